From an optimization exercise on the open Yosys and OpenROAD flow, aimed at small area and a short achievable clock period; shortcuts taken in it are not production practice.
The RTL was checked by simulation tests, not by an equivalence proof against the original design.
The runs stand in the order in which they began. Some may have run side by side, so a run need not build on the results above it, and the first need not be the original design.
Some runs may be left out. An edit can pass the tests and still lose a function that they never use.

$ cat flow/run.sh
#!/bin/bash
# synth_recipe.tcl (not shown) runs the flow's synth.tcl, then flattens the netlist and writes it again
# the make line also repeats each setting of config.mk as NAME=value (left out here)
make -C /OpenROAD-flow-scripts/flow DESIGN_CONFIG=/design/flow/config.mk WORK_HOME=/design/flow/orfs CLKGATE_MAP_FILE= SYNTH_SCRIPT=/design/flow/synth_recipe.tcl finish
$ cat flow/config.mk
export PLATFORM = sky130hd
export DESIGN_NAME = alu_result_stream
export DESIGN_NICKNAME = alu_result_stream
export VERILOG_FILES = /design/flow/design.v
export SDC_FILE = /design/flow/constraint.sdc
export NUM_CORES = 4
export LEC_CHECK = 0
export CAP_MARGIN = 20
export CORE_MARGIN = 2
export CORE_UTILIZATION = 40
export SLEW_MARGIN = 20
$ cat flow/constraint.sdc
create_clock -name core_clock -period 5.5 [get_ports {clk}]
set_input_delay 1.1000 -clock core_clock [delete_from_list [all_inputs] [get_ports {clk}]]
set_output_delay 1.1000 -clock core_clock [all_outputs]
set_load 0.01 [all_outputs]
$ cat flow/design.v
`default_nettype none
module alu_result_stream #(
  parameter int DEPTH        = 180,
  parameter int NUM_FUNC     = 18,
  parameter int OPS_PER_FUNC = 10
) (
  input  logic       clk,
  input  logic       reset,
  input  logic       clear,
  input  logic       wr_en,
  input  logic [7:0] wr_o,
  input  logic       wr_zr,
  input  logic       wr_ng,
  output logic       wr_full,
  output logic       overflow,
  output logic [7:0] count,
  output logic       rd_valid,
  input  logic       rd_ready,
  output logic [7:0] rd_o,
  output logic       rd_zr,
  output logic       rd_ng,
  output logic [4:0] rd_func,
  output logic [3:0] rd_opnd,
  output logic       rd_last
);
  localparam int               PTR_W       = $clog2(DEPTH);
  localparam logic [PTR_W-1:0] C_LAST_PTR  = PTR_W'(DEPTH - 1);
  localparam logic [7:0]       C_DEPTH     = 8'(DEPTH);
  localparam logic [4:0]       C_LAST_FUNC = 5'(NUM_FUNC - 1);
  localparam logic [3:0]       C_LAST_OPND = 4'(OPS_PER_FUNC - 1);
  logic [9:0]       r_mem [DEPTH];
  logic [PTR_W-1:0] r_wp;
  logic [PTR_W-1:0] r_rp;
  logic [7:0]       r_count;
  logic [4:0]       r_func;
  logic [3:0]       r_opnd;
  logic             r_ovf;
  logic             w_full;
  logic             w_valid;
  logic             w_accept;
  logic             w_pop;
  logic             w_drop;
  logic [9:0]       w_head;
  assign w_full   = (r_count == C_DEPTH);
  assign w_valid  = (r_count != 8'd0);
  assign w_accept = wr_en && !w_full && !clear;
  assign w_drop   = wr_en &&  w_full && !clear;
  assign w_pop    = w_valid && rd_ready && !clear;
  assign w_head   = r_mem[r_rp];
  always_ff @(posedge clk) begin
    if (w_accept) begin
      r_mem[r_wp] <= {wr_zr, wr_ng, wr_o};
    end
  end
  always_ff @(posedge clk or negedge reset) begin
    if (!reset) begin
      r_wp    <= '0;
      r_rp    <= '0;
      r_count <= 8'd0;
      r_func  <= 5'd0;
      r_opnd  <= 4'd0;
      r_ovf   <= 1'b0;
    end else if (clear) begin
      r_wp    <= '0;
      r_rp    <= '0;
      r_count <= 8'd0;
      r_func  <= 5'd0;
      r_opnd  <= 4'd0;
      r_ovf   <= 1'b0;
    end else begin
      if (w_accept) begin
        r_wp <= (r_wp == C_LAST_PTR) ? '0 : r_wp + PTR_W'(1);
      end
      if (w_drop) begin
        r_ovf <= 1'b1;
      end
      if (w_pop) begin
        r_rp <= (r_rp == C_LAST_PTR) ? '0 : r_rp + PTR_W'(1);
        if (r_opnd == C_LAST_OPND) begin
          r_opnd <= 4'd0;
          r_func <= (r_func == C_LAST_FUNC) ? 5'd0 : r_func + 5'd1;
        end else begin
          r_opnd <= r_opnd + 4'd1;
        end
      end
      case ({w_accept, w_pop})
        2'b10:   r_count <= r_count + 8'd1;
        2'b01:   r_count <= r_count - 8'd1;
        default: r_count <= r_count;
      endcase
    end
  end
  assign wr_full  = w_full;
  assign overflow = r_ovf;
  assign count    = r_count;
  assign rd_valid = w_valid;
  assign rd_o     = w_valid ? w_head[7:0] : 8'd0;
  assign rd_ng    = w_valid ? w_head[8]   : 1'b0;
  assign rd_zr    = w_valid ? w_head[9]   : 1'b0;
  assign rd_func  = r_func;
  assign rd_opnd  = r_opnd;
  assign rd_last  = w_valid && (r_func == C_LAST_FUNC) && (r_opnd == C_LAST_OPND);
endmodule
`default_nettype wire
==> out/metrics.csv, run 1 <==
stage,metric,value,unit
place,Setup WS pre-CTS,478.8,ps
critical_path,CP dominant cell by count,mux4_2,
floorplan,Initial Util,40.35,%
synth,synth top area cells,"edfxtp_1 (76%), mux4_2 (17%), dfrtp_1 (1.2%)",
route,1st-pass router iterations,5,
critical_path,critical path type,reg2out,
timing,Highest Clock Rate,184.4,MHz
synth,syn_nets,3186,
place,RePlAce Congestion,0.8410,
route,DRC violations left,0,
critical_path,r2r setup slk,1950,ps
synth,top-count cell post-synth,edfxtp_1,
critical_path,Crit path largest cell delay,550,ps
global_routing,first-pass GRT wire length,248.8,mm
floorplan,die height,426.2,um
critical_path,R2R cell count,10,
place,Post-DP Area,0.07596,sq mm
clocking,clock sink count,1834,
clocking,CTS tree,done,
timing,crit share post-route,98.59,%
cells_and_area,final design utilization,46.64,%
synth,Yosys top cell by area,edfxtp_1,
critical_path,crit-path leading delay family,buffers and inverters,
place,DP HPWL,105.4,mm
timing,post-route minimum period,5422,ps
place,number of port buffers,45,
cells_and_area,cell area after layout,0.08241,sq mm
critical_path,CP Data Arrival Time,4320,ps
route,antenna-violating nets left,0,
critical_path,Stages on worst setup path,9,
timing,RSZ-0062 raised after global routing,yes,
global_routing,vias in the first global route,34010,
synth,register area share after synthesis,77.00,%
route,Avg WL per Cell,29.15,um
critical_path,CP max FO,19,
clocking,Num CTS Buffers,187,
floorplan,core area,0.1767,sq mm
timing,Rel. slew slack,21.53,%
cells_and_area,share of cells above drive strength 1,31.57,%
route,Routed WL,173.3,mm
timing,WHS,403.5,ps
synth,top cell type's share of synthesized area,75.81,%
synth,Synth Area per Inst,22.58,sq um
clocking,Hold Buf Count CTS,0,
synth,Syn Std Cell Area,0.07130,sq mm
clocking,Clk Tree Root Cell,clkbuf_16,
critical_path,CP endpoint kind,output port,
synth,"FF+latch count, synth",1834,
min_path,Hold WC Path Type,in2async,
synth,Yosys cell types,55,
cells_and_area,Layout Area Growth over Synthesis,15.58,%
clocking,clock latency on the worst-skew pair,830,ps
clocking,clock buffer depth,3,
synth,cells after synthesis,3158,
timing,worst slew pin tran,1165,ps
critical_path,Critical Path RT,4400,ps
floorplan,Die Area,0.1816,sq mm
cells_and_area,Nets,3488,
critical_path,startpoint type of the worst setup path,flop,
timing,final hold violations,0,
synth,"EDFF count, synth",1800,
critical_path,CP cell instances,buf_16 > buf_12 > mux4_2 > mux4_2 > a22oi_2 > nand3_1 > nand2_1 > a21oi_1 > clkdlybuf4s50_1,
timing,Post-Route Skew,46.30,ps
global_routing,initial antenna violation count,3,
synth,Synth top cells by count,"edfxtp_1 (1,800), mux4_2 (543), nor2_1 (211), clkbuf_1 (97), nand2_1 (51)",
floorplan,Cell Rows,154,
timing,final slew viol count,0,
cells_and_area,n_diodes,0,
route,vias per inst,5.689,
floorplan,I/O Pins,46,
timing,fin worst setup slack,77.79,ps
run_status,status,"complete, no violations",
critical_path,Slowest cell on crit path,clkdlybuf4s50_1,
floorplan,Horiz. Die Dim,426.2,um
flow_run,MaxCap Viol Count,0,
clocking,H-tree Lvls,4,
timing,"Setup violations, final",0,
global_routing,Congestion Overflow GR,0,
synth,"Async S/R FF share, synth",1.854,%
critical_path,Buf/Inv on CP,3,
synth,synth warn,1,
clocking,Clock Pin Slew Worst Setup and Hold Paths,60,ps
global_routing,largest net degree at the start of global routing,130,
route,DRT iter0 DRCs,3886,
route,vias,33820,
synth,Post-synth top flop,edfxtp_1,
global_routing,global-route usage over all layers,19.10,%
routing by layer:
| metal | vias up | wire, um | global-route usage, % |
|---|---|---|---|
| met1 | 18350 | 74250 | 27.36 |
| met2 | 1229 | 83540 | 30.39 |
| li1 | 14000 | - | - |
| met5 | - | 27 | 0 |
| met4 | 4 | 4330 | 5.247 |
| met3 | 244 | 11170 | 3.305 |
placed cells by master, fill, tap and decap left out, drive strengths merged, types with 4 or more instances in the layout:
| cell | synthesis | layout |
|---|---|---|
| a21oi | 29 | 29 |
| a221oi | 10 | 10 |
| a22oi | 36 | 36 |
| a31oi | 7 | 7 |
| and2 | 6 | 6 |
| buf | 86 | 261 |
| bufinv | 0 | 14 |
| clkbuf | 97 | 235 |
| clkdlybuf4s50 | 0 | 32 |
| clkinv | 0 | 75 |
| dfrtp | 34 | 34 |
| edfxtp | 1800 | 1800 |
| ha | 13 | 13 |
| inv | 8 | 17 |
| mux2 | 11 | 11 |
| mux2i | 24 | 24 |
| mux4 | 543 | 543 |
| nand2 | 51 | 51 |
| nand2b | 6 | 6 |
| nand3 | 38 | 38 |
| nor2 | 211 | 211 |
| nor2b | 15 | 15 |
| nor3 | 17 | 17 |
| nor4 | 8 | 8 |
| o21ai | 46 | 46 |
| o221ai | 7 | 7 |
| o22ai | 4 | 4 |
| o31ai | 8 | 8 |
| or4 | 4 | 4 |
| xor2 | 5 | 5 |
worst paths after layout:
check,start,endpoint
max,r_rp[0]$_DFFE_PN0P_,rd_ng
min,reset,r_func[4]$_DFFE_PN0P_
max reg2reg,r_count[1]$_DFFE_PN0P_,r_count[6]$_DFFE_PN0P_
min reg2reg,r_ovf$_DFFE_PN0P_,r_ovf$_DFFE_PN0P_
max in group asynchronous,reset,r_rp[1]$_DFFE_PN0P_
min in group core_clock,r_ovf$_DFFE_PN0P_,r_ovf$_DFFE_PN0P_
final cells by class:
type / instances / area, sq um
Fill cell: 14340 / 94280
Multi-Input combinational cell: 1133 / 15760
Clock inverter: 100 / 1028
Inverter: 8 / 30.03
Tap cell: 2340 / 2928
Sequential cell: 1834 / 54920
Clock buffer: 234 / 4908
Timing Repair Buffer: 296 / 2831
repair_timing:
item,4_1_cts,5_1_grt
setup buffers,5,13
pin swaps,2,1
setup endpoints to repair,10,7
gates cloned,1,1
resized for setup,35,10
sequential cells by signal (all words and copies together), names as in the netlist:
register	count
r_opnd	4
r_wp	8
r_count	8
r_mem	1800
r_ovf	1
r_func	5
r_rp	8
through the flow:
step / setup TNS [ps] / std cells
3_3_place_gp: 0 / 5586
2_1_floorplan: 0 / 3158
3_5_place_dp: 0 / 5589
6_report: 0 / 5945
5_1_grt: -59.19 / 5945
4_1_cts: -77.24 / 5929
cells by family after synthesis:
logic type      synth area share [%]
compound gates                 1.495
xor+xnor                     0.08599
fa+ha+maj                     0.2281
buf+inv                        1.225
flops                          77.00
mux                            17.66
simple gates                   2.304
Power of run 1 is not shown: the default activity estimate is doubtful for this run.
==> run 2: changes to the inputs <==
==> flow/design.v (replaced) <==
`default_nettype none
module alu_result_stream (
  input  logic       clk,
  input  logic       reset,
  input  logic       clear,
  input  logic       wr_en,
  input  logic [7:0] wr_o,
  input  logic       wr_zr,
  input  logic       wr_ng,
  output logic       wr_full,
  output logic       overflow,
  output logic [7:0] count,
  output logic       rd_valid,
  input  logic       rd_ready,
  output logic [7:0] rd_o,
  output logic       rd_zr,
  output logic       rd_ng,
  output logic [4:0] rd_func,
  output logic [3:0] rd_opnd,
  output logic       rd_last
);
  logic [9:0] r_mem [18][10];
  logic [4:0] r_wrow;    
  logic [3:0] r_wcol;
  logic [7:0] r_count;
  logic [4:0] r_func;
  logic [3:0] r_opnd;
  logic       r_ovf;
  logic       r_full;
  logic       r_valid;
  logic       r_last;
  logic [9:0] r_head;    
  logic       w_acc, w_pop;
  logic [9:0] w_din;
  logic [9:0] w_next;    
  assign w_din  = {wr_zr, wr_ng, wr_o};
  assign w_acc  = wr_en && !r_full;
  assign w_pop  = r_valid && rd_ready;
  assign w_next = r_mem[r_func][r_opnd];
  always_ff @(posedge clk) begin
    if (w_acc && !clear) begin
      r_mem[r_wrow][r_wcol] <= w_din;
    end
  end
  logic c_is0, c_is1, c_is179;
  assign c_is0   = !r_valid;
  assign c_is1   = (r_count == 8'd1);
  assign c_is179 = (r_count == 8'd179);
  logic i_is178, i_is179;
  assign i_is178 = (r_func == 5'd17) && (r_opnd == 4'd8);
  assign i_is179 = (r_func == 5'd17) && (r_opnd == 4'd9);
  always_ff @(posedge clk or negedge reset) begin
    if (!reset) begin
      r_wrow  <= 5'd17;
      r_wcol  <= 4'd9;
      r_count <= 8'd0;
      r_func  <= 5'd0;
      r_opnd  <= 4'd0;
      r_ovf   <= 1'b0;
      r_full  <= 1'b0;
      r_valid <= 1'b0;
      r_last  <= 1'b0;
      r_head  <= 10'd0;
    end else if (clear) begin
      r_wrow  <= 5'd17;
      r_wcol  <= 4'd9;
      r_count <= 8'd0;
      r_func  <= 5'd0;
      r_opnd  <= 4'd0;
      r_ovf   <= 1'b0;
      r_full  <= 1'b0;
      r_valid <= 1'b0;
      r_last  <= 1'b0;
      r_head  <= 10'd0;
    end else begin
      if (wr_en && r_full) begin
        r_ovf <= 1'b1;
      end
      if (w_acc) begin
        if (r_wcol == 4'd9) begin
          r_wcol <= 4'd0;
          r_wrow <= (r_wrow == 5'd17) ? 5'd0 : r_wrow + 5'd1;
        end else begin
          r_wcol <= r_wcol + 4'd1;
        end
      end
      if (w_pop) begin
        if (r_opnd == 4'd9) begin
          r_opnd <= 4'd0;
          r_func <= (r_func == 5'd17) ? 5'd0 : r_func + 5'd1;
        end else begin
          r_opnd <= r_opnd + 4'd1;
        end
      end
      case ({w_acc, w_pop})
        2'b10: begin
          r_count <= r_count + 8'd1;
          r_full  <= c_is179;
          r_valid <= 1'b1;
        end
        2'b01: begin
          r_count <= r_count - 8'd1;
          r_full  <= 1'b0;
          r_valid <= !c_is1;
        end
        default: ;
      endcase
      if (w_pop) begin
        r_last <= i_is178 && (w_acc || !c_is1);
      end else begin
        r_last <= i_is179 && (w_acc || !c_is0);
      end
      if (w_pop) begin
        if (c_is1) begin
          r_head <= w_acc ? w_din : 10'd0;
        end else begin
          r_head <= w_next;
        end
      end else if (c_is0 && w_acc) begin
        r_head <= w_din;
      end
    end
  end
  assign wr_full  = r_full;
  assign overflow = r_ovf;
  assign count    = r_count;
  assign rd_valid = r_valid;
  assign rd_o     = r_head[7:0];
  assign rd_ng    = r_head[8];
  assign rd_zr    = r_head[9];
  assign rd_func  = r_func;
  assign rd_opnd  = r_opnd;
  assign rd_last  = r_last;
endmodule
`default_nettype wire
==> run 2 against run 1 <==
  * Still clean
  * Sequential share of layout area decreased by 0.60 points
  * Non-clock buffer count grew 33
  * Flip-flop and latch count is 6 higher
  * Hold slack worse by 51 ps
  * Wire length increased by 6.3%
  * Register-to-register slack got worse by 1000 ps
  * Global-route usage grew 0.88 points
  * First-iteration DRC count up 6.4%
  * Count of clock-buffer cells in the layout increased by 13
  * Largest cell class unchanged
==> out/metrics.csv, run 2 <==
stage,metric,value,unit
run_status,status,"complete, no violations",
critical_path,critical path type,reg2reg,
synth,Synth top cells by count,"edfxtp_1 (1,800), mux4_2 (527), nor2_1 (257), nand2_1 (129), buf_2 (56)",
cells_and_area,"commonest non-fill, non-tap cell in the layout",edfxtp_1,
synth,top-count cell post-synth,edfxtp_1,
cells_and_area,Layout Area Growth over Synthesis,14.93,%
timing,"Setup violations, final",0,
critical_path,Critical Path RT,6230,ps
clocking,clock buffer depth,3,
cells_and_area,max reg flops,1800,
timing,post-route minimum period,4567,ps
synth,Yosys top cell by area,edfxtp_1,
cells_and_area,largest registers,"r_mem x1800, r_head x10, r_count x8",
timing,worst slew pin tran,1187,ps
clocking,Hold Buf Count CTS,0,
critical_path,CP Data Arrival Time,5290,ps
place,DP HPWL,113.3,mm
clocking,CTS tree,done,
floorplan,Cell Rows,156,
synth,"FF+latch count, synth",1840,
clocking,CTS resizes,0,
route,Routed WL,184.2,mm
synth,"Async S/R FF share, synth",2.174,%
cells_and_area,share of cells above drive strength 1,28.98,%
synth,syn_nets,3383,
route,vias,35510,
route,Avg WL per Cell,29.76,um
timing,Highest Clock Rate,219.0,MHz
global_routing,global-route usage over all layers,19.98,%
global_routing,largest net degree at the start of global routing,132,
clocking,Num CTS Buffers,185,
timing,final slew viol count,0,
route,DRC violations left,0,
synth,Syn Std Cell Area,0.07255,sq mm
route,antenna-violating nets left,0,
critical_path,startpoint type of the worst setup path,flop,
place,number of port buffers,45,
floorplan,I/O Pins,46,
synth,top cell type's share of synthesized area,74.51,%
cells_and_area,Nets,3714,
synth,Post-synth top flop,edfxtp_1,
synth,synth warn,1,
floorplan,Die Area,0.1848,sq mm
timing,RSZ-0062 raised after global routing,no,
route,1st-pass router iterations,5,
route,DRT iter0 DRCs,4134,
global_routing,Congestion Overflow GR,0,
min_path,Hold WC Path Type,in2async,
route,vias per inst,5.737,
cells_and_area,# fillers,14830,
timing,final hold violations,0,
synth,cells after synthesis,3337,
floorplan,core area,0.1805,sq mm
global_routing,first-pass GRT wire length,264.7,mm
critical_path,CP max FO,31,
synth,"EDFF count, synth",1800,
synth,Yosys cell types,73,
clocking,clock latency on the worst-skew pair,830,ps
timing,Rel. slew slack,20.02,%
place,RePlAce Congestion,0.8691,
clocking,clock sink count,1840,
synth,Synth Area per Inst,21.74,sq um
cells_and_area,Top reg by flops,r_mem,
synth,synth top area cells,"edfxtp_1 (75%), mux4_2 (16%), nor2_1 (1.3%)",
floorplan,die height,429.9,um
clocking,H-tree Lvls,4,
synth,register area share after synthesis,75.89,%
floorplan,Horiz. Die Dim,429.9,um
timing,accumulated negative setup slack,0,ps
flow_run,MaxCap Viol Count,0,
global_routing,initial antenna violation count,3,
timing,crit share post-route,83.03,%
timing,Post-Route Skew,54.61,ps
clocking,Clock Pin Slew Worst Setup and Hold Paths,60,ps
floorplan,Initial Util,40.18,%
global_routing,vias in the first global route,35320,
clocking,Clk Tree Root Cell,clkbuf_16,
critical_path,CP endpoint kind,flop,
clocking,"Setup Fix Bufs, Post-CTS",0,
cells_and_area,most frequent cells in the layout,"edfxtp_1 (1,800), mux4_2 (527), buf_4 (261)",
## run 2: logic make-up after synthesis
| group | after synthesis | synth area share [%] |
|---|---|---|
| mux | 555 | 16.80 |
| simple gates | 498 | 2.937 |
| fa+ha+maj | 31 | 0.5760 |
| xor+xnor | 25 | 0.3380 |
| buf+inv | 195 | 1.649 |
| compound gates | 193 | 1.806 |
| flops | 1840 | 75.89 |
## run 2: routing by layer
metal  up-vias  track usage [%]  part of all wire, %
li1      14620                -                    -
met1     19100            29.19                   43
met2      1511            30.47                   47
met3       280            3.526                  7.5
met4         0            6.829                  3.3
met5         -                0                    0
## run 2: stage by stage
stage	setup WS [ps]	hold slack (ps)	area [sq um]	utilization (%)	std cells
global placement	1049	479.9	77250	42.78	5849
floorplan	1959	526.4	72550	-	3337
global route	796.8	356.8	83380	46.18	6187
CTS	987.8	314.8	83320	46.15	6184
finish	933.5	352.6	83380	46.18	6189
detailed placement	985.4	488.7	77250	42.78	5849
## run 2: worst max-delay path: stages (launching register included)
cell and delay [ps]:
dfrtp_1 510, ha_4 200, inv_1 60, fa_4 1160
buf_4 310, nand2b_1 660, nor2_1 110, a211oi_1 260
o21ai_0 140, o211ai_1 560, nand4_1 150, a311oi_1 320
## run 2: layout make-up
class | instances | area (sq um) | area share (%)
antenna | 3 | 7.507 | 0.009004
clock buffer | 247 | 4974 | 5.965
clock inverter | 88 | 1097 | 1.316
inverter | 10 | 37.54 | 0.04502
multi-input combinational | 1302 | 16350 | 19.61
sequential | 1840 | 55060 | 66.04
tap | 2370 | 2965 | 3.556
timing repair buffer | 329 | 2888 | 3.463
## run 2: worst paths after layout
check / start / cells after the start / to / slack, ps
min in group core_clock: r_ovf$_DFFE_PN0P_ / 2 / r_ovf$_DFFE_PN0P_ / 500
setup / recovery: r_func[0]$_DFFE_PN0P_ / 11 / r_head[0]$_DFFE_PN0P_ / 930
hold reg to reg: r_ovf$_DFFE_PN0P_ / 2 / r_ovf$_DFFE_PN0P_ / 500
hold / removal: reset / 2 / r_full$_DFFE_PN0P_ / 350
max in group asynchronous: reset / 2 / r_opnd[0]$_DFFE_PN0P_ / 4680
setup reg to reg: r_func[0]$_DFFE_PN0P_ / 11 / r_head[0]$_DFFE_PN0P_ / 930
Power of run 2 is not shown: the default activity estimate is doubtful for this run.
==> run 3: changes to the inputs <==
--- a/flow/design.v
+++ b/flow/design.v
@@ -19,27 +19,47 @@
   output logic [3:0] rd_opnd,
   output logic       rd_last
 );
-  logic [9:0] r_mem [18][10];
-  logic [4:0] r_wrow;    
-  logic [3:0] r_wcol;
-  logic [7:0] r_count;
-  logic [4:0] r_func;
-  logic [3:0] r_opnd;
-  logic       r_ovf;
-  logic       r_full;
-  logic       r_valid;
-  logic       r_last;
-  logic [9:0] r_head;    
-  logic       w_acc, w_pop;
-  logic [9:0] w_din;
-  logic [9:0] w_next;    
+  localparam int ROWS = 18;
+  localparam int COLS = 10;
+  logic [9:0]      r_mem [ROWS][COLS];
+  logic [ROWS-1:0] r_wrow;    
+  logic [COLS-1:0] r_wcol;
+  logic [ROWS-1:0] r_rrow;    
+  logic [COLS-1:0] r_rcol;
+  logic [7:0]      r_count;
+  logic [4:0]      r_func;
+  logic [3:0]      r_opnd;
+  logic            r_ovf;
+  logic            r_full;
+  logic            r_valid;
+  logic            r_last;
+  logic [9:0]      r_head;    
+  logic            w_acc, w_pop;
+  logic [9:0]      w_din;
+  logic [9:0]      w_next;    
   assign w_din  = {wr_zr, wr_ng, wr_o};
   assign w_acc  = wr_en && !r_full;
   assign w_pop  = r_valid && rd_ready;
-  assign w_next = r_mem[r_func][r_opnd];
-  always_ff @(posedge clk) begin
-    if (w_acc && !clear) begin
-      r_mem[r_wrow][r_wcol] <= w_din;
+  for (genvar r = 0; r < ROWS; r++) begin : g_wr
+    for (genvar c = 0; c < COLS; c++) begin : g_wc
+      always_ff @(posedge clk) begin
+        if (r_wrow[r] && r_wcol[c]) begin
+          r_mem[r][c] <= w_din;
+        end
+      end
+    end
+  end
+  logic [9:0] w_rowsel [ROWS];
+  always_comb begin
+    for (int r = 0; r < ROWS; r++) begin
+      w_rowsel[r] = '0;
+      for (int c = 0; c < COLS; c++) begin
+        w_rowsel[r] = w_rowsel[r] | (r_mem[r][c] & {10{r_rcol[c]}});
+      end
+    end
+    w_next = '0;
+    for (int r = 0; r < ROWS; r++) begin
+      w_next = w_next | (w_rowsel[r] & {10{r_rrow[r]}});
     end
   end
   logic c_is0, c_is1, c_is179;
@@ -51,8 +71,10 @@
   assign i_is179 = (r_func == 5'd17) && (r_opnd == 4'd9);
   always_ff @(posedge clk or negedge reset) begin
     if (!reset) begin
-      r_wrow  <= 5'd17;
-      r_wcol  <= 4'd9;
+      r_wrow  <= ROWS'(1) << (ROWS - 1);
+      r_wcol  <= COLS'(1) << (COLS - 1);
+      r_rrow  <= ROWS'(1);
+      r_rcol  <= COLS'(1);
       r_count <= 8'd0;
       r_func  <= 5'd0;
       r_opnd  <= 4'd0;
@@ -62,8 +84,10 @@
       r_last  <= 1'b0;
       r_head  <= 10'd0;
     end else if (clear) begin
-      r_wrow  <= 5'd17;
-      r_wcol  <= 4'd9;
+      r_wrow  <= ROWS'(1) << (ROWS - 1);
+      r_wcol  <= COLS'(1) << (COLS - 1);
+      r_rrow  <= ROWS'(1);
+      r_rcol  <= COLS'(1);
       r_count <= 8'd0;
       r_func  <= 5'd0;
       r_opnd  <= 4'd0;
@@ -77,14 +101,16 @@
         r_ovf <= 1'b1;
       end
       if (w_acc) begin
-        if (r_wcol == 4'd9) begin
-          r_wcol <= 4'd0;
-          r_wrow <= (r_wrow == 5'd17) ? 5'd0 : r_wrow + 5'd1;
-        end else begin
-          r_wcol <= r_wcol + 4'd1;
+        r_wcol <= {r_wcol[COLS-2:0], r_wcol[COLS-1]};
+        if (r_wcol[COLS-1]) begin
+          r_wrow <= {r_wrow[ROWS-2:0], r_wrow[ROWS-1]};
         end
       end
       if (w_pop) begin
+        r_rcol <= {r_rcol[COLS-2:0], r_rcol[COLS-1]};
+        if (r_rcol[COLS-1]) begin
+          r_rrow <= {r_rrow[ROWS-2:0], r_rrow[ROWS-1]};
+        end
         if (r_opnd == 4'd9) begin
           r_opnd <= 4'd0;
           r_func <= (r_func == 5'd17) ? 5'd0 : r_func + 5'd1;
@@ -110,14 +136,10 @@
       end else begin
         r_last <= i_is179 && (w_acc || !c_is0);
       end
-      if (w_pop) begin
-        if (c_is1) begin
-          r_head <= w_acc ? w_din : 10'd0;
-        end else begin
-          r_head <= w_next;
-        end
-      end else if (c_is0 && w_acc) begin
-        r_head <= w_din;
+      if (c_is0 || (c_is1 && w_pop)) begin
+        r_head <= w_acc ? w_din : 10'd0;
+      end else if (w_pop) begin
+        r_head <= w_next;
       end
     end
   end
--- a/flow/config.mk
+++ b/flow/config.mk
@@ -8,4 +8,5 @@
 export CAP_MARGIN = 20
 export CORE_MARGIN = 2
 export CORE_UTILIZATION = 40
+export SETUP_SLACK_MARGIN = 3.2
 export SLEW_MARGIN = 20
==> run 3 against run 2 <==
  * Still clean on timing, DRC and antenna
  * Global-route usage rose by 3.0 points
  * Design area fell by 3.9%
  * First-iteration DRC count rose by 37%
  * Register-to-register slack improved by 1700 ps
  * Critical path depth fell by 4
  * Synthesized cell count rose by 16%
  * Fmax rose by 59%
  * Worst setup slack improved by 1700 ps
  * Sequential share of layout area rose by 4.2 points
  * Flip-flop and latch count rose by 47
  * Die area fell by 4.5%
  * Critical path type unchanged
==> out/metrics.csv, run 3 <==
stage,metric,value,unit
timing,accumulated negative setup slack,0,ps
critical_path,CP Data Arrival Time,3530,ps
place,DP HPWL,107.9,mm
floorplan,die height,420.2,um
synth,synth top area cells,"edfxtp_1 (78%), a22oi_1 (6.6%), dfrtp_1 (3.0%)",
global_routing,Congestion Overflow GR,0,
cells_and_area,largest registers,"r_mem x1800, r_rrow x18, r_wrow x18",
critical_path,startpoint type of the worst setup path,flop,
route,Avg WL per Cell,31.80,um
cells_and_area,area of the multi-input gates,0.01244,sq mm
timing,"Setup violations, final",0,
synth,synth warn,3,
timing,crit share post-route,52.37,%
synth,"Async S/R FF share, synth",4.610,%
place,number of port buffers,45,
place,RePlAce Congestion,0.8427,
cells_and_area,"commonest non-fill, non-tap cell in the layout",edfxtp_1,
clocking,Clk Tree Root Cell,clkbuf_16,
floorplan,Initial Util,40.30,%
flow_run,MaxCap Viol Count,0,
route,antenna-violating nets left,0,
route,DRC violations left,0,
global_routing,largest net degree at the start of global routing,127,
timing,Highest Clock Rate,347.2,MHz
global_routing,global-route usage over all layers,22.96,%
synth,cells after synthesis,3865,
floorplan,Cell Rows,152,
route,vias,39970,
cells_and_area,# fillers,14460,
synth,top cell type's share of synthesized area,78.01,%
clocking,clock sink count,1887,
cells_and_area,most frequent cells in the layout,"edfxtp_1 (1,800), a22oi_1 (572), nand4_1 (183), clkbuf_16 (183)",
synth,Syn Std Cell Area,0.06929,sq mm
critical_path,CP max FO,72,
cells_and_area,Nets,4022,
synth,Post-synth top flop,edfxtp_1,
route,1st-pass router iterations,6,
clocking,clock latency on the worst-skew pair,830,ps
floorplan,I/O Pins,46,
cells_and_area,share of cells above drive strength 1,14.49,%
synth,syn_nets,3885,
critical_path,Critical Path RT,6140,ps
critical_path,critical path type,reg2reg,
timing,post-route minimum period,2881,ps
timing,final hold violations,0,
synth,"FF+latch count, synth",1887,
route,Routed WL,206.1,mm
floorplan,Die Area,0.1766,sq mm
clocking,Hold Buf Count CTS,0,
synth,Synth top cells by count,"edfxtp_1 (1,800), a22oi_1 (611), a221oi_1 (190), clkbuf_1 (189)",
cells_and_area,Top reg by flops,r_mem,
route,DRT iter0 DRCs,5643,
cells_and_area,Layout Area Growth over Synthesis,15.64,%
timing,Post-Route Skew,24.92,ps
route,vias per inst,6.168,
global_routing,first-pass GRT wire length,289.5,mm
global_routing,initial antenna violation count,9,
timing,RSZ-0062 raised after global routing,yes,
synth,Yosys top cell by area,edfxtp_1,
floorplan,core area,0.1719,sq mm
clocking,Clock Pin Slew Worst Setup and Hold Paths,60,ps
synth,"EDFF count, synth",1800,
timing,Rel. slew slack,18.83,%
timing,final slew viol count,0,
floorplan,Horiz. Die Dim,420.2,um
clocking,Num CTS Buffers,182,
synth,top-count cell post-synth,edfxtp_1,
critical_path,CP endpoint kind,flop,
synth,Synth Area per Inst,17.93,sq um
critical_path,Slowest cell on crit path,a221oi_1,
clocking,H-tree Lvls,4,
critical_path,Crit path largest cell delay,600,ps
critical_path,CP cell instances,buf_4 > buf_12 > a221oi_1 > nand4_1 > a22oi_1 > and4_1 > a31oi_1,
cells_and_area,max reg flops,1800,
timing,worst slew pin tran,1218,ps
global_routing,vias in the first global route,38010,
clocking,clock buffer depth,3,
cells_and_area,register area,0.05631,sq mm
min_path,Hold WC Path Type,in2async,
synth,register area share after synthesis,81.16,%
synth,Yosys cell types,44,
run_status,status,"complete, no violations",
clocking,CTS tree,done,
run 3: cell type report:
| class | count | share of cell area, % |
|---|---|---|
| diodes | 15 | 0.04685 |
| clock buffers | 236 | 5.937 |
| clock inverters | 102 | 0.9229 |
| inverters | 4 | 0.01874 |
| multi-input cells | 1691 | 15.52 |
| flip-flops and latches | 1887 | 70.27 |
| well taps | 2310 | 3.607 |
| repair buffers | 236 | 3.674 |
run 3: path summary, 6_finish.rpt:
check,start,to,slack [ps],cells after the start
worst min-delay path,reset,r_count[4]$_DFFE_PN0P_,380,1
min in group core_clock,r_func[1]$_DFFE_PN0P_,r_func[1]$_DFFE_PN0P_,600,3
worst max register to register,r_rcol[5]$_DFFE_PN0P_,r_head[5]$_DFFE_PN0P_,2620,7
worst max-delay path,r_rcol[5]$_DFFE_PN0P_,r_head[5]$_DFFE_PN0P_,2620,7
worst min register to register,r_func[1]$_DFFE_PN0P_,r_func[1]$_DFFE_PN0P_,600,3
max in group asynchronous,reset,r_wrow[17]$_DFFE_PN1P_,4140,2
run 3: repair_timing:
| item | 4_1_cts | 5_1_grt |
|---|---|---|
| pin swaps | 42 | 34 |
| cloned | 12 | 2 |
| setup buffers | 92 | 16 |
| setup endpoints to repair | 615 | 44 |
| resized for setup | 281 | 31 |
run 3: routing by layer:
layer / routed length, um / global-route usage (%) / vias up
li1: - / - / 16490
met4: 6893 / 8.329 / 4
met2: 95620 / 35.42 / 2115
met1: 84790 / 32.63 / 21010
met3: 18760 / 4.205 / 353
met5: 28 / 0 / -
run 3: cell families (layout without fill, tap and decap cells):
kind of cell | count (synthesis) | in the layout | share of synthesized area (%)
AO/OA/AOI/OAI | 1105 | 1106 | 12.32
XOR/XNOR | 7 | 7 | 0.08849
adder cells (fa/ha/maj) | 5 | 5 | 0.09029
buffers and inverters | 288 | 578 | 1.641
flip-flops | 1887 | 1887 | 81.16
multiplexers | 1 | 1 | 0.01625
other | 0 | 15 | 0
AND/OR/NAND/NOR | 572 | 572 | 4.684
run 3: per-stage QoR:
| stage | worst slack (ps) | std cells | util [%] | hold slack [ps] | area, sq um |
|---|---|---|---|---|---|
| 2_1_floorplan | 2979 | 3865 | - | 486.2 | 69310 |
| 3_3_place_gp | 2123 | 6004 | 42.04 | 480.9 | 72270 |
| 3_5_place_dp | 2086 | 6005 | 42.04 | 508.3 | 72280 |
| 4_1_cts | 2727 | 6447 | 46.36 | 368.8 | 79700 |
| 5_1_grt | 2606 | 6467 | 46.58 | 436.6 | 80090 |
| 6_report | 2619 | 6481 | 46.61 | 380.6 | 80130 |
run 3: worst max-delay path: cells and delay by family (launching register included):
family | cells | cell delay [ps]
buffers and inverters | 2 | 380
AOI/OAI and AO/OA | 3 | 960
and+or+nand+nor | 2 | 630
DFF | 1 | 560
Power of run 3 is not shown: the default activity estimate is doubtful for this run.
==> run 4: changes to the inputs <==
--- a/flow/config.mk
+++ b/flow/config.mk
@@ -8,5 +8,4 @@
 export CAP_MARGIN = 20
 export CORE_MARGIN = 2
 export CORE_UTILIZATION = 40
-export SETUP_SLACK_MARGIN = 3.2
 export SLEW_MARGIN = 20
==> run 4 against run 3 <==
  * Design area fell by 2.6%
  * Flip-flop and latch count did not move
  * Critical path depth did not move
  * Largest cell class unchanged
  * Highest routed layer unchanged
  * Non-clock buffer count fell by 118
  * Wire length fell by 6.7%
==> out/metrics.csv, run 4 <==
stage,metric,value,unit
global_routing,Congestion Overflow GR,0,
critical_path,critical path type,reg2reg,
critical_path,Worst Setup EP,r_head[7]$_DFFE_PN0P_,
critical_path,crit-path leading delay family,compound AO/OA/AOI/OAI gates,
critical_path,crit path from,r_rcol[7]$_DFFE_PN0P_,
clocking,Num CTS Buffers,182,
clocking,clock sink count,1887,
critical_path,Critical Path RT,6160,ps
timing,"Setup violations, final",0,
cells_and_area,share of cells above drive strength 1,8.664,%
route,Avg WL per Cell,30.27,um
route,DRC violations left,0,
clocking,CTS resizes,0,
timing,final slew viol count,0,
timing,Post-Route Skew,23.13,ps
synth,top-count cell post-synth,edfxtp_1,
critical_path,r2r setup slk,2290,ps
critical_path,Buf/Inv on CP,1,
floorplan,Initial Util,40.30,%
timing,Rel. slew slack,19.18,%
floorplan,I/O Pins,46,
critical_path,R2R cell count,7,
route,antenna-violating nets left,0,
synth,cells after synthesis,3865,
cells_and_area,Top reg by flops,r_mem,
route,DRT iter0 DRCs,4965,
critical_path,FF-to-FF End,r_head[7]$_DFFE_PN0P_,
route,vias per inst,6.076,
synth,Post-synth top flop,edfxtp_1,
global_routing,vias in the first global route,36950,
clocking,Clk Tree Root Cell,clkbuf_16,
floorplan,Cell Rows,152,
cells_and_area,register area,0.05627,sq mm
place,DP HPWL,107.1,mm
cells_and_area,largest registers,"r_mem x1800, r_rrow x18, r_wrow x18",
route,vias,38580,
route,Routed WL,192.2,mm
cells_and_area,most frequent cells in the layout,"edfxtp_1 (1,800), a22oi_1 (611), a221oi_1 (190)",
clocking,Hold Buf Count CTS,0,
global_routing,initial antenna violation count,9,
min_path,Hold WC Path Type,in2async,
critical_path,CP endpoint kind,flop,
synth,"FF+latch count, synth",1887,
cells_and_area,# fillers,14720,
floorplan,die height,420.2,um
cells_and_area,Layout Area Growth over Synthesis,12.64,%
run_status,status,"complete, no violations",
global_routing,first-pass GRT wire length,274.5,mm
synth,synth warn,3,
synth,top cell type's share of synthesized area,78.01,%
timing,Highest Clock Rate,311.7,MHz
clocking,H-tree Lvls,4,
critical_path,Stages on worst setup path,7,
place,number of port buffers,45,
timing,final hold violations,0,
cells_and_area,Nets,3903,
clocking,clock latency on the worst-skew pair,820,ps
synth,syn_nets,3885,
synth,Syn Std Cell Area,0.06929,sq mm
critical_path,Slowest cell on crit path,a22oi_1,
clocking,CTS tree,done,
critical_path,Reg-to-Reg Start,r_rcol[7]$_DFFE_PN0P_,
critical_path,CP Data Arrival Time,3870,ps
clocking,Clock Pin Slew Worst Setup and Hold Paths,60,ps
synth,Yosys cell types,44,
floorplan,Die Area,0.1766,sq mm
timing,RSZ-0062 raised after global routing,no,
global_routing,largest net degree at the start of global routing,143,
synth,Synth top cells by count,"edfxtp_1 (1,800), a22oi_1 (611), a221oi_1 (190), clkbuf_1 (189)",
timing,crit share post-route,58.32,%
clocking,clock buffer depth,3,
route,1st-pass router iterations,6,
timing,worst slew pin tran,1212,ps
critical_path,CP cell instances,buf_4 > a22o_1 > a221oi_1 > nand4_1 > a22oi_1 > and4_1 > a31oi_1,
place,RePlAce Congestion,0.8522,
floorplan,core area,0.1719,sq mm
synth,Yosys top cell by area,edfxtp_1,
synth,synth top area cells,"edfxtp_1 (78%), a22oi_1 (6.6%), dfrtp_1 (3.0%)",
global_routing,global-route usage over all layers,21.55,%
synth,"Async S/R FF share, synth",4.610,%
critical_path,CP max FO,28,
cells_and_area,max reg flops,1800,
timing,post-route minimum period,3208,ps
cells_and_area,area of the multi-input gates,0.01193,sq mm
synth,"EDFF count, synth",1800,
timing,accumulated negative setup slack,0,ps
flow_run,MaxCap Viol Count,0,
critical_path,startpoint type of the worst setup path,flop,
synth,Synth Area per Inst,17.93,sq um
floorplan,Horiz. Die Dim,420.2,um
clocking,"Setup Fix Bufs, Post-CTS",0,
critical_path,Crit path largest cell delay,720,ps
cells_and_area,"commonest non-fill, non-tap cell in the layout",edfxtp_1,
synth,register area share after synthesis,81.16,%
[run 4: cell counts after synthesis]
No cell type changed its count.
[run 4: worst min path at each step]
| stage | slack (ps) | from | end |
|---|---|---|---|
| floorplan | 490 | r_wrow[17]$_DFFE_PN1P_ | r_wrow[0]$_DFFE_PN0P_ |
| finish | 280 | reset | r_ovf$_DFFE_PN0P_ |
| detailed placement | 500 | r_ovf$_DFFE_PN0P_ | r_ovf$_DFFE_PN0P_ |
| CTS | 240 | reset | r_rcol[9]$_DFFE_PN0P_ |
| global route | 290 | reset | r_opnd[2]$_DFFE_PN0P_ |
| global placement | 480 | r_ovf$_DFFE_PN0P_ | r_ovf$_DFFE_PN0P_ |
[run 4: area by class of cell]
class                   instances  share of cell area [%]
inverters                       4                 0.01924
flip-flops and latches       1887                   72.10
well taps                    2310                   3.703
clock buffers                 220                   6.073
clock inverters               109                   1.198
diodes                         12                 0.03848
repair buffers                118                   1.587
multi-input cells            1690                   15.28
[run 4: cell families (layout without fill, tap and decap cells)]
| logic type | count (synthesis) | after routing | synth area share (%) |
|---|---|---|---|
| flip-flops | 1887 | 1887 | 81.16 |
| AO/OA/AOI/OAI | 1105 | 1105 | 12.32 |
| AND/OR/NAND/NOR | 572 | 572 | 4.684 |
| buffers and inverters | 288 | 451 | 1.641 |
| XOR/XNOR | 7 | 7 | 0.08849 |
| adder cells (fa/ha/maj) | 5 | 5 | 0.09029 |
| multiplexers | 1 | 1 | 0.01625 |
| other | 0 | 12 | 0 |
[run 4: per-stage QoR]
stage          util [%]  std cells  hold slack (ps)  cell area [sq um]  setup WS [ps]
4_1_cts           45.36       6337            241.0              77990           2291
6_report          45.40       6350            277.8              78050           2292
5_1_grt           45.38       6338            289.9              78020           2169
2_1_floorplan         -       3865            486.2              69290           2937
3_5_place_dp      42.06       6008            495.5              72310           2002
3_3_place_gp      42.06       6008            480.2              72310           2026
[run 4: per-layer routing]
metal | GRT usage (%) | vias up | wire (um)
li1 | - | 16210 | -
met1 | 31.06 | 20230 | 80700
met2 | 33.31 | 1857 | 89530
met3 | 3.401 | 283 | 15760
met4 | 7.557 | 2 | 6196
met5 | 0 | - | 12
Power of run 4 is not shown: the default activity estimate is doubtful for this run.
==> run 5: changes to the inputs <==
--- a/flow/config.mk
+++ b/flow/config.mk
@@ -5,7 +5,12 @@
 export SDC_FILE = /design/flow/constraint.sdc
 export NUM_CORES = 4
 export LEC_CHECK = 0
+export ABC_CLOCK_PERIOD_IN_PS = 2000
 export CAP_MARGIN = 20
 export CORE_MARGIN = 2
-export CORE_UTILIZATION = 40
+export CORE_UTILIZATION = 60
+export CTS_BUF_LIST = sky130_fd_sc_hd__clkbuf_16
+export CTS_CLUSTER_DIAMETER = 150
+export CTS_CLUSTER_SIZE = 25
+export SETUP_SLACK_MARGIN = 3.4
 export SLEW_MARGIN = 20
==> run 5 against run 4 <==
  * Flip-flop and latch count unchanged
  * Synthesized area did not move
  * Highest routed layer unchanged
  * Synthesized cell count did not move
  * Still clean
  * Core utilization is 22 points higher
  * Global-route usage is 13 points higher
  * Clock skew grew 6.0 ps
  * Critical path depth stayed put
==> out/metrics.csv, run 5 <==
stage,metric,value,unit
route,DRT iter0 DRCs,6088,
critical_path,CP max FO,38,
floorplan,die height,343.8,um
critical_path,startpoint type of the worst setup path,flop,
synth,synth top area cells,"edfxtp_1 (78%), a22oi_1 (6.6%), dfrtp_1 (3.0%)",
place,DP HPWL,109.5,mm
clocking,Clock Pin Slew Worst Setup and Hold Paths,110,ps
cells_and_area,"commonest non-fill, non-tap cell in the layout",edfxtp_1,
timing,accumulated negative setup slack,0,ps
clocking,clock sink count,1887,
synth,top cell type's share of synthesized area,78.01,%
synth,Yosys top cell by area,edfxtp_1,
route,vias per inst,7.254,
route,vias,39860,
cells_and_area,largest registers,"r_mem x1800, r_rrow x18, r_wrow x18",
synth,"Async S/R FF share, synth",4.610,%
run_status,status,"complete, no violations",
global_routing,largest net degree at the start of global routing,132,
synth,Synth Area per Inst,17.93,sq um
clocking,Clk Tree Root Cell,clkbuf_16,
floorplan,core area,0.1145,sq mm
clocking,Num CTS Buffers,85,
global_routing,Congestion Overflow GR,0,
global_routing,first-pass GRT wire length,284.0,mm
place,RePlAce Congestion,0.8808,
synth,Yosys cell types,44,
timing,final slew viol count,0,
synth,"FF+latch count, synth",1887,
cells_and_area,most frequent cells in the layout,"edfxtp_1 (1,800), a22oi_1 (565), nand4_1 (183)",
clocking,Hold Buf Count CTS,0,
synth,"EDFF count, synth",1800,
timing,final hold violations,0,
floorplan,Horiz. Die Dim,343.8,um
route,Avg WL per Cell,37.90,um
floorplan,Die Area,0.1182,sq mm
timing,Highest Clock Rate,350.9,MHz
place,Setup WS pre-CTS,1979,ps
floorplan,Cell Rows,124,
floorplan,I/O Pins,46,
route,1st-pass router iterations,6,
synth,top-count cell post-synth,edfxtp_1,
cells_and_area,Layout Area Growth over Synthesis,10.67,%
global_routing,global-route usage over all layers,34.42,%
synth,Post-synth top flop,edfxtp_1,
clocking,CTS tree,done,
global_routing,vias in the first global route,37440,
clocking,H-tree Lvls,3,
clocking,clock buffer depth,3,
synth,register area share after synthesis,81.16,%
place,number of port buffers,45,
global_routing,initial antenna violation count,11,
critical_path,Critical Path RT,6050,ps
critical_path,CP Data Arrival Time,3400,ps
critical_path,CP endpoint kind,flop,
synth,Syn Std Cell Area,0.06929,sq mm
min_path,Hold WC Path Type,in2async,
route,DRC violations left,0,
clocking,clock latency on the worst-skew pair,720,ps
timing,post-route minimum period,2850,ps
cells_and_area,share of cells above drive strength 1,14.54,%
cells_and_area,Nets,3954,
timing,fin worst setup slack,2650,ps
cells_and_area,max reg flops,1800,
timing,RSZ-0062 raised after global routing,yes,
timing,crit share post-route,51.81,%
synth,Synth top cells by count,"edfxtp_1 (1,800), a22oi_1 (611), a221oi_1 (190), clkbuf_1 (189)",
synth,syn_nets,3885,
timing,Rel. slew slack,22.43,%
timing,worst slew pin tran,1164,ps
synth,cells after synthesis,3865,
cells_and_area,Top reg by flops,r_mem,
cells_and_area,final design utilization,66.97,%
timing,Post-Route Skew,29.12,ps
route,antenna-violating nets left,0,
floorplan,Initial Util,60.51,%
route,Routed WL,208.2,mm
critical_path,critical path type,reg2reg,
timing,"Setup violations, final",0,
flow_run,MaxCap Viol Count,0,
synth,synth warn,3,
==> run 5: cell counts after synthesis <==
No cell type changed its count.
==> run 5: layer usage <==
layer	global-route usage, %	vias up	wire, um
met5	0	-	20
met4	12.05	2	7995
met3	6.283	361	22190
met2	53.82	2476	99020
met1	49.52	20820	78980
li1	-	16200	-
==> run 5: cell families (layout without fill, tap and decap cells) <==
kind of cell,Yosys count,after routing,share of synthesized area [%]
compound gates,1105,1107,12.32
simple gates,572,572,4.684
xor+xnor,7,7,0.08849
flops,1887,1887,81.16
other cells,0,8,0
buf+inv,288,395,1.641
mux,1,1,0.01625
fa+ha+maj,5,5,0.09029
==> run 5: path summary, 6_finish.rpt <==
| path | endpoint | slack (ps) | cells after the start | startpoint |
|---|---|---|---|---|
| max reg2reg | r_head[8]$_DFFE_PN0P_ | 2650 | 7 | r_rcol[3]$_DFFE_PN0P_ |
| max | r_head[8]$_DFFE_PN0P_ | 2650 | 7 | r_rcol[3]$_DFFE_PN0P_ |
| min in group core_clock | r_ovf$_DFFE_PN0P_ | 530 | 2 | r_ovf$_DFFE_PN0P_ |
| max in group asynchronous | r_head[0]$_DFFE_PN0P_ | 3970 | 2 | reset |
| min reg2reg | r_ovf$_DFFE_PN0P_ | 530 | 2 | r_ovf$_DFFE_PN0P_ |
| min | r_opnd[2]$_DFFE_PN0P_ | 240 | 1 | reset |
==> run 5: repair_timing <==
action                     in CTS  in global routing
gates resized for setup       331                153
setup endpoints to repair    1217                324
setup buffers                  97                 30
pin swaps                      43                 79
cloned                          9                  9
==> run 5: critical path: stages (launching register included) <==
cell     delay [ps]
dfrtp_4         600
buf_12          200
buf_16          190
a22oi_1         230
nand4_1         350
a22oi_2         560
and4_4          330
a31oi_1          90
==> run 5: final cells by class <==
class	count	area (sq um)
diodes	8	20.02
clock buffers	87	2177
clock inverters	40	187.7
fillers	7596	37820
inverters	4	15.01
multi-input cells	1692	12800
flip-flops and latches	1887	56300
well taps	1512	1892
repair buffers	264	3289
==> run 5: per-stage QoR <==
stage | instance area, sq um | std cells | hold WS, ps
2_1_floorplan | 69330 | 3865 | 486.2
3_3_place_gp | 71240 | 5212 | 489.7
3_5_place_dp | 71240 | 5212 | 516.3
4_1_cts | 75520 | 5445 | 223.3
5_1_grt | 76660 | 5486 | 228.9
6_report | 76680 | 5494 | 237.2
Power of run 5 is not shown: the default activity estimate is doubtful for this run.
==> run 6: changes to the inputs <==
--- a/flow/config.mk
+++ b/flow/config.mk
@@ -5,7 +5,6 @@
 export SDC_FILE = /design/flow/constraint.sdc
 export NUM_CORES = 4
 export LEC_CHECK = 0
-export ABC_CLOCK_PERIOD_IN_PS = 2000
 export CAP_MARGIN = 20
 export CORE_MARGIN = 2
 export CORE_UTILIZATION = 60
==> run 6 against run 5 <==
  * Sequential share of layout area is the same
  * Register-to-register slack is essentially flat
  * Design area is the same
  * Fmax is the same
  * Non-clock buffer count is the same
  * Cell count is the same
  * Synthesized cell count is the same
  * Critical endpoint unchanged
  * Largest cell class unchanged
  * Highest routed layer unchanged
==> out/metrics.csv, run 6 <==
stage,metric,value,unit
floorplan,core area,0.1145,sq mm
timing,Post-Route Skew,29.12,ps
timing,"Setup violations, final",0,
synth,synth warn,3,
place,RePlAce Congestion,0.8808,
global_routing,first-pass GRT wire length,284.0,mm
timing,Highest Clock Rate,350.9,MHz
route,Routed WL,208.2,mm
timing,Rel. slew slack,22.43,%
global_routing,Congestion Overflow GR,0,
route,antenna-violating nets left,0,
clocking,clock sink count,1887,
run_status,status,"complete, no violations",
route,Avg WL per Cell,37.90,um
clocking,Num CTS Buffers,85,
critical_path,Reg-to-Reg Start,r_rcol[3]$_DFFE_PN0P_,
cells_and_area,max reg flops,1800,
synth,cells after synthesis,3865,
global_routing,initial antenna violation count,11,
timing,accumulated negative setup slack,0,ps
floorplan,Initial Util,60.51,%
synth,register area share after synthesis,81.16,%
route,vias per inst,7.254,
critical_path,crit path from,r_rcol[3]$_DFFE_PN0P_,
timing,final hold violations,0,
cells_and_area,most frequent cells in the layout,"edfxtp_1 (1,800), a22oi_1 (565), nand4_1 (183)",
critical_path,crit-path leading delay family,compound AO/OA/AOI/OAI gates,
synth,Yosys top cell by area,edfxtp_1,
flow_run,MaxCap Viol Count,0,
floorplan,Die Area,0.1182,sq mm
critical_path,CP Data Arrival Time,3400,ps
clocking,clock buffer depth,3,
clocking,Clk Tree Root Cell,clkbuf_16,
cells_and_area,Top reg by flops,r_mem,
cells_and_area,share of cells above drive strength 1,14.54,%
synth,synth top area cells,"edfxtp_1 (78%), a22oi_1 (6.6%), dfrtp_1 (3.0%)",
synth,Synth Area per Inst,17.93,sq um
synth,"FF+latch count, synth",1887,
critical_path,Buf/Inv on CP,2,
global_routing,largest net degree at the start of global routing,132,
timing,final slew viol count,0,
route,DRT iter0 DRCs,6088,
route,1st-pass router iterations,6,
place,number of port buffers,45,
cells_and_area,Layout Area Growth over Synthesis,10.67,%
synth,Post-synth top flop,edfxtp_1,
place,DP HPWL,109.5,mm
global_routing,global-route usage over all layers,34.42,%
cells_and_area,"commonest non-fill, non-tap cell in the layout",edfxtp_1,
clocking,clock latency on the worst-skew pair,720,ps
floorplan,Cell Rows,124,
critical_path,Slowest cell on crit path,dfrtp_4,
synth,Synth top cells by count,"edfxtp_1 (1,800), a22oi_1 (611), a221oi_1 (190), clkbuf_1 (189)",
route,DRC violations left,0,
timing,worst slew pin tran,1164,ps
timing,RSZ-0062 raised after global routing,yes,
floorplan,die height,343.8,um
clocking,CTS tree,done,
place,Post-DP Area,0.07124,sq mm
synth,syn_nets,3885,
critical_path,critical path type,reg2reg,
cells_and_area,largest registers,"r_mem x1800, r_rrow x18, r_wrow x18",
clocking,Clock Pin Slew Worst Setup and Hold Paths,110,ps
timing,post-route minimum period,2850,ps
critical_path,Critical Path RT,6050,ps
synth,top-count cell post-synth,edfxtp_1,
synth,"Async S/R FF share, synth",4.610,%
synth,Yosys cell types,44,
cells_and_area,cell area after layout,0.07668,sq mm
floorplan,Horiz. Die Dim,343.8,um
synth,top cell type's share of synthesized area,78.01,%
clocking,H-tree Lvls,3,
cells_and_area,# fillers,7596,
floorplan,I/O Pins,46,
timing,crit share post-route,51.81,%
critical_path,CP endpoint kind,flop,
critical_path,CP cell instances,buf_12 > buf_16 > a22oi_1 > nand4_1 > a22oi_2 > and4_4 > a31oi_1,
synth,"EDFF count, synth",1800,
synth,Syn Std Cell Area,0.06929,sq mm
critical_path,startpoint type of the worst setup path,flop,
critical_path,CP max FO,38,
critical_path,Crit path largest cell delay,600,ps
cells_and_area,Nets,3954,
route,vias,39860,
global_routing,vias in the first global route,37440,
min_path,Hold WC Path Type,in2async,
==> run 6: cell counts after synthesis <==
Identical to the previous run, type by type.
==> run 6: kinds of logic (layout without fill, tap and decap cells) <==
logic type	Yosys count	in the layout	share of synthesized area (%)
XOR/XNOR	7	7	0.08849
buffers and inverters	288	395	1.641
adder cells (fa/ha/maj)	5	5	0.09029
other	0	8	0
multiplexers	1	1	0.01625
flip-flops	1887	1887	81.16
AO/OA/AOI/OAI	1105	1107	12.32
AND/OR/NAND/NOR	572	572	4.684
==> run 6: final timing paths <==
check / end / slack, ps / depth (start not counted)
setup reg to reg: r_head[8]$_DFFE_PN0P_ / 2650 / 7
max in group asynchronous: r_head[0]$_DFFE_PN0P_ / 3970 / 2
min in group core_clock: r_ovf$_DFFE_PN0P_ / 530 / 2
hold reg to reg: r_ovf$_DFFE_PN0P_ / 530 / 2
setup / recovery: r_head[8]$_DFFE_PN0P_ / 2650 / 7
hold / removal: r_opnd[2]$_DFFE_PN0P_ / 240 / 1
==> run 6: through the flow <==
stage	cells	util (%)	setup WS, ps	hold WS, ps
final	5494	66.97	2650	237.2
after global routing	5486	66.95	2620	228.9
after CTS	5445	65.96	2733	223.3
after detailed placement	5212	62.22	1979	516.3
after global placement	5212	62.22	1972	489.7
after floorplan	3865	-	2979	486.2
==> run 6: repair_timing <==
action | CTS | global route
gates cloned | 9 | 9
setup endpoints to repair | 1217 | 324
hold buffers | 0 | 0
pin swaps | 43 | 79
setup buffers | 97 | 30
gates resized for setup | 331 | 153
==> run 6: layout make-up <==
cell class | instances | area, sq um | share of cell area (%)
multi-input cells | 1692 | 12800 | 16.69
clock buffers | 87 | 2177 | 2.839
clock inverters | 40 | 187.7 | 0.2448
inverters | 4 | 15.01 | 0.01958
repair buffers | 264 | 3289 | 4.290
well taps | 1512 | 1892 | 2.467
flip-flops and latches | 1887 | 56300 | 73.42
diodes | 8 | 20.02 | 0.02611
==> run 6: metal layers <==
| layer | GRT usage (%) | share of wire, % | vias to the layer above |
|---|---|---|---|
| met1 | 49.52 | 38 | 20820 |
| met4 | 12.05 | 3.8 | 2 |
| met2 | 53.82 | 48 | 2476 |
| li1 | - | - | 16200 |
| met5 | 0 | 0.0096 | - |
| met3 | 6.283 | 11 | 361 |
==> run 6: worst reg2reg max path, cell delays in order, from the launching register on <==
cell and delay [ps]:
dfrtp_4 600, buf_12 210, buf_16 200, a22oi_1 330
nand4_1 350, a22oi_2 570, and4_4 340, a31oi_1 90
Power of run 6 is not shown: the default activity estimate is doubtful for this run.
==> run 7: changes to the inputs <==
--- a/flow/design.v
+++ b/flow/design.v
@@ -21,11 +21,13 @@
 );
   localparam int ROWS = 18;
   localparam int COLS = 10;
+  localparam logic [ROWS-1:0] C_ROW0 = ~(ROWS'(1));
+  localparam logic [COLS-1:0] C_COL0 = ~(COLS'(1));
   logic [9:0]      r_mem [ROWS][COLS];
-  logic [ROWS-1:0] r_wrow;    
-  logic [COLS-1:0] r_wcol;
-  logic [ROWS-1:0] r_rrow;    
-  logic [COLS-1:0] r_rcol;
+  logic [ROWS-1:0] r_wrow_n;    
+  logic [COLS-1:0] r_wcol_n;
+  logic [ROWS-1:0] r_rrow_n;    
+  logic [COLS-1:0] r_rcol_n;
   logic [7:0]      r_count;
   logic [4:0]      r_func;
   logic [3:0]      r_opnd;
@@ -33,18 +35,22 @@
   logic            r_full;
   logic            r_valid;
   logic            r_last;
-  logic [9:0]      r_head;    
+  logic [9:0]      r_head;      
   logic            w_acc, w_pop;
   logic [9:0]      w_din;
-  logic [9:0]      w_next;    
+  logic [9:0]      w_next;      
   assign w_din  = {wr_zr, wr_ng, wr_o};
   assign w_acc  = wr_en && !r_full;
   assign w_pop  = r_valid && rd_ready;
+  logic [COLS-1:0] w_wcol_n;
+  assign w_wcol_n = r_wcol_n | {COLS{r_full}};
   for (genvar r = 0; r < ROWS; r++) begin : g_wr
     for (genvar c = 0; c < COLS; c++) begin : g_wc
-      always_ff @(posedge clk) begin
-        if (r_wrow[r] && r_wcol[c]) begin
-          r_mem[r][c] <= w_din;
+      if (r < ROWS - 1 || c < COLS - 1) begin : g_slot
+        always_ff @(posedge clk) begin
+          if (!(r_wrow_n[r] || w_wcol_n[c])) begin
+            r_mem[r][c] <= w_din;
+          end
         end
       end
     end
@@ -52,16 +58,21 @@
   logic [9:0] w_rowsel [ROWS];
   always_comb begin
     for (int r = 0; r < ROWS; r++) begin
-      w_rowsel[r] = '0;
+      w_rowsel[r] = '1;
       for (int c = 0; c < COLS; c++) begin
-        w_rowsel[r] = w_rowsel[r] | (r_mem[r][c] & {10{r_rcol[c]}});
+        if (r < ROWS - 1 || c < COLS - 1) begin
+          w_rowsel[r] = w_rowsel[r] & (r_mem[r][c] | {10{r_rcol_n[c]}});
+        end
       end
     end
-    w_next = '0;
+    w_next = '1;
     for (int r = 0; r < ROWS; r++) begin
-      w_next = w_next | (w_rowsel[r] & {10{r_rrow[r]}});
+      w_next = w_next & (w_rowsel[r] | {10{r_rrow_n[r]}});
     end
   end
+  logic w_wwrap, w_rwrap;
+  assign w_wwrap = !r_wcol_n[COLS-1] || (!r_wrow_n[ROWS-1] && !r_wcol_n[COLS-2]);
+  assign w_rwrap = !r_rcol_n[COLS-1] || (!r_rrow_n[ROWS-1] && !r_rcol_n[COLS-2]);
   logic c_is0, c_is1, c_is179;
   assign c_is0   = !r_valid;
   assign c_is1   = (r_count == 8'd1);
@@ -71,46 +82,52 @@
   assign i_is179 = (r_func == 5'd17) && (r_opnd == 4'd9);
   always_ff @(posedge clk or negedge reset) begin
     if (!reset) begin
-      r_wrow  <= ROWS'(1) << (ROWS - 1);
-      r_wcol  <= COLS'(1) << (COLS - 1);
-      r_rrow  <= ROWS'(1);
-      r_rcol  <= COLS'(1);
-      r_count <= 8'd0;
-      r_func  <= 5'd0;
-      r_opnd  <= 4'd0;
-      r_ovf   <= 1'b0;
-      r_full  <= 1'b0;
-      r_valid <= 1'b0;
-      r_last  <= 1'b0;
-      r_head  <= 10'd0;
+      r_wrow_n <= C_ROW0;
+      r_wcol_n <= C_COL0;
+      r_rrow_n <= C_ROW0;
+      r_rcol_n <= C_COL0;
+      r_count  <= 8'd0;
+      r_func   <= 5'd0;
+      r_opnd   <= 4'd0;
+      r_ovf    <= 1'b0;
+      r_full   <= 1'b0;
+      r_valid  <= 1'b0;
+      r_last   <= 1'b0;
+      r_head   <= 10'd0;
     end else if (clear) begin
-      r_wrow  <= ROWS'(1) << (ROWS - 1);
-      r_wcol  <= COLS'(1) << (COLS - 1);
-      r_rrow  <= ROWS'(1);
-      r_rcol  <= COLS'(1);
-      r_count <= 8'd0;
-      r_func  <= 5'd0;
-      r_opnd  <= 4'd0;
-      r_ovf   <= 1'b0;
-      r_full  <= 1'b0;
-      r_valid <= 1'b0;
-      r_last  <= 1'b0;
-      r_head  <= 10'd0;
+      r_wrow_n <= C_ROW0;
+      r_wcol_n <= C_COL0;
+      r_rrow_n <= C_ROW0;
+      r_rcol_n <= C_COL0;
+      r_count  <= 8'd0;
+      r_func   <= 5'd0;
+      r_opnd   <= 4'd0;
+      r_ovf    <= 1'b0;
+      r_full   <= 1'b0;
+      r_valid  <= 1'b0;
+      r_last   <= 1'b0;
+      r_head   <= 10'd0;
     end else begin
       if (wr_en && r_full) begin
         r_ovf <= 1'b1;
       end
-      if (w_acc) begin
-        r_wcol <= {r_wcol[COLS-2:0], r_wcol[COLS-1]};
-        if (r_wcol[COLS-1]) begin
-          r_wrow <= {r_wrow[ROWS-2:0], r_wrow[ROWS-1]};
+      if (w_acc && !(c_is0 || (c_is1 && w_pop))) begin
+        if (w_wwrap) begin
+          r_wcol_n <= C_COL0;
+          r_wrow_n <= {r_wrow_n[ROWS-2:0], r_wrow_n[ROWS-1]};
+        end else begin
+          r_wcol_n <= {r_wcol_n[COLS-2:0], r_wcol_n[COLS-1]};
+        end
+      end
+      if (w_pop && !c_is1) begin
+        if (w_rwrap) begin
+          r_rcol_n <= C_COL0;
+          r_rrow_n <= {r_rrow_n[ROWS-2:0], r_rrow_n[ROWS-1]};
+        end else begin
+          r_rcol_n <= {r_rcol_n[COLS-2:0], r_rcol_n[COLS-1]};
         end
       end
       if (w_pop) begin
-        r_rcol <= {r_rcol[COLS-2:0], r_rcol[COLS-1]};
-        if (r_rcol[COLS-1]) begin
-          r_rrow <= {r_rrow[ROWS-2:0], r_rrow[ROWS-1]};
-        end
         if (r_opnd == 4'd9) begin
           r_opnd <= 4'd0;
           r_func <= (r_func == 5'd17) ? 5'd0 : r_func + 5'd1;
--- a/flow/config.mk
+++ b/flow/config.mk
@@ -7,9 +7,9 @@
 export LEC_CHECK = 0
 export CAP_MARGIN = 20
 export CORE_MARGIN = 2
-export CORE_UTILIZATION = 60
+export CORE_UTILIZATION = 65
 export CTS_BUF_LIST = sky130_fd_sc_hd__clkbuf_16
 export CTS_CLUSTER_DIAMETER = 150
 export CTS_CLUSTER_SIZE = 25
-export SETUP_SLACK_MARGIN = 3.4
+export SETUP_SLACK_MARGIN = 3.1
 export SLEW_MARGIN = 20
==> run 7 against run 6 <==
  * Now fails the layout checks on capacitance limit, slew limit
  * Synthesized area fell by 2.1%
  * Die area fell by 9.5%
  * Critical path depth rose by 1
  * Global-route usage rose by 5.4 points
  * Core utilization rose by 9.7 points
  * Largest cell class unchanged
  * Fmax rose by 7.4%
  * Register-to-register slack improved by 200 ps
  * Non-clock buffer count rose by 173
  * Synthesized cell count rose by 7.2%
  * Design area rose by 3.5%
  * Flip-flop and latch count fell by 10
==> out/metrics.csv, run 7 <==
stage,metric,value,unit
synth,"FF+latch count, synth",1877,
synth,cells after synthesis,4143,
timing,final slew viol count,38,
synth,"EDFF count, synth",1790,
global_routing,largest net degree at the start of global routing,133,
synth,top cell type's share of synthesized area,79.26,%
synth,Synth top cells by count,"edfxtp_1 (1,790), o22ai_1 (890), nor2_1 (443), clkbuf_1 (251), nor3_1 (205)",
synth,Post-synth top flop,edfxtp_1,
floorplan,Initial Util,65.53,%
route,antenna-violating nets left,0,
synth,post-synthesis adder-cell area fraction,0.1070,%
critical_path,Crit path largest cell delay,660,ps
synth,syn_nets,4163,
critical_path,startpoint type of the worst setup path,flop,
place,number of port buffers,45,
critical_path,R2R cell count,8,
critical_path,CP cell instances,buf_12 > buf_4 > o22ai_1 > nor3_2 > a21oi_1 > nor4_4 > nand3_1 > o21ai_1,
timing,Highest Clock Rate,376.9,MHz
clocking,Num CTS Buffers,85,
route,DRC violations left,0,
timing,RSZ-0062 raised after global routing,yes,
critical_path,CP Data Arrival Time,3300,ps
timing,"Setup violations, final",0,
place,RePlAce Congestion,0.8772,
synth,Synth Area per Inst,16.37,sq um
cells_and_area,largest registers,"r_mem x1790, r_rrow_n x18, r_wrow_n x18",
timing,final hold violations,0,
route,Routed WL,219.8,mm
clocking,clock latency on the worst-skew pair,740,ps
clocking,H-tree Lvls,3,
critical_path,crit-path leading delay family,simple AND/OR/NAND/NOR gates,
synth,synth warn,3,
flow_run,MaxCap Viol Count,2,
cells_and_area,share of cells above drive strength 1,25.23,%
synth,Syn Std Cell Area,0.06782,sq mm
floorplan,Die Area,0.1069,sq mm
route,Avg WL per Cell,37.69,um
timing,crit share post-route,48.24,%
clocking,clock sink count,1877,
floorplan,Horiz. Die Dim,327.0,um
critical_path,Critical Path RT,6150,ps
synth,register area share after synthesis,82.57,%
critical_path,Slowest cell on crit path,dfstp_4,
run_status,status,"complete, but fails checks",
floorplan,die height,327.0,um
cells_and_area,Layout Area Growth over Synthesis,17.07,%
run_status,layout check faults,"capacitance limit, slew limit",
synth,Yosys cell types,46,
clocking,clock buffer depth,3,
timing,post-route minimum period,2653,ps
synth,top-count cell post-synth,edfxtp_1,
route,1st-pass router iterations,8,
synth,post-synthesis xor/xnor area fraction,0.1162,%
timing,Post-Route Skew,37.52,ps
synth,"Async S/R FF share, synth",4.635,%
critical_path,CP max FO,13,
route,vias,42960,
critical_path,FF-to-FF End,r_head[2]$_DFFE_PN0P_,
clocking,Clock Pin Slew Worst Setup and Hold Paths,100,ps
cells_and_area,most frequent cells in the layout,"edfxtp_1 (1,790), o22ai_1 (862), nor2_1 (252)",
cells_and_area,"commonest non-fill, non-tap cell in the layout",edfxtp_1,
synth,mux share of post-synthesis cell area,0.03321,%
timing,worst slew pin tran,1588,ps
global_routing,global-route usage over all layers,39.84,%
clocking,CTS tree,done,
global_routing,vias in the first global route,39820,
route,vias per inst,7.365,
critical_path,critical path type,reg2reg,
synth,Yosys top cell by area,edfxtp_1,
critical_path,Buf/Inv on CP,2,
synth,combinational family with the most area after synthesis,compound AO/OA/AOI/OAI gates,
route,DRT iter0 DRCs,7271,
min_path,Hold WC Path Type,in2async,
synth,post-synthesis compound-gate area fraction,10.43,%
place,DP HPWL,110.4,mm
synth,synth top area cells,"edfxtp_1 (79%), o22ai_1 (8.2%), nor2_1 (2.5%)",
global_routing,Congestion Overflow GR,0,
critical_path,CP endpoint kind,flop,
cells_and_area,max reg flops,1790,
global_routing,initial antenna violation count,4,
timing,accumulated negative setup slack,0,ps
clocking,Clk Tree Root Cell,clkbuf_16,
cells_and_area,cell area after layout,0.07939,sq mm
critical_path,r2r setup slk,2850,ps
global_routing,first-pass GRT wire length,296.8,mm
cells_and_area,Top reg by flops,r_mem,
timing,Rel. slew slack,-5.881,%
floorplan,core area,0.1035,sq mm
floorplan,I/O Pins,46,
place,Post-DP Area,0.07002,sq mm
synth,area share of and/or/nand/nor cells after synthesis,5.144,%
floorplan,Cell Rows,118,
cells_and_area,Nets,4414,
critical_path,Reg-to-Reg Start,r_rcol_n[7]$_DFFE_PN1P_,
==> run 7: worst max-delay path by stage <==
| stage | slack [ps] | startpoint | cells after the start | end |
|---|---|---|---|---|
| after detailed placement | 1730 | rd_ready | 6 | r_rrow_n[5]$_DFFE_PN1P_ |
| final | 2850 | r_rcol_n[7]$_DFFE_PN1P_ | 8 | r_head[2]$_DFFE_PN0P_ |
| after CTS | 2810 | r_full$_DFFE_PN0P_ | 3 | r_mem[140][1]$_DFFE_PN_ |
| after floorplan | 3120 | rd_ready | 6 | r_head[2]$_DFFE_PN0P_ |
| after global routing | 2850 | r_rcol_n[2]$_DFFE_PN1P_ | 11 | r_head[0]$_DFFE_PN0P_ |
| after global placement | 1820 | rd_ready | 7 | r_rrow_n[0]$_DFFE_PN0P_ |
==> run 7: per-stage QoR <==
stage | setup slack [ps] | instances | hold slack, ps | utilization, %
floorplan | 3115 | 4143 | 449.7 | -
global placement | 1824 | 5394 | 484.6 | 67.62
CTS | 2809 | 5746 | 332.4 | 74.61
global route | 2852 | 5831 | 361.5 | 76.71
detailed placement | 1726 | 5395 | 502.2 | 67.65
finish | 2847 | 5833 | 341.5 | 76.71
==> run 7: final cells by class <==
class	instances	area, sq um
Antenna cell	2	5.005
Clock buffer	87	2177
Clock inverter	57	265.3
Fill cell	5776	24100
Inverter	6	22.52
Multi-Input combinational cell	1987	13550
Sequential cell	1877	56060
Tap cell	1380	1727
Timing Repair Buffer	437	5592
==> run 7: cells by family after synthesis <==
logic type	count (synthesis)
flip-flops	1877
AO/OA/AOI/OAI	1169
AND/OR/NAND/NOR	796
buffers and inverters	284
XOR/XNOR	9
adder cells (fa/ha/maj)	6
multiplexers	2
==> run 7: layer usage <==
| metal | vias to the layer above | GRT usage (%) | share of wire [%] |
|---|---|---|---|
| met5 | - | 0 | 0.010 |
| met4 | 4 | 19.36 | 6.4 |
| met3 | 618 | 9.901 | 15 |
| met2 | 3728 | 59.15 | 45 |
| met1 | 21540 | 56.38 | 34 |
| li1 | 17060 | - | - |
==> run 7: timing repair <==
item | CTS | global route
hold buffers | 0 | 0
setup buffers | 187 | 70
endpoints found under the setup margin | 1874 | 598
pin swaps | 114 | 131
gates cloned | 20 | 14
resized for setup | 673 | 295
==> run 7: worst reg2reg max path, delay by kind of cell, from the launching register on <==
| kind | cells | cell delay, ps |
|---|---|---|
| compound gates | 3 | 560 |
| simple gates | 3 | 930 |
| buf+inv | 2 | 430 |
| flops | 1 | 660 |
Power of run 7 is not shown: the default activity estimate is doubtful for this run.
==> run 8: changes to the inputs <==
--- a/flow/config.mk
+++ b/flow/config.mk
@@ -7,9 +7,10 @@
 export LEC_CHECK = 0
 export CAP_MARGIN = 20
 export CORE_MARGIN = 2
-export CORE_UTILIZATION = 65
+export CORE_UTILIZATION = 80
 export CTS_BUF_LIST = sky130_fd_sc_hd__clkbuf_16
 export CTS_CLUSTER_DIAMETER = 150
 export CTS_CLUSTER_SIZE = 25
+export PLACE_DENSITY = 0.88
 export SETUP_SLACK_MARGIN = 3.1
 export SLEW_MARGIN = 20
==> run 8 against run 7 <==
  * The flow now stops in 5_1_grt
  * Synthesized cell count stayed put
  * Synthesized area stayed put
==> out/metrics.csv, run 8 <==
stage,metric,value,unit
synth,synth warn,3,
clocking,Clk Tree Root Cell,clkbuf_16,
synth,cells after synthesis,4143,
synth,Yosys cell types,46,
clocking,clock sink count,1877,
synth,top cell type's share of synthesized area,79.26,%
floorplan,Cell Rows,106,
clocking,Num CTS Buffers,85,
synth,post-synthesis adder-cell area fraction,0.1070,%
run_status,First Err,[ERROR GRT-0232] Routing congestion too high. Check the congestion heatmap in the GUI.,
place,number of port buffers,45,
run_status,status,stopped before the end,
synth,top-count cell post-synth,edfxtp_1,
clocking,clock buffer depth,3,
floorplan,I/O Pins,46,
floorplan,Horiz. Die Dim,295.2,um
floorplan,die height,295.2,um
global_routing,largest net degree at the start of global routing,147,
global_routing,global-route usage over all layers,85.26,%
place,DP HPWL,109.0,mm
floorplan,Initial Util,80.91,%
synth,"Async S/R FF share, synth",4.635,%
synth,"EDFF count, synth",1790,
clocking,H-tree Lvls,3,
synth,register area share after synthesis,82.57,%
synth,post-synthesis compound-gate area fraction,10.43,%
synth,post-synthesis xor/xnor area fraction,0.1162,%
synth,mux share of post-synthesis cell area,0.03321,%
global_routing,Congestion Overflow GR,308,
synth,area share of and/or/nand/nor cells after synthesis,5.144,%
synth,syn_nets,4163,
synth,Yosys top cell by area,edfxtp_1,
synth,synth top area cells,"edfxtp_1 (79%), o22ai_1 (8.2%), nor2_1 (2.5%)",
synth,"FF+latch count, synth",1877,
place,RePlAce Congestion,0.9732,
synth,Post-synth top flop,edfxtp_1,
synth,Syn Std Cell Area,0.06782,sq mm
synth,Synth top cells by count,"edfxtp_1 (1,790), o22ai_1 (890), nor2_1 (443), clkbuf_1 (251), nor3_1 (205)",
synth,combinational family with the most area after synthesis,compound AO/OA/AOI/OAI gates,
synth,Synth Area per Inst,16.37,sq um
run_status,Halt Stage,5_1_grt,
-- run 8: cell counts after synthesis --
Identical to the previous run, type by type.
-- run 8: cells by family after synthesis --
family          after synthesis
flops                      1877
compound gates             1169
simple gates                796
buf+inv                     284
xor+xnor                      9
fa+ha+maj                     6
mux                           2
-- run 8: per-stage QoR --
step | util, % | cell area, sq um | std cells | worst slack (ps)
floorplan | - | 67820 | 4143 | 3115
detailed placement | 82.89 | 69480 | 5128 | 1373
global placement | 82.88 | 69470 | 5128 | 1492
CTS | 90.63 | 75960 | 5430 | 2817
-- run 8: what timing repair did --
action,CTS
pin swaps,59
hold buffers,0
setup endpoints to repair,1841
gates cloned,27
resized for setup,647
setup buffers,140
-- run 8: worst max-delay path by stage --
stage,end,slack (ps),cells after the start
after floorplan,r_head[2]$_DFFE_PN0P_,3120,6
after global placement,r_rrow_n[0]$_DFFE_PN0P_,1490,6
after detailed placement,r_rrow_n[13]$_DFFE_PN1P_,1370,5
after CTS,r_head[3]$_DFFE_PN0P_,2820,8
-- run 8: metal layers --
layer | overflow | track usage [%]
met3 | 24 | 80.05
met1 | 33 | 84.51
met4 | 126 | 82.83
met5 | 6 | 62.08
met2 | 119 | 93.49
==> run 9: changes to the inputs <==
==> flow/config.mk (replaced) <==
export PLATFORM = sky130hd
export DESIGN_NAME = alu_result_stream
export DESIGN_NICKNAME = alu_result_stream
export VERILOG_FILES = /design/flow/design.v
export SDC_FILE = /design/flow/constraint.sdc
export NUM_CORES = 4
export LEC_CHECK = 0
export CAP_MARGIN = 40
export CORE_MARGIN = 2
export CORE_UTILIZATION = 65
export CTS_BUF_LIST = sky130_fd_sc_hd__clkbuf_16
export CTS_CLUSTER_DIAMETER = 150
export CTS_CLUSTER_SIZE = 25
export SETUP_SLACK_MARGIN = 3.1
export SLEW_MARGIN = 40
==> run 9 against run 8 <==
  * Synthesized area stayed put
  * Now clean on timing, DRC and antenna
  * Synthesized cell count unchanged
==> out/metrics.csv, run 9 <==
stage,metric,value,unit
timing,Post-Route Skew,33.81,ps
floorplan,core area,0.1035,sq mm
place,DP HPWL,111.5,mm
clocking,Num CTS Buffers,85,
global_routing,global-route usage over all layers,38.15,%
critical_path,startpoint type of the worst setup path,flop,
global_routing,initial antenna violation count,4,
synth,syn_nets,4163,
global_routing,first-pass GRT wire length,285.9,mm
route,DRC violations left,0,
synth,synth warn,3,
synth,top cell type's share of synthesized area,79.26,%
synth,register area share after synthesis,82.57,%
synth,"Async S/R FF share, synth",4.635,%
global_routing,largest net degree at the start of global routing,133,
critical_path,Buf/Inv on CP,3,
clocking,clock buffer depth,3,
synth,Synth Area per Inst,16.37,sq um
route,Routed WL,207.5,mm
timing,final slew viol count,0,
synth,synth top area cells,"edfxtp_1 (79%), o22ai_1 (8.2%), nor2_1 (2.5%)",
critical_path,CP dominant cell by count,buf_12,
clocking,Clk Tree Root Cell,clkbuf_16,
timing,RSZ-0062 raised after global routing,yes,
cells_and_area,share of cells above drive strength 1,20.57,%
critical_path,Reg-to-Reg Start,r_rcol_n[3]$_DFFE_PN1P_,
critical_path,CP endpoint kind,flop,
place,RePlAce Congestion,0.8772,
critical_path,CP cell instances,buf_12 > buf_12 > buf_16 > o22ai_1 > nor3_1 > a21oi_1 > nor4_1 > nand2_1 > o21ai_0,
timing,accumulated negative setup slack,0,ps
timing,Highest Clock Rate,389.8,MHz
critical_path,CP max FO,17,
synth,Yosys cell types,46,
route,DRT iter0 DRCs,7100,
synth,top-count cell post-synth,edfxtp_1,
synth,Post-synth top flop,edfxtp_1,
critical_path,Slowest cell on crit path,dfstp_4,
route,1st-pass router iterations,6,
global_routing,vias in the first global route,38890,
clocking,CTS tree,done,
clocking,clock latency on the worst-skew pair,720,ps
timing,worst slew pin tran,929.6,ps
synth,cells after synthesis,4143,
cells_and_area,largest registers,"r_mem x1790, r_rrow_n x18, r_wrow_n x18",
synth,"EDFF count, synth",1790,
cells_and_area,max reg flops,1790,
clocking,clock sink count,1877,
critical_path,R2R cell count,9,
critical_path,critical path type,reg2reg,
route,Avg WL per Cell,36.39,um
synth,Synth top cells by count,"edfxtp_1 (1,790), o22ai_1 (890), nor2_1 (443), clkbuf_1 (251), nor3_1 (205)",
timing,"Setup violations, final",0,
critical_path,r2r setup slk,2930,ps
critical_path,CP Data Arrival Time,3210,ps
floorplan,Horiz. Die Dim,327.0,um
clocking,Hold Buf Count CTS,0,
synth,"FF+latch count, synth",1877,
place,number of port buffers,45,
floorplan,Die Area,0.1069,sq mm
cells_and_area,most frequent cells in the layout,"edfxtp_1 (1,790), o22ai_1 (889), nor2_1 (262)",
clocking,H-tree Lvls,3,
route,vias,41560,
floorplan,Cell Rows,118,
clocking,Clock Pin Slew Worst Setup and Hold Paths,100,ps
min_path,Hold WC Path Type,in2async,
cells_and_area,Top reg by flops,r_mem,
route,antenna-violating nets left,0,
flow_run,MaxCap Viol Count,0,
critical_path,crit-path leading delay family,simple AND/OR/NAND/NOR gates,
cells_and_area,"commonest non-fill, non-tap cell in the layout",edfxtp_1,
global_routing,Congestion Overflow GR,0,
floorplan,I/O Pins,46,
critical_path,Crit path largest cell delay,720,ps
timing,final hold violations,0,
timing,Rel. slew slack,37.82,%
critical_path,Stages on worst setup path,9,
critical_path,FF-to-FF End,r_head[0]$_DFFE_PN0P_,
synth,Syn Std Cell Area,0.06782,sq mm
timing,crit share post-route,46.64,%
floorplan,die height,327.0,um
run_status,status,"complete, no violations",
critical_path,Critical Path RT,6140,ps
cells_and_area,Nets,4286,
floorplan,Initial Util,65.53,%
synth,Yosys top cell by area,edfxtp_1,
cells_and_area,Layout Area Growth over Synthesis,13.36,%
route,vias per inst,7.289,
timing,post-route minimum period,2565,ps
==> run 9: layout make-up <==
| class | instances | area, sq um |
|---|---|---|
| antenna | 4 | 10.01 |
| multi-input combinational | 1984 | 12560 |
| tap | 1380 | 1727 |
| timing repair buffer | 312 | 4104 |
| inverter | 6 | 22.52 |
| clock inverter | 51 | 222.7 |
| sequential | 1877 | 56060 |
| fill | 6098 | 26620 |
| clock buffer | 87 | 2177 |
==> run 9: worst max path at each step <==
stage | startpoint | to
after floorplan | rd_ready | r_head[2]$_DFFE_PN0P_
after global placement | rd_ready | r_rrow_n[0]$_DFFE_PN0P_
after detailed placement | rd_ready | r_head[1]$_DFFE_PN0P_
after CTS | r_rcol_n[6]$_DFFE_PN1P_ | r_head[7]$_DFFE_PN0P_
after global routing | r_rcol_n[1]$_DFFE_PN1P_ | r_head[2]$_DFFE_PN0P_
final | r_rcol_n[3]$_DFFE_PN1P_ | r_head[0]$_DFFE_PN0P_
==> run 9: through the flow <==
step	utilization, %	worst slack [ps]	hold slack (ps)	instances	area [sq um]
after CTS	73.25	3012	341.7	5668	75810
after global routing	74.27	2917	382.7	5699	76870
final	74.28	2935	347.4	5701	76880
after floorplan	-	3115	449.7	4143	67820
after global placement	67.62	1824	484.6	5394	69980
after detailed placement	68.19	1926	495.7	5401	70580
==> run 9: repair_timing <==
item,CTS,global route
endpoints found under the setup margin,105,81
resized for setup,395,133
setup buffers,111,15
endpoints found under the hold margin,0,0
gates cloned,18,8
pin swaps,59,50
==> run 9: routing by layer <==
layer | GRT usage [%] | up-vias | routed length, um
met4 | 16.07 | 2 | 9212
met3 | 9.083 | 402 | 29260
li1 | - | 16780 | -
met1 | 54.81 | 21070 | 73790
met5 | 0 | - | 20
met2 | 57.28 | 3294 | 95180
==> run 9: cell families after synthesis <==
group	Yosys count	synth area share, %
mux	2	0.03321
xor+xnor	9	0.1162
flops	1877	82.57
compound gates	1169	10.43
fa+ha+maj	6	0.1070
simple gates	796	5.144
buf+inv	284	1.605
Power of run 9 is not shown: the default activity estimate is doubtful for this run.
==> run 10: changes to the inputs <==
--- a/flow/design.v
+++ b/flow/design.v
@@ -19,15 +19,16 @@
   output logic [3:0] rd_opnd,
   output logic       rd_last
 );
-  localparam int ROWS = 18;
-  localparam int COLS = 10;
+  localparam int ROWS  = 18;
+  localparam int COLS  = 10;
+  localparam int GROWS = 9;     
   localparam logic [ROWS-1:0] C_ROW0 = ~(ROWS'(1));
   localparam logic [COLS-1:0] C_COL0 = ~(COLS'(1));
   logic [9:0]      r_mem [ROWS][COLS];
   logic [ROWS-1:0] r_wrow_n;    
   logic [COLS-1:0] r_wcol_n;
-  logic [ROWS-1:0] r_rrow_n;    
-  logic [COLS-1:0] r_rcol_n;
+  logic [ROWS-1:0] r_frow_n;    
+  logic [COLS-1:0] r_fcol_n;
   logic [7:0]      r_count;
   logic [4:0]      r_func;
   logic [3:0]      r_opnd;
@@ -36,9 +37,13 @@
   logic            r_valid;
   logic            r_last;
   logic [9:0]      r_head;      
+  logic [9:0]      r_m0, r_m1;  
+  logic            r_mg;        
+  logic            r_inf;       
+  logic [9:0]      r_q0, r_q1;  
+  logic            r_q0v, r_q1v;
   logic            w_acc, w_pop;
   logic [9:0]      w_din;
-  logic [9:0]      w_next;      
   assign w_din  = {wr_zr, wr_ng, wr_o};
   assign w_acc  = wr_en && !r_full;
   assign w_pop  = r_valid && rd_ready;
@@ -56,23 +61,37 @@
     end
   end
   logic [9:0] w_rowsel [ROWS];
+  logic [9:0] w_m0, w_m1;
   always_comb begin
     for (int r = 0; r < ROWS; r++) begin
       w_rowsel[r] = '1;
       for (int c = 0; c < COLS; c++) begin
         if (r < ROWS - 1 || c < COLS - 1) begin
-          w_rowsel[r] = w_rowsel[r] & (r_mem[r][c] | {10{r_rcol_n[c]}});
-        end
-      end
-    end
-    w_next = '1;
-    for (int r = 0; r < ROWS; r++) begin
-      w_next = w_next & (w_rowsel[r] | {10{r_rrow_n[r]}});
-    end
-  end
-  logic w_wwrap, w_rwrap;
+          w_rowsel[r] = w_rowsel[r] & (r_mem[r][c] | {10{r_fcol_n[c]}});
+        end
+      end
+    end
+    w_m0 = '1;
+    w_m1 = '1;
+    for (int r = 0; r < GROWS; r++) begin
+      w_m0 = w_m0 & (w_rowsel[r] | {10{r_frow_n[r]}});
+    end
+    for (int r = GROWS; r < ROWS; r++) begin
+      w_m1 = w_m1 & (w_rowsel[r] | {10{r_frow_n[r]}});
+    end
+  end
+  always_ff @(posedge clk) begin
+    r_m0 <= w_m0;
+    r_m1 <= w_m1;
+    r_mg <= !(&r_frow_n[ROWS-1:GROWS]);
+  end
+  logic [9:0] w_arr;
+  assign w_arr = r_mg ? r_m1 : r_m0;
+  logic w_wwrap, w_fwrap;
   assign w_wwrap = !r_wcol_n[COLS-1] || (!r_wrow_n[ROWS-1] && !r_wcol_n[COLS-2]);
-  assign w_rwrap = !r_rcol_n[COLS-1] || (!r_rrow_n[ROWS-1] && !r_rcol_n[COLS-2]);
+  assign w_fwrap = !r_fcol_n[COLS-1] || (!r_frow_n[ROWS-1] && !r_fcol_n[COLS-2]);
+  logic w_fall;
+  assign w_fall = (r_frow_n == r_wrow_n) && (r_fcol_n == r_wcol_n);
   logic c_is0, c_is1, c_is179;
   assign c_is0   = !r_valid;
   assign c_is1   = (r_count == 8'd1);
@@ -80,12 +99,38 @@
   logic i_is178, i_is179;
   assign i_is178 = (r_func == 5'd17) && (r_opnd == 4'd8);
   assign i_is179 = (r_func == 5'd17) && (r_opnd == 4'd9);
+  logic w_tohead;    
+  logic w_popq;      
+  logic w_keep1;     
+  logic w_keep2;     
+  logic w_room;      
+  logic w_iss;       
+  logic w_byp;       
+  assign w_tohead = c_is0 || (c_is1 && w_pop);
+  assign w_popq   = w_pop && !c_is1;
+  assign w_keep2  = r_q1v && !w_popq;
+  assign w_keep1  = w_popq ? r_q1v : r_q0v;
+  assign w_room   = !w_keep2 && !(w_keep1 && r_inf);
+  assign w_iss    = !w_fall && w_room;
+  assign w_byp    = w_acc && !w_tohead && w_fall && w_room;
+  always_ff @(posedge clk) begin
+    if (!clear) begin
+      if (w_keep1) begin
+        r_q0 <= w_popq ? r_q1 : r_q0;
+      end else begin
+        r_q0 <= r_inf ? w_arr : w_din;
+      end
+      if (!w_keep2) begin
+        r_q1 <= (w_keep1 && r_inf) ? w_arr : w_din;
+      end
+    end
+  end
   always_ff @(posedge clk or negedge reset) begin
     if (!reset) begin
       r_wrow_n <= C_ROW0;
       r_wcol_n <= C_COL0;
-      r_rrow_n <= C_ROW0;
-      r_rcol_n <= C_COL0;
+      r_frow_n <= C_ROW0;
+      r_fcol_n <= C_COL0;
       r_count  <= 8'd0;
       r_func   <= 5'd0;
       r_opnd   <= 4'd0;
@@ -94,11 +139,14 @@
       r_valid  <= 1'b0;
       r_last   <= 1'b0;
       r_head   <= 10'd0;
+      r_inf    <= 1'b0;
+      r_q0v    <= 1'b0;
+      r_q1v    <= 1'b0;
     end else if (clear) begin
       r_wrow_n <= C_ROW0;
       r_wcol_n <= C_COL0;
-      r_rrow_n <= C_ROW0;
-      r_rcol_n <= C_COL0;
+      r_frow_n <= C_ROW0;
+      r_fcol_n <= C_COL0;
       r_count  <= 8'd0;
       r_func   <= 5'd0;
       r_opnd   <= 4'd0;
@@ -107,11 +155,14 @@
       r_valid  <= 1'b0;
       r_last   <= 1'b0;
       r_head   <= 10'd0;
+      r_inf    <= 1'b0;
+      r_q0v    <= 1'b0;
+      r_q1v    <= 1'b0;
     end else begin
       if (wr_en && r_full) begin
         r_ovf <= 1'b1;
       end
-      if (w_acc && !(c_is0 || (c_is1 && w_pop))) begin
+      if (w_acc && !w_tohead) begin
         if (w_wwrap) begin
           r_wcol_n <= C_COL0;
           r_wrow_n <= {r_wrow_n[ROWS-2:0], r_wrow_n[ROWS-1]};
@@ -119,14 +170,17 @@
           r_wcol_n <= {r_wcol_n[COLS-2:0], r_wcol_n[COLS-1]};
         end
       end
-      if (w_pop && !c_is1) begin
-        if (w_rwrap) begin
-          r_rcol_n <= C_COL0;
-          r_rrow_n <= {r_rrow_n[ROWS-2:0], r_rrow_n[ROWS-1]};
+      if (w_iss || w_byp) begin
+        if (w_fwrap) begin
+          r_fcol_n <= C_COL0;
+          r_frow_n <= {r_frow_n[ROWS-2:0], r_frow_n[ROWS-1]};
         end else begin
-          r_rcol_n <= {r_rcol_n[COLS-2:0], r_rcol_n[COLS-1]};
-        end
-      end
+          r_fcol_n <= {r_fcol_n[COLS-2:0], r_fcol_n[COLS-1]};
+        end
+      end
+      r_inf <= w_iss;
+      r_q0v <= w_keep1 || r_inf || w_byp;
+      r_q1v <= w_keep2 || (w_keep1 && (r_inf || w_byp)) || (r_inf && w_byp);
       if (w_pop) begin
         if (r_opnd == 4'd9) begin
           r_opnd <= 4'd0;
@@ -153,10 +207,10 @@
       end else begin
         r_last <= i_is179 && (w_acc || !c_is0);
       end
-      if (c_is0 || (c_is1 && w_pop)) begin
+      if (w_tohead) begin
         r_head <= w_acc ? w_din : 10'd0;
-      end else if (w_pop) begin
-        r_head <= w_next;
+      end else if (w_popq) begin
+        r_head <= r_q0;
       end
     end
   end
==> run 10 against run 9 <==
  * Flip-flop and latch count up 44
  * Design area is 6.0% higher
  * Wire length is 5.7% higher
  * Non-clock buffer count increased by 113
  * Count of clock-buffer cells in the layout is 3 higher
  * Via count is 5.4% higher
  * Register-to-register slack worse by 100 ps
  * First-iteration DRC count increased by 3.9%
  * Synthesized cell count up 3.7%
==> out/metrics.csv, run 10 <==
stage,metric,value,unit
floorplan,I/O Pins,46,
cells_and_area,final design utilization,76.14,%
floorplan,Initial Util,65.46,%
global_routing,largest net degree at the start of global routing,149,
cells_and_area,max reg flops,1790,
run_status,status,"complete, no violations",
timing,Highest Clock Rate,374.5,MHz
global_routing,Congestion Overflow GR,0,
critical_path,CP endpoint kind,flop,
cells_and_area,Layout Area Growth over Synthesis,16.31,%
critical_path,Critical Path RT,6140,ps
synth,Post-synth top flop,edfxtp_1,
route,DRT iter0 DRCs,7379,
clocking,clock sink count,1921,
route,Routed WL,219.3,mm
timing,post-route minimum period,2670,ps
flow_run,MaxCap Viol Count,0,
floorplan,core area,0.1071,sq mm
clocking,Clk Tree Root Cell,clkbuf_16,
clocking,H-tree Lvls,3,
global_routing,initial antenna violation count,2,
timing,crit share post-route,48.55,%
cells_and_area,largest registers,"r_mem x1790, r_frow_n x18, r_wrow_n x18",
cells_and_area,share of cells above drive strength 1,23.61,%
synth,cells after synthesis,4297,
timing,accumulated negative setup slack,0,ps
route,DRC violations left,0,
cells_and_area,Top reg by flops,r_mem,
synth,"Async S/R FF share, synth",4.685,%
clocking,CTS tree,done,
critical_path,CP Data Arrival Time,3310,ps
global_routing,first-pass GRT wire length,294.8,mm
synth,top cell type's share of synthesized area,77.56,%
synth,synth warn,3,
route,vias,43810,
route,vias per inst,7.323,
synth,Synth Area per Inst,16.31,sq um
synth,top-count cell post-synth,edfxtp_1,
clocking,Num CTS Buffers,86,
critical_path,startpoint type of the worst setup path,flop,
global_routing,global-route usage over all layers,37.69,%
clocking,clock buffer depth,3,
timing,"Setup violations, final",0,
place,RePlAce Congestion,0.8970,
floorplan,Cell Rows,120,
synth,Syn Std Cell Area,0.07008,sq mm
floorplan,die height,332.3,um
route,1st-pass router iterations,6,
cells_and_area,Nets,4542,
synth,syn_nets,4317,
timing,Rel. slew slack,37.58,%
synth,Yosys top cell by area,edfxtp_1,
floorplan,Die Area,0.1105,sq mm
critical_path,CP max FO,6,
timing,final slew viol count,0,
route,antenna-violating nets left,0,
min_path,Hold WC Path Type,in2async,
place,DP HPWL,109.6,mm
timing,final hold violations,0,
floorplan,Horiz. Die Dim,332.3,um
route,Avg WL per Cell,36.65,um
synth,register area share after synthesis,81.47,%
synth,synth top area cells,"edfxtp_1 (78%), o22ai_1 (7.4%), nor2_1 (2.5%)",
clocking,clock latency on the worst-skew pair,720,ps
global_routing,vias in the first global route,39680,
clocking,Hold Buf Count CTS,0,
timing,worst slew pin tran,936.3,ps
clocking,Clock Pin Slew Worst Setup and Hold Paths,110,ps
cells_and_area,most frequent cells in the layout,"edfxtp_1 (1,810), o22ai_1 (811), nor2_1 (282)",
synth,Yosys cell types,52,
synth,Synth top cells by count,"edfxtp_1 (1,810), o22ai_1 (832), nor2_1 (462), nor3_1 (206), clkbuf_1 (156)",
cells_and_area,"commonest non-fill, non-tap cell in the layout",edfxtp_1,
timing,Post-Route Skew,40.94,ps
critical_path,critical path type,reg2reg,
synth,"FF+latch count, synth",1921,
synth,"EDFF count, synth",1810,
place,number of port buffers,45,
timing,RSZ-0062 raised after global routing,yes,
run 10: what timing repair did:
| action | CTS | global route |
|---|---|---|
| gates cloned | 25 | 20 |
| setup buffers | 128 | 107 |
| gates resized for setup | 372 | 318 |
| pin swaps | 49 | 131 |
| setup endpoints to repair | 127 | 109 |
run 10: critical path, cell delays in order, from the launching register on:
cell	delay [ps]
dfstp_4	680
buf_12	140
buf_12	140
buf_12	120
buf_12	120
clkbuf_16	170
o22ai_1	110
nor2_1	130
a21oi_1	230
nor4_4	390
o221ai_1	200
nor3_1	150
run 10: final timing paths:
path                                          from                        to  slack (ps)  depth (start not counted)
setup reg to reg           r_fcol_n[3]$_DFFE_PN1P_           r_m0[6]$_DFF_P_        2830                         11
hold reg to reg              r_head[5]$_DFFE_PN0P_     r_head[5]$_DFFE_PN0P_         490                          2
min in group core_clock      r_head[5]$_DFFE_PN0P_     r_head[5]$_DFFE_PN0P_         490                          2
setup / recovery           r_fcol_n[3]$_DFFE_PN1P_           r_m0[6]$_DFF_P_        2830                         11
hold / removal                               reset     r_head[9]$_DFFE_PN0P_         380                          1
max in group asynchronous                    reset  r_frow_n[17]$_DFFE_PN1P_        4150                          2
run 10: area by class of cell:
| class | count | area, sq um |
|---|---|---|
| diodes | 1 | 2.502 |
| clock buffers | 90 | 2252 |
| clock inverters | 55 | 255.2 |
| fillers | 6071 | 25550 |
| inverters | 8 | 33.78 |
| multi-input cells | 2080 | 14210 |
| flip-flops and latches | 1921 | 57200 |
| well taps | 1403 | 1755 |
| repair buffers | 425 | 5789 |
run 10: cells by family (layout without fill, tap and decap cells):
logic type	Yosys count	after routing	share of synthesized area (%)
compound gates	1172	1173	10.68
fa+ha+maj	6	6	0.1036
xor+xnor	37	37	0.4624
flops	1921	1921	81.47
buf+inv	300	578	1.735
simple gates	847	849	5.351
mux	14	15	0.2035
other cells	0	1	0
run 10: metal layers:
metal  up-vias  GRT usage, %  share of wire [%]
li1      17670             -                  -
met1     22100         54.97                 36
met2      3521         56.81                 45
met3       523         7.731                 14
met4         0         15.27                5.1
met5         -             0                  0
run 10: through the flow:
| stage | setup WS (ps) | instance area [sq um] | std cells | hold WS (ps) |
|---|---|---|---|---|
| final | 2830 | 81510 | 5983 | 376.6 |
| after global routing | 2865 | 81500 | 5982 | 409.5 |
| after CTS | 3012 | 78450 | 5854 | 495.1 |
| after detailed placement | 1846 | 72730 | 5556 | 472.4 |
| after global placement | 1730 | 72240 | 5554 | 463.6 |
| after floorplan | 3081 | 70200 | 4297 | 477.8 |
Power of run 10 is not shown: the default activity estimate is doubtful for this run.
==> run 11: changes to the inputs <==
==> flow/design.v (replaced) <==
`default_nettype none
module alu_result_stream (
  input  logic       clk,
  input  logic       reset,
  input  logic       clear,
  input  logic       wr_en,
  input  logic [7:0] wr_o,
  input  logic       wr_zr,
  input  logic       wr_ng,
  output logic       wr_full,
  output logic       overflow,
  output logic [7:0] count,
  output logic       rd_valid,
  input  logic       rd_ready,
  output logic [7:0] rd_o,
  output logic       rd_zr,
  output logic       rd_ng,
  output logic [4:0] rd_func,
  output logic [3:0] rd_opnd,
  output logic       rd_last
);
  localparam int ROWS = 18;
  localparam int COLS = 10;
  localparam logic [ROWS-1:0] C_ROW0 = ~(ROWS'(1));
  localparam logic [COLS-1:0] C_COL0 = ~(COLS'(1));
  logic [9:0]      r_mem [ROWS][COLS];
  logic [ROWS-1:0] r_wrow_n;    
  logic [COLS-1:0] r_wcol_n;
  logic [ROWS-1:0] r_rrow_n;    
  logic [COLS-1:0] r_rcol_n;
  logic [7:0]      r_count;
  logic [4:0]      r_func;
  logic [3:0]      r_opnd;
  logic            r_ovf;
  logic            r_full;
  logic            r_valid;
  logic            r_last;
  logic [9:0]      r_head;      
  logic            w_acc, w_pop;
  logic [9:0]      w_din;
  logic [9:0]      w_next;      
  assign w_din  = {wr_zr, wr_ng, wr_o};
  assign w_acc  = wr_en && !r_full;
  assign w_pop  = r_valid && rd_ready;
  logic [COLS-1:0] w_wcol_n;
  assign w_wcol_n = r_wcol_n | {COLS{r_full}};
  for (genvar r = 0; r < ROWS; r++) begin : g_wr
    for (genvar c = 0; c < COLS; c++) begin : g_wc
      if (r < ROWS - 1 || c < COLS - 1) begin : g_slot
        always_ff @(posedge clk) begin
          if (!(r_wrow_n[r] || w_wcol_n[c])) begin
            r_mem[r][c] <= w_din;
          end
        end
      end
    end
  end
  logic [9:0] w_colsel [COLS];
  always_comb begin
    for (int c = 0; c < COLS; c++) begin
      w_colsel[c] = '1;
      for (int r = 0; r < ROWS; r++) begin
        if (r < ROWS - 1 || c < COLS - 1) begin
          w_colsel[c] = w_colsel[c] & (r_mem[r][c] | {10{r_rrow_n[r]}});
        end
      end
    end
    w_next = '1;
    for (int c = 0; c < COLS; c++) begin
      w_next = w_next & (w_colsel[c] | {10{r_rcol_n[c]}});
    end
  end
  logic w_wwrap, w_rwrap;
  assign w_wwrap = !r_wcol_n[COLS-1] || (!r_wrow_n[ROWS-1] && !r_wcol_n[COLS-2]);
  assign w_rwrap = !r_rcol_n[COLS-1] || (!r_rrow_n[ROWS-1] && !r_rcol_n[COLS-2]);
  logic c_is0, c_is1, c_is179;
  assign c_is0   = !r_valid;
  assign c_is1   = (r_count == 8'd1);
  assign c_is179 = (r_count == 8'd179);
  logic i_is178, i_is179;
  assign i_is178 = (r_func == 5'd17) && (r_opnd == 4'd8);
  assign i_is179 = (r_func == 5'd17) && (r_opnd == 4'd9);
  always_ff @(posedge clk or negedge reset) begin
    if (!reset) begin
      r_wrow_n <= C_ROW0;
      r_wcol_n <= C_COL0;
      r_rrow_n <= C_ROW0;
      r_rcol_n <= C_COL0;
      r_count  <= 8'd0;
      r_func   <= 5'd0;
      r_opnd   <= 4'd0;
      r_ovf    <= 1'b0;
      r_full   <= 1'b0;
      r_valid  <= 1'b0;
      r_last   <= 1'b0;
      r_head   <= 10'd0;
    end else if (clear) begin
      r_wrow_n <= C_ROW0;
      r_wcol_n <= C_COL0;
      r_rrow_n <= C_ROW0;
      r_rcol_n <= C_COL0;
      r_count  <= 8'd0;
      r_func   <= 5'd0;
      r_opnd   <= 4'd0;
      r_ovf    <= 1'b0;
      r_full   <= 1'b0;
      r_valid  <= 1'b0;
      r_last   <= 1'b0;
      r_head   <= 10'd0;
    end else begin
      if (wr_en && r_full) begin
        r_ovf <= 1'b1;
      end
      if (w_acc && !(c_is0 || (c_is1 && w_pop))) begin
        if (w_wwrap) begin
          r_wcol_n <= C_COL0;
          r_wrow_n <= {r_wrow_n[ROWS-2:0], r_wrow_n[ROWS-1]};
        end else begin
          r_wcol_n <= {r_wcol_n[COLS-2:0], r_wcol_n[COLS-1]};
        end
      end
      if (w_pop && !c_is1) begin
        if (w_rwrap) begin
          r_rcol_n <= C_COL0;
          r_rrow_n <= {r_rrow_n[ROWS-2:0], r_rrow_n[ROWS-1]};
        end else begin
          r_rcol_n <= {r_rcol_n[COLS-2:0], r_rcol_n[COLS-1]};
        end
      end
      if (w_pop) begin
        if (r_opnd == 4'd9) begin
          r_opnd <= 4'd0;
          r_func <= (r_func == 5'd17) ? 5'd0 : r_func + 5'd1;
        end else begin
          r_opnd <= r_opnd + 4'd1;
        end
      end
      case ({w_acc, w_pop})
        2'b10: begin
          r_count <= r_count + 8'd1;
          r_full  <= c_is179;
          r_valid <= 1'b1;
        end
        2'b01: begin
          r_count <= r_count - 8'd1;
          r_full  <= 1'b0;
          r_valid <= !c_is1;
        end
        default: ;
      endcase
      if (w_pop) begin
        r_last <= i_is178 && (w_acc || !c_is1);
      end else begin
        r_last <= i_is179 && (w_acc || !c_is0);
      end
      if (c_is0 || (c_is1 && w_pop)) begin
        r_head <= w_acc ? w_din : 10'd0;
      end else if (w_pop) begin
        r_head <= w_next;
      end
    end
  end
  assign wr_full  = r_full;
  assign overflow = r_ovf;
  assign count    = r_count;
  assign rd_valid = r_valid;
  assign rd_o     = r_head[7:0];
  assign rd_ng    = r_head[8];
  assign rd_zr    = r_head[9];
  assign rd_func  = r_func;
  assign rd_opnd  = r_opnd;
  assign rd_last  = r_last;
endmodule
`default_nettype wire
==> run 11 against run 10 <==
  * Cell count is 6.3% lower
  * Hold slack worse by 130 ps
  * Core utilization up 0.48 points
  * Design area fell by 2.9%
  * Count of clock-buffer cells in the layout decreased by 1
  * Flip-flop and latch count fell by 44
  * Critical path depth is 4 lower
  * Via count fell by 2.6%
  * Sequential share of layout area is 0.64 points higher
  * Critical path type unchanged
  * Largest cell class unchanged
  * Highest routed layer is now met5
==> out/metrics.csv, run 11 <==
stage,metric,value,unit
route,vias,42680,
synth,Synth Area per Inst,17.24,sq um
timing,Highest Clock Rate,369.3,MHz
cells_and_area,Nets,4205,
clocking,clock sink count,1877,
clocking,Num CTS Buffers,85,
floorplan,core area,0.1033,sq mm
synth,synth top area cells,"edfxtp_1 (79%), o22ai_1 (6.3%), dfstp_2 (2.0%)",
place,number of port buffers,45,
critical_path,CP endpoint kind,flop,
timing,crit share post-route,49.23,%
clocking,clock buffer depth,3,
min_path,Hold WC Path Type,in2async,
synth,register area share after synthesis,82.70,%
route,vias per inst,7.614,
synth,synth warn,3,
run_status,status,"complete, no violations",
global_routing,initial antenna violation count,6,
route,1st-pass router iterations,10,
timing,final slew viol count,0,
critical_path,CP max FO,15,
critical_path,Slowest cell on crit path,dfstp_4,
place,RePlAce Congestion,0.9135,
global_routing,Congestion Overflow GR,0,
synth,cells after synthesis,3928,
cells_and_area,"commonest non-fill, non-tap cell in the layout",edfxtp_1,
flow_run,MaxCap Viol Count,0,
timing,RSZ-0062 raised after global routing,yes,
floorplan,Initial Util,65.51,%
clocking,clock latency on the worst-skew pair,730,ps
critical_path,CP cell instances,buf_4 > buf_16 > o22ai_1 > nor3_1 > a31oi_2 > nor3_4 > a31o_1,
synth,Syn Std Cell Area,0.06771,sq mm
synth,"FF+latch count, synth",1877,
critical_path,CP Data Arrival Time,3370,ps
cells_and_area,most frequent cells in the layout,"edfxtp_1 (1,790), o22ai_1 (675), buf_4 (203)",
route,DRT iter0 DRCs,7899,
route,Avg WL per Cell,41.74,um
timing,final hold violations,0,
clocking,Clk Tree Root Cell,clkbuf_16,
synth,syn_nets,3948,
global_routing,global-route usage over all layers,42.40,%
floorplan,Die Area,0.1068,sq mm
synth,Yosys top cell by area,edfxtp_1,
synth,"EDFF count, synth",1790,
critical_path,startpoint type of the worst setup path,flop,
critical_path,Buf/Inv on CP,2,
global_routing,vias in the first global route,39290,
floorplan,I/O Pins,46,
timing,post-route minimum period,2708,ps
global_routing,largest net degree at the start of global routing,123,
timing,"Setup violations, final",0,
critical_path,crit-path leading delay family,simple AND/OR/NAND/NOR gates,
timing,accumulated negative setup slack,0,ps
global_routing,first-pass GRT wire length,308.9,mm
cells_and_area,Layout Area Growth over Synthesis,16.95,%
critical_path,critical path type,reg2reg,
floorplan,Cell Rows,118,
route,DRC violations left,0,
clocking,Clock Pin Slew Worst Setup and Hold Paths,110,ps
clocking,H-tree Lvls,3,
cells_and_area,max reg flops,1790,
clocking,Hold Buf Count CTS,0,
route,Routed WL,234.0,mm
synth,Post-synth top flop,edfxtp_1,
timing,Post-Route Skew,39.07,ps
place,DP HPWL,116.3,mm
route,antenna-violating nets left,0,
floorplan,die height,326.7,um
synth,top cell type's share of synthesized area,79.39,%
synth,Synth top cells by count,"edfxtp_1 (1,790), o22ai_1 (680), nor2_1 (323), nor3_1 (206), o22a_1 (127)",
floorplan,Horiz. Die Dim,326.7,um
synth,"Async S/R FF share, synth",4.635,%
critical_path,Crit path largest cell delay,730,ps
timing,Rel. slew slack,35.76,%
cells_and_area,largest registers,"r_mem x1790, r_rrow_n x18, r_wrow_n x18",
clocking,CTS tree,done,
synth,Yosys cell types,48,
cells_and_area,Top reg by flops,r_mem,
critical_path,Critical Path RT,6160,ps
timing,worst slew pin tran,963.6,ps
cells_and_area,# fillers,5703,
synth,top-count cell post-synth,edfxtp_1,
cells_and_area,share of cells above drive strength 1,24.16,%
==> run 11: cell types whose count changed after synthesis, moves of 43 or more <==
| cell | previous run | this run |
|---|---|---|
| o22ai_1 | 832 | 680 |
| o22a_1 | 10 | 127 |
| a21oi_1 | 140 | 18 |
| a31oi_1 | 5 | 94 |
| clkbuf_1 | 156 | 94 |
| buf_2 | 54 | 97 |
| nor2_1 | 462 | 323 |
==> run 11: worst reg2reg max path, delay by kind of cell (launching register included) <==
kind / cells / cell delay (ps)
buf+inv: 2 / 510
simple gates: 2 / 860
flops: 1 / 730
compound gates: 3 / 550
==> run 11: logic make-up after synthesis <==
kind of cell	synth area share, %
flip-flops	82.70
AO/OA/AOI/OAI	11.06
AND/OR/NAND/NOR	4.308
buffers and inverters	1.709
XOR/XNOR	0.1035
adder cells (fa/ha/maj)	0.1090
multiplexers	0.01478
==> run 11: area by class of cell <==
class	count	area (sq um)	area share (%)
Sequential cell	1877	56080	70.83
Multi-Input combinational cell	1780	13070	16.51
Timing Repair Buffer	433	5874	7.419
Clock buffer	89	2227	2.813
Tap cell	1380	1727	2.181
Clock inverter	35	157.7	0.1991
Inverter	8	30.03	0.03792
Antenna cell	4	10.01	0.01264
==> run 11: what timing repair did <==
action	in CTS	in global routing
gates cloned	25	14
setup buffers	152	79
setup endpoints to repair	229	115
pin swaps	108	137
gates resized for setup	514	176
==> run 11: metrics by stage <==
step / setup slack (ps) / instances / utilization [%] / hold slack [ps] / instance area (sq um)
finish: 2792 / 5606 / 76.62 / 247.8 / 79180
global route: 2830 / 5603 / 76.61 / 256.5 / 79170
CTS: 2931 / 5508 / 74.55 / 241.5 / 77050
detailed placement: 1586 / 5207 / 68.02 / 500.0 / 70300
global placement: 1321 / 5206 / 67.64 / 483.0 / 69910
floorplan: 3111 / 3928 / - / 449.7 / 67710
==> run 11: worst paths after layout <==
path / start / end / slack, ps / depth (start not counted)
worst max-delay path: r_rrow_n[6]$_DFFE_PN1P_ / r_head[6]$_DFFE_PN0P_ / 2790 / 7
worst min-delay path: reset / r_count[5]$_DFFE_PN0P_ / 250 / 1
worst max register to register: r_rrow_n[6]$_DFFE_PN1P_ / r_head[6]$_DFFE_PN0P_ / 2790 / 7
worst min register to register: r_ovf$_DFFE_PN0P_ / r_ovf$_DFFE_PN0P_ / 530 / 2
max in group asynchronous: reset / r_head[4]$_DFFE_PN0P_ / 4250 / 2
min in group core_clock: r_ovf$_DFFE_PN0P_ / r_ovf$_DFFE_PN0P_ / 530 / 2
==> run 11: metal layers <==
layer | global-route usage, % | share of wire, % | vias to the layer above
met5 | 0 | 0.026 | -
met4 | 25.14 | 7.1 | 10
met3 | 11.79 | 16 | 769
met2 | 61.93 | 45 | 3977
met1 | 58.01 | 32 | 21400
li1 | - | - | 16530
Power of run 11 is not shown: the default activity estimate is doubtful for this run.
==> run 12: changes to the inputs <==
--- a/flow/design.v
+++ b/flow/design.v
@@ -26,8 +26,9 @@
   logic [9:0]      r_mem [ROWS][COLS];
   logic [ROWS-1:0] r_wrow_n;    
   logic [COLS-1:0] r_wcol_n;
-  logic [ROWS-1:0] r_rrow_n;    
-  logic [COLS-1:0] r_rcol_n;
+  logic [ROWS-1:0] r_rrow_a;    
+  logic [ROWS-1:0] r_rrow_b;    
+  logic [COLS-1:0] r_rcol;
   logic [7:0]      r_count;
   logic [4:0]      r_func;
   logic [3:0]      r_opnd;
@@ -58,21 +59,22 @@
   logic [9:0] w_colsel [COLS];
   always_comb begin
     for (int c = 0; c < COLS; c++) begin
-      w_colsel[c] = '1;
+      w_colsel[c] = '0;
       for (int r = 0; r < ROWS; r++) begin
         if (r < ROWS - 1 || c < COLS - 1) begin
-          w_colsel[c] = w_colsel[c] & (r_mem[r][c] | {10{r_rrow_n[r]}});
+          w_colsel[c] = w_colsel[c] |
+                        (r_mem[r][c] & {10{(c < COLS / 2) ? r_rrow_a[r] : r_rrow_b[r]}});
         end
       end
     end
-    w_next = '1;
+    w_next = '0;
     for (int c = 0; c < COLS; c++) begin
-      w_next = w_next & (w_colsel[c] | {10{r_rcol_n[c]}});
+      w_next = w_next | (w_colsel[c] & {10{r_rcol[c]}});
     end
   end
   logic w_wwrap, w_rwrap;
   assign w_wwrap = !r_wcol_n[COLS-1] || (!r_wrow_n[ROWS-1] && !r_wcol_n[COLS-2]);
-  assign w_rwrap = !r_rcol_n[COLS-1] || (!r_rrow_n[ROWS-1] && !r_rcol_n[COLS-2]);
+  assign w_rwrap = r_rcol[COLS-1] || (r_rrow_a[ROWS-1] && r_rcol[COLS-2]);
   logic c_is0, c_is1, c_is179;
   assign c_is0   = !r_valid;
   assign c_is1   = (r_count == 8'd1);
@@ -84,8 +86,9 @@
     if (!reset) begin
       r_wrow_n <= C_ROW0;
       r_wcol_n <= C_COL0;
-      r_rrow_n <= C_ROW0;
-      r_rcol_n <= C_COL0;
+      r_rrow_a <= ROWS'(1);
+      r_rrow_b <= ROWS'(1);
+      r_rcol   <= COLS'(1);
       r_count  <= 8'd0;
       r_func   <= 5'd0;
       r_opnd   <= 4'd0;
@@ -97,8 +100,9 @@
     end else if (clear) begin
       r_wrow_n <= C_ROW0;
       r_wcol_n <= C_COL0;
-      r_rrow_n <= C_ROW0;
-      r_rcol_n <= C_COL0;
+      r_rrow_a <= ROWS'(1);
+      r_rrow_b <= ROWS'(1);
+      r_rcol   <= COLS'(1);
       r_count  <= 8'd0;
       r_func   <= 5'd0;
       r_opnd   <= 4'd0;
@@ -121,10 +125,11 @@
       end
       if (w_pop && !c_is1) begin
         if (w_rwrap) begin
-          r_rcol_n <= C_COL0;
-          r_rrow_n <= {r_rrow_n[ROWS-2:0], r_rrow_n[ROWS-1]};
+          r_rcol   <= COLS'(1);
+          r_rrow_a <= {r_rrow_a[ROWS-2:0], r_rrow_a[ROWS-1]};
+          r_rrow_b <= {r_rrow_b[ROWS-2:0], r_rrow_b[ROWS-1]};
         end else begin
-          r_rcol_n <= {r_rcol_n[COLS-2:0], r_rcol_n[COLS-1]};
+          r_rcol   <= {r_rcol[COLS-2:0], r_rcol[COLS-1]};
         end
       end
       if (w_pop) begin
==> run 12 against run 11 <==
  * Clock skew fell by 14 ps
  * Sequential share of layout area rose by 1.9 points
  * Cell count rose by 0.18%
  * Critical path depth rose by 1
==> out/metrics.csv, run 12 <==
stage,metric,value,unit
synth,Synth Area per Inst,17.33,sq um
route,DRT iter0 DRCs,7356,
place,DP HPWL,120.5,mm
global_routing,vias in the first global route,39890,
global_routing,met1 track demand over resource,54.12,%
timing,final slew viol count,0,
floorplan,I/O Pins,46,
synth,register area share after synthesis,81.56,%
floorplan,Initial Util,65.61,%
clocking,clock latency on the worst-skew pair,710,ps
timing,Post-Route Skew,25.00,ps
critical_path,critical path type,reg2reg,
route,Avg WL per Cell,39.20,um
timing,RSZ-0062 raised after global routing,yes,
synth,syn_nets,4011,
cells_and_area,"commonest non-fill, non-tap cell in the layout",edfxtp_1,
critical_path,CP Data Arrival Time,3200,ps
global_routing,met2 Use GR,62.47,%
critical_path,CP max FO,30,
route,Routed WL,220.2,mm
clocking,Num CTS Buffers,85,
synth,"FF+latch count, synth",1895,
route,DRC violations left,0,
clocking,clock buffer depth,3,
min_path,Hold WC Path Type,in2async,
timing,Highest Clock Rate,385.3,MHz
cells_and_area,share of cells above drive strength 1,20.32,%
place,RePlAce Congestion,0.9241,
timing,accumulated negative setup slack,0,ps
critical_path,CP endpoint kind,flop,
timing,worst slew pin tran,1262,ps
clocking,clock sink count,1895,
synth,"EDFF count, synth",1790,
route,1st-pass router iterations,19,
synth,synth top area cells,"edfxtp_1 (78%), a22oi_1 (5.4%), dfrtp_1 (2.7%)",
cells_and_area,Layout Area Growth over Synthesis,12.42,%
place,number of port buffers,45,
synth,Yosys cell types,43,
cells_and_area,Nets,4198,
global_routing,initial antenna violation count,2,
floorplan,Die Area,0.1090,sq mm
floorplan,core area,0.1054,sq mm
clocking,Clock Pin Slew Worst Setup and Hold Paths,110,ps
timing,"Setup violations, final",0,
global_routing,met3 usage,9.867,%
global_routing,Top Usage Layer GRT,met2,
critical_path,Critical Path RT,6110,ps
clocking,CTS tree,done,
cells_and_area,most frequent cells in the layout,"edfxtp_1 (1,790), a22oi_1 (500), buf_4 (241)",
global_routing,Congestion Overflow GR,0,
cells_and_area,max reg flops,1790,
clocking,H-tree Lvls,3,
synth,top-count cell post-synth,edfxtp_1,
timing,crit share post-route,47.19,%
synth,top cell type's share of synthesized area,77.71,%
flow_run,MaxCap Viol Count,0,
run_status,status,"complete, no violations",
floorplan,die height,330.2,um
synth,Syn Std Cell Area,0.06917,sq mm
synth,cells after synthesis,3991,
synth,synth warn,3,
clocking,Hold Buf Count CTS,0,
synth,Yosys top cell by area,edfxtp_1,
timing,Rel. slew slack,15.88,%
global_routing,global-route usage over all layers,40.20,%
floorplan,Cell Rows,119,
global_routing,first-pass GRT wire length,302.3,mm
timing,post-route minimum period,2595,ps
synth,"Async S/R FF share, synth",5.541,%
route,vias per inst,7.468,
synth,Post-synth top flop,edfxtp_1,
floorplan,Horiz. Die Dim,330.2,um
cells_and_area,Top reg by flops,r_mem,
route,vias,41940,
synth,Synth top cells by count,"edfxtp_1 (1,790), a22oi_1 (501), nor2_1 (267), clkbuf_1 (238)",
route,antenna-violating nets left,0,
global_routing,largest net degree at the start of global routing,128,
critical_path,startpoint type of the worst setup path,flop,
clocking,Clk Tree Root Cell,clkbuf_16,
timing,final hold violations,0,
## run 12: cells by family (layout without fill, tap and decap cells)
logic type | Yosys count | count (layout) | synth area share [%]
adders and majority gates | 5 | 5 | 0.09045
AOI/OAI and AO/OA | 1109 | 1109 | 12.03
DFF | 1895 | 1895 | 81.56
xor gates and xnor gates | 8 | 8 | 0.1013
other | 0 | 3 | 0
buffers and inverters | 304 | 526 | 1.706
muxes | 3 | 3 | 0.04703
and+or+nand+nor | 667 | 676 | 4.459
## run 12: area by class of cell
class / count / area (sq um)
Antenna cell: 3 / 7.507
Clock buffer: 89 / 2227
Clock inverter: 42 / 161.4
Fill cell: 6325 / 27660
Inverter: 6 / 25.02
Multi-Input combinational cell: 1801 / 12990
Sequential cell: 1895 / 56570
Tap cell: 1391 / 1740
Timing Repair Buffer: 389 / 4040
## run 12: final timing paths
| kind | from | to | slack (ps) | cells after the start |
|---|---|---|---|---|
| setup / recovery | r_rrow_b[4]$_DFFE_PN0P_ | r_head[5]$_DFFE_PN0P_ | 2900 | 8 |
| hold / removal | reset | r_ovf$_DFFE_PN0P_ | 380 | 1 |
| setup reg to reg | r_rrow_b[4]$_DFFE_PN0P_ | r_head[5]$_DFFE_PN0P_ | 2900 | 8 |
| hold reg to reg | r_wcol_n[4]$_DFFE_PN1P_ | r_wcol_n[4]$_DFFE_PN1P_ | 520 | 2 |
| max in group asynchronous | reset | r_rrow_a[3]$_DFFE_PN0P_ | 4020 | 2 |
| min in group core_clock | r_wcol_n[4]$_DFFE_PN1P_ | r_wcol_n[4]$_DFFE_PN1P_ | 520 | 2 |
## run 12: through the flow
step / worst slack [ps] / utilization, % / hold WS (ps) / instances / cell area [sq um]
final: 2905 / 73.76 / 383.3 / 5616 / 77760
after global routing: 2901 / 73.76 / 431.5 / 5613 / 77750
after CTS: 3014 / 72.73 / 382.1 / 5568 / 76670
after detailed placement: 1929 / 68.16 / 507.6 / 5289 / 71850
after global placement: 1657 / 67.83 / 492.4 / 5286 / 71510
after floorplan: 3118 / - / 465.4 / 3991 / 69180
## run 12: per-layer routing
layer | routed length [um] | part of all wire, % | vias up
met1 | 75270 | 34 | 21300
met2 | 102000 | 46 | 3360
met5 | 0 | 0 | -
met4 | 13460 | 6.1 | 0
li1 | - | - | 16640
met3 | 29420 | 13 | 636
## run 12: worst max-delay path, stage by stage, from the launching register on
cell	delay, ps
dfrtp_2	450
buf_12	200
a22o_1	260
a221oi_1	310
nand4_1	390
o21ai_4	390
nand4_1	200
nor3_2	230
nor2_1	60
## run 12: timing repair
item                                    CTS  global route
setup buffers                           138            34
gates resized for setup                 433           111
gates cloned                             10             5
pin swaps                                64            80
endpoints found under the setup margin   97            94
endpoints found under the hold margin     0             0
Power of run 12 is not shown: the default activity estimate is doubtful for this run.
==> run 13: changes to the inputs <==
--- a/flow/config.mk
+++ b/flow/config.mk
@@ -11,5 +11,5 @@
 export CTS_BUF_LIST = sky130_fd_sc_hd__clkbuf_16
 export CTS_CLUSTER_DIAMETER = 150
 export CTS_CLUSTER_SIZE = 25
-export SETUP_SLACK_MARGIN = 3.1
+export SETUP_SLACK_MARGIN = 3.3
 export SLEW_MARGIN = 40
==> run 13 against run 12 <==
  * Still clean on timing, DRC and antenna
  * Synthesized cell count is the same
  * Non-clock buffer count shrank 23
  * Design area up 1.3%
  * Cell count fell by 0.27%
  * Count of clock-buffer cells in the layout down 2
  * Critical path depth stayed put
  * Worst setup slack worse by 11 ps
  * Flip-flop and latch count unchanged
  * Die area unchanged
  * First-iteration DRC count up 4.0%
  * Largest cell class unchanged
==> out/metrics.csv, run 13 <==
stage,metric,value,unit
synth,synth top area cells,"edfxtp_1 (78%), a22oi_1 (5.4%), dfrtp_1 (2.7%)",
floorplan,Initial Util,65.61,%
critical_path,Critical Path RT,6100,ps
critical_path,CP max FO,13,
timing,worst slew pin tran,1059,ps
cells_and_area,most frequent cells in the layout,"edfxtp_1 (1,790), a22oi_1 (499), buf_4 (210)",
synth,Syn Std Cell Area,0.06917,sq mm
clocking,clock buffer depth,3,
floorplan,die height,330.2,um
clocking,clock sink count,1895,
synth,top cell type's share of synthesized area,77.71,%
route,vias per inst,7.546,
timing,"Setup violations, final",0,
clocking,Clock Pin Slew Worst Setup and Hold Paths,110,ps
place,DP HPWL,119.3,mm
synth,Synth top cells by count,"edfxtp_1 (1,790), a22oi_1 (501), nor2_1 (267), clkbuf_1 (238)",
synth,Synth Area per Inst,17.33,sq um
critical_path,Slowest cell on crit path,dfrtp_4,
min_path,Hold WC Path Type,in2async,
route,antenna-violating nets left,0,
critical_path,CP Data Arrival Time,3210,ps
cells_and_area,register area,0.05657,sq mm
synth,"EDFF count, synth",1790,
clocking,Num CTS Buffers,85,
synth,Post-synth top flop,edfxtp_1,
route,Routed WL,217.2,mm
run_status,status,"complete, no violations",
route,DRT iter0 DRCs,7649,
timing,RSZ-0062 raised after global routing,yes,
cells_and_area,# fillers,6111,
critical_path,r2r setup slk,2890,ps
floorplan,core area,0.1054,sq mm
global_routing,global-route usage over all layers,39.92,%
critical_path,startpoint type of the worst setup path,flop,
cells_and_area,max reg flops,1790,
critical_path,CP dominant cell by count,nand4_1,
timing,accumulated negative setup slack,0,ps
global_routing,Congestion Overflow GR,0,
place,RePlAce Congestion,0.9333,
clocking,CTS tree,done,
floorplan,Cell Rows,119,
floorplan,I/O Pins,46,
cells_and_area,area of the multi-input gates,0.01419,sq mm
global_routing,first-pass GRT wire length,301.3,mm
timing,Highest Clock Rate,383.6,MHz
cells_and_area,share of cells above drive strength 1,22.49,%
route,Avg WL per Cell,38.78,um
route,DRC violations left,0,
synth,cells after synthesis,3991,
critical_path,FF-to-FF End,r_head[0]$_DFFE_PN0P_,
critical_path,critical path type,reg2reg,
timing,crit share post-route,47.40,%
cells_and_area,Layout Area Growth over Synthesis,13.84,%
floorplan,Horiz. Die Dim,330.2,um
clocking,clock latency on the worst-skew pair,710,ps
timing,Rel. slew slack,29.40,%
clocking,Hold Buf Count CTS,0,
synth,Yosys cell types,43,
timing,Post-Route Skew,33.00,ps
timing,post-route minimum period,2607,ps
critical_path,CP endpoint kind,flop,
synth,synth warn,3,
clocking,Clk Tree Root Cell,clkbuf_16,
route,vias,42260,
global_routing,largest net degree at the start of global routing,129,
timing,final hold violations,0,
flow_run,MaxCap Viol Count,0,
cells_and_area,Nets,4195,
cells_and_area,Top reg by flops,r_mem,
synth,"Async S/R FF share, synth",5.541,%
timing,final slew viol count,0,
synth,register area share after synthesis,81.56,%
global_routing,initial antenna violation count,1,
synth,top-count cell post-synth,edfxtp_1,
cells_and_area,"commonest non-fill, non-tap cell in the layout",edfxtp_1,
place,number of port buffers,45,
floorplan,Die Area,0.1090,sq mm
critical_path,Crit path largest cell delay,560,ps
route,1st-pass router iterations,19,
synth,"FF+latch count, synth",1895,
synth,syn_nets,4011,
synth,Yosys top cell by area,edfxtp_1,
clocking,H-tree Lvls,3,
critical_path,R2R cell count,8,
critical_path,CP cell instances,buf_16 > a22o_1 > a221oi_2 > nand4_1 > o21ai_2 > nand4_1 > nor3_1 > o31ai_1,
cells_and_area,n_diodes,0,
global_routing,vias in the first global route,39500,
critical_path,Reg-to-Reg Start,r_rrow_b[15]$_DFFE_PN0P_,
==> run 13: cell counts after synthesis <==
No cell type changed its count.
==> run 13: worst max path at each step <==
stage                                   startpoint                       end  slack, ps  cells past startpoint
after floorplan                              wr_en    r_count[5]$_DFFE_PN0P_       3140                      8
after global placement                    rd_ready  r_rrow_a[13]$_DFFE_PN0P_       1700                      6
after detailed placement                  rd_ready  r_rrow_b[16]$_DFFE_PN0P_       1920                      6
after CTS                    r_head[7]$_DFFE_PN0P_                   rd_o[7]       3030                      1
after global routing      r_rrow_b[13]$_DFFE_PN0P_     r_head[9]$_DFFE_PN0P_       2920                      9
final                     r_rrow_b[15]$_DFFE_PN0P_     r_head[0]$_DFFE_PN0P_       2890                      8
==> run 13: timing repair <==
action,CTS,global route
setup endpoints to repair,1310,265
setup buffers,133,24
gates cloned,33,5
pin swaps,139,74
resized for setup,728,145
==> run 13: cell type report <==
class,count,area share (%)
clock buffers,87,2.765
flip-flops and latches,1895,71.84
repair buffers,366,4.953
clock inverters,35,0.1780
multi-input cells,1821,18.02
well taps,1391,2.210
inverters,6,0.03178
==> run 13: kinds of logic (layout without fill, tap and decap cells) <==
group | after synthesis | count (layout) | synth area share, %
AOI/OAI and AO/OA | 1109 | 1112 | 12.03
xor gates and xnor gates | 8 | 8 | 0.1013
adders and majority gates | 5 | 5 | 0.09045
buffers and inverters | 304 | 494 | 1.706
DFF | 1895 | 1895 | 81.56
muxes | 3 | 3 | 0.04703
and+or+nand+nor | 667 | 693 | 4.459
==> run 13: worst max-delay path, delay by kind of cell (launching register included) <==
family                 cells  cell delay [ps]
flip-flops                 1              560
AO/OA/AOI/OAI              4              770
buffers and inverters      1              200
AND/OR/NAND/NOR            3              940
==> run 13: routing by layer <==
metal  part of all wire [%]  vias to the layer above  global-route usage, %
li1                       -                    16650                      -
met1                     35                    21550                  57.45
met2                     45                     3477                  60.26
met3                     14                      584                  8.101
met4                    5.4                        4                  17.76
met5                  0.059                        -                 0.7391
==> run 13: stage by stage <==
step	instance area, sq um	worst slack [ps]	instances	utilization [%]	hold slack, ps
2_1_floorplan	69220	3137	3991	-	465.4
3_3_place_gp	71470	1701	5277	67.80	482.1
3_5_place_dp	71800	1922	5278	68.11	503.9
4_1_cts	77710	3029	5566	73.71	456.6
5_1_grt	78740	2918	5601	74.70	502.5
6_report	78740	2893	5601	74.70	452.7
Power of run 13 is not shown: the default activity estimate is doubtful for this run.
==> run 14: changes to the inputs <==
--- a/flow/design.v
+++ b/flow/design.v
@@ -19,16 +19,16 @@
   output logic [3:0] rd_opnd,
   output logic       rd_last
 );
-  localparam int ROWS = 18;
-  localparam int COLS = 10;
+  localparam int ROWS  = 18;
+  localparam int COLS  = 10;
   localparam logic [ROWS-1:0] C_ROW0 = ~(ROWS'(1));
   localparam logic [COLS-1:0] C_COL0 = ~(COLS'(1));
   logic [9:0]      r_mem [ROWS][COLS];
   logic [ROWS-1:0] r_wrow_n;    
   logic [COLS-1:0] r_wcol_n;
-  logic [ROWS-1:0] r_rrow_a;    
-  logic [ROWS-1:0] r_rrow_b;    
-  logic [COLS-1:0] r_rcol;
+  logic [ROWS-1:0] r_frow_a;    
+  logic [ROWS-1:0] r_frow_b;    
+  logic [COLS-1:0] r_fcol;
   logic [7:0]      r_count;
   logic [4:0]      r_func;
   logic [3:0]      r_opnd;
@@ -37,9 +37,12 @@
   logic            r_valid;
   logic            r_last;
   logic [9:0]      r_head;      
+  logic [9:0]      r_m;         
+  logic            r_inf;       
+  logic [9:0]      r_q0, r_q1;  
+  logic            r_q0v, r_q1v;
   logic            w_acc, w_pop;
   logic [9:0]      w_din;
-  logic [9:0]      w_next;      
   assign w_din  = {wr_zr, wr_ng, wr_o};
   assign w_acc  = wr_en && !r_full;
   assign w_pop  = r_valid && rd_ready;
@@ -57,24 +60,32 @@
     end
   end
   logic [9:0] w_colsel [COLS];
+  logic [9:0] w_m;
   always_comb begin
     for (int c = 0; c < COLS; c++) begin
       w_colsel[c] = '0;
       for (int r = 0; r < ROWS; r++) begin
         if (r < ROWS - 1 || c < COLS - 1) begin
           w_colsel[c] = w_colsel[c] |
-                        (r_mem[r][c] & {10{(c < COLS / 2) ? r_rrow_a[r] : r_rrow_b[r]}});
-        end
-      end
-    end
-    w_next = '0;
+                        (r_mem[r][c] & {10{(c < COLS / 2) ? r_frow_a[r] : r_frow_b[r]}});
+        end
+      end
+    end
+    w_m = '0;
     for (int c = 0; c < COLS; c++) begin
-      w_next = w_next | (w_colsel[c] & {10{r_rcol[c]}});
-    end
-  end
-  logic w_wwrap, w_rwrap;
+      w_m = w_m | (w_colsel[c] & {10{r_fcol[c]}});
+    end
+  end
+  always_ff @(posedge clk) begin
+    r_m <= w_m;
+  end
+  logic [9:0] w_arr;
+  assign w_arr = r_m;
+  logic w_wwrap, w_fwrap;
   assign w_wwrap = !r_wcol_n[COLS-1] || (!r_wrow_n[ROWS-1] && !r_wcol_n[COLS-2]);
-  assign w_rwrap = r_rcol[COLS-1] || (r_rrow_a[ROWS-1] && r_rcol[COLS-2]);
+  assign w_fwrap = r_fcol[COLS-1] || (r_frow_a[ROWS-1] && r_fcol[COLS-2]);
+  logic w_fall;
+  assign w_fall = (r_frow_a == ~r_wrow_n) && (r_fcol == ~r_wcol_n);
   logic c_is0, c_is1, c_is179;
   assign c_is0   = !r_valid;
   assign c_is1   = (r_count == 8'd1);
@@ -82,13 +93,39 @@
   logic i_is178, i_is179;
   assign i_is178 = (r_func == 5'd17) && (r_opnd == 4'd8);
   assign i_is179 = (r_func == 5'd17) && (r_opnd == 4'd9);
+  logic w_tohead;    
+  logic w_popq;      
+  logic w_keep1;     
+  logic w_keep2;     
+  logic w_room;      
+  logic w_iss;       
+  logic w_byp;       
+  assign w_tohead = c_is0 || (c_is1 && w_pop);
+  assign w_popq   = w_pop && !c_is1;
+  assign w_keep2  = r_q1v && !w_popq;
+  assign w_keep1  = w_popq ? r_q1v : r_q0v;
+  assign w_room   = !w_keep2 && !(w_keep1 && r_inf);
+  assign w_iss    = !w_fall && w_room;
+  assign w_byp    = w_acc && !w_tohead && w_fall && w_room;
+  always_ff @(posedge clk) begin
+    if (!clear) begin
+      if (w_keep1) begin
+        r_q0 <= w_popq ? r_q1 : r_q0;
+      end else begin
+        r_q0 <= r_inf ? w_arr : w_din;
+      end
+      if (!w_keep2) begin
+        r_q1 <= (w_keep1 && r_inf) ? w_arr : w_din;
+      end
+    end
+  end
   always_ff @(posedge clk or negedge reset) begin
     if (!reset) begin
       r_wrow_n <= C_ROW0;
       r_wcol_n <= C_COL0;
-      r_rrow_a <= ROWS'(1);
-      r_rrow_b <= ROWS'(1);
-      r_rcol   <= COLS'(1);
+      r_frow_a <= ROWS'(1);
+      r_frow_b <= ROWS'(1);
+      r_fcol   <= COLS'(1);
       r_count  <= 8'd0;
       r_func   <= 5'd0;
       r_opnd   <= 4'd0;
@@ -97,12 +134,15 @@
       r_valid  <= 1'b0;
       r_last   <= 1'b0;
       r_head   <= 10'd0;
+      r_inf    <= 1'b0;
+      r_q0v    <= 1'b0;
+      r_q1v    <= 1'b0;
     end else if (clear) begin
       r_wrow_n <= C_ROW0;
       r_wcol_n <= C_COL0;
-      r_rrow_a <= ROWS'(1);
-      r_rrow_b <= ROWS'(1);
-      r_rcol   <= COLS'(1);
+      r_frow_a <= ROWS'(1);
+      r_frow_b <= ROWS'(1);
+      r_fcol   <= COLS'(1);
       r_count  <= 8'd0;
       r_func   <= 5'd0;
       r_opnd   <= 4'd0;
@@ -111,11 +151,14 @@
       r_valid  <= 1'b0;
       r_last   <= 1'b0;
       r_head   <= 10'd0;
+      r_inf    <= 1'b0;
+      r_q0v    <= 1'b0;
+      r_q1v    <= 1'b0;
     end else begin
       if (wr_en && r_full) begin
         r_ovf <= 1'b1;
       end
-      if (w_acc && !(c_is0 || (c_is1 && w_pop))) begin
+      if (w_acc && !w_tohead) begin
         if (w_wwrap) begin
           r_wcol_n <= C_COL0;
           r_wrow_n <= {r_wrow_n[ROWS-2:0], r_wrow_n[ROWS-1]};
@@ -123,15 +166,18 @@
           r_wcol_n <= {r_wcol_n[COLS-2:0], r_wcol_n[COLS-1]};
         end
       end
-      if (w_pop && !c_is1) begin
-        if (w_rwrap) begin
-          r_rcol   <= COLS'(1);
-          r_rrow_a <= {r_rrow_a[ROWS-2:0], r_rrow_a[ROWS-1]};
-          r_rrow_b <= {r_rrow_b[ROWS-2:0], r_rrow_b[ROWS-1]};
+      if (w_iss || w_byp) begin
+        if (w_fwrap) begin
+          r_fcol   <= COLS'(1);
+          r_frow_a <= {r_frow_a[ROWS-2:0], r_frow_a[ROWS-1]};
+          r_frow_b <= {r_frow_b[ROWS-2:0], r_frow_b[ROWS-1]};
         end else begin
-          r_rcol   <= {r_rcol[COLS-2:0], r_rcol[COLS-1]};
-        end
-      end
+          r_fcol   <= {r_fcol[COLS-2:0], r_fcol[COLS-1]};
+        end
+      end
+      r_inf <= w_iss;
+      r_q0v <= w_keep1 || r_inf || w_byp;
+      r_q1v <= w_keep2 || (w_keep1 && (r_inf || w_byp)) || (r_inf && w_byp);
       if (w_pop) begin
         if (r_opnd == 4'd9) begin
           r_opnd <= 4'd0;
@@ -158,10 +204,10 @@
       end else begin
         r_last <= i_is179 && (w_acc || !c_is0);
       end
-      if (c_is0 || (c_is1 && w_pop)) begin
+      if (w_tohead) begin
         r_head <= w_acc ? w_din : 10'd0;
-      end else if (w_pop) begin
-        r_head <= w_next;
+      end else if (w_popq) begin
+        r_head <= r_q0;
       end
     end
   end
--- a/flow/config.mk
+++ b/flow/config.mk
@@ -11,5 +11,5 @@
 export CTS_BUF_LIST = sky130_fd_sc_hd__clkbuf_16
 export CTS_CLUSTER_DIAMETER = 150
 export CTS_CLUSTER_SIZE = 25
-export SETUP_SLACK_MARGIN = 3.3
+export SETUP_SLACK_MARGIN = 3.1
 export SLEW_MARGIN = 40
==> run 14 against run 13 <==
  * Register-to-register slack lost 80 ps
  * First-iteration DRC count grew 1.7%
  * Hold slack lost 27 ps
  * Design area grew 2.3%
  * Flip-flop and latch count grew 33
  * Wire length grew 0.91%
  * Synthesized cell count grew 4.5%
  * Clock skew shrank 11 ps
  * Non-clock buffer count grew 7
  * Count of clock-buffer cells in the layout grew 5
  * Global-route usage shrank 1.5 points
  * Critical endpoint is now r_m[8]$_DFF_P_
==> out/metrics.csv, run 14 <==
stage,metric,value,unit
run_status,status,"complete, no violations",
global_routing,initial antenna violation count,8,
synth,syn_nets,4190,
place,Cells after DPL,5438,
synth,"Async S/R FF share, synth",5.602,%
floorplan,die height,335.3,um
timing,accumulated negative setup slack,0,ps
cells_and_area,Top reg by flops,r_mem,
synth,synth top area cells,"edfxtp_1 (76%), a22oi_1 (5.3%), dfrtp_1 (2.8%)",
timing,RSZ-0062 raised after global routing,yes,
clocking,Clk Tree Root Cell,clkbuf_16,
critical_path,R2R cell count,9,
clocking,H-tree Lvls,3,
place,number of port buffers,45,
flow_run,MaxCap Viol Count,0,
cells_and_area,Nets,4351,
synth,synth warn,3,
route,Routed WL,219.2,mm
route,DRT iter0 DRCs,7778,
timing,final hold violations,0,
global_routing,largest net degree at the start of global routing,111,
route,DRC violations left,0,
cells_and_area,fin cells,5786,
route,1st-pass router iterations,6,
clocking,Clock Pin Slew Worst Setup and Hold Paths,110,ps
cells_and_area,share of cells above drive strength 1,21.49,%
timing,crit share post-route,48.77,%
synth,register area share after synthesis,80.29,%
timing,post-route minimum period,2683,ps
cells_and_area,most frequent cells in the layout,"edfxtp_1 (1,810), a22oi_1 (503), buf_4 (212)",
timing,Rel. slew slack,41.11,%
floorplan,Cell Rows,121,
global_routing,vias in the first global route,41060,
floorplan,Die Area,0.1124,sq mm
floorplan,I/O Pins,46,
cells_and_area,Layout Area Growth over Synthesis,12.93,%
synth,Syn Std Cell Area,0.07136,sq mm
synth,top cell type's share of synthesized area,76.17,%
synth,top-count cell post-synth,edfxtp_1,
critical_path,CP Data Arrival Time,3280,ps
global_routing,global-route usage over all layers,38.38,%
floorplan,Horiz. Die Dim,335.3,um
synth,Post-synth top flop,edfxtp_1,
place,RePlAce Congestion,0.9193,
clocking,clock buffer depth,3,
timing,Post-Route Skew,21.77,ps
synth,Yosys cell types,63,
timing,worst slew pin tran,882.4,ps
synth,cells after synthesis,4170,
clocking,clock latency on the worst-skew pair,720,ps
synth,Synth top cells by count,"edfxtp_1 (1,810), a22oi_1 (504), nor2_1 (228), clkbuf_1 (213)",
cells_and_area,final design utilization,74.03,%
timing,final slew viol count,0,
critical_path,CP endpoint kind,flop,
critical_path,critical path type,reg2reg,
timing,"Setup violations, final",0,
timing,Highest Clock Rate,372.8,MHz
route,vias,43520,
global_routing,first-pass GRT wire length,302.4,mm
synth,Yosys top cell by area,edfxtp_1,
critical_path,CP max FO,22,
synth,"EDFF count, synth",1810,
min_path,Hold WC Path Type,in2async,
floorplan,core area,0.1089,sq mm
place,DP HPWL,119.8,mm
cells_and_area,"commonest non-fill, non-tap cell in the layout",edfxtp_1,
synth,"FF+latch count, synth",1928,
floorplan,Initial Util,65.55,%
clocking,clock sink count,1928,
critical_path,Critical Path RT,6100,ps
cells_and_area,max reg flops,1790,
critical_path,startpoint type of the worst setup path,flop,
route,vias per inst,7.522,
synth,Synth Area per Inst,17.11,sq um
global_routing,Congestion Overflow GR,0,
route,Avg WL per Cell,37.88,um
route,antenna-violating nets left,0,
clocking,Num CTS Buffers,87,
clocking,CTS tree,done,
## run 14: per-layer routing
metal | routed length, um | GRT usage, % | share of wire, %
met5 | 101 | 0.3040 | 0.046
met4 | 12950 | 17.12 | 5.9
met3 | 26710 | 7.502 | 12
met2 | 101800 | 60.10 | 46
met1 | 77660 | 53.25 | 35
## run 14: cell type report
| type | count | area (sq um) |
|---|---|---|
| flip-flops and latches | 1928 | 57500 |
| well taps | 1414 | 1769 |
| multi-input cells | 1915 | 14670 |
| repair buffers | 373 | 4061 |
| fillers | 6387 | 28270 |
| clock buffers | 92 | 2302 |
| clock inverters | 35 | 175.2 |
| inverters | 26 | 100.1 |
| diodes | 3 | 7.507 |
## run 14: final timing paths
kind                                     startpoint                       end  slack (ps)
max                        r_frow_a[14]$_DFFE_PN0P_            r_m[8]$_DFF_P_        2820
min                                           reset     r_head[3]$_DFFE_PN0P_         430
max reg2reg                r_frow_a[14]$_DFFE_PN0P_            r_m[8]$_DFF_P_        2820
min reg2reg                   r_head[5]$_DFFE_PN0P_     r_head[5]$_DFFE_PN0P_         510
max in group asynchronous                     reset  r_wrow_n[13]$_DFFE_PN1P_        4080
min in group core_clock       r_head[5]$_DFFE_PN0P_     r_head[5]$_DFFE_PN0P_         510
## run 14: cells by family (layout without fill, tap and decap cells)
logic type	Yosys count	after routing	synth area share, %
AO/OA/AOI/OAI	1133	1135	12.11
XOR/XNOR	35	35	0.4296
adder cells (fa/ha/maj)	6	6	0.1017
buffers and inverters	335	526	1.810
flip-flops	1928	1928	80.29
multiplexers	30	30	0.4419
other	0	3	0
AND/OR/NAND/NOR	703	709	4.815
## run 14: per-stage QoR
stage / worst slack (ps) / area [sq um] / hold WS [ps]
5_1_grt: 2866 / 80580 / 470.8
2_1_floorplan: 2892 / 71490 / 477.7
4_1_cts: 2922 / 79390 / 429.4
3_5_place_dp: 1549 / 73960 / 479.7
6_report: 2818 / 80580 / 425.3
3_3_place_gp: 1602 / 73540 / 475.5
## run 14: what timing repair did
item / CTS / global route
hold buffers: 0 / 0
setup buffers: 140 / 53
gates resized for setup: 530 / 119
cloned: 17 / 7
endpoints found under the setup margin: 160 / 123
pin swaps: 131 / 76
hold endpoints to repair: 0 / 0
## run 14: critical path, stage by stage (launching register included)
cell and delay (ps):
dfrtp_4 520, buf_12 150, buf_12 150, buf_12 170
a22o_1 240, a221oi_2 240, nand4_1 220, o21ai_2 190
nand4_1 230, or3_1 390
Power of run 14 is not shown: the default activity estimate is doubtful for this run.
==> run 15: changes to the inputs <==
==> flow/design.v: back to that of run 12 <==
--- a/flow/config.mk
+++ b/flow/config.mk
@@ -11,5 +11,5 @@
 export CTS_BUF_LIST = sky130_fd_sc_hd__clkbuf_16
 export CTS_CLUSTER_DIAMETER = 150
 export CTS_CLUSTER_SIZE = 25
-export SETUP_SLACK_MARGIN = 3.1
+export SETUP_SLACK_MARGIN = 2.9
 export SLEW_MARGIN = 40
==> run 15 against run 14 <==
  * Via count decreased by 5.5%
  * Fmax is 1.5% higher
  * Design area decreased by 5.5%
  * Synthesized cell count is 4.3% lower
  * Die area down 3.0%
  * Critical endpoint is now r_head[5]$_DFFE_PN0P_
  * Global-route usage barely moved
==> out/metrics.csv, run 15 <==
stage,metric,value,unit
route,Avg WL per Cell,38.02,um
cells_and_area,Layout Area Growth over Synthesis,10.05,%
synth,"Async S/R FF share, synth",5.541,%
place,number of port buffers,45,
cells_and_area,"commonest non-fill, non-tap cell in the layout",edfxtp_1,
synth,syn_nets,4011,
critical_path,Critical Path RT,6110,ps
timing,final hold violations,0,
floorplan,Initial Util,65.61,%
route,DRT iter0 DRCs,7422,
critical_path,CP endpoint kind,flop,
synth,Synth top cells by count,"edfxtp_1 (1,790), a22oi_1 (501), nor2_1 (267), clkbuf_1 (238)",
floorplan,Horiz. Die Dim,330.2,um
synth,Yosys cell types,43,
critical_path,Crit path largest cell delay,650,ps
route,DRC violations left,0,
synth,Yosys top cell by area,edfxtp_1,
critical_path,Slowest cell on crit path,dfrtp_4,
global_routing,global-route usage over all layers,38.34,%
critical_path,crit-path leading delay family,compound AO/OA/AOI/OAI gates,
global_routing,Congestion Overflow GR,0,
clocking,clock sink count,1895,
global_routing,first-pass GRT wire length,290.1,mm
clocking,clock buffer depth,3,
clocking,H-tree Lvls,3,
global_routing,largest net degree at the start of global routing,132,
critical_path,CP max FO,34,
place,RePlAce Congestion,0.9065,
flow_run,MaxCap Viol Count,0,
critical_path,CP cell instances,buf_12 > a22o_1 > a221oi_1 > nand4_1 > o21ai_1 > nand4_1 > nor3_1 > nor2_1,
floorplan,Die Area,0.1090,sq mm
place,DP HPWL,117.6,mm
min_path,Hold WC Path Type,in2async,
clocking,Hold Buf Count CTS,0,
global_routing,vias in the first global route,38440,
route,Routed WL,209.6,mm
timing,Highest Clock Rate,378.4,MHz
timing,accumulated negative setup slack,0,ps
floorplan,die height,330.2,um
route,vias per inst,7.459,
global_routing,initial antenna violation count,7,
synth,"FF+latch count, synth",1895,
timing,worst slew pin tran,893.7,ps
critical_path,CP dominant cell by count,nand4_1,
synth,top-count cell post-synth,edfxtp_1,
critical_path,startpoint type of the worst setup path,flop,
clocking,Num CTS Buffers,85,
floorplan,core area,0.1054,sq mm
critical_path,Buf/Inv on CP,1,
synth,Syn Std Cell Area,0.06917,sq mm
timing,"Setup violations, final",0,
run_status,status,"complete, no violations",
cells_and_area,final design utilization,72.20,%
clocking,CTS tree,done,
synth,register area share after synthesis,81.56,%
critical_path,critical path type,reg2reg,
synth,"EDFF count, synth",1790,
synth,Post-synth top flop,edfxtp_1,
critical_path,CP Data Arrival Time,3250,ps
timing,RSZ-0062 raised after global routing,yes,
route,antenna-violating nets left,0,
floorplan,I/O Pins,46,
synth,top cell type's share of synthesized area,77.71,%
timing,crit share post-route,48.04,%
synth,Synth Area per Inst,17.33,sq um
cells_and_area,share of cells above drive strength 1,16.33,%
clocking,Clk Tree Root Cell,clkbuf_16,
synth,synth top area cells,"edfxtp_1 (78%), a22oi_1 (5.4%), dfrtp_1 (2.7%)",
timing,Post-Route Skew,30.56,ps
timing,final slew viol count,0,
synth,synth warn,3,
cells_and_area,Nets,4087,
timing,Rel. slew slack,40.35,%
cells_and_area,Top reg by flops,r_mem,
timing,post-route minimum period,2642,ps
synth,cells after synthesis,3991,
route,1st-pass router iterations,17,
route,vias,41120,
cells_and_area,most frequent cells in the layout,"edfxtp_1 (1,790), a22oi_1 (501), a22o_1 (190)",
clocking,clock latency on the worst-skew pair,720,ps
clocking,Clock Pin Slew Worst Setup and Hold Paths,100,ps
floorplan,Cell Rows,119,
cells_and_area,max reg flops,1790,
[run 15: final timing paths]
path                       slack (ps)                       to               startpoint  cells after the start
hold reg to reg                   510    r_head[2]$_DFFE_PN0P_    r_head[2]$_DFFE_PN0P_                      2
min in group core_clock           510    r_head[2]$_DFFE_PN0P_    r_head[2]$_DFFE_PN0P_                      2
setup / recovery                 2860    r_head[5]$_DFFE_PN0P_  r_rrow_a[7]$_DFFE_PN0P_                      8
setup reg to reg                 2860    r_head[5]$_DFFE_PN0P_  r_rrow_a[7]$_DFFE_PN0P_                      8
hold / removal                    450        r_ovf$_DFFE_PN0P_                    reset                      1
max in group asynchronous        3870  r_rrow_a[6]$_DFFE_PN0P_                    reset                      2
[run 15: final cells by class]
cell class	count	area, sq um
fill	6381	29300
clock buffer	89	2227
multi-input combinational	1798	12530
clock inverter	51	225.2
sequential	1895	56560
inverter	6	22.52
tap	1391	1740
antenna	1	2.502
timing repair buffer	281	2811
[run 15: per-stage QoR]
step / setup WS [ps] / area, sq um / hold slack, ps / std cells
2_1_floorplan: 3020 / 69170 / 465.4 / 3991
3_3_place_gp: 1750 / 71390 / 469.7 / 5271
3_5_place_dp: 1935 / 71720 / 480.9 / 5271
4_1_cts: 2713 / 75220 / 448.4 / 5468
5_1_grt: 2847 / 76110 / 497.7 / 5511
6_report: 2858 / 76120 / 447.3 / 5512
[run 15: timing repair]
item | CTS | global route
cloned | 3 | 4
hold endpoints to repair | 0 | 0
pin swaps | 26 | 47
gates resized for setup | 227 | 87
endpoints found under the setup margin | 95 | 69
setup buffers | 54 | 34
[run 15: cell families (layout without fill, tap and decap cells)]
logic type                 count (synthesis)  count (layout)  share of synthesized area [%]
AOI/OAI and AO/OA                       1109            1109                          12.03
xor gates and xnor gates                   8               8                         0.1013
adders and majority gates                  5               5                        0.09045
buffers and inverters                    304             427                          1.706
DFF                                     1895            1895                          81.56
muxes                                      3               3                        0.04703
other                                      0               1                              0
and+or+nand+nor                          667             673                          4.459
[run 15: layer usage]
metal	vias up	part of all wire [%]	track usage, %	routed length [um]
met5	-	0.027	0	57
met4	8	5.0	16.78	10580
met3	549	13	8.546	28070
met2	3276	46	58.74	97050
met1	20870	35	54.00	73810
li1	16420	-	-	-
Power of run 15 is not shown: the default activity estimate is doubtful for this run.
==> run 16: changes to the inputs <==
--- a/flow/design.v
+++ b/flow/design.v
@@ -26,8 +26,8 @@
   logic [9:0]      r_mem [ROWS][COLS];
   logic [ROWS-1:0] r_wrow_n;    
   logic [COLS-1:0] r_wcol_n;
-  logic [ROWS-1:0] r_rrow_a;    
-  logic [ROWS-1:0] r_rrow_b;    
+  localparam int RCOPIES = 4;   
+  logic [ROWS-1:0] r_rrow [RCOPIES];  
   logic [COLS-1:0] r_rcol;
   logic [7:0]      r_count;
   logic [4:0]      r_func;
@@ -63,7 +63,7 @@
       for (int r = 0; r < ROWS; r++) begin
         if (r < ROWS - 1 || c < COLS - 1) begin
           w_colsel[c] = w_colsel[c] |
-                        (r_mem[r][c] & {10{(c < COLS / 2) ? r_rrow_a[r] : r_rrow_b[r]}});
+                        (r_mem[r][c] & {10{r_rrow[c * RCOPIES / COLS][r]}});
         end
       end
     end
@@ -74,7 +74,7 @@
   end
   logic w_wwrap, w_rwrap;
   assign w_wwrap = !r_wcol_n[COLS-1] || (!r_wrow_n[ROWS-1] && !r_wcol_n[COLS-2]);
-  assign w_rwrap = r_rcol[COLS-1] || (r_rrow_a[ROWS-1] && r_rcol[COLS-2]);
+  assign w_rwrap = r_rcol[COLS-1] || (r_rrow[0][ROWS-1] && r_rcol[COLS-2]);
   logic c_is0, c_is1, c_is179;
   assign c_is0   = !r_valid;
   assign c_is1   = (r_count == 8'd1);
@@ -86,8 +86,7 @@
     if (!reset) begin
       r_wrow_n <= C_ROW0;
       r_wcol_n <= C_COL0;
-      r_rrow_a <= ROWS'(1);
-      r_rrow_b <= ROWS'(1);
+      for (int k = 0; k < RCOPIES; k++) r_rrow[k] <= ROWS'(1);
       r_rcol   <= COLS'(1);
       r_count  <= 8'd0;
       r_func   <= 5'd0;
@@ -100,8 +99,7 @@
     end else if (clear) begin
       r_wrow_n <= C_ROW0;
       r_wcol_n <= C_COL0;
-      r_rrow_a <= ROWS'(1);
-      r_rrow_b <= ROWS'(1);
+      for (int k = 0; k < RCOPIES; k++) r_rrow[k] <= ROWS'(1);
       r_rcol   <= COLS'(1);
       r_count  <= 8'd0;
       r_func   <= 5'd0;
@@ -126,8 +124,9 @@
       if (w_pop && !c_is1) begin
         if (w_rwrap) begin
           r_rcol   <= COLS'(1);
-          r_rrow_a <= {r_rrow_a[ROWS-2:0], r_rrow_a[ROWS-1]};
-          r_rrow_b <= {r_rrow_b[ROWS-2:0], r_rrow_b[ROWS-1]};
+          for (int k = 0; k < RCOPIES; k++) begin
+            r_rrow[k] <= {r_rrow[k][ROWS-2:0], r_rrow[k][ROWS-1]};
+          end
         end else begin
           r_rcol   <= {r_rcol[COLS-2:0], r_rcol[COLS-1]};
         end
--- a/flow/config.mk
+++ b/flow/config.mk
@@ -11,5 +11,5 @@
 export CTS_BUF_LIST = sky130_fd_sc_hd__clkbuf_16
 export CTS_CLUSTER_DIAMETER = 150
 export CTS_CLUSTER_SIZE = 25
-export SETUP_SLACK_MARGIN = 2.9
+export SETUP_SLACK_MARGIN = 3.1
 export SLEW_MARGIN = 40
==> run 16 against run 15 <==
  * Critical endpoint is now r_head[6]$_DFFE_PN0P_
  * Via count grew 0.82%
  * Wire length shrank 2.1%
  * Still clean on timing, DRC and antenna
  * Fmax shrank 0.63%
  * Non-clock buffer count shrank 7
  * Register-to-register slack lost 20 ps
  * Cell count grew 3.0%
  * Clock skew shrank 5.2 ps
==> out/metrics.csv, run 16 <==
stage,metric,value,unit
synth,"FF+latch count, synth",1931,
critical_path,CP max FO,22,
synth,cells after synthesis,4122,
cells_and_area,cell area after layout,0.07784,sq mm
clocking,Num CTS Buffers,87,
route,DRT iter0 DRCs,6784,
synth,Post-synth top flop,edfxtp_1,
floorplan,core area,0.1074,sq mm
timing,final hold violations,0,
cells_and_area,area of the multi-input gates,0.01345,sq mm
clocking,Hold Buf Count CTS,0,
synth,Synth Area per Inst,17.13,sq um
clocking,clock sink count,1931,
critical_path,R2R cell count,8,
timing,worst slew pin tran,967.0,ps
cells_and_area,Nets,4235,
place,RePlAce Congestion,0.8730,
synth,"EDFF count, synth",1790,
cells_and_area,Layout Area Growth over Synthesis,10.27,%
synth,Yosys top cell by area,edfxtp_1,
route,DRC violations left,0,
timing,Rel. slew slack,35.54,%
route,Avg WL per Cell,36.13,um
critical_path,startpoint type of the worst setup path,flop,
timing,crit share post-route,48.35,%
route,vias,41450,
cells_and_area,max reg flops,1790,
cells_and_area,most frequent cells in the layout,"edfxtp_1 (1,790), a22oi_1 (501), nand2_1 (233)",
route,vias per inst,7.302,
synth,synth top area cells,"edfxtp_1 (76%), a22oi_1 (5.3%), dfrtp_1 (3.9%)",
timing,accumulated negative setup slack,0,ps
cells_and_area,share of cells above drive strength 1,18.31,%
timing,"Setup violations, final",0,
floorplan,die height,333.6,um
clocking,H-tree Lvls,3,
cells_and_area,largest registers,"r_mem x1790, r_rrow x72, r_wrow_n x18",
floorplan,Initial Util,65.76,%
synth,Syn Std Cell Area,0.07059,sq mm
cells_and_area,Top reg by flops,r_mem,
synth,syn_nets,4142,
floorplan,Horiz. Die Dim,333.6,um
synth,Synth top cells by count,"edfxtp_1 (1,790), a22oi_1 (501), nand2_1 (233), nor2_1 (233)",
place,Post-DP Area,0.07309,sq mm
min_path,Hold WC Path Type,in2async,
global_routing,Congestion Overflow GR,0,
clocking,clock buffer depth,3,
cells_and_area,# fillers,6486,
synth,top cell type's share of synthesized area,76.14,%
timing,post-route minimum period,2659,ps
flow_run,MaxCap Viol Count,0,
route,Routed WL,205.1,mm
global_routing,initial antenna violation count,6,
clocking,Clk Tree Root Cell,clkbuf_16,
clocking,clock latency on the worst-skew pair,720,ps
timing,Highest Clock Rate,376.1,MHz
place,number of port buffers,45,
synth,Yosys cell types,50,
global_routing,largest net degree at the start of global routing,129,
timing,RSZ-0062 raised after global routing,yes,
synth,synth warn,4,
clocking,Clock Pin Slew Worst Setup and Hold Paths,100,ps
synth,register area share after synthesis,81.19,%
global_routing,global-route usage over all layers,36.85,%
critical_path,critical path type,reg2reg,
floorplan,I/O Pins,46,
run_status,status,"complete, no violations",
critical_path,CP endpoint kind,flop,
floorplan,Cell Rows,120,
timing,Post-Route Skew,25.39,ps
global_routing,vias in the first global route,39320,
route,antenna-violating nets left,0,
cells_and_area,register area,0.05745,sq mm
cells_and_area,final design utilization,72.51,%
timing,final slew viol count,0,
global_routing,first-pass GRT wire length,288.7,mm
synth,"Async S/R FF share, synth",7.302,%
cells_and_area,"commonest non-fill, non-tap cell in the layout",edfxtp_1,
critical_path,Critical Path RT,6090,ps
synth,top-count cell post-synth,edfxtp_1,
place,DP HPWL,122.1,mm
critical_path,CP Data Arrival Time,3250,ps
route,1st-pass router iterations,6,
clocking,CTS tree,done,
floorplan,Die Area,0.1113,sq mm
[run 16: logic make-up after synthesis]
family | count (synthesis) | share of synthesized area (%)
AOI/OAI and AO/OA | 1140 | 12.02
xor gates and xnor gates | 8 | 0.09926
adders and majority gates | 5 | 0.08862
buffers and inverters | 279 | 1.717
DFF | 1931 | 81.19
muxes | 3 | 0.04431
and+or+nand+nor | 756 | 4.840
[run 16: final timing paths]
| kind | start | to | slack, ps |
|---|---|---|---|
| worst max-delay path | r_rrow[3][13]$_DFFE_PN0P_ | r_head[6]$_DFFE_PN0P_ | 2840 |
| worst min-delay path | reset | r_rrow[1][6]$_DFFE_PN0P_ | 200 |
| worst max register to register | r_rrow[3][13]$_DFFE_PN0P_ | r_head[6]$_DFFE_PN0P_ | 2840 |
| worst min register to register | r_wcol_n[2]$_DFFE_PN1P_ | r_wcol_n[2]$_DFFE_PN1P_ | 520 |
| max in group asynchronous | reset | r_rrow[0][1]$_DFFE_PN0P_ | 4280 |
| min in group core_clock | r_wcol_n[2]$_DFFE_PN1P_ | r_wcol_n[2]$_DFFE_PN1P_ | 520 |
[run 16: what timing repair did]
item                       4_1_cts  5_1_grt
resized for setup              489       88
setup buffers                   71       17
cloned                           2        2
setup endpoints to repair      183      122
pin swaps                       85       75
[run 16: area by class of cell]
class                   instances  area share [%]
multi-input cells            1915           17.28
inverters                       6         0.03215
well taps                    1403           2.255
flip-flops and latches       1931           73.81
diodes                          2        0.006429
repair buffers                274           3.391
clock inverters                55          0.3054
clock buffers                  91           2.925
[run 16: stage by stage]
step,std cells,setup slack (ps),hold slack (ps)
5_1_grt,5675,2911,194.0
4_1_cts,5654,2958,175.5
3_5_place_dp,5435,1820,501.5
6_report,5677,2841,202.2
2_1_floorplan,4122,3201,449.7
3_3_place_gp,5432,1480,487.1
[run 16: routing by layer]
layer / share of wire (%) / vias to the layer above / GRT usage (%)
met1: 36 / 21230 / 52.58
met4: 4.2 / 4 / 13.26
met5: 0.011 / - / 0
li1: - / 16900 / -
met2: 46 / 2892 / 56.26
met3: 13 / 430 / 9.175
[run 16: worst max-delay path, cell delays in order, from the launching register on]
cell	delay [ps]
dfrtp_1	410
buf_12	170
a22o_1	230
a221oi_2	240
nand4_1	280
o21ai_2	320
nand4_1	430
nor3_2	310
o21ai_1	120
Power of run 16 is not shown: the default activity estimate is doubtful for this run.
==> run 17: changes to the inputs <==
--- a/flow/design.v
+++ b/flow/design.v
@@ -26,8 +26,8 @@
   logic [9:0]      r_mem [ROWS][COLS];
   logic [ROWS-1:0] r_wrow_n;    
   logic [COLS-1:0] r_wcol_n;
-  localparam int RCOPIES = 4;   
-  logic [ROWS-1:0] r_rrow [RCOPIES];  
+  logic [ROWS-1:0] r_rrow_a;    
+  logic [ROWS-1:0] r_rrow_b;    
   logic [COLS-1:0] r_rcol;
   logic [7:0]      r_count;
   logic [4:0]      r_func;
@@ -63,7 +63,7 @@
       for (int r = 0; r < ROWS; r++) begin
         if (r < ROWS - 1 || c < COLS - 1) begin
           w_colsel[c] = w_colsel[c] |
-                        (r_mem[r][c] & {10{r_rrow[c * RCOPIES / COLS][r]}});
+                        (r_mem[r][c] & {10{(c < COLS / 2) ? r_rrow_a[r] : r_rrow_b[r]}});
         end
       end
     end
@@ -74,7 +74,7 @@
   end
   logic w_wwrap, w_rwrap;
   assign w_wwrap = !r_wcol_n[COLS-1] || (!r_wrow_n[ROWS-1] && !r_wcol_n[COLS-2]);
-  assign w_rwrap = r_rcol[COLS-1] || (r_rrow[0][ROWS-1] && r_rcol[COLS-2]);
+  assign w_rwrap = r_rcol[COLS-1] || (r_rrow_a[ROWS-1] && r_rcol[COLS-2]);
   logic c_is0, c_is1, c_is179;
   assign c_is0   = !r_valid;
   assign c_is1   = (r_count == 8'd1);
@@ -86,7 +86,8 @@
     if (!reset) begin
       r_wrow_n <= C_ROW0;
       r_wcol_n <= C_COL0;
-      for (int k = 0; k < RCOPIES; k++) r_rrow[k] <= ROWS'(1);
+      r_rrow_a <= ROWS'(1);
+      r_rrow_b <= ROWS'(1);
       r_rcol   <= COLS'(1);
       r_count  <= 8'd0;
       r_func   <= 5'd0;
@@ -99,7 +100,8 @@
     end else if (clear) begin
       r_wrow_n <= C_ROW0;
       r_wcol_n <= C_COL0;
-      for (int k = 0; k < RCOPIES; k++) r_rrow[k] <= ROWS'(1);
+      r_rrow_a <= ROWS'(1);
+      r_rrow_b <= ROWS'(1);
       r_rcol   <= COLS'(1);
       r_count  <= 8'd0;
       r_func   <= 5'd0;
@@ -124,9 +126,8 @@
       if (w_pop && !c_is1) begin
         if (w_rwrap) begin
           r_rcol   <= COLS'(1);
-          for (int k = 0; k < RCOPIES; k++) begin
-            r_rrow[k] <= {r_rrow[k][ROWS-2:0], r_rrow[k][ROWS-1]};
-          end
+          r_rrow_a <= {r_rrow_a[ROWS-2:0], r_rrow_a[ROWS-1]};
+          r_rrow_b <= {r_rrow_b[ROWS-2:0], r_rrow_b[ROWS-1]};
         end else begin
           r_rcol   <= {r_rcol[COLS-2:0], r_rcol[COLS-1]};
         end
--- a/flow/config.mk
+++ b/flow/config.mk
@@ -5,11 +5,11 @@
 export SDC_FILE = /design/flow/constraint.sdc
 export NUM_CORES = 4
 export LEC_CHECK = 0
-export CAP_MARGIN = 40
+export CAP_MARGIN = 30
 export CORE_MARGIN = 2
-export CORE_UTILIZATION = 65
+export CORE_UTILIZATION = 70
 export CTS_BUF_LIST = sky130_fd_sc_hd__clkbuf_16
 export CTS_CLUSTER_DIAMETER = 150
 export CTS_CLUSTER_SIZE = 25
 export SETUP_SLACK_MARGIN = 3.1
-export SLEW_MARGIN = 40
+export SLEW_MARGIN = 30
==> run 17 against run 16 <==
  * Hold slack improved by 290 ps
  * Sequential share of layout area is 0.35 points lower
  * Wire length increased by 3.3%
  * Cell count fell by 3.9%
  * Register-to-register slack better by 70 ps
  * Flip-flop and latch count decreased by 36
  * Still clean
  * Synthesized area decreased by 2.0%
==> out/metrics.csv, run 17 <==
stage,metric,value,unit
run_status,status,"complete, no violations",
route,antenna-violating nets left,0,
critical_path,Reg-to-Reg Start,r_rrow_b[7]$_DFFE_PN0P_,
synth,top cell type's share of synthesized area,77.71,%
clocking,H-tree Lvls,3,
floorplan,die height,318.3,um
synth,syn_nets,4011,
critical_path,CP max FO,21,
synth,Synth Area per Inst,17.33,sq um
timing,worst slew pin tran,1101,ps
synth,Syn Std Cell Area,0.06917,sq mm
synth,Synth top cells by count,"edfxtp_1 (1,790), a22oi_1 (501), nor2_1 (267), clkbuf_1 (238)",
cells_and_area,area of the multi-input gates,0.01316,sq mm
clocking,Clk Tree Root Cell,clkbuf_16,
route,DRC violations left,0,
critical_path,r2r setup slk,2910,ps
synth,cells after synthesis,3991,
route,DRT iter0 DRCs,7690,
synth,Post-synth top flop,edfxtp_1,
place,DP HPWL,117.8,mm
floorplan,Horiz. Die Dim,318.3,um
place,number of port buffers,45,
global_routing,largest net degree at the start of global routing,123,
global_routing,first-pass GRT wire length,292.7,mm
floorplan,I/O Pins,46,
flow_run,MaxCap Viol Count,0,
critical_path,FF-to-FF End,r_head[0]$_DFFE_PN0P_,
synth,"Async S/R FF share, synth",5.541,%
critical_path,startpoint type of the worst setup path,flop,
timing,Highest Clock Rate,386.2,MHz
synth,synth top area cells,"edfxtp_1 (78%), a22oi_1 (5.4%), dfrtp_1 (2.7%)",
timing,accumulated negative setup slack,0,ps
synth,synth warn,3,
synth,register area share after synthesis,81.56,%
critical_path,critical path type,reg2reg,
floorplan,Cell Rows,115,
global_routing,vias in the first global route,39540,
global_routing,initial antenna violation count,5,
critical_path,CP endpoint kind,flop,
critical_path,CP Data Arrival Time,3190,ps
clocking,Clock Pin Slew Worst Setup and Hold Paths,110,ps
min_path,Hold WC Path Type,in2async,
cells_and_area,register area,0.05657,sq mm
cells_and_area,Top reg by flops,r_mem,
floorplan,Initial Util,70.48,%
synth,"FF+latch count, synth",1895,
critical_path,Critical Path RT,6100,ps
global_routing,Congestion Overflow GR,0,
cells_and_area,share of cells above drive strength 1,19.98,%
timing,final hold violations,0,
timing,Post-Route Skew,22.52,ps
synth,Yosys cell types,43,
synth,top-count cell post-synth,edfxtp_1,
floorplan,Die Area,0.1013,sq mm
place,RePlAce Congestion,0.8931,
clocking,clock buffer depth,3,
critical_path,R2R cell count,8,
cells_and_area,max reg flops,1790,
cells_and_area,Nets,4141,
cells_and_area,Layout Area Growth over Synthesis,11.34,%
critical_path,crit path from,r_rrow_b[7]$_DFFE_PN0P_,
global_routing,global-route usage over all layers,41.35,%
clocking,Num CTS Buffers,85,
timing,crit share post-route,47.08,%
timing,post-route minimum period,2589,ps
cells_and_area,most frequent cells in the layout,"edfxtp_1 (1,790), a22oi_1 (500), buf_4 (199)",
timing,"Setup violations, final",0,
timing,Rel. slew slack,26.60,%
synth,Yosys top cell by area,edfxtp_1,
route,vias per inst,7.684,
cells_and_area,# fillers,5254,
route,Routed WL,211.9,mm
timing,final slew viol count,0,
clocking,CTS tree,done,
clocking,clock latency on the worst-skew pair,710,ps
floorplan,core area,0.09813,sq mm
synth,"EDFF count, synth",1790,
timing,RSZ-0062 raised after global routing,yes,
cells_and_area,"commonest non-fill, non-tap cell in the layout",edfxtp_1,
route,1st-pass router iterations,6,
route,Avg WL per Cell,38.86,um
clocking,clock sink count,1895,
route,vias,41910,
run 17: changes by cell type after synthesis, moves of 7 or more:
cell / change
o21ai_1: -53
clkbuf_2: -7
o21ai_0: -7
nand2_1: -127
dfrtp_1: -34
a21oi_1: +25
nor2_1: +34
clkbuf_1: +95
buf_2: -61
run 17: repair_timing:
item                                    CTS  global route
cloned                                   10            12
gates resized for setup                 497            89
hold buffers                              0             0
pin swaps                                82            81
setup buffers                           118            16
endpoints found under the setup margin  173           100
run 17: worst max-delay path by stage:
stage | end | slack [ps] | cells after the start
detailed placement | r_wrow_n[8]$_DFFE_PN1P_ | 1390 | 6
global placement | r_wrow_n[0]$_DFFE_PN0P_ | 1540 | 6
CTS | r_head[7]$_DFFE_PN0P_ | 3020 | 9
global route | r_count[5]$_DFFE_PN0P_ | 2910 | 9
finish | r_head[0]$_DFFE_PN0P_ | 2910 | 8
floorplan | r_count[5]$_DFFE_PN0P_ | 3120 | 8
run 17: area by class of cell:
class	instances	share of cell area (%)
Clock inverter	42	0.2096
Clock buffer	89	2.892
Inverter	6	0.02925
Timing Repair Buffer	325	4.228
Sequential cell	1895	73.46
Multi-Input combinational cell	1808	17.08
Tap cell	1287	2.091
Antenna cell	2	0.006499
run 17: logic make-up (layout without fill, tap and decap cells):
| family | Yosys count | in the layout | synth area share [%] |
|---|---|---|---|
| buf+inv | 304 | 462 | 1.706 |
| mux | 3 | 3 | 0.04703 |
| other cells | 0 | 2 | 0 |
| compound gates | 1109 | 1109 | 12.03 |
| simple gates | 667 | 683 | 4.459 |
| fa+ha+maj | 5 | 5 | 0.09045 |
| xor+xnor | 8 | 8 | 0.1013 |
| flops | 1895 | 1895 | 81.56 |
run 17: per-layer routing:
metal  GRT usage (%)  part of all wire (%)  up-vias  wire [um]
met5          0.9456                  0.11        -        241
met4           21.18                   6.2        6      13070
met3           12.01                    15      673      31860
met2           62.32                    45     3697      96420
met1           55.98                    33    21010      70340
li1                -                     -    16520          -
run 17: critical path, stage by stage (launching register included):
cell and delay [ps]:
dfrtp_4 580, buf_8 210, a22o_1 240, a221oi_2 190, nand4_1 300, o21ai_1 240
nand4_1 330, nor3_2 300, o31ai_1 80
run 17: stage by stage:
step                util, %  setup slack [ps]  hold slack (ps)  cells  instance area, sq um
global route          78.47              2909            541.7   5453                 77000
finish                78.47              2911            496.4   5454                 77010
detailed placement    72.88              1392            503.6   5164                 71510
floorplan                 -              3118            465.4   3991                 69180
global placement      72.54              1544            484.0   5161                 71190
CTS                   77.74              3017            518.2   5423                 76290
Power of run 17 is not shown: the default activity estimate is doubtful for this run.
==> run 18: changes to the inputs <==
--- a/flow/design.v
+++ b/flow/design.v
@@ -26,9 +26,8 @@
   logic [9:0]      r_mem [ROWS][COLS];
   logic [ROWS-1:0] r_wrow_n;    
   logic [COLS-1:0] r_wcol_n;
-  logic [ROWS-1:0] r_rrow_a;    
-  logic [ROWS-1:0] r_rrow_b;    
-  logic [COLS-1:0] r_rcol;
+  logic [ROWS-1:0] r_rrow_n;    
+  logic [COLS-1:0] r_rcol_n;
   logic [7:0]      r_count;
   logic [4:0]      r_func;
   logic [3:0]      r_opnd;
@@ -56,25 +55,39 @@
       end
     end
   end
+  localparam int PAIRS = ROWS / 2;
+  logic [9:0] w_pair [COLS][PAIRS];    
   logic [9:0] w_colsel [COLS];
-  always_comb begin
-    for (int c = 0; c < COLS; c++) begin
-      w_colsel[c] = '0;
-      for (int r = 0; r < ROWS; r++) begin
-        if (r < ROWS - 1 || c < COLS - 1) begin
-          w_colsel[c] = w_colsel[c] |
-                        (r_mem[r][c] & {10{(c < COLS / 2) ? r_rrow_a[r] : r_rrow_b[r]}});
+  for (genvar c = 0; c < COLS; c++) begin : g_rc
+    for (genvar p = 0; p < PAIRS; p++) begin : g_rp
+      for (genvar b = 0; b < 10; b++) begin : g_rb
+        if (2 * p + 1 < ROWS - 1 || c < COLS - 1) begin : g_two
+          ars_oai22 u_pair (
+            .a_n(r_rrow_n[2*p]),   .a(r_mem[2*p][c][b]),
+            .b_n(r_rrow_n[2*p+1]), .b(r_mem[2*p+1][c][b]),
+            .y(w_pair[c][p][b])
+          );
+        end else begin : g_one
+          assign w_pair[c][p][b] = !(r_rrow_n[2*p] || r_mem[2*p][c][b]);
         end
       end
     end
-    w_next = '0;
+  end
+  always_comb begin
     for (int c = 0; c < COLS; c++) begin
-      w_next = w_next | (w_colsel[c] & {10{r_rcol[c]}});
+      w_colsel[c] = '1;
+      for (int p = 0; p < PAIRS; p++) begin
+        w_colsel[c] = w_colsel[c] & ~w_pair[c][p];
+      end
+    end
+    w_next = '1;
+    for (int c = 0; c < COLS; c++) begin
+      w_next = w_next & (w_colsel[c] | {10{r_rcol_n[c]}});
     end
   end
   logic w_wwrap, w_rwrap;
   assign w_wwrap = !r_wcol_n[COLS-1] || (!r_wrow_n[ROWS-1] && !r_wcol_n[COLS-2]);
-  assign w_rwrap = r_rcol[COLS-1] || (r_rrow_a[ROWS-1] && r_rcol[COLS-2]);
+  assign w_rwrap = !r_rcol_n[COLS-1] || (!r_rrow_n[ROWS-1] && !r_rcol_n[COLS-2]);
   logic c_is0, c_is1, c_is179;
   assign c_is0   = !r_valid;
   assign c_is1   = (r_count == 8'd1);
@@ -86,9 +99,8 @@
     if (!reset) begin
       r_wrow_n <= C_ROW0;
       r_wcol_n <= C_COL0;
-      r_rrow_a <= ROWS'(1);
-      r_rrow_b <= ROWS'(1);
-      r_rcol   <= COLS'(1);
+      r_rrow_n <= C_ROW0;
+      r_rcol_n <= C_COL0;
       r_count  <= 8'd0;
       r_func   <= 5'd0;
       r_opnd   <= 4'd0;
@@ -100,9 +112,8 @@
     end else if (clear) begin
       r_wrow_n <= C_ROW0;
       r_wcol_n <= C_COL0;
-      r_rrow_a <= ROWS'(1);
-      r_rrow_b <= ROWS'(1);
-      r_rcol   <= COLS'(1);
+      r_rrow_n <= C_ROW0;
+      r_rcol_n <= C_COL0;
       r_count  <= 8'd0;
       r_func   <= 5'd0;
       r_opnd   <= 4'd0;
@@ -125,11 +136,10 @@
       end
       if (w_pop && !c_is1) begin
         if (w_rwrap) begin
-          r_rcol   <= COLS'(1);
-          r_rrow_a <= {r_rrow_a[ROWS-2:0], r_rrow_a[ROWS-1]};
-          r_rrow_b <= {r_rrow_b[ROWS-2:0], r_rrow_b[ROWS-1]};
+          r_rcol_n <= C_COL0;
+          r_rrow_n <= {r_rrow_n[ROWS-2:0], r_rrow_n[ROWS-1]};
         end else begin
-          r_rcol   <= {r_rcol[COLS-2:0], r_rcol[COLS-1]};
+          r_rcol_n <= {r_rcol_n[COLS-2:0], r_rcol_n[COLS-1]};
         end
       end
       if (w_pop) begin
@@ -176,4 +186,13 @@
   assign rd_opnd  = r_opnd;
   assign rd_last  = r_last;
 endmodule
+module ars_oai22 (
+  input  logic a_n,
+  input  logic a,
+  input  logic b_n,
+  input  logic b,
+  output logic y
+);
+  assign y = !((a_n || a) && (b_n || b));
+endmodule
 `default_nettype wire
--- a/flow/config.mk
+++ b/flow/config.mk
@@ -13,3 +13,4 @@
 export CTS_CLUSTER_SIZE = 25
 export SETUP_SLACK_MARGIN = 3.1
 export SLEW_MARGIN = 30
+export SYNTH_HIERARCHICAL = 1
==> run 18 against run 17 <==
  * Wire length grew 1.1%
  * Via count up 0.88%
  * Global-route usage up 1.2 points
  * Sequential share of layout area shrank 1.0 points
  * Cell count rose by 0.24%
  * Critical path type unchanged
  * Critical endpoint is now r_head[3]$_DFFE_PN0P_
  * Largest cell class unchanged
==> out/metrics.csv, run 18 <==
stage,metric,value,unit
run_status,status,"complete, no violations",
synth,syn_nets,3769,
synth,"FF+latch count, synth",1877,
synth,Yosys top cell by area,edfxtp_1,
critical_path,startpoint type of the worst setup path,flop,
cells_and_area,fin cells,5467,
floorplan,Cell Rows,113,
cells_and_area,Layout Area Growth over Synthesis,16.27,%
route,DRC violations left,0,
route,DRT iter0 DRCs,8060,
place,DP HPWL,106.3,mm
timing,fin worst setup slack,2762,ps
place,RePlAce Congestion,0.8924,
floorplan,Die Area,0.09763,sq mm
timing,RSZ-0062 raised after global routing,yes,
global_routing,first-pass GRT wire length,288.9,mm
flow_run,MaxCap Viol Count,0,
synth,top cell type's share of synthesized area,80.71,%
timing,"Setup violations, final",0,
global_routing,Congestion Overflow GR,0,
critical_path,CP max FO,11,
synth,register area share after synthesis,84.07,%
synth,synth warn,13,
critical_path,CP Data Arrival Time,3370,ps
route,vias per inst,7.733,
route,1st-pass router iterations,9,
clocking,CTS tree,done,
floorplan,Horiz. Die Dim,312.5,um
place,Cells after DPL,5070,
timing,Rel. slew slack,22.10,%
min_path,Hold WC Path Type,in2async,
global_routing,global-route usage over all layers,42.60,%
critical_path,R2R cell count,8,
synth,"EDFF count, synth",1790,
synth,Synth top cells by count,"edfxtp_1 (1,790), o22ai_1 (890), nor2_1 (322), nor4_1 (132), nor3_1 (107)",
critical_path,r2r setup slk,2760,ps
place,Setup WS pre-CTS,1641,ps
synth,"Async S/R FF share, synth",4.635,%
global_routing,initial antenna violation count,8,
clocking,Clk Tree Root Cell,clkbuf_16,
clocking,clock buffer depth,3,
cells_and_area,largest registers,"r_mem x1790, r_rrow_n x18, r_wrow_n x18",
route,vias,42280,
route,Routed WL,214.3,mm
place,number of port buffers,45,
critical_path,Reg-to-Reg Start,r_rrow_n[15]$_DFFE_PN1P_,
cells_and_area,share of cells above drive strength 1,21.61,%
cells_and_area,"commonest non-fill, non-tap cell in the layout",edfxtp_1,
cells_and_area,final design utilization,81.87,%
clocking,Num CTS Buffers,85,
synth,Post-synth top flop,edfxtp_1,
floorplan,core area,0.09459,sq mm
timing,final hold violations,0,
global_routing,vias in the first global route,39050,
timing,worst slew pin tran,1168,ps
critical_path,Critical Path RT,6130,ps
global_routing,largest net degree at the start of global routing,133,
floorplan,die height,312.5,um
timing,post-route minimum period,2738,ps
floorplan,Initial Util,70.41,%
cells_and_area,max reg flops,1790,
synth,Synth Area per Inst,17.76,sq um
synth,cells after synthesis,3749,
synth,top-count cell post-synth,edfxtp_1,
clocking,H-tree Lvls,3,
cells_and_area,Nets,4148,
critical_path,FF-to-FF End,r_head[3]$_DFFE_PN0P_,
floorplan,I/O Pins,46,
synth,Yosys cell types,53,
timing,Highest Clock Rate,365.3,MHz
timing,crit share post-route,49.77,%
critical_path,critical path type,reg2reg,
route,Avg WL per Cell,39.19,um
timing,accumulated negative setup slack,0,ps
clocking,clock latency on the worst-skew pair,690,ps
clocking,Clock Pin Slew Worst Setup and Hold Paths,100,ps
cells_and_area,Top reg by flops,r_mem,
synth,synth top area cells,"edfxtp_1 (81%), o22ai_1 (8.4%), dfstp_2 (2.1%)",
timing,Post-Route Skew,28.10,ps
cells_and_area,most frequent cells in the layout,"edfxtp_1 (1,790), o22ai_1 (880), nor2_1 (177)",
critical_path,CP endpoint kind,flop,
synth,Syn Std Cell Area,0.06660,sq mm
clocking,clock sink count,1877,
route,antenna-violating nets left,0,
timing,final slew viol count,0,
-- run 18: changes by cell type in the layout (fill, tap and decap cells not counted), moves of 47 or more --
| cell | before | now |
|---|---|---|
| o22ai_1 | 1 | 880 |
| nor4_2 | 1 | 55 |
| nand4_1 | 121 | 3 |
| nand3_1 | 111 | 15 |
| a221oi_2 | 61 | 0 |
| nor3_1 | 21 | 74 |
| a22o_1 | 190 | 0 |
| buf_12 | 22 | 69 |
| a221oi_1 | 126 | 2 |
| a22oi_1 | 500 | 10 |
-- run 18: worst max-delay path, cell delays in order, from the launching register on --
cell       delay, ps
dfstp_4          690
buf_4            250
clkbuf_16        280
o22ai_1          100
nor4_2           440
a31oi_4          210
nor4_4           420
nand3_1          160
nand2_1           90
-- run 18: timing repair --
item                                    4_1_cts  5_1_grt
pin swaps                                    68       69
hold buffers                                  0        0
setup buffers                               147       52
endpoints found under the setup margin      739      450
resized for setup                           416      139
cloned                                       18       13
hold endpoints to repair                      0        0
-- run 18: area by class of cell --
type                    count  area (sq um)
diodes                      4         10.01
well taps                1265          1583
inverters                   7         30.03
clock inverters            68         281.5
clock buffers              89          2227
flip-flops and latches   1877         56080
repair buffers            359          4666
multi-input cells        1798         12560
fillers                  4528         17150
-- run 18: modules after synthesis (local to each module, per instance) --
module / flops+latches / times used / cells
alu_result_stream: 1877 / 1 / 2859
ars_oai22: 0 / 890 / 1
-- run 18: worst max path at each step --
stage | from | depth (start not counted) | slack (ps) | end
6_report | r_rrow_n[15]$_DFFE_PN1P_ | 8 | 2760 | r_head[3]$_DFFE_PN0P_
5_1_grt | r_rrow_n[15]$_DFFE_PN1P_ | 8 | 2800 | r_head[9]$_DFFE_PN0P_
4_1_cts | r_rrow_n[10]$_DFFE_PN1P_ | 8 | 2940 | r_head[1]$_DFFE_PN0P_
3_5_place_dp | r_rrow_n[11]$_DFFE_PN1P_ | 7 | 1640 | r_head[3]$_DFFE_PN0P_
3_3_place_gp | r_rrow_n[10]$_DFFE_PN1P_ | 7 | 1510 | r_head[3]$_DFFE_PN0P_
2_1_floorplan | r_rrow_n[10]$_DFFE_PN1P_ | 6 | 3120 | r_head[1]$_DFFE_PN0P_
-- run 18: cells by family after synthesis --
logic type	synth area share, %
xor gates and xnor gates	0.1559
and+or+nand+nor	4.873
DFF	84.07
buffers and inverters	0.5148
AOI/OAI and AO/OA	10.17
adders and majority gates	0.09393
muxes	0.1202
-- run 18: metrics by stage --
stage	cell area, sq um	hold WS, ps
2_1_floorplan	66600	449.7
3_3_place_gp	69070	476.5
3_5_place_dp	69230	489.6
4_1_cts	75630	381.6
5_1_grt	77430	414.3
6_report	77440	386.7
-- run 18: layer usage --
layer | wire, um | track usage [%] | vias to the layer above | share of wire [%]
li1 | - | - | 16480 | -
met2 | 94180 | 61.64 | 4078 | 44
met4 | 14500 | 21.72 | 8 | 6.8
met3 | 37450 | 12.73 | 757 | 17
met1 | 68100 | 60.18 | 20950 | 32
met5 | 54 | 0 | - | 0.025
Power of run 18 is not shown: the default activity estimate is doubtful for this run.
==> run 19: changes to the inputs <==
==> flow/design.v: back to that of run 12 <==
--- a/flow/config.mk
+++ b/flow/config.mk
@@ -10,7 +10,6 @@
 export CORE_UTILIZATION = 70
 export CTS_BUF_LIST = sky130_fd_sc_hd__clkbuf_16
 export CTS_CLUSTER_DIAMETER = 150
-export CTS_CLUSTER_SIZE = 25
-export SETUP_SLACK_MARGIN = 3.1
+export CTS_CLUSTER_SIZE = 30
+export SETUP_SLACK_MARGIN = 3.0
 export SLEW_MARGIN = 30
-export SYNTH_HIERARCHICAL = 1
==> run 19 against run 18 <==
  * Non-clock buffer count shrank 47
  * Highest routed layer unchanged
  * Design area shrank 1.4%
  * Register-to-register slack gained 190 ps
  * Still clean on timing, DRC and antenna
  * Hold slack gained 49 ps
  * Core utilization shrank 4.1 points
  * Cell count shrank 0.86%
==> out/metrics.csv, run 19 <==
stage,metric,value,unit
critical_path,FF-to-FF End,r_head[9]$_DFFE_PN0P_,
timing,post-route minimum period,2552,ps
synth,cells after synthesis,3991,
cells_and_area,share of cells above drive strength 1,18.20,%
clocking,Hold Buf Count CTS,0,
floorplan,Die Area,0.1013,sq mm
cells_and_area,"commonest non-fill, non-tap cell in the layout",edfxtp_1,
timing,crit share post-route,46.40,%
synth,Synth top cells by count,"edfxtp_1 (1,790), a22oi_1 (501), nor2_1 (267), clkbuf_1 (238)",
timing,final slew viol count,0,
min_path,Hold WC Path Type,in2async,
critical_path,CP cell instances,buf_16 > a22o_1 > a221oi_2 > nand4_1 > o21ai_4 > nand4_1 > nor3_2 > o31ai_1,
critical_path,R2R cell count,8,
critical_path,Buf/Inv on CP,1,
synth,synth top area cells,"edfxtp_1 (78%), a22oi_1 (5.4%), dfrtp_1 (2.7%)",
floorplan,Horiz. Die Dim,318.3,um
synth,"FF+latch count, synth",1895,
timing,worst slew pin tran,1156,ps
timing,final hold violations,0,
global_routing,vias in the first global route,39340,
timing,Highest Clock Rate,391.8,MHz
clocking,clock latency on the worst-skew pair,720,ps
clocking,clock buffer depth,3,
synth,"Async S/R FF share, synth",5.541,%
synth,synth warn,3,
timing,accumulated negative setup slack,0,ps
run_status,status,"complete, no violations",
critical_path,CP max FO,5,
cells_and_area,most frequent cells in the layout,"edfxtp_1 (1,790), a22oi_1 (501), buf_4 (194)",
timing,Rel. slew slack,22.92,%
place,RePlAce Congestion,0.9182,
critical_path,critical path type,reg2reg,
synth,Post-synth top flop,edfxtp_1,
synth,Synth Area per Inst,17.33,sq um
critical_path,Crit path largest cell delay,550,ps
route,DRC violations left,0,
critical_path,crit-path leading delay family,compound AO/OA/AOI/OAI gates,
route,1st-pass router iterations,8,
cells_and_area,Layout Area Growth over Synthesis,10.38,%
synth,Yosys cell types,43,
critical_path,CP endpoint kind,flop,
critical_path,Slowest cell on crit path,dfrtp_4,
global_routing,Congestion Overflow GR,0,
global_routing,initial antenna violation count,9,
synth,register area share after synthesis,81.56,%
global_routing,largest net degree at the start of global routing,129,
cells_and_area,Top reg by flops,r_mem,
clocking,Clk Tree Root Cell,clkbuf_16,
floorplan,core area,0.09813,sq mm
synth,top-count cell post-synth,edfxtp_1,
clocking,Num CTS Buffers,73,
critical_path,crit path from,r_rrow_a[8]$_DFFE_PN0P_,
synth,Syn Std Cell Area,0.06917,sq mm
floorplan,Initial Util,70.48,%
route,DRT iter0 DRCs,7368,
critical_path,r2r setup slk,2950,ps
synth,Yosys top cell by area,edfxtp_1,
cells_and_area,Nets,4111,
clocking,Clock Pin Slew Worst Setup and Hold Paths,120,ps
critical_path,CP dominant cell by count,nand4_1,
critical_path,Stages on worst setup path,8,
timing,Post-Route Skew,72.63,ps
clocking,clock sink count,1895,
cells_and_area,register area,0.05657,sq mm
floorplan,Cell Rows,115,
cells_and_area,# fillers,5353,
critical_path,Critical Path RT,6090,ps
synth,top cell type's share of synthesized area,77.71,%
route,Avg WL per Cell,38.97,um
route,Routed WL,211.2,mm
route,antenna-violating nets left,0,
global_routing,first-pass GRT wire length,290.9,mm
clocking,CTS tree,done,
floorplan,die height,318.3,um
cells_and_area,max reg flops,1790,
route,vias per inst,7.765,
critical_path,CP Data Arrival Time,3140,ps
place,DP HPWL,117.8,mm
critical_path,startpoint type of the worst setup path,flop,
cells_and_area,area of the multi-input gates,0.01294,sq mm
place,number of port buffers,45,
timing,"Setup violations, final",0,
flow_run,MaxCap Viol Count,0,
route,vias,42090,
clocking,H-tree Lvls,3,
synth,"EDFF count, synth",1790,
floorplan,I/O Pins,46,
critical_path,Reg-to-Reg Start,r_rrow_a[8]$_DFFE_PN0P_,
timing,RSZ-0062 raised after global routing,yes,
synth,syn_nets,4011,
global_routing,global-route usage over all layers,41.01,%
## run 19: changes by cell type in the layout (fill, tap and decap cells not counted), moves of 38 or more
cell	before	now
o22ai_1	880	1
a221oi_2	0	46
a22oi_1	10	501
a31oi_2	45	0
nor2_1	177	139
a221oi_1	2	143
nand4_1	3	121
nand3_1	15	116
a22o_1	0	190
nor4_2	55	0
buf_12	69	22
nor4_4	45	0
nor3_1	74	19
## run 19: timing repair
item	CTS	global route
setup buffers	81	38
setup endpoints to repair	142	72
gates cloned	4	10
resized for setup	331	132
pin swaps	38	90
## run 19: per-layer routing
metal	vias up	routed length [um]	GRT usage [%]	part of all wire [%]
met1	21210	69500	55.32	33
met5	-	83	0	0.039
met2	3742	97590	62.97	46
met3	679	31260	11.02	15
met4	12	12800	20.61	6.1
li1	16450	-	-	-
## run 19: kinds of logic after synthesis
kind of cell | share of synthesized area [%]
adders and majority gates | 0.09045
muxes | 0.04703
and+or+nand+nor | 4.459
buffers and inverters | 1.706
AOI/OAI and AO/OA | 12.03
DFF | 81.56
xor gates and xnor gates | 0.1013
## run 19: how the worst max path moves through the flow
| stage | end | slack [ps] |
|---|---|---|
| final | r_head[9]$_DFFE_PN0P_ | 2950 |
| after floorplan | r_count[5]$_DFFE_PN0P_ | 3020 |
| after global placement | r_rrow_a[14]$_DFFE_PN0P_ | 1780 |
| after CTS | r_head[9]$_DFFE_PN0P_ | 2840 |
| after global routing | r_rcol[9]$_DFFE_PN0P_ | 2930 |
| after detailed placement | r_wrow_n[0]$_DFFE_PN0P_ | 1820 |
## run 19: through the flow
stage	worst slack, ps	util, %	hold WS, ps	instances	cell area [sq um]
2_1_floorplan	3020	-	465.4	3991	69170
3_3_place_gp	1778	72.56	487.6	5163	71200
3_5_place_dp	1825	72.84	495.0	5163	71480
4_1_cts	2843	76.41	451.7	5363	74990
5_1_grt	2930	77.80	494.4	5418	76340
6_report	2948	77.80	435.6	5420	76350
## run 19: cell type report
class	instances	share of cell area [%]
repair buffers	312	4.053
multi-input cells	1803	16.95
clock buffers	77	2.524
diodes	2	0.006555
clock inverters	38	0.2344
inverters	6	0.02950
well taps	1287	2.109
flip-flops and latches	1895	74.09
Power of run 19 is not shown: the default activity estimate is doubtful for this run.
==> run 20: changes to the inputs <==
--- a/flow/design.v
+++ b/flow/design.v
@@ -26,8 +26,8 @@
   logic [9:0]      r_mem [ROWS][COLS];
   logic [ROWS-1:0] r_wrow_n;    
   logic [COLS-1:0] r_wcol_n;
-  logic [ROWS-1:0] r_rrow_a;    
-  logic [ROWS-1:0] r_rrow_b;    
+  localparam int RCOPIES = 4;   
+  logic [ROWS-1:0] r_rrow [RCOPIES];  
   logic [COLS-1:0] r_rcol;
   logic [7:0]      r_count;
   logic [4:0]      r_func;
@@ -63,7 +63,7 @@
       for (int r = 0; r < ROWS; r++) begin
         if (r < ROWS - 1 || c < COLS - 1) begin
           w_colsel[c] = w_colsel[c] |
-                        (r_mem[r][c] & {10{(c < COLS / 2) ? r_rrow_a[r] : r_rrow_b[r]}});
+                        (r_mem[r][c] & {10{r_rrow[c * RCOPIES / COLS][r]}});
         end
       end
     end
@@ -74,7 +74,7 @@
   end
   logic w_wwrap, w_rwrap;
   assign w_wwrap = !r_wcol_n[COLS-1] || (!r_wrow_n[ROWS-1] && !r_wcol_n[COLS-2]);
-  assign w_rwrap = r_rcol[COLS-1] || (r_rrow_a[ROWS-1] && r_rcol[COLS-2]);
+  assign w_rwrap = r_rcol[COLS-1] || (r_rrow[0][ROWS-1] && r_rcol[COLS-2]);
   logic c_is0, c_is1, c_is179;
   assign c_is0   = !r_valid;
   assign c_is1   = (r_count == 8'd1);
@@ -86,8 +86,7 @@
     if (!reset) begin
       r_wrow_n <= C_ROW0;
       r_wcol_n <= C_COL0;
-      r_rrow_a <= ROWS'(1);
-      r_rrow_b <= ROWS'(1);
+      for (int k = 0; k < RCOPIES; k++) r_rrow[k] <= ROWS'(1);
       r_rcol   <= COLS'(1);
       r_count  <= 8'd0;
       r_func   <= 5'd0;
@@ -100,8 +99,7 @@
     end else if (clear) begin
       r_wrow_n <= C_ROW0;
       r_wcol_n <= C_COL0;
-      r_rrow_a <= ROWS'(1);
-      r_rrow_b <= ROWS'(1);
+      for (int k = 0; k < RCOPIES; k++) r_rrow[k] <= ROWS'(1);
       r_rcol   <= COLS'(1);
       r_count  <= 8'd0;
       r_func   <= 5'd0;
@@ -126,8 +124,9 @@
       if (w_pop && !c_is1) begin
         if (w_rwrap) begin
           r_rcol   <= COLS'(1);
-          r_rrow_a <= {r_rrow_a[ROWS-2:0], r_rrow_a[ROWS-1]};
-          r_rrow_b <= {r_rrow_b[ROWS-2:0], r_rrow_b[ROWS-1]};
+          for (int k = 0; k < RCOPIES; k++) begin
+            r_rrow[k] <= {r_rrow[k][ROWS-2:0], r_rrow[k][ROWS-1]};
+          end
         end else begin
           r_rcol   <= {r_rcol[COLS-2:0], r_rcol[COLS-1]};
         end
==> run 20 against run 19 <==
  * Non-clock buffer count down 85
  * Flip-flop and latch count grew 36
  * Hold slack gained 32 ps
  * Synthesized area increased by 2.1%
  * Via count decreased by 1.9%
  * Die area rose by 2.0%
  * First-iteration DRC count fell by 4.5%
  * Sequential share of layout area grew 1.2 points
  * Design area barely moved
  * Critical endpoint is now wr_full
==> out/metrics.csv, run 20 <==
stage,metric,value,unit
synth,"EDFF count, synth",1790,
synth,register area share after synthesis,81.19,%
critical_path,Buf/Inv on CP,1,
clocking,H-tree Lvls,3,
global_routing,met1 track demand over resource,56.71,%
cells_and_area,Nets,4174,
floorplan,Cell Rows,116,
cells_and_area,most frequent cells in the layout,"edfxtp_1 (1,790), a22oi_1 (501), nand2_1 (233)",
clocking,clock sink count,1931,
global_routing,first-pass GRT wire length,276.9,mm
synth,"FF+latch count, synth",1931,
timing,final slew viol count,0,
floorplan,Horiz. Die Dim,321.6,um
critical_path,R2R cell count,3,
synth,Syn Std Cell Area,0.07059,sq mm
cells_and_area,Top reg by flops,r_mem,
route,Routed WL,197.3,mm
clocking,Hold Buf Count CTS,0,
synth,cells after synthesis,4122,
critical_path,crit-path leading delay family,flip-flops,
synth,Yosys cell types,50,
timing,RSZ-0062 raised after global routing,yes,
timing,crit share post-route,45.99,%
clocking,Clk Tree Root Cell,clkbuf_16,
clocking,clock buffer depth,3,
timing,Rel. slew slack,29.28,%
route,vias,41290,
floorplan,die height,321.6,um
timing,accumulated negative setup slack,0,ps
clocking,CTS tree,done,
floorplan,core area,0.1000,sq mm
synth,top-count cell post-synth,edfxtp_1,
cells_and_area,share of cells above drive strength 1,15.93,%
synth,Synth top cells by count,"edfxtp_1 (1,790), a22oi_1 (501), nand2_1 (233), nor2_1 (233)",
floorplan,Die Area,0.1034,sq mm
place,DP HPWL,118.1,mm
timing,final hold violations,0,
route,vias per inst,7.509,
cells_and_area,largest registers,"r_mem x1790, r_rrow x72, r_wrow_n x18",
clocking,Clock Pin Slew Worst Setup and Hold Paths,120,ps
synth,"Async S/R FF share, synth",7.302,%
synth,synth warn,4,
route,DRT iter0 DRCs,7038,
critical_path,Slowest cell on crit path,dfrtp_4,
critical_path,CP cell instances,buf_2,
global_routing,met2 Use GR,56.22,%
critical_path,Critical Path RT,4400,ps
critical_path,CP Data Arrival Time,1430,ps
place,number of port buffers,45,
synth,top cell type's share of synthesized area,76.14,%
min_path,Hold WC Path Type,in2async,
timing,Highest Clock Rate,395.3,MHz
floorplan,Initial Util,70.59,%
route,1st-pass router iterations,6,
global_routing,largest net degree at the start of global routing,128,
synth,syn_nets,4142,
cells_and_area,"commonest non-fill, non-tap cell in the layout",edfxtp_1,
critical_path,Stages on worst setup path,1,
flow_run,MaxCap Viol Count,0,
critical_path,CP max FO,2,
route,Avg WL per Cell,35.88,um
cells_and_area,Layout Area Growth over Synthesis,8.075,%
synth,synth top area cells,"edfxtp_1 (76%), a22oi_1 (5.3%), dfrtp_1 (3.9%)",
run_status,status,"complete, no violations",
cells_and_area,max reg flops,1790,
global_routing,met3 usage,8.935,%
critical_path,Crit path largest cell delay,560,ps
timing,Post-Route Skew,42.30,ps
global_routing,initial antenna violation count,5,
timing,post-route minimum period,2530,ps
global_routing,vias in the first global route,38470,
clocking,Num CTS Buffers,74,
critical_path,CP endpoint kind,output port,
route,DRC violations left,0,
global_routing,Top Usage Layer GRT,met1,
critical_path,critical path type,reg2out,
synth,Post-synth top flop,edfxtp_1,
clocking,clock latency on the worst-skew pair,710,ps
global_routing,Congestion Overflow GR,0,
place,RePlAce Congestion,0.9383,
critical_path,startpoint type of the worst setup path,flop,
floorplan,I/O Pins,46,
route,antenna-violating nets left,0,
timing,"Setup violations, final",0,
timing,worst slew pin tran,1061,ps
global_routing,global-route usage over all layers,38.09,%
synth,Synth Area per Inst,17.13,sq um
synth,Yosys top cell by area,edfxtp_1,
run 20: worst reg2reg max path: cells and delay by family, from the launching register on:
family        cells  cell delay (ps)
buf+inv           1              230
simple gates      2             1330
flops             1              560
run 20: layout make-up:
cell class | instances | area [sq um]
inverters | 6 | 22.52
clock buffers | 79 | 1977
flip-flops and latches | 1931 | 57440
fillers | 5602 | 23710
well taps | 1298 | 1624
diodes | 1 | 2.502
repair buffers | 227 | 1916
clock inverters | 43 | 182.7
multi-input cells | 1914 | 13130
run 20: final timing paths:
path                                               start                        end  slack, ps
worst max-delay path                  r_full$_DFFE_PN0P_                    wr_full       2970
worst min-delay path                               reset  r_rrow[1][11]$_DFFE_PN0P_        470
worst max register to register        r_full$_DFFE_PN0P_    r_mem[126][2]$_DFFE_PN_       3000
worst min register to register  r_rrow[1][5]$_DFFE_PN0P_   r_rrow[1][5]$_DFFE_PN0P_        520
max in group asynchronous                          reset         r_full$_DFFE_PN0P_       3720
min in group core_clock         r_rrow[1][5]$_DFFE_PN0P_   r_rrow[1][5]$_DFFE_PN0P_        520
run 20: kinds of logic (layout without fill, tap and decap cells):
kind of cell / count (synthesis) / after routing / synth area share, %
XOR/XNOR: 8 / 8 / 0.09926
flip-flops: 1931 / 1931 / 81.19
multiplexers: 3 / 3 / 0.04431
other: 0 / 1 / 0
adder cells (fa/ha/maj): 5 / 5 / 0.08862
AND/OR/NAND/NOR: 756 / 757 / 4.840
AO/OA/AOI/OAI: 1140 / 1141 / 12.02
buffers and inverters: 279 / 355 / 1.717
run 20: timing repair:
action | CTS | global route
endpoints found under the setup margin | 303 | 236
gates cloned | 2 | 0
resized for setup | 323 | 122
pin swaps | 18 | 44
setup buffers | 38 | 26
run 20: per-stage QoR:
step	cells	util [%]	area, sq um	setup WS, ps	hold WS (ps)
floorplan	4122	-	70590	3201	449.7
global placement	5299	72.33	72330	1362	470.3
detailed placement	5307	72.69	72690	1762	498.1
CTS	5469	75.51	75510	2822	514.3
global route	5498	76.29	76290	2947	519.2
finish	5499	76.29	76290	2970	467.3
run 20: layer usage:
layer | wire [um] | vias up
met2 | 88060 | 3241
met4 | 8605 | 6
met3 | 28640 | 439
met1 | 71950 | 20870
li1 | - | 16730
met5 | 47 | -
Power of run 20 is not shown: the default activity estimate is doubtful for this run.
==> run 21: changes to the inputs <==
--- a/flow/design.v
+++ b/flow/design.v
@@ -21,11 +21,9 @@
 );
   localparam int ROWS = 18;
   localparam int COLS = 10;
-  localparam logic [ROWS-1:0] C_ROW0 = ~(ROWS'(1));
-  localparam logic [COLS-1:0] C_COL0 = ~(COLS'(1));
   logic [9:0]      r_mem [ROWS][COLS];
-  logic [ROWS-1:0] r_wrow_n;    
-  logic [COLS-1:0] r_wcol_n;
+  logic [4:0]      r_wrow;      
+  logic [3:0]      r_wcol;
   localparam int RCOPIES = 4;   
   logic [ROWS-1:0] r_rrow [RCOPIES];  
   logic [COLS-1:0] r_rcol;
@@ -43,13 +41,17 @@
   assign w_din  = {wr_zr, wr_ng, wr_o};
   assign w_acc  = wr_en && !r_full;
   assign w_pop  = r_valid && rd_ready;
-  logic [COLS-1:0] w_wcol_n;
-  assign w_wcol_n = r_wcol_n | {COLS{r_full}};
+  logic [ROWS-1:0] w_wrow;
+  logic [COLS-1:0] w_wcol;
+  always_comb begin
+    for (int r = 0; r < ROWS; r++) w_wrow[r] = (r_wrow == 5'(r));
+    for (int c = 0; c < COLS; c++) w_wcol[c] = (r_wcol == 4'(c)) && !r_full;
+  end
   for (genvar r = 0; r < ROWS; r++) begin : g_wr
     for (genvar c = 0; c < COLS; c++) begin : g_wc
       if (r < ROWS - 1 || c < COLS - 1) begin : g_slot
         always_ff @(posedge clk) begin
-          if (!(r_wrow_n[r] || w_wcol_n[c])) begin
+          if (w_wrow[r] && w_wcol[c]) begin
             r_mem[r][c] <= w_din;
           end
         end
@@ -73,7 +75,7 @@
     end
   end
   logic w_wwrap, w_rwrap;
-  assign w_wwrap = !r_wcol_n[COLS-1] || (!r_wrow_n[ROWS-1] && !r_wcol_n[COLS-2]);
+  assign w_wwrap = (r_wcol == 4'd9) || (r_wrow == 5'd17 && r_wcol == 4'd8);
   assign w_rwrap = r_rcol[COLS-1] || (r_rrow[0][ROWS-1] && r_rcol[COLS-2]);
   logic c_is0, c_is1, c_is179;
   assign c_is0   = !r_valid;
@@ -84,8 +86,8 @@
   assign i_is179 = (r_func == 5'd17) && (r_opnd == 4'd9);
   always_ff @(posedge clk or negedge reset) begin
     if (!reset) begin
-      r_wrow_n <= C_ROW0;
-      r_wcol_n <= C_COL0;
+      r_wrow   <= 5'd0;
+      r_wcol   <= 4'd0;
       for (int k = 0; k < RCOPIES; k++) r_rrow[k] <= ROWS'(1);
       r_rcol   <= COLS'(1);
       r_count  <= 8'd0;
@@ -97,8 +99,8 @@
       r_last   <= 1'b0;
       r_head   <= 10'd0;
     end else if (clear) begin
-      r_wrow_n <= C_ROW0;
-      r_wcol_n <= C_COL0;
+      r_wrow   <= 5'd0;
+      r_wcol   <= 4'd0;
       for (int k = 0; k < RCOPIES; k++) r_rrow[k] <= ROWS'(1);
       r_rcol   <= COLS'(1);
       r_count  <= 8'd0;
@@ -115,10 +117,10 @@
       end
       if (w_acc && !(c_is0 || (c_is1 && w_pop))) begin
         if (w_wwrap) begin
-          r_wcol_n <= C_COL0;
-          r_wrow_n <= {r_wrow_n[ROWS-2:0], r_wrow_n[ROWS-1]};
+          r_wcol <= 4'd0;
+          r_wrow <= (r_wrow == 5'd17) ? 5'd0 : r_wrow + 5'd1;
         end else begin
-          r_wcol_n <= {r_wcol_n[COLS-2:0], r_wcol_n[COLS-1]};
+          r_wcol <= r_wcol + 4'd1;
         end
       end
       if (w_pop && !c_is1) begin
--- a/flow/config.mk
+++ b/flow/config.mk
@@ -10,6 +10,6 @@
 export CORE_UTILIZATION = 70
 export CTS_BUF_LIST = sky130_fd_sc_hd__clkbuf_16
 export CTS_CLUSTER_DIAMETER = 150
-export CTS_CLUSTER_SIZE = 30
+export CTS_CLUSTER_SIZE = 27
 export SETUP_SLACK_MARGIN = 3.0
 export SLEW_MARGIN = 30
==> run 21 against run 20 <==
  * Count of clock-buffer cells in the layout is 2 higher
  * Critical endpoint is now r_mem[34][2]$_DFFE_PP_
  * Design area is 2.1% higher
  * Clock skew is 11 ps lower
  * Worst setup slack worse by 210 ps
  * Sequential share of layout area is 2.2 points lower
  * Wire length is 2.4% higher
  * Synthesized area is 0.50% lower
  * Cell count is 1.1% higher
  * Hold slack worse by 42 ps
  * Still clean
  * First-iteration DRC count is 12% higher
==> out/metrics.csv, run 21 <==
stage,metric,value,unit
run_status,status,"complete, no violations",
synth,top-count cell post-synth,edfxtp_1,
timing,"Setup violations, final",0,
route,DRT iter0 DRCs,7896,
synth,Syn Std Cell Area,0.07024,sq mm
critical_path,crit-path leading delay family,simple AND/OR/NAND/NOR gates,
critical_path,R2R cell count,4,
synth,Synth Area per Inst,17.32,sq um
place,number of port buffers,45,
timing,accumulated negative setup slack,0,ps
route,Routed WL,202.0,mm
synth,"FF+latch count, synth",1912,
synth,synth top area cells,"edfxtp_1 (77%), a22oi_1 (5.4%), dfrtp_1 (4.2%)",
critical_path,CP Data Arrival Time,3090,ps
critical_path,CP endpoint kind,flop,
timing,final slew viol count,0,
route,Avg WL per Cell,36.32,um
global_routing,Congestion Overflow GR,0,
critical_path,FF-to-FF End,r_mem[34][2]$_DFFE_PP_,
floorplan,die height,320.8,um
critical_path,Buf/Inv on CP,0,
cells_and_area,Layout Area Growth over Synthesis,10.88,%
place,RePlAce Congestion,0.9399,
critical_path,critical path type,reg2reg,
synth,synth warn,4,
clocking,clock latency on the worst-skew pair,710,ps
clocking,Clock Pin Slew Worst Setup and Hold Paths,110,ps
route,DRC violations left,0,
timing,Rel. slew slack,17.31,%
clocking,Num CTS Buffers,80,
critical_path,Critical Path RT,5850,ps
route,vias,42050,
min_path,Hold WC Path Type,in2async,
clocking,clock buffer depth,3,
timing,post-route minimum period,2741,ps
clocking,CTS tree,done,
critical_path,CP max FO,10,
place,Cells after DPL,5328,
synth,register area share after synthesis,80.88,%
critical_path,Slowest cell on crit path,nand2_2,
place,DP HPWL,117.0,mm
cells_and_area,max reg flops,1790,
timing,Post-Route Skew,31.00,ps
floorplan,Cell Rows,116,
synth,top cell type's share of synthesized area,76.52,%
synth,syn_nets,4085,
synth,cells after synthesis,4056,
cells_and_area,Nets,4242,
cells_and_area,fin cells,5560,
floorplan,Initial Util,70.45,%
floorplan,core area,0.09971,sq mm
synth,"EDFF count, synth",1790,
critical_path,startpoint type of the worst setup path,flop,
global_routing,global-route usage over all layers,38.78,%
global_routing,first-pass GRT wire length,281.4,mm
cells_and_area,"commonest non-fill, non-tap cell in the layout",edfxtp_1,
route,1st-pass router iterations,9,
flow_run,MaxCap Viol Count,0,
route,vias per inst,7.563,
cells_and_area,final design utilization,78.11,%
global_routing,vias in the first global route,39300,
critical_path,r2r setup slk,2760,ps
timing,WHS,425.1,ps
timing,crit share post-route,49.84,%
cells_and_area,share of cells above drive strength 1,17.60,%
synth,Yosys cell types,51,
critical_path,Reg-to-Reg Start,r_wrow[1]$_DFFE_PN0P_,
synth,Synth top cells by count,"edfxtp_1 (1,790), a22oi_1 (501), nor2_1 (211), a221oi_1 (190), a22o_1 (190)",
cells_and_area,Top reg by flops,r_mem,
critical_path,CP cell instances,ha_1 > nor2b_1 > nand2_2 > nor2_4,
synth,Post-synth top flop,edfxtp_1,
floorplan,Die Area,0.1029,sq mm
global_routing,largest net degree at the start of global routing,133,
clocking,clock sink count,1912,
critical_path,Crit path largest cell delay,640,ps
cells_and_area,largest registers,"r_mem x1790, r_rrow x72",
global_routing,initial antenna violation count,4,
route,antenna-violating nets left,0,
clocking,Clk Tree Root Cell,clkbuf_16,
synth,Yosys top cell by area,edfxtp_1,
timing,worst slew pin tran,1240,ps
cells_and_area,most frequent cells in the layout,"edfxtp_1 (1,790), a22oi_1 (501), buf_4 (228)",
clocking,H-tree Lvls,3,
synth,"Async S/R FF share, synth",6.381,%
timing,Highest Clock Rate,364.8,MHz
clocking,Hold Buf Count CTS,0,
floorplan,I/O Pins,46,
floorplan,Horiz. Die Dim,320.8,um
timing,RSZ-0062 raised after global routing,yes,
timing,final hold violations,0,
[run 21: cell types whose count changed after synthesis, moves of 7 or more]
cell      before  now
o21ai_1       53   44
o31ai_1        1   13
dfstp_2       31    5
nand2b_1       2   74
nand2_1      233  137
clkbuf_1     143   98
nor2b_1        5   12
nor2_1       233  211
dfrtp_1      110  117
or2_2         11    2
buf_2         68   95
nand3_1      117  125
o21ai_0      164  152
ha_1           5   14
[run 21: final cells by class]
| cell class | count | area (sq um) |
|---|---|---|
| Clock buffer | 81 | 2027 |
| Timing Repair Buffer | 320 | 2836 |
| Antenna cell | 1 | 2.502 |
| Inverter | 12 | 47.55 |
| Fill cell | 5415 | 21830 |
| Sequential cell | 1912 | 56920 |
| Tap cell | 1298 | 1624 |
| Multi-Input combinational cell | 1887 | 14220 |
| Clock inverter | 49 | 207.7 |
[run 21: metrics by stage]
stage / setup slack (ps) / instance area, sq um
finish: 2759 / 77880
global route: 2754 / 77880
CTS: 2508 / 76500
detailed placement: 1661 / 72750
global placement: 1767 / 72560
floorplan: 3149 / 70240
[run 21: kinds of logic (layout without fill, tap and decap cells)]
family | count (synthesis) | in the layout | synth area share (%)
fa+ha+maj | 14 | 14 | 0.2494
mux | 4 | 4 | 0.06412
compound gates | 1133 | 1134 | 12.06
other cells | 0 | 1 | 0
xor+xnor | 9 | 9 | 0.1122
buf+inv | 261 | 462 | 1.657
flops | 1912 | 1912 | 80.88
simple gates | 723 | 726 | 4.982
[run 21: metal layers]
layer,GRT usage [%],up-vias,share of wire [%]
li1,-,16880,-
met4,14.74,6,4.4
met2,58.69,3541,46
met1,56.07,21160,36
met3,9.319,467,14
met5,0,-,0.018
[run 21: worst max-delay path by stage]
stage	start	endpoint	slack, ps	cells past startpoint
after floorplan	wr_en	r_count[7]$_DFFE_PN0P_	3150	8
after global placement	rd_ready	r_rrow[1][1]$_DFFE_PN0P_	1770	7
after detailed placement	rd_ready	r_rrow[0][7]$_DFFE_PN0P_	1660	7
after CTS	r_wrow[0]$_DFFE_PN0P_	r_mem[104][3]$_DFFE_PP_	2510	5
after global routing	r_wrow[1]$_DFFE_PN0P_	r_mem[34][2]$_DFFE_PP_	2750	4
final	r_wrow[1]$_DFFE_PN0P_	r_mem[34][2]$_DFFE_PP_	2760	4
[run 21: repair_timing]
action,4_1_cts,5_1_grt
pin swaps,37,58
resized for setup,455,220
cloned,3,5
setup endpoints to repair,1551,1748
setup buffers,60,31
Power of run 21 is not shown: the default activity estimate is doubtful for this run.
==> run 22: changes to the inputs <==
==> flow/design.v: back to that of run 16 <==
==> run 22 against run 21 <==
  * Still clean on timing, DRC and antenna
  * Fmax up 8.3%
  * Cell count down 0.88%
  * Via count down 1.5%
  * First-iteration DRC count down 11%
  * Worst setup slack better by 210 ps
  * Core utilization down 1.7 points
  * Design area down 1.9%
  * Register-to-register slack better by 210 ps
  * Critical path depth up 3
  * Count of clock-buffer cells in the layout up 4
  * Clock skew up 24 ps
  * Global-route usage down 0.62 points
  * Critical path type unchanged
  * Critical endpoint is now r_head[2]$_DFFE_PN0P_
  * Largest cell class unchanged
==> out/metrics.csv, run 22 <==
stage,metric,value,unit
synth,Post-synth top flop,edfxtp_1,
route,DRT iter0 DRCs,7027,
clocking,clock sink count,1931,
synth,Synth Area per Inst,17.13,sq um
timing,Highest Clock Rate,395.0,MHz
critical_path,Slowest cell on crit path,dfrtp_2,
cells_and_area,Nets,4178,
global_routing,largest net degree at the start of global routing,128,
place,RePlAce Congestion,0.9383,
synth,Syn Std Cell Area,0.07059,sq mm
critical_path,CP max FO,21,
timing,post-route minimum period,2532,ps
cells_and_area,# fillers,5593,
timing,worst slew pin tran,1013,ps
timing,crit share post-route,46.03,%
synth,"FF+latch count, synth",1931,
floorplan,core area,0.1000,sq mm
timing,RSZ-0062 raised after global routing,yes,
synth,top-count cell post-synth,edfxtp_1,
route,antenna-violating nets left,0,
global_routing,Congestion Overflow GR,0,
critical_path,Buf/Inv on CP,1,
synth,register area share after synthesis,81.19,%
global_routing,vias in the first global route,38610,
route,vias per inst,7.518,
floorplan,Die Area,0.1034,sq mm
timing,"Setup violations, final",0,
clocking,clock latency on the worst-skew pair,720,ps
synth,top cell type's share of synthesized area,76.14,%
global_routing,global-route usage over all layers,38.16,%
synth,Yosys top cell by area,edfxtp_1,
place,Post-DP Area,0.07269,sq mm
timing,Post-Route Skew,54.85,ps
flow_run,MaxCap Viol Count,0,
clocking,Num CTS Buffers,81,
min_path,Hold WC Path Type,in2async,
critical_path,crit-path leading delay family,compound AO/OA/AOI/OAI gates,
cells_and_area,Layout Area Growth over Synthesis,8.274,%
timing,final hold violations,0,
cells_and_area,final design utilization,76.43,%
synth,"Async S/R FF share, synth",7.302,%
floorplan,Initial Util,70.59,%
floorplan,die height,321.6,um
global_routing,first-pass GRT wire length,277.7,mm
synth,Synth top cells by count,"edfxtp_1 (1,790), a22oi_1 (501), nand2_1 (233), nor2_1 (233)",
clocking,CTS tree,done,
critical_path,CP cell instances,buf_4 > a221oi_2 > nand4_1 > o21ai_2 > nand3_2 > nor3_2 > o21ai_1,
synth,synth top area cells,"edfxtp_1 (76%), a22oi_1 (5.3%), dfrtp_1 (3.9%)",
synth,"EDFF count, synth",1790,
cells_and_area,area of the multi-input gates,0.01307,sq mm
clocking,Clk Tree Root Cell,clkbuf_16,
global_routing,initial antenna violation count,4,
timing,Rel. slew slack,32.44,%
route,Routed WL,197.3,mm
run_status,status,"complete, no violations",
place,DP HPWL,118.1,mm
place,number of port buffers,45,
critical_path,Critical Path RT,6120,ps
timing,accumulated negative setup slack,0,ps
clocking,H-tree Lvls,3,
clocking,Clock Pin Slew Worst Setup and Hold Paths,110,ps
cells_and_area,register area,0.05744,sq mm
synth,Yosys cell types,50,
route,DRC violations left,0,
timing,WHS,446.1,ps
clocking,clock buffer depth,3,
route,1st-pass router iterations,8,
cells_and_area,largest registers,"r_mem x1790, r_rrow x72, r_wrow_n x18",
critical_path,CP Data Arrival Time,3150,ps
synth,syn_nets,4142,
critical_path,CP endpoint kind,flop,
route,vias,41430,
critical_path,Crit path largest cell delay,570,ps
cells_and_area,"commonest non-fill, non-tap cell in the layout",edfxtp_1,
cells_and_area,Top reg by flops,r_mem,
floorplan,I/O Pins,46,
synth,cells after synthesis,4122,
critical_path,critical path type,reg2reg,
timing,final slew viol count,0,
synth,synth warn,4,
cells_and_area,share of cells above drive strength 1,15.79,%
floorplan,Cell Rows,116,
cells_and_area,cell area after layout,0.07643,sq mm
cells_and_area,most frequent cells in the layout,"edfxtp_1 (1,790), a22oi_1 (501), nand2_1 (233)",
floorplan,Horiz. Die Dim,321.6,um
cells_and_area,max reg flops,1790,
critical_path,startpoint type of the worst setup path,flop,
route,Avg WL per Cell,35.79,um
-- run 22: changes by cell type in the layout (fill, tap and decap cells not counted), moves of 14 or more --
cell / change
nand2_1: +115
a221oi_2: -16
dfstp_2: +25
nor2_4: -108
nand2_4: -14
a221oi_1: +16
o21ai_1: +16
dfrtp_1: -14
nor2_2: +134
nand2b_1: -71
buf_4: -79
-- run 22: per-stage QoR --
step / std cells / setup slack (ps)
4_1_cts: 5482 / 2809
3_3_place_gp: 5299 / 1362
3_5_place_dp: 5307 / 1762
6_report: 5511 / 2968
5_1_grt: 5509 / 2924
2_1_floorplan: 4122 / 3201
-- run 22: worst paths after layout --
kind / startpoint / to / slack (ps) / cells past startpoint
setup / recovery: r_rrow[2][2]$_DFFE_PN0P_ / r_head[2]$_DFFE_PN0P_ / 2970 / 7
hold / removal: reset / r_rrow[1][17]$_DFFE_PN0P_ / 450 / 1
setup reg to reg: r_rrow[2][2]$_DFFE_PN0P_ / r_head[2]$_DFFE_PN0P_ / 2970 / 7
hold reg to reg: r_rrow[1][5]$_DFFE_PN0P_ / r_rrow[1][5]$_DFFE_PN0P_ / 520 / 2
max in group asynchronous: reset / r_rrow[3][13]$_DFFE_PN0P_ / 3710 / 2
min in group core_clock: r_rrow[1][5]$_DFFE_PN0P_ / r_rrow[1][5]$_DFFE_PN0P_ / 520 / 2
-- run 22: cell families after synthesis --
kind of cell             synth area share, %
AO/OA/AOI/OAI                          12.02
buffers and inverters                  1.717
multiplexers                         0.04431
AND/OR/NAND/NOR                        4.840
flip-flops                             81.19
XOR/XNOR                             0.09926
adder cells (fa/ha/maj)              0.08862
-- run 22: repair_timing --
action                     in CTS  in global routing
gates resized for setup       312                132
setup buffers                  37                 23
setup endpoints to repair     291                251
hold buffers                    0                  0
gates cloned                    2                  1
pin swaps                      16                 34
-- run 22: cell type report --
cell class	count	area share, %
sequential	1931	75.15
multi-input combinational	1915	17.10
clock buffer	85	2.783
timing repair buffer	223	2.526
tap	1298	2.125
clock inverter	51	0.2799
inverter	6	0.02947
antenna	2	0.006548
-- run 22: metal layers --
| layer | up-vias | track usage [%] | part of all wire, % |
|---|---|---|---|
| li1 | 16750 | - | - |
| met1 | 20980 | 56.62 | 36 |
| met2 | 3258 | 56.54 | 45 |
| met3 | 441 | 9.092 | 15 |
| met4 | 4 | 13.91 | 4.2 |
| met5 | - | 0 | 0.012 |
Power of run 22 is not shown: the default activity estimate is doubtful for this run.
==> run 23: changes to the inputs <==
--- a/flow/config.mk
+++ b/flow/config.mk
@@ -13,3 +13,4 @@
 export CTS_CLUSTER_SIZE = 27
 export SETUP_SLACK_MARGIN = 3.0
 export SLEW_MARGIN = 30
+export TNS_END_PERCENT = 10
==> run 23 against run 22 <==
  * Count of clock-buffer cells in the layout is the same
  * Hold slack lost 7.6 ps
  * Core utilization shrank 0.65 points
  * Register-to-register slack lost 240 ps
  * Die area is the same
  * Sequential share of layout area grew 0.59 points
  * Design area shrank 0.84%
  * First-iteration DRC count grew 3.6%
  * Flip-flop and latch count is the same
==> out/metrics.csv, run 23 <==
stage,metric,value,unit
synth,Syn Std Cell Area,0.07059,sq mm
synth,post-synthesis adder-cell area fraction,0.08862,%
critical_path,CP max FO,22,
global_routing,met1 track demand over resource,56.69,%
synth,register area share after synthesis,81.19,%
synth,area share of and/or/nand/nor cells after synthesis,4.840,%
cells_and_area,most frequent cells in the layout,"edfxtp_1 (1,790), a22oi_1 (501), nand2_1 (233)",
synth,"Async S/R FF share, synth",7.302,%
place,RePlAce Congestion,0.9383,
synth,synth top area cells,"edfxtp_1 (76%), a22oi_1 (5.3%), dfrtp_1 (3.9%)",
critical_path,Slowest cell on crit path,dfrtp_4,
synth,combinational family with the most area after synthesis,compound AO/OA/AOI/OAI gates,
floorplan,core area,0.1000,sq mm
critical_path,Crit path largest cell delay,610,ps
timing,post-route minimum period,2773,ps
clocking,H-tree Lvls,3,
critical_path,CP cell instances,buf_4 > a22o_1 > a221oi_1 > nand4_1 > o21ai_1 > nand4_1 > nor3_1 > o21ai_1,
cells_and_area,max reg flops,1790,
floorplan,die height,321.6,um
timing,worst slew pin tran,1005,ps
timing,fin worst setup slack,2727,ps
flow_run,MaxCap Viol Count,0,
synth,cells after synthesis,4122,
synth,Yosys cell types,50,
clocking,Hold Buf Count CTS,0,
floorplan,Horiz. Die Dim,321.6,um
synth,Synth top cells by count,"edfxtp_1 (1,790), a22oi_1 (501), nand2_1 (233), nor2_1 (233)",
synth,post-synthesis xor/xnor area fraction,0.09925,%
clocking,clock buffer depth,3,
run_status,status,"complete, no violations",
cells_and_area,share of cells above drive strength 1,13.00,%
synth,Synth Area per Inst,17.13,sq um
timing,final slew viol count,0,
clocking,CTS tree,done,
global_routing,global-route usage over all layers,38.15,%
synth,top-count cell post-synth,edfxtp_1,
clocking,Clk Tree Root Cell,clkbuf_16,
floorplan,Cell Rows,116,
clocking,clock latency on the worst-skew pair,720,ps
critical_path,critical path type,reg2reg,
timing,accumulated negative setup slack,0,ps
route,DRT iter0 DRCs,7280,
cells_and_area,fin cells,5486,
synth,mux share of post-synthesis cell area,0.04431,%
place,DP HPWL,118.1,mm
synth,top cell type's share of synthesized area,76.14,%
synth,post-synthesis compound-gate area fraction,12.02,%
route,vias,41390,
critical_path,CP Data Arrival Time,3390,ps
timing,Highest Clock Rate,360.6,MHz
timing,RSZ-0062 raised after global routing,yes,
timing,Post-Route Skew,52.32,ps
place,number of port buffers,45,
global_routing,initial antenna violation count,8,
critical_path,startpoint type of the worst setup path,flop,
global_routing,vias in the first global route,38580,
clocking,clock sink count,1931,
route,antenna-violating nets left,0,
floorplan,I/O Pins,46,
place,Setup WS pre-CTS,1762,ps
global_routing,met3 usage,8.991,%
clocking,Num CTS Buffers,81,
global_routing,met2 Use GR,56.53,%
route,1st-pass router iterations,11,
floorplan,Initial Util,70.59,%
route,vias per inst,7.545,
global_routing,Top Usage Layer GRT,met1,
critical_path,Buf/Inv on CP,1,
timing,"Setup violations, final",0,
cells_and_area,Top reg by flops,r_mem,
global_routing,Congestion Overflow GR,0,
synth,"FF+latch count, synth",1931,
clocking,Clock Pin Slew Worst Setup and Hold Paths,110,ps
cells_and_area,Nets,4153,
route,DRC violations left,0,
synth,syn_nets,4142,
route,Routed WL,196.6,mm
cells_and_area,Layout Area Growth over Synthesis,7.359,%
floorplan,Die Area,0.1034,sq mm
critical_path,Critical Path RT,6120,ps
place,Cells after DPL,5307,
synth,"EDFF count, synth",1790,
critical_path,CP endpoint kind,flop,
synth,synth warn,4,
cells_and_area,largest registers,"r_mem x1790, r_rrow x72, r_wrow_n x18",
cells_and_area,"commonest non-fill, non-tap cell in the layout",edfxtp_1,
global_routing,first-pass GRT wire length,277.5,mm
synth,Yosys top cell by area,edfxtp_1,
critical_path,crit-path leading delay family,compound AO/OA/AOI/OAI gates,
min_path,Hold WC Path Type,in2async,
timing,final hold violations,0,
timing,Rel. slew slack,33.01,%
global_routing,largest net degree at the start of global routing,128,
synth,Post-synth top flop,edfxtp_1,
route,Avg WL per Cell,35.84,um
timing,crit share post-route,50.42,%
==> run 23: cell counts after synthesis <==
No cell type changed its count.
==> run 23: per-layer routing <==
metal	wire [um]	share of wire, %
met4	8200	4.2
met5	69	0.035
met3	28450	14
met1	71140	36
met2	88760	45
==> run 23: layout make-up <==
type	count	area [sq um]
inverter	6	22.52
sequential	1931	57400
fill	5680	24210
antenna	2	5.005
clock buffer	85	2127
timing repair buffer	199	1722
multi-input combinational	1914	12670
clock inverter	51	214.0
tap	1298	1624
==> run 23: what timing repair did <==
action                                  CTS  global route
setup buffers                            30             5
pin swaps                                 9             6
resized for setup                       191            33
endpoints found under the setup margin  291           273
cloned                                    2             0
==> run 23: path summary, 6_finish.rpt <==
kind	start	endpoint	slack, ps	cells after the start
max	r_rrow[0][8]$_DFFE_PN0P_	r_head[4]$_DFFE_PN0P_	2730	8
min	reset	r_rrow[1][17]$_DFFE_PN0P_	440	1
max reg2reg	r_rrow[0][8]$_DFFE_PN0P_	r_head[4]$_DFFE_PN0P_	2730	8
min reg2reg	r_rrow[1][5]$_DFFE_PN0P_	r_rrow[1][5]$_DFFE_PN0P_	520	2
max in group asynchronous	reset	r_rrow[3][8]$_DFFE_PN0P_	3710	2
min in group core_clock	r_rrow[1][5]$_DFFE_PN0P_	r_rrow[1][5]$_DFFE_PN0P_	520	2
==> run 23: cell families (layout without fill, tap and decap cells) <==
| kind of cell | Yosys count | in the layout |
|---|---|---|
| other | 0 | 2 |
| buffers and inverters | 279 | 341 |
| multiplexers | 3 | 3 |
| AO/OA/AOI/OAI | 1140 | 1141 |
| XOR/XNOR | 8 | 8 |
| flip-flops | 1931 | 1931 |
| adder cells (fa/ha/maj) | 5 | 5 |
| AND/OR/NAND/NOR | 756 | 757 |
==> run 23: worst register-to-register path, stage by stage, from the launching register on <==
cell and delay (ps):
dfrtp_4 610, buf_4 300, a22o_1 250, a221oi_1 380
nand4_1 330, o21ai_1 390, nand4_1 140, nor3_1 200
o21ai_1 80
==> run 23: metrics by stage <==
step	util [%]	area, sq um	hold WS (ps)
2_1_floorplan	-	70590	449.7
3_3_place_gp	72.33	72330	470.3
3_5_place_dp	72.69	72690	498.1
4_1_cts	75.49	75490	499.4
5_1_grt	75.78	75780	487.9
6_report	75.79	75790	438.6
Power of run 23 is not shown: the default activity estimate is doubtful for this run.
==> run 24: changes to the inputs <==
--- a/flow/config.mk
+++ b/flow/config.mk
@@ -11,6 +11,6 @@
 export CTS_BUF_LIST = sky130_fd_sc_hd__clkbuf_16
 export CTS_CLUSTER_DIAMETER = 150
 export CTS_CLUSTER_SIZE = 27
-export SETUP_SLACK_MARGIN = 3.0
+export SETUP_SLACK_MARGIN = 3.2
 export SLEW_MARGIN = 30
 export TNS_END_PERCENT = 10
==> run 24 against run 23 <==
  * Still clean
  * Global-route usage increased by 0.64 points
  * Fmax increased by 9.3%
  * Wire length increased by 1.7%
  * Sequential share of layout area decreased by 1.3 points
  * Non-clock buffer count increased by 49
  * Via count increased by 0.99%
  * Worst setup slack improved by 230 ps
  * Critical path type is now reg2out
  * Largest cell class unchanged
  * Highest routed layer unchanged
==> out/metrics.csv, run 24 <==
stage,metric,value,unit
run_status,status,"complete, no violations",
place,RePlAce Congestion,0.9383,
place,DP HPWL,118.1,mm
floorplan,die height,321.6,um
clocking,Num CTS Buffers,81,
route,1st-pass router iterations,7,
clocking,clock sink count,1931,
timing,Highest Clock Rate,394.0,MHz
cells_and_area,Top reg by flops,r_mem,
synth,Synth Area per Inst,17.13,sq um
critical_path,CP Data Arrival Time,1440,ps
critical_path,CP cell instances,buf_2,
synth,cells after synthesis,4122,
cells_and_area,largest registers,"r_mem x1790, r_rrow x72, r_wrow_n x18",
synth,"FF+latch count, synth",1931,
synth,post-synthesis compound-gate area fraction,12.02,%
timing,Rel. slew slack,31.04,%
global_routing,global-route usage over all layers,38.79,%
cells_and_area,cell area after layout,0.07713,sq mm
clocking,clock latency on the worst-skew pair,720,ps
critical_path,startpoint type of the worst setup path,flop,
timing,accumulated negative setup slack,0,ps
clocking,H-tree Lvls,3,
route,Routed WL,199.9,mm
synth,register area share after synthesis,81.19,%
place,number of port buffers,45,
cells_and_area,"commonest non-fill, non-tap cell in the layout",edfxtp_1,
synth,Synth top cells by count,"edfxtp_1 (1,790), a22oi_1 (501), nand2_1 (233), nor2_1 (233)",
synth,syn_nets,4142,
critical_path,CP max FO,2,
synth,synth warn,4,
synth,"EDFF count, synth",1790,
flow_run,MaxCap Viol Count,0,
critical_path,Critical Path RT,4400,ps
floorplan,core area,0.1000,sq mm
timing,crit share post-route,46.15,%
route,antenna-violating nets left,0,
critical_path,Slowest cell on crit path,dfrtp_4,
place,Post-DP Area,0.07269,sq mm
synth,"Async S/R FF share, synth",7.302,%
critical_path,critical path type,reg2out,
synth,top cell type's share of synthesized area,76.14,%
critical_path,CP endpoint kind,output port,
global_routing,Congestion Overflow GR,0,
timing,worst slew pin tran,1034,ps
global_routing,initial antenna violation count,8,
cells_and_area,max reg flops,1790,
cells_and_area,Layout Area Growth over Synthesis,9.261,%
route,Avg WL per Cell,36.10,um
clocking,Clk Tree Root Cell,clkbuf_16,
floorplan,Die Area,0.1034,sq mm
route,DRC violations left,0,
synth,post-synthesis xor/xnor area fraction,0.09925,%
timing,Post-Route Skew,47.61,ps
place,Cells after DPL,5307,
floorplan,Cell Rows,116,
timing,final slew viol count,0,
synth,area share of and/or/nand/nor cells after synthesis,4.840,%
critical_path,Crit path largest cell delay,560,ps
floorplan,Horiz. Die Dim,321.6,um
cells_and_area,most frequent cells in the layout,"edfxtp_1 (1,790), a22oi_1 (501), nand2_1 (233)",
route,vias per inst,7.549,
timing,"Setup violations, final",0,
timing,final hold violations,0,
global_routing,first-pass GRT wire length,282.2,mm
synth,Syn Std Cell Area,0.07059,sq mm
floorplan,I/O Pins,46,
route,DRT iter0 DRCs,7529,
cells_and_area,fin cells,5537,
critical_path,crit-path leading delay family,flip-flops,
timing,post-route minimum period,2538,ps
clocking,clock buffer depth,3,
cells_and_area,Nets,4204,
synth,mux share of post-synthesis cell area,0.04431,%
synth,top-count cell post-synth,edfxtp_1,
floorplan,Initial Util,70.59,%
global_routing,largest net degree at the start of global routing,128,
synth,Post-synth top flop,edfxtp_1,
critical_path,Buf/Inv on CP,1,
route,vias,41800,
clocking,Clock Pin Slew Worst Setup and Hold Paths,110,ps
synth,combinational family with the most area after synthesis,compound AO/OA/AOI/OAI gates,
synth,post-synthesis adder-cell area fraction,0.08862,%
min_path,Hold WC Path Type,in2async,
clocking,CTS tree,done,
timing,RSZ-0062 raised after global routing,yes,
synth,Yosys top cell by area,edfxtp_1,
cells_and_area,share of cells above drive strength 1,17.32,%
global_routing,vias in the first global route,39200,
synth,synth top area cells,"edfxtp_1 (76%), a22oi_1 (5.3%), dfrtp_1 (3.9%)",
timing,fin worst setup slack,2962,ps
place,Setup WS pre-CTS,1762,ps
synth,Yosys cell types,50,
## run 24: cell counts after synthesis
No cell type changed its count.
## run 24: path summary, 6_finish.rpt
check,depth (start not counted),slack (ps),endpoint,start
max in group asynchronous,2,3690,r_rrow[3][13]$_DFFE_PN0P_,reset
hold / removal,1,440,r_rrow[1][17]$_DFFE_PN0P_,reset
setup reg to reg,3,2980,r_mem[167][5]$_DFFE_PN_,r_full$_DFFE_PN0P_
setup / recovery,1,2960,wr_full,r_full$_DFFE_PN0P_
min in group core_clock,2,530,r_ovf$_DFFE_PN0P_,r_ovf$_DFFE_PN0P_
hold reg to reg,2,530,r_ovf$_DFFE_PN0P_,r_ovf$_DFFE_PN0P_
## run 24: per-stage QoR
| stage | util [%] | hold slack, ps |
|---|---|---|
| 6_report | 77.13 | 439.6 |
| 5_1_grt | 77.13 | 489.7 |
| 4_1_cts | 76.78 | 499.5 |
| 3_5_place_dp | 72.69 | 498.1 |
| 3_3_place_gp | 72.33 | 470.3 |
| 2_1_floorplan | - | 449.7 |
## run 24: cell families (layout without fill, tap and decap cells)
group / after synthesis / count (layout)
flip-flops: 1931 / 1931
AO/OA/AOI/OAI: 1140 / 1141
AND/OR/NAND/NOR: 756 / 759
buffers and inverters: 279 / 390
XOR/XNOR: 8 / 8
adder cells (fa/ha/maj): 5 / 5
multiplexers: 3 / 3
other: 0 / 2
## run 24: metal layers
layer  vias to the layer above  routed length, um  global-route usage, %
met5                         -                 53                      0
met4                         8               8268                  14.36
met3                       431              28950                  9.494
met2                      3345              90490                  57.53
met1                     21190              72120                  57.21
li1                      16830                  -                      -
## run 24: layout make-up
type	count	area [sq um]
clock inverters	51	214.0
diodes	2	5.005
inverters	6	22.52
flip-flops and latches	1931	57450
well taps	1298	1624
clock buffers	85	2127
fillers	5507	22870
multi-input cells	1916	13350
repair buffers	248	2337
## run 24: what timing repair did
item,4_1_cts,5_1_grt
pin swaps,90,14
gates resized for setup,494,39
endpoints found under the hold margin,0,0
setup buffers,82,3
gates cloned,3,1
setup endpoints to repair,1078,1546
hold buffers,0,0
Power of run 24 is not shown: the default activity estimate is doubtful for this run.
==> run 25: changes to the inputs <==
--- a/flow/design.v
+++ b/flow/design.v
@@ -35,6 +35,8 @@
   logic            r_ovf;
   logic            r_full;
   logic            r_valid;
+  logic            r_full_o;    
+  logic            r_valid_o;   
   logic            r_last;
   logic [9:0]      r_head;      
   logic            w_acc, w_pop;
@@ -43,15 +45,11 @@
   assign w_din  = {wr_zr, wr_ng, wr_o};
   assign w_acc  = wr_en && !r_full;
   assign w_pop  = r_valid && rd_ready;
-  logic [COLS-1:0] w_wcol_n;
-  assign w_wcol_n = r_wcol_n | {COLS{r_full}};
   for (genvar r = 0; r < ROWS; r++) begin : g_wr
     for (genvar c = 0; c < COLS; c++) begin : g_wc
-      if (r < ROWS - 1 || c < COLS - 1) begin : g_slot
-        always_ff @(posedge clk) begin
-          if (!(r_wrow_n[r] || w_wcol_n[c])) begin
-            r_mem[r][c] <= w_din;
-          end
+      always_ff @(posedge clk) begin
+        if (!(r_wrow_n[r] || r_wcol_n[c])) begin
+          r_mem[r][c] <= w_din;
         end
       end
     end
@@ -61,10 +59,8 @@
     for (int c = 0; c < COLS; c++) begin
       w_colsel[c] = '0;
       for (int r = 0; r < ROWS; r++) begin
-        if (r < ROWS - 1 || c < COLS - 1) begin
-          w_colsel[c] = w_colsel[c] |
-                        (r_mem[r][c] & {10{r_rrow[c * RCOPIES / COLS][r]}});
-        end
+        w_colsel[c] = w_colsel[c] |
+                      (r_mem[r][c] & {10{r_rrow[c * RCOPIES / COLS][r]}});
       end
     end
     w_next = '0;
@@ -73,8 +69,8 @@
     end
   end
   logic w_wwrap, w_rwrap;
-  assign w_wwrap = !r_wcol_n[COLS-1] || (!r_wrow_n[ROWS-1] && !r_wcol_n[COLS-2]);
-  assign w_rwrap = r_rcol[COLS-1] || (r_rrow[0][ROWS-1] && r_rcol[COLS-2]);
+  assign w_wwrap = !r_wcol_n[COLS-1];
+  assign w_rwrap = r_rcol[COLS-1];
   logic c_is0, c_is1, c_is179;
   assign c_is0   = !r_valid;
   assign c_is1   = (r_count == 8'd1);
@@ -164,10 +160,22 @@
       end
     end
   end
-  assign wr_full  = r_full;
+  logic w_inc, w_dec;
+  assign w_inc = w_acc && !w_pop;
+  assign w_dec = w_pop && !w_acc;
+  always_ff @(posedge clk or negedge reset) begin
+    if (!reset) begin
+      r_full_o  <= 1'b0;
+      r_valid_o <= 1'b0;
+    end else begin
+      r_full_o  <= !clear && ((w_inc && c_is179) || (!w_inc && !w_dec && r_full_o));
+      r_valid_o <= !clear && (w_inc || (w_dec && !c_is1) || (!w_inc && !w_dec && r_valid_o));
+    end
+  end
+  assign wr_full  = r_full_o;
   assign overflow = r_ovf;
   assign count    = r_count;
-  assign rd_valid = r_valid;
+  assign rd_valid = r_valid_o;
   assign rd_o     = r_head[7:0];
   assign rd_ng    = r_head[8];
   assign rd_zr    = r_head[9];
--- a/flow/config.mk
+++ b/flow/config.mk
@@ -11,6 +11,5 @@
 export CTS_BUF_LIST = sky130_fd_sc_hd__clkbuf_16
 export CTS_CLUSTER_DIAMETER = 150
 export CTS_CLUSTER_SIZE = 27
-export SETUP_SLACK_MARGIN = 3.2
+export SETUP_SLACK_MARGIN = 3.0
 export SLEW_MARGIN = 30
-export TNS_END_PERCENT = 10
==> run 25 against run 24 <==
  * Die area is 0.66% higher
  * Core utilization grew 0.15 points
  * Design area up 0.63%
  * Fmax is 1.9% lower
  * Still clean on timing, DRC and antenna
  * Non-clock buffer count up 40
  * Synthesized cell count down 0.75%
  * Flip-flop and latch count up 12
  * Wire length up 3.5%
  * Cell count up 1.2%
  * Via count rose by 0.71%
==> out/metrics.csv, run 25 <==
stage,metric,value,unit
timing,Highest Clock Rate,386.6,MHz
global_routing,global-route usage over all layers,39.57,%
critical_path,CP Data Arrival Time,3180,ps
cells_and_area,Top reg by flops,r_mem,
route,metal3 WL,30.39,mm
cells_and_area,"commonest non-fill, non-tap cell in the layout",edfxtp_1,
critical_path,CP max FO,18,
synth,"Async S/R FF share, synth",7.360,%
route,WL met2,94.39,mm
synth,Syn Std Cell Area,0.07106,sq mm
timing,post-route minimum period,2586,ps
synth,register area share after synthesis,81.15,%
critical_path,FF-to-FF End,r_head[8]$_DFFE_PN0P_,
flow_run,MaxCap Viol Count,0,
clocking,clock latency on the worst-skew pair,710,ps
synth,Synth top cells by count,"edfxtp_1 (1,800), a22oi_1 (500), nor2_1 (216), clkbuf_1 (211)",
cells_and_area,Layout Area Growth over Synthesis,9.228,%
route,Routed WL,207.0,mm
synth,synth warn,4,
critical_path,R2R cell count,8,
place,DP HPWL,118.7,mm
synth,"EDFF count, synth",1800,
cells_and_area,share of cells above drive strength 1,16.54,%
timing,Rel. slew slack,15.04,%
timing,accumulated negative setup slack,0,ps
global_routing,Congestion Overflow GR,0,
route,1st-pass router iterations,8,
clocking,Clock Pin Slew Worst Setup and Hold Paths,110,ps
global_routing,initial antenna violation count,5,
route,DRT iter0 DRCs,7882,
timing,worst slew pin tran,1274,ps
critical_path,Critical Path RT,6090,ps
floorplan,Cell Rows,116,
run_status,status,"complete, no violations",
synth,top-count cell post-synth,edfxtp_1,
floorplan,core area,0.1004,sq mm
floorplan,Horiz. Die Dim,322.6,um
global_routing,largest net degree at the start of global routing,129,
synth,syn_nets,4113,
critical_path,CP endpoint kind,flop,
synth,synth top area cells,"edfxtp_1 (76%), a22oi_1 (5.3%), dfrtp_1 (3.9%)",
min_path,Hold WC Path Type,in2async,
clocking,clock sink count,1943,
synth,top cell type's share of synthesized area,76.06,%
clocking,H-tree Lvls,3,
place,RePlAce Congestion,0.9522,
timing,Post-Route Skew,24.05,ps
route,Avg WL per Cell,36.93,um
timing,final hold violations,0,
floorplan,Initial Util,70.75,%
clocking,Hold Buf Count CTS,0,
place,number of port buffers,45,
route,vias,42100,
clocking,CTS tree,done,
route,wl on met1,72.17,mm
synth,Yosys cell types,51,
global_routing,vias in the first global route,39660,
synth,cells after synthesis,4091,
timing,"Setup violations, final",0,
floorplan,Die Area,0.1041,sq mm
clocking,Clk Tree Root Cell,clkbuf_16,
critical_path,critical path type,reg2reg,
synth,Post-synth top flop,edfxtp_1,
clocking,clock buffer depth,3,
route,vias per inst,7.512,
synth,Yosys top cell by area,edfxtp_1,
cells_and_area,max reg flops,1800,
timing,final slew viol count,0,
cells_and_area,largest registers,"r_mem x1800, r_rrow x72, r_wrow_n x18",
timing,RSZ-0062 raised after global routing,yes,
timing,crit share post-route,47.02,%
synth,"FF+latch count, synth",1943,
floorplan,die height,322.6,um
cells_and_area,Nets,4210,
synth,Synth Area per Inst,17.37,sq um
floorplan,I/O Pins,46,
global_routing,first-pass GRT wire length,287.1,mm
critical_path,Reg-to-Reg Start,r_rrow[0][14]$_DFFE_PN0P_,
cells_and_area,most frequent cells in the layout,"edfxtp_1 (1,800), a22oi_1 (500), buf_4 (205)",
clocking,Num CTS Buffers,81,
critical_path,r2r setup slk,2910,ps
route,DRC violations left,0,
route,antenna-violating nets left,0,
route,Top Layer Used,met5,
critical_path,startpoint type of the worst setup path,flop,
run 25: cell count changes after synthesis, sizes merged, moves of 17 or more:
cell | previous run | this run
o22a | 0 | 17
o21ai | 219 | 181
buf | 123 | 65
nand2b | 2 | 71
nor2 | 233 | 216
clkbuf | 150 | 211
nand2 | 234 | 110
run 25: routing by layer:
metal | GRT usage [%] | vias to the layer above
li1 | - | 16860
met1 | 55.80 | 21170
met2 | 59.80 | 3508
met3 | 10.48 | 557
met4 | 16.66 | 4
met5 | 0 | -
run 25: area by class of cell:
type / instances / area, sq um
clock inverters: 59 / 241.5
clock buffers: 81 / 2027
multi-input cells: 1868 / 13290
fillers: 5625 / 22820
inverters: 6 / 25.02
repair buffers: 288 / 2549
diodes: 2 / 5.005
flip-flops and latches: 1943 / 57780
well taps: 1357 / 1698
run 25: what timing repair did:
item                       CTS  global route
setup buffers               42            44
setup endpoints to repair  136            52
resized for setup          325           107
cloned                       1             3
pin swaps                   24            56
run 25: cell families (layout without fill, tap and decap cells):
family	Yosys count	after routing	share of synthesized area, %
adders and majority gates	7	7	0.1232
DFF	1943	1943	81.15
xor gates and xnor gates	10	10	0.1232
AOI/OAI and AO/OA	1158	1160	12.24
and+or+nand+nor	690	690	4.770
other	0	2	0
buffers and inverters	282	434	1.572
muxes	1	1	0.01585
run 25: per-stage QoR:
step | cells | hold WS [ps] | cell area [sq um] | worst slack (ps) | utilization (%)
after detailed placement | 5368 | 512.0 | 73600 | 1848 | 73.28
final | 5604 | 333.9 | 77620 | 2914 | 77.28
after floorplan | 4091 | 488.9 | 71110 | 3003 | -
after CTS | 5551 | 335.8 | 76590 | 2777 | 76.26
after global routing | 5602 | 366.3 | 77620 | 2917 | 77.28
after global placement | 5366 | 491.7 | 73290 | 1948 | 72.97
run 25: worst max-delay path, stage by stage (launching register included):
cell and delay, ps:
dfrtp_4 620, buf_4 290, a22o_1 230, a221oi_1 210, nand4_1 130, o21ai_0 470
nand4_1 210, nor3_2 230, o31ai_1 90
run 25: worst max path at each step:
stage / cells after the start / slack [ps] / from / to
global placement: 8 / 1950 / rd_ready / r_rrow[0][4]$_DFFE_PN0P_
floorplan: 10 / 3000 / wr_en / r_count[7]$_DFFE_PN0P_
detailed placement: 5 / 1850 / rd_ready / r_wrow_n[8]$_DFFE_PN1P_
global route: 8 / 2920 / r_rrow[1][13]$_DFFE_PN0P_ / r_head[0]$_DFFE_PN0P_
CTS: 1 / 2780 / r_count[3]$_DFFE_PN0P_ / count[3]
finish: 8 / 2910 / r_rrow[0][14]$_DFFE_PN0P_ / r_head[8]$_DFFE_PN0P_
Power of run 25 is not shown: the default activity estimate is doubtful for this run.
==> run 26: changes to the inputs <==
==> flow/design.v: back to that of run 16 <==
--- a/flow/config.mk
+++ b/flow/config.mk
@@ -11,5 +11,5 @@
 export CTS_BUF_LIST = sky130_fd_sc_hd__clkbuf_16
 export CTS_CLUSTER_DIAMETER = 150
 export CTS_CLUSTER_SIZE = 27
-export SETUP_SLACK_MARGIN = 3.0
+export SETUP_SLACK_MARGIN = 3.2
 export SLEW_MARGIN = 30
==> run 26 against run 25 <==
  * Fmax grew 2.0%
  * Register-to-register slack gained 50 ps
  * Die area shrank 0.65%
==> out/metrics.csv, run 26 <==
stage,metric,value,unit
run_status,status,"complete, no violations",
floorplan,die height,321.6,um
clocking,Clk Tree Root Cell,clkbuf_16,
floorplan,Horiz. Die Dim,321.6,um
timing,final hold violations,0,
place,DP HPWL,118.1,mm
cells_and_area,# fillers,5270,
route,Routed WL,203.2,mm
cells_and_area,Layout Area Growth over Synthesis,11.78,%
synth,register area share after synthesis,81.19,%
synth,syn_nets,4142,
global_routing,global-route usage over all layers,38.87,%
synth,Yosys cell types,50,
clocking,clock latency on the worst-skew pair,720,ps
critical_path,CP cell instances,buf_4 > or2_2 > nor2_2,
route,antenna-violating nets left,0,
route,DRT iter0 DRCs,7475,
floorplan,Die Area,0.1034,sq mm
cells_and_area,most frequent cells in the layout,"edfxtp_1 (1,790), a22oi_1 (501), nand2_1 (232)",
floorplan,Initial Util,70.59,%
global_routing,first-pass GRT wire length,282.6,mm
cells_and_area,"commonest non-fill, non-tap cell in the layout",edfxtp_1,
synth,top cell type's share of synthesized area,76.14,%
critical_path,critical path type,reg2reg,
route,Avg WL per Cell,36.41,um
cells_and_area,Nets,4248,
critical_path,CP max FO,18,
critical_path,crit path from,r_full$_DFFE_PN0P_,
critical_path,Slowest cell on crit path,nor2_2,
synth,Synth Area per Inst,17.13,sq um
synth,Post-synth top flop,edfxtp_1,
synth,synth warn,4,
synth,"EDFF count, synth",1790,
timing,crit share post-route,46.12,%
floorplan,I/O Pins,46,
cells_and_area,max reg flops,1790,
timing,fin worst setup slack,2964,ps
synth,top-count cell post-synth,edfxtp_1,
synth,Syn Std Cell Area,0.07059,sq mm
global_routing,initial antenna violation count,2,
global_routing,Congestion Overflow GR,0,
timing,Rel. slew slack,22.09,%
cells_and_area,final design utilization,78.91,%
synth,"Async S/R FF share, synth",7.302,%
clocking,H-tree Lvls,3,
timing,Post-Route Skew,50.03,ps
place,RePlAce Congestion,0.9383,
floorplan,Cell Rows,116,
clocking,CTS tree,done,
timing,final slew viol count,0,
clocking,Num CTS Buffers,81,
global_routing,vias in the first global route,39160,
route,vias per inst,7.563,
timing,RSZ-0062 raised after global routing,yes,
route,1st-pass router iterations,8,
timing,Highest Clock Rate,394.3,MHz
critical_path,R2R cell count,3,
cells_and_area,share of cells above drive strength 1,20.25,%
route,vias,42200,
synth,cells after synthesis,4122,
critical_path,Critical Path RT,5820,ps
critical_path,startpoint type of the worst setup path,flop,
flow_run,MaxCap Viol Count,0,
synth,Synth top cells by count,"edfxtp_1 (1,790), a22oi_1 (501), nand2_1 (233), nor2_1 (233)",
critical_path,Reg-to-Reg Start,r_full$_DFFE_PN0P_,
clocking,clock buffer depth,3,
timing,"Setup violations, final",0,
place,Setup WS pre-CTS,1762,ps
timing,accumulated negative setup slack,0,ps
place,number of port buffers,45,
critical_path,FF-to-FF End,r_mem[174][7]$_DFFE_PN_,
cells_and_area,Top reg by flops,r_mem,
route,DRC violations left,0,
clocking,clock sink count,1931,
timing,worst slew pin tran,1169,ps
synth,Yosys top cell by area,edfxtp_1,
floorplan,core area,0.1000,sq mm
cells_and_area,largest registers,"r_mem x1790, r_rrow x72, r_wrow_n x18",
critical_path,Crit path largest cell delay,680,ps
critical_path,Worst Setup EP,r_mem[174][7]$_DFFE_PN_,
timing,post-route minimum period,2536,ps
min_path,Hold WC Path Type,in2async,
global_routing,largest net degree at the start of global routing,128,
critical_path,r2r setup slk,2960,ps
critical_path,CP endpoint kind,flop,
synth,synth top area cells,"edfxtp_1 (76%), a22oi_1 (5.3%), dfrtp_1 (3.9%)",
synth,"FF+latch count, synth",1931,
clocking,Clock Pin Slew Worst Setup and Hold Paths,110,ps
critical_path,CP Data Arrival Time,2850,ps
## run 26: cell types whose count changed after synthesis, sizes merged, moves of 12 or more
cell    delta
a21oi     -12
buf       +58
clkbuf    -61
nand2    +124
nand2b    -69
nor2      +17
o21ai     +38
o22a      -17
## run 26: metal layers
metal,vias up,GRT usage (%),share of wire (%)
met2,3386,57.27,45
met5,-,0,0.0064
met4,2,14.79,4.5
met1,21390,57.85,36
met3,481,9.073,15
li1,16950,-,-
## run 26: area by class of cell
cell class	instances	area, sq um	share of cell area (%)
sequential	1931	57470	72.83
multi-input combinational	1915	14480	18.35
timing repair buffer	293	2973	3.767
clock buffer	85	2127	2.696
tap	1298	1624	2.058
clock inverter	51	214.0	0.2711
inverter	6	22.52	0.02854
antenna	1	2.502	0.003171
## run 26: logic make-up (layout without fill, tap and decap cells)
| kind of cell | after synthesis | after routing | share of synthesized area [%] |
|---|---|---|---|
| simple gates | 756 | 758 | 4.840 |
| fa+ha+maj | 5 | 5 | 0.08862 |
| xor+xnor | 8 | 8 | 0.09926 |
| compound gates | 1140 | 1141 | 12.02 |
| mux | 3 | 3 | 0.04431 |
| flops | 1931 | 1931 | 81.19 |
| other cells | 0 | 1 | 0 |
| buf+inv | 279 | 435 | 1.717 |
## run 26: how the worst min path moves through the flow
stage                                           end  slack [ps]  depth (start not counted)
after global routing      r_rrow[1][11]$_DFFE_PN0P_         490                          1
after detailed placement   r_rrow[1][5]$_DFFE_PN0P_         500                          2
after floorplan            r_wrow_n[15]$_DFFE_PN1P_         450                          2
final                     r_rrow[1][17]$_DFFE_PN0P_         450                          1
after global placement     r_rrow[1][5]$_DFFE_PN0P_         470                          2
after CTS                  r_rrow[1][2]$_DFFE_PN0P_         500                          1
## run 26: critical path: cells and delay by family, from the launching register on
family	cells	cell delay, ps
flip-flops	1	560
AND/OR/NAND/NOR	2	1300
buffers and inverters	1	240
## run 26: stage by stage
step	hold WS [ps]	cell area, sq um	std cells
finish	449.6	78910	5580
global route	493.2	78910	5579
detailed placement	498.1	72690	5307
CTS	499.5	77170	5528
floorplan	449.7	70590	4122
global placement	470.3	72330	5299
## run 26: what timing repair did
action | 4_1_cts | 5_1_grt
gates resized for setup | 599 | 233
hold endpoints to repair | 0 | 0
hold buffers | 0 | 0
pin swaps | 90 | 121
setup endpoints to repair | 1078 | 1092
setup buffers | 82 | 44
cloned | 3 | 5
Power of run 26 is not shown: the default activity estimate is doubtful for this run.
==> run 27: changes to the inputs <==
--- a/flow/design.v
+++ b/flow/design.v
@@ -26,7 +26,7 @@
   logic [9:0]      r_mem [ROWS][COLS];
   logic [ROWS-1:0] r_wrow_n;    
   logic [COLS-1:0] r_wcol_n;
-  localparam int RCOPIES = 4;   
+  localparam int RCOPIES = 6;   
   logic [ROWS-1:0] r_rrow [RCOPIES];  
   logic [COLS-1:0] r_rcol;
   logic [7:0]      r_count;
--- a/flow/config.mk
+++ b/flow/config.mk
@@ -11,5 +11,5 @@
 export CTS_BUF_LIST = sky130_fd_sc_hd__clkbuf_16
 export CTS_CLUSTER_DIAMETER = 150
 export CTS_CLUSTER_SIZE = 27
-export SETUP_SLACK_MARGIN = 3.2
+export SETUP_SLACK_MARGIN = 3.0
 export SLEW_MARGIN = 30
==> run 27 against run 26 <==
  * Worst setup slack got worse by 130 ps
  * Clock skew decreased by 24 ps
  * Cell count increased by 2.6%
  * Synthesized cell count increased by 3.4%
  * Non-clock buffer count decreased by 56
  * Register-to-register slack got worse by 130 ps
  * Sequential share of layout area increased by 2.0 points
  * Global-route usage decreased by 0.75 points
  * Core utilization decreased by 2.4 points
  * Critical path depth increased by 4
  * Count of clock-buffer cells in the layout increased by 2
  * Wire length decreased by 0.53%
==> out/metrics.csv, run 27 <==
stage,metric,value,unit
run_status,status,"complete, no violations",
critical_path,Reg-to-Reg Start,r_rrow[4][6]$_DFFE_PN0P_,
global_routing,Congestion Overflow GR,0,
flow_run,MaxCap Viol Count,0,
synth,top cell type's share of synthesized area,74.77,%
cells_and_area,max reg flops,1790,
clocking,Num CTS Buffers,82,
route,Routed WL,202.1,mm
floorplan,core area,0.1019,sq mm
global_routing,initial antenna violation count,6,
critical_path,Crit path largest cell delay,660,ps
clocking,clock buffer depth,3,
timing,accumulated negative setup slack,0,ps
clocking,CTS tree,done,
timing,WHS,220.7,ps
timing,Rel. slew slack,28.06,%
synth,"Async S/R FF share, synth",8.998,%
synth,Syn Std Cell Area,0.07189,sq mm
global_routing,first-pass GRT wire length,286.3,mm
synth,synth top area cells,"edfxtp_1 (75%), a22oi_1 (5.2%), dfrtp_1 (5.0%)",
cells_and_area,most frequent cells in the layout,"edfxtp_1 (1,790), a22oi_1 (501), nand2_1 (269)",
clocking,clock sink count,1967,
route,1st-pass router iterations,6,
global_routing,largest net degree at the start of global routing,127,
synth,"EDFF count, synth",1790,
cells_and_area,Top reg by flops,r_mem,
synth,synth warn,4,
place,number of port buffers,45,
timing,final hold violations,0,
floorplan,die height,324.5,um
cells_and_area,final design utilization,76.55,%
critical_path,startpoint type of the worst setup path,flop,
critical_path,crit path from,r_rrow[4][6]$_DFFE_PN0P_,
cells_and_area,Nets,4324,
route,DRC violations left,0,
cells_and_area,share of cells above drive strength 1,16.00,%
route,vias per inst,7.402,
floorplan,Initial Util,70.56,%
cells_and_area,# fillers,5951,
synth,cells after synthesis,4262,
floorplan,Die Area,0.1053,sq mm
critical_path,CP endpoint kind,flop,
clocking,H-tree Lvls,3,
global_routing,vias in the first global route,39640,
global_routing,met1 track demand over resource,55.56,%
floorplan,Cell Rows,117,
timing,final slew viol count,0,
place,DP HPWL,119.5,mm
synth,register area share after synthesis,80.98,%
critical_path,critical path type,reg2reg,
synth,Yosys cell types,52,
cells_and_area,cell area after layout,0.07799,sq mm
cells_and_area,largest registers,"r_mem x1790, r_rrow x108, r_wrow_n x18",
route,DRT iter0 DRCs,6703,
synth,Synth Area per Inst,16.87,sq um
clocking,Hold Buf Count CTS,0,
timing,worst slew pin tran,1079,ps
synth,top-count cell post-synth,edfxtp_1,
critical_path,CP dominant cell by count,nand4_1,
place,Post-DP Area,0.07427,sq mm
synth,syn_nets,4282,
timing,"Setup violations, final",0,
critical_path,Slowest cell on crit path,dfrtp_4,
cells_and_area,"commonest non-fill, non-tap cell in the layout",edfxtp_1,
timing,crit share post-route,48.48,%
floorplan,Horiz. Die Dim,324.5,um
synth,Synth top cells by count,"edfxtp_1 (1,790), a22oi_1 (501), nand2_1 (269), nor2_1 (242)",
synth,Yosys top cell by area,edfxtp_1,
global_routing,Top Usage Layer GRT,met2,
clocking,Clock Pin Slew Worst Setup and Hold Paths,110,ps
global_routing,met3 usage,9.062,%
critical_path,CP cell instances,a22o_1 > a221oi_1 > nand4_1 > o21ai_1 > nand4_1 > nor3_1 > o31ai_1,
critical_path,CP max FO,22,
place,RePlAce Congestion,0.9276,
min_path,Hold WC Path Type,in2async,
route,antenna-violating nets left,0,
timing,Post-Route Skew,26.14,ps
clocking,Clk Tree Root Cell,clkbuf_16,
synth,"FF+latch count, synth",1967,
synth,Post-synth top flop,edfxtp_1,
clocking,clock latency on the worst-skew pair,730,ps
route,vias,42390,
route,Avg WL per Cell,35.30,um
critical_path,CP Data Arrival Time,3240,ps
timing,post-route minimum period,2666,ps
timing,Highest Clock Rate,375.1,MHz
cells_and_area,Layout Area Growth over Synthesis,8.486,%
floorplan,I/O Pins,46,
timing,RSZ-0062 raised after global routing,yes,
global_routing,met2 Use GR,57.21,%
critical_path,r2r setup slk,2830,ps
global_routing,global-route usage over all layers,38.11,%
critical_path,Critical Path RT,6080,ps
## run 27: cell count changes in the layout (fill, tap and decap cells not counted), sizes merged, moves of 4 or more
cell,previous run,this run
nor2,233,243
o21ai,219,247
a31oi,1,5
dfrtp,110,144
o31ai,1,11
nand2,234,272
buf,285,230
## run 27: path summary, 6_finish.rpt
| kind | to | depth (start not counted) |
|---|---|---|
| worst max register to register | r_head[9]$_DFFE_PN0P_ | 7 |
| max in group asynchronous | r_rrow[4][14]$_DFFE_PN0P_ | 3 |
| min in group core_clock | r_rrow[5][17]$_DFFE_PN0P_ | 2 |
| worst max-delay path | r_head[9]$_DFFE_PN0P_ | 7 |
| worst min register to register | r_rrow[5][17]$_DFFE_PN0P_ | 2 |
| worst min-delay path | r_rrow[3][15]$_DFFE_PN0P_ | 1 |
## run 27: timing repair
action | CTS | global route
hold endpoints to repair | 0 | 0
setup buffers | 34 | 16
pin swaps | 33 | 39
cloned | 6 | 1
resized for setup | 356 | 84
endpoints found under the setup margin | 215 | 152
## run 27: worst max-delay path: cells and delay by family, from the launching register on
family          cells  cell delay [ps]
simple gates        3              630
compound gates      4             1230
flops               1              660
## run 27: final cells by class
type	instances	area (sq um)	area share (%)
flip-flops and latches	1967	58330	74.79
multi-input cells	2010	13570	17.39
clock buffers	87	2177	2.791
repair buffers	237	1962	2.515
well taps	1368	1712	2.195
clock inverters	50	219.0	0.2807
inverters	6	25.02	0.03208
diodes	1	2.502	0.003208
## run 27: cell families (layout without fill, tap and decap cells)
group	after synthesis	after routing	share of synthesized area (%)
multiplexers	2	2	0.02959
adder cells (fa/ha/maj)	5	5	0.08702
AND/OR/NAND/NOR	808	813	5.061
other	0	1	0
XOR/XNOR	8	8	0.09746
flip-flops	1967	1967	80.98
buffers and inverters	291	380	1.650
AO/OA/AOI/OAI	1181	1182	12.09
## run 27: metrics by stage
step,instances,setup slack (ps)
after detailed placement,5529,1317
after global placement,5526,1533
final,5726,2834
after floorplan,4262,2974
after global routing,5725,2835
after CTS,5706,2991
## run 27: per-layer routing
metal	share of wire, %	vias up
li1	-	17240
met1	36	21600
met2	46	3122
met3	14	413
met4	4.3	8
met5	0.024	-
Power of run 27 is not shown: the default activity estimate is doubtful for this run.
==> run 28: changes to the inputs <==
--- a/flow/design.v
+++ b/flow/design.v
@@ -26,7 +26,7 @@
   logic [9:0]      r_mem [ROWS][COLS];
   logic [ROWS-1:0] r_wrow_n;    
   logic [COLS-1:0] r_wcol_n;
-  localparam int RCOPIES = 6;   
+  localparam int RCOPIES = 4;   
   logic [ROWS-1:0] r_rrow [RCOPIES];  
   logic [COLS-1:0] r_rcol;
   logic [7:0]      r_count;
--- a/flow/config.mk
+++ b/flow/config.mk
@@ -11,5 +11,6 @@
 export CTS_BUF_LIST = sky130_fd_sc_hd__clkbuf_16
 export CTS_CLUSTER_DIAMETER = 150
 export CTS_CLUSTER_SIZE = 27
+export GPL_ROUTABILITY_DRIVEN = 0
 export SETUP_SLACK_MARGIN = 3.0
 export SLEW_MARGIN = 30
==> run 28 against run 27 <==
  * Still clean on timing, DRC and antenna
  * Hold slack better by 260 ps
  * Die area is 1.8% lower
  * First-iteration DRC count is 12% higher
  * Cell count is 3.4% lower
  * Critical path depth stayed put
  * Largest cell class unchanged
  * Highest routed layer unchanged
==> out/metrics.csv, run 28 <==
stage,metric,value,unit
min_path,Hold WC Path Type,in2async,
synth,cells after synthesis,4122,
synth,synth warn,4,
critical_path,crit path from,r_rrow[1][1]$_DFFE_PN0P_,
route,1st-pass router iterations,8,
route,vias per inst,7.538,
global_routing,vias in the first global route,39160,
cells_and_area,largest registers,"r_mem x1790, r_rrow x72, r_wrow_n x18",
route,DRC violations left,0,
timing,RSZ-0062 raised after global routing,yes,
cells_and_area,Layout Area Growth over Synthesis,8.711,%
floorplan,I/O Pins,46,
route,vias,41690,
clocking,H-tree Lvls,3,
critical_path,r2r setup slk,2830,ps
critical_path,CP Data Arrival Time,3260,ps
cells_and_area,fin cells,5530,
synth,Post-synth top flop,edfxtp_1,
place,number of port buffers,45,
synth,top-count cell post-synth,edfxtp_1,
timing,Post-Route Skew,30.46,ps
route,antenna-violating nets left,0,
global_routing,global-route usage over all layers,38.65,%
global_routing,Congestion Overflow GR,0,
synth,Syn Std Cell Area,0.07059,sq mm
floorplan,Horiz. Die Dim,321.6,um
cells_and_area,Top reg by flops,r_mem,
critical_path,Buf/Inv on CP,1,
floorplan,Cell Rows,116,
timing,accumulated negative setup slack,0,ps
synth,Yosys top cell by area,edfxtp_1,
critical_path,FF-to-FF End,r_head[4]$_DFFE_PN0P_,
clocking,Hold Buf Count CTS,0,
timing,final hold violations,0,
synth,"EDFF count, synth",1790,
synth,top cell type's share of synthesized area,76.14,%
critical_path,R2R cell count,7,
floorplan,Die Area,0.1034,sq mm
timing,"Setup violations, final",0,
flow_run,MaxCap Viol Count,0,
timing,Rel. slew slack,31.09,%
clocking,clock sink count,1931,
timing,worst slew pin tran,1034,ps
route,DRT iter0 DRCs,7506,
global_routing,initial antenna violation count,8,
timing,final slew viol count,0,
floorplan,core area,0.1000,sq mm
floorplan,die height,321.6,um
critical_path,startpoint type of the worst setup path,flop,
synth,Synth Area per Inst,17.13,sq um
timing,post-route minimum period,2666,ps
clocking,clock latency on the worst-skew pair,710,ps
critical_path,Crit path largest cell delay,630,ps
clocking,clock buffer depth,3,
critical_path,crit-path leading delay family,compound AO/OA/AOI/OAI gates,
place,DP HPWL,118.6,mm
cells_and_area,most frequent cells in the layout,"edfxtp_1 (1,790), a22oi_1 (501), nand2_1 (233)",
global_routing,largest net degree at the start of global routing,126,
critical_path,CP endpoint kind,flop,
route,Avg WL per Cell,36.06,um
cells_and_area,final design utilization,76.74,%
critical_path,critical path type,reg2reg,
cells_and_area,n_diodes,0,
route,Routed WL,199.4,mm
synth,register area share after synthesis,81.19,%
critical_path,Reg-to-Reg Start,r_rrow[1][1]$_DFFE_PN0P_,
place,Cells after DPL,5311,
run_status,status,"complete, no violations",
clocking,Clock Pin Slew Worst Setup and Hold Paths,110,ps
synth,Yosys cell types,50,
cells_and_area,"commonest non-fill, non-tap cell in the layout",edfxtp_1,
critical_path,CP cell instances,buf_4 > a221oi_1 > nand4_1 > o21ai_1 > nand4_1 > nor3_1 > o21ai_1,
floorplan,Initial Util,70.59,%
synth,"FF+latch count, synth",1931,
cells_and_area,cell area after layout,0.07674,sq mm
timing,crit share post-route,48.47,%
critical_path,CP max FO,13,
synth,syn_nets,4142,
critical_path,Critical Path RT,6090,ps
cells_and_area,max reg flops,1790,
global_routing,first-pass GRT wire length,280.7,mm
clocking,Num CTS Buffers,81,
cells_and_area,Nets,4191,
critical_path,Slowest cell on crit path,dfrtp_1,
place,Post-DP Area,0.07271,sq mm
clocking,CTS tree,done,
synth,Synth top cells by count,"edfxtp_1 (1,790), a22oi_1 (501), nand2_1 (233), nor2_1 (233)",
clocking,Clk Tree Root Cell,clkbuf_16,
cells_and_area,share of cells above drive strength 1,16.12,%
timing,Highest Clock Rate,375.1,MHz
synth,synth top area cells,"edfxtp_1 (76%), a22oi_1 (5.3%), dfrtp_1 (3.9%)",
synth,"Async S/R FF share, synth",7.302,%
==> run 28: cell count changes in the layout (fill, tap and decap cells not counted), moves of 12 or more <==
| cell | change |
|---|---|
| nor2_4 | +24 |
| a221oi_2 | -17 |
| a221oi_1 | +17 |
| o21ai_0 | -34 |
| nor2_1 | -33 |
| dfrtp_1 | -30 |
| dfrtp_4 | +12 |
| dfrtp_2 | -16 |
| nand2_1 | -36 |
| buf_4 | -15 |
==> run 28: how the worst max path moves through the flow <==
stage                                      to  cells past startpoint
CTS                     r_head[4]$_DFFE_PN0P_                      7
global route            r_head[4]$_DFFE_PN0P_                      7
global placement     r_rrow[3][6]$_DFFE_PN0P_                      7
finish                  r_head[4]$_DFFE_PN0P_                      7
floorplan               r_head[0]$_DFFE_PN0P_                      7
detailed placement  r_rrow[3][14]$_DFFE_PN0P_                      7
==> run 28: worst reg2reg max path, stage by stage (launching register included) <==
cell and delay [ps]:
dfrtp_1 630, buf_4 320, a221oi_1 360, nand4_1 190
o21ai_1 490, nand4_1 190, nor3_1 290, o21ai_1 90
==> run 28: cell type report <==
type	count	area, sq um
Multi-Input combinational cell	1915	13220
Fill cell	5633	23260
Clock buffer	85	2127
Sequential cell	1931	57450
Inverter	6	22.52
Clock inverter	59	244.0
Tap cell	1298	1624
Timing Repair Buffer	236	2049
==> run 28: per-layer routing <==
metal / GRT usage (%) / share of wire [%] / vias up
met5: 0 / 0.081 / -
met4: 14.29 / 4.0 / 12
met3: 11.41 / 15 / 444
met2: 56.93 / 45 / 3244
met1: 55.97 / 36 / 21190
li1: - / - / 16800
==> run 28: kinds of logic after synthesis <==
group	Yosys count	synth area share, %
flops	1931	81.19
mux	3	0.04431
simple gates	756	4.840
buf+inv	279	1.717
xor+xnor	8	0.09926
compound gates	1140	12.02
fa+ha+maj	5	0.08862
==> run 28: what timing repair did <==
| item | in CTS | in global routing |
|---|---|---|
| cloned | 3 | 0 |
| gates resized for setup | 310 | 145 |
| pin swaps | 23 | 55 |
| setup buffers | 43 | 26 |
| endpoints found under the setup margin | 243 | 465 |
==> run 28: per-stage QoR <==
step	hold WS [ps]	worst slack, ps
detailed placement	487.2	1748
global placement	470.5	1410
global route	532.7	2826
floorplan	449.7	3201
finish	478.0	2834
CTS	509.5	2729
Power of run 28 is not shown: the default activity estimate is doubtful for this run.
==> run 29: changes to the inputs <==
--- a/flow/config.mk
+++ b/flow/config.mk
@@ -10,7 +10,6 @@
 export CORE_UTILIZATION = 70
 export CTS_BUF_LIST = sky130_fd_sc_hd__clkbuf_16
 export CTS_CLUSTER_DIAMETER = 150
-export CTS_CLUSTER_SIZE = 27
-export GPL_ROUTABILITY_DRIVEN = 0
-export SETUP_SLACK_MARGIN = 3.0
+export CTS_CLUSTER_SIZE = 28
+export SETUP_SLACK_MARGIN = 3.05
 export SLEW_MARGIN = 30
==> run 29 against run 28 <==
  * Still clean on timing, DRC and antenna
  * Design area increased by 0.27%
  * Fmax increased by 5.7%
  * Die area unchanged
  * Via count decreased by 0.20%
  * Cell count about the same
  * Non-clock buffer count increased by 14
  * Worst setup slack improved by 140 ps
  * Core utilization increased by 0.21 points
  * Wire length decreased by 0.23%
  * Highest routed layer unchanged
==> out/metrics.csv, run 29 <==
stage,metric,value,unit
timing,RSZ-0062 raised after global routing,yes,
critical_path,startpoint type of the worst setup path,flop,
route,DRT iter0 DRCs,7147,
critical_path,CP max FO,2,
synth,synth top area cells,"edfxtp_1 (76%), a22oi_1 (5.3%), dfrtp_1 (3.9%)",
place,DP HPWL,118.1,mm
route,Top Layer Used,met5,
critical_path,crit-path leading delay family,flip-flops,
synth,"Async S/R FF share, synth",7.302,%
cells_and_area,share of cells above drive strength 1,17.36,%
route,WL met2,89.48,mm
cells_and_area,most frequent cells in the layout,"edfxtp_1 (1,790), a22oi_1 (501), nand2_1 (233)",
global_routing,first-pass GRT wire length,278.0,mm
synth,register area share after synthesis,81.19,%
global_routing,vias in the first global route,38700,
run_status,status,"complete, no violations",
route,wl on met1,71.92,mm
clocking,H-tree Lvls,3,
synth,"FF+latch count, synth",1931,
synth,top-count cell post-synth,edfxtp_1,
route,DRC violations left,0,
clocking,Clock Pin Slew Worst Setup and Hold Paths,110,ps
cells_and_area,max reg flops,1790,
timing,Highest Clock Rate,396.5,MHz
synth,Synth Area per Inst,17.13,sq um
global_routing,initial antenna violation count,5,
timing,crit share post-route,45.86,%
timing,post-route minimum period,2522,ps
cells_and_area,"commonest non-fill, non-tap cell in the layout",edfxtp_1,
clocking,Num CTS Buffers,78,
route,Avg WL per Cell,35.97,um
critical_path,Buf/Inv on CP,1,
synth,Synth top cells by count,"edfxtp_1 (1,790), a22oi_1 (501), nand2_1 (233), nor2_1 (233)",
synth,Post-synth top flop,edfxtp_1,
clocking,Clk Tree Root Cell,clkbuf_16,
synth,cells after synthesis,4122,
cells_and_area,Top reg by flops,r_mem,
route,Routed WL,199.0,mm
route,1st-pass router iterations,7,
route,vias per inst,7.520,
global_routing,global-route usage over all layers,38.18,%
critical_path,critical path type,reg2out,
synth,Syn Std Cell Area,0.07059,sq mm
timing,final slew viol count,0,
timing,final hold violations,0,
timing,Post-Route Skew,39.10,ps
cells_and_area,final design utilization,76.95,%
floorplan,Cell Rows,116,
place,number of port buffers,45,
global_routing,largest net degree at the start of global routing,128,
floorplan,core area,0.1000,sq mm
critical_path,Crit path largest cell delay,560,ps
timing,accumulated negative setup slack,0,ps
flow_run,MaxCap Viol Count,0,
route,antenna-violating nets left,0,
clocking,clock buffer depth,3,
timing,Rel. slew slack,24.65,%
clocking,CTS tree,done,
clocking,clock sink count,1931,
critical_path,CP endpoint kind,output port,
synth,"EDFF count, synth",1790,
synth,syn_nets,4142,
critical_path,Critical Path RT,4400,ps
global_routing,Congestion Overflow GR,0,
cells_and_area,largest registers,"r_mem x1790, r_rrow x72, r_wrow_n x18",
floorplan,Die Area,0.1034,sq mm
synth,Yosys cell types,50,
critical_path,CP cell instances,buf_6,
floorplan,Horiz. Die Dim,321.6,um
floorplan,die height,321.6,um
route,vias,41600,
min_path,Hold WC Path Type,in2async,
synth,Yosys top cell by area,edfxtp_1,
timing,"Setup violations, final",0,
critical_path,Slowest cell on crit path,dfrtp_4,
cells_and_area,Layout Area Growth over Synthesis,9.004,%
cells_and_area,Nets,4202,
clocking,clock latency on the worst-skew pair,720,ps
floorplan,Initial Util,70.59,%
floorplan,I/O Pins,46,
place,RePlAce Congestion,0.9383,
synth,synth warn,4,
synth,top cell type's share of synthesized area,76.14,%
route,metal3 WL,29.41,mm
timing,worst slew pin tran,1130,ps
critical_path,CP Data Arrival Time,1420,ps
[run 29: cell counts after synthesis]
Identical to the previous run, type by type.
[run 29: layout make-up]
cell class	count	area [sq um]
clock buffers	81	2027
flip-flops and latches	1931	57450
inverters	6	22.52
well taps	1298	1624
multi-input cells	1915	13360
diodes	1	2.502
repair buffers	250	2257
fillers	5526	23050
clock inverters	50	207.7
[run 29: final timing paths]
check,start,cells after the start,slack (ps),end
worst max register to register,r_full$_DFFE_PN0P_,3,3020,r_mem[161][6]$_DFFE_PN_
max in group asynchronous,reset,2,3710,r_rrow[3][2]$_DFFE_PN0P_
worst min-delay path,reset,1,460,r_rrow[1][11]$_DFFE_PN0P_
min in group core_clock,r_head[4]$_DFFE_PN0P_,2,520,r_head[4]$_DFFE_PN0P_
worst min register to register,r_head[4]$_DFFE_PN0P_,2,520,r_head[4]$_DFFE_PN0P_
worst max-delay path,r_full$_DFFE_PN0P_,1,2980,wr_full
[run 29: layer usage]
layer | up-vias | GRT usage (%)
li1 | 16810 | -
met1 | 21140 | 56.36
met2 | 3212 | 56.51
met3 | 431 | 9.400
met4 | 8 | 14.24
met5 | - | 0
[run 29: cells by family after synthesis]
family	count (synthesis)	synth area share [%]
DFF	1931	81.19
AOI/OAI and AO/OA	1140	12.02
and+or+nand+nor	756	4.840
buffers and inverters	279	1.717
xor gates and xnor gates	8	0.09926
adders and majority gates	5	0.08862
muxes	3	0.04431
[run 29: stage by stage]
stage / instance area [sq um] / cells / hold WS (ps) / worst slack (ps)
5_1_grt: 76950 / 5531 / 507.4 / 2956
4_1_cts: 75840 / 5485 / 516.4 / 2961
2_1_floorplan: 70590 / 4122 / 449.7 / 3201
3_3_place_gp: 72330 / 5299 / 470.3 / 1362
3_5_place_dp: 72690 / 5307 / 498.1 / 1762
6_report: 76950 / 5532 / 461.7 / 2978
[run 29: repair_timing]
action                     in CTS  in global routing
hold buffers                    0                  0
resized for setup             398                155
setup buffers                  45                 40
setup endpoints to repair     403                332
gates cloned                    2                  3
pin swaps                      23                 73
Power of run 29 is not shown: the default activity estimate is doubtful for this run.
==> run 30: changes to the inputs <==
--- a/flow/design.v
+++ b/flow/design.v
@@ -95,7 +95,6 @@
       r_full   <= 1'b0;
       r_valid  <= 1'b0;
       r_last   <= 1'b0;
-      r_head   <= 10'd0;
     end else if (clear) begin
       r_wrow_n <= C_ROW0;
       r_wcol_n <= C_COL0;
@@ -108,7 +107,6 @@
       r_full   <= 1'b0;
       r_valid  <= 1'b0;
       r_last   <= 1'b0;
-      r_head   <= 10'd0;
     end else begin
       if (wr_en && r_full) begin
         r_ovf <= 1'b1;
@@ -157,11 +155,18 @@
       end else begin
         r_last <= i_is179 && (w_acc || !c_is0);
       end
-      if (c_is0 || (c_is1 && w_pop)) begin
-        r_head <= w_acc ? w_din : 10'd0;
-      end else if (w_pop) begin
-        r_head <= w_next;
-      end
+    end
+  end
+  logic       w_hnext;
+  logic [9:0] w_hother;
+  assign w_hnext  = !clear && w_pop && !c_is1;
+  assign w_hother = (clear || (!w_acc && (c_is0 || (c_is1 && w_pop)))) ? 10'd0 :
+                    (c_is0 || (c_is1 && w_pop)) ? w_din : r_head;
+  always_ff @(posedge clk or negedge reset) begin
+    if (!reset) begin
+      r_head <= 10'd0;
+    end else begin
+      r_head <= w_hnext ? w_next : w_hother;
     end
   end
   assign wr_full  = r_full;
==> run 30 against run 29 <==
  * Cell count is essentially flat
  * Largest cell class unchanged
  * Clock skew fell by 11 ps
  * Critical path type is now reg2reg
  * Die area shrank 0.14%
==> out/metrics.csv, run 30 <==
stage,metric,value,unit
synth,"EDFF count, synth",1790,
synth,Yosys top cell by area,edfxtp_1,
critical_path,R2R cell count,8,
critical_path,CP max FO,8,
critical_path,critical path type,reg2reg,
synth,"FF+latch count, synth",1931,
route,DRC violations left,0,
clocking,Clock Pin Slew Worst Setup and Hold Paths,110,ps
place,RePlAce Congestion,0.8791,
floorplan,Cell Rows,116,
synth,Yosys cell types,55,
synth,synth warn,4,
synth,post-synthesis xor/xnor area fraction,0.09939,%
synth,top-count cell post-synth,edfxtp_1,
flow_run,MaxCap Viol Count,0,
clocking,Clk Tree Root Cell,clkbuf_16,
cells_and_area,share of cells above drive strength 1,18.09,%
synth,register area share after synthesis,81.31,%
cells_and_area,largest registers,"r_mem x1790, r_rrow x72, r_wrow_n x18",
critical_path,CP endpoint kind,flop,
synth,syn_nets,4081,
critical_path,CP dominant cell by count,nand4_1,
route,DRT iter0 DRCs,7468,
timing,final hold violations,0,
clocking,clock latency on the worst-skew pair,730,ps
synth,Syn Std Cell Area,0.07050,sq mm
synth,post-synthesis compound-gate area fraction,12.21,%
timing,Rel. slew slack,31.83,%
global_routing,Congestion Overflow GR,0,
synth,mux share of post-synthesis cell area,0.04615,%
place,DP HPWL,116.3,mm
critical_path,Buf/Inv on CP,1,
cells_and_area,Top reg by flops,r_mem,
timing,accumulated negative setup slack,0,ps
synth,Synth Area per Inst,17.36,sq um
synth,area share of and/or/nand/nor cells after synthesis,4.613,%
synth,top cell type's share of synthesized area,76.25,%
synth,synth top area cells,"edfxtp_1 (76%), a22oi_1 (5.3%), dfrtp_1 (3.9%)",
global_routing,vias in the first global route,40240,
place,Setup WS pre-CTS,1392,ps
timing,post-route minimum period,2742,ps
route,vias per inst,7.663,
synth,combinational family with the most area after synthesis,compound AO/OA/AOI/OAI gates,
route,Avg WL per Cell,37.06,um
timing,worst slew pin tran,1023,ps
clocking,Num CTS Buffers,78,
timing,crit share post-route,49.86,%
route,antenna-violating nets left,0,
route,1st-pass router iterations,6,
timing,Highest Clock Rate,364.6,MHz
timing,Post-Route Skew,28.07,ps
critical_path,startpoint type of the worst setup path,flop,
critical_path,crit-path leading delay family,compound AO/OA/AOI/OAI gates,
critical_path,FF-to-FF End,r_head[2]$_DFFE_PN0P_,
cells_and_area,area of the multi-input gates,0.01311,sq mm
critical_path,Reg-to-Reg Start,r_rrow[2][4]$_DFFE_PN0P_,
global_routing,first-pass GRT wire length,288.8,mm
cells_and_area,most frequent cells in the layout,"edfxtp_1 (1,790), a22oi_1 (500), a22o_1 (210)",
clocking,Hold Buf Count CTS,0,
floorplan,I/O Pins,46,
cells_and_area,max reg flops,1790,
timing,RSZ-0062 raised after global routing,yes,
floorplan,Initial Util,70.50,%
route,Routed WL,204.9,mm
global_routing,initial antenna violation count,6,
floorplan,core area,0.1000,sq mm
cells_and_area,Nets,4191,
critical_path,Slowest cell on crit path,dfrtp_4,
clocking,CTS tree,done,
synth,post-synthesis adder-cell area fraction,0.08874,%
cells_and_area,Layout Area Growth over Synthesis,9.563,%
global_routing,largest net degree at the start of global routing,129,
floorplan,Horiz. Die Dim,321.3,um
critical_path,r2r setup slk,2760,ps
min_path,Hold WC Path Type,in2async,
cells_and_area,"commonest non-fill, non-tap cell in the layout",edfxtp_1,
timing,"Setup violations, final",0,
clocking,clock buffer depth,3,
clocking,H-tree Lvls,3,
critical_path,CP Data Arrival Time,3340,ps
critical_path,CP cell instances,buf_12 > a22o_1 > a221oi_2 > nand4_1 > o21ai_2 > nand4_1 > or2_0 > o221a_1,
place,number of port buffers,45,
synth,cells after synthesis,4061,
cells_and_area,register area,0.05745,sq mm
critical_path,Crit path largest cell delay,550,ps
timing,final slew viol count,0,
critical_path,Critical Path RT,6100,ps
floorplan,Die Area,0.1033,sq mm
route,vias,42370,
cells_and_area,# fillers,5551,
synth,Post-synth top flop,edfxtp_1,
run_status,status,"complete, no violations",
synth,"Async S/R FF share, synth",7.302,%
timing,fin worst setup slack,2758,ps
floorplan,die height,321.3,um
global_routing,global-route usage over all layers,39.85,%
clocking,clock sink count,1931,
synth,Synth top cells by count,"edfxtp_1 (1,790), a22oi_1 (500), nor2_1 (238), a22o_1 (210), a221oi_1 (188)",
run 30: logic make-up (layout without fill, tap and decap cells):
logic type | Yosys count | in the layout
mux | 3 | 3
fa+ha+maj | 5 | 5
other cells | 0 | 1
simple gates | 703 | 708
flops | 1931 | 1931
compound gates | 1136 | 1136
buf+inv | 275 | 439
xor+xnor | 8 | 8
run 30: through the flow:
| step | utilization, % | hold slack [ps] | std cells | area, sq um |
|---|---|---|---|---|
| finish | 77.24 | 442.8 | 5529 | 77240 |
| global route | 77.23 | 502.6 | 5528 | 77240 |
| CTS | 76.63 | 500.1 | 5492 | 76630 |
| detailed placement | 72.67 | 495.1 | 5254 | 72670 |
| global placement | 72.37 | 490.0 | 5251 | 72370 |
| floorplan | - | 449.7 | 4061 | 70500 |
run 30: worst max-delay path by stage:
stage	startpoint	end	slack, ps	cells after the start
finish	r_rrow[2][4]$_DFFE_PN0P_	r_head[2]$_DFFE_PN0P_	2760	8
global route	r_rrow[3][2]$_DFFE_PN0P_	r_head[2]$_DFFE_PN0P_	2790	8
CTS	r_rrow[2][4]$_DFFE_PN0P_	r_head[2]$_DFFE_PN0P_	2900	8
detailed placement	rd_ready	r_rrow[0][1]$_DFFE_PN0P_	1390	8
global placement	rd_ready	r_rrow[0][2]$_DFFE_PN0P_	1560	8
floorplan	rd_ready	r_rrow[2][1]$_DFFE_PN0P_	3080	9
run 30: per-layer routing:
layer	global-route usage, %	wire length, um	vias up
met1	57.61	72140	21390
met2	59.32	92360	3590
met4	17.25	10800	8
li1	-	-	16790
met5	0	62	-
met3	9.602	29550	597
run 30: area by class of cell:
cell class	instances	area share, %
repair buffers	293	3.569
well taps	1298	2.103
diodes	1	0.003240
clock buffers	81	2.624
flip-flops and latches	1931	74.38
clock inverters	58	0.3078
inverters	7	0.03726
multi-input cells	1860	16.97
run 30: timing repair:
| action | CTS | global route |
|---|---|---|
| resized for setup | 449 | 44 |
| setup buffers | 89 | 33 |
| pin swaps | 75 | 46 |
| gates cloned | 10 | 1 |
| setup endpoints to repair | 270 | 135 |
Power of run 30 is not shown: the default activity estimate is doubtful for this run.

-- separate check: timing with driven ports --
No port has a modelled driver above. Below, the same layouts with a new extraction and two added sets of constraints. Step 1 (the two cells are an assumption about what drives the block):
set clk [get_ports {clk}]
set_driving_cell -lib_cell sky130_fd_sc_hd__clkbuf_16 $clk
set_driving_cell -lib_cell sky130_fd_sc_hd__buf_2 [delete_from_list [all_inputs] $clk]
Step 2 moves the port delays by t, midway between the first and last clock arrival at a register: inputs arrive t later, outputs are due t later. That takes back most of the time a late clock gives input paths. Slacks: ideal / step 1 / step 2; pairs: ideal / step 1.
run | t (ns) | setup WS [ns] | clock arrival spread, ns | worst register clock-pin slew, ns
run 1 | 0.890 | 0.078 / -0.006 / 0.884 | 0.050 / 0.050 | 0.07 / 0.07
run 2 | 0.897 | 0.933 / 0.933 / 0.933 | 0.070 / 0.070 | 0.07 / 0.07
run 3 | 0.901 | 2.619 / 2.619 / 2.491 | 0.034 / 0.034 | 0.07 / 0.07
run 4 | 0.893 | 2.292 / 2.292 / 1.911 | 0.032 / 0.032 | 0.07 / 0.07
run 5 | 0.788 | 2.650 / 2.650 / 2.477 | 0.034 / 0.035 | 0.11 / 0.11
run 6 | 0.788 | 2.650 / 2.650 / 2.477 | 0.034 / 0.035 | 0.11 / 0.11
run 7 | 0.791 | 2.847 / 2.847 / 2.243 | 0.040 / 0.040 | 0.10 / 0.10
run 9 | 0.782 | 2.935 / 2.922 / 2.482 | 0.037 / 0.037 | 0.10 / 0.10
run 10 | 0.778 | 2.830 / 2.830 / 2.254 | 0.044 / 0.045 | 0.11 / 0.11
run 11 | 0.792 | 2.792 / 2.792 / 2.405 | 0.039 / 0.039 | 0.11 / 0.11
run 12 | 0.770 | 2.905 / 2.905 / 2.462 | 0.031 / 0.031 | 0.11 / 0.11
run 13 | 0.770 | 2.893 / 2.893 / 2.542 | 0.037 / 0.037 | 0.11 / 0.11
run 14 | 0.779 | 2.817 / 2.817 / 2.267 | 0.030 / 0.030 | 0.11 / 0.11
run 15 | 0.780 | 2.858 / 2.841 / 2.209 | 0.034 / 0.033 | 0.10 / 0.10
run 16 | 0.778 | 2.841 / 2.841 / 2.270 | 0.036 / 0.036 | 0.11 / 0.11
run 17 | 0.775 | 2.911 / 2.911 / 2.306 | 0.030 / 0.030 | 0.11 / 0.11
run 18 | 0.764 | 2.762 / 2.762 / 2.382 | 0.038 / 0.038 | 0.10 / 0.10
run 19 | 0.762 | 2.948 / 2.930 / 2.367 | 0.073 / 0.073 | 0.12 / 0.12
run 20 | 0.764 | 2.970 / 2.898 / 2.196 | 0.043 / 0.042 | 0.12 / 0.12
run 21 | 0.772 | 2.759 / 2.759 / 2.302 | 0.031 / 0.031 | 0.11 / 0.11
run 22 | 0.768 | 2.968 / 2.906 / 2.281 | 0.055 / 0.055 | 0.11 / 0.11
run 23 | 0.771 | 2.727 / 2.727 / 2.050 | 0.052 / 0.052 | 0.11 / 0.11
run 24 | 0.770 | 2.962 / 2.891 / 2.254 | 0.048 / 0.048 | 0.11 / 0.11
run 25 | 0.776 | 2.914 / 2.914 / 2.375 | 0.026 / 0.026 | 0.11 / 0.11
run 26 | 0.763 | 2.964 / 2.906 / 2.423 | 0.050 / 0.050 | 0.12 / 0.12
run 27 | 0.794 | 2.834 / 2.834 / 2.093 | 0.026 / 0.026 | 0.11 / 0.11
run 28 | 0.780 | 2.834 / 2.813 / 2.233 | 0.033 / 0.033 | 0.11 / 0.11
run 29 | 0.767 | 2.978 / 2.907 / 2.269 | 0.040 / 0.040 | 0.12 / 0.12
run 30 | 0.785 | 2.758 / 2.758 / 2.209 | 0.034 / 0.034 | 0.11 / 0.11
For run 20, which loses most, drivers alone change the setup slack by -0.072 ns; drivers and shift together by -0.774 ns.
